This is an optimization exercise on Yosys and OpenROAD, whose aim is small area, a short achievable clock period and few clock cycles, not a production implementation. RTL that was checked went through simulation tests only; none was proved equivalent to the original. Runs are listed by start time; runs that overlapped did not see each other's results, and the first one shown may already differ from the original design. Some runs may be left out. An edit can pass the tests and still lose a function that they never use. Only the layout flow was run in runs 3 to 8, 10, 13, 14, 16 to 22, 26, 27, 37, 40 and 41; the RTL was not checked for function there. Power and IR drop assume default switching activity.

==> flow/design.v <==
module frame_loader #(
    parameter int H_RES   = 640,
    parameter int V_RES   = 480,
    parameter int BPP     = 1,
    parameter int RAM_LAT = 1,
    parameter int ADDR_W  = 9,
    parameter int COORD_W = 11
) (
    input  logic           CLOCK_50,
    input  logic           reset_n,
    input  logic           start,
    input  logic           abort,
    input  logic           mirror,
    output logic           busy,
    output logic           done,
    output logic [ADDR_W-1:0]    read_addr,
    input  logic [H_RES*BPP-1:0] q,
    output logic [COORD_W-1:0]   pix_x,
    output logic [COORD_W-1:0]   pix_y,
    output logic [BPP-1:0]       pix_color,
    output logic                 pix_valid,
    input  logic                 pix_ready
);
    localparam int CW = H_RES > 1 ? $clog2(H_RES) : 1;
    localparam logic [CW-1:0]     X_LAST   = H_RES - 1;
    localparam logic [ADDR_W-1:0] Y_LAST   = V_RES - 1;
    localparam logic [1:0]        LAT_LAST = RAM_LAT - 1;
    typedef enum logic [2:0] {IDLE, FETCH, LATCH, STREAM, DONE} state_t;
    state_t               state_q, state_d;
    logic                 mirror_q, mirror_d;
    logic [ADDR_W-1:0]    row_q, row_d;
    logic [CW-1:0]        col_q, col_d;
    logic [1:0]           lat_cnt_q, lat_cnt_d;
    logic [H_RES*BPP-1:0] buf_q;
    logic                 busy_q, busy_d;
    logic                 done_q, done_d;
    logic                 valid_q, valid_d;
    logic [CW-1:0]        x_q, x_d;
    logic [BPP-1:0]       color_q, color_d;
    logic [CW-1:0]        first_x, next_x;
    logic [CW-1:0]        col_inc;
    assign col_inc = col_q + 1'b1;
    assign first_x = mirror_q ? X_LAST : '0;
    assign next_x  = mirror_q ? X_LAST - col_inc : col_inc;
    always_comb begin
        state_d   = state_q;
        mirror_d  = mirror_q;
        row_d     = row_q;
        col_d     = col_q;
        lat_cnt_d = lat_cnt_q;
        busy_d    = busy_q;
        done_d    = 1'b0;
        valid_d   = valid_q;
        x_d       = x_q;
        color_d   = color_q;
        if (abort) begin
            state_d = IDLE;
            busy_d  = 1'b0;
            valid_d = 1'b0;
        end else begin
            case (state_q)
                IDLE: if (start) begin
                    state_d   = FETCH;
                    mirror_d  = mirror;
                    row_d     = '0;
                    lat_cnt_d = '0;
                    busy_d    = 1'b1;
                end
                FETCH: begin
                    lat_cnt_d = lat_cnt_q + 1'b1;
                    if (lat_cnt_q == LAT_LAST) state_d = LATCH;
                end
                LATCH: begin
                    col_d   = '0;
                    x_d     = first_x;
                    color_d = q[first_x*BPP +: BPP];
                    valid_d = 1'b1;
                    state_d = STREAM;
                end
                STREAM: if (pix_ready) begin
                    if (col_q == X_LAST) begin
                        valid_d = 1'b0;
                        if (row_q == Y_LAST) begin
                            state_d = DONE;
                            busy_d  = 1'b0;
                            done_d  = 1'b1;
                        end else begin
                            row_d     = row_q + 1'b1;
                            lat_cnt_d = '0;
                            state_d   = FETCH;
                        end
                    end else begin
                        col_d   = col_q + 1'b1;
                        x_d     = next_x;
                        color_d = buf_q[next_x*BPP +: BPP];
                    end
                end
                default: state_d = IDLE;
            endcase
        end
    end
    always_ff @(posedge CLOCK_50 or negedge reset_n) begin
        if (!reset_n) begin
            state_q   <= IDLE;
            mirror_q  <= 1'b0;
            row_q     <= '0;
            col_q     <= '0;
            lat_cnt_q <= '0;
            busy_q    <= 1'b0;
            done_q    <= 1'b0;
            valid_q   <= 1'b0;
            x_q       <= '0;
            color_q   <= '0;
        end else begin
            state_q   <= state_d;
            mirror_q  <= mirror_d;
            row_q     <= row_d;
            col_q     <= col_d;
            lat_cnt_q <= lat_cnt_d;
            busy_q    <= busy_d;
            done_q    <= done_d;
            valid_q   <= valid_d;
            x_q       <= x_d;
            color_q   <= color_d;
        end
    end
    always_ff @(posedge CLOCK_50 or negedge reset_n) begin
        if (!reset_n)
            buf_q <= '0;
        else if (state_q == LATCH && !abort)
            buf_q <= q;
    end
    assign busy      = busy_q;
    assign done      = done_q;
    assign read_addr = row_q;
    assign pix_x     = {{(COORD_W-CW){1'b0}}, x_q};
    assign pix_y     = {{(COORD_W-ADDR_W){1'b0}}, row_q};
    assign pix_color = color_q;
    assign pix_valid = valid_q;
endmodule
==> flow/run.sh <==
#!/bin/bash
# synth_recipe.tcl (not shown) runs the flow's synth.tcl, then flattens the netlist and writes it again
# the make line also repeats each setting of config.mk as NAME=value (left out here)
make -C /OpenROAD-flow-scripts/flow DESIGN_CONFIG=/design/flow/config.mk WORK_HOME=/design/flow/orfs CLKGATE_MAP_FILE= SYNTH_SCRIPT=/design/flow/synth_recipe.tcl finish
==> flow/config.mk <==
export PLATFORM = sky130hd
export DESIGN_NAME = frame_loader
export DESIGN_NICKNAME = frame_loader
export VERILOG_FILES = /design/flow/design.v
export SDC_FILE = /design/flow/constraint.sdc
export NUM_CORES = 4
export LEC_CHECK = 0
export CAP_MARGIN = 20
export CORE_AREA = 10 10 290 290
export DIE_AREA = 0 0 300 300
export SLEW_MARGIN = 20
==> flow/constraint.sdc <==
create_clock -name core_clock -period 5.0 [get_ports {CLOCK_50}]
set_input_delay 1.0000 -clock core_clock [delete_from_list [all_inputs] [get_ports {CLOCK_50}]]
set_output_delay 1.0000 -clock core_clock [all_outputs]
set_load 0.01 [all_outputs]
==> results of run 1 <==
## cell usage in the layout, fill, tap and decap left out, types with 3 or more instances in the layout
cell type / count
a21oi_1: 26
a311oi_1: 12
a31oi_1: 9
a32oi_1: 64
and2_1: 5
and3_1: 19
buf_12: 16
buf_4: 37
bufinv_16: 5
clkbuf_1: 17
clkbuf_16: 79
clkbuf_8: 20
clkdlybuf4s50_1: 676
clkinv_2: 6
clkinvlp_4: 4
conb_1: 3
dfrtp_1: 678
diode_2: 11
ha_1: 4
inv_1: 8
mux2_2: 642
mux2i_1: 71
mux4_1: 8
mux4_2: 56
nand2_1: 337
nand2b_1: 7
nand3_1: 92
nand4_1: 35
nor2_1: 24
nor2_4: 3
nor3_1: 17
nor4_1: 11
o21ai_0: 41
o31ai_1: 8
or2_2: 5
or3_1: 4
xnor2_2: 3
xor2_1: 4
xor2_4: 3
## sequential cells by signal, indices dropped and copies added (netlist names)
name,flops
row_q,9
x_q,9
col_q,10
valid_q,1
buf_q,640
done_q,1
state_q,3
lat_cnt_q,2
mirror_q,1
busy_q,1
color_q,1
## report_power, final
part / internal [mW] / total (mW) / switching (mW)
logic: 5.72 / 11.9 / 6.14
registers: 8.14 / 9.65 / 1.50
clock network: 3.46 / 5.77 / 2.32
## logic make-up after synthesis
group	count (synthesis)	synth area share, %
AOI/OAI and AO/OA	182	4.11
DFF	678	53.8
muxes	777	29.8
and+or+nand+nor	568	7.97
buffers and inverters	190	3.31
xor gates and xnor gates	17	0.790
adders and majority gates	4	0.159
other	1	0.0119
## layout make-up
type	instances	area [µm²]	share of cell area, %
flip-flops and latches	678	17000	40.5
multi-input cells	1551	13600	32.5
repair buffers	730	7380	17.6
clock buffers	116	2320	5.53
well taps	1040	1300	3.11
clock inverters	20	269	0.642
inverters	8	30.0	0.0717
diodes	11	27.5	0.0657
## through the flow
| step | setup WS, ns | instance area [µm²] |
|---|---|---|
| after floorplan | 2.17 | 31500 |
| after global placement | 0.512 | 39300 |
| after detailed placement | 0.535 | 39300 |
| after CTS | 0.510 | 41900 |
| after global routing | 0.315 | 41900 |
| final | 0.427 | 41900 |
## worst min path at each step
stage,cells past startpoint,end,from,slack [ns]
floorplan,1,lat_cnt_q[0],lat_cnt_q[0],0.46
global placement,2,x_q[2],x_q[2],0.47
detailed placement,2,x_q[9],x_q[9],0.47
CTS,1,buf_q[105],reset_n,0.49
global route,1,buf_q[566],buf_q[566],0.51
finish,1,buf_q[124],reset_n,0.45
## per-layer routing
| layer | global-route usage [%] | vias up | share of wire [%] |
|---|---|---|---|
| met5 | 0 | - | 0.27 |
| met4 | 8.49 | 44 | 2.9 |
| met3 | 6.01 | 190 | 6.7 |
| met2 | 42.3 | 753 | 49 |
| met1 | 32.0 | 11800 | 41 |
| li1 | - | 10100 | - |
==> summary.txt, run 1 <==
max-cap violation count -> 0
initial core utilization -> 40.6%
critical path capture point type -> flip-flop
post-cts resize count -> 0
Worst-Skew Late Latency -> 0.63 ns
Seq cells post-synth -> 678
FP Rows -> 102
Max Fanout on Critical Path -> 33
H-tree levels -> 3
largest net degree at the start of global routing -> 145
number of global-route vias before repair -> 24.6k
Congestion Overflow GR -> 0
Worst Tran Pin Value -> 1.01 ns
Max stage delay on crit path -> 0.68 ns
post-layout util -> 54.0%
initial antenna violation count -> 40
most used cell, CP -> buf_4
hold-fix buffers at CTS -> 0
share of post-route cells with drive strength above 1 -> 28.7%
number of I/O pins -> 681
worst r2r path cells -> 12
number of remaining DRC errors -> 0
Area Growth Syn to Fin -> 32.9%
DR iter-0 viols -> 1647
Placed Cells -> 4007
register area share after synthesis -> 53.8%
status -> complete, no violations
Leakage -> 17.3 nW
top_reg_cell synth -> dfrtp_1
Max Slew Vio Count -> 0
Num CTS Buffers -> 77
Achievable Freq -> 0.219 GHz
CP endpoint -> color_q
CTS Sinks -> 678
WP depth -> 12
Commonest cells post-synth -> dfrtp_1 (678), mux2_2 (642), nand2_1 (337)
worst hold path type -> input port to asynchronous set/reset pin
asr flop ratio synth -> 100%
DRT Wirelength -> 117000 µm
r2r startpoint -> col_q[0]
final worst-path cycle share -> 91.5%
via/cell ratio -> 5.51
reg2reg setup slack -> 0.43 ns
worst slew margin relative to its limit -> 30.8%
post-CTS setup repair buffer count -> 0
Antenna Nets Post-Route -> 0
clk slew on worst S/H paths -> 0.06 ns
Setup Skew -> 0.0331 ns
Worst VDD drop -> 0.000524 V
syn_area_per_cell -> 13.0 µm²
Power, Total -> 27.3 mW
Die Wd -> 300 µm
Synth warnings -> 1
CP required -> 5.47 ns
Tmin final -> 4.57 ns
power per cell area -> 651 nW/µm²
Setup TNS -> 0 ns
Pre-antenna DRT Iters -> 5
Final setup viols -> 0
Slowest-stage cell, CP -> xnor3_2
synth unique cells -> 62
Final HPWL DP -> 88500 µm
synthesized netlist cell count -> 2417
Layout Nets -> 3696
Arrival @ worst endpoint -> 5.04 ns
CP bufs+invs -> 2
area of the mapped netlist -> 31500 µm²
most frequent cell after synthesis -> dfrtp_1
via count -> 22.9k
top-area cell type share of the netlist area -> 53.8%
Yosys top cell by area -> dfrtp_1
Die ar. -> 90000 µm²
cell family with most CP delay -> simple AND/OR/NAND/NOR gates
Die Y-Extent -> 300 µm
RSZ-0062 raised after global routing -> false
Setup CP Type -> flip-flop to flip-flop
Final Non-Filler Cells -> 4154
origin of the worst setup path -> col_q[0]
Wirelength per Cell -> 28.1 µm
FF-to-FF End -> color_q
gpl congestion -> 0.891
number of synthesized flops with an enable pin -> 0
Cell Chain, Critical Path -> ha_1 > xnor3_2 > and2_2 > buf_4 > buf_4 > a32oi_1 > and3_1 > a311oi_1 > o21bai_1 > o311a_1 > nor4_1 > o211ai_1
number of fill cells -> 6628
maximum clock insertion buffer count -> 3
clock root cell -> clkbuf_16
Hold WS -> 0.451 ns
first-pass GRT wire length -> 170000 µm
Placeable Area -> 77600 µm²
Total GRT Usage -> 25.3%
Port Buffers -> 677
Worst Setup Start Kind -> flip-flop
Hold Vio Cnt, Final -> 0
TritonCTS clock tree -> built
Area contributors post-synth -> dfrtp_1 (54%), mux2_2 (23%), nand2_1 (4.0%), mux4_2 (4.0%), mux2i_1 (2.3%)
Testbench counts, summed over its fixed seeds: cycles 4,930,592.
==> inputs of run 2 (changes only) <==
==> flow/design.v (replaced) <==
module frame_loader #(
    parameter int H_RES   = 640,
    parameter int V_RES   = 480,
    parameter int BPP     = 1,
    parameter int RAM_LAT = 1,
    parameter int ADDR_W  = 9,
    parameter int COORD_W = 11
) (
    input  logic           CLOCK_50,
    input  logic           reset_n,
    input  logic           start,
    input  logic           abort,
    input  logic           mirror,
    output logic           busy,
    output logic           done,
    output logic [ADDR_W-1:0]    read_addr,
    input  logic [H_RES*BPP-1:0] q,
    output logic [COORD_W-1:0]   pix_x,
    output logic [COORD_W-1:0]   pix_y,
    output logic [BPP-1:0]       pix_color,
    output logic                 pix_valid,
    input  logic                 pix_ready
);
    localparam int CW = 10;
    localparam logic [CW-1:0]     X_LAST = H_RES - 1;
    localparam logic [ADDR_W-1:0] Y_LAST = V_RES - 1;
    localparam logic [CW-1:0]     PRE_FWD = '1;
    localparam logic [CW-1:0]     PRE_REV = H_RES;
    logic              busy_q, done_q, valid_q, wait_q, mirror_q;
    logic [CW-1:0]     x_q;
    logic [ADDR_W-1:0] y_q;
    logic              color_q;
    logic          accept, row_end, frame_end, load;
    logic [CW-1:0] sel;
    assign accept    = valid_q && pix_ready && !abort;
    assign row_end   = x_q == (mirror_q ? '0 : X_LAST);
    assign frame_end = row_end && y_q == Y_LAST;
    assign load      = busy_q && !abort && (valid_q ? (pix_ready && !row_end) : !wait_q);
    assign sel       = mirror_q ? x_q - 1'b1 : x_q + 1'b1;
    always_ff @(posedge CLOCK_50 or negedge reset_n) begin
        if (!reset_n) begin
            busy_q  <= 1'b0;
            done_q  <= 1'b0;
            valid_q <= 1'b0;
            wait_q  <= 1'b0;
            y_q     <= '0;
        end else begin
            done_q <= 1'b0;
            if (!busy_q) begin
                if (start && !abort && !done_q) busy_q <= 1'b1;
                wait_q <= 1'b0;
            end else if (abort) begin
                busy_q  <= 1'b0;
                valid_q <= 1'b0;
                y_q     <= '0;
            end else if (valid_q) begin
                if (pix_ready && row_end) begin
                    valid_q <= 1'b0;
                    if (y_q == Y_LAST) begin
                        busy_q <= 1'b0;
                        done_q <= 1'b1;
                        y_q    <= '0;
                    end else begin
                        wait_q <= 1'b1;
                        y_q    <= y_q + 1'b1;
                    end
                end
            end else if (wait_q) begin
                wait_q <= 1'b0;
            end else begin
                valid_q <= 1'b1;
            end
        end
    end
    always_ff @(posedge CLOCK_50) begin
        if (!busy_q) begin
            mirror_q <= mirror;
            x_q      <= mirror ? PRE_REV : PRE_FWD;
        end else if (accept && row_end) begin
            x_q      <= mirror_q ? PRE_REV : PRE_FWD;
        end else if (load) begin
            x_q     <= sel;
            color_q <= q[sel];
        end
    end
    assign busy      = busy_q;
    assign done      = done_q;
    assign read_addr = y_q;
    assign pix_x     = {{(COORD_W-CW){1'b0}}, x_q};
    assign pix_y     = {{(COORD_W-ADDR_W){1'b0}}, y_q};
    assign pix_color = color_q;
    assign pix_valid = valid_q;
endmodule
==> summary.txt, run 2 <==
Area Growth Syn to Fin -> 114%
Die Wd -> 300 µm (unchanged)
Hold Vio Cnt, Final -> 0 (unchanged)
post-CTS setup repair buffer count -> 0 (unchanged)
clk slew on worst S/H paths -> 0.07 ns (about the same)
Max Slew Vio Count -> 0 (unchanged)
synthesized netlist cell count -> 576 (-76%)
initial core utilization -> 9.15% (-31 points)
CTS Sinks -> 25 (-96%)
syn_area_per_cell -> 12.3 µm² (-5.5%)
origin of the worst setup path -> x_q[0]
fin area -> 15200 µm² (-64%)
Final HPWL DP -> 53400 µm (-40%)
Num CTS Buffers -> 3 (-96%)
first-pass GRT wire length -> 79700 µm (-53%)
Max Fanout on Critical Path -> 72 (+120%)
pre-CTS setup slack -> 0.381 ns (-0.155 ns)
Worst Tran Pin Value -> 0.812 ns (-0.196 ns)
Worst Setup Start Kind -> flip-flop
reg2reg setup slack -> 0.43 ns (about the same)
gpl congestion -> 0.927 (+4.1%)
RSZ-0062 raised after global routing -> false
Achievable Freq -> 0.219 GHz (about the same)
area of the mapped netlist -> 7100 µm² (-77%)
DP Area -> 15100 µm² (-62%)
Synth warnings -> 1 (unchanged)
register area share after synthesis -> 9.66% (-44 points)
met2 Usage GRT -> 22.5% (-20 points)
number of global-route vias before repair -> 9938 (-60%)
post-layout util -> 19.6% (-34 points)
asr flop ratio synth -> 52.0% (-48 points)
worst r2r path cells -> 9 (-3)
initial antenna violation count -> 16 (-60%)
Congestion Overflow GR -> 0 (unchanged)
largest registers -> x_q (10), y_q (9)
Total GRT Usage -> 12.5% (-13 points)
met3 Use GR -> 4.63% (-1.4 points)
Wirelength per Cell -> 26.2 µm (-6.6%)
most frequent cells in the layout -> clkdlybuf4s50_1 (677), mux4_2 (166), mux2i_1 (73), nor2_1 (26), nand2_1 (26)
clock root cell -> clkbuf_16
Final setup viols -> 0 (unchanged)
via/cell ratio -> 3.80 (-31%)
share of post-route cells with drive strength above 1 -> 17.6% (-11 points)
maximum clock insertion buffer count -> 2 (-1)
power per cell area -> 246 nW/µm² (-62%)
Die ar. -> 90000 µm² (unchanged)
hold endpoint -> y_q[3]
worst hold path type -> flip-flop to flip-flop
Arrival @ worst endpoint -> 4.70 ns (-0.34 ns)
Area contributors post-synth -> mux4_2 (53%), mux2i_1 (10%), edfxtp_1 (5.1%), dfrtp_1 (4.6%), buf_4 (2.3%)
H-tree levels -> 1 (-2)
Commonest cells post-synth -> mux4_2 (166), mux2i_1 (73), nor2_1 (27)
Setup Skew -> 0.00562 ns (-0.0275 ns)
layer with the highest usage -> met2
TritonCTS clock tree -> built
Final WS setup -> 0.426 ns (-0.00110 ns)
Hold WS -> 0.553 ns (+0.103 ns)
Seq cells post-synth -> 25 (-96%)
Die Y-Extent -> 300 µm (unchanged)
Leakage -> 5.20 nW (-70%)
hold-fix buffers at CTS -> 0 (unchanged)
met1 Resource Use GR -> 14.2% (-18 points)
post-cts resize count -> 0 (unchanged)
final worst-path cycle share -> 91.5% (about the same)
r2r startpoint -> x_q[0]
largest net degree at the start of global routing -> 85 (-41%)
hold_sp -> y_q[3]
Worst VDD drop -> 0.000126 V (-76%)
Antenna Nets Post-Route -> 0 (unchanged)
Worst-Skew Late Latency -> 0.27 ns (-0.36 ns)
number of remaining DRC errors -> 0 (unchanged)
CP required -> 5.12 ns (-0.35 ns)
via count -> 8593 (-62%)
Yosys top cell by area -> mux4_2
top_reg_cell synth -> dfrtp_1
Layout Nets -> 1876 (-49%)
hold depth -> 1
FF-to-FF End -> color_q
top-area cell type share of the netlist area -> 52.7% (-1.2 points)
Setup CP Type -> flip-flop to flip-flop
FP Rows -> 102 (unchanged)
Placeable Area -> 77600 µm² (unchanged)
Pre-antenna DRT Iters -> 5 (unchanged)
most frequent cell after synthesis -> mux4_2
Biggest register -> x_q
synth unique cells -> 54 (-13%)
status -> complete, no violations
max-cap violation count -> 0 (unchanged)
Port Buffers -> 677 (unchanged)
commonest non-fill, non-tap cell in the layout -> clkdlybuf4s50_1
worst slew margin relative to its limit -> 45.7% (+15 points)
critical path capture point type -> flip-flop
DR iter-0 viols -> 361 (-78%)
number of I/O pins -> 681 (unchanged)
Setup TNS -> 0 ns (unchanged)
DRT Wirelength -> 59400 µm (-49%)
Tmin final -> 4.57 ns (+0.00110 ns)
number of synthesized flops with an enable pin -> 12 (+12)
max reg flops -> 10 (-98%)
-- run 2: cell types whose count changed in the layout (fill, tap and decap cells not counted), moves of 60 or more --
cell / change
nand3_1: -83
mux2_2: -630
clkbuf_16: -76
dfrtp_1: -665
mux4_2: +110
a32oi_1: -60
nand2_1: -311
-- run 2: worst max-delay path by stage --
| stage | endpoint |
|---|---|
| 2_1_floorplan | color_q |
| 5_1_grt | color_q |
| 4_1_cts | color_q |
| 6_report | color_q |
| 3_3_place_gp | color_q |
| 3_5_place_dp | color_q |
-- run 2: area by class of cell --
cell class	instances	area, µm²
multi-input cells	477	6050
flip-flops and latches	25	686
repair buffers	705	7040
well taps	1040	1300
fillers	8543	62400
diodes	3	7.51
inverters	8	30.0
clock buffers	4	82.6
-- run 2: routing by layer --
layer / up-vias / wire length (µm)
li1: 3772 / -
met2: 515 / 30000
met5: - / 72
met1: 4259 / 22900
met4: 12 / 531
met3: 35 / 5900
-- run 2: power by group --
part | total, mW | switching, mW | internal [mW] | leakage, nW
registers | 0.269 | 0.0238 | 0.246 | 0.291
logic | 3.27 | 1.64 | 1.63 | 4.87
clock network | 0.191 | 0.0762 | 0.115 | 0.0416
total | 3.73 | 1.74 | 1.99 | 5.20
-- run 2: metrics by stage --
| step | total power [mW] | instances |
|---|---|---|
| 4_1_cts | 3.87 | 2259 |
| 2_1_floorplan | 2.04 | 578 |
| 3_5_place_dp | 3.67 | 2255 |
| 6_report | 3.73 | 2262 |
| 3_3_place_gp | 3.65 | 2255 |
| 5_1_grt | 4.02 | 2259 |
-- run 2: worst max-delay path, cell delays in order (launching register included) --
cell	delay [ns]
edfxtp_1	0.47
fa_4	1.16
buf_12	0.37
mux4_2	0.30
mux2i_1	0.07
mux2i_1	0.35
a22oi_1	0.21
a2111oi_1	0.82
o21ai_0	0.36
nand4_1	0.19
-- run 2: kinds of logic after synthesis --
logic type	count (synthesis)	share of synthesized area, %
flops	25	9.66
compound gates	103	9.64
simple gates	100	6.85
mux	251	64.8
buf+inv	76	5.85
xor+xnor	10	1.23
fa+ha+maj	10	1.87
other cells	1	0.0528
Testbench counts for the RTL of run 2, summed over its fixed seeds: cycles 4,930,576.
==> inputs of run 3 (changes only) <==
--- a/flow/design.v
+++ b/flow/design.v
@@ -23,4 +23,6 @@
 );
     localparam int CW = 10;
+    localparam int NC = 32;           
+    localparam int NG = H_RES / NC;   
     localparam logic [CW-1:0]     X_LAST = H_RES - 1;
     localparam logic [ADDR_W-1:0] Y_LAST = V_RES - 1;
@@ -31,11 +33,26 @@
     logic [ADDR_W-1:0] y_q;
     logic              color_q;
-    logic          accept, row_end, frame_end, load;
+    logic          row_end, load;
     logic [CW-1:0] sel;
-    assign accept    = valid_q && pix_ready && !abort;
-    assign row_end   = x_q == (mirror_q ? '0 : X_LAST);
-    assign frame_end = row_end && y_q == Y_LAST;
-    assign load      = busy_q && !abort && (valid_q ? (pix_ready && !row_end) : !wait_q);
-    assign sel       = mirror_q ? x_q - 1'b1 : x_q + 1'b1;
+    assign row_end = x_q == (mirror_q ? '0 : X_LAST);
+    assign load    = busy_q && !abort && (valid_q ? (pix_ready && !row_end) : !wait_q);
+    assign sel     = mirror_q ? x_q - 1'b1 : x_q + 1'b1;
+    logic [4:0]    xc, xg;
+    logic          cy;
+    logic [NC-1:0] csel;
+    logic [NG-1:0] gsel, grp;
+    logic          pix_d;
+    assign xc = x_q[4:0];
+    assign xg = x_q[9:5];
+    assign cy = mirror_q ? xc == 5'd0 : xc == 5'd31;
+    always_comb begin
+        for (int k = 0; k < NC; k++)
+            csel[k] = mirror_q ? xc == 5'(k + 1) : xc == 5'(k - 1);
+        for (int j = 0; j < NG; j++)
+            gsel[j] = cy ? (mirror_q ? xg == 5'(j + 1) : xg == 5'(j - 1)) : xg == 5'(j);
+        for (int j = 0; j < NG; j++)
+            grp[j] = |(q[NC*j +: NC] & csel);
+    end
+    assign pix_d = |(grp & gsel);
     always_ff @(posedge CLOCK_50 or negedge reset_n) begin
         if (!reset_n) begin
@@ -77,9 +94,9 @@
             mirror_q <= mirror;
             x_q      <= mirror ? PRE_REV : PRE_FWD;
-        end else if (accept && row_end) begin
+        end else if (valid_q && pix_ready && !abort && row_end) begin
             x_q      <= mirror_q ? PRE_REV : PRE_FWD;
         end else if (load) begin
             x_q     <= sel;
-            color_q <= q[sel];
+            color_q <= pix_d;
         end
     end
==> flow/flow/run.sh (new file) <==
#!/bin/bash
# The standard layout (standard.sh), with every port buffered by the smallest
# buffer, sky130_fd_sc_hd__buf_1, instead of the one buffer_ports picks.
set -euo pipefail
echo 'export BUFFER_PORTS_ARGS = -buffer_cell sky130_fd_sc_hd__buf_1' >> config.mk
bash standard.sh > standard.log 2>&1
==> flow/standard.sh (new file) <==
#!/bin/bash
# synth_recipe.tcl (not shown) runs the flow's synth.tcl, then flattens the netlist and writes it again
# the make line also repeats each setting of config.mk as NAME=value (left out here)
make -C /OpenROAD-flow-scripts/flow DESIGN_CONFIG=/design/flow/config.mk WORK_HOME=/design/flow/orfs CLKGATE_MAP_FILE= SYNTH_SCRIPT=/design/flow/synth_recipe.tcl "${@:-finish}"
--- a/flow/config.mk
+++ b/flow/config.mk
@@ -7,5 +7,6 @@
 export LEC_CHECK = 0
 export CAP_MARGIN = 20
-export CORE_AREA = 10 10 290 290
-export DIE_AREA = 0 0 300 300
+export CORE_AREA = 5 5 165 165
+export DIE_AREA = 0 0 170 170
 export SLEW_MARGIN = 20
+export BUFFER_PORTS_ARGS = -buffer_cell sky130_fd_sc_hd__buf_1
removed: flow/run.sh
==> summary.txt, run 3 <==
asr flop ratio synth -> 52.0% (unchanged)
synth unique cells -> 73 (+35%)
stopping stage -> 3_2_place_iop
Synth warnings -> 1 (unchanged)
area of the mapped netlist -> 6060 µm² (-15%)
initial core utilization -> 24.1% (+15 points)
top_reg_cell synth -> dfrtp_1
Area contributors post-synth -> a22oi_1 (19%), a222oi_1 (8.4%), edfxtp_1 (5.9%), dfrtp_1 (5.4%), nand4_1 (4.7%)
most frequent cell after synthesis -> a22oi_1
first error -> [ERROR PPL-0024] Number of IO pins (681) exceeds maximum number of available positions (608). Increase the die perimeter from 680.00um to 926.16um.
status -> aborted with a tool error
register area share after synthesis -> 11.3% (+1.7 points)
Yosys top cell by area -> a22oi_1
Die Wd -> 170 µm (-43%)
synthesized netlist cell count -> 820 (+42%)
FP Rows -> 58 (-43%)
number of synthesized flops with an enable pin -> 12 (unchanged)
syn_area_per_cell -> 7.39 µm² (-40%)
Commonest cells post-synth -> a22oi_1 (156), nand2_1 (70), a222oi_1 (51)
Seq cells post-synth -> 25 (unchanged)
Die Y-Extent -> 170 µm (-43%)
top-area cell type share of the netlist area -> 19.3% (-33 points)
==> run 3: changes by cell type after synthesis, moves of 20 or more <==
cell,change
nand4_1,+41
a22o_1,+23
mux2i_1,-59
a222oi_1,+51
mux4_2,-166
nand2_1,+44
clkbuf_1,+32
a221oi_1,+20
a22oi_1,+150
==> run 3: cell families after synthesis <==
family	share of synthesized area, %
AO/OA/AOI/OAI	47.2
buffers and inverters	8.36
flip-flops	11.3
AND/OR/NAND/NOR	24.4
multiplexers	4.73
adder cells (fa/ha/maj)	2.19
other	0.0619
XOR/XNOR	1.71
==> inputs of run 4 (changes only) <==
--- a/flow/config.mk
+++ b/flow/config.mk
@@ -9,4 +9,5 @@
 export CORE_AREA = 5 5 165 165
 export DIE_AREA = 0 0 170 170
+export SETUP_SLACK_MARGIN = 2.5
 export SLEW_MARGIN = 20
 export BUFFER_PORTS_ARGS = -buffer_cell sky130_fd_sc_hd__buf_1
==> summary.txt, run 4 <==
status -> aborted with a tool error
stopping stage -> 3_2_place_iop
first error -> [ERROR PPL-0024] Number of IO pins (681) exceeds maximum number of available positions (608). Increase the die perimeter from 680.00um to 926.16um.
number of synthesized flops with an enable pin -> 12 (unchanged)
Seq cells post-synth -> 25 (unchanged)
area of the mapped netlist -> 6060 µm² (unchanged)
most frequent cell after synthesis -> a22oi_1
register area share after synthesis -> 11.3% (unchanged)
top_reg_cell synth -> dfrtp_1
syn_area_per_cell -> 7.39 µm² (unchanged)
FP Rows -> 58 (unchanged)
Die Y-Extent -> 170 µm (unchanged)
synth unique cells -> 73 (unchanged)
Commonest cells post-synth -> a22oi_1 (156), nand2_1 (70), a222oi_1 (51)
Area contributors post-synth -> a22oi_1 (19%), a222oi_1 (8.4%), edfxtp_1 (5.9%), dfrtp_1 (5.4%), nand4_1 (4.7%)
initial core utilization -> 24.1% (unchanged)
Die Wd -> 170 µm (unchanged)
Synth warnings -> 1 (unchanged)
Yosys top cell by area -> a22oi_1
synthesized netlist cell count -> 820 (unchanged)
asr flop ratio synth -> 52.0% (unchanged)
top-area cell type share of the netlist area -> 19.3% (unchanged)
==> run 4: cell counts after synthesis <==
Identical to the previous run, type by type.
==> run 4: logic make-up after synthesis <==
kind of cell             synth area share, %
XOR/XNOR                                1.71
adder cells (fa/ha/maj)                 2.19
multiplexers                            4.73
buffers and inverters                   8.36
flip-flops                              11.3
other                                 0.0619
AO/OA/AOI/OAI                           47.2
AND/OR/NAND/NOR                         24.4
==> inputs of run 5 (changes only) <==
==> flow/flow/run.sh (replaced) <==
#!/bin/bash
# The standard layout (standard.sh), with every port buffered by the smallest
# buffer, sky130_fd_sc_hd__buf_1, instead of the one buffer_ports picks, and
# any extra ORFS settings from flow/extra.mk.
set -euo pipefail
echo 'export BUFFER_PORTS_ARGS = -buffer_cell sky130_fd_sc_hd__buf_1' >> config.mk
if [[ -f flow/extra.mk ]]; then cat flow/extra.mk >> config.mk; fi
bash standard.sh > standard.log 2>&1
--- a/flow/config.mk
+++ b/flow/config.mk
@@ -7,7 +7,6 @@
 export LEC_CHECK = 0
 export CAP_MARGIN = 20
-export CORE_AREA = 5 5 165 165
-export DIE_AREA = 0 0 170 170
-export SETUP_SLACK_MARGIN = 2.5
+export CORE_AREA = 5 5 235 235
+export DIE_AREA = 0 0 240 240
 export SLEW_MARGIN = 20
 export BUFFER_PORTS_ARGS = -buffer_cell sky130_fd_sc_hd__buf_1
==> summary.txt, run 5 <==
status -> complete, no violations
largest family of logic cells by synthesized area -> compound AO/OA/AOI/OAI gates
hold depth -> 2
Biggest register -> x_q
initial core utilization -> 11.6% (-13 points)
worst slew margin relative to its limit -> 24.2%
Setup Skew -> 0.00809 ns
hold-fix buffers at CTS -> 0
most used cell, CP -> buf_4
clk slew on worst S/H paths -> 0.07 ns
adder-cell share of the synthesized area -> 2.19% (unchanged)
Max Slew Vio Count -> 0
most frequent cell after synthesis -> a22oi_1
WP depth -> 10
Area contributors post-synth -> a22oi_1 (19%), a222oi_1 (8.4%), edfxtp_1 (5.9%), dfrtp_1 (5.4%), nand4_1 (4.7%)
top_reg_cell synth -> dfrtp_1
area of the mapped netlist -> 6060 µm² (unchanged)
DRT Wirelength -> 74600 µm
first-pass GRT wire length -> 93500 µm
top-area cell type share of the netlist area -> 19.3% (unchanged)
CP bufs+invs -> 3
Setup CP Type -> flip-flop to flip-flop
mux contribution to synthesized area -> 4.73% (unchanged)
number of synthesized flops with an enable pin -> 12 (unchanged)
Worst Tran Pin Value -> 1.13 ns
Layout Nets -> 2123
Seq cells post-synth -> 25 (unchanged)
max reg flops -> 10
initial antenna violation count -> 23
Commonest cells post-synth -> a22oi_1 (156), nand2_1 (70), a222oi_1 (51)
synth unique cells -> 73 (unchanged)
maximum clock insertion buffer count -> 2
Pre-antenna DRT Iters -> 6
Die Wd -> 240 µm (+41%)
Max stage delay on crit path -> 0.81 ns
Achievable Freq -> 0.221 GHz
Area Growth Syn to Fin -> 61.7%
post-CTS setup repair buffer count -> 0
FP Rows -> 84 (+45%)
clock root cell -> clkbuf_16
worst r2r path cells -> 10
post-cts resize count -> 0
Cell Chain, Critical Path -> inv_1 > and4_1 > buf_4 > a222oi_1 > nand4_1 > a2111oi_0 > buf_4 > nor4b_1 > or4_1 > a211o_1
gpl congestion -> 0.898
number of I/O pins -> 681
Placeable Area -> 52400 µm²
number of fill cells -> 6116
register area share after synthesis -> 11.3% (unchanged)
post-synthesis simple-gate area fraction -> 24.4% (unchanged)
Compound-Gate Fraction of Synth Area -> 47.2% (unchanged)
via count -> 11.4k
syn_area_per_cell -> 7.39 µm² (unchanged)
xor/xnor share of the synthesized area -> 1.71% (unchanged)
RSZ-0062 raised after global routing -> false
H-tree levels -> 1
commonest non-fill, non-tap cell in the layout -> buf_1
largest registers -> x_q (10), y_q (9)
via/cell ratio -> 5.27
Slowest-stage cell, CP -> edfxtp_1
largest net degree at the start of global routing -> 28
final worst-path cycle share -> 90.6%
number of global-route vias before repair -> 11.0k
most frequent cells in the layout -> buf_1 (677), a22oi_1 (156), nand2_1 (70), buf_4 (53), a222oi_1 (51)
Setup TNS -> 0 ns
Worst-Skew Late Latency -> 0.27 ns
Final HPWL DP -> 61800 µm
Worst Setup Start Kind -> flip-flop
Final setup viols -> 0
worst hold path type -> flip-flop to flip-flop
Max Fanout on Critical Path -> 18
Port Buffers -> 677
TritonCTS clock tree -> built
synthesized netlist cell count -> 820 (unchanged)
Synth warnings -> 1 (unchanged)
Yosys top cell by area -> a22oi_1
Wirelength per Cell -> 34.5 µm
max-cap violation count -> 0
Total GRT Usage -> 23.8%
Arrival @ worst endpoint -> 4.56 ns
critical path capture point type -> flip-flop
Die Y-Extent -> 240 µm (+41%)
Die ar. -> 57600 µm²
share of post-route cells with drive strength above 1 -> 7.71%
Congestion Overflow GR -> 0
power per cell area -> 178 nW/µm²
cell family with most CP delay -> compound AO/OA/AOI/OAI gates
CP required -> 5.03 ns
CTS Sinks -> 25
DR iter-0 viols -> 1293
Worst VDD drop -> 0.000135 V
Num CTS Buffers -> 3
Leakage -> 2.99 nW
Hold Vio Cnt, Final -> 0
post-layout util -> 18.7%
Tmin final -> 4.53 ns
number of remaining DRC errors -> 0
asr flop ratio synth -> 52.0% (unchanged)
Antenna Nets Post-Route -> 0
run 5: metal layers:
layer	GRT usage, %	wire length [µm]	share of wire, %
met3	7.97	8270	11
met1	30.5	30200	41
met5	0	149	0.20
met2	38.2	33500	45
met4	6.67	2440	3.3
run 5: metrics by stage:
step / power [mW] / instance area [µm²] / worst slack [ns] / cells / hold WS [ns]
floorplan: 0.827 / 6070 / 1.90 / 822 / 0.478
global placement: 1.55 / 9660 / 0.448 / 2149 / 0.496
detailed placement: 1.56 / 9700 / 0.436 / 2150 / 0.535
CTS: 1.76 / 9780 / 0.407 / 2154 / 0.551
global route: 1.85 / 9780 / 0.253 / 2156 / 0.592
finish: 1.75 / 9800 / 0.470 / 2163 / 0.535
run 5: power by group:
| group | total (mW) | switching (mW) | leakage (nW) | internal, mW |
|---|---|---|---|---|
| combinational | 1.25 | 0.806 | 2.65 | 0.441 |
| sequential | 0.304 | 0.0624 | 0.297 | 0.242 |
| clock | 0.196 | 0.0809 | 0.0416 | 0.115 |
run 5: path summary, 6_finish.rpt:
kind	start	to	slack, ns
min reg2reg	wait_q	wait_q	0.53
max	x_q[3]	color_q	0.47
min in group asynchronous	reset_n	y_q[2]	0.75
max reg2reg	x_q[3]	color_q	0.47
max in group asynchronous	reset_n	valid_q	3.81
min	wait_q	wait_q	0.53
run 5: worst register-to-register path: cells and delay by family (launching register included):
kind                   cells  cell delay, ns
AOI/OAI and AO/OA          3            1.44
DFF                        1            0.81
and+or+nand+nor            4            1.25
buffers and inverters      3            0.79
run 5: cell type report:
cell class	instances	area [µm²]	share of cell area, %
flip-flops and latches	25	686	7.00
inverters	12	45.0	0.460
repair buffers	731	2970	30.3
well taps	688	861	8.78
diodes	9	22.5	0.230
multi-input cells	694	5140	52.4
clock buffers	4	82.6	0.842
run 5: kinds of logic (layout without fill, tap and decap cells):
kind of cell / after synthesis / count (layout)
AOI/OAI and AO/OA: 371 / 371
and+or+nand+nor: 273 / 273
buffers and inverters: 103 / 747
muxes: 26 / 26
DFF: 25 / 25
xor gates and xnor gates: 11 / 11
adders and majority gates: 10 / 10
other: 1 / 12
==> inputs of run 6 (changes only) <==
--- a/flow/design.v
+++ b/flow/design.v
@@ -27,6 +27,4 @@
     localparam logic [CW-1:0]     X_LAST = H_RES - 1;
     localparam logic [ADDR_W-1:0] Y_LAST = V_RES - 1;
-    localparam logic [CW-1:0]     PRE_FWD = '1;
-    localparam logic [CW-1:0]     PRE_REV = H_RES;
     logic              busy_q, done_q, valid_q, wait_q, mirror_q;
     logic [CW-1:0]     x_q;
@@ -34,23 +32,14 @@
     logic              color_q;
     logic          row_end, load;
-    logic [CW-1:0] sel;
+    logic [CW-1:0] s_q;    
     assign row_end = x_q == (mirror_q ? '0 : X_LAST);
     assign load    = busy_q && !abort && (valid_q ? (pix_ready && !row_end) : !wait_q);
-    assign sel     = mirror_q ? x_q - 1'b1 : x_q + 1'b1;
-    logic [4:0]    xc, xg;
-    logic          cy;
     logic [NC-1:0] csel;
     logic [NG-1:0] gsel, grp;
     logic          pix_d;
-    assign xc = x_q[4:0];
-    assign xg = x_q[9:5];
-    assign cy = mirror_q ? xc == 5'd0 : xc == 5'd31;
     always_comb begin
-        for (int k = 0; k < NC; k++)
-            csel[k] = mirror_q ? xc == 5'(k + 1) : xc == 5'(k - 1);
-        for (int j = 0; j < NG; j++)
-            gsel[j] = cy ? (mirror_q ? xg == 5'(j + 1) : xg == 5'(j - 1)) : xg == 5'(j);
-        for (int j = 0; j < NG; j++)
-            grp[j] = |(q[NC*j +: NC] & csel);
+        for (int k = 0; k < NC; k++) csel[k] = s_q[4:0] == 5'(k);
+        for (int j = 0; j < NG; j++) gsel[j] = s_q[9:5] == 5'(j);
+        for (int j = 0; j < NG; j++) grp[j] = |(q[NC*j +: NC] & csel);
     end
     assign pix_d = |(grp & gsel);
@@ -93,9 +82,10 @@
         if (!busy_q) begin
             mirror_q <= mirror;
-            x_q      <= mirror ? PRE_REV : PRE_FWD;
+            s_q      <= mirror ? X_LAST : '0;
         end else if (valid_q && pix_ready && !abort && row_end) begin
-            x_q      <= mirror_q ? PRE_REV : PRE_FWD;
+            s_q      <= mirror_q ? X_LAST : '0;
         end else if (load) begin
-            x_q     <= sel;
+            x_q     <= s_q;
+            s_q     <= mirror_q ? s_q - 1'b1 : s_q + 1'b1;
             color_q <= pix_d;
         end
--- a/flow/config.mk
+++ b/flow/config.mk
@@ -9,4 +9,5 @@
 export CORE_AREA = 5 5 235 235
 export DIE_AREA = 0 0 240 240
+export SETUP_SLACK_MARGIN = 2.5
 export SLEW_MARGIN = 20
 export BUFFER_PORTS_ARGS = -buffer_cell sky130_fd_sc_hd__buf_1
==> summary.txt, run 6 <==
Max Fanout on Critical Path -> 8 (-10)
r2r startpoint -> s_q[1]
Slowest-stage cell, CP -> edfxtp_1
Pre-antenna DRT Iters -> 5 (-1)
Worst-Skew Late Latency -> 0.28 ns (about the same)
P_sw -> 1.09 mW (+15%)
CP required -> 5.01 ns (-0.02 ns)
cell family with most CP delay -> simple AND/OR/NAND/NOR gates
top_reg_cell synth -> edfxtp_1
via count -> 12.5k (+9.5%)
Final setup viols -> 0 (unchanged)
Leakage -> 4.28 nW (+43%)
Hold Vio Cnt, Final -> 0 (unchanged)
Setup TNS -> 0 ns (unchanged)
reg2reg setup slack -> 1.87 ns (+1.40 ns)
Pint -> 1.15 mW (+44%)
clock root cell -> clkbuf_16
number of remaining DRC errors -> 0 (unchanged)
Achievable Freq -> 0.320 GHz (+45%)
register area share after synthesis -> 15.5% (+4.2 points)
max-cap violation count -> 0 (unchanged)
critical path capture point type -> flip-flop
Congestion Overflow GR -> 0 (unchanged)
Area contributors post-synth -> a22oi_1 (27%), edfxtp_1 (10%), and3_1 (8.5%), dfrtp_1 (5.1%), nand3_1 (4.7%)
CP bufs+invs -> 3 (unchanged)
TritonCTS clock tree -> built
most frequent cell after synthesis -> a22oi_1
worst slew margin relative to its limit -> 25.3% (+1.2 points)
Synth warnings -> 1 (unchanged)
final worst-path cycle share -> 62.6% (-28 points)
Die ar. -> 57600 µm² (unchanged)
Worst Setup Start Kind -> flip-flop
worst r2r path cells -> 11 (+1)
Wirelength per Cell -> 34.7 µm (+0.73%)
Power, Total -> 2.24 mW (+28%)
Arrival @ worst endpoint -> 3.14 ns (-1.42 ns)
Commonest cells post-synth -> a22oi_1 (232), and3_1 (87), nand3_1 (60)
Worst VDD drop -> 0.000138 V (+2.4%)
maximum clock insertion buffer count -> 2 (unchanged)
first-pass GRT wire length -> 102000 µm (+9.1%)
synth unique cells -> 73 (unchanged)
initial core utilization -> 12.2% (+0.60 points)
sw frac -> 48.7% (-5.6 points)
Cell Chain, Critical Path -> buf_4 > nand2b_4 > buf_4 > nor2_4 > buf_4 > a22oi_1 > nand4_1 > nor4_4 > a211oi_2 > nor4_2 > o2111ai_1
largest registers -> s_q (10), x_q (10), y_q (9)
Storage cell area -> 986 µm² (+44%)
Tmin final -> 3.13 ns (-1.40 ns)
status -> complete, no violations
Sequential Power Share -> 17.7% (+0.3 points)
Logic pwr share -> 68.7% (-2.7 points)
Seq cells post-synth -> 35 (+40%)
Max Slew Vio Count -> 0 (unchanged)
share of post-route cells with drive strength above 1 -> 18.8% (+11 points)
Port Buffers -> 677 (unchanged)
hold depth -> 1 (-1)
Die Y-Extent -> 240 µm (unchanged)
worst hold path type -> flip-flop to flip-flop
multi-input logic area -> 5790 µm² (+13%)
Max stage delay on crit path -> 0.47 ns (-0.34 ns)
largest net degree at the start of global routing -> 27 (-3.6%)
Final HPWL DP -> 60200 µm (-2.6%)
number of I/O pins -> 681 (unchanged)
Antenna Nets Post-Route -> 0 (unchanged)
via/cell ratio -> 5.37 (+1.9%)
most used cell, CP -> buf_4
Yosys top cell by area -> a22oi_1
DR iter-0 viols -> 1320 (+2.1%)
Worst Tran Pin Value -> 1.11 ns (-0.0200 ns)
Die Wd -> 240 µm (unchanged)
commonest non-fill, non-tap cell in the layout -> buf_1
Placeable Area -> 52400 µm² (unchanged)
Area Growth Syn to Fin -> 87.2%
Num CTS Buffers -> 5 (+2)
DRT Wirelength -> 80700 µm (+8.2%)
clk slew on worst S/H paths -> 0.06 ns (about the same)
number of synthesized flops with an enable pin -> 22 (+10)
Setup Skew -> 0.00310 ns (-0.00499 ns)
FF-to-FF End -> color_q
hold_sp -> y_q[8]
initial antenna violation count -> 14 (-39%)
syn_area_per_cell -> 7.44 µm² (+0.66%)
hold endpoint -> y_q[8]
synthesized netlist cell count -> 857 (+4.5%)
Clk pwr share -> 13.7% (+2.5 points)
number of fill cells -> 5933 (-3.0%)
top-area cell type share of the netlist area -> 27.3% (+8.0 points)
number of global-route vias before repair -> 12.4k (+13%)
CTS Sinks -> 35 (+40%)
asr flop ratio synth -> 37.1% (-15 points)
power per cell area -> 187 nW/µm² (+5.2%)
area of the mapped netlist -> 6380 µm² (+5.2%)
Layout Nets -> 2281 (+7.4%)
H-tree levels -> 2 (+1)
FP Rows -> 84 (unchanged)
Setup CP Type -> flip-flop to flip-flop
Total GRT Usage -> 25.9% (+2.2 points)
RSZ-0062 raised after global routing -> true
gpl congestion -> 0.990 (+10%)
most frequent cells in the layout -> buf_1 (677), a22oi_1 (221), buf_4 (122), and3_1 (85), nand3_1 (54)
-- run 6: cell count changes in the layout (fill, tap and decap cells not counted), sizes merged, moves of 18 or more --
cell	delta
a21oi	-20
a2111oi	+24
a22o	-18
nand2	-30
nand3	+36
and3	+75
a22oi	+76
buf	+108
a222oi	-46
-- run 6: cells by family (layout without fill, tap and decap cells) --
| group | Yosys count | after routing | synth area share (%) |
|---|---|---|---|
| simple gates | 360 | 361 | 31.8 |
| buf+inv | 94 | 860 | 7.79 |
| xor+xnor | 3 | 3 | 0.412 |
| flops | 35 | 35 | 15.5 |
| other cells | 1 | 13 | 0.0588 |
| compound gates | 349 | 349 | 41.6 |
| mux | 5 | 5 | 0.824 |
| fa+ha+maj | 10 | 10 | 2.08 |
-- run 6: power by group through the flow --
stage               sequential [mW]  clock (mW)  combinational (mW)
floorplan                     0.371           0               0.533
global placement              0.429           0                1.14
detailed placement            0.432           0                1.14
CTS                           0.393       0.306                1.42
global route                  0.399       0.317                1.61
finish                        0.395       0.306                1.54
-- run 6: repair_timing --
item                       in CTS  in global routing
setup endpoints to repair      20                 20
resized for setup              90                 57
pin swaps                      47                 41
setup buffers                 110                 15
gates cloned                    1                  1
hold endpoints to repair        0                  0
hold buffers                    0                  0
-- run 6: final cells by class --
class,instances,share of cell area [%]
well taps,688,7.21
multi-input cells,731,48.5
clock inverters,1,0.0419
inverters,13,0.409
repair buffers,839,34.2
diodes,10,0.210
clock buffers,7,1.11
flip-flops and latches,35,8.26
-- run 6: how the worst max path moves through the flow --
stage | start | endpoint | slack (ns) | cells past startpoint
finish | s_q[1] | color_q | 1.87 | 11
global route | s_q[3] | color_q | 1.75 | 12
CTS | s_q[3] | color_q | 1.89 | 11
detailed placement | s_q[0] | color_q | 0.67 | 9
global placement | s_q[0] | color_q | 0.75 | 9
floorplan | q[584] | color_q | 2.40 | 7
-- run 6: metrics by stage --
| stage | util [%] | instance area, µm² | setup slack, ns | hold WS [ns] | cells |
|---|---|---|---|---|---|
| 2_1_floorplan | - | 6440 | 2.40 | 0.449 | 859 |
| 3_3_place_gp | 18.9 | 9920 | 0.754 | 0.541 | 2179 |
| 3_5_place_dp | 18.9 | 9920 | 0.671 | 0.545 | 2179 |
| 4_1_cts | 22.0 | 11500 | 1.89 | 0.551 | 2298 |
| 5_1_grt | 22.8 | 11900 | 1.75 | 0.575 | 2322 |
| 6_report | 22.8 | 11900 | 1.87 | 0.553 | 2324 |
-- run 6: routing by layer --
metal / routed length [µm] / vias up / part of all wire, % / GRT usage (%)
li1: - / 5104 / - / -
met1: 29000 / 6027 / 36 / 30.1
met2: 38100 / 1105 / 47 / 44.0
met3: 8540 / 243 / 11 / 6.41
met4: 5050 / 4 / 6.3 / 13.9
met5: 23 / - / 0.029 / 0
==> inputs of run 7 (changes only) <==
--- a/flow/design.v
+++ b/flow/design.v
@@ -27,4 +27,6 @@
     localparam logic [CW-1:0]     X_LAST = H_RES - 1;
     localparam logic [ADDR_W-1:0] Y_LAST = V_RES - 1;
+    localparam logic [CW-1:0]     PRE_FWD = '1;
+    localparam logic [CW-1:0]     PRE_REV = H_RES;
     logic              busy_q, done_q, valid_q, wait_q, mirror_q;
     logic [CW-1:0]     x_q;
@@ -32,14 +34,23 @@
     logic              color_q;
     logic          row_end, load;
-    logic [CW-1:0] s_q;    
+    logic [CW-1:0] sel;
     assign row_end = x_q == (mirror_q ? '0 : X_LAST);
     assign load    = busy_q && !abort && (valid_q ? (pix_ready && !row_end) : !wait_q);
+    assign sel     = mirror_q ? x_q - 1'b1 : x_q + 1'b1;
+    logic [4:0]    xc, xg;
+    logic          cy;
     logic [NC-1:0] csel;
     logic [NG-1:0] gsel, grp;
     logic          pix_d;
+    assign xc = x_q[4:0];
+    assign xg = x_q[9:5];
+    assign cy = mirror_q ? xc == 5'd0 : xc == 5'd31;
     always_comb begin
-        for (int k = 0; k < NC; k++) csel[k] = s_q[4:0] == 5'(k);
-        for (int j = 0; j < NG; j++) gsel[j] = s_q[9:5] == 5'(j);
-        for (int j = 0; j < NG; j++) grp[j] = |(q[NC*j +: NC] & csel);
+        for (int k = 0; k < NC; k++)
+            csel[k] = mirror_q ? xc == 5'(k + 1) : xc == 5'(k - 1);
+        for (int j = 0; j < NG; j++)
+            gsel[j] = cy ? (mirror_q ? xg == 5'(j + 1) : xg == 5'(j - 1)) : xg == 5'(j);
+        for (int j = 0; j < NG; j++)
+            grp[j] = |(q[NC*j +: NC] & csel);
     end
     assign pix_d = |(grp & gsel);
@@ -82,10 +93,9 @@
         if (!busy_q) begin
             mirror_q <= mirror;
-            s_q      <= mirror ? X_LAST : '0;
+            x_q      <= mirror ? PRE_REV : PRE_FWD;
         end else if (valid_q && pix_ready && !abort && row_end) begin
-            s_q      <= mirror_q ? X_LAST : '0;
+            x_q      <= mirror_q ? PRE_REV : PRE_FWD;
         end else if (load) begin
-            x_q     <= s_q;
-            s_q     <= mirror_q ? s_q - 1'b1 : s_q + 1'b1;
+            x_q     <= sel;
             color_q <= pix_d;
         end
==> summary.txt, run 7 <==
status -> complete, no violations
hold depth -> 2 (+1)
Pre-antenna DRT Iters -> 6 (+1)
max reg flops -> 10
commonest non-fill, non-tap cell in the layout -> buf_1
Setup TNS -> 0 ns (unchanged)
gpl congestion -> 0.942 (-4.8%)
asr flop ratio synth -> 52.0% (+15 points)
most frequent cells in the layout -> buf_1 (676), a22oi_1 (151), buf_4 (133), nand2_1 (68), a222oi_1 (51)
top-area cell type share of the netlist area -> 19.3% (-8.0 points)
Max stage delay on crit path -> 0.49 ns (+0.02 ns)
synth unique cells -> 73 (unchanged)
number of global-route vias before repair -> 11.6k (-6.0%)
origin of the worst setup path -> mirror_q
Hold Vio Cnt, Final -> 0 (unchanged)
number of synthesized flops with an enable pin -> 12 (-45%)
syn_area_per_cell -> 7.39 µm² (-0.66%)
Die Y-Extent -> 240 µm (unchanged)
Compound-Gate Fraction of Synth Area -> 47.2% (+5.6 points)
Final HPWL DP -> 61600 µm (+2.4%)
FP Rows -> 84 (unchanged)
area of the mapped netlist -> 6060 µm² (-4.9%)
max-cap violation count -> 0 (unchanged)
Num CTS Buffers -> 3 (-2)
Worst Tran Pin Value -> 0.926 ns (-0.189 ns)
via count -> 12.0k (-4.3%)
number of I/O pins -> 681 (unchanged)
Slowest-stage cell, CP -> a2111oi_2
Synth warnings -> 1 (unchanged)
CTS Sinks -> 25 (-29%)
RSZ-0062 raised after global routing -> true
largest registers -> x_q (10), y_q (9)
most used cell, CP -> buf_12
Max Fanout on Critical Path -> 9 (+1)
clk slew on worst S/H paths -> 0.07 ns (about the same)
hold_sp -> wait_q
Antenna Nets Post-Route -> 0 (unchanged)
maximum clock insertion buffer count -> 2 (unchanged)
Final setup viols -> 0 (unchanged)
Port Buffers -> 677 (unchanged)
Worst-Skew Late Latency -> 0.26 ns (-0.02 ns)
mux contribution to synthesized area -> 4.73% (+3.9 points)
hold endpoint -> wait_q
Max Slew Vio Count -> 0 (unchanged)
synthesized netlist cell count -> 820 (-4.3%)
DRT Wirelength -> 78300 µm (-2.9%)
Setup Skew -> 0.00498 ns (+0.00188 ns)
initial core utilization -> 11.6% (-0.60 points)
final worst-path cycle share -> 73.5% (+11 points)
CP required -> 5.02 ns (about the same)
register area share after synthesis -> 11.3% (-4.2 points)
Layout Nets -> 2249 (-1.4%)
xor/xnor share of the synthesized area -> 1.71% (+1.3 points)
clock root cell -> clkbuf_16
H-tree levels -> 1 (-1)
Worst Setup Start Kind -> flip-flop
r2r startpoint -> mirror_q
via/cell ratio -> 5.20 (-3.1%)
power per cell area -> 182 nW/µm² (-2.9%)
worst r2r path cells -> 12 (+1)
Total GRT Usage -> 24.8% (-1.1 points)
Worst VDD drop -> 0.000147 V (+6.6%)
largest family of logic cells by synthesized area -> compound AO/OA/AOI/OAI gates
Biggest register -> x_q
most frequent cell after synthesis -> a22oi_1
pre-CTS setup slack -> 0.575 ns (-0.0960 ns)
top_reg_cell synth -> dfrtp_1
FF-to-FF End -> color_q
Area contributors post-synth -> a22oi_1 (19%), a222oi_1 (8.4%), edfxtp_1 (5.9%), dfrtp_1 (5.4%), nand4_1 (4.7%)
reg2reg setup slack -> 1.32 ns (-0.55 ns)
Final Non-Filler Cells -> 2296 (-1.2%)
post-synthesis simple-gate area fraction -> 24.4% (-7.4 points)
Placed Cells -> 2145 (-1.6%)
Achievable Freq -> 0.272 GHz (-15%)
largest net degree at the start of global routing -> 22 (-19%)
adder-cell share of the synthesized area -> 2.19% (+0.11 points)
Seq cells post-synth -> 25 (-29%)
Placeable Area -> 52400 µm² (unchanged)
first-pass GRT wire length -> 97800 µm (-4.2%)
share of post-route cells with drive strength above 1 -> 19.7% (+0.90 points)
Leakage -> 3.85 nW (-10%)
DR iter-0 viols -> 1287 (-2.5%)
critical path capture point type -> flip-flop
Cell Chain, Critical Path -> buf_6 > buf_12 > nand4b_1 > buf_12 > a21oi_4 > buf_12 > a22oi_1 > nand2_1 > a2111oi_2 > a211oi_4 > or4_1 > a211o_1
worst hold path type -> flip-flop to flip-flop
worst slew margin relative to its limit -> 38.3% (+13 points)
number of fill cells -> 5927 (-0.10%)
Yosys top cell by area -> a22oi_1
Congestion Overflow GR -> 0 (unchanged)
DP Area -> 9650 µm² (-2.7%)
number of remaining DRC errors -> 0 (unchanged)
Arrival @ worst endpoint -> 3.69 ns (+0.55 ns)
Wirelength per Cell -> 34.1 µm (-1.7%)
fin area -> 11600 µm² (-2.5%)
initial antenna violation count -> 30 (+16)
Final WS setup -> 1.32 ns (-0.548 ns)
Setup CP Type -> flip-flop to flip-flop
Hold WS -> 0.517 ns (-0.0361 ns)
Die Wd -> 240 µm (unchanged)
Tmin final -> 3.68 ns (+0.548 ns)
TritonCTS clock tree -> built
Commonest cells post-synth -> a22oi_1 (156), nand2_1 (70), a222oi_1 (51)
Area Growth Syn to Fin -> 92.1%
Die ar. -> 57600 µm² (unchanged)
==> run 7: critical path: cells and delay by family, from the launching register on <==
kind,cells,cell delay (ns)
AO/OA/AOI/OAI,5,1.39
AND/OR/NAND/NOR,3,0.98
buffers and inverters,4,0.58
flip-flops,1,0.45
==> run 7: power by group <==
part | leakage (nW) | internal (mW) | switching, mW | total [mW]
Sequential | 0.297 | 0.242 | 0.0517 | 0.293
Clock | 0.0417 | 0.115 | 0.0761 | 0.191
Combinational | 3.51 | 0.665 | 0.971 | 1.64
Total | 3.85 | 1.02 | 1.10 | 2.12
==> run 7: layer usage <==
layer	track usage, %	vias to the layer above	wire length [µm]
met5	0	-	131
met4	8.73	22	3620
met3	7.78	200	8520
met2	40.6	965	35500
met1	30.9	5717	30600
li1	-	5046	-
==> run 7: how the worst max path moves through the flow <==
stage | end | slack, ns | depth (start not counted)
global placement | color_q | 0.57 | 10
global route | color_q | 1.21 | 13
detailed placement | color_q | 0.57 | 8
floorplan | color_q | 1.95 | 10
CTS | color_q | 1.45 | 13
finish | color_q | 1.32 | 12
==> run 7: per-stage QoR <==
| stage | utilization, % | power [mW] |
|---|---|---|
| 3_5_place_dp | 18.4 | 1.55 |
| 4_1_cts | 21.7 | 2.06 |
| 6_report | 22.2 | 2.12 |
| 3_3_place_gp | 18.4 | 1.55 |
| 2_1_floorplan | - | 0.836 |
| 5_1_grt | 22.1 | 2.22 |
==> run 7: area by class of cell <==
| type | count | area (µm²) | area share [%] |
|---|---|---|---|
| Multi-Input combinational cell | 698 | 5720 | 49.1 |
| Timing Repair Buffer | 853 | 4200 | 36.1 |
| Tap cell | 688 | 861 | 7.39 |
| Sequential cell | 25 | 686 | 5.89 |
| Clock buffer | 4 | 82.6 | 0.709 |
| Inverter | 12 | 52.6 | 0.451 |
| Antenna cell | 16 | 40.0 | 0.344 |
==> run 7: cell families after synthesis <==
group,count (synthesis)
other,1
XOR/XNOR,11
buffers and inverters,103
flip-flops,25
multiplexers,26
AO/OA/AOI/OAI,371
adder cells (fa/ha/maj),10
AND/OR/NAND/NOR,273
==> run 7: what timing repair did <==
action                                  4_1_cts  5_1_grt
setup buffers                               114       12
pin swaps                                    56       24
endpoints found under the setup margin       31       33
gates resized for setup                     129       36
hold buffers                                  0        0
cloned                                        5        0
==> inputs of run 8 (changes only) <==
--- a/flow/design.v
+++ b/flow/design.v
@@ -29,30 +29,28 @@
     localparam logic [CW-1:0]     PRE_FWD = '1;
     localparam logic [CW-1:0]     PRE_REV = H_RES;
-    logic              busy_q, done_q, valid_q, wait_q, mirror_q;
+    logic              busy_q, done_q, valid_q, wait_q, prime_q, mirror_q;
     logic [CW-1:0]     x_q;
     logic [ADDR_W-1:0] y_q;
     logic              color_q;
+    logic [NG-1:0]     grp_n;
     logic          row_end, load;
-    logic [CW-1:0] sel;
+    logic [CW-1:0] x_next;
     assign row_end = x_q == (mirror_q ? '0 : X_LAST);
-    assign load    = busy_q && !abort && (valid_q ? (pix_ready && !row_end) : !wait_q);
-    assign sel     = mirror_q ? x_q - 1'b1 : x_q + 1'b1;
-    logic [4:0]    xc, xg;
-    logic          cy;
+    assign load    = busy_q && !abort && (valid_q ? (pix_ready && !row_end) : !prime_q);
+    assign x_next  = mirror_q ? x_q - 1'b1 : x_q + 1'b1;
+    logic [4:0]    c_lo;
     logic [NC-1:0] csel;
-    logic [NG-1:0] gsel, grp;
+    logic [NG-1:0] grp_d;
+    assign c_lo = mirror_q ? x_q[4:0] - (prime_q ? 5'd1 : 5'd2) : x_q[4:0] + (prime_q ? 5'd1 : 5'd2);
+    always_comb
+        for (int k = 0; k < NC; k++) csel[k] = c_lo == 5'(k);
+    for (genvar j = 0; j < NG; j++) begin : g_grp
+        fl_grp u (.d(q[NC*j +: NC]), .sel(csel), .y_n(grp_d[j]));
+    end
+    logic [NG-1:0] gsel;
     logic          pix_d;
-    assign xc = x_q[4:0];
-    assign xg = x_q[9:5];
-    assign cy = mirror_q ? xc == 5'd0 : xc == 5'd31;
-    always_comb begin
-        for (int k = 0; k < NC; k++)
-            csel[k] = mirror_q ? xc == 5'(k + 1) : xc == 5'(k - 1);
-        for (int j = 0; j < NG; j++)
-            gsel[j] = cy ? (mirror_q ? xg == 5'(j + 1) : xg == 5'(j - 1)) : xg == 5'(j);
-        for (int j = 0; j < NG; j++)
-            grp[j] = |(q[NC*j +: NC] & csel);
-    end
-    assign pix_d = |(grp & gsel);
+    always_comb
+        for (int j = 0; j < NG; j++) gsel[j] = x_next[9:5] == 5'(j);
+    assign pix_d = |(~grp_n & gsel);
     always_ff @(posedge CLOCK_50 or negedge reset_n) begin
         if (!reset_n) begin
@@ -61,4 +59,5 @@
             valid_q <= 1'b0;
             wait_q  <= 1'b0;
+            prime_q <= 1'b0;
             y_q     <= '0;
         end else begin
@@ -66,5 +65,6 @@
             if (!busy_q) begin
                 if (start && !abort && !done_q) busy_q <= 1'b1;
-                wait_q <= 1'b0;
+                wait_q  <= 1'b0;
+                prime_q <= 1'b1;
             end else if (abort) begin
                 busy_q  <= 1'b0;
@@ -79,10 +79,13 @@
                         y_q    <= '0;
                     end else begin
-                        wait_q <= 1'b1;
-                        y_q    <= y_q + 1'b1;
+                        wait_q  <= 1'b1;
+                        prime_q <= 1'b1;
+                        y_q     <= y_q + 1'b1;
                     end
                 end
             end else if (wait_q) begin
                 wait_q <= 1'b0;
+            end else if (prime_q) begin
+                prime_q <= 1'b0;
             end else begin
                 valid_q <= 1'b1;
@@ -97,8 +100,10 @@
             x_q      <= mirror_q ? PRE_REV : PRE_FWD;
         end else if (load) begin
-            x_q     <= sel;
+            x_q     <= x_next;
             color_q <= pix_d;
         end
     end
+    always_ff @(posedge CLOCK_50)
+        if (!valid_q || pix_ready) grp_n <= grp_d;
     assign busy      = busy_q;
     assign done      = done_q;
@@ -109,2 +114,9 @@
     assign pix_valid = valid_q;
 endmodule
+module fl_grp (
+    input  logic [31:0] d,
+    input  logic [31:0] sel,
+    output logic        y_n
+);
+    assign y_n = !(|(d & sel));
+endmodule
--- a/flow/config.mk
+++ b/flow/config.mk
@@ -11,3 +11,5 @@
 export SETUP_SLACK_MARGIN = 2.5
 export SLEW_MARGIN = 20
+export SYNTH_HIERARCHICAL = 1
+export SYNTH_MINIMUM_KEEP_SIZE = 0
 export BUFFER_PORTS_ARGS = -buffer_cell sky130_fd_sc_hd__buf_1
==> summary.txt, run 8 <==
DRT Wirelength -> 74200 µm (-5.3%)
hold depth -> 2 (unchanged)
RSZ-0062 raised after global routing -> true
Worst Setup Start Kind -> flip-flop
Worst-Skew Late Latency -> 0.33 ns (+0.07 ns)
CP required -> 5.15 ns (+0.13 ns)
P_sw -> 2.21 mW (+100%)
DR iter-0 viols -> 1211 (-5.9%)
Placeable Area -> 52400 µm² (unchanged)
Setup TNS -> 0 ns (unchanged)
Sequential Power Share -> 15.1% (+1.3 points)
Max Fanout on Critical Path -> 8 (-1)
Die Y-Extent -> 240 µm (unchanged)
Final setup viols -> 0 (unchanged)
Clk pwr share -> 8.9% (about the same)
status -> complete, no violations
Setup Skew -> 0.00675 ns (+0.00177 ns)
Layout Nets -> 2265 (+0.71%)
Arrival @ worst endpoint -> 3.50 ns (-0.19 ns)
Congestion Overflow GR -> 0 (unchanged)
clock root cell -> clkbuf_16
Logic pwr share -> 75.9% (-1.3 points)
Num CTS Buffers -> 5 (+2)
area of the mapped netlist -> 6220 µm² (+2.7%)
Setup CP Type -> flip-flop to flip-flop
Hold Vio Cnt, Final -> 0 (unchanged)
number of global-route vias before repair -> 11.3k (-3.2%)
syn_area_per_cell -> 8.64 µm² (+17%)
most frequent cells in the layout -> buf_1 (677), a22oi_1 (261), buf_4 (104), nand4_1 (83), a22oi_2 (60)
number of remaining DRC errors -> 0 (unchanged)
number of I/O pins -> 681 (unchanged)
Yosys top cell by area -> a22oi_1
worst hold path type -> flip-flop to flip-flop
CTS Sinks -> 46 (+84%)
largest registers -> grp_n (20), x_q (10), y_q (9)
critical path capture point type -> flip-flop
FP Rows -> 84 (unchanged)
number of fill cells -> 5734 (-3.3%)
Max Slew Vio Count -> 0 (unchanged)
Port Buffers -> 677 (unchanged)
Biggest register -> grp_n
synth unique cells -> 55 (-25%)
Commonest cells post-synth -> a22oi_1 (301), nand4_1 (83), nor2_1 (44)
Worst VDD drop -> 0.000162 V (+9.7%)
H-tree levels -> 2 (+1)
power per cell area -> 337 nW/µm² (+85%)
post-layout util -> 25.3% (+3.1 points)
Tmin final -> 3.35 ns (-0.324 ns)
Antenna Nets Post-Route -> 0 (unchanged)
via/cell ratio -> 5.16 (-0.89%)
hold-fix buffers at CTS -> 0 (unchanged)
Area Growth Syn to Fin -> 113%
Total GRT Usage -> 23.7% (-1.2 points)
commonest non-fill, non-tap cell in the layout -> buf_1
worst slew margin relative to its limit -> 46.3% (+8.0 points)
top-area cell type share of the netlist area -> 36.3% (+17 points)
Final HPWL DP -> 55000 µm (-11%)
first-pass GRT wire length -> 93400 µm (-4.5%)
fin area -> 13200 µm² (+14%)
initial antenna violation count -> 45 (+50%)
Leakage -> 4.10 nW (+6.6%)
max-cap violation count -> 0 (unchanged)
Placed Cells -> 2083 (-2.9%)
via count -> 12.0k (+0.32%)
maximum clock insertion buffer count -> 2 (unchanged)
Seq cells post-synth -> 46 (+84%)
worst r2r path cells -> 15 (+3)
synthesized netlist cell count -> 720 (-12%)
gpl congestion -> 0.977 (+3.7%)
initial core utilization -> 11.9% (+0.31 points)
sw frac -> 49.3% (-2.5 points)
Pre-antenna DRT Iters -> 6 (unchanged)
DP Area -> 9900 µm² (+2.6%)
top_reg_cell synth -> edfxtp_1
Pint -> 2.26 mW (+120%)
most frequent cell after synthesis -> a22oi_1
Achievable Freq -> 0.298 GHz (+9.7%)
share of post-route cells with drive strength above 1 -> 26.2% (+6.5 points)
Synth warnings -> 7 (+6)
Final Non-Filler Cells -> 2324 (+1.2%)
largest net degree at the start of global routing -> 21 (-4.5%)
Worst Tran Pin Value -> 0.806 ns (-0.120 ns)
Hold WS -> 0.525 ns (+0.00741 ns)
Die Wd -> 240 µm (unchanged)
register area share after synthesis -> 21.1% (+9.8 points)
clk slew on worst S/H paths -> 0.08 ns (about the same)
asr flop ratio synth -> 30.4% (-22 points)
TritonCTS clock tree -> built
Die ar. -> 57600 µm² (unchanged)
number of synthesized flops with an enable pin -> 32 (+20)
Area contributors post-synth -> a22oi_1 (36%), edfxtp_1 (15%), nand4_1 (8.3%), dfrtp_1 (5.6%), a22oi_2 (4.0%)
max reg flops -> 20 (+10)
final worst-path cycle share -> 67.0% (-6.5 points)
Wirelength per Cell -> 31.9 µm (-6.4%)
-- run 8: cell types whose count changed in the layout (fill, tap and decap cells not counted), moves of 18 or more --
cell,delta
nand2_1,-59
a22o_1,-23
a222oi_1,-51
a22oi_2,+55
nor2_4,+48
nand4_1,+37
buf_12,+42
a22oi_1,+110
edfxtp_1,+20
a221oi_1,-18
buf_4,-29
nor2_1,-18
-- run 8: cell type report --
class	count	area, µm²	area share [%]
sequential	46	1310	9.91
multi-input combinational	663	5860	44.2
timing repair buffer	878	4940	37.3
inverter	12	47.5	0.359
clock inverter	3	25.0	0.189
clock buffer	5	125	0.944
antenna	29	72.6	0.548
tap	688	861	6.50
-- run 8: final timing paths --
path                            startpoint       end  slack (ns)
worst min-delay path                wait_q    wait_q        0.52
worst min register to register      wait_q    wait_q        0.52
worst max-delay path               prime_q  grp_n[3]        1.65
min in group asynchronous          reset_n    busy_q        0.73
max in group asynchronous          reset_n   prime_q        3.72
worst max register to register     prime_q  grp_n[3]        1.65
-- run 8: logic make-up after synthesis --
kind of cell	synth area share (%)
AOI/OAI and AO/OA	47.0
and+or+nand+nor	21.8
DFF	21.1
buffers and inverters	3.06
adders and majority gates	2.85
xor gates and xnor gates	1.99
muxes	2.17
other	0.0603
-- run 8: per-layer routing --
metal,vias to the layer above,routed length [µm],track usage [%]
li1,5018,-,-
met1,5798,29100,30.2
met2,956,34000,38.0
met3,200,7740,7.27
met4,16,3240,8.25
met5,-,94,0
-- run 8: Yosys stat by module (local to each module, per instance) --
module | flip-flops and latches | copies in the design
fl_grp | 0 | 20
frame_loader | 46 | 1
-- run 8: per-stage QoR --
step | worst slack (ns) | power (mW)
6_report | 1.65 | 4.47
5_1_grt | 1.56 | 4.68
4_1_cts | 1.70 | 4.21
3_5_place_dp | 0.910 | 2.91
3_3_place_gp | 0.917 | 2.91
2_1_floorplan | 2.09 | 1.87
-- run 8: worst max-delay path: stages, from the launching register on --
cell and delay (ns):
dfrtp_2 0.49, ha_4 0.20, fa_2 0.36, nor2b_1 0.13, o21ai_1 0.07, nand2b_1 0.11
buf_6 0.14, xnor2_4 0.11, nand3b_1 0.12, buf_6 0.13, buf_12 0.11, nor2_4 0.04
buf_8 0.14, a22oi_2 0.15, nand4_1 0.48, nor4_2 0.36
-- run 8: power groups by stage --
| stage | Combinational [mW] | Sequential (mW) | Clock, mW |
|---|---|---|---|
| global placement | 2.24 | 0.674 | 0 |
| detailed placement | 2.24 | 0.674 | 0 |
| global route | 3.56 | 0.684 | 0.435 |
| floorplan | 1.24 | 0.635 | 0 |
| finish | 3.40 | 0.677 | 0.398 |
| CTS | 3.12 | 0.671 | 0.422 |
-- run 8: what timing repair did --
item / CTS / global route
resized for setup: 91 / 112
endpoints found under the setup margin: 56 / 54
gates cloned: 21 / 0
setup buffers: 130 / 53
pin swaps: 72 / 97
==> inputs of run 9 (changes only) <==
--- a/flow/design.v
+++ b/flow/design.v
@@ -39,10 +39,11 @@
     assign load    = busy_q && !abort && (valid_q ? (pix_ready && !row_end) : !prime_q);
     assign x_next  = mirror_q ? x_q - 1'b1 : x_q + 1'b1;
-    logic [4:0]    c_lo;
+    logic [4:0]    c_q;
+    logic          fill;
     logic [NC-1:0] csel;
     logic [NG-1:0] grp_d;
-    assign c_lo = mirror_q ? x_q[4:0] - (prime_q ? 5'd1 : 5'd2) : x_q[4:0] + (prime_q ? 5'd1 : 5'd2);
+    assign fill = load || (busy_q && !valid_q && prime_q && !wait_q);
     always_comb
-        for (int k = 0; k < NC; k++) csel[k] = c_lo == 5'(k);
+        for (int k = 0; k < NC; k++) csel[k] = c_q == 5'(k);
     for (genvar j = 0; j < NG; j++) begin : g_grp
         fl_grp u (.d(q[NC*j +: NC]), .sel(csel), .y_n(grp_d[j]));
@@ -104,6 +105,12 @@
         end
     end
-    always_ff @(posedge CLOCK_50)
-        if (!valid_q || pix_ready) grp_n <= grp_d;
+    always_ff @(posedge CLOCK_50) begin
+        if (!busy_q || valid_q && pix_ready && row_end) begin
+            c_q <= (busy_q ? mirror_q : mirror) ? 5'(H_RES - 1) : 5'd0;
+        end else if (fill) begin
+            grp_n <= grp_d;
+            c_q   <= mirror_q ? c_q - 1'b1 : c_q + 1'b1;
+        end
+    end
     assign busy      = busy_q;
     assign done      = done_q;
--- a/flow/config.mk
+++ b/flow/config.mk
@@ -9,5 +9,5 @@
 export CORE_AREA = 5 5 235 235
 export DIE_AREA = 0 0 240 240
-export SETUP_SLACK_MARGIN = 2.5
+export SETUP_SLACK_MARGIN = 3.2
 export SLEW_MARGIN = 20
 export SYNTH_HIERARCHICAL = 1
==> summary.txt, run 9 <==
maximum clock insertion buffer count -> 2 (unchanged)
TritonCTS clock tree -> built
Area Growth Syn to Fin -> 124%
Final WS setup -> 2.18 ns (+0.533 ns)
Arrival @ worst endpoint -> 3.04 ns (-0.46 ns)
max-cap violation count -> 0 (unchanged)
clock root cell -> clkbuf_16
Hold Vio Cnt, Final -> 0 (unchanged)
final worst-path cycle share -> 56.4% (-11 points)
power per cell area -> 239 nW/µm² (-29%)
Placed Cells -> 2086 (+0.14%)
number of remaining DRC errors -> 0 (unchanged)
Placeable Area -> 52400 µm² (unchanged)
Worst-Skew Late Latency -> 0.34 ns (about the same)
H-tree levels -> 2 (unchanged)
via/cell ratio -> 5.31 (+2.9%)
Cell Chain, Critical Path -> ha_4 > a21o_1 > a2111oi_4 > buf_4 > xnor2_4 > mux4_2 > or3_1 > o211ai_1 > a22o_1
gpl congestion -> 0.959 (-1.9%)
hold_sp -> y_q[5]
Die Y-Extent -> 240 µm (unchanged)
largest net degree at the start of global routing -> 18 (-14%)
DRT Wirelength -> 80200 µm (+8.1%)
Wirelength per Cell -> 34.2 µm (+7.1%)
hold-fix buffers at CTS -> 0 (unchanged)
Worst Tran Pin Value -> 0.776 ns (-0.0300 ns)
Total GRT Usage -> 25.7% (+2.1 points)
Antenna Nets Post-Route -> 0 (unchanged)
Layout Nets -> 2309 (+1.9%)
first-pass GRT wire length -> 101000 µm (+8.3%)
most frequent cell after synthesis -> a22oi_1
Setup Skew -> 0.0141 ns (+0.00736 ns)
area of the mapped netlist -> 6380 µm² (+2.6%)
most frequent cells in the layout -> buf_1 (646), a22oi_1 (234), buf_4 (101), a22oi_2 (87), nand4_1 (82)
Seq cells post-synth -> 51 (+11%)
critical path capture point type -> flip-flop
share of post-route cells with drive strength above 1 -> 30.1% (+3.9 points)
worst slew margin relative to its limit -> 48.3% (+2.0 points)
Commonest cells post-synth -> a22oi_1 (301), nand4_1 (82), nor2_1 (44)
RSZ-0062 raised after global routing -> true
Setup CP Type -> flip-flop to flip-flop
Synth warnings -> 7 (unchanged)
largest registers -> grp_n (20), x_q (10), y_q (9)
hold depth -> 1 (-1)
Achievable Freq -> 0.355 GHz (+19%)
Final setup viols -> 0 (unchanged)
status -> complete, no violations
worst r2r path cells -> 9 (-6)
Leakage -> 4.49 nW (+9.4%)
number of synthesized flops with an enable pin -> 36 (+13%)
DR iter-0 viols -> 1376 (+14%)
top-area cell type share of the netlist area -> 35.4% (-0.90 points)
Port Buffers -> 677 (unchanged)
Pre-antenna DRT Iters -> 8 (+2)
Worst Setup Start Kind -> flip-flop
reg2reg setup slack -> 2.18 ns (+0.53 ns)
CP bufs+invs -> 1 (-3)
via count -> 12.5k (+3.9%)
initial antenna violation count -> 32 (-29%)
clk slew on worst S/H paths -> 0.10 ns (+0.02 ns)
Max Fanout on Critical Path -> 7 (-1)
FP Rows -> 84 (unchanged)
hold endpoint -> y_q[5]
fin area -> 14300 µm² (+7.8%)
CTS Sinks -> 51 (+11%)
Max Slew Vio Count -> 0 (unchanged)
pre-CTS setup slack -> 1.93 ns (+1.02 ns)
Final HPWL DP -> 51100 µm (-7.1%)
cell family with most CP delay -> compound AO/OA/AOI/OAI gates
Max stage delay on crit path -> 0.54 ns (+0.05 ns)
commonest non-fill, non-tap cell in the layout -> buf_1
Worst VDD drop -> 0.000158 V (-2.0%)
Die ar. -> 57600 µm² (unchanged)
max reg flops -> 20 (unchanged)
CP required -> 5.22 ns (+0.07 ns)
number of global-route vias before repair -> 11.9k (+5.7%)
asr flop ratio synth -> 27.5% (-3.0 points)
top_reg_cell synth -> edfxtp_1
synthesized netlist cell count -> 733 (+1.8%)
FF-to-FF End -> color_q
number of I/O pins -> 681 (unchanged)
synth unique cells -> 62 (+13%)
Num CTS Buffers -> 5 (unchanged)
post-layout util -> 27.2% (+2.0 points)
DP Area -> 10200 µm² (+2.8%)
Area contributors post-synth -> a22oi_1 (35%), edfxtp_1 (17%), nand4_1 (8.0%), dfrtp_1 (5.5%), a22oi_2 (3.9%)
Slowest-stage cell, CP -> mux4_2
Biggest register -> grp_n
Yosys top cell by area -> a22oi_1
Final Non-Filler Cells -> 2346 (+0.95%)
Congestion Overflow GR -> 0 (unchanged)
initial core utilization -> 12.2% (+0.30 points)
r2r startpoint -> mirror_q
Tmin final -> 2.82 ns (-0.533 ns)
worst hold path type -> flip-flop to flip-flop
Setup TNS -> 0 ns (unchanged)
syn_area_per_cell -> 8.71 µm² (+0.73%)
Die Wd -> 240 µm (unchanged)
register area share after synthesis -> 22.7% (+1.7 points)
## run 9: changes by cell type after synthesis, sizes merged, moves of 4 or more
cell,delta
edfxtp,+4
ha,+5
nand3b,-4
mux2i,-7
nand2b,+4
nand2,+10
## run 9: per-stage QoR
step / hold WS, ns / power [mW]
after floorplan: 0.539 / 1.44
after global placement: 0.547 / 2.08
after detailed placement: 0.561 / 2.10
after CTS: 0.569 / 3.29
after global routing: 0.566 / 3.56
final: 0.543 / 3.41
## run 9: final cells by class
type	count	area, µm²
antenna	11	27.5
clock buffer	7	175
clock inverter	1	11.3
fill	5639	38200
inverter	10	47.5
multi-input combinational	686	6200
sequential	51	1470
tap	688	861
timing repair buffer	892	5490
## run 9: repair_timing
| item | CTS | global route |
|---|---|---|
| gates cloned | 38 | 2 |
| gates resized for setup | 214 | 61 |
| pin swaps | 144 | 55 |
| endpoints found under the setup margin | 118 | 118 |
| setup buffers | 167 | 34 |
## run 9: power by group
group          switching [mW]  internal, mW  leakage (nW)
combinational            1.27          1.02          3.87
sequential             0.0739         0.568         0.527
clock                   0.226         0.252        0.0924
total                    1.57          1.84          4.49
## run 9: cells by family after synthesis
kind of cell    share of synthesized area (%)
compound gates                           46.6
xor+xnor                                 1.78
fa+ha+maj                                3.45
buf+inv                                  2.61
flops                                    22.7
mux                                      1.67
other cells                            0.0588
simple gates                             21.1
## run 9: routing by layer
metal  vias up  track usage (%)  part of all wire, %
met5         -                0                 0.16
met3       242             7.34                   10
met2      1079             41.1                   45
met1      5999             33.5                   40
li1       5120                -                    -
met4        18             8.60                  4.8
## run 9: worst max path at each step
stage | start | end | slack [ns] | cells past startpoint
2_1_floorplan | x_q[1] | color_q | 2.28 | 8
5_1_grt | mirror_q | color_q | 2.09 | 9
6_report | mirror_q | color_q | 2.18 | 9
4_1_cts | mirror_q | color_q | 2.24 | 9
3_5_place_dp | x_q[0] | color_q | 1.93 | 8
3_3_place_gp | x_q[0] | color_q | 2.01 | 8
## run 9: per-module statistics from Yosys (local to each module, per instance)
module	times used	flops+latches	area [µm²]	cells inside
fl_grp	20	0	163	21
frame_loader	1	51	3130	313
Testbench counts for the RTL of run 9, summed over its fixed seeds: cycles 4,938,256.
==> inputs of run 10 (changes only) <==
--- a/flow/design.v
+++ b/flow/design.v
@@ -44,13 +44,15 @@
     logic [NG-1:0] grp_d;
     assign fill = load || (busy_q && !valid_q && prime_q && !wait_q);
-    always_comb
-        for (int k = 0; k < NC; k++) csel[k] = c_q == 5'(k);
+    fl_dec32 u_cdec (.a(c_q), .y(csel));
     for (genvar j = 0; j < NG; j++) begin : g_grp
         fl_grp u (.d(q[NC*j +: NC]), .sel(csel), .y_n(grp_d[j]));
     end
+    logic [4:0]    g_q;
+    logic [CW-1:0] x_next2;
     logic [NG-1:0] gsel;
     logic          pix_d;
+    assign x_next2 = mirror_q ? x_q - 2'd2 : x_q + 2'd2;
     always_comb
-        for (int j = 0; j < NG; j++) gsel[j] = x_next[9:5] == 5'(j);
+        for (int j = 0; j < NG; j++) gsel[j] = g_q == 5'(j);
     assign pix_d = |(~grp_n & gsel);
     always_ff @(posedge CLOCK_50 or negedge reset_n) begin
@@ -113,4 +115,10 @@
         end
     end
+    always_ff @(posedge CLOCK_50) begin
+        if (!busy_q || valid_q && pix_ready && row_end)
+            g_q <= (busy_q ? mirror_q : mirror) ? 5'(NG - 1) : 5'd0;
+        else if (load)
+            g_q <= x_next2[9:5];
+    end
     assign busy      = busy_q;
     assign done      = done_q;
@@ -128,2 +136,9 @@
     assign y_n = !(|(d & sel));
 endmodule
+module fl_dec32 (
+    input  logic [4:0]  a,
+    output logic [31:0] y
+);
+    always_comb
+        for (int k = 0; k < 32; k++) y[k] = a == 5'(k);
+endmodule
==> flow/flow/run.sh (replaced) <==
#!/bin/bash
# The standard layout (standard.sh) with two changes to how it is made:
# every port is buffered by the smallest buffer, sky130_fd_sc_hd__buf_1,
# instead of the one buffer_ports picks; and the q pins are placed in bit
# order (flow/io.tcl) so that each 32-bit group of the colour select sits
# together on one edge.
set -euo pipefail
echo 'export BUFFER_PORTS_ARGS = -buffer_cell sky130_fd_sc_hd__buf_1' >> config.mk
echo "export IO_CONSTRAINTS = $PWD/flow/io.tcl" >> config.mk
if [[ -f flow/extra.mk ]]; then cat flow/extra.mk >> config.mk; fi
bash standard.sh > standard.log 2>&1
==> flow/flow/io.tcl (new file) <==
# q pins in bit order, 160 to a side, so each 32-bit group of the colour
# select sits together on one edge
set sides {bottom right top left}
for {set s 0} {$s < 4} {incr s} {
  set names {}
  for {set i [expr {$s * 160}]} {$i < [expr {($s + 1) * 160}]} {incr i} {
    lappend names "q\[$i\]"
  }
  set_io_pin_constraint -region [lindex $sides $s]:* -pin_names $names -group -order
}
--- a/flow/config.mk
+++ b/flow/config.mk
@@ -9,7 +9,8 @@
 export CORE_AREA = 5 5 235 235
 export DIE_AREA = 0 0 240 240
-export SETUP_SLACK_MARGIN = 3.2
+export SETUP_SLACK_MARGIN = 3.1
 export SLEW_MARGIN = 20
 export SYNTH_HIERARCHICAL = 1
 export SYNTH_MINIMUM_KEEP_SIZE = 0
 export BUFFER_PORTS_ARGS = -buffer_cell sky130_fd_sc_hd__buf_1
+export IO_CONSTRAINTS = /design/flow/flow/io.tcl
==> summary.txt, run 10 <==
status -> complete, no violations
Die Y-Extent -> 240 µm (unchanged)
synthesized netlist cell count -> 746 (+1.8%)
most used cell, CP -> buf_6
hold_sp -> prime_q
Slowest-stage cell, CP -> or3b_4
P_sw -> 1.72 mW (+9.4%)
initial core utilization -> 12.7% (+0.52 points)
largest net degree at the start of global routing -> 21 (+3)
Placed Cells -> 2092 (+0.29%)
synth unique cells -> 57 (-8.1%)
Layout Nets -> 2305 (-0.17%)
number of fill cells -> 5532 (-1.9%)
TritonCTS clock tree -> built
worst hold path type -> flip-flop to flip-flop
Yosys top cell by area -> a22oi_1
r2r startpoint -> mirror_q
via count -> 12.6k (+0.88%)
Tmin final -> 2.46 ns (-0.364 ns)
area of the mapped netlist -> 6650 µm² (+4.3%)
multi-input logic area -> 5810 µm² (-6.3%)
via/cell ratio -> 5.38 (+1.3%)
Pint -> 2.01 mW (+9.3%)
number of synthesized flops with an enable pin -> 41 (+14%)
worst slew margin relative to its limit -> 44.7% (-3.6 points)
top_reg_cell synth -> edfxtp_1
largest registers -> grp_n (20), x_q (10), y_q (9)
clk slew on worst S/H paths -> 0.09 ns (about the same)
power per cell area -> 263 nW/µm² (+10%)
Setup Skew -> 0.0112 ns (-0.00295 ns)
number of I/O pins -> 681 (unchanged)
number of remaining DRC errors -> 0 (unchanged)
worst r2r path cells -> 10 (+1)
Sequential Power Share -> 20.0% (+1.2 points)
Max Fanout on Critical Path -> 6 (-1)
post-layout util -> 27.0% (-0.18 points)
Storage cell area -> 1620 µm² (+10%)
Die Wd -> 240 µm (unchanged)
Commonest cells post-synth -> a22oi_1 (301), nand4_1 (82), nor2_1 (47)
final worst-path cycle share -> 49.1% (-7.3 points)
Achievable Freq -> 0.407 GHz (+15%)
CTS Sinks -> 56 (+9.8%)
DRT Wirelength -> 73100 µm (-8.9%)
gpl congestion -> 0.899 (-6.2%)
Cell Chain, Critical Path -> buf_12 > buf_6 > ha_4 > nand4bb_4 > a211o_1 > buf_6 > a21boi_2 > or3b_4 > o21ai_4 > buf_16
Congestion Overflow GR -> 0 (unchanged)
Worst VDD drop -> 0.000147 V (-7.1%)
Wirelength per Cell -> 31.3 µm (-8.5%)
top-area cell type share of the netlist area -> 34.0% (-1.4 points)
Logic pwr share -> 68.5% (+1.4 points)
max-cap violation count -> 0 (unchanged)
Hold Vio Cnt, Final -> 0 (unchanged)
Area Growth Syn to Fin -> 113%
critical path capture point type -> flip-flop
Final setup viols -> 0 (unchanged)
fin area -> 14200 µm² (-0.65%)
most frequent cell after synthesis -> a22oi_1
Worst Tran Pin Value -> 0.830 ns (+0.0539 ns)
pre-CTS setup slack -> 2.13 ns (+0.199 ns)
CP required -> 5.05 ns (-0.17 ns)
RSZ-0062 raised after global routing -> true
Final HPWL DP -> 41500 µm (-19%)
Pre-antenna DRT Iters -> 6 (-2)
commonest non-fill, non-tap cell in the layout -> buf_1
Seq cells post-synth -> 56 (+9.8%)
DR iter-0 viols -> 1461 (+6.2%)
Arrival @ worst endpoint -> 2.51 ns (-0.53 ns)
Biggest register -> grp_n
Die ar. -> 57600 µm² (unchanged)
clock root cell -> clkbuf_16
hold depth -> 2 (+1)
first-pass GRT wire length -> 81700 µm (-19%)
hold endpoint -> prime_q
Setup TNS -> 0 ns (unchanged)
FF-to-FF End -> grp_n[4]
FP Rows -> 84 (unchanged)
Setup CP Type -> flip-flop to flip-flop
Max stage delay on crit path -> 0.43 ns (-0.11 ns)
register area share after synthesis -> 24.1% (+1.3 points)
number of global-route vias before repair -> 11.1k (-6.5%)
Port Buffers -> 677 (unchanged)
Placeable Area -> 52400 µm² (unchanged)
Final WS setup -> 2.54 ns (+0.364 ns)
Synth warnings -> 8 (+1)
sw frac -> 46.1% (about the same)
H-tree levels -> 2 (unchanged)
Antenna Nets Post-Route -> 0 (unchanged)
Total GRT Usage -> 20.2% (-5.5 points)
Max Slew Vio Count -> 0 (unchanged)
Area contributors post-synth -> a22oi_1 (34%), edfxtp_1 (19%), nand4_1 (7.7%), dfrtp_1 (5.3%), a22oi_2 (3.8%)
Leakage -> 4.55 nW (+1.4%)
max reg flops -> 20 (unchanged)
initial antenna violation count -> 5 (-84%)
maximum clock insertion buffer count -> 2 (unchanged)
Clk pwr share -> 11.5% (-2.5 points)
share of post-route cells with drive strength above 1 -> 28.2% (-1.9 points)
most frequent cells in the layout -> buf_1 (647), a22oi_1 (273), buf_4 (102), nand4_1 (82), buf_6 (63)
reg2reg setup slack -> 2.54 ns (+0.36 ns)
asr flop ratio synth -> 25.0% (-2.5 points)
Final Non-Filler Cells -> 2337 (-0.38%)
syn_area_per_cell -> 8.92 µm² (+2.4%)
Num CTS Buffers -> 5 (unchanged)
Worst-Skew Late Latency -> 0.34 ns (about the same)
Worst Setup Start Kind -> flip-flop
DP Area -> 10300 µm² (+0.76%)
[run 10: through the flow]
step	hold slack (ns)	power [mW]
2_1_floorplan	0.533	1.68
3_3_place_gp	0.567	2.38
3_5_place_dp	0.571	2.39
4_1_cts	0.592	3.03
5_1_grt	0.636	3.88
6_report	0.618	3.73
[run 10: worst max path at each step]
| stage | from | to | slack (ns) | cells past startpoint |
|---|---|---|---|---|
| floorplan | x_q[5] | x_q[0] | 2.63 | 9 |
| global placement | c_q[4] | grp_n[19] | 2.15 | 5 |
| detailed placement | pix_ready | x_q[8] | 2.13 | 6 |
| CTS | c_q[4] | grp_n[19] | 2.17 | 5 |
| global route | mirror_q | grp_n[6] | 2.51 | 10 |
| finish | mirror_q | grp_n[4] | 2.54 | 10 |
[run 10: worst max-delay path, delay by kind of cell, from the launching register on]
| kind | cells | cell delay, ns |
|---|---|---|
| flops | 1 | 0.37 |
| compound gates | 3 | 0.43 |
| fa+ha+maj | 1 | 0.23 |
| buf+inv | 4 | 0.59 |
| simple gates | 2 | 0.55 |
[run 10: cells by family after synthesis]
family	Yosys count	synth area share, %
AOI/OAI and AO/OA	389	44.5
and+or+nand+nor	224	20.7
DFF	56	24.1
buffers and inverters	33	2.84
xor gates and xnor gates	20	2.63
adders and majority gates	14	2.86
muxes	9	2.33
other	1	0.0564
[run 10: layer usage]
layer	vias to the layer above	wire length, µm	track usage (%)
met2	1246	32600	32.2
met3	271	8990	7.36
met1	5962	25700	23.1
met5	-	36	0.421
met4	2	5760	12.6
li1	5087	-	-
[run 10: power groups by stage]
stage               logic [mW]  clock network [mW]  registers [mW]
floorplan                0.952                   0           0.724
global placement          1.60                   0           0.783
detailed placement        1.60                   0           0.782
CTS                       1.83               0.452           0.747
global route              2.66               0.470           0.751
finish                    2.55               0.430           0.745
[run 10: layout make-up]
cell class,instances,share of cell area (%)
diodes,3,0.0529
repair buffers,904,40.2
well taps,688,6.07
flip-flops and latches,56,11.4
multi-input cells,670,41.0
clock buffers,5,0.882
clock inverters,3,0.203
inverters,8,0.212
[run 10: repair_timing]
item | in CTS | in global routing
resized for setup | 127 | 116
hold endpoints to repair | 0 | 0
setup buffers | 58 | 141
gates cloned | 2 | 13
hold buffers | 0 | 0
setup endpoints to repair | 128 | 128
pin swaps | 21 | 108
[run 10: modules after synthesis (local to each module, per instance)]
module        cells  area, µm²
frame_loader    279       3180
fl_grp           21        163
fl_dec32         47        221
==> inputs of run 11 (changes only) <==
--- a/flow/design.v
+++ b/flow/design.v
@@ -44,15 +44,13 @@
     logic [NG-1:0] grp_d;
     assign fill = load || (busy_q && !valid_q && prime_q && !wait_q);
-    fl_dec32 u_cdec (.a(c_q), .y(csel));
+    always_comb
+        for (int k = 0; k < NC; k++) csel[k] = c_q == 5'(k);
     for (genvar j = 0; j < NG; j++) begin : g_grp
         fl_grp u (.d(q[NC*j +: NC]), .sel(csel), .y_n(grp_d[j]));
     end
-    logic [4:0]    g_q;
-    logic [CW-1:0] x_next2;
     logic [NG-1:0] gsel;
     logic          pix_d;
-    assign x_next2 = mirror_q ? x_q - 2'd2 : x_q + 2'd2;
     always_comb
-        for (int j = 0; j < NG; j++) gsel[j] = g_q == 5'(j);
+        for (int j = 0; j < NG; j++) gsel[j] = x_next[9:5] == 5'(j);
     assign pix_d = |(~grp_n & gsel);
     always_ff @(posedge CLOCK_50 or negedge reset_n) begin
@@ -115,10 +113,4 @@
         end
     end
-    always_ff @(posedge CLOCK_50) begin
-        if (!busy_q || valid_q && pix_ready && row_end)
-            g_q <= (busy_q ? mirror_q : mirror) ? 5'(NG - 1) : 5'd0;
-        else if (load)
-            g_q <= x_next2[9:5];
-    end
     assign busy      = busy_q;
     assign done      = done_q;
@@ -136,9 +128,2 @@
     assign y_n = !(|(d & sel));
 endmodule
-module fl_dec32 (
-    input  logic [4:0]  a,
-    output logic [31:0] y
-);
-    always_comb
-        for (int k = 0; k < 32; k++) y[k] = a == 5'(k);
-endmodule
==> flow/flow/run.sh (replaced) <==
#!/bin/bash
# The standard layout (standard.sh), with every port buffered by the smallest
# buffer, sky130_fd_sc_hd__buf_1, instead of the one buffer_ports picks, and
# any extra ORFS settings from flow/extra.mk.
set -euo pipefail
echo 'export BUFFER_PORTS_ARGS = -buffer_cell sky130_fd_sc_hd__buf_1' >> config.mk
if [[ -f flow/extra.mk ]]; then cat flow/extra.mk >> config.mk; fi
bash standard.sh > standard.log 2>&1
--- a/flow/config.mk
+++ b/flow/config.mk
@@ -9,8 +9,7 @@
 export CORE_AREA = 5 5 235 235
 export DIE_AREA = 0 0 240 240
-export SETUP_SLACK_MARGIN = 3.1
+export SETUP_SLACK_MARGIN = 2.5
 export SLEW_MARGIN = 20
 export SYNTH_HIERARCHICAL = 1
 export SYNTH_MINIMUM_KEEP_SIZE = 0
 export BUFFER_PORTS_ARGS = -buffer_cell sky130_fd_sc_hd__buf_1
-export IO_CONSTRAINTS = /design/flow/flow/io.tcl
removed: flow/flow/io.tcl
==> summary.txt, run 11 <==
syn_area_per_cell -> 8.71 µm² (-2.4%)
Die Wd -> 240 µm (unchanged)
Final HPWL DP -> 49900 µm (+20%)
synth unique cells -> 62 (+8.8%)
number of remaining DRC errors -> 0 (unchanged)
largest registers -> grp_n (20), x_q (10), y_q (9)
first-pass GRT wire length -> 88000 µm (+7.7%)
Synth warnings -> 7 (-1)
origin of the worst setup path -> x_q[1]
Layout Nets -> 2177 (-5.6%)
power per cell area -> 243 nW/µm² (-7.4%)
Worst Tran Pin Value -> 0.967 ns (+0.137 ns)
Area Growth Syn to Fin -> 84.5%
Logic pwr share -> 64.5% (-4.0 points)
CP bufs+invs -> 0 (-4)
max reg flops -> 20 (unchanged)
Biggest register -> grp_n
number of I/O pins -> 681 (unchanged)
Leakage -> 3.49 nW (-23%)
Congestion Overflow GR -> 0 (unchanged)
Worst VDD drop -> 0.000153 V (+3.7%)
share of post-route cells with drive strength above 1 -> 16.6% (-12 points)
RSZ-0062 raised after global routing -> true
Cell Chain, Critical Path -> ha_1 > a21o_1 > a2111oi_4 > xnor2_2 > mux4_2 > or3_1 > o211ai_1 > a22o_1
final worst-path cycle share -> 55.4% (+6.3 points)
via/cell ratio -> 5.16 (-4.1%)
DRT Wirelength -> 69600 µm (-4.7%)
via count -> 11.4k (-9.2%)
clk slew on worst S/H paths -> 0.09 ns (about the same)
top-area cell type share of the netlist area -> 35.4% (+1.4 points)
hold_sp -> y_q[2]
status -> complete, no violations
Antenna Nets Post-Route -> 0 (unchanged)
largest net degree at the start of global routing -> 21 (unchanged)
P_sw -> 1.36 mW (-21%)
Slowest-stage cell, CP -> mux4_2
number of synthesized flops with an enable pin -> 36 (-12%)
top_reg_cell synth -> edfxtp_1
commonest non-fill, non-tap cell in the layout -> buf_1
worst slew margin relative to its limit -> 35.5% (-9.2 points)
H-tree levels -> 2 (unchanged)
Area contributors post-synth -> a22oi_1 (35%), edfxtp_1 (17%), nand4_1 (8.0%), dfrtp_1 (5.5%), a22oi_2 (3.9%)
Final setup viols -> 0 (unchanged)
gpl congestion -> 0.908 (+1.1%)
Achievable Freq -> 0.361 GHz (-11%)
Setup Skew -> 0.0140 ns (+0.00282 ns)
initial core utilization -> 12.2% (-0.52 points)
Total GRT Usage -> 22.1% (+1.9 points)
Sequential Power Share -> 22.2% (+2.2 points)
worst hold path type -> flip-flop to flip-flop
register area share after synthesis -> 22.7% (-1.3 points)
Pre-antenna DRT Iters -> 7 (+1)
most frequent cell after synthesis -> a22oi_1
Arrival @ worst endpoint -> 2.96 ns (+0.45 ns)
Hold Vio Cnt, Final -> 0 (unchanged)
max-cap violation count -> 0 (unchanged)
Setup CP Type -> flip-flop to flip-flop
Num CTS Buffers -> 5 (unchanged)
Worst-Skew Late Latency -> 0.31 ns (-0.03 ns)
sw frac -> 47.6% (+1.5 points)
synthesized netlist cell count -> 733 (-1.7%)
Tmin final -> 2.77 ns (+0.315 ns)
Power, Total -> 2.87 mW (-23%)
Max Fanout on Critical Path -> 5 (-1)
critical path capture point type -> flip-flop
Die ar. -> 57600 µm² (unchanged)
DR iter-0 viols -> 1135 (-22%)
clock root cell -> clkbuf_16
Setup TNS -> 0 ns (unchanged)
CP required -> 5.19 ns (+0.14 ns)
FP Rows -> 84 (unchanged)
Yosys top cell by area -> a22oi_1
Seq cells post-synth -> 51 (-8.9%)
Placeable Area -> 52400 µm² (unchanged)
TritonCTS clock tree -> built
number of global-route vias before repair -> 10.9k (-2.1%)
Die Y-Extent -> 240 µm (unchanged)
cell family with most CP delay -> compound AO/OA/AOI/OAI gates
Pint -> 1.50 mW (-25%)
CTS Sinks -> 51 (-8.9%)
Clk pwr share -> 13.3% (+1.8 points)
Max Slew Vio Count -> 0 (unchanged)
area of the mapped netlist -> 6380 µm² (-4.1%)
hold-fix buffers at CTS -> 0 (unchanged)
maximum clock insertion buffer count -> 2 (unchanged)
Port Buffers -> 677 (unchanged)
r2r startpoint -> x_q[1]
Max stage delay on crit path -> 0.53 ns (+0.10 ns)
Worst Setup Start Kind -> flip-flop
asr flop ratio synth -> 27.5% (+2.5 points)
Commonest cells post-synth -> a22oi_1 (301), nand4_1 (82), nor2_1 (44)
most frequent cells in the layout -> buf_1 (677), a22oi_1 (288), nand4_1 (82), buf_4 (65), edfxtp_1 (36)
initial antenna violation count -> 19 (+14)
Wirelength per Cell -> 31.5 µm (+0.61%)
## run 11: cells by family after synthesis
group	after synthesis	share of synthesized area, %
other	1	0.0588
buffers and inverters	32	2.61
and+or+nand+nor	224	21.1
AOI/OAI and AO/OA	389	46.6
DFF	51	22.7
adders and majority gates	17	3.45
xor gates and xnor gates	13	1.78
muxes	6	1.67
## run 11: per-stage QoR
stage	area, µm²	std cells	setup WS [ns]	hold WS (ns)	utilization [%]
6_report	11800	2213	2.23	0.583	22.5
5_1_grt	11800	2206	2.07	0.603	22.4
4_1_cts	11200	2167	2.24	0.576	21.3
3_5_place_dp	10000	2095	1.97	0.563	19.1
3_3_place_gp	10000	2095	1.98	0.554	19.1
2_1_floorplan	6460	735	2.28	0.539	-
## run 11: worst reg2reg max path, delay by kind of cell (launching register included)
kind                       cells  cell delay, ns
adders and majority gates      1            0.31
DFF                            1            0.45
AOI/OAI and AO/OA              4            0.82
xor gates and xnor gates       1            0.23
and+or+nand+nor                1            0.31
muxes                          1            0.53
## run 11: layout make-up
type | count | area, µm²
clock buffers | 5 | 125
flip-flops and latches | 51 | 1460
multi-input cells | 668 | 5560
inverters | 10 | 41.3
well taps | 688 | 861
clock inverters | 3 | 26.3
diodes | 10 | 25.0
fillers | 5866 | 40700
repair buffers | 778 | 3680
## run 11: worst paths after layout
kind / cells past startpoint / to / slack [ns]
min reg2reg: 1 / y_q[2] / 0.58
min in group asynchronous: 1 / y_q[8] / 0.72
max: 8 / color_q / 2.23
max reg2reg: 8 / color_q / 2.23
max in group asynchronous: 1 / wait_q / 3.80
min: 1 / y_q[2] / 0.58
## run 11: per-module statistics from Yosys, one instance, submodules excluded
module / cells / flops+latches
frame_loader: 313 / 51
fl_grp: 21 / 0
## run 11: repair_timing
item                                   CTS  global route
setup endpoints to repair               47            37
gates resized for setup                 81            28
pin swaps                               42            35
gates cloned                            17             1
endpoints found under the hold margin    0             0
setup buffers                           47            35
## run 11: power by group through the flow
stage	logic [mW]	clock network (mW)	registers, mW
floorplan	0.723	0	0.615
global placement	1.40	0	0.666
detailed placement	1.40	0	0.664
CTS	1.72	0.393	0.637
global route	1.97	0.409	0.643
finish	1.85	0.381	0.635
## run 11: routing by layer
metal | GRT usage, % | wire, µm
met1 | 28.8 | 27600
met2 | 36.8 | 32400
met3 | 4.81 | 6800
met4 | 6.69 | 2770
met5 | 0 | 49
Testbench counts for the RTL of run 11, summed over its fixed seeds: cycles 4,938,256.
==> inputs of run 12 (changes only) <==
==> flow/design.v (replaced) <==
module frame_loader #(
    parameter int H_RES   = 640,
    parameter int V_RES   = 480,
    parameter int BPP     = 1,
    parameter int RAM_LAT = 1,
    parameter int ADDR_W  = 9,
    parameter int COORD_W = 11
) (
    input  logic           CLOCK_50,
    input  logic           reset_n,
    input  logic           start,
    input  logic           abort,
    input  logic           mirror,
    output logic           busy,
    output logic           done,
    output logic [ADDR_W-1:0]    read_addr,
    input  logic [H_RES*BPP-1:0] q,
    output logic [COORD_W-1:0]   pix_x,
    output logic [COORD_W-1:0]   pix_y,
    output logic [BPP-1:0]       pix_color,
    output logic                 pix_valid,
    input  logic                 pix_ready
);
    localparam int CW = 10;
    localparam int NC = 32;           
    localparam int NG = H_RES / NC;   
    localparam logic [CW-1:0]     X_LAST = H_RES - 1;
    localparam logic [ADDR_W-1:0] Y_LAST = V_RES - 1;
    localparam logic [CW-1:0]     PRE_FWD = '1;
    localparam logic [CW-1:0]     PRE_REV = H_RES;
    logic              busy_q, done_q, valid_q, wait_q, prime_q, first_q;
    logic [ADDR_W-1:0] y_q;
    logic              mirror_q, last_q, color_q;
    logic [CW-1:0]     x_q;
    logic [NG-1:0]     grp_n;
    logic [3:0]        lo_q;      
    logic [7:0]        hi_q;      
    logic [4:0]        g_q;       
    logic hs, row_start, step, fill, mir;
    assign hs        = valid_q && pix_ready;
    assign row_start = !busy_q || hs && last_q;    
    assign step      = first_q || hs && !last_q;   
    assign fill      = prime_q || step;            
    assign mir       = busy_q ? mirror_q : mirror;
    logic [CW-1:0] x_next, x_next2;
    assign x_next  = mirror_q ? x_q - 1'b1 : x_q + 1'b1;
    assign x_next2 = mirror_q ? x_q - 2'd2 : x_q + 2'd2;
    logic [NC-1:0] csel;
    logic [NG-1:0] grp_d;
    always_comb
        for (int k = 0; k < NC; k++) csel[k] = lo_q[k % 4] && hi_q[k / 4];
    for (genvar j = 0; j < NG; j++) begin : g_grp
        fl_grp u (.d(q[NC*j +: NC]), .sel(csel), .y_n(grp_d[j]));
    end
    logic [NG-1:0] gsel;
    logic          pix_d;
    always_comb
        for (int j = 0; j < NG; j++) gsel[j] = g_q == 5'(j);
    assign pix_d = |(~grp_n & gsel);
    always_ff @(posedge CLOCK_50 or negedge reset_n) begin
        if (!reset_n) begin
            busy_q  <= 1'b0;
            done_q  <= 1'b0;
            valid_q <= 1'b0;
            wait_q  <= 1'b0;
            prime_q <= 1'b0;
            first_q <= 1'b0;
            y_q     <= '0;
        end else begin
            done_q <= 1'b0;
            if (!busy_q) begin
                if (start && !abort && !done_q) busy_q <= 1'b1;
                prime_q <= 1'b1;
            end else if (abort) begin
                busy_q  <= 1'b0;
                valid_q <= 1'b0;
                wait_q  <= 1'b0;
                prime_q <= 1'b0;
                first_q <= 1'b0;
                y_q     <= '0;
            end else if (valid_q) begin
                if (pix_ready && last_q) begin
                    valid_q <= 1'b0;
                    if (y_q == Y_LAST) begin
                        busy_q <= 1'b0;
                        done_q <= 1'b1;
                        y_q    <= '0;
                    end else begin
                        wait_q <= 1'b1;
                        y_q    <= y_q + 1'b1;
                    end
                end
            end else if (wait_q) begin
                wait_q  <= 1'b0;
                prime_q <= 1'b1;
            end else if (prime_q) begin
                prime_q <= 1'b0;
                first_q <= 1'b1;
            end else if (first_q) begin
                first_q <= 1'b0;
                valid_q <= 1'b1;
            end
        end
    end
    always_ff @(posedge CLOCK_50) begin
        if (!busy_q) mirror_q <= mirror;
        if (row_start) begin
            x_q    <= mir ? PRE_REV : PRE_FWD;
            last_q <= 1'b0;
            g_q    <= mir ? 5'(NG - 1) : 5'd0;
        end else if (step) begin
            x_q     <= x_next;
            last_q  <= x_next == (mirror_q ? '0 : X_LAST);
            g_q     <= x_next2[9:5];
            color_q <= pix_d;
        end
        if (row_start) begin
            lo_q <= mir ? 4'b1000 : 4'b0001;
            hi_q <= mir ? 8'h80 : 8'h01;
        end else if (fill) begin
            lo_q <= mirror_q ? {lo_q[0], lo_q[3:1]} : {lo_q[2:0], lo_q[3]};
            if (mirror_q ? lo_q[0] : lo_q[3])
                hi_q <= mirror_q ? {hi_q[0], hi_q[7:1]} : {hi_q[6:0], hi_q[7]};
        end
        if (fill) grp_n <= grp_d;
    end
    assign busy      = busy_q;
    assign done      = done_q;
    assign read_addr = y_q;
    assign pix_x     = {{(COORD_W-CW){1'b0}}, x_q};
    assign pix_y     = {{(COORD_W-ADDR_W){1'b0}}, y_q};
    assign pix_color = color_q;
    assign pix_valid = valid_q;
endmodule
module fl_grp (
    input  logic [31:0] d,
    input  logic [31:0] sel,
    output logic        y_n
);
    assign y_n = !(|(d & sel));
endmodule
==> flow/flow/run.sh (replaced) <==
#!/bin/bash
# The standard layout (standard.sh) with two changes to how it is made:
# every port is buffered by the smallest buffer, sky130_fd_sc_hd__buf_1,
# instead of the one buffer_ports picks; and the q pins are placed in bit
# order (flow/io.tcl) so that each 32-bit group of the colour select sits
# together on one edge.
set -euo pipefail
echo 'export BUFFER_PORTS_ARGS = -buffer_cell sky130_fd_sc_hd__buf_1' >> config.mk
echo "export IO_CONSTRAINTS = $PWD/flow/io.tcl" >> config.mk
if [[ -f flow/extra.mk ]]; then cat flow/extra.mk >> config.mk; fi
bash standard.sh > standard.log 2>&1
==> flow/flow/io.tcl (new file) <==
# q pins in bit order, 160 to a side, so each 32-bit group of the colour
# select sits together on one edge
set sides {bottom right top left}
for {set s 0} {$s < 4} {incr s} {
  set names {}
  for {set i [expr {$s * 160}]} {$i < [expr {($s + 1) * 160}]} {incr i} {
    lappend names "q\[$i\]"
  }
  set_io_pin_constraint -region [lindex $sides $s]:* -pin_names $names -group -order
}
--- a/flow/config.mk
+++ b/flow/config.mk
@@ -9,7 +9,8 @@
 export CORE_AREA = 5 5 235 235
 export DIE_AREA = 0 0 240 240
-export SETUP_SLACK_MARGIN = 2.5
+export SETUP_SLACK_MARGIN = 3.0
 export SLEW_MARGIN = 20
 export SYNTH_HIERARCHICAL = 1
 export SYNTH_MINIMUM_KEEP_SIZE = 0
 export BUFFER_PORTS_ARGS = -buffer_cell sky130_fd_sc_hd__buf_1
+export IO_CONSTRAINTS = /design/flow/flow/io.tcl
==> summary.txt, run 12 <==
pre-CTS setup slack -> 2.32 ns (+0.345 ns)
CP required -> 4.00 ns (-1.19 ns)
critical path capture point type -> output port
clock root cell -> clkbuf_16
Antenna Nets Post-Route -> 0 (unchanged)
Die Y-Extent -> 240 µm (unchanged)
FP Rows -> 84 (unchanged)
number of I/O pins -> 681 (unchanged)
power per cell area -> 339 nW/µm² (+39%)
area of the mapped netlist -> 7000 µm² (+9.6%)
Arrival @ worst endpoint -> 1.11 ns (-1.85 ns)
max-cap violation count -> 0 (unchanged)
largest registers -> grp_n (20), x_q (10), y_q (9)
Pre-antenna DRT Iters -> 6 (-1)
Wirelength per Cell -> 34.4 µm (+9.2%)
clk slew on worst S/H paths -> 0.06 ns (-0.03 ns)
Die ar. -> 57600 µm² (unchanged)
Setup TNS -> 0 ns (unchanged)
initial core utilization -> 13.3% (+1.2 points)
reg2reg setup slack -> 2.91 ns (+0.68 ns)
Seq cells post-synth -> 65 (+27%)
Max Slew Vio Count -> 0 (unchanged)
Synth warnings -> 7 (unchanged)
worst hold path type -> flip-flop to flip-flop
first-pass GRT wire length -> 88400 µm (+0.49%)
via count -> 12.3k (+7.5%)
Achievable Freq -> 0.473 GHz (+31%)
Final WS setup -> 2.89 ns (+0.659 ns)
Area contributors post-synth -> a22oi_1 (32%), edfxtp_1 (21%), nand4_1 (7.5%), dfrtp_1 (5.4%), a22oi_2 (3.6%)
commonest non-fill, non-tap cell in the layout -> buf_1
Die Wd -> 240 µm (unchanged)
Tmin final -> 2.11 ns (-0.659 ns)
Commonest cells post-synth -> a22oi_1 (301), nand4_1 (84), edfxtp_1 (48)
asr flop ratio synth -> 23.1% (-4.4 points)
largest net degree at the start of global routing -> 24 (+14%)
Layout Nets -> 2213 (+1.7%)
Final HPWL DP -> 40300 µm (-19%)
register area share after synthesis -> 26.5% (+3.8 points)
DRT Wirelength -> 77500 µm (+11%)
Worst Setup Start Kind -> flip-flop
Hold Vio Cnt, Final -> 0 (unchanged)
top-area cell type share of the netlist area -> 32.3% (-3.1 points)
CTS Sinks -> 65 (+27%)
Max Fanout on Critical Path -> 2 (-3)
Setup CP Type -> flip-flop to output port
Worst Tran Pin Value -> 0.853 ns (-0.114 ns)
Biggest register -> grp_n
Leakage -> 3.92 nW (+12%)
Worst-Skew Late Latency -> 0.37 ns (+0.06 ns)
share of post-route cells with drive strength above 1 -> 18.3% (+1.7 points)
TritonCTS clock tree -> built
synth unique cells -> 54 (-13%)
Port Buffers -> 677 (unchanged)
RSZ-0062 raised after global routing -> true
Congestion Overflow GR -> 0 (unchanged)
number of global-route vias before repair -> 11.0k (+1.2%)
Yosys top cell by area -> a22oi_1
most frequent cell after synthesis -> a22oi_1
initial antenna violation count -> 17 (-2)
most frequent cells in the layout -> buf_1 (664), a22oi_1 (299), nand4_1 (84), and2_4 (62), buf_4 (62)
Area Growth Syn to Fin -> 76.6%
number of remaining DRC errors -> 0 (unchanged)
maximum clock insertion buffer count -> 2 (unchanged)
H-tree levels -> 3 (+1)
Total GRT Usage -> 22.5% (+0.40 points)
max reg flops -> 20 (unchanged)
synthesized netlist cell count -> 766 (+4.5%)
gpl congestion -> 0.864 (-4.9%)
Setup Skew -> 0.0180 ns (+0.00403 ns)
Final setup viols -> 0 (unchanged)
Worst VDD drop -> 0.000163 V (+6.8%)
top_reg_cell synth -> edfxtp_1
Placed Cells -> 2109 (+0.67%)
syn_area_per_cell -> 9.13 µm² (+4.9%)
status -> complete, no violations
worst slew margin relative to its limit -> 43.1% (+7.7 points)
number of synthesized flops with an enable pin -> 48 (+33%)
Num CTS Buffers -> 9 (+4)
final worst-path cycle share -> 42.2% (-13 points)
DR iter-0 viols -> 1588 (+40%)
via/cell ratio -> 5.44 (+5.5%)
Placeable Area -> 52400 µm² (unchanged)
Final Non-Filler Cells -> 2256 (+1.9%)
run 12: cell count changes after synthesis, moves of 10 or more:
cell      delta
mux2i_1     +13
o21ai_0     -10
edfxtp_1    +12
a21oi_1     +13
nand2_1     -10
and2_1      +31
run 12: timing repair:
item                       CTS  global route
gates resized for setup    117            69
setup buffers               28            58
setup endpoints to repair   87            61
cloned                      22            17
hold buffers                 0             0
pin swaps                   26            57
run 12: area by class of cell:
cell class | count | area [µm²]
diodes | 6 | 15.0
clock buffers | 9 | 225
clock inverters | 7 | 110
fillers | 5822 | 40100
inverters | 9 | 50.0
multi-input cells | 704 | 5660
flip-flops and latches | 65 | 1870
well taps | 688 | 861
repair buffers | 768 | 3560
run 12: power by group:
part | leakage (nW) | internal, mW | switching [mW]
Sequential | 0.717 | 0.764 | 0.121
Combinational | 3.04 | 1.00 | 1.54
Clock | 0.162 | 0.450 | 0.306
run 12: path summary, 6_finish.rpt:
| check | startpoint | end | cells past startpoint |
|---|---|---|---|
| min | wait_q | wait_q | 2 |
| max reg2reg | mirror_q | last_q | 8 |
| min reg2reg | wait_q | wait_q | 2 |
| min in group asynchronous | reset_n | y_q[8] | 1 |
| max in group asynchronous | reset_n | busy_q | 1 |
| max | x_q[4] | pix_x[4] | 2 |
run 12: Yosys stat by module, one instance, submodules excluded:
module        cell area [µm²]  copies in the design  flops+latches
frame_loader             3740                     1             65
fl_grp                    163                    20              0
run 12: cell families after synthesis:
group,count (synthesis),share of synthesized area [%]
compound gates,387,41.7
xor+xnor,14,1.75
flops,65,26.5
buf+inv,36,3.09
other cells,1,0.0536
mux,21,4.08
simple gates,232,20.9
fa+ha+maj,10,1.90
run 12: routing by layer:
layer	global-route usage, %	up-vias	routed length, µm
li1	-	4978	-
met1	27.8	5876	28900
met2	33.7	1209	33600
met3	8.98	210	10600
met4	11.6	6	4240
met5	1.60	-	206
run 12: worst max-delay path, stage by stage, from the launching register on:
cell      delay, ns
edfxtp_1       0.47
buf_6          0.16
buf_6          0.13
run 12: metrics by stage:
| step | util [%] | hold WS [ns] | cell area [µm²] | total power [mW] |
|---|---|---|---|---|
| after floorplan | - | 0.507 | 7020 | 1.84 |
| after global placement | 19.6 | 0.577 | 10300 | 2.63 |
| after detailed placement | 19.6 | 0.577 | 10300 | 2.63 |
| after CTS | 21.7 | 0.588 | 11400 | 3.79 |
| after global routing | 23.5 | 0.612 | 12300 | 4.34 |
| final | 23.6 | 0.584 | 12400 | 4.18 |
Testbench counts for the RTL of run 12, summed over its fixed seeds: cycles 4,938,256.
==> inputs of run 13 (changes only) <==
--- a/flow/design.v
+++ b/flow/design.v
@@ -38,4 +38,5 @@
     logic [4:0]        g_q;       
     logic hs, row_start, step, fill, mir;
+    logic pix_d;
     assign hs        = valid_q && pix_ready;
     assign row_start = !busy_q || hs && last_q;    
@@ -43,7 +44,16 @@
     assign fill      = prime_q || step;            
     assign mir       = busy_q ? mirror_q : mirror;
-    logic [CW-1:0] x_next, x_next2;
+    logic [CW-1:0] x_next, x_next2, x_step;
     assign x_next  = mirror_q ? x_q - 1'b1 : x_q + 1'b1;
     assign x_next2 = mirror_q ? x_q - 2'd2 : x_q + 2'd2;
+    logic [CW-1:0] x_d;
+    logic          color_d;
+    logic [CW-1:0] x_pre;
+    assign x_pre = mir ? PRE_REV : PRE_FWD;
+    for (genvar i = 0; i < CW; i++) begin : g_xmux
+        fl_mux u_step (.s(step), .a(x_next[i]), .b(x_q[i]), .y(x_step[i]));
+        fl_mux u_row (.s(row_start), .a(x_pre[i]), .b(x_step[i]), .y(x_d[i]));
+    end
+    fl_mux u_cmux (.s(step), .a(pix_d), .b(color_q), .y(color_d));
     logic [NC-1:0] csel;
     logic [NG-1:0] grp_d;
@@ -54,5 +64,4 @@
     end
     logic [NG-1:0] gsel;
-    logic          pix_d;
     always_comb
         for (int j = 0; j < NG; j++) gsel[j] = g_q == 5'(j);
@@ -106,13 +115,12 @@
         if (!busy_q) mirror_q <= mirror;
         if (row_start) begin
-            x_q    <= mir ? PRE_REV : PRE_FWD;
             last_q <= 1'b0;
             g_q    <= mir ? 5'(NG - 1) : 5'd0;
         end else if (step) begin
-            x_q     <= x_next;
             last_q  <= x_next == (mirror_q ? '0 : X_LAST);
             g_q     <= x_next2[9:5];
-            color_q <= pix_d;
         end
+        x_q     <= x_d;
+        color_q <= color_d;
         if (row_start) begin
             lo_q <= mir ? 4'b1000 : 4'b0001;
@@ -140,2 +148,10 @@
     assign y_n = !(|(d & sel));
 endmodule
+module fl_mux (
+    input  logic s,
+    input  logic a,
+    input  logic b,
+    output logic y
+);
+    assign y = s ? a : b;
+endmodule
==> summary.txt, run 13 <==
Layout Nets -> 2169 (-2.0%)
clk slew on worst S/H paths -> 0.06 ns (about the same)
largest net degree at the start of global routing -> 24 (unchanged)
Wirelength per Cell -> 30.8 µm (-10%)
post-synthesis simple-gate area fraction -> 19.2% (-1.6 points)
via/cell ratio -> 5.41 (-0.62%)
Worst Setup Start Kind -> flip-flop
number of synthesized flops with an enable pin -> 37 (-23%)
register area share after synthesis -> 24.9% (-1.6 points)
final worst-path cycle share -> 48.5% (+6.3 points)
initial antenna violation count -> 12 (-5)
mux contribution to synthesized area -> 8.42% (+4.3 points)
Achievable Freq -> 0.412 GHz (-13%)
worst hold path type -> flip-flop to flip-flop
Die Wd -> 240 µm (unchanged)
Seq cells post-synth -> 65 (unchanged)
max-cap violation count -> 0 (unchanged)
maximum clock insertion buffer count -> 2 (unchanged)
Hold Vio Cnt, Final -> 0 (unchanged)
synthesized netlist cell count -> 758 (-1.0%)
Logic pwr share -> 60.4% (-0.4 points)
status -> complete, no violations
Max Slew Vio Count -> 0 (unchanged)
Pint -> 2.03 mW (-8.4%)
Setup Skew -> 0.00972 ns (-0.00829 ns)
Leakage -> 3.72 nW (-5.1%)
Area Growth Syn to Fin -> 67.9%
number of global-route vias before repair -> 10.7k (-3.2%)
Max Fanout on Critical Path -> 8 (+6)
Die ar. -> 57600 µm² (unchanged)
Clk pwr share -> 16.5% (-1.6 points)
hold depth -> 1 (-1)
worst slew margin relative to its limit -> 42.7% (-0.37 points)
Commonest cells post-synth -> a22oi_1 (300), nand4_1 (83), edfxtp_1 (37)
CTS Sinks -> 65 (unchanged)
most frequent cell after synthesis -> a22oi_1
Num CTS Buffers -> 9 (unchanged)
Port Buffers -> 677 (unchanged)
largest family of logic cells by synthesized area -> compound AO/OA/AOI/OAI gates
sw frac -> 46.4% (-0.70 points)
synth unique cells -> 52 (-3.7%)
Tmin final -> 2.43 ns (+0.315 ns)
worst r2r path cells -> 9 (+1)
Placeable Area -> 52400 µm² (unchanged)
DRT Wirelength -> 68200 µm (-12%)
H-tree levels -> 3 (unchanged)
via count -> 12.0k (-2.6%)
Die Y-Extent -> 240 µm (unchanged)
critical path capture point type -> flip-flop
max reg flops -> 20 (unchanged)
FP Rows -> 84 (unchanged)
syn_area_per_cell -> 9.25 µm² (+1.3%)
number of I/O pins -> 681 (unchanged)
Worst-Skew Late Latency -> 0.35 ns (-0.02 ns)
first-pass GRT wire length -> 78600 µm (-11%)
Final setup viols -> 0 (unchanged)
commonest non-fill, non-tap cell in the layout -> buf_1
Sequential Power Share -> 23.2% (+2.0 points)
Synth warnings -> 7 (unchanged)
CP required -> 5.28 ns (+1.28 ns)
Arrival @ worst endpoint -> 2.71 ns (+1.60 ns)
Worst VDD drop -> 0.000189 V (+16%)
Worst Tran Pin Value -> 0.859 ns (+0.00548 ns)
Total GRT Usage -> 19.3% (-3.2 points)
asr flop ratio synth -> 23.1% (unchanged)
initial core utilization -> 13.4% (+0.036 points)
Congestion Overflow GR -> 0 (unchanged)
DR iter-0 viols -> 1555 (-2.1%)
RSZ-0062 raised after global routing -> true
Compound-Gate Fraction of Synth Area -> 41.0% (-0.68 points)
P_sw -> 1.75 mW (-11%)
Power, Total -> 3.78 mW (-9.6%)
Antenna Nets Post-Route -> 0 (unchanged)
power per cell area -> 321 nW/µm² (-5.1%)
Biggest register -> grp_n
largest registers -> grp_n (20), x_q (10), y_q (9)
TritonCTS clock tree -> built
Yosys top cell by area -> a22oi_1
Pre-antenna DRT Iters -> 8 (+2)
number of remaining DRC errors -> 0 (unchanged)
area of the mapped netlist -> 7010 µm² (+0.27%)
Setup TNS -> 0 ns (unchanged)
adder-cell share of the synthesized area -> 1.89% (-0.0051 points)
post-layout util -> 22.5% (-1.1 points)
share of post-route cells with drive strength above 1 -> 18.1% (-0.19 points)
gpl congestion -> 0.869 (+0.60%)
Setup CP Type -> flip-flop to flip-flop
xor/xnor share of the synthesized area -> 1.73% (-0.023 points)
top_reg_cell synth -> edfxtp_1
Final HPWL DP -> 38800 µm (-3.7%)
top-area cell type share of the netlist area -> 32.1% (-0.19 points)
most frequent cells in the layout -> buf_1 (667), a22oi_1 (296), nand4_1 (83), and2_4 (53), buf_4 (51)
clock root cell -> clkbuf_16
Area contributors post-synth -> a22oi_1 (32%), edfxtp_1 (16%), nand4_1 (7.4%), dfrtp_1 (5.4%), mux2_4 (4.5%)
run 13: cell types whose count changed after synthesis, sizes merged, moves of 4 or more:
cell	before	now
nor2	38	23
dfxtp	2	13
mux2	0	21
o21ai	22	18
edfxtp	48	37
run 13: Yosys stat by module, one instance, submodules excluded:
module / times used / cell area [µm²] / flip-flops and latches / cells
fl_grp: 20 / 163 / 0 / 21
fl_mux: 21 / 15.0 / 0 / 1
frame_loader: 1 / 3450 / 65 / 317
run 13: final timing paths:
kind / startpoint / to / slack [ns]
max: mirror_q / last_q / 2.57
min: color_q / color_q / 0.48
max reg2reg: mirror_q / last_q / 2.57
min reg2reg: color_q / color_q / 0.48
max in group asynchronous: reset_n / y_q[6] / 3.67
min in group asynchronous: reset_n / done_q / 0.74
run 13: cell type report:
class / count / area [µm²]
Antenna cell: 5 / 12.5
Clock buffer: 10 / 229
Clock inverter: 6 / 45.0
Fill cell: 5841 / 40700
Inverter: 10 / 45.0
Multi-Input combinational cell: 695 / 5770
Sequential cell: 65 / 1780
Tap cell: 688 / 861
Timing Repair Buffer: 732 / 3030
run 13: layer usage:
| layer | routed length (µm) | up-vias | GRT usage, % |
|---|---|---|---|
| li1 | - | 4856 | - |
| met1 | 26100 | 5700 | 21.9 |
| met2 | 29700 | 1182 | 31.4 |
| met3 | 8580 | 222 | 6.92 |
| met4 | 3780 | 0 | 11.0 |
| met5 | 0 | - | 0 |
run 13: logic make-up after synthesis:
logic type | count (synthesis)
adder cells (fa/ha/maj) | 10
other | 2
flip-flops | 65
multiplexers | 41
AO/OA/AOI/OAI | 379
XOR/XNOR | 13
AND/OR/NAND/NOR | 214
buffers and inverters | 34
run 13: repair_timing:
item	CTS	global route
setup endpoints to repair	71	70
gates cloned	4	29
gates resized for setup	78	51
hold buffers	0	0
setup buffers	25	30
pin swaps	18	39
run 13: power groups by stage:
| stage | logic (mW) | clock network (mW) | registers (mW) |
|---|---|---|---|
| 5_1_grt | 2.38 | 0.665 | 0.896 |
| 3_5_place_dp | 1.76 | 0 | 0.929 |
| 4_1_cts | 1.97 | 0.648 | 0.894 |
| 3_3_place_gp | 1.76 | 0 | 0.933 |
| 2_1_floorplan | 1.06 | 0 | 0.853 |
| 6_report | 2.28 | 0.623 | 0.877 |
run 13: worst max-delay path: stages, from the launching register on:
cell      delay (ns)
dfxtp_4         0.40
buf_8           0.15
ha_4            0.29
nand2_1         0.07
o21ai_2         0.16
a21oi_2         0.09
xnor2_2         0.15
or4_1           0.53
a2111o_1        0.39
a21oi_2         0.12
run 13: stage by stage:
stage / hold WS [ns] / instance area (µm²) / std cells / setup slack (ns)
6_report: 0.483 / 11800 / 2211 / 2.57
5_1_grt: 0.508 / 11800 / 2206 / 2.45
4_1_cts: 0.488 / 11100 / 2147 / 2.58
3_5_place_dp: 0.479 / 10400 / 2102 / 2.24
3_3_place_gp: 0.475 / 10400 / 2102 / 2.32
2_1_floorplan: 0.468 / 7180 / 761 / 2.73
==> inputs of run 14 (changes only) <==
--- a/flow/design.v
+++ b/flow/design.v
@@ -45,6 +45,15 @@
     assign mir       = busy_q ? mirror_q : mirror;
     logic [CW-1:0] x_next, x_next2, x_step;
-    assign x_next  = mirror_q ? x_q - 1'b1 : x_q + 1'b1;
-    assign x_next2 = mirror_q ? x_q - 2'd2 : x_q + 2'd2;
+    logic [CW-1:0] x_t, x_c1, x_c2;
+    assign x_t = x_q ^ {CW{mirror_q}};
+    always_comb begin
+        x_c1[0] = 1'b1;
+        x_c2[0] = 1'b0;
+        x_c2[1] = 1'b1;
+        for (int i = 1; i < CW; i++) x_c1[i] = x_c1[i-1] && x_t[i-1];
+        for (int i = 2; i < CW; i++) x_c2[i] = x_c2[i-1] && x_t[i-1];
+    end
+    assign x_next  = x_q ^ x_c1;
+    assign x_next2 = x_q ^ x_c2;
     logic [CW-1:0] x_d;
     logic          color_d;
@@ -118,5 +127,5 @@
             g_q    <= mir ? 5'(NG - 1) : 5'd0;
         end else if (step) begin
-            last_q  <= x_next == (mirror_q ? '0 : X_LAST);
+            last_q  <= x_q == (mirror_q ? 10'd1 : X_LAST - 1'b1);
             g_q     <= x_next2[9:5];
         end
==> summary.txt, run 14 <==
via count -> 12.2k (+2.2%)
Commonest cells post-synth -> a22oi_1 (302), nand4_1 (83), edfxtp_1 (37)
WP depth -> 5 (-4)
adder-cell share of the synthesized area -> 0.180% (-1.7 points)
CP bufs+invs -> 1 (unchanged)
Final WS setup -> 2.94 ns (+0.365 ns)
FF-to-FF End -> grp_n[19]
Setup CP Type -> flip-flop to flip-flop
Pre-antenna DRT Iters -> 11 (+3)
top_reg_cell synth -> edfxtp_1
worst r2r path cells -> 5 (-4)
Die Wd -> 240 µm (unchanged)
Port Buffers -> 677 (unchanged)
Pint -> 2.11 mW (+4.0%)
FP Rows -> 84 (unchanged)
TritonCTS clock tree -> built
power per cell area -> 308 nW/µm² (-4.2%)
Yosys top cell by area -> a22oi_1
initial core utilization -> 13.3% (-0.11 points)
Max Slew Vio Count -> 0 (unchanged)
synthesized netlist cell count -> 762 (+0.53%)
Synth warnings -> 7 (unchanged)
mux contribution to synthesized area -> 7.48% (-0.94 points)
max-cap violation count -> 0 (unchanged)
sw frac -> 45.8% (-0.55 points)
syn_area_per_cell -> 9.13 µm² (-1.4%)
via/cell ratio -> 5.40 (-0.26%)
status -> complete, no violations
initial antenna violation count -> 13 (+1)
CTS Sinks -> 65 (unchanged)
DR iter-0 viols -> 1270 (-18%)
DP Area -> 10400 µm² (-0.61%)
xor/xnor share of the synthesized area -> 2.27% (+0.54 points)
origin of the worst setup path -> lo_q[0]
Slowest-stage cell, CP -> nor4_4
maximum clock insertion buffer count -> 2 (unchanged)
P_sw -> 1.78 mW (+1.7%)
fin area -> 12600 µm² (+7.4%)
area of the mapped netlist -> 6960 µm² (-0.84%)
Final HPWL DP -> 40300 µm (+3.9%)
Worst Tran Pin Value -> 0.835 ns (-0.0235 ns)
Leakage -> 4.03 nW (+8.5%)
max reg flops -> 20 (unchanged)
CP required -> 5.09 ns (-0.19 ns)
critical path capture point type -> flip-flop
Cell Chain, Critical Path -> buf_6 > and2_4 > a22oi_1 > nand4_1 > nor4_4
Area contributors post-synth -> a22oi_1 (33%), edfxtp_1 (16%), nand4_1 (7.5%), dfrtp_1 (5.4%), mux2_4 (4.5%)
met2 Usage GRT -> 36.6% (+5.2 points)
commonest non-fill, non-tap cell in the layout -> buf_1
Worst VDD drop -> 0.000233 V (+23%)
largest registers -> grp_n (20), x_q (10), y_q (9)
Clk pwr share -> 17.2% (+0.7 points)
Biggest register -> grp_n
Final setup viols -> 0 (unchanged)
r2r startpoint -> lo_q[0]
Setup TNS -> 0 ns (unchanged)
Placeable Area -> 52400 µm² (unchanged)
Worst-Skew Late Latency -> 0.33 ns (-0.02 ns)
worst slew margin relative to its limit -> 44.3% (+1.6 points)
asr flop ratio synth -> 23.1% (unchanged)
Antenna Nets Post-Route -> 0 (unchanged)
Wirelength per Cell -> 33.5 µm (+8.5%)
number of global-route vias before repair -> 11.6k (+9.0%)
met1 Resource Use GR -> 26.2% (+4.3 points)
Die ar. -> 57600 µm² (unchanged)
clock root cell -> clkbuf_16
first-pass GRT wire length -> 89300 µm (+14%)
Sequential Power Share -> 22.6% (-0.6 points)
Seq cells post-synth -> 65 (unchanged)
Arrival @ worst endpoint -> 2.16 ns (-0.55 ns)
cell family with most CP delay -> simple AND/OR/NAND/NOR gates
DRT Wirelength -> 75800 µm (+11%)
Num CTS Buffers -> 9 (unchanged)
Max Fanout on Critical Path -> 11 (+3)
synth unique cells -> 56 (+7.7%)
Final Non-Filler Cells -> 2265 (+2.4%)
reg2reg setup slack -> 2.94 ns (+0.37 ns)
gpl congestion -> 0.878 (+0.97%)
largest family of logic cells by synthesized area -> compound AO/OA/AOI/OAI gates
Setup Skew -> 0.00820 ns (-0.00152 ns)
layer with the highest usage -> met2
Area Growth Syn to Fin -> 81.8%
CP endpoint -> grp_n[19]
register area share after synthesis -> 25.1% (+0.21 points)
largest net degree at the start of global routing -> 22 (-8.3%)
Achievable Freq -> 0.485 GHz (+18%)
Layout Nets -> 2214 (+2.1%)
Placed Cells -> 2117 (+0.71%)
post-synthesis simple-gate area fraction -> 21.1% (+1.8 points)
Worst Setup Start Kind -> flip-flop
H-tree levels -> 3 (unchanged)
Compound-Gate Fraction of Synth Area -> 40.7% (-0.35 points)
most frequent cell after synthesis -> a22oi_1
number of remaining DRC errors -> 0 (unchanged)
worst hold path type -> flip-flop to flip-flop
number of synthesized flops with an enable pin -> 37 (unchanged)
Total GRT Usage -> 22.3% (+3.0 points)
met3 Use GR -> 7.18% (+0.26 points)
Power, Total -> 3.89 mW (+2.9%)
pre-CTS setup slack -> 2.02 ns (-0.216 ns)
Logic pwr share -> 60.2% (-0.2 points)
top-area cell type share of the netlist area -> 32.6% (+0.49 points)
Max stage delay on crit path -> 0.47 ns (-0.06 ns)
Congestion Overflow GR -> 0 (unchanged)
number of I/O pins -> 681 (unchanged)
Tmin final -> 2.06 ns (-0.365 ns)
RSZ-0062 raised after global routing -> true
share of post-route cells with drive strength above 1 -> 20.9% (+2.7 points)
final worst-path cycle share -> 41.2% (-7.3 points)
Hold Vio Cnt, Final -> 0 (unchanged)
clk slew on worst S/H paths -> 0.06 ns (about the same)
Die Y-Extent -> 240 µm (unchanged)
most frequent cells in the layout -> buf_1 (671), a22oi_1 (273), nand4_1 (83), and2_4 (57), buf_4 (54)
-- run 14: per-layer routing --
| metal | part of all wire (%) | vias to the layer above |
|---|---|---|
| li1 | - | 4983 |
| met1 | 36 | 5815 |
| met5 | 0.046 | - |
| met4 | 5.7 | 6 |
| met2 | 45 | 1172 |
| met3 | 13 | 244 |
-- run 14: worst min-delay path by stage --
stage | startpoint | end | depth (start not counted)
global placement | color_q | color_q | 1
floorplan | last_q | last_q | 2
detailed placement | color_q | color_q | 1
global route | color_q | color_q | 1
finish | color_q | color_q | 1
CTS | color_q | color_q | 1
-- run 14: worst register-to-register path, cell delays in order, from the launching register on --
cell	delay, ns
edfxtp_1	0.42
buf_6	0.19
and2_4	0.31
a22oi_1	0.25
nand4_1	0.18
nor4_4	0.47
-- run 14: logic make-up (layout without fill, tap and decap cells) --
logic type	count (synthesis)	after routing
xor gates and xnor gates	18	18
and+or+nand+nor	227	256
other	2	10
adders and majority gates	1	1
buffers and inverters	37	815
DFF	65	65
AOI/OAI and AO/OA	373	373
muxes	39	39
-- run 14: final cells by class --
class | count | area, µm²
antenna | 5 | 12.5
timing repair inverter | 1 | 6.26
timing repair buffer | 788 | 3860
fill | 5767 | 39800
sequential | 65 | 1780
inverter | 10 | 46.3
multi-input combinational | 692 | 5760
clock inverter | 5 | 58.8
clock buffer | 11 | 264
tap | 688 | 861
-- run 14: power groups by stage --
stage | combinational, mW | clock [mW] | sequential (mW)
5_1_grt | 2.45 | 0.700 | 0.899
3_3_place_gp | 1.59 | 0 | 0.894
4_1_cts | 2.08 | 0.677 | 0.876
3_5_place_dp | 1.59 | 0 | 0.895
2_1_floorplan | 0.889 | 0 | 0.825
6_report | 2.34 | 0.670 | 0.881
-- run 14: timing repair --
action,in CTS,in global routing
hold buffers,0,0
resized for setup,140,64
endpoints found under the setup margin,98,50
pin swaps,36,55
gates cloned,20,12
setup buffers,53,42
-- run 14: metrics by stage --
stage / util, % / hold slack (ns)
after floorplan: - / 0.513
after global placement: 19.8 / 0.510
after detailed placement: 19.8 / 0.508
after CTS: 22.7 / 0.517
after global routing: 24.1 / 0.533
final: 24.1 / 0.518
-- run 14: per-module statistics from Yosys, one instance, submodules excluded --
module | cells | area [µm²]
fl_grp | 21 | 163
frame_loader | 321 | 3390
fl_mux | 1 | 15.0
==> inputs of run 15 (changes only) <==
--- a/flow/design.v
+++ b/flow/design.v
@@ -38,5 +38,4 @@
     logic [4:0]        g_q;       
     logic hs, row_start, step, fill, mir;
-    logic pix_d;
     assign hs        = valid_q && pix_ready;
     assign row_start = !busy_q || hs && last_q;    
@@ -44,25 +43,7 @@
     assign fill      = prime_q || step;            
     assign mir       = busy_q ? mirror_q : mirror;
-    logic [CW-1:0] x_next, x_next2, x_step;
-    logic [CW-1:0] x_t, x_c1, x_c2;
-    assign x_t = x_q ^ {CW{mirror_q}};
-    always_comb begin
-        x_c1[0] = 1'b1;
-        x_c2[0] = 1'b0;
-        x_c2[1] = 1'b1;
-        for (int i = 1; i < CW; i++) x_c1[i] = x_c1[i-1] && x_t[i-1];
-        for (int i = 2; i < CW; i++) x_c2[i] = x_c2[i-1] && x_t[i-1];
-    end
-    assign x_next  = x_q ^ x_c1;
-    assign x_next2 = x_q ^ x_c2;
-    logic [CW-1:0] x_d;
-    logic          color_d;
-    logic [CW-1:0] x_pre;
-    assign x_pre = mir ? PRE_REV : PRE_FWD;
-    for (genvar i = 0; i < CW; i++) begin : g_xmux
-        fl_mux u_step (.s(step), .a(x_next[i]), .b(x_q[i]), .y(x_step[i]));
-        fl_mux u_row (.s(row_start), .a(x_pre[i]), .b(x_step[i]), .y(x_d[i]));
-    end
-    fl_mux u_cmux (.s(step), .a(pix_d), .b(color_q), .y(color_d));
+    logic [CW-1:0] x_next, x_next2;
+    assign x_next  = mirror_q ? x_q - 1'b1 : x_q + 1'b1;
+    assign x_next2 = mirror_q ? x_q - 2'd2 : x_q + 2'd2;
     logic [NC-1:0] csel;
     logic [NG-1:0] grp_d;
@@ -73,4 +54,5 @@
     end
     logic [NG-1:0] gsel;
+    logic          pix_d;
     always_comb
         for (int j = 0; j < NG; j++) gsel[j] = g_q == 5'(j);
@@ -124,12 +106,13 @@
         if (!busy_q) mirror_q <= mirror;
         if (row_start) begin
+            x_q    <= mir ? PRE_REV : PRE_FWD;
             last_q <= 1'b0;
             g_q    <= mir ? 5'(NG - 1) : 5'd0;
         end else if (step) begin
-            last_q  <= x_q == (mirror_q ? 10'd1 : X_LAST - 1'b1);
+            x_q     <= x_next;
+            last_q  <= x_next == (mirror_q ? '0 : X_LAST);
             g_q     <= x_next2[9:5];
+            color_q <= pix_d;
         end
-        x_q     <= x_d;
-        color_q <= color_d;
         if (row_start) begin
             lo_q <= mir ? 4'b1000 : 4'b0001;
@@ -157,10 +140,2 @@
     assign y_n = !(|(d & sel));
 endmodule
-module fl_mux (
-    input  logic s,
-    input  logic a,
-    input  logic b,
-    output logic y
-);
-    assign y = s ? a : b;
-endmodule
--- a/flow/config.mk
+++ b/flow/config.mk
@@ -9,5 +9,5 @@
 export CORE_AREA = 5 5 235 235
 export DIE_AREA = 0 0 240 240
-export SETUP_SLACK_MARGIN = 3.0
+export SETUP_SLACK_MARGIN = 2.7
 export SLEW_MARGIN = 20
 export SYNTH_HIERARCHICAL = 1
==> summary.txt, run 15 <==
origin of the worst setup path -> lo_q[3]
top-area cell type share of the netlist area -> 32.3% (-0.29 points)
Cell Chain, Critical Path -> and2_2 > buf_4 > a22oi_1 > nand4_1 > nor4_4
number of synthesized flops with an enable pin -> 48 (+30%)
critical path capture point type -> flip-flop
Worst-Skew Late Latency -> 0.35 ns (+0.02 ns)
FF-to-FF End -> grp_n[5]
Seq cells post-synth -> 65 (unchanged)
Slowest-stage cell, CP -> edfxtp_1
synthesized netlist cell count -> 766 (+0.52%)
clock root cell -> clkbuf_16
Die ar. -> 57600 µm² (unchanged)
Worst Setup Start Kind -> flip-flop
Hold Vio Cnt, Final -> 0 (unchanged)
Max Fanout on Critical Path -> 11 (unchanged)
status -> complete, no violations
initial core utilization -> 13.3% (+0.076 points)
Worst Tran Pin Value -> 1.07 ns (+0.234 ns)
first-pass GRT wire length -> 79100 µm (-11%)
worst hold path type -> flip-flop to flip-flop
Area contributors post-synth -> a22oi_1 (32%), edfxtp_1 (21%), nand4_1 (7.5%), dfrtp_1 (5.4%), a22oi_2 (3.6%)
Final HPWL DP -> 44900 µm (+11%)
worst r2r path cells -> 5 (unchanged)
Setup TNS -> 0 ns (unchanged)
Commonest cells post-synth -> a22oi_1 (301), nand4_1 (84), edfxtp_1 (48)
register area share after synthesis -> 26.5% (+1.4 points)
share of post-route cells with drive strength above 1 -> 10.4% (-11 points)
number of remaining DRC errors -> 0 (unchanged)
Synth warnings -> 7 (unchanged)
via count -> 11.3k (-7.5%)
maximum clock insertion buffer count -> 2 (unchanged)
DR iter-0 viols -> 1388 (+9.3%)
Port Buffers -> 677 (unchanged)
DP Area -> 10500 µm² (+1.0%)
H-tree levels -> 3 (unchanged)
Num CTS Buffers -> 9 (unchanged)
Total GRT Usage -> 19.4% (-2.8 points)
clk slew on worst S/H paths -> 0.07 ns (about the same)
Yosys top cell by area -> a22oi_1
cell family with most CP delay -> simple AND/OR/NAND/NOR gates
Layout Nets -> 2119 (-4.3%)
Arrival @ worst endpoint -> 2.40 ns (+0.24 ns)
synth unique cells -> 54 (-3.6%)
hold-fix buffers at CTS -> 0 (unchanged)
TritonCTS clock tree -> built
reg2reg setup slack -> 2.71 ns (-0.23 ns)
Worst VDD drop -> 0.000152 V (-35%)
initial antenna violation count -> 3 (-10)
Setup Skew -> 0.0141 ns (+0.00592 ns)
power per cell area -> 313 nW/µm² (+1.8%)
via/cell ratio -> 5.24 (-2.8%)
Max Slew Vio Count -> 0 (unchanged)
CTS Sinks -> 65 (unchanged)
Biggest register -> grp_n
Die Wd -> 240 µm (unchanged)
Achievable Freq -> 0.437 GHz (-9.9%)
Max stage delay on crit path -> 0.50 ns (+0.03 ns)
largest registers -> grp_n (20), x_q (10), y_q (9)
fin area -> 11000 µm² (-13%)
Congestion Overflow GR -> 0 (unchanged)
Final setup viols -> 0 (unchanged)
commonest non-fill, non-tap cell in the layout -> buf_1
max reg flops -> 20 (unchanged)
largest net degree at the start of global routing -> 30 (+36%)
top_reg_cell synth -> edfxtp_1
Final Non-Filler Cells -> 2157 (-4.8%)
gpl congestion -> 0.892 (+1.6%)
syn_area_per_cell -> 9.13 µm² (about the same)
worst slew margin relative to its limit -> 28.7% (-16 points)
number of I/O pins -> 681 (unchanged)
asr flop ratio synth -> 23.1% (unchanged)
number of fill cells -> 5938 (+3.0%)
most frequent cells in the layout -> buf_1 (677), a22oi_1 (301), nand4_1 (84), edfxtp_1 (48), nor2_1 (37)
Leakage -> 3.28 nW (-19%)
CP required -> 5.11 ns (+0.02 ns)
CP bufs+invs -> 1 (unchanged)
Placed Cells -> 2136 (+0.90%)
final worst-path cycle share -> 45.8% (+4.5 points)
WP depth -> 5 (unchanged)
max-cap violation count -> 0 (unchanged)
area of the mapped netlist -> 7000 µm² (+0.58%)
Tmin final -> 2.29 ns (+0.227 ns)
Die Y-Extent -> 240 µm (unchanged)
FP Rows -> 84 (unchanged)
Setup CP Type -> flip-flop to flip-flop
most frequent cell after synthesis -> a22oi_1
Placeable Area -> 52400 µm² (unchanged)
number of global-route vias before repair -> 11.0k (-5.5%)
DRT Wirelength -> 61600 µm (-19%)
Antenna Nets Post-Route -> 0 (unchanged)
CP endpoint -> grp_n[5]
r2r startpoint -> lo_q[3]
Area Growth Syn to Fin -> 57.2%
Pre-antenna DRT Iters -> 6 (-5)
Wirelength per Cell -> 28.5 µm (-15%)
RSZ-0062 raised after global routing -> true
run 15: stage by stage:
| step | setup WS, ns | power [mW] | hold WS (ns) | util [%] |
|---|---|---|---|---|
| floorplan | 2.76 | 1.84 | 0.507 | - |
| global route | 2.58 | 3.63 | 0.580 | 21.0 |
| CTS | 2.59 | 3.40 | 0.551 | 20.7 |
| global placement | 2.19 | 2.66 | 0.538 | 20.0 |
| finish | 2.71 | 3.45 | 0.549 | 21.0 |
| detailed placement | 2.18 | 2.66 | 0.535 | 20.0 |
run 15: layout make-up:
class                      count  area, µm²  area share (%)
inverter                       9       37.5           0.341
clock inverter                 7       77.6           0.705
timing repair buffer         710       2820            25.6
antenna                        1       2.50          0.0228
tap                          688        861            7.83
clock buffer                   9        225            2.05
timing repair inverter         1       7.51          0.0683
sequential                    65       1860            16.9
multi-input combinational    667       5110            46.5
run 15: power by group:
group          leakage (nW)  switching (mW)  internal (mW)
sequential            0.724           0.149          0.763
combinational          2.41            1.17          0.707
clock                 0.146           0.270          0.391
run 15: kinds of logic after synthesis:
family | share of synthesized area (%)
buf+inv | 3.09
mux | 4.08
flops | 26.5
compound gates | 41.7
fa+ha+maj | 1.90
xor+xnor | 1.75
other cells | 0.0536
simple gates | 20.9
run 15: per-layer routing:
| metal | GRT usage (%) | share of wire, % |
|---|---|---|
| met4 | 9.13 | 5.3 |
| met2 | 29.5 | 43 |
| met5 | 0 | 0.021 |
| met1 | 24.4 | 39 |
| met3 | 7.40 | 13 |
run 15: worst min path at each step:
stage	startpoint	to	slack [ns]	cells past startpoint
after global placement	last_q	last_q	0.54	2
after CTS	last_q	last_q	0.55	2
after detailed placement	last_q	last_q	0.53	2
final	last_q	last_q	0.55	2
after floorplan	last_q	last_q	0.51	2
after global routing	last_q	last_q	0.58	2
run 15: Yosys stat by module (local to each module, per instance):
module	flip-flops and latches	cells inside
fl_grp	0	21
frame_loader	65	346
run 15: worst register-to-register path, stage by stage, from the launching register on:
cell      delay [ns]
edfxtp_1        0.50
and2_2          0.39
buf_4           0.31
a22oi_1         0.24
nand4_1         0.17
nor4_4          0.43
run 15: timing repair:
item                       CTS  global route
pin swaps                    2             1
setup buffers                0             2
setup endpoints to repair   52            48
gates cloned                 0             2
resized for setup           18            20
Testbench counts for the RTL of run 15, summed over its fixed seeds: cycles 4,938,256.
==> inputs of run 16 (changes only) <==
--- a/flow/design.v
+++ b/flow/design.v
@@ -38,4 +38,5 @@
     logic [4:0]        g_q;       
     logic hs, row_start, step, fill, mir;
+    logic pix_d;
     assign hs        = valid_q && pix_ready;
     assign row_start = !busy_q || hs && last_q;    
@@ -43,7 +44,25 @@
     assign fill      = prime_q || step;            
     assign mir       = busy_q ? mirror_q : mirror;
-    logic [CW-1:0] x_next, x_next2;
-    assign x_next  = mirror_q ? x_q - 1'b1 : x_q + 1'b1;
-    assign x_next2 = mirror_q ? x_q - 2'd2 : x_q + 2'd2;
+    logic [CW-1:0] x_next, x_next2, x_step;
+    logic [CW-1:0] x_t, x_c1, x_c2;
+    assign x_t = x_q ^ {CW{mirror_q}};
+    always_comb begin
+        x_c1[0] = 1'b1;
+        x_c2[0] = 1'b0;
+        x_c2[1] = 1'b1;
+        for (int i = 1; i < CW; i++) x_c1[i] = x_c1[i-1] && x_t[i-1];
+        for (int i = 2; i < CW; i++) x_c2[i] = x_c2[i-1] && x_t[i-1];
+    end
+    assign x_next  = x_q ^ x_c1;
+    assign x_next2 = x_q ^ x_c2;
+    logic [CW-1:0] x_d;
+    logic          color_d;
+    logic [CW-1:0] x_pre;
+    assign x_pre = mir ? PRE_REV : PRE_FWD;
+    for (genvar i = 0; i < CW; i++) begin : g_xmux
+        fl_mux u_step (.s(step), .a(x_next[i]), .b(x_q[i]), .y(x_step[i]));
+        fl_mux u_row (.s(row_start), .a(x_pre[i]), .b(x_step[i]), .y(x_d[i]));
+    end
+    fl_mux u_cmux (.s(step), .a(pix_d), .b(color_q), .y(color_d));
     logic [NC-1:0] csel;
     logic [NG-1:0] grp_d;
@@ -54,5 +73,4 @@
     end
     logic [NG-1:0] gsel;
-    logic          pix_d;
     always_comb
         for (int j = 0; j < NG; j++) gsel[j] = g_q == 5'(j);
@@ -106,13 +124,12 @@
         if (!busy_q) mirror_q <= mirror;
         if (row_start) begin
-            x_q    <= mir ? PRE_REV : PRE_FWD;
             last_q <= 1'b0;
             g_q    <= mir ? 5'(NG - 1) : 5'd0;
         end else if (step) begin
-            x_q     <= x_next;
-            last_q  <= x_next == (mirror_q ? '0 : X_LAST);
+            last_q  <= x_q == (mirror_q ? 10'd1 : X_LAST - 1'b1);
             g_q     <= x_next2[9:5];
-            color_q <= pix_d;
         end
+        x_q     <= x_d;
+        color_q <= color_d;
         if (row_start) begin
             lo_q <= mir ? 4'b1000 : 4'b0001;
@@ -140,2 +157,10 @@
     assign y_n = !(|(d & sel));
 endmodule
+module fl_mux (
+    input  logic s,
+    input  logic a,
+    input  logic b,
+    output logic y
+);
+    assign y = s ? a : b;
+endmodule
--- a/flow/config.mk
+++ b/flow/config.mk
@@ -9,8 +9,9 @@
 export CORE_AREA = 5 5 235 235
 export DIE_AREA = 0 0 240 240
-export SETUP_SLACK_MARGIN = 2.7
+export SETUP_SLACK_MARGIN = 3.0
 export SLEW_MARGIN = 20
 export SYNTH_HIERARCHICAL = 1
 export SYNTH_MINIMUM_KEEP_SIZE = 0
+export TNS_END_PERCENT = 5
 export BUFFER_PORTS_ARGS = -buffer_cell sky130_fd_sc_hd__buf_1
 export IO_CONSTRAINTS = /design/flow/flow/io.tcl
==> summary.txt, run 16 <==
status -> complete, no violations
area of the mapped netlist -> 6960 µm² (-0.57%)
worst slew margin relative to its limit -> 43.7% (+15 points)
Yosys top cell by area -> a22oi_1
most frequent cells in the layout -> buf_1 (667), a22oi_1 (297), nand4_1 (83), buf_4 (53), and2_4 (45)
Port Buffers -> 677 (unchanged)
clock root cell -> clkbuf_16
syn_area_per_cell -> 9.13 µm² (about the same)
Max Fanout on Critical Path -> 7 (-4)
Area contributors post-synth -> a22oi_1 (33%), edfxtp_1 (16%), nand4_1 (7.5%), dfrtp_1 (5.4%), mux2_4 (4.5%)
maximum clock insertion buffer count -> 2 (unchanged)
Worst Tran Pin Value -> 0.844 ns (-0.226 ns)
CP required -> 4.00 ns (-1.11 ns)
Hold WS -> 0.510 ns (-0.0389 ns)
first-pass GRT wire length -> 83200 µm (+5.2%)
Tmin final -> 2.18 ns (-0.112 ns)
number of I/O pins -> 681 (unchanged)
Synth warnings -> 7 (unchanged)
Final HPWL DP -> 41100 µm (-8.4%)
Layout Nets -> 2166 (+2.2%)
Slowest-stage cell, CP -> dfxtp_1
critical path capture point type -> output port
Cell Chain, Critical Path -> buf_1
Num CTS Buffers -> 9 (unchanged)
Max stage delay on crit path -> 0.47 ns (-0.03 ns)
Achievable Freq -> 0.459 GHz (+5.2%)
DP Area -> 10400 µm² (-1.1%)
gpl congestion -> 0.886 (-0.59%)
top_reg_cell synth -> edfxtp_1
via count -> 12.0k (+5.8%)
Final setup viols -> 0 (unchanged)
number of remaining DRC errors -> 0 (unchanged)
register area share after synthesis -> 25.1% (-1.4 points)
cell family with most CP delay -> flip-flops
Hold Vio Cnt, Final -> 0 (unchanged)
TritonCTS clock tree -> built
Power, Total -> 3.63 mW (+5.2%)
Die ar. -> 57600 µm² (unchanged)
Setup CP Type -> flip-flop to output port
number of global-route vias before repair -> 11.1k (+1.1%)
Antenna Nets Post-Route -> 0 (unchanged)
Leakage -> 3.66 nW (+11%)
Seq cells post-synth -> 65 (unchanged)
share of post-route cells with drive strength above 1 -> 15.9% (+5.6 points)
Wirelength per Cell -> 32.6 µm (+14%)
worst hold path type -> flip-flop to flip-flop
Commonest cells post-synth -> a22oi_1 (302), nand4_1 (83), edfxtp_1 (37)
top-area cell type share of the netlist area -> 32.6% (+0.29 points)
Worst Setup Start Kind -> flip-flop
power per cell area -> 311 nW/µm² (-0.84%)
Pre-antenna DRT Iters -> 7 (+1)
DR iter-0 viols -> 1635 (+18%)
Biggest register -> grp_n
Area Growth Syn to Fin -> 67.8%
commonest non-fill, non-tap cell in the layout -> buf_1
Setup TNS -> 0 ns (unchanged)
Placed Cells -> 2117 (-0.89%)
H-tree levels -> 3 (unchanged)
CP bufs+invs -> 1 (unchanged)
initial antenna violation count -> 11 (+8)
asr flop ratio synth -> 23.1% (unchanged)
Arrival @ worst endpoint -> 1.18 ns (-1.22 ns)
Congestion Overflow GR -> 0 (unchanged)
most frequent cell after synthesis -> a22oi_1
largest registers -> grp_n (20), x_q (10), y_q (9)
Total GRT Usage -> 20.3% (+0.89 points)
number of synthesized flops with an enable pin -> 37 (-23%)
Placeable Area -> 52400 µm² (unchanged)
Worst-Skew Late Latency -> 0.34 ns (about the same)
synth unique cells -> 56 (+3.7%)
DRT Wirelength -> 72300 µm (+17%)
largest net degree at the start of global routing -> 30 (unchanged)
Die Wd -> 240 µm (unchanged)
via/cell ratio -> 5.40 (+3.0%)
max-cap violation count -> 0 (unchanged)
FP Rows -> 84 (unchanged)
RSZ-0062 raised after global routing -> true
Die Y-Extent -> 240 µm (unchanged)
clk slew on worst S/H paths -> 0.06 ns (about the same)
Max Slew Vio Count -> 0 (unchanged)
initial core utilization -> 13.3% (-0.076 points)
hold-fix buffers at CTS -> 0 (unchanged)
synthesized netlist cell count -> 762 (-0.52%)
Setup Skew -> 0.0121 ns (-0.00199 ns)
post-layout util -> 22.3% (+1.3 points)
final worst-path cycle share -> 43.5% (-2.2 points)
Final WS setup -> 2.82 ns (+0.112 ns)
Final Non-Filler Cells -> 2216 (+2.7%)
pre-CTS setup slack -> 1.96 ns (-0.224 ns)
fin area -> 11700 µm² (+6.1%)
max reg flops -> 20 (unchanged)
Worst VDD drop -> 0.000138 V (-9.4%)
number of fill cells -> 5854 (-1.4%)
CTS Sinks -> 65 (unchanged)
==> run 16: timing repair <==
item | CTS | global route
setup endpoints to repair | 97 | 71
resized for setup | 74 | 41
pin swaps | 16 | 26
setup buffers | 29 | 27
cloned | 8 | 15
==> run 16: per-layer routing <==
layer  global-route usage, %  up-vias  routed length [µm]
met5                       0        -                  68
met4                    11.9        4                5010
met3                    6.78      224                9040
met2                    33.1     1136               32900
met1                    23.2     5724               25400
li1                        -     4879                   -
==> run 16: area by class of cell <==
| cell class | instances | area (µm²) | share of cell area, % |
|---|---|---|---|
| inverter | 10 | 51.3 | 0.439 |
| sequential | 65 | 1760 | 15.0 |
| multi-input combinational | 685 | 5530 | 47.4 |
| clock inverter | 7 | 45.0 | 0.386 |
| clock buffer | 9 | 225 | 1.93 |
| antenna | 4 | 10.0 | 0.0858 |
| timing repair buffer | 747 | 3180 | 27.3 |
| tap | 688 | 861 | 7.37 |
| timing repair inverter | 1 | 8.76 | 0.0750 |
==> run 16: cell families (layout without fill, tap and decap cells) <==
kind of cell,after synthesis,count (layout),share of synthesized area (%)
AO/OA/AOI/OAI,373,373,40.7
XOR/XNOR,18,18,2.27
adder cells (fa/ha/maj),1,1,0.180
buffers and inverters,37,774,3.08
flip-flops,65,65,25.1
multiplexers,39,39,7.48
other,2,9,0.108
AND/OR/NAND/NOR,227,249,21.1
==> run 16: final timing paths <==
path	from	to	slack, ns	cells after the start
worst max-delay path	x_q[2]	pix_x[2]	2.82	1
worst min-delay path	color_q	color_q	0.51	1
worst max register to register	lo_q[1]	grp_n[11]	2.83	6
worst min register to register	color_q	color_q	0.51	1
max in group asynchronous	reset_n	busy_q	3.67	1
min in group asynchronous	reset_n	y_q[3]	0.75	1
==> run 16: power by group <==
group          switching (mW)  internal (mW)  leakage (nW)  total (mW)
clock network           0.251          0.335         0.132       0.585
registers               0.166          0.733         0.712       0.899
logic                    1.33          0.811          2.81        2.14
==> run 16: per-module statistics from Yosys (local to each module, per instance) <==
module,flops+latches,cells inside
fl_grp,0,21
fl_mux,0,1
frame_loader,65,321
==> inputs of run 17 (changes only) <==
--- a/flow/design.v
+++ b/flow/design.v
@@ -33,5 +33,5 @@
     logic              mirror_q, last_q, color_q;
     logic [CW-1:0]     x_q;
-    logic [NG-1:0]     grp_n;
+    logic [NG-1:0]     grp_q;     
     logic [3:0]        lo_q;      
     logic [7:0]        hi_q;      
@@ -70,10 +70,14 @@
         for (int k = 0; k < NC; k++) csel[k] = lo_q[k % 4] && hi_q[k / 4];
     for (genvar j = 0; j < NG; j++) begin : g_grp
-        fl_grp u (.d(q[NC*j +: NC]), .sel(csel), .y_n(grp_d[j]));
+        logic [3:0] oct;
+        for (genvar i = 0; i < 4; i++) begin : g_oct
+            fl_oct u (.d(q[NC*j + 8*i +: 8]), .sel(csel[8*i +: 8]), .y(oct[i]));
+        end
+        assign grp_d[j] = |oct;
     end
     logic [NG-1:0] gsel;
     always_comb
         for (int j = 0; j < NG; j++) gsel[j] = g_q == 5'(j);
-    assign pix_d = |(~grp_n & gsel);
+    assign pix_d = |(grp_q & gsel);
     always_ff @(posedge CLOCK_50 or negedge reset_n) begin
         if (!reset_n) begin
@@ -140,5 +144,5 @@
                 hi_q <= mirror_q ? {hi_q[0], hi_q[7:1]} : {hi_q[6:0], hi_q[7]};
         end
-        if (fill) grp_n <= grp_d;
+        if (fill) grp_q <= grp_d;
     end
     assign busy      = busy_q;
@@ -150,10 +154,10 @@
     assign pix_valid = valid_q;
 endmodule
-module fl_grp (
-    input  logic [31:0] d,
-    input  logic [31:0] sel,
-    output logic        y_n
+module fl_oct (
+    input  logic [7:0] d,
+    input  logic [7:0] sel,
+    output logic       y
 );
-    assign y_n = !(|(d & sel));
+    assign y = |(d & sel);
 endmodule
 module fl_mux (
--- a/flow/config.mk
+++ b/flow/config.mk
@@ -13,5 +13,4 @@
 export SYNTH_HIERARCHICAL = 1
 export SYNTH_MINIMUM_KEEP_SIZE = 0
-export TNS_END_PERCENT = 5
 export BUFFER_PORTS_ARGS = -buffer_cell sky130_fd_sc_hd__buf_1
 export IO_CONSTRAINTS = /design/flow/flow/io.tcl
==> summary.txt, run 17 <==
asr flop ratio synth -> 23.1% (unchanged)
Worst Tran Pin Value -> 0.857 ns (+0.0127 ns)
top_reg_cell synth -> edfxtp_1
register area share after synthesis -> 25.8% (+0.73 points)
max reg flops -> 20 (unchanged)
most frequent cells in the layout -> buf_1 (664), a22oi_1 (228), and2_4 (99), a22oi_2 (92), nand4_1 (84)
commonest non-fill, non-tap cell in the layout -> buf_1
Placed Cells -> 2093 (-1.1%)
top-area cell type share of the netlist area -> 35.5% (+2.9 points)
largest net degree at the start of global routing -> 21 (-30%)
area of the mapped netlist -> 6760 µm² (-2.8%)
initial antenna violation count -> 4 (-7)
max-cap violation count -> 0 (unchanged)
Area contributors post-synth -> a22oi_1 (36%), edfxtp_1 (16%), nand4_1 (7.8%), dfrtp_1 (5.6%), mux2_4 (4.7%)
initial core utilization -> 12.9% (-0.37 points)
share of post-route cells with drive strength above 1 -> 23.3% (+7.4 points)
hold depth -> 1 (unchanged)
number of I/O pins -> 681 (unchanged)
clock root cell -> clkbuf_16
Die Y-Extent -> 240 µm (unchanged)
Setup CP Type -> flip-flop to flip-flop
Max Slew Vio Count -> 0 (unchanged)
Yosys top cell by area -> a22oi_1
status -> complete, no violations
Antenna Nets Post-Route -> 0 (unchanged)
final worst-path cycle share -> 42.6% (-0.89 points)
worst slew margin relative to its limit -> 42.9% (-0.85 points)
number of synthesized flops with an enable pin -> 37 (unchanged)
DR iter-0 viols -> 1102 (-33%)
Area Growth Syn to Fin -> 79.9%
Tmin final -> 2.13 ns (-0.0446 ns)
synth unique cells -> 60 (+7.1%)
largest registers -> grp_q (20), x_q (10), y_q (9)
Final HPWL DP -> 35400 µm (-14%)
synthesized netlist cell count -> 753 (-1.2%)
power per cell area -> 309 nW/µm² (-0.44%)
Wirelength per Cell -> 37.3 µm (+14%)
FP Rows -> 84 (unchanged)
Achievable Freq -> 0.469 GHz (+2.1%)
Worst VDD drop -> 0.000203 V (+48%)
Die Wd -> 240 µm (unchanged)
post-layout util -> 23.2% (+0.93 points)
gpl congestion -> 0.809 (-8.7%)
Layout Nets -> 2180 (+0.65%)
fin area -> 12200 µm² (+4.2%)
H-tree levels -> 3 (unchanged)
Final Non-Filler Cells -> 2233 (+0.77%)
Setup Skew -> 0.00733 ns (-0.00481 ns)
hold-fix buffers at CTS -> 0 (unchanged)
Congestion Overflow GR -> 0 (unchanged)
Arrival @ worst endpoint -> 2.19 ns (+1.01 ns)
maximum clock insertion buffer count -> 2 (unchanged)
Leakage -> 3.79 nW (+3.7%)
Hold Vio Cnt, Final -> 0 (unchanged)
syn_area_per_cell -> 8.98 µm² (-1.7%)
number of global-route vias before repair -> 10.7k (-4.1%)
Synth warnings -> 7 (unchanged)
Num CTS Buffers -> 9 (unchanged)
via/cell ratio -> 5.30 (-1.8%)
first-pass GRT wire length -> 95700 µm (+15%)
most frequent cell after synthesis -> a22oi_1
Final setup viols -> 0 (unchanged)
Port Buffers -> 677 (unchanged)
Worst Setup Start Kind -> flip-flop
via count -> 11.8k (-1.1%)
TritonCTS clock tree -> built
Seq cells post-synth -> 65 (unchanged)
Die ar. -> 57600 µm² (unchanged)
CP required -> 5.06 ns (+1.06 ns)
DP Area -> 10400 µm² (+0.64%)
Power, Total -> 3.76 mW (+3.7%)
RSZ-0062 raised after global routing -> true
DRT Wirelength -> 83200 µm (+15%)
Setup TNS -> 0 ns (unchanged)
Total GRT Usage -> 25.2% (+4.9 points)
Commonest cells post-synth -> a22oi_1 (320), nand4_1 (84), edfxtp_1 (37)
worst r2r path cells -> 5 (-1)
Max Fanout on Critical Path -> 17 (+10)
Biggest register -> grp_q
clk slew on worst S/H paths -> 0.07 ns (about the same)
Pre-antenna DRT Iters -> 6 (-1)
CTS Sinks -> 65 (unchanged)
Worst-Skew Late Latency -> 0.35 ns (about the same)
number of remaining DRC errors -> 0 (unchanged)
critical path capture point type -> flip-flop
Placeable Area -> 52400 µm² (unchanged)
worst hold path type -> flip-flop to flip-flop
run 17: cell types whose count changed after synthesis, sizes merged, moves of 5 or more:
cell | before | now
nand2 | 12 | 19
xor2 | 2 | 10
or4 | 1 | 23
nor2 | 27 | 22
nor4 | 29 | 2
o21ai | 16 | 10
xnor2 | 16 | 6
run 17: through the flow:
| stage | worst slack (ns) | hold slack, ns |
|---|---|---|
| finish | 2.87 | 0.526 |
| global route | 2.86 | 0.567 |
| CTS | 2.91 | 0.549 |
| detailed placement | 2.15 | 0.516 |
| global placement | 2.16 | 0.513 |
| floorplan | 2.76 | 0.469 |
run 17: timing repair:
item / 4_1_cts / 5_1_grt
cloned: 56 / 12
pin swaps: 47 / 17
endpoints found under the hold margin: 0 / 0
setup endpoints to repair: 98 / 55
setup buffers: 43 / 6
resized for setup: 166 / 43
run 17: critical path, stage by stage (launching register included):
cell,delay [ns]
edfxtp_1,0.38
buf_4,0.23
and2_4,0.32
a22oi_1,0.22
nand4_1,0.13
or4_1,0.55
run 17: Yosys stat by module (local to each module, per instance):
module / flops+latches / cells / copies in the design
fl_mux: 0 / 1 / 21
fl_oct: 0 / 5 / 80
frame_loader: 65 / 332 / 1
run 17: worst paths after layout:
path	to	slack, ns	from
max	grp_q[10]	2.87	lo_q[3]
min	y_q[8]	0.53	y_q[8]
max reg2reg	grp_q[10]	2.87	lo_q[3]
min reg2reg	y_q[8]	0.53	y_q[8]
max in group asynchronous	busy_q	3.64	reset_n
min in group asynchronous	y_q[7]	0.73	reset_n
run 17: report_power, final:
| part | leakage (nW) | total, mW | switching [mW] | internal (mW) |
|---|---|---|---|---|
| Sequential | 0.671 | 0.871 | 0.128 | 0.743 |
| Clock | 0.153 | 0.676 | 0.274 | 0.402 |
| Combinational | 2.97 | 2.21 | 1.36 | 0.852 |
run 17: area by class of cell:
type / instances / area, µm²
Fill cell: 5866 / 40300
Multi-Input combinational cell: 718 / 6090
Timing Repair Buffer: 728 / 3030
Sequential cell: 65 / 1790
Tap cell: 688 / 861
Clock buffer: 10 / 239
Clock inverter: 6 / 66.3
Inverter: 10 / 56.3
Antenna cell: 7 / 17.5
Timing Repair inverter: 1 / 8.76
run 17: cell families (layout without fill, tap and decap cells):
group	count (synthesis)	after routing	synth area share (%)
adder cells (fa/ha/maj)	1	1	0.185
multiplexers	44	44	8.85
AO/OA/AOI/OAI	366	366	40.0
buffers and inverters	39	755	3.17
AND/OR/NAND/NOR	220	286	19.7
other	2	12	0.111
flip-flops	65	65	25.8
XOR/XNOR	16	16	2.07
run 17: layer usage:
layer	GRT usage (%)	wire, µm	vias up
li1	-	-	4953
met2	41.9	38000	988
met1	31.6	32600	5706
met3	6.41	8600	185
met5	0	138	-
met4	9.22	3870	4
==> inputs of run 18 (changes only) <==
--- a/flow/config.mk
+++ b/flow/config.mk
@@ -9,8 +9,9 @@
 export CORE_AREA = 5 5 235 235
 export DIE_AREA = 0 0 240 240
-export SETUP_SLACK_MARGIN = 3.0
+export SETUP_SLACK_MARGIN = 2.7
 export SLEW_MARGIN = 20
 export SYNTH_HIERARCHICAL = 1
 export SYNTH_MINIMUM_KEEP_SIZE = 0
+export TNS_END_PERCENT = 5
 export BUFFER_PORTS_ARGS = -buffer_cell sky130_fd_sc_hd__buf_1
 export IO_CONSTRAINTS = /design/flow/flow/io.tcl
==> summary.txt, run 18 <==
status -> complete, no violations
Worst-Skew Late Latency -> 0.34 ns (about the same)
syn_area_per_cell -> 8.98 µm² (unchanged)
CP required -> 5.03 ns (-0.03 ns)
most frequent cell after synthesis -> a22oi_1
FF-to-FF End -> grp_q[5]
Seq cells post-synth -> 65 (unchanged)
initial antenna violation count -> 1 (-3)
hold-fix buffers at CTS -> 0 (unchanged)
via/cell ratio -> 5.07 (-4.3%)
Layout Nets -> 2068 (-5.1%)
Biggest register -> grp_q
Total GRT Usage -> 17.3% (-8.0 points)
FP Rows -> 84 (unchanged)
via count -> 10.7k (-9.4%)
largest family of logic cells by synthesized area -> compound AO/OA/AOI/OAI gates
number of fill cells -> 5950 (+1.4%)
adder-cell share of the synthesized area -> 0.185% (unchanged)
Setup CP Type -> flip-flop to flip-flop
Arrival @ worst endpoint -> 2.48 ns (+0.29 ns)
post-synthesis simple-gate area fraction -> 19.7% (unchanged)
Die Wd -> 240 µm (unchanged)
Achievable Freq -> 0.408 GHz (-13%)
Worst Setup Start Kind -> flip-flop
clk slew on worst S/H paths -> 0.06 ns (about the same)
top_reg_cell synth -> edfxtp_1
most frequent cells in the layout -> buf_1 (677), a22oi_1 (320), nand4_1 (84), edfxtp_1 (37), and2_4 (24)
Tmin final -> 2.45 ns (+0.317 ns)
fin area -> 10500 µm² (-14%)
CTS Sinks -> 65 (unchanged)
Die Y-Extent -> 240 µm (unchanged)
area of the mapped netlist -> 6760 µm² (unchanged)
number of synthesized flops with an enable pin -> 37 (unchanged)
power per cell area -> 293 nW/µm² (-5.3%)
Slowest-stage cell, CP -> and2_2
TritonCTS clock tree -> built
Antenna Nets Post-Route -> 0 (unchanged)
Placeable Area -> 52400 µm² (unchanged)
gpl congestion -> 0.817 (+0.93%)
Commonest cells post-synth -> a22oi_1 (320), nand4_1 (84), edfxtp_1 (37)
Num CTS Buffers -> 9 (unchanged)
maximum clock insertion buffer count -> 2 (unchanged)
initial core utilization -> 12.9% (unchanged)
asr flop ratio synth -> 23.1% (unchanged)
Synth warnings -> 7 (unchanged)
worst slew margin relative to its limit -> 23.7% (-19 points)
Max Slew Vio Count -> 0 (unchanged)
Worst VDD drop -> 0.000155 V (-24%)
Area contributors post-synth -> a22oi_1 (36%), edfxtp_1 (16%), nand4_1 (7.8%), dfrtp_1 (5.6%), mux2_4 (4.7%)
RSZ-0062 raised after global routing -> true
Worst Tran Pin Value -> 1.14 ns (+0.288 ns)
commonest non-fill, non-tap cell in the layout -> buf_1
register area share after synthesis -> 25.8% (unchanged)
origin of the worst setup path -> lo_q[3]
number of remaining DRC errors -> 0 (unchanged)
Setup Skew -> 0.00952 ns (+0.00219 ns)
worst r2r path cells -> 4 (-1)
DP Area -> 10100 µm² (-3.5%)
number of I/O pins -> 681 (unchanged)
mux contribution to synthesized area -> 8.85% (unchanged)
Storage cell area -> 1750 µm² (-2.4%)
largest registers -> grp_q (20), x_q (10), y_q (9)
Setup TNS -> 0 ns (unchanged)
DR iter-0 viols -> 1101 (-0.091%)
clock root cell -> clkbuf_16
reg2reg setup slack -> 2.55 ns (-0.32 ns)
synthesized netlist cell count -> 753 (unchanged)
Congestion Overflow GR -> 0 (unchanged)
Area Growth Syn to Fin -> 54.8%
Compound-Gate Fraction of Synth Area -> 40.0% (unchanged)
multi-input logic area -> 4910 µm² (-19%)
Leakage -> 3.13 nW (-17%)
Port Buffers -> 677 (unchanged)
Max Fanout on Critical Path -> 20 (+3)
share of post-route cells with drive strength above 1 -> 6.87% (-16 points)
Die ar. -> 57600 µm² (unchanged)
hold depth -> 1 (unchanged)
first-pass GRT wire length -> 69800 µm (-27%)
CP endpoint -> grp_q[5]
synth unique cells -> 60 (unchanged)
DRT Wirelength -> 55600 µm (-33%)
top-area cell type share of the netlist area -> 35.5% (unchanged)
Antenna Cells -> 0 (-7)
critical path capture point type -> flip-flop
Max stage delay on crit path -> 0.60 ns (+0.05 ns)
number of global-route vias before repair -> 9616 (-9.7%)
Pre-antenna DRT Iters -> 5 (-1)
Cell Chain, Critical Path -> and2_2 > a22oi_1 > nand4_1 > or4_1
max-cap violation count -> 0 (unchanged)
worst hold path type -> flip-flop to flip-flop
Yosys top cell by area -> a22oi_1
Hold WS -> 0.503 ns (-0.0230 ns)
Hold Vio Cnt, Final -> 0 (unchanged)
Final setup viols -> 0 (unchanged)
r2r startpoint -> lo_q[3]
max reg flops -> 20 (unchanged)
H-tree levels -> 3 (unchanged)
largest net degree at the start of global routing -> 30 (+43%)
final worst-path cycle share -> 49.0% (+6.3 points)
Wirelength per Cell -> 26.3 µm (-29%)
xor/xnor share of the synthesized area -> 2.07% (unchanged)
Final HPWL DP -> 35400 µm (about the same)
post-layout util -> 20.0% (-3.2 points)
run 18: cell counts after synthesis:
Identical to the previous run, type by type.
run 18: critical path, delay by kind of cell, from the launching register on:
kind               cells  cell delay [ns]
and+or+nand+nor        3             1.28
DFF                    1             0.52
AOI/OAI and AO/OA      1             0.31
run 18: repair_timing:
item,CTS,global route
resized for setup,29,3
setup buffers,2,1
endpoints found under the setup margin,74,69
cloned,0,0
run 18: worst min-delay path by stage:
stage | start | end | slack [ns]
6_report | color_q | color_q | 0.50
5_1_grt | color_q | color_q | 0.51
4_1_cts | color_q | color_q | 0.50
3_5_place_dp | color_q | color_q | 0.49
3_3_place_gp | color_q | color_q | 0.48
2_1_floorplan | last_q | last_q | 0.47
run 18: metal layers:
| metal | routed length (µm) | vias up | track usage [%] |
|---|---|---|---|
| met2 | 23800 | 924 | 26.5 |
| li1 | - | 4618 | - |
| met1 | 21900 | 5034 | 22.1 |
| met5 | 13 | - | 0 |
| met4 | 2330 | 2 | 6.34 |
| met3 | 7570 | 144 | 6.52 |
run 18: per-module statistics from Yosys (local to each module, per instance):
module        times used  flip-flops and latches  cells
frame_loader           1                      65    332
fl_mux                21                       0      1
fl_oct                80                       0      5
run 18: logic make-up after synthesis:
group / Yosys count
fa+ha+maj: 1
simple gates: 220
xor+xnor: 16
mux: 44
compound gates: 366
flops: 65
other cells: 2
buf+inv: 39
run 18: through the flow:
step / std cells / power [mW] / worst slack (ns)
6_report: 2114 / 3.06 / 2.55
5_1_grt: 2114 / 3.23 / 2.52
3_3_place_gp: 2095 / 2.35 / 2.07
4_1_cts: 2113 / 3.06 / 2.56
3_5_place_dp: 2095 / 2.35 / 2.02
2_1_floorplan: 756 / 1.60 / 2.59
run 18: final cells by class:
cell class / instances / share of cell area, %
clock inverters: 5 / 0.383
repair buffers: 683 / 24.8
well taps: 688 / 8.23
flip-flops and latches: 65 / 16.7
clock buffers: 11 / 2.63
multi-input cells: 652 / 46.9
inverters: 10 / 0.395
run 18: where the power goes:
group / internal, mW / total [mW] / switching (mW)
logic: 0.599 / 1.51 / 0.911
clock network: 0.401 / 0.664 / 0.263
registers: 0.734 / 0.891 / 0.157
==> inputs of run 19 (changes only) <==
--- a/flow/config.mk
+++ b/flow/config.mk
@@ -9,5 +9,5 @@
 export CORE_AREA = 5 5 235 235
 export DIE_AREA = 0 0 240 240
-export SETUP_SLACK_MARGIN = 2.7
+export SETUP_SLACK_MARGIN = 3.3
 export SLEW_MARGIN = 20
 export SYNTH_HIERARCHICAL = 1
==> summary.txt, run 19 <==
Tmin final -> 2.20 ns (-0.245 ns)
critical path capture point type -> flip-flop
Area Growth Syn to Fin -> 70.1%
post-layout util -> 21.9% (+2.0 points)
Power, Total -> 3.46 mW (+13%)
Final WS setup -> 2.80 ns (+0.245 ns)
Hold Vio Cnt, Final -> 0 (unchanged)
Pint -> 1.88 mW (+8.3%)
H-tree levels -> 3 (unchanged)
number of fill cells -> 5841 (-1.8%)
Final setup viols -> 0 (unchanged)
Placeable Area -> 52400 µm² (unchanged)
Slowest-stage cell, CP -> or4_4
sw frac -> 45.7% (+2.2 points)
most frequent cells in the layout -> buf_1 (675), a22oi_1 (317), nand4_1 (84), and2_4 (80), edfxtp_1 (37)
FP Rows -> 84 (unchanged)
Area contributors post-synth -> a22oi_1 (36%), edfxtp_1 (16%), nand4_1 (7.8%), dfrtp_1 (5.6%), mux2_4 (4.7%)
top_reg_cell synth -> edfxtp_1
Die ar. -> 57600 µm² (unchanged)
Total GRT Usage -> 22.2% (+4.9 points)
initial antenna violation count -> 11 (+10)
Setup CP Type -> flip-flop to flip-flop
syn_area_per_cell -> 8.98 µm² (unchanged)
top-area cell type share of the netlist area -> 35.5% (unchanged)
commonest non-fill, non-tap cell in the layout -> buf_1
number of global-route vias before repair -> 9962 (+3.6%)
Num CTS Buffers -> 9 (unchanged)
number of I/O pins -> 681 (unchanged)
clk slew on worst S/H paths -> 0.06 ns (about the same)
Die Y-Extent -> 240 µm (unchanged)
share of post-route cells with drive strength above 1 -> 14.8% (+8.0 points)
Seq cells post-synth -> 65 (unchanged)
Max stage delay on crit path -> 0.59 ns (about the same)
reg2reg setup slack -> 2.80 ns (+0.24 ns)
final worst-path cycle share -> 44.1% (-4.9 points)
CP required -> 5.06 ns (+0.03 ns)
max reg flops -> 20 (unchanged)
FF-to-FF End -> grp_q[5]
via/cell ratio -> 5.31 (+4.6%)
Final Non-Filler Cells -> 2217 (+4.9%)
Clk pwr share -> 17.4% (-4.3 points)
Sequential Power Share -> 25.6% (-3.5 points)
r2r startpoint -> lo_q[3]
Commonest cells post-synth -> a22oi_1 (320), nand4_1 (84), edfxtp_1 (37)
CP endpoint -> grp_q[5]
gpl congestion -> 0.792 (-3.1%)
clock root cell -> clkbuf_16
RSZ-0062 raised after global routing -> true
Wirelength per Cell -> 34.2 µm (+30%)
fin area -> 11500 µm² (+9.9%)
largest registers -> grp_q (20), x_q (10), y_q (9)
Die Wd -> 240 µm (unchanged)
area of the mapped netlist -> 6760 µm² (unchanged)
register area share after synthesis -> 25.8% (unchanged)
P_sw -> 1.58 mW (+19%)
number of synthesized flops with an enable pin -> 37 (unchanged)
Worst Tran Pin Value -> 0.896 ns (-0.249 ns)
Port Buffers -> 677 (unchanged)
Yosys top cell by area -> a22oi_1
asr flop ratio synth -> 23.1% (unchanged)
max-cap violation count -> 0 (unchanged)
synthesized netlist cell count -> 753 (unchanged)
Pre-antenna DRT Iters -> 6 (+1)
Final HPWL DP -> 35300 µm (-0.24%)
Layout Nets -> 2159 (+4.4%)
Placed Cells -> 2093 (-0.095%)
Antenna Nets Post-Route -> 0 (unchanged)
hold-fix buffers at CTS -> 0 (unchanged)
largest net degree at the start of global routing -> 26 (-13%)
Worst VDD drop -> 0.000251 V (+62%)
Biggest register -> grp_q
Logic pwr share -> 57.0% (+7.7 points)
origin of the worst setup path -> lo_q[3]
initial core utilization -> 12.9% (unchanged)
TritonCTS clock tree -> built
DP Area -> 10100 µm² (about the same)
worst r2r path cells -> 5 (+1)
most frequent cell after synthesis -> a22oi_1
Setup Skew -> 0.00953 ns (+0.00000833 ns)
synth unique cells -> 60 (unchanged)
worst slew margin relative to its limit -> 40.3% (+17 points)
DRT Wirelength -> 75800 µm (+36%)
Cell Chain, Critical Path -> buf_4 > and2_4 > a22oi_1 > nand4_1 > or4_4
status -> complete, no violations
Worst-Skew Late Latency -> 0.34 ns (about the same)
Synth warnings -> 7 (unchanged)
Leakage -> 3.62 nW (+16%)
number of remaining DRC errors -> 0 (unchanged)
Achievable Freq -> 0.454 GHz (+11%)
Arrival @ worst endpoint -> 2.26 ns (-0.22 ns)
via count -> 11.8k (+9.7%)
Worst Setup Start Kind -> flip-flop
DR iter-0 viols -> 1511 (+37%)
first-pass GRT wire length -> 85100 µm (+22%)
Setup TNS -> 0 ns (unchanged)
worst hold path type -> flip-flop to flip-flop
Congestion Overflow GR -> 0 (unchanged)
power per cell area -> 301 nW/µm² (+2.7%)
pre-CTS setup slack -> 2.17 ns (+0.149 ns)
Max Fanout on Critical Path -> 20 (unchanged)
maximum clock insertion buffer count -> 2 (unchanged)
Max Slew Vio Count -> 0 (unchanged)
CTS Sinks -> 65 (unchanged)
Hold WS -> 0.499 ns (-0.00341 ns)
-- run 19: cell counts after synthesis --
Identical to the previous run, type by type.
-- run 19: power by group through the flow --
stage	registers [mW]	logic [mW]	clock network [mW]
2_1_floorplan	0.828	0.777	0
3_3_place_gp	0.890	1.44	0
3_5_place_dp	0.894	1.45	0
4_1_cts	0.873	1.83	0.607
5_1_grt	0.901	2.05	0.633
6_report	0.884	1.97	0.603
-- run 19: worst max-delay path, delay by kind of cell, from the launching register on --
family	cells	cell delay, ns
AND/OR/NAND/NOR	3	1.07
AO/OA/AOI/OAI	1	0.22
flip-flops	1	0.37
buffers and inverters	1	0.24
-- run 19: metal layers --
layer | vias to the layer above | track usage, % | share of wire (%)
li1 | 4870 | - | -
met1 | 5625 | 27.5 | 38
met2 | 1059 | 35.5 | 44
met3 | 213 | 6.16 | 12
met4 | 0 | 11.0 | 5.8
met5 | - | 0 | 0
-- run 19: area by class of cell --
class	instances	area, µm²	share of cell area, %
well taps	688	861	7.49
flip-flops and latches	65	1770	15.4
diodes	12	30.0	0.261
clock buffers	11	254	2.21
inverters	10	46.3	0.403
multi-input cells	700	5450	47.4
repair buffers	726	3050	26.5
clock inverters	5	28.8	0.250
-- run 19: what timing repair did --
action,in CTS,in global routing
gates cloned,37,11
endpoints found under the setup margin,130,130
pin swaps,25,11
resized for setup,105,28
setup buffers,23,25
-- run 19: cell families after synthesis --
| logic type | Yosys count | synth area share [%] |
|---|---|---|
| AO/OA/AOI/OAI | 366 | 40.0 |
| AND/OR/NAND/NOR | 220 | 19.7 |
| flip-flops | 65 | 25.8 |
| multiplexers | 44 | 8.85 |
| buffers and inverters | 39 | 3.17 |
| XOR/XNOR | 16 | 2.07 |
| other | 2 | 0.111 |
| adder cells (fa/ha/maj) | 1 | 0.185 |
-- run 19: how the worst min path moves through the flow --
stage             from  endpoint  slack, ns  cells after the start
6_report       color_q   color_q       0.50                      1
5_1_grt        color_q   color_q       0.53                      1
4_1_cts        color_q   color_q       0.50                      1
3_5_place_dp   color_q   color_q       0.49                      1
3_3_place_gp   color_q   color_q       0.49                      1
2_1_floorplan   last_q    last_q       0.47                      2
-- run 19: modules after synthesis (local to each module, per instance) --
module | cells | cell area [µm²] | times used
fl_mux | 1 | 15.0 | 21
fl_oct | 5 | 36.3 | 80
frame_loader | 332 | 3540 | 1
==> inputs of run 20 (changes only) <==
--- a/flow/design.v
+++ b/flow/design.v
@@ -29,5 +29,5 @@
     localparam logic [CW-1:0]     PRE_FWD = '1;
     localparam logic [CW-1:0]     PRE_REV = H_RES;
-    logic              busy_q, done_q, valid_q, wait_q, prime_q, first_q;
+    logic              busy_q, done_q, valid_q, wait_q, prime_q;
     logic [ADDR_W-1:0] y_q;
     logic              mirror_q, last_q, color_q;
@@ -41,6 +41,6 @@
     assign hs        = valid_q && pix_ready;
     assign row_start = !busy_q || hs && last_q;    
-    assign step      = first_q || hs && !last_q;   
-    assign fill      = prime_q || step;            
+    assign step      = prime_q || hs && !last_q;   
+    assign fill      = step;                       
     assign mir       = busy_q ? mirror_q : mirror;
     logic [CW-1:0] x_next, x_next2, x_step;
@@ -64,5 +64,7 @@
         fl_mux u_row (.s(row_start), .a(x_pre[i]), .b(x_step[i]), .y(x_d[i]));
     end
-    fl_mux u_cmux (.s(step), .a(pix_d), .b(color_q), .y(color_d));
+    logic color_n;
+    assign color_n = prime_q ? (mirror_q ? q[H_RES-1] : q[0]) : pix_d;
+    fl_mux u_cmux (.s(step), .a(color_n), .b(color_q), .y(color_d));
     logic [NC-1:0] csel;
     logic [NG-1:0] grp_d;
@@ -87,5 +89,4 @@
             wait_q  <= 1'b0;
             prime_q <= 1'b0;
-            first_q <= 1'b0;
             y_q     <= '0;
         end else begin
@@ -99,5 +100,4 @@
                 wait_q  <= 1'b0;
                 prime_q <= 1'b0;
-                first_q <= 1'b0;
                 y_q     <= '0;
             end else if (valid_q) begin
@@ -118,7 +118,4 @@
             end else if (prime_q) begin
                 prime_q <= 1'b0;
-                first_q <= 1'b1;
-            end else if (first_q) begin
-                first_q <= 1'b0;
                 valid_q <= 1'b1;
             end
@@ -137,5 +134,5 @@
         color_q <= color_d;
         if (row_start) begin
-            lo_q <= mir ? 4'b1000 : 4'b0001;
+            lo_q <= mir ? 4'b0100 : 4'b0010;
             hi_q <= mir ? 8'h80 : 8'h01;
         end else if (fill) begin
--- a/flow/config.mk
+++ b/flow/config.mk
@@ -9,5 +9,5 @@
 export CORE_AREA = 5 5 235 235
 export DIE_AREA = 0 0 240 240
-export SETUP_SLACK_MARGIN = 3.3
+export SETUP_SLACK_MARGIN = 2.9
 export SLEW_MARGIN = 20
 export SYNTH_HIERARCHICAL = 1
==> summary.txt, run 20 <==
Arrival @ worst endpoint -> 2.32 ns (+0.06 ns)
number of global-route vias before repair -> 9762 (-2.0%)
number of remaining DRC errors -> 0 (unchanged)
Die Y-Extent -> 240 µm (unchanged)
Achievable Freq -> 0.440 GHz (-3.1%)
Commonest cells post-synth -> a22oi_1 (320), nand4_1 (84), edfxtp_1 (37)
worst r2r path cells -> 5 (unchanged)
TritonCTS clock tree -> built
most frequent cells in the layout -> buf_1 (674), a22oi_1 (312), nand4_1 (84), and2_4 (70), buf_4 (38)
Port Buffers -> 677 (unchanged)
Total GRT Usage -> 18.4% (-3.8 points)
clk slew on worst S/H paths -> 0.05 ns (about the same)
Num CTS Buffers -> 9 (unchanged)
Max Slew Vio Count -> 0 (unchanged)
Synth warnings -> 7 (unchanged)
met2 Usage GRT -> 30.8% (-4.7 points)
Final setup viols -> 0 (unchanged)
Die ar. -> 57600 µm² (unchanged)
Slowest-stage cell, CP -> or4_4
largest registers -> grp_q (20), x_q (10), y_q (9)
Placeable Area -> 52400 µm² (unchanged)
hold depth -> 1 (unchanged)
share of post-route cells with drive strength above 1 -> 13.8% (-1.1 points)
power per cell area -> 293 nW/µm² (-2.4%)
top-area cell type share of the netlist area -> 35.9% (+0.32 points)
gpl congestion -> 0.813 (+2.7%)
Cell Chain, Critical Path -> buf_4 > and2_4 > a22oi_1 > nand4_1 > or4_4
number of synthesized flops with an enable pin -> 37 (unchanged)
DRT Wirelength -> 74500 µm (-1.7%)
r2r startpoint -> lo_q[3]
reg2reg setup slack -> 2.73 ns (-0.07 ns)
Wirelength per Cell -> 33.7 µm (-1.5%)
Area Growth Syn to Fin -> 69.3%
maximum clock insertion buffer count -> 2 (unchanged)
clock root cell -> clkbuf_16
Worst Setup Start Kind -> flip-flop
Leakage -> 3.54 nW (-2.1%)
max reg flops -> 20 (unchanged)
via/cell ratio -> 5.40 (+1.7%)
Antenna Nets Post-Route -> 0 (unchanged)
Setup TNS -> 0 ns (unchanged)
Setup CP Type -> flip-flop to flip-flop
Final HPWL DP -> 35500 µm (+0.60%)
asr flop ratio synth -> 21.9% (-1.2 points)
DR iter-0 viols -> 1424 (-5.8%)
Area contributors post-synth -> a22oi_1 (36%), edfxtp_1 (17%), nand4_1 (7.8%), dfrtp_1 (5.2%), mux2_4 (4.7%)
Max Fanout on Critical Path -> 20 (unchanged)
status -> complete, no violations
Hold WS -> 0.520 ns (+0.0207 ns)
via count -> 11.9k (+1.5%)
RSZ-0062 raised after global routing -> true
commonest non-fill, non-tap cell in the layout -> buf_1
Pre-antenna DRT Iters -> 6 (unchanged)
number of fill cells -> 5899 (+0.99%)
final worst-path cycle share -> 45.5% (+1.4 points)
hold endpoint -> color_q
worst slew margin relative to its limit -> 37.7% (-2.5 points)
synthesized netlist cell count -> 752 (-0.13%)
Congestion Overflow GR -> 0 (unchanged)
met3 Use GR -> 6.64% (+0.48 points)
Worst VDD drop -> 0.000211 V (-16%)
cell family with most CP delay -> simple AND/OR/NAND/NOR gates
Max stage delay on crit path -> 0.61 ns (+0.02 ns)
CP required -> 5.05 ns (about the same)
layer with the highest usage -> met2
max-cap violation count -> 0 (unchanged)
Biggest register -> grp_q
FP Rows -> 84 (unchanged)
Worst-Skew Late Latency -> 0.34 ns (about the same)
Die Wd -> 240 µm (unchanged)
worst hold path type -> flip-flop to flip-flop
most frequent cell after synthesis -> a22oi_1
synth unique cells -> 53 (-12%)
Tmin final -> 2.27 ns (+0.0704 ns)
Yosys top cell by area -> a22oi_1
number of I/O pins -> 681 (unchanged)
hold_sp -> color_q
met1 Resource Use GR -> 21.7% (-5.8 points)
first-pass GRT wire length -> 73900 µm (-13%)
syn_area_per_cell -> 8.91 µm² (-0.76%)
critical path capture point type -> flip-flop
top_reg_cell synth -> edfxtp_1
Seq cells post-synth -> 64 (-1.5%)
area of the mapped netlist -> 6700 µm² (-0.89%)
largest net degree at the start of global routing -> 30 (+15%)
CTS Sinks -> 64 (-1.5%)
Worst Tran Pin Value -> 0.933 ns (+0.0374 ns)
CP bufs+invs -> 1 (unchanged)
Hold Vio Cnt, Final -> 0 (unchanged)
initial core utilization -> 12.8% (-0.11 points)
register area share after synthesis -> 25.7% (-0.14 points)
Setup Skew -> 0.00659 ns (-0.00294 ns)
Layout Nets -> 2154 (-0.23%)
H-tree levels -> 3 (unchanged)
FF-to-FF End -> grp_q[0]
initial antenna violation count -> 13 (+2)
[run 20: metal layers]
metal | vias to the layer above | part of all wire [%]
met4 | 10 | 5.3
met2 | 1213 | 45
met5 | - | 0.16
met3 | 234 | 13
met1 | 5627 | 36
li1 | 4856 | -
[run 20: how the worst max path moves through the flow]
| stage | from | slack [ns] | cells after the start | endpoint |
|---|---|---|---|---|
| floorplan | pix_ready | 2.59 | 4 | x_q[0] |
| global placement | pix_ready | 2.02 | 5 | x_q[7] |
| detailed placement | pix_ready | 1.99 | 5 | g_q[0] |
| CTS | busy_q | 2.70 | 1 | busy |
| global route | hi_q[3] | 2.71 | 7 | grp_q[11] |
| finish | lo_q[3] | 2.73 | 5 | grp_q[0] |
[run 20: kinds of logic after synthesis]
| kind of cell | share of synthesized area (%) |
|---|---|
| compound gates | 40.6 |
| xor+xnor | 2.09 |
| fa+ha+maj | 0.187 |
| buf+inv | 3.03 |
| flops | 25.7 |
| mux | 8.46 |
| other cells | 0.112 |
| simple gates | 19.8 |
[run 20: through the flow]
stage / setup slack, ns / utilization, % / cell area (µm²) / cells / total power, mW
6_report: 2.73 / 21.6 / 11300 / 2211 / 3.33
5_1_grt: 2.71 / 21.6 / 11300 / 2200 / 3.42
4_1_cts: 2.70 / 20.2 / 10600 / 2130 / 2.97
3_5_place_dp: 1.99 / 19.1 / 10000 / 2096 / 2.16
3_3_place_gp: 2.02 / 19.1 / 10000 / 2096 / 2.16
2_1_floorplan: 2.59 / - / 6730 / 755 / 1.46
[run 20: area by class of cell]
type | instances | area (µm²) | area share [%]
repair buffers | 726 | 2980 | 26.3
well taps | 688 | 861 | 7.59
repair inverters | 1 | 7.51 | 0.0662
clock inverters | 4 | 53.8 | 0.474
multi-input cells | 696 | 5360 | 47.3
inverters | 9 | 37.5 | 0.331
flip-flops and latches | 64 | 1730 | 15.2
clock buffers | 12 | 289 | 2.55
diodes | 11 | 27.5 | 0.243
[run 20: modules after synthesis (local to each module, per instance)]
module / flops+latches / copies in the design / cell area, µm²
fl_mux: 0 / 21 / 15.0
fl_oct: 0 / 80 / 36.3
frame_loader: 64 / 1 / 3480
[run 20: timing repair]
action | 4_1_cts | 5_1_grt
gates cloned | 8 | 33
gates resized for setup | 47 | 67
hold buffers | 0 | 0
pin swaps | 12 | 33
setup endpoints to repair | 79 | 54
setup buffers | 10 | 37
[run 20: report_power, final]
group / total (mW) / switching (mW) / internal (mW)
Clock: 0.711 / 0.248 / 0.463
Combinational: 1.79 / 1.12 / 0.670
Sequential: 0.823 / 0.131 / 0.692
==> inputs of run 21 (changes only) <==
--- a/flow/design.v
+++ b/flow/design.v
@@ -67,14 +67,15 @@
     assign color_n = prime_q ? (mirror_q ? q[H_RES-1] : q[0]) : pix_d;
     fl_mux u_cmux (.s(step), .a(color_n), .b(color_q), .y(color_d));
-    logic [NC-1:0] csel;
     logic [NG-1:0] grp_d;
-    always_comb
-        for (int k = 0; k < NC; k++) csel[k] = lo_q[k % 4] && hi_q[k / 4];
-    for (genvar j = 0; j < NG; j++) begin : g_grp
-        logic [3:0] oct;
-        for (genvar i = 0; i < 4; i++) begin : g_oct
-            fl_oct u (.d(q[NC*j + 8*i +: 8]), .sel(csel[8*i +: 8]), .y(oct[i]));
+    for (genvar s = 0; s < 4; s++) begin : g_side
+        logic [NC-1:0] csel;
+        fl_cdec u_dec (.lo(lo_q), .hi(hi_q), .sel(csel));
+        for (genvar j = s * NG / 4; j < (s + 1) * NG / 4; j++) begin : g_grp
+            logic [3:0] oct;
+            for (genvar i = 0; i < 4; i++) begin : g_oct
+                fl_oct u (.d(q[NC*j + 8*i +: 8]), .sel(csel[8*i +: 8]), .y(oct[i]));
+            end
+            assign grp_d[j] = |oct;
         end
-        assign grp_d[j] = |oct;
     end
     logic [NG-1:0] gsel;
@@ -151,4 +152,12 @@
     assign pix_valid = valid_q;
 endmodule
+module fl_cdec (
+    input  logic [3:0]  lo,
+    input  logic [7:0]  hi,
+    output logic [31:0] sel
+);
+    always_comb
+        for (int k = 0; k < 32; k++) sel[k] = lo[k % 4] && hi[k / 4];
+endmodule
 module fl_oct (
     input  logic [7:0] d,
==> summary.txt, run 21 <==
Port Buffers -> 677 (unchanged)
commonest non-fill, non-tap cell in the layout -> buf_1
final worst-path cycle share -> 44.0% (-1.5 points)
hold endpoint -> busy_q
Slowest-stage cell, CP -> dfxtp_1
Commonest cells post-synth -> a22oi_1 (320), and2_1 (129), nand4_1 (84)
Die Wd -> 240 µm (unchanged)
Antenna Nets Post-Route -> 0 (unchanged)
fin area -> 11800 µm² (+4.3%)
top_reg_cell synth -> edfxtp_1
critical path capture point type -> output port
Worst Tran Pin Value -> 0.924 ns (-0.00914 ns)
TritonCTS clock tree -> built
clock root cell -> clkbuf_16
Worst VDD drop -> 0.000145 V (-31%)
area of the mapped netlist -> 7300 µm² (+9.0%)
Hold Vio Cnt, Final -> 0 (unchanged)
Synth warnings -> 8 (+1)
number of I/O pins -> 681 (unchanged)
Setup CP Type -> flip-flop to output port
number of global-route vias before repair -> 11.2k (+14%)
hold depth -> 3 (+2)
initial antenna violation count -> 7 (-6)
Hold WS -> 0.560 ns (+0.0402 ns)
Final Non-Filler Cells -> 2252 (+1.9%)
CP bufs+invs -> 1 (unchanged)
syn_area_per_cell -> 8.61 µm² (-3.4%)
DRT Wirelength -> 60900 µm (-18%)
Area contributors post-synth -> a22oi_1 (33%), edfxtp_1 (15%), and2_1 (11%), nand4_1 (7.2%), dfrtp_1 (4.8%)
Setup TNS -> 0 ns (unchanged)
hold_sp -> done_q
most frequent cells in the layout -> buf_1 (674), a22oi_1 (305), nand4_1 (84), and2_4 (56)
Arrival @ worst endpoint -> 1.20 ns (-1.12 ns)
Setup Skew -> 0.0138 ns (+0.00720 ns)
Placeable Area -> 52400 µm² (unchanged)
number of remaining DRC errors -> 0 (unchanged)
Worst Setup Start Kind -> flip-flop
hold-fix buffers at CTS -> 0 (unchanged)
max reg flops -> 20 (unchanged)
reg2reg setup slack -> 2.83 ns (+0.10 ns)
Final HPWL DP -> 47600 µm (+34%)
FP Rows -> 84 (unchanged)
power per cell area -> 277 nW/µm² (-5.5%)
Die ar. -> 57600 µm² (unchanged)
Max Fanout on Critical Path -> 8 (-60%)
Placed Cells -> 2199 (+4.9%)
synth unique cells -> 53 (unchanged)
via count -> 11.8k (-1.1%)
r2r startpoint -> lo_q[0]
Max Slew Vio Count -> 0 (unchanged)
Num CTS Buffers -> 9 (unchanged)
Seq cells post-synth -> 64 (unchanged)
Die Y-Extent -> 240 µm (unchanged)
via/cell ratio -> 5.25 (-2.9%)
gpl congestion -> 1.22 (+50%)
Area Growth Syn to Fin -> 62.2%
most frequent cell after synthesis -> a22oi_1
first-pass GRT wire length -> 79600 µm (+7.7%)
Max stage delay on crit path -> 0.52 ns (-0.09 ns)
H-tree levels -> 3 (unchanged)
Yosys top cell by area -> a22oi_1
number of synthesized flops with an enable pin -> 37 (unchanged)
CTS Sinks -> 64 (unchanged)
Achievable Freq -> 0.455 GHz (+3.5%)
Final setup viols -> 0 (unchanged)
largest net degree at the start of global routing -> 29 (-3.3%)
Congestion Overflow GR -> 0 (unchanged)
max-cap violation count -> 0 (unchanged)
largest registers -> grp_q (20), x_q (10), y_q (9)
worst r2r path cells -> 6 (+1)
cell family with most CP delay -> flip-flops
RSZ-0062 raised after global routing -> true
Tmin final -> 2.20 ns (-0.0763 ns)
clk slew on worst S/H paths -> 0.06 ns (about the same)
Total GRT Usage -> 19.2% (+0.77 points)
Wirelength per Cell -> 27.1 µm (-20%)
FF-to-FF End -> grp_q[1]
maximum clock insertion buffer count -> 2 (unchanged)
initial core utilization -> 13.9% (+1.1 points)
Cell Chain, Critical Path -> buf_1
Layout Nets -> 2204 (+2.3%)
DP Area -> 10600 µm² (+6.1%)
synthesized netlist cell count -> 848 (+13%)
Worst-Skew Late Latency -> 0.36 ns (+0.02 ns)
asr flop ratio synth -> 21.9% (unchanged)
worst hold path type -> flip-flop to flip-flop
Biggest register -> grp_q
share of post-route cells with drive strength above 1 -> 15.0% (+1.3 points)
DR iter-0 viols -> 1217 (-15%)
Power, Total -> 3.28 mW (-1.4%)
status -> complete, no violations
CP required -> 4.00 ns (-1.05 ns)
Pre-antenna DRT Iters -> 6 (unchanged)
Leakage -> 3.73 nW (+5.1%)
worst slew margin relative to its limit -> 38.4% (+0.65 points)
top-area cell type share of the netlist area -> 32.9% (-3.0 points)
register area share after synthesis -> 23.6% (-2.1 points)
-- run 21: changes by cell type in the layout (fill, tap and decap cells not counted), moves of 7 or more --
cell / previous run / this run
a22oi_1: 312 / 305
a22oi_2: 8 / 15
and2_1: 0 / 36
and2_2: 2 / 37
and2_4: 70 / 56
buf_12: 3 / 10
buf_4: 38 / 24
diode_2: 11 / 2
-- run 21: metal layers --
layer	GRT usage (%)	share of wire (%)	vias up
li1	-	-	5017
met2	33.7	49	1021
met5	0	0.011	-
met3	4.40	11	130
met4	6.53	3.6	2
met1	23.1	37	5643
-- run 21: Yosys stat by module (local to each module, per instance) --
| module | times used | cell area [µm²] |
|---|---|---|
| frame_loader | 1 | 3280 |
| fl_cdec | 4 | 200 |
| fl_oct | 80 | 36.3 |
| fl_mux | 21 | 15.0 |
-- run 21: logic make-up (layout without fill, tap and decap cells) --
group           count (synthesis)  in the layout  synth area share [%]
mux                            43             43                  7.76
xor+xnor                       16             16                  1.92
flops                          64             64                  23.6
compound gates                370            371                  37.3
other cells                     2              7                 0.103
buf+inv                        35            745                  2.78
fa+ha+maj                       1              1                 0.171
simple gates                  317            317                  26.4
-- run 21: how the worst max path moves through the flow --
stage / startpoint / to / slack [ns] / cells past startpoint
final: x_q[1] / pix_x[1] / 2.80 / 1
after global routing: lo_q[0] / grp_q[1] / 2.77 / 6
after CTS: x_q[6] / pix_x[6] / 2.73 / 1
after detailed placement: pix_ready / x_q[2] / 1.94 / 5
after global placement: pix_ready / x_q[4] / 1.97 / 5
after floorplan: pix_ready / x_q[0] / 2.59 / 4
-- run 21: what timing repair did --
item	in CTS	in global routing
endpoints found under the setup margin	91	83
setup buffers	28	0
cloned	6	1
resized for setup	107	110
pin swaps	5	6
-- run 21: worst reg2reg max path: stages (launching register included) --
cell	delay [ns]
edfxtp_1	0.40
buf_6	0.17
buf_16	0.17
and2_1	0.27
a22oi_2	0.17
nand4_1	0.12
or4_4	0.59
-- run 21: power breakdown --
group          total (mW)  switching, mW  internal [mW]  leakage, nW
Combinational        1.76           1.02          0.749         2.92
Sequential          0.821          0.128          0.693        0.647
Clock               0.697          0.275          0.423        0.157
-- run 21: layout make-up --
type                       instances  area, µm²
tap                              688        861
sequential                        64       1730
inverter                           9       37.5
clock inverter                     6       72.6
timing repair buffer             719       3090
timing repair inverter             1       7.51
antenna                            2       5.00
clock buffer                      10        250
fill                            5901      40600
multi-input combinational        753       5780
-- run 21: stage by stage --
stage	setup WS, ns	util (%)
after detailed placement	1.94	20.3
after global routing	2.77	22.6
final	2.80	22.6
after floorplan	2.59	-
after CTS	2.73	22.1
after global placement	1.97	20.3
==> inputs of run 22 (changes only) <==
--- a/flow/design.v
+++ b/flow/design.v
@@ -67,4 +67,23 @@
     assign color_n = prime_q ? (mirror_q ? q[H_RES-1] : q[0]) : pix_d;
     fl_mux u_cmux (.s(step), .a(color_n), .b(color_q), .y(color_d));
+    logic [3:0] lo_d, lo_n;
+    logic [7:0] hi_d, hi_n;
+    logic       hi_en;
+    always_comb begin
+        if (row_start) begin
+            lo_n = mir ? 4'b0100 : 4'b0010;
+            hi_n = mir ? 8'h80 : 8'h01;
+        end else begin
+            lo_n = mirror_q ? {lo_q[0], lo_q[3:1]} : {lo_q[2:0], lo_q[3]};
+            hi_n = mirror_q ? {hi_q[0], hi_q[7:1]} : {hi_q[6:0], hi_q[7]};
+        end
+    end
+    assign hi_en = row_start || fill && (mirror_q ? lo_q[0] : lo_q[3]);
+    for (genvar i = 0; i < 4; i++) begin : g_lomux
+        fl_mux u (.s(row_start || fill), .a(lo_n[i]), .b(lo_q[i]), .y(lo_d[i]));
+    end
+    for (genvar i = 0; i < 8; i++) begin : g_himux
+        fl_mux u (.s(hi_en), .a(hi_n[i]), .b(hi_q[i]), .y(hi_d[i]));
+    end
     logic [NG-1:0] grp_d;
     for (genvar s = 0; s < 4; s++) begin : g_side
@@ -134,12 +153,6 @@
         x_q     <= x_d;
         color_q <= color_d;
-        if (row_start) begin
-            lo_q <= mir ? 4'b0100 : 4'b0010;
-            hi_q <= mir ? 8'h80 : 8'h01;
-        end else if (fill) begin
-            lo_q <= mirror_q ? {lo_q[0], lo_q[3:1]} : {lo_q[2:0], lo_q[3]};
-            if (mirror_q ? lo_q[0] : lo_q[3])
-                hi_q <= mirror_q ? {hi_q[0], hi_q[7:1]} : {hi_q[6:0], hi_q[7]};
-        end
+        lo_q <= lo_d;
+        hi_q <= hi_d;
         if (fill) grp_q <= grp_d;
     end
==> summary.txt, run 22 <==
status -> complete, no violations
Num CTS Buffers -> 9 (unchanged)
DR iter-0 viols -> 1418 (+17%)
Worst Setup Start Kind -> flip-flop
post-layout util -> 21.6% (-0.98 points)
DRT Wirelength -> 57800 µm (-5.1%)
syn_area_per_cell -> 8.63 µm² (+0.21%)
synth unique cells -> 53 (unchanged)
max-cap violation count -> 0 (unchanged)
Setup CP Type -> flip-flop to flip-flop
TritonCTS clock tree -> built
fin area -> 11300 µm² (-4.3%)
gpl congestion -> 1.22 (-0.21%)
Die Wd -> 240 µm (unchanged)
Commonest cells post-synth -> a22oi_1 (322), and2_1 (133), nand4_1 (83)
largest registers -> grp_q (20), x_q (10), y_q (9)
clk slew on worst S/H paths -> 0.05 ns (about the same)
Max Fanout on Critical Path -> 12 (+4)
power per cell area -> 238 nW/µm² (-14%)
Placed Cells -> 2204 (+0.23%)
Worst VDD drop -> 0.000192 V (+33%)
via/cell ratio -> 5.21 (-0.67%)
FP Rows -> 84 (unchanged)
Arrival @ worst endpoint -> 2.32 ns (+1.12 ns)
critical path capture point type -> flip-flop
Hold Vio Cnt, Final -> 0 (unchanged)
Die Y-Extent -> 240 µm (unchanged)
Hold WS -> 0.530 ns (-0.0300 ns)
Worst Tran Pin Value -> 0.834 ns (-0.0899 ns)
most frequent cell after synthesis -> a22oi_1
Setup TNS -> 0 ns (unchanged)
number of synthesized flops with an enable pin -> 25 (-32%)
Wirelength per Cell -> 25.9 µm (-4.2%)
final worst-path cycle share -> 45.3% (+1.3 points)
Antenna Nets Post-Route -> 0 (unchanged)
Leakage -> 3.66 nW (-1.9%)
Setup Skew -> 0.0118 ns (-0.00196 ns)
Area contributors post-synth -> a22oi_1 (33%), and2_1 (11%), edfxtp_1 (10%), nand4_1 (7.1%), dfxtp_1 (6.8%)
Congestion Overflow GR -> 0 (unchanged)
max reg flops -> 20 (unchanged)
largest net degree at the start of global routing -> 36 (+24%)
Synth warnings -> 8 (unchanged)
Max Slew Vio Count -> 0 (unchanged)
commonest non-fill, non-tap cell in the layout -> buf_1
number of I/O pins -> 681 (unchanged)
area of the mapped netlist -> 7340 µm² (+0.57%)
number of remaining DRC errors -> 0 (unchanged)
Worst-Skew Late Latency -> 0.34 ns (-0.02 ns)
share of post-route cells with drive strength above 1 -> 9.94% (-5.1 points)
top-area cell type share of the netlist area -> 32.9% (about the same)
Layout Nets -> 2181 (-1.0%)
RSZ-0062 raised after global routing -> true
Final HPWL DP -> 47800 µm (+0.47%)
H-tree levels -> 3 (unchanged)
Yosys top cell by area -> a22oi_1
number of fill cells -> 5938 (+0.63%)
Area Growth Syn to Fin -> 54.2%
synthesized netlist cell count -> 851 (+0.35%)
most frequent cells in the layout -> buf_1 (674), a22oi_1 (321), and2_1 (96), nand4_1 (83), mux2_4 (33)
Port Buffers -> 677 (unchanged)
Seq cells post-synth -> 64 (unchanged)
clock root cell -> clkbuf_16
number of global-route vias before repair -> 11.0k (-1.9%)
CTS Sinks -> 64 (unchanged)
Final Non-Filler Cells -> 2229 (-1.0%)
Die ar. -> 57600 µm² (unchanged)
maximum clock insertion buffer count -> 2 (unchanged)
DP Area -> 10700 µm² (+0.94%)
Total GRT Usage -> 18.3% (-0.86 points)
Pre-antenna DRT Iters -> 6 (unchanged)
Biggest register -> grp_q
register area share after synthesis -> 21.8% (-1.8 points)
worst slew margin relative to its limit -> 44.4% (+6.0 points)
Tmin final -> 2.26 ns (+0.0660 ns)
Achievable Freq -> 0.442 GHz (-2.9%)
initial core utilization -> 14.0% (+0.079 points)
top_reg_cell synth -> edfxtp_1
initial antenna violation count -> 11 (+4)
reg2reg setup slack -> 2.74 ns (-0.09 ns)
Final setup viols -> 0 (unchanged)
first-pass GRT wire length -> 76600 µm (-3.8%)
via count -> 11.6k (-1.7%)
asr flop ratio synth -> 21.9% (unchanged)
worst hold path type -> flip-flop to flip-flop
CP required -> 5.05 ns (+1.05 ns)
Placeable Area -> 52400 µm² (unchanged)
run 22: cell types whose count changed after synthesis, sizes merged, moves of 5 or more:
| cell | delta |
|---|---|
| and3 | +5 |
| dfxtp | +12 |
| edfxtp | -12 |
| mux2 | +8 |
| nand2 | -6 |
| nand2b | -5 |
| nand3 | -9 |
| nor2 | +8 |
run 22: report_power, final:
part           switching (mW)  internal, mW  total [mW]
combinational           0.648         0.525        1.17
sequential              0.152         0.683       0.835
clock                   0.236         0.447       0.684
total                    1.04          1.66        2.69
run 22: Yosys stat by module (local to each module, per instance):
module	cell area, µm²	cells	flip-flops and latches
fl_cdec	200	32	0
fl_mux	15.0	1	0
fl_oct	36.3	5	0
frame_loader	3140	290	64
run 22: layout make-up:
type	instances	area, µm²	area share (%)
Clock buffer	10	239	2.11
Timing Repair Buffer	696	2740	24.2
Sequential cell	64	1620	14.3
Tap cell	688	861	7.60
Antenna cell	2	5.00	0.0442
Multi-Input combinational cell	756	5740	50.7
Clock inverter	6	81.3	0.718
Timing Repair inverter	1	7.51	0.0663
Inverter	6	26.3	0.232
run 22: cell families after synthesis:
group	synth area share, %
fa+ha+maj	0.170
xor+xnor	2.03
mux	10.7
other cells	0.102
flops	21.8
compound gates	36.5
simple gates	26.1
buf+inv	2.56
run 22: worst paths after layout:
path | from | to | depth (start not counted)
hold reg to reg | color_q | color_q | 1
hold / removal | color_q | color_q | 1
max in group asynchronous | reset_n | busy_q | 1
setup reg to reg | hi_q[4] | grp_q[19] | 5
setup / recovery | hi_q[4] | grp_q[19] | 5
min in group asynchronous | reset_n | wait_q | 1
run 22: worst max-delay path, stage by stage, from the launching register on:
cell and delay, ns:
dfxtp_1 0.45, buf_4 0.28, and2_1 0.33, a22oi_1 0.23, nand4_1 0.18, or4_4 0.50
run 22: per-stage QoR:
step                total power [mW]  worst slack, ns
CTS                             2.69             2.76
finish                          2.69             2.74
detailed placement              1.94             1.92
global placement                1.94             1.94
floorplan                       1.32             2.56
global route                    2.83             2.75
run 22: repair_timing:
| action | 4_1_cts | 5_1_grt |
|---|---|---|
| cloned | 1 | 0 |
| pin swaps | 2 | 0 |
| endpoints found under the setup margin | 84 | 70 |
| setup buffers | 6 | 0 |
| hold buffers | 0 | 0 |
| hold endpoints to repair | 0 | 0 |
| resized for setup | 41 | 52 |
run 22: per-layer routing:
metal  routed length [µm]  GRT usage [%]  share of wire (%)  up-vias
met2                27600           31.9                 48     1013
met5                   14              0              0.024        -
li1                     -              -                  -     4956
met1                21400           21.9                 37     5475
met4                 3000           7.86                5.2        2
met3                 5700           3.80                9.9      168
==> inputs of run 23 (changes only) <==
--- a/flow/design.v
+++ b/flow/design.v
@@ -67,34 +67,17 @@
     assign color_n = prime_q ? (mirror_q ? q[H_RES-1] : q[0]) : pix_d;
     fl_mux u_cmux (.s(step), .a(color_n), .b(color_q), .y(color_d));
-    logic [3:0] lo_d, lo_n;
-    logic [7:0] hi_d, hi_n;
-    logic       hi_en;
-    always_comb begin
-        if (row_start) begin
-            lo_n = mir ? 4'b0100 : 4'b0010;
-            hi_n = mir ? 8'h80 : 8'h01;
-        end else begin
-            lo_n = mirror_q ? {lo_q[0], lo_q[3:1]} : {lo_q[2:0], lo_q[3]};
-            hi_n = mirror_q ? {hi_q[0], hi_q[7:1]} : {hi_q[6:0], hi_q[7]};
+    logic [NC-1:0] csel;
+    logic [NG-1:0] grp_d;
+    always_comb
+        for (int k = 0; k < NC; k++) csel[k] = lo_q[k % 4] && hi_q[k / 4];
+    for (genvar j = 0; j < NG; j++) begin : g_grp
+        logic [3:0] oct;
+        for (genvar i = 0; i < 4; i++) begin : g_oct
+            fl_oct u (.d(q[NC*j + 8*i +: 8]), .sel(csel[8*i +: 8]), .y(oct[i]));
         end
-    end
-    assign hi_en = row_start || fill && (mirror_q ? lo_q[0] : lo_q[3]);
-    for (genvar i = 0; i < 4; i++) begin : g_lomux
-        fl_mux u (.s(row_start || fill), .a(lo_n[i]), .b(lo_q[i]), .y(lo_d[i]));
-    end
-    for (genvar i = 0; i < 8; i++) begin : g_himux
-        fl_mux u (.s(hi_en), .a(hi_n[i]), .b(hi_q[i]), .y(hi_d[i]));
-    end
-    logic [NG-1:0] grp_d;
-    for (genvar s = 0; s < 4; s++) begin : g_side
-        logic [NC-1:0] csel;
-        fl_cdec u_dec (.lo(lo_q), .hi(hi_q), .sel(csel));
-        for (genvar j = s * NG / 4; j < (s + 1) * NG / 4; j++) begin : g_grp
-            logic [3:0] oct;
-            for (genvar i = 0; i < 4; i++) begin : g_oct
-                fl_oct u (.d(q[NC*j + 8*i +: 8]), .sel(csel[8*i +: 8]), .y(oct[i]));
-            end
-            assign grp_d[j] = |oct;
-        end
+        logic [1:0] pair_n;
+        fl_nor2 u_p0 (.a(oct[0]), .b(oct[1]), .y(pair_n[0]));
+        fl_nor2 u_p1 (.a(oct[2]), .b(oct[3]), .y(pair_n[1]));
+        fl_nand2 u_g (.a(pair_n[0]), .b(pair_n[1]), .y(grp_d[j]));
     end
     logic [NG-1:0] gsel;
@@ -153,6 +136,12 @@
         x_q     <= x_d;
         color_q <= color_d;
-        lo_q <= lo_d;
-        hi_q <= hi_d;
+        if (row_start) begin
+            lo_q <= mir ? 4'b0100 : 4'b0010;
+            hi_q <= mir ? 8'h80 : 8'h01;
+        end else if (fill) begin
+            lo_q <= mirror_q ? {lo_q[0], lo_q[3:1]} : {lo_q[2:0], lo_q[3]};
+            if (mirror_q ? lo_q[0] : lo_q[3])
+                hi_q <= mirror_q ? {hi_q[0], hi_q[7:1]} : {hi_q[6:0], hi_q[7]};
+        end
         if (fill) grp_q <= grp_d;
     end
@@ -165,11 +154,9 @@
     assign pix_valid = valid_q;
 endmodule
-module fl_cdec (
-    input  logic [3:0]  lo,
-    input  logic [7:0]  hi,
-    output logic [31:0] sel
-);
-    always_comb
-        for (int k = 0; k < 32; k++) sel[k] = lo[k % 4] && hi[k / 4];
+module fl_nor2 (input logic a, b, output logic y);
+    assign y = !(a || b);
+endmodule
+module fl_nand2 (input logic a, b, output logic y);
+    assign y = !(a && b);
 endmodule
 module fl_oct (
==> summary.txt, run 23 <==
Congestion Overflow GR -> 0 (unchanged)
Layout Nets -> 2106 (-3.4%)
initial antenna violation count -> 0 (-11)
H-tree levels -> 3 (unchanged)
number of synthesized flops with an enable pin -> 37 (+48%)
max reg flops -> 20 (unchanged)
Achievable Freq -> 0.456 GHz (+3.2%)
CP required -> 4.00 ns (-1.05 ns)
Yosys top cell by area -> a22oi_1
TritonCTS clock tree -> built
power per cell area -> 287 nW/µm² (+21%)
Pre-antenna DRT Iters -> 5 (-1)
Slowest-stage cell, CP -> dfrtp_1
top-area cell type share of the netlist area -> 35.7% (+2.8 points)
Worst-Skew Late Latency -> 0.33 ns (about the same)
Power, Total -> 3.04 mW (+13%)
Max stage delay on crit path -> 0.48 ns (-0.02 ns)
FP Rows -> 84 (unchanged)
Area Growth Syn to Fin -> 57.0%
Antenna Nets Post-Route -> 0 (unchanged)
critical path capture point type -> output port
synthesized netlist cell count -> 784 (-7.9%)
DRT Wirelength -> 54100 µm (-6.5%)
worst hold path type -> flip-flop to flip-flop
Final HPWL DP -> 34700 µm (-27%)
syn_area_per_cell -> 8.61 µm² (-0.15%)
Seq cells post-synth -> 64 (unchanged)
commonest non-fill, non-tap cell in the layout -> buf_1
Placeable Area -> 52400 µm² (unchanged)
number of global-route vias before repair -> 9540 (-13%)
Area contributors post-synth -> a22oi_1 (36%), edfxtp_1 (16%), nand4_1 (7.6%), dfrtp_1 (5.2%), mux2_4 (4.7%)
Num CTS Buffers -> 9 (unchanged)
maximum clock insertion buffer count -> 2 (unchanged)
largest net degree at the start of global routing -> 29 (-19%)
Setup TNS -> 0 ns (unchanged)
Final setup viols -> 0 (unchanged)
Worst VDD drop -> 0.000188 V (-2.3%)
Max Fanout on Critical Path -> 6 (-6)
first-pass GRT wire length -> 68200 µm (-11%)
Die Wd -> 240 µm (unchanged)
Max Slew Vio Count -> 0 (unchanged)
share of post-route cells with drive strength above 1 -> 7.04% (-2.9 points)
synth unique cells -> 56 (+5.7%)
number of remaining DRC errors -> 0 (unchanged)
asr flop ratio synth -> 21.9% (unchanged)
initial core utilization -> 12.9% (-1.1 points)
final worst-path cycle share -> 43.9% (-1.4 points)
Leakage -> 3.20 nW (-13%)
Biggest register -> grp_q
CTS Sinks -> 64 (unchanged)
register area share after synthesis -> 25.5% (+3.7 points)
Commonest cells post-synth -> a22oi_1 (321), nand4_1 (82), nor2_1 (60)
Arrival @ worst endpoint -> 1.19 ns (-1.13 ns)
Final Non-Filler Cells -> 2153 (-3.4%)
RSZ-0062 raised after global routing -> true
status -> complete, no violations
Worst Tran Pin Value -> 0.774 ns (-0.0607 ns)
number of I/O pins -> 681 (unchanged)
Setup Skew -> 0.00579 ns (-0.00604 ns)
area of the mapped netlist -> 6750 µm² (-8.0%)
DR iter-0 viols -> 1357 (-4.3%)
CP bufs+invs -> 1 (unchanged)
Synth warnings -> 7 (-1)
largest registers -> grp_q (20), x_q (10), y_q (9)
worst slew margin relative to its limit -> 48.4% (+4.0 points)
top_reg_cell synth -> edfxtp_1
gpl congestion -> 0.803 (-34%)
Setup CP Type -> flip-flop to output port
Wirelength per Cell -> 25.1 µm (-3.2%)
Placed Cells -> 2129 (-3.4%)
clock root cell -> clkbuf_16
clk slew on worst S/H paths -> 0.06 ns (about the same)
most frequent cells in the layout -> buf_1 (674), a22oi_1 (321), nand4_1 (82), nor2_1 (60), edfxtp_1 (37)
via count -> 10.8k (-7.1%)
Tmin final -> 2.19 ns (-0.0706 ns)
Worst Setup Start Kind -> flip-flop
Die Y-Extent -> 240 µm (unchanged)
Port Buffers -> 677 (unchanged)
Total GRT Usage -> 16.6% (-1.7 points)
Hold Vio Cnt, Final -> 0 (unchanged)
cell family with most CP delay -> flip-flops
Die ar. -> 57600 µm² (unchanged)
max-cap violation count -> 0 (unchanged)
Hold WS -> 0.495 ns (-0.0352 ns)
Cell Chain, Critical Path -> buf_1
hold-fix buffers at CTS -> 0 (unchanged)
via/cell ratio -> 5.01 (-3.8%)
most frequent cell after synthesis -> a22oi_1
post-layout util -> 20.2% (-1.4 points)
==> run 23: changes by cell type in the layout (fill, tap and decap cells not counted), sizes merged, moves of 4 or more <==
cell / previous run / this run
and2: 133 / 36
buf: 694 / 683
dfxtp: 25 / 13
edfxtp: 25 / 37
mux2: 34 / 22
mux2i: 19 / 15
nand2: 17 / 33
nand2b: 2 / 7
nor2: 24 / 60
or4: 21 / 4
==> run 23: final timing paths <==
path	startpoint	end	slack, ns	cells past startpoint
setup / recovery	y_q[2]	read_addr[2]	2.81	1
hold / removal	color_q	color_q	0.49	1
setup reg to reg	lo_q[0]	grp_q[5]	2.86	6
hold reg to reg	color_q	color_q	0.49	1
max in group asynchronous	reset_n	busy_q	3.74	1
min in group asynchronous	reset_n	done_q	0.72	1
==> run 23: modules after synthesis, one instance, submodules excluded <==
| module | flip-flops and latches | area (µm²) | cells inside |
|---|---|---|---|
| frame_loader | 64 | 3310 | 303 |
| fl_oct | 0 | 36.3 | 5 |
| fl_nor2 | 0 | 3.75 | 1 |
| fl_nand2 | 0 | 3.75 | 1 |
| fl_mux | 0 | 15.0 | 1 |
==> run 23: timing repair <==
action	CTS	global route
gates resized for setup	38	7
setup endpoints to repair	54	54
gates cloned	1	0
pin swaps	2	2
setup buffers	0	6
==> run 23: layout make-up <==
class	instances	area, µm²
multi-input combinational	690	4990
clock inverter	5	85.1
timing repair buffer	687	2640
antenna	1	2.50
inverter	7	31.3
tap	688	861
fill	5950	41800
sequential	64	1730
clock buffer	11	264
==> run 23: per-stage QoR <==
step	setup WS (ns)	instance area (µm²)
after floorplan	2.85	6790
after global routing	2.80	10600
after detailed placement	2.39	10100
after global placement	2.42	10100
final	2.81	10600
after CTS	2.82	10500
==> run 23: logic make-up after synthesis <==
logic type      synth area share (%)
mux                             8.39
compound gates                  40.3
other cells                    0.111
flops                           25.5
fa+ha+maj                      0.185
xor+xnor                        2.33
buf+inv                         2.76
simple gates                    20.4
==> run 23: metal layers <==
layer  routed length, µm  track usage, %
met5                   0               0
met2               26200            29.0
met4                2170            5.98
met1               19500            20.0
met3                6160            3.69
==> run 23: power breakdown <==
part	internal [mW]	total (mW)	switching (mW)	leakage, nW
registers	0.693	0.843	0.150	0.649
logic	0.560	1.48	0.920	2.38
clock network	0.483	0.718	0.236	0.167
total	1.74	3.04	1.31	3.20
Testbench counts for the RTL of run 23, summed over its fixed seeds: cycles 4,930,576.
==> inputs of run 24 (changes only) <==
--- a/flow/config.mk
+++ b/flow/config.mk
@@ -13,5 +13,5 @@
 export SYNTH_HIERARCHICAL = 1
 export SYNTH_MINIMUM_KEEP_SIZE = 0
-export TNS_END_PERCENT = 5
+export TNS_END_PERCENT = 25
 export BUFFER_PORTS_ARGS = -buffer_cell sky130_fd_sc_hd__buf_1
 export IO_CONSTRAINTS = /design/flow/flow/io.tcl
==> summary.txt, run 24 <==
initial core utilization -> 12.9% (unchanged)
hold-fix buffers at CTS -> 0 (unchanged)
critical path capture point type -> output port
Die ar. -> 57600 µm² (unchanged)
Setup Skew -> 0.00446 ns (-0.00133 ns)
largest registers -> grp_q (20), x_q (10), y_q (9)
Congestion Overflow GR -> 0 (unchanged)
Final setup viols -> 0 (unchanged)
power per cell area -> 282 nW/µm² (-1.7%)
largest net degree at the start of global routing -> 32 (+10%)
post-layout util -> 20.2% (about the same)
fin area -> 10600 µm² (about the same)
asr flop ratio synth -> 21.9% (unchanged)
Placed Cells -> 2129 (unchanged)
final worst-path cycle share -> 43.7% (-0.21 points)
Arrival @ worst endpoint -> 1.18 ns (about the same)
Wirelength per Cell -> 25.5 µm (+1.7%)
layer with the highest usage -> met2
synth unique cells -> 56 (unchanged)
most frequent cell after synthesis -> a22oi_1
syn_area_per_cell -> 8.61 µm² (unchanged)
synthesized netlist cell count -> 784 (unchanged)
area of the mapped netlist -> 6750 µm² (unchanged)
gpl congestion -> 0.805 (+0.27%)
DRT Wirelength -> 55000 µm (+1.7%)
via/cell ratio -> 5.07 (+1.1%)
clock root cell -> clkbuf_16
first-pass GRT wire length -> 68700 µm (+0.72%)
clk slew on worst S/H paths -> 0.05 ns (about the same)
most frequent cells in the layout -> buf_1 (675), a22oi_1 (321), nand4_1 (82), nor2_1 (60), edfxtp_1 (37)
Port Buffers -> 677 (unchanged)
status -> complete, no violations
Setup TNS -> 0 ns (unchanged)
Worst Tran Pin Value -> 0.788 ns (+0.0144 ns)
Commonest cells post-synth -> a22oi_1 (321), nand4_1 (82), nor2_1 (60)
CP required -> 4.00 ns (about the same)
Logic pwr share -> 49.7% (+1.0 points)
Area contributors post-synth -> a22oi_1 (36%), edfxtp_1 (16%), nand4_1 (7.6%), dfrtp_1 (5.2%), mux2_4 (4.7%)
Pint -> 1.69 mW (-2.5%)
WP depth -> 1 (unchanged)
Cell Chain, Critical Path -> buf_1
Die Wd -> 240 µm (unchanged)
Biggest register -> grp_q
RSZ-0062 raised after global routing -> true
Leakage -> 3.19 nW (-0.33%)
Max stage delay on crit path -> 0.45 ns (-0.03 ns)
Clk pwr share -> 21.9% (-1.7 points)
FP Rows -> 84 (unchanged)
commonest non-fill, non-tap cell in the layout -> buf_1
worst slew margin relative to its limit -> 47.5% (-0.96 points)
Final HPWL DP -> 35100 µm (+1.1%)
Worst-Skew Late Latency -> 0.33 ns (about the same)
worst hold path type -> flip-flop to flip-flop
Yosys top cell by area -> a22oi_1
Tmin final -> 2.18 ns (-0.0105 ns)
DR iter-0 viols -> 1278 (-5.8%)
Max Slew Vio Count -> 0 (unchanged)
Final WS setup -> 2.82 ns (+0.0105 ns)
H-tree levels -> 3 (unchanged)
Final Non-Filler Cells -> 2153 (unchanged)
Antenna Nets Post-Route -> 0 (unchanged)
met1 Resource Use GR -> 20.7% (+0.64 points)
Synth warnings -> 7 (unchanged)
number of remaining DRC errors -> 0 (unchanged)
via count -> 10.9k (+1.1%)
Seq cells post-synth -> 64 (unchanged)
top-area cell type share of the netlist area -> 35.7% (unchanged)
share of post-route cells with drive strength above 1 -> 7.17% (+0.13 points)
Pre-antenna DRT Iters -> 6 (+1)
maximum clock insertion buffer count -> 2 (unchanged)
max-cap violation count -> 0 (unchanged)
hold depth -> 1 (unchanged)
Area Growth Syn to Fin -> 56.9% (about the same)
initial antenna violation count -> 0 (unchanged)
Sequential Power Share -> 28.4% (+0.7 points)
TritonCTS clock tree -> built
CP bufs+invs -> 1 (unchanged)
Hold Vio Cnt, Final -> 0 (unchanged)
max reg flops -> 20 (unchanged)
DP Area -> 10100 µm² (unchanged)
number of global-route vias before repair -> 9818 (+2.9%)
number of synthesized flops with an enable pin -> 37 (unchanged)
register area share after synthesis -> 25.5% (unchanged)
CTS Sinks -> 64 (unchanged)
Num CTS Buffers -> 9 (unchanged)
pre-CTS setup slack -> 2.39 ns (+0.00520 ns)
Max Fanout on Critical Path -> 6 (unchanged)
Setup CP Type -> flip-flop to output port
met2 Usage GRT -> 28.8% (-0.21 points)
Total GRT Usage -> 16.8% (+0.19 points)
Placeable Area -> 52400 µm² (unchanged)
top_reg_cell synth -> edfxtp_1
Power, Total -> 2.99 mW (-1.8%)
sw frac -> 43.3% (+0.42 points)
Worst Setup Start Kind -> flip-flop
Hold WS -> 0.497 ns (+0.00213 ns)
Antenna Cells -> 0 (-1)
Achievable Freq -> 0.458 GHz (+0.48%)
Die Y-Extent -> 240 µm (unchanged)
number of I/O pins -> 681 (unchanged)
Slowest-stage cell, CP -> dfrtp_1
Worst VDD drop -> 0.000176 V (-6.6%)
worst r2r path cells -> 6 (unchanged)
cell family with most CP delay -> flip-flops
P_sw -> 1.30 mW (-0.79%)
Layout Nets -> 2107 (+0.047%)
met3 Use GR -> 3.64% (-0.057 points)
run 24: cell families after synthesis:
group	Yosys count	synth area share, %
xor+xnor	18	2.33
flops	64	25.5
simple gates	255	20.4
fa+ha+maj	1	0.185
mux	41	8.39
other cells	2	0.111
buf+inv	34	2.76
compound gates	369	40.3
run 24: routing by layer:
metal / vias to the layer above / wire [µm]
met5: - / 0
met3: 140 / 6060
li1: 4703 / -
met1: 5191 / 20500
met2: 882 / 26000
met4: 0 / 2430
run 24: Yosys stat by module, one instance, submodules excluded:
module	times used	flops+latches
fl_oct	80	0
frame_loader	1	64
fl_nor2	40	0
fl_mux	21	0
fl_nand2	20	0
run 24: final cells by class:
cell class                      count  area (µm²)
Clock buffer                       10         229
Clock inverter                      6        83.8
Fill cell                        5957       41900
Inverter                            7        31.3
Multi-Input combinational cell    690        5000
Sequential cell                    64        1730
Tap cell                          688         861
Timing Repair Buffer              688        2660
run 24: power by group through the flow:
stage | clock (mW) | sequential (mW) | combinational (mW)
final | 0.654 | 0.849 | 1.48
after global routing | 0.691 | 0.863 | 1.57
after CTS | 0.660 | 0.842 | 1.43
after detailed placement | 0 | 0.844 | 1.40
after global placement | 0 | 0.842 | 1.39
after floorplan | 0 | 0.781 | 0.745
run 24: worst paths after layout:
kind,from,endpoint,slack [ns]
min in group asynchronous,reset_n,done_q,0.73
hold / removal,color_q,color_q,0.50
setup reg to reg,lo_q[3],grp_q[6],2.88
max in group asynchronous,reset_n,busy_q,3.69
setup / recovery,y_q[2],read_addr[2],2.82
hold reg to reg,color_q,color_q,0.50
run 24: timing repair:
action,4_1_cts,5_1_grt
resized for setup,38,13
setup buffers,0,6
endpoints found under the setup margin,56,57
pin swaps,1,3
gates cloned,0,2
==> inputs of run 25 (changes only) <==
==> flow/flow/run.sh (replaced) <==
#!/bin/bash
# The standard layout (standard.sh) with three changes to how it is made:
# every input port is buffered by the smallest buffer, sky130_fd_sc_hd__buf_1,
# instead of the one buffer_ports picks, and every output port buffer is then
# made a buf_4 (flow/outbuf.tcl, after global placement); and the q pins are
# placed in bit order (flow/io.tcl) so that each 32-bit group of the colour
# select sits together on one edge.
set -euo pipefail
echo 'export BUFFER_PORTS_ARGS = -buffer_cell sky130_fd_sc_hd__buf_1' >> config.mk
echo "export IO_CONSTRAINTS = $PWD/flow/io.tcl" >> config.mk
echo "export POST_GLOBAL_PLACE_TCL = $PWD/flow/outbuf.tcl" >> config.mk
if [[ -f flow/extra.mk ]]; then cat flow/extra.mk >> config.mk; fi
bash standard.sh > standard.log 2>&1
==> flow/flow/outbuf.tcl (new file) <==
# Output ports: give each port buffer the drive of a buf_4 instead of buf_1,
# as the pins sit far from the flip-flops that drive them.
set db_master [[ord::get_db] findMaster sky130_fd_sc_hd__buf_4]
set n 0
foreach bterm [[ord::get_db_block] getBTerms] {
  if { [$bterm getIoType] != "OUTPUT" } { continue }
  set net [$bterm getNet]
  if { $net == "NULL" } { continue }
  foreach iterm [$net getITerms] {
    if { ![$iterm isOutputSignal] } { continue }
    set inst [$iterm getInst]
    if { [[$inst getMaster] getName] == "sky130_fd_sc_hd__buf_1" } {
      $inst swapMaster $db_master
      incr n
    }
  }
}
puts "outbuf.tcl: $n output port buffers made buf_4"
--- a/flow/config.mk
+++ b/flow/config.mk
@@ -16,2 +16,3 @@
 export BUFFER_PORTS_ARGS = -buffer_cell sky130_fd_sc_hd__buf_1
 export IO_CONSTRAINTS = /design/flow/flow/io.tcl
+export POST_GLOBAL_PLACE_TCL = /design/flow/flow/outbuf.tcl
==> summary.txt, run 25 <==
Sequential Power Share -> 28.7% (+0.3 points)
synth unique cells -> 56 (unchanged)
reg2reg setup slack -> 2.89 ns (about the same)
Seq cells post-synth -> 64 (unchanged)
fin area -> 10700 µm² (+0.70%)
number of global-route vias before repair -> 9945 (+1.3%)
worst r2r path cells -> 6 (unchanged)
power per cell area -> 277 nW/µm² (-1.9%)
Worst Setup Start Kind -> input port
initial antenna violation count -> 1 (+1)
FF-to-FF End -> grp_q[6]
syn_area_per_cell -> 8.61 µm² (unchanged)
clock root cell -> clkbuf_16
Setup Skew -> 0.00565 ns (+0.00120 ns)
critical path capture point type -> flip-flop
Slowest-stage cell, CP -> or4_1
WP depth -> 5 (+4)
max layer used -> met5
number of synthesized flops with an enable pin -> 37 (unchanged)
Leakage -> 3.29 nW (+3.3%)
P_sw -> 1.28 mW (-1.1%)
worst slew margin relative to its limit -> 46.7% (-0.77 points)
Antenna Nets Post-Route -> 0 (unchanged)
TritonCTS clock tree -> built
Tmin final -> 2.17 ns (-0.0100 ns)
largest net degree at the start of global routing -> 29 (-9.4%)
Setup CP Type -> input port to flip-flop
DP Area -> 10200 µm² (+1.2%)
Wirelength per Cell -> 25.2 µm (-1.2%)
largest registers -> grp_q (20), x_q (10), y_q (9)
Die ar. -> 57600 µm² (unchanged)
top_reg_cell synth -> edfxtp_1
Met1 Wirelength -> 19000 µm (-7.2%)
Worst VDD drop -> 0.000199 V (+13%)
Total GRT Usage -> 16.6% (-0.17 points)
Achievable Freq -> 0.460 GHz (+0.46%)
initial core utilization -> 12.9% (unchanged)
met2 WL post-DR -> 25800 µm (-1.0%)
Max Fanout on Critical Path -> 8 (+2)
Power, Total -> 2.95 mW (-1.2%)
via count -> 10.9k (+0.28%)
maximum clock insertion buffer count -> 2 (unchanged)
Commonest cells post-synth -> a22oi_1 (321), nand4_1 (82), nor2_1 (60)
max reg flops -> 20 (unchanged)
CP bufs+invs -> 1 (unchanged)
Max Slew Vio Count -> 0 (unchanged)
Area Growth Syn to Fin -> 58.0%
Final setup viols -> 0 (unchanged)
share of post-route cells with drive strength above 1 -> 9.08% (+1.9 points)
Hold Vio Cnt, Final -> 0 (unchanged)
CP required -> 5.23 ns (+1.23 ns)
Worst Tran Pin Value -> 0.800 ns (+0.0115 ns)
Max stage delay on crit path -> 0.52 ns (+0.07 ns)
area of the mapped netlist -> 6750 µm² (unchanged)
number of remaining DRC errors -> 0 (unchanged)
register area share after synthesis -> 25.5% (unchanged)
commonest non-fill, non-tap cell in the layout -> buf_1
Clk pwr share -> 20.1% (-1.8 points)
Logic pwr share -> 51.1% (+1.4 points)
Congestion Overflow GR -> 0 (unchanged)
most frequent cell after synthesis -> a22oi_1
RSZ-0062 raised after global routing -> true
Port Buffers -> 677 (unchanged)
hold-fix buffers at CTS -> 0 (unchanged)
top-area cell type share of the netlist area -> 35.7% (unchanged)
number of I/O pins -> 681 (unchanged)
Worst-Skew Late Latency -> 0.32 ns (about the same)
number of fill cells -> 5934 (-0.39%)
Layout Nets -> 2107 (unchanged)
Pre-antenna DRT Iters -> 6 (unchanged)
Arrival @ worst endpoint -> 2.40 ns (+1.22 ns)
Final HPWL DP -> 35100 µm (about the same)
max-cap violation count -> 0 (unchanged)
DRT Wirelength -> 54300 µm (-1.2%)
FP Rows -> 84 (unchanged)
synthesized netlist cell count -> 784 (unchanged)
CP endpoint -> y_q[7]
met3 wire length -> 6770 µm (+12%)
via/cell ratio -> 5.08 (+0.24%)
most frequent cells in the layout -> buf_1 (644), a22oi_1 (321), nand4_1 (82), nor2_1 (60), buf_4 (39)
CTS Sinks -> 64 (unchanged)
Yosys top cell by area -> a22oi_1
cell family with most CP delay -> simple AND/OR/NAND/NOR gates
Area contributors post-synth -> a22oi_1 (36%), edfxtp_1 (16%), nand4_1 (7.6%), dfrtp_1 (5.2%), mux2_4 (4.7%)
final worst-path cycle share -> 43.5% (-0.20 points)
Placeable Area -> 52400 µm² (unchanged)
Cell Chain, Critical Path -> buf_1 > a31o_2 > nand2_1 > or4_1 > a21oi_1
Biggest register -> grp_q
Synth warnings -> 7 (unchanged)
Die Y-Extent -> 240 µm (unchanged)
Setup TNS -> 0 ns (unchanged)
asr flop ratio synth -> 21.9% (unchanged)
sw frac -> 43.4% (+0.077 points)
Num CTS Buffers -> 9 (unchanged)
r2r startpoint -> lo_q[0]
first-pass GRT wire length -> 68400 µm (-0.42%)
worst hold path type -> flip-flop to flip-flop
origin of the worst setup path -> abort
Pint -> 1.67 mW (-1.4%)
status -> complete, no violations
H-tree levels -> 3 (unchanged)
clk slew on worst S/H paths -> 0.05 ns (about the same)
DR iter-0 viols -> 1217 (-4.8%)
Die Wd -> 240 µm (unchanged)
[run 25: cell counts after synthesis]
Identical to the previous run, type by type.
[run 25: what timing repair did]
item / 4_1_cts / 5_1_grt
setup buffers: 1 / 6
cloned: 1 / 0
resized for setup: 41 / 8
setup endpoints to repair: 54 / 42
pin swaps: 2 / 2
[run 25: per-layer routing]
metal | track usage [%] | vias up
li1 | - | 4702
met1 | 19.1 | 5166
met2 | 28.7 | 911
met3 | 4.77 | 166
met4 | 7.31 | 2
met5 | 0 | -
[run 25: cells by family (layout without fill, tap and decap cells)]
logic type               count (synthesis)  count (layout)  share of synthesized area, %
AO/OA/AOI/OAI                          369             370                          40.3
AND/OR/NAND/NOR                        255             255                          20.4
flip-flops                              64              64                          25.5
multiplexers                            41              41                          8.39
buffers and inverters                   34             711                          2.76
XOR/XNOR                                18              18                          2.33
other                                    2               6                         0.111
adder cells (fa/ha/maj)                  1               1                         0.185
[run 25: area by class of cell]
type	instances	area, µm²	area share [%]
multi-input combinational	690	5000	46.9
timing repair buffer	688	2750	25.8
clock inverter	4	46.3	0.434
clock buffer	12	236	2.22
antenna	1	2.50	0.0235
tap	688	861	8.07
sequential	64	1730	16.2
inverter	7	40.0	0.375
[run 25: how the worst min path moves through the flow]
stage                  from  depth (start not counted)       to
CTS                 color_q                          1  color_q
finish              color_q                          1  color_q
detailed placement  color_q                          1  color_q
floorplan            wait_q                          2   wait_q
global placement    color_q                          1  color_q
global route        color_q                          1  color_q
[run 25: stage by stage]
stage / cells / worst slack [ns] / hold slack (ns) / util (%)
2_1_floorplan: 787 / 2.86 / 0.517 / -
3_3_place_gp: 2129 / 2.40 / 0.477 / 19.2
3_5_place_dp: 2129 / 2.39 / 0.493 / 19.5
4_1_cts: 2147 / 2.83 / 0.505 / 20.2
5_1_grt: 2153 / 2.79 / 0.532 / 20.3
6_report: 2154 / 2.83 / 0.504 / 20.3
[run 25: power groups by stage]
| stage | clock network [mW] | registers, mW | logic (mW) |
|---|---|---|---|
| 4_1_cts | 0.600 | 0.844 | 1.47 |
| 5_1_grt | 0.628 | 0.863 | 1.60 |
| 3_3_place_gp | 0 | 0.842 | 1.39 |
| 2_1_floorplan | 0 | 0.781 | 0.745 |
| 6_report | 0.594 | 0.848 | 1.51 |
| 3_5_place_dp | 0 | 0.846 | 1.44 |
[run 25: Yosys stat by module, one instance, submodules excluded]
module | area, µm² | copies in the design | flops+latches
fl_mux | 15.0 | 21 | 0
fl_nand2 | 3.75 | 20 | 0
fl_nor2 | 3.75 | 40 | 0
frame_loader | 3310 | 1 | 64
fl_oct | 36.3 | 80 | 0
==> inputs of run 26 (changes only) <==
--- a/flow/design.v
+++ b/flow/design.v
@@ -85,4 +85,12 @@
         for (int j = 0; j < NG; j++) gsel[j] = g_q == 5'(j);
     assign pix_d = |(grp_q & gsel);
+    logic [ADDR_W-1:0] y_nxt, y_step, y_d;
+    logic              y_clr;
+    assign y_nxt = y_q == Y_LAST ? '0 : y_q + 1'b1;
+    assign y_clr = busy_q && abort;
+    for (genvar i = 0; i < ADDR_W; i++) begin : g_ymux
+        fl_mux u_step (.s(busy_q && hs && last_q), .a(y_nxt[i]), .b(y_q[i]), .y(y_step[i]));
+        fl_mux u_clr (.s(y_clr), .a(1'b0), .b(y_step[i]), .y(y_d[i]));
+    end
     always_ff @(posedge CLOCK_50 or negedge reset_n) begin
         if (!reset_n) begin
@@ -94,4 +102,5 @@
             y_q     <= '0;
         end else begin
+            y_q    <= y_d;
             done_q <= 1'b0;
             if (!busy_q) begin
@@ -103,5 +112,4 @@
                 wait_q  <= 1'b0;
                 prime_q <= 1'b0;
-                y_q     <= '0;
             end else if (valid_q) begin
                 if (pix_ready && last_q) begin
@@ -110,8 +118,6 @@
                         busy_q <= 1'b0;
                         done_q <= 1'b1;
-                        y_q    <= '0;
                     end else begin
                         wait_q <= 1'b1;
-                        y_q    <= y_q + 1'b1;
                     end
                 end
==> summary.txt, run 26 <==
Final HPWL DP -> 36500 µm (+3.9%)
worst hold path type -> flip-flop to flip-flop
H-tree levels -> 3 (unchanged)
area of the mapped netlist -> 6950 µm² (+2.9%)
Setup Skew -> 0.00414 ns (-0.00151 ns)
Met1 Wirelength -> 19400 µm (+2.3%)
reg2reg setup slack -> 2.86 ns (-0.03 ns)
synthesized netlist cell count -> 778 (-0.77%)
Max stage delay on crit path -> 0.31 ns (-0.21 ns)
top_reg_cell synth -> edfxtp_1
Congestion Overflow GR -> 0 (unchanged)
FP Rows -> 84 (unchanged)
hold depth -> 1 (unchanged)
number of remaining DRC errors -> 0 (unchanged)
Clk pwr share -> 23.1% (+3.0 points)
power per cell area -> 287 nW/µm² (+3.7%)
Achievable Freq -> 0.464 GHz (+0.89%)
initial antenna violation count -> 1 (unchanged)
Placed Cells -> 2134 (+0.23%)
Placeable Area -> 52400 µm² (unchanged)
Hold WS -> 0.526 ns (+0.0219 ns)
r2r startpoint -> mirror_q
met2 WL post-DR -> 26400 µm (+2.3%)
Die Y-Extent -> 240 µm (unchanged)
Final setup viols -> 0 (unchanged)
Tmin final -> 2.15 ns (-0.0192 ns)
hold_sp -> color_q
Worst Setup Start Kind -> input port
commonest non-fill, non-tap cell in the layout -> buf_1
TritonCTS clock tree -> built
DR iter-0 viols -> 1461 (+20%)
Worst VDD drop -> 0.000195 V (-1.7%)
max layer used -> met4
Leakage -> 3.48 nW (+5.6%)
hold endpoint -> color_q
Slowest-stage cell, CP -> mux2_4
first-pass GRT wire length -> 69500 µm (+1.7%)
Final Non-Filler Cells -> 2165 (+0.51%)
post-layout util -> 21.1% (+0.72 points)
P_sw -> 1.34 mW (+4.4%)
register area share after synthesis -> 24.8% (-0.73 points)
maximum clock insertion buffer count -> 2 (unchanged)
sw frac -> 42.2% (-1.2 points)
clock root cell -> clkbuf_16
origin of the worst setup path -> pix_ready
Commonest cells post-synth -> a22oi_1 (320), nand4_1 (81), nor2_1 (58)
CP required -> 5.22 ns (about the same)
Area Growth Syn to Fin -> 58.9%
met3 wire length -> 7060 µm (+4.3%)
largest registers -> grp_q (20), x_q (10), y_q (9)
status -> complete, no violations
number of synthesized flops with an enable pin -> 37 (unchanged)
asr flop ratio synth -> 21.9% (unchanged)
Die Wd -> 240 µm (unchanged)
max reg flops -> 20 (unchanged)
Max Slew Vio Count -> 0 (unchanged)
Logic pwr share -> 50.6% (-0.5 points)
Pre-antenna DRT Iters -> 6 (unchanged)
FF-to-FF End -> x_q[9]
number of global-route vias before repair -> 9692 (-2.5%)
Port Buffers -> 677 (unchanged)
RSZ-0062 raised after global routing -> true
initial core utilization -> 13.3% (+0.38 points)
DP Area -> 10500 µm² (+2.4%)
Worst-Skew Late Latency -> 0.33 ns (about the same)
Num CTS Buffers -> 9 (unchanged)
syn_area_per_cell -> 8.93 µm² (+3.7%)
clk slew on worst S/H paths -> 0.06 ns (about the same)
most frequent cell after synthesis -> a22oi_1
Layout Nets -> 2116 (+0.43%)
CTS Sinks -> 64 (unchanged)
via/cell ratio -> 5.01 (-1.4%)
Hold Vio Cnt, Final -> 0 (unchanged)
worst r2r path cells -> 7 (+1)
cell family with most CP delay -> multiplexers
Seq cells post-synth -> 64 (unchanged)
Yosys top cell by area -> a22oi_1
Setup CP Type -> input port to flip-flop
worst slew margin relative to its limit -> 40.5% (-6.2 points)
DRT Wirelength -> 55300 µm (+1.8%)
largest net degree at the start of global routing -> 34 (+17%)
Arrival @ worst endpoint -> 2.37 ns (-0.03 ns)
Setup TNS -> 0 ns (unchanged)
most frequent cells in the layout -> buf_1 (645), a22oi_1 (320), nand4_1 (81), nor2_1 (57), buf_4 (41)
Sequential Power Share -> 26.3% (-2.4 points)
Cell Chain, Critical Path -> buf_1 > a21oi_4 > a21oi_4 > buf_4 > mux2_4 > mux2_4
Area contributors post-synth -> a22oi_1 (35%), edfxtp_1 (16%), mux2_4 (8.4%), nand4_1 (7.3%), dfrtp_1 (5.0%)
hold-fix buffers at CTS -> 0 (unchanged)
synth unique cells -> 55 (-1.8%)
Worst Tran Pin Value -> 0.893 ns (+0.0937 ns)
share of post-route cells with drive strength above 1 -> 11.2% (+2.1 points)
number of I/O pins -> 681 (unchanged)
Pint -> 1.83 mW (+9.7%)
final worst-path cycle share -> 43.1% (-0.38 points)
max-cap violation count -> 0 (unchanged)
fin area -> 11000 µm² (+3.5%)
Die ar. -> 57600 µm² (unchanged)
top-area cell type share of the netlist area -> 34.6% (-1.1 points)
Antenna Nets Post-Route -> 0 (unchanged)
Biggest register -> grp_q
Synth warnings -> 7 (unchanged)
via count -> 10.9k (-0.88%)
Total GRT Usage -> 17.1% (+0.46 points)
CP bufs+invs -> 2 (+1)
Wirelength per Cell -> 25.5 µm (+1.3%)
Max Fanout on Critical Path -> 6 (-2)
critical path capture point type -> flip-flop
==> run 26: cell count changes in the layout (fill, tap and decap cells not counted), moves of 4 or more <==
cell     before  now
xor2_1        8   13
o21ai_1       6    1
conb_1        5   14
a21oi_1      15   11
mux2_4       21   39
==> run 26: how the worst max path moves through the flow <==
stage,endpoint,slack [ns],depth (start not counted)
after global routing,x_q[9],2.78,7
after detailed placement,x_q[7],2.14,6
final,x_q[0],2.85,6
after CTS,grp_q[0],2.75,5
after floorplan,x_q[6],2.55,4
after global placement,x_q[9],2.03,5
==> run 26: layout make-up <==
class,count,area (µm²)
Tap cell,688,861
Clock inverter,6,115
Clock buffer,10,239
Timing Repair Buffer,690,2810
Fill cell,5918,41400
Antenna cell,3,7.51
Multi-Input combinational cell,696,5250
Timing Repair inverter,1,5.00
Inverter,7,30.0
Sequential cell,64,1730
==> run 26: repair_timing <==
| action | CTS | global route |
|---|---|---|
| setup endpoints to repair | 72 | 63 |
| gates cloned | 1 | 0 |
| setup buffers | 4 | 7 |
| resized for setup | 15 | 36 |
| hold endpoints to repair | 0 | 0 |
| pin swaps | 1 | 2 |
==> run 26: per-module statistics from Yosys, one instance, submodules excluded <==
module        cells inside  flops+latches  times used  cell area (µm²)
frame_loader           279             64           1             3240
fl_oct                   5              0          80             36.3
fl_mux                   1              0          39             15.0
fl_nand2                 1              0          20             3.75
fl_nor2                  1              0          40             3.75
==> run 26: through the flow <==
| stage | worst slack, ns | total power, mW |
|---|---|---|
| after floorplan | 2.55 | 1.58 |
| after global placement | 2.03 | 2.31 |
| after detailed placement | 2.14 | 2.36 |
| after CTS | 2.75 | 3.13 |
| after global routing | 2.78 | 3.31 |
| final | 2.85 | 3.17 |
==> run 26: power by group through the flow <==
stage               Combinational (mW)  Clock, mW  Sequential [mW]
global route                      1.68      0.775            0.850
finish                            1.60      0.732            0.834
CTS                               1.55      0.749            0.825
detailed placement                1.53          0            0.830
floorplan                        0.795          0            0.789
global placement                  1.48          0            0.828
==> run 26: cells by family after synthesis <==
family	synth area share, %
AO/OA/AOI/OAI	37.6
other	0.108
multiplexers	12.4
AND/OR/NAND/NOR	19.5
XOR/XNOR	2.77
flip-flops	24.8
buffers and inverters	2.70
adder cells (fa/ha/maj)	0.180
==> run 26: metal layers <==
layer / GRT usage [%] / vias to the layer above
met2: 29.3 / 951
met5: 0 / -
met4: 7.10 / 0
met1: 20.1 / 5060
met3: 4.67 / 149
li1: - / 4691
==> inputs of run 27 (changes only) <==
--- a/flow/config.mk
+++ b/flow/config.mk
@@ -8,4 +8,5 @@
 export CAP_MARGIN = 20
 export CORE_AREA = 5 5 235 235
+export CTS_BUF_LIST = sky130_fd_sc_hd__clkbuf_4 sky130_fd_sc_hd__clkbuf_8
 export DIE_AREA = 0 0 240 240
 export SETUP_SLACK_MARGIN = 2.9
==> summary.txt, run 27 <==
number of synthesized flops with an enable pin -> 37 (unchanged)
Yosys top cell by area -> a22oi_1
number of global-route vias before repair -> 9677 (-0.15%)
clock root cell -> clkbuf_8
CP bufs+invs -> 1 (-1)
top_reg_cell synth -> edfxtp_1
number of remaining DRC errors -> 0 (unchanged)
power per cell area -> 274 nW/µm² (-4.6%)
r2r startpoint -> x_q[1]
Setup TNS -> 0 ns (unchanged)
most frequent cells in the layout -> buf_1 (645), a22oi_1 (320), nand4_1 (81), nor2_1 (57), buf_4 (48)
hold_sp -> color_q
FF-to-FF End -> x_q[6]
initial core utilization -> 13.3% (unchanged)
Area Growth Syn to Fin -> 58.8% (about the same)
Port Buffers -> 677 (unchanged)
Synth warnings -> 7 (unchanged)
DR iter-0 viols -> 1360 (-6.9%)
hold-fix buffers at CTS -> 0 (unchanged)
Die Wd -> 240 µm (unchanged)
maximum clock insertion buffer count -> 2 (unchanged)
via count -> 10.9k (+0.77%)
Final setup viols -> 0 (unchanged)
DP Area -> 10500 µm² (unchanged)
worst r2r path cells -> 6 (-1)
CTS Sinks -> 64 (unchanged)
Final Non-Filler Cells -> 2171 (+0.28%)
share of post-route cells with drive strength above 1 -> 11.7% (+0.55 points)
Hold Vio Cnt, Final -> 0 (unchanged)
Congestion Overflow GR -> 0 (unchanged)
Achievable Freq -> 0.461 GHz (-0.74%)
max-cap violation count -> 0 (unchanged)
synth unique cells -> 55 (unchanged)
Area contributors post-synth -> a22oi_1 (35%), edfxtp_1 (16%), mux2_4 (8.4%), nand4_1 (7.3%), dfrtp_1 (5.0%)
Placed Cells -> 2134 (unchanged)
Max Fanout on Critical Path -> 8 (+2)
final worst-path cycle share -> 43.4% (+0.32 points)
Max stage delay on crit path -> 0.59 ns (+0.28 ns)
TritonCTS clock tree -> built
Final WS setup -> 2.83 ns (-0.0161 ns)
Tmin final -> 2.17 ns (+0.0161 ns)
Worst-Skew Late Latency -> 0.35 ns (+0.02 ns)
largest registers -> grp_q (20), x_q (10), y_q (9)
FP Rows -> 84 (unchanged)
status -> complete, no violations
max reg flops -> 20 (unchanged)
syn_area_per_cell -> 8.93 µm² (unchanged)
pre-CTS setup slack -> 2.14 ns (unchanged)
Slowest-stage cell, CP -> dfrtp_1
Arrival @ worst endpoint -> 1.17 ns (-1.20 ns)
Cell Chain, Critical Path -> buf_4
largest net degree at the start of global routing -> 34 (unchanged)
origin of the worst setup path -> y_q[5]
Commonest cells post-synth -> a22oi_1 (320), nand4_1 (81), nor2_1 (58)
reg2reg setup slack -> 2.92 ns (+0.06 ns)
Seq cells post-synth -> 64 (unchanged)
Die ar. -> 57600 µm² (unchanged)
Antenna Nets Post-Route -> 0 (unchanged)
Wirelength per Cell -> 25.6 µm (+0.15%)
Worst Setup Start Kind -> flip-flop
Final HPWL DP -> 36500 µm (unchanged)
initial antenna violation count -> 2 (+1)
CP required -> 4.00 ns (-1.22 ns)
asr flop ratio synth -> 21.9% (unchanged)
Max Slew Vio Count -> 0 (unchanged)
Die Y-Extent -> 240 µm (unchanged)
top-area cell type share of the netlist area -> 34.6% (unchanged)
via/cell ratio -> 5.04 (+0.50%)
fin area -> 11000 µm² (about the same)
worst slew margin relative to its limit -> 41.6% (+1.1 points)
hold depth -> 1 (unchanged)
critical path capture point type -> output port
most frequent cell after synthesis -> a22oi_1
Placeable Area -> 52400 µm² (unchanged)
area of the mapped netlist -> 6950 µm² (unchanged)
Num CTS Buffers -> 9 (unchanged)
commonest non-fill, non-tap cell in the layout -> buf_1
Biggest register -> grp_q
Worst Tran Pin Value -> 0.876 ns (-0.0167 ns)
H-tree levels -> 3 (unchanged)
number of I/O pins -> 681 (unchanged)
Setup Skew -> 0.00957 ns (+0.00543 ns)
Pre-antenna DRT Iters -> 6 (unchanged)
register area share after synthesis -> 24.8% (unchanged)
Worst VDD drop -> 0.000158 V (-19%)
hold endpoint -> color_q
synthesized netlist cell count -> 778 (unchanged)
Total GRT Usage -> 17.1% (-0.019 points)
cell family with most CP delay -> flip-flops
RSZ-0062 raised after global routing -> true
DRT Wirelength -> 55500 µm (+0.43%)
Layout Nets -> 2124 (+0.38%)
clk slew on worst S/H paths -> 0.07 ns (about the same)
worst hold path type -> flip-flop to flip-flop
Setup CP Type -> flip-flop to output port
first-pass GRT wire length -> 69400 µm (-0.18%)
Leakage -> 3.49 nW (+0.29%)
==> run 27: cell counts after synthesis <==
Identical to the previous run, type by type.
==> run 27: worst max path at each step <==
stage / depth (start not counted) / slack, ns / end
floorplan: 4 / 2.55 / x_q[6]
global placement: 5 / 2.03 / x_q[9]
detailed placement: 6 / 2.14 / x_q[7]
CTS: 5 / 2.78 / grp_q[0]
global route: 1 / 2.78 / read_addr[5]
finish: 1 / 2.83 / read_addr[5]
==> run 27: cell families (layout without fill, tap and decap cells) <==
group / Yosys count / after routing / share of synthesized area [%]
multiplexers: 60 / 60 / 12.4
other: 2 / 15 / 0.108
buffers and inverters: 30 / 722 / 2.70
XOR/XNOR: 22 / 22 / 2.77
AO/OA/AOI/OAI: 355 / 355 / 37.6
adder cells (fa/ha/maj): 1 / 1 / 0.180
AND/OR/NAND/NOR: 244 / 244 / 19.5
flip-flops: 64 / 64 / 24.8
==> run 27: final cells by class <==
type	count	area, µm²
timing repair buffer	698	2890
fill	5926	41400
multi-input combinational	696	5250
clock inverter	6	115
tap	688	861
timing repair inverter	1	7.51
inverter	7	30.0
clock buffer	10	138
sequential	64	1740
antenna	1	2.50
==> run 27: power by group <==
part | switching (mW) | internal [mW]
clock network | 0.208 | 0.347
logic | 0.975 | 0.668
registers | 0.141 | 0.682
==> run 27: per-stage QoR <==
stage	hold WS, ns	power [mW]	utilization [%]
after floorplan	0.503	1.58	-
after global placement	0.519	2.31	19.7
after detailed placement	0.510	2.36	19.9
after CTS	0.526	2.95	20.7
after global routing	0.549	3.16	21.0
final	0.531	3.02	21.0
==> run 27: Yosys stat by module, one instance, submodules excluded <==
module / times used / cells inside / flops+latches
fl_oct: 80 / 5 / 0
fl_nor2: 40 / 1 / 0
fl_nand2: 20 / 1 / 0
fl_mux: 39 / 1 / 0
frame_loader: 1 / 279 / 64
==> run 27: layer usage <==
metal  track usage, %  part of all wire, %
met5                0                0.023
met4             6.89                  5.1
met3             4.68                   12
met2             29.4                   47
met1             20.1                   36
==> run 27: what timing repair did <==
item | 4_1_cts | 5_1_grt
pin swaps | 0 | 3
cloned | 1 | 1
gates resized for setup | 17 | 43
setup buffers | 6 | 12
endpoints found under the setup margin | 67 | 79
==> inputs of run 28 (changes only) <==
--- a/flow/design.v
+++ b/flow/design.v
@@ -85,12 +85,4 @@
         for (int j = 0; j < NG; j++) gsel[j] = g_q == 5'(j);
     assign pix_d = |(grp_q & gsel);
-    logic [ADDR_W-1:0] y_nxt, y_step, y_d;
-    logic              y_clr;
-    assign y_nxt = y_q == Y_LAST ? '0 : y_q + 1'b1;
-    assign y_clr = busy_q && abort;
-    for (genvar i = 0; i < ADDR_W; i++) begin : g_ymux
-        fl_mux u_step (.s(busy_q && hs && last_q), .a(y_nxt[i]), .b(y_q[i]), .y(y_step[i]));
-        fl_mux u_clr (.s(y_clr), .a(1'b0), .b(y_step[i]), .y(y_d[i]));
-    end
     always_ff @(posedge CLOCK_50 or negedge reset_n) begin
         if (!reset_n) begin
@@ -102,5 +94,4 @@
             y_q     <= '0;
         end else begin
-            y_q    <= y_d;
             done_q <= 1'b0;
             if (!busy_q) begin
@@ -112,4 +103,5 @@
                 wait_q  <= 1'b0;
                 prime_q <= 1'b0;
+                y_q     <= '0;
             end else if (valid_q) begin
                 if (pix_ready && last_q) begin
@@ -118,6 +110,8 @@
                         busy_q <= 1'b0;
                         done_q <= 1'b1;
+                        y_q    <= '0;
                     end else begin
                         wait_q <= 1'b1;
+                        y_q    <= y_q + 1'b1;
                     end
                 end
==> flow/flow/run.sh (replaced) <==
#!/bin/bash
# The standard layout (standard.sh) with two changes to how it is made:
# every port is buffered by the smallest buffer, sky130_fd_sc_hd__buf_1,
# instead of the one buffer_ports picks; and the q pins are placed in bit
# order (flow/io.tcl) so that each 32-bit group of the colour select sits
# together on one edge.
set -euo pipefail
echo 'export BUFFER_PORTS_ARGS = -buffer_cell sky130_fd_sc_hd__buf_1' >> config.mk
echo "export IO_CONSTRAINTS = $PWD/flow/io.tcl" >> config.mk
if [[ -f flow/extra.mk ]]; then cat flow/extra.mk >> config.mk; fi
bash standard.sh > standard.log 2>&1
--- a/flow/config.mk
+++ b/flow/config.mk
@@ -8,7 +8,6 @@
 export CAP_MARGIN = 20
 export CORE_AREA = 5 5 235 235
-export CTS_BUF_LIST = sky130_fd_sc_hd__clkbuf_4 sky130_fd_sc_hd__clkbuf_8
 export DIE_AREA = 0 0 240 240
-export SETUP_SLACK_MARGIN = 2.9
+export SETUP_SLACK_MARGIN = 2.8
 export SLEW_MARGIN = 20
 export SYNTH_HIERARCHICAL = 1
@@ -17,3 +16,2 @@
 export BUFFER_PORTS_ARGS = -buffer_cell sky130_fd_sc_hd__buf_1
 export IO_CONSTRAINTS = /design/flow/flow/io.tcl
-export POST_GLOBAL_PLACE_TCL = /design/flow/flow/outbuf.tcl
removed: flow/flow/outbuf.tcl
==> summary.txt, run 28 <==
Pre-antenna DRT Iters -> 6 (unchanged)
pre-CTS setup slack -> 2.39 ns (+0.249 ns)
largest net degree at the start of global routing -> 32 (-5.9%)
most frequent cells in the layout -> buf_1 (677), a22oi_1 (321), nand4_1 (82), nor2_1 (60), edfxtp_1 (37)
power per cell area -> 287 nW/µm² (+4.9%)
number of fill cells -> 5957 (+0.52%)
Total GRT Usage -> 16.6% (-0.50 points)
initial antenna violation count -> 0 (-2)
Layout Nets -> 2100 (-1.1%)
Tmin final -> 2.22 ns (+0.0527 ns)
max-cap violation count -> 0 (unchanged)
H-tree levels -> 3 (unchanged)
Worst-Skew Late Latency -> 0.33 ns (-0.02 ns)
Die Y-Extent -> 240 µm (unchanged)
initial core utilization -> 12.9% (-0.38 points)
post-layout util -> 20.1% (-0.95 points)
Logic pwr share -> 48.4% (-6.0 points)
CTS Sinks -> 64 (unchanged)
Area contributors post-synth -> a22oi_1 (36%), edfxtp_1 (16%), nand4_1 (7.6%), dfrtp_1 (5.2%), mux2_4 (4.7%)
number of synthesized flops with an enable pin -> 37 (unchanged)
area of the mapped netlist -> 6750 µm² (-2.8%)
maximum clock insertion buffer count -> 2 (unchanged)
Sequential Power Share -> 27.9% (+0.7 points)
FP Rows -> 84 (unchanged)
Congestion Overflow GR -> 0 (unchanged)
Final HPWL DP -> 34700 µm (-4.8%)
top_reg_cell synth -> edfxtp_1
Final WS setup -> 2.78 ns (-0.0527 ns)
hold depth -> 1 (unchanged)
Setup CP Type -> flip-flop to output port
Achievable Freq -> 0.450 GHz (-2.4%)
Yosys top cell by area -> a22oi_1
number of global-route vias before repair -> 9552 (-1.3%)
Setup TNS -> 0 ns (unchanged)
Worst VDD drop -> 0.000184 V (+16%)
synthesized netlist cell count -> 784 (+0.77%)
Slowest-stage cell, CP -> dfrtp_1
Max Slew Vio Count -> 0 (unchanged)
Cell Chain, Critical Path -> buf_1
hold endpoint -> color_q
Worst Setup Start Kind -> flip-flop
DR iter-0 viols -> 1345 (-1.1%)
Leakage -> 3.16 nW (-9.4%)
P_sw -> 1.30 mW (-1.9%)
hold-fix buffers at CTS -> 0 (unchanged)
clock root cell -> clkbuf_16
r2r startpoint -> mirror_q
status -> complete, no violations
register area share after synthesis -> 25.5% (+0.73 points)
worst hold path type -> flip-flop to flip-flop
Commonest cells post-synth -> a22oi_1 (321), nand4_1 (82), nor2_1 (60)
Die Wd -> 240 µm (unchanged)
Clk pwr share -> 23.8% (+5.4 points)
origin of the worst setup path -> y_q[1]
Pint -> 1.73 mW (+1.7%)
Biggest register -> grp_q
most frequent cell after synthesis -> a22oi_1
Wirelength per Cell -> 25.1 µm (-2.0%)
syn_area_per_cell -> 8.61 µm² (-3.6%)
FF-to-FF End -> x_q[9]
asr flop ratio synth -> 21.9% (unchanged)
Worst Tran Pin Value -> 0.791 ns (-0.0852 ns)
worst slew margin relative to its limit -> 47.3% (+5.7 points)
Antenna Cells -> 0 (-1)
Hold Vio Cnt, Final -> 0 (unchanged)
critical path capture point type -> output port
RSZ-0062 raised after global routing -> true
Placeable Area -> 52400 µm² (unchanged)
synth unique cells -> 56 (+1.8%)
TritonCTS clock tree -> built
Power, Total -> 3.02 mW (+0.12%)
via count -> 10.8k (-1.7%)
CP required -> 4.00 ns (about the same)
share of post-route cells with drive strength above 1 -> 6.31% (-5.4 points)
number of I/O pins -> 681 (unchanged)
gpl congestion -> 0.803
Die ar. -> 57600 µm² (unchanged)
Setup Skew -> 0.00888 ns (-0.000698 ns)
cell family with most CP delay -> flip-flops
Synth warnings -> 7 (unchanged)
Port Buffers -> 677 (unchanged)
WP depth -> 1 (unchanged)
Arrival @ worst endpoint -> 1.22 ns (+0.05 ns)
reg2reg setup slack -> 2.81 ns (-0.11 ns)
max reg flops -> 20 (unchanged)
Antenna Nets Post-Route -> 0 (unchanged)
sw frac -> 42.9% (-0.88 points)
Seq cells post-synth -> 64 (unchanged)
DRT Wirelength -> 53800 µm (-3.1%)
Area Growth Syn to Fin -> 56.1%
first-pass GRT wire length -> 68000 µm (-2.0%)
number of remaining DRC errors -> 0 (unchanged)
CP bufs+invs -> 1 (unchanged)
Final setup viols -> 0 (unchanged)
Max Fanout on Critical Path -> 5 (-3)
clk slew on worst S/H paths -> 0.06 ns (about the same)
via/cell ratio -> 5.01 (-0.51%)
Max stage delay on crit path -> 0.45 ns (-0.14 ns)
Num CTS Buffers -> 9 (unchanged)
final worst-path cycle share -> 44.5% (+1.1 points)
hold_sp -> color_q
commonest non-fill, non-tap cell in the layout -> buf_1
worst r2r path cells -> 7 (+1)
largest registers -> grp_q (20), x_q (10), y_q (9)
top-area cell type share of the netlist area -> 35.7% (+1.1 points)
run 28: cell count changes in the layout (fill, tap and decap cells not counted), sizes merged, moves of 3 or more:
cell / change
a31oi: +3
buf: -15
conb: -9
mux2: -18
nor2b: +3
nor4b: -3
o21ai: +3
o22ai: -3
or4: +3
xor2: -5
run 28: kinds of logic after synthesis:
logic type               count (synthesis)  share of synthesized area (%)
AO/OA/AOI/OAI                          369                           40.3
AND/OR/NAND/NOR                        255                           20.4
flip-flops                              64                           25.5
multiplexers                            41                           8.39
buffers and inverters                   34                           2.76
XOR/XNOR                                18                           2.33
other                                    2                          0.111
adder cells (fa/ha/maj)                  1                          0.185
run 28: power groups by stage:
stage,logic (mW),registers (mW),clock network (mW)
floorplan,0.743,0.781,0
global placement,1.40,0.840,0
detailed placement,1.40,0.845,0
CTS,1.43,0.841,0.724
global route,1.54,0.862,0.748
finish,1.46,0.843,0.718
run 28: how the worst max path moves through the flow:
stage	endpoint	slack [ns]
2_1_floorplan	hi_q[0]	2.85
3_3_place_gp	x_q[3]	2.42
3_5_place_dp	x_q[0]	2.39
4_1_cts	hi_q[0]	2.75
5_1_grt	x_q[9]	2.71
6_report	read_addr[1]	2.78
run 28: per-module statistics from Yosys (local to each module, per instance):
module	cell area (µm²)	cells inside	flip-flops and latches
fl_mux	15.0	1	0
fl_nand2	3.75	1	0
fl_nor2	3.75	1	0
fl_oct	36.3	5	0
frame_loader	3310	303	64
run 28: per-layer routing:
metal	wire length, µm	vias up	GRT usage (%)
met3	6060	104	3.65
met1	19500	5089	19.9
li1	-	4684	-
met4	2000	0	5.83
met2	26200	877	29.1
met5	0	-	0
run 28: what timing repair did:
| item | in CTS | in global routing |
|---|---|---|
| pin swaps | 0 | 1 |
| gates resized for setup | 35 | 3 |
| endpoints found under the setup margin | 28 | 26 |
| setup buffers | 0 | 1 |
run 28: layout make-up:
class | count | area, µm² | share of cell area (%)
well taps | 688 | 861 | 8.17
inverters | 7 | 28.8 | 0.273
multi-input cells | 689 | 4980 | 47.3
repair buffers | 682 | 2590 | 24.6
clock buffers | 11 | 264 | 2.51
flip-flops and latches | 64 | 1720 | 16.4
clock inverters | 5 | 85.1 | 0.807
run 28: stage by stage:
step,hold slack [ns],std cells,cell area (µm²)
after global routing,0.517,2146,10500
final,0.494,2146,10500
after CTS,0.492,2145,10500
after global placement,0.477,2129,10100
after detailed placement,0.480,2129,10100
after floorplan,0.517,787,6790
Testbench counts for the RTL of run 28, summed over its fixed seeds: cycles 4,930,576.
==> inputs of run 29 (changes only) <==
--- a/flow/config.mk
+++ b/flow/config.mk
@@ -9,5 +9,5 @@
 export CORE_AREA = 5 5 235 235
 export DIE_AREA = 0 0 240 240
-export SETUP_SLACK_MARGIN = 2.8
+export SETUP_SLACK_MARGIN = 3.25
 export SLEW_MARGIN = 20
 export SYNTH_HIERARCHICAL = 1
==> summary.txt, run 29 <==
syn_area_per_cell -> 8.61 µm² (unchanged)
asr flop ratio synth -> 21.9% (unchanged)
Clk pwr share -> 15.5% (-8.3 points)
Setup Skew -> 0.00981 ns (+0.000934 ns)
Synth warnings -> 7 (unchanged)
number of global-route vias before repair -> 9827 (+2.9%)
Logic pwr share -> 62.3% (+14 points)
Max Fanout on Critical Path -> 2 (-3)
Sequential Power Share -> 22.2% (-5.7 points)
final worst-path cycle share -> 40.2% (-4.3 points)
Achievable Freq -> 0.498 GHz (+11%)
Setup CP Type -> flip-flop to output port
max reg flops -> 20 (unchanged)
worst r2r path cells -> 6 (-1)
first-pass GRT wire length -> 67400 µm (-0.94%)
most frequent cells in the layout -> buf_1 (661), a22oi_1 (290), and2_4 (112), nand4_1 (82), nor2_1 (53)
Commonest cells post-synth -> a22oi_1 (321), nand4_1 (82), nor2_1 (60)
Cell Chain, Critical Path -> buf_1
largest net degree at the start of global routing -> 28 (-13%)
initial core utilization -> 12.9% (unchanged)
register area share after synthesis -> 25.5% (unchanged)
Seq cells post-synth -> 64 (unchanged)
share of post-route cells with drive strength above 1 -> 19.8% (+14 points)
clock root cell -> clkbuf_16
Area Growth Syn to Fin -> 78.4%
Arrival @ worst endpoint -> 1.01 ns (-0.21 ns)
Congestion Overflow GR -> 0 (unchanged)
Yosys top cell by area -> a22oi_1
number of remaining DRC errors -> 0 (unchanged)
Hold WS -> 0.539 ns (+0.0452 ns)
Worst Tran Pin Value -> 0.828 ns (+0.0367 ns)
Placeable Area -> 52400 µm² (unchanged)
synthesized netlist cell count -> 784 (unchanged)
Num CTS Buffers -> 9 (unchanged)
Pint -> 1.82 mW (+5.5%)
critical path capture point type -> output port
sw frac -> 49.3% (+6.3 points)
commonest non-fill, non-tap cell in the layout -> buf_1
status -> complete, no violations
Max stage delay on crit path -> 0.47 ns (+0.02 ns)
FP Rows -> 84 (unchanged)
via count -> 12.3k (+15%)
CP bufs+invs -> 1 (unchanged)
Pre-antenna DRT Iters -> 7 (+1)
Worst-Skew Late Latency -> 0.34 ns (about the same)
gpl congestion -> 0.781 (-2.8%)
Slowest-stage cell, CP -> dfxtp_1
CTS Sinks -> 64 (unchanged)
initial antenna violation count -> 11 (+11)
worst slew margin relative to its limit -> 44.8% (-2.4 points)
number of synthesized flops with an enable pin -> 37 (unchanged)
largest registers -> grp_q (20), x_q (10), y_q (9)
Worst VDD drop -> 0.000217 V (+18%)
Area contributors post-synth -> a22oi_1 (36%), edfxtp_1 (16%), nand4_1 (7.6%), dfrtp_1 (5.2%), mux2_4 (4.7%)
P_sw -> 1.77 mW (+36%)
most frequent cell after synthesis -> a22oi_1
Setup TNS -> 0 ns (unchanged)
power per cell area -> 298 nW/µm² (+3.8%)
Die ar. -> 57600 µm² (unchanged)
WP depth -> 1 (unchanged)
Die Wd -> 240 µm (unchanged)
Hold Vio Cnt, Final -> 0 (unchanged)
worst hold path type -> flip-flop to flip-flop
Final HPWL DP -> 34700 µm (-0.17%)
post-layout util -> 23.0% (+2.9 points)
maximum clock insertion buffer count -> 2 (unchanged)
Biggest register -> grp_q
hold-fix buffers at CTS -> 0 (unchanged)
number of I/O pins -> 681 (unchanged)
top_reg_cell synth -> edfxtp_1
via/cell ratio -> 5.39 (+7.5%)
hold depth -> 2 (+1)
Port Buffers -> 677 (unchanged)
DRT Wirelength -> 87800 µm (+63%)
Final setup viols -> 0 (unchanged)
Tmin final -> 2.01 ns (-0.213 ns)
H-tree levels -> 3 (unchanged)
DR iter-0 viols -> 1450 (+7.8%)
Leakage -> 3.86 nW (+22%)
Total GRT Usage -> 16.3% (-0.30 points)
Max Slew Vio Count -> 0 (unchanged)
RSZ-0062 raised after global routing -> true
Wirelength per Cell -> 38.4 µm (+53%)
Power, Total -> 3.59 mW (+19%)
Antenna Nets Post-Route -> 0 (unchanged)
top-area cell type share of the netlist area -> 35.7% (unchanged)
cell family with most CP delay -> flip-flops
area of the mapped netlist -> 6750 µm² (unchanged)
Worst Setup Start Kind -> flip-flop
synth unique cells -> 56 (unchanged)
Layout Nets -> 2237 (+6.5%)
Die Y-Extent -> 240 µm (unchanged)
max-cap violation count -> 0 (unchanged)
clk slew on worst S/H paths -> 0.05 ns (about the same)
TritonCTS clock tree -> built
CP required -> 4.00 ns (about the same)
run 29: worst paths after layout:
path	start	end	slack, ns
max	color_q	pix_color[0]	2.99
min	done_q	busy_q	0.54
max reg2reg	x_q[4]	x_q[9]	3.03
min reg2reg	done_q	busy_q	0.54
max in group asynchronous	reset_n	busy_q	3.66
min in group asynchronous	reset_n	prime_q	0.73
run 29: kinds of logic after synthesis:
group | synth area share, %
AOI/OAI and AO/OA | 40.3
and+or+nand+nor | 20.4
buffers and inverters | 2.76
xor gates and xnor gates | 2.33
muxes | 8.39
other | 0.111
DFF | 25.5
adders and majority gates | 0.185
run 29: per-stage QoR:
| stage | setup slack, ns | area (µm²) | std cells |
|---|---|---|---|
| finish | 2.99 | 12000 | 2288 |
| global route | 3.00 | 12000 | 2283 |
| CTS | 3.05 | 10700 | 2161 |
| detailed placement | 2.45 | 10100 | 2127 |
| global placement | 2.47 | 10100 | 2127 |
| floorplan | 2.90 | 6860 | 787 |
run 29: layout make-up:
type	instances	area [µm²]
inverters	7	33.8
fillers	5869	40400
clock buffers	15	248
multi-input cells	777	6020
flip-flops and latches	64	1760
well taps	688	861
diodes	5	12.5
clock inverters	1	5.00
repair buffers	731	3110
run 29: power groups by stage:
stage | Combinational, mW | Sequential, mW | Clock [mW]
2_1_floorplan | 0.754 | 0.781 | 0
3_3_place_gp | 1.38 | 0.838 | 0
3_5_place_dp | 1.38 | 0.837 | 0
4_1_cts | 1.50 | 0.816 | 0.550
5_1_grt | 2.29 | 0.806 | 0.580
6_report | 2.24 | 0.798 | 0.555
run 29: metal layers:
layer	up-vias	global-route usage (%)	wire (µm)
met5	-	0	228
li1	5069	-	-
met1	5875	19.4	32800
met4	12	6.33	5350
met3	235	3.91	10500
met2	1133	28.1	38900
run 29: repair_timing:
action                                  CTS  global route
gates cloned                              2            87
endpoints found under the setup margin  127            91
resized for setup                        87           153
setup buffers                            16            35
pin swaps                                10            56
run 29: Yosys stat by module (local to each module, per instance):
module | copies in the design | cell area (µm²)
fl_mux | 21 | 15.0
fl_nand2 | 20 | 3.75
fl_nor2 | 40 | 3.75
fl_oct | 80 | 36.3
frame_loader | 1 | 3310
==> inputs of run 30 (changes only) <==
--- a/flow/config.mk
+++ b/flow/config.mk
@@ -9,5 +9,5 @@
 export CORE_AREA = 5 5 235 235
 export DIE_AREA = 0 0 240 240
-export SETUP_SLACK_MARGIN = 3.25
+export SETUP_SLACK_MARGIN = 3.1
 export SLEW_MARGIN = 20
 export SYNTH_HIERARCHICAL = 1
==> summary.txt, run 30 <==
Port Buffers -> 677 (unchanged)
Num CTS Buffers -> 9 (unchanged)
gpl congestion -> 0.830 (+6.3%)
final worst-path cycle share -> 40.6% (+0.38 points)
Max Slew Vio Count -> 0 (unchanged)
share of post-route cells with drive strength above 1 -> 13.3% (-6.6 points)
maximum clock insertion buffer count -> 2 (unchanged)
via/cell ratio -> 5.29 (-1.9%)
Worst Tran Pin Value -> 0.799 ns (-0.0293 ns)
post-layout util -> 21.5% (-1.5 points)
clock root cell -> clkbuf_16
Tmin final -> 2.03 ns (+0.0189 ns)
DR iter-0 viols -> 1506 (+3.9%)
max-cap violation count -> 0 (unchanged)
Total GRT Usage -> 21.1% (+4.9 points)
commonest non-fill, non-tap cell in the layout -> buf_1
Wirelength per Cell -> 30.9 µm (-20%)
syn_area_per_cell -> 8.61 µm² (unchanged)
Final HPWL DP -> 34500 µm (-0.34%)
Area Growth Syn to Fin -> 66.7%
Yosys top cell by area -> a22oi_1
number of global-route vias before repair -> 10.3k (+5.2%)
Die Wd -> 240 µm (unchanged)
Setup TNS -> 0 ns (unchanged)
Max Fanout on Critical Path -> 6 (+4)
Congestion Overflow GR -> 0 (unchanged)
via count -> 11.8k (-4.5%)
number of I/O pins -> 681 (unchanged)
Leakage -> 3.53 nW (-8.5%)
TritonCTS clock tree -> built
Final setup viols -> 0 (unchanged)
Synth warnings -> 7 (unchanged)
synth unique cells -> 56 (unchanged)
Setup Skew -> 0.00717 ns (-0.00264 ns)
first-pass GRT wire length -> 83000 µm (+23%)
number of remaining DRC errors -> 0 (unchanged)
pre-CTS setup slack -> 2.47 ns (+0.0210 ns)
Final WS setup -> 2.97 ns (-0.0189 ns)
Commonest cells post-synth -> a22oi_1 (321), nand4_1 (82), nor2_1 (60)
Hold WS -> 0.560 ns (+0.0209 ns)
clk slew on worst S/H paths -> 0.06 ns (about the same)
top-area cell type share of the netlist area -> 35.7% (unchanged)
number of fill cells -> 5908 (+0.66%)
Worst VDD drop -> 0.000215 V (-0.97%)
area of the mapped netlist -> 6750 µm² (unchanged)
FP Rows -> 84 (unchanged)
largest family of logic cells by synthesized area -> compound AO/OA/AOI/OAI gates
max reg flops -> 20 (unchanged)
Worst-Skew Late Latency -> 0.33 ns (about the same)
Arrival @ worst endpoint -> 2.25 ns (+1.24 ns)
top_reg_cell synth -> edfxtp_1
Antenna Nets Post-Route -> 0 (unchanged)
asr flop ratio synth -> 21.9% (unchanged)
adder-cell share of the synthesized area -> 0.185% (unchanged)
largest registers -> grp_q (20), x_q (10), y_q (9)
most frequent cells in the layout -> buf_1 (667), a22oi_1 (321), nand4_1 (82), nor2_1 (58), and2_4 (56)
Pre-antenna DRT Iters -> 6 (-1)
DRT Wirelength -> 68800 µm (-22%)
synthesized netlist cell count -> 784 (unchanged)
RSZ-0062 raised after global routing -> true
Area contributors post-synth -> a22oi_1 (36%), edfxtp_1 (16%), nand4_1 (7.6%), dfrtp_1 (5.2%), mux2_4 (4.7%)
initial antenna violation count -> 9 (-2)
worst slew margin relative to its limit -> 46.8% (+2.0 points)
CTS Sinks -> 64 (unchanged)
Achievable Freq -> 0.493 GHz (-0.93%)
post-synthesis simple-gate area fraction -> 20.4% (unchanged)
Hold Vio Cnt, Final -> 0 (unchanged)
Placeable Area -> 52400 µm² (unchanged)
power per cell area -> 285 nW/µm² (-4.5%)
initial core utilization -> 12.9% (unchanged)
register area share after synthesis -> 25.5% (unchanged)
Biggest register -> grp_q
mux contribution to synthesized area -> 8.39% (unchanged)
critical path capture point type -> flip-flop
worst hold path type -> flip-flop to flip-flop
hold-fix buffers at CTS -> 0 (unchanged)
Compound-Gate Fraction of Synth Area -> 40.3% (unchanged)
status -> complete, no violations
CP required -> 5.22 ns (+1.22 ns)
Worst Setup Start Kind -> flip-flop
largest net degree at the start of global routing -> 28 (unchanged)
most frequent cell after synthesis -> a22oi_1
Setup CP Type -> flip-flop to flip-flop
Die Y-Extent -> 240 µm (unchanged)
xor/xnor share of the synthesized area -> 2.33% (unchanged)
Die ar. -> 57600 µm² (unchanged)
H-tree levels -> 3 (unchanged)
Seq cells post-synth -> 64 (unchanged)
number of synthesized flops with an enable pin -> 37 (unchanged)
Layout Nets -> 2173 (-2.9%)
[run 30: cell types whose count changed in the layout (fill, tap and decap cells not counted), moves of 5 or more]
cell,previous run,this run
nor2_2,7,2
and2_4,112,56
buf_1,661,667
a22oi_2,31,0
buf_4,41,46
a22oi_1,290,321
buf_6,14,4
nor2_1,53,58
nand2_2,16,6
nand2_1,17,27
clkbuf_1,6,1
[run 30: critical path, stage by stage, from the launching register on]
cell	delay, ns
dfxtp_4	0.36
or2_4	0.26
o32ai_4	0.38
o211ai_1	0.19
xnor2_1	0.18
mux2_4	0.27
mux2_4	0.27
[run 30: layout make-up]
class,count,area [µm²],share of cell area [%]
antenna,7,17.5,0.156
clock buffer,11,243,2.16
clock inverter,5,32.5,0.289
inverter,7,33.8,0.300
multi-input combinational,717,5300,47.1
sequential,64,1760,15.6
tap,688,861,7.65
timing repair buffer,727,3010,26.8
[run 30: stage by stage]
step | cell area, µm² | cells | total power, mW
after global placement | 10100 | 2126 | 2.21
after detailed placement | 10100 | 2126 | 2.22
after floorplan | 6860 | 787 | 1.53
final | 11300 | 2226 | 3.20
after global routing | 11200 | 2219 | 3.31
after CTS | 11000 | 2203 | 3.08
[run 30: logic make-up (layout without fill, tap and decap cells)]
| logic type | count (synthesis) | count (layout) |
|---|---|---|
| AO/OA/AOI/OAI | 369 | 370 |
| AND/OR/NAND/NOR | 255 | 282 |
| flip-flops | 64 | 64 |
| multiplexers | 41 | 41 |
| buffers and inverters | 34 | 750 |
| XOR/XNOR | 18 | 18 |
| other | 2 | 12 |
| adder cells (fa/ha/maj) | 1 | 1 |
[run 30: power breakdown]
group / switching [mW] / total [mW] / internal [mW]
Combinational: 1.15 / 1.81 / 0.664
Sequential: 0.111 / 0.810 / 0.699
Clock: 0.235 / 0.582 / 0.347
Total: 1.49 / 3.20 / 1.71
[run 30: routing by layer]
layer	part of all wire (%)	GRT usage, %
met5	0.049	0
met4	4.3	8.13
met3	13	8.06
met2	47	35.7
met1	35	24.2
[run 30: per-module statistics from Yosys (local to each module, per instance)]
| module | cell area [µm²] | copies in the design | flip-flops and latches |
|---|---|---|---|
| frame_loader | 3310 | 1 | 64 |
| fl_oct | 36.3 | 80 | 0 |
| fl_mux | 15.0 | 21 | 0 |
| fl_nand2 | 3.75 | 20 | 0 |
| fl_nor2 | 3.75 | 40 | 0 |
[run 30: repair_timing]
item                                    4_1_cts  5_1_grt
pin swaps                                    26        8
setup buffers                                35       13
gates resized for setup                      67       54
endpoints found under the setup margin       89       91
cloned                                       26        3
[run 30: final timing paths]
check / startpoint / to / slack, ns / cells past startpoint
setup / recovery: x_q[4] / x_q[9] / 2.97 / 6
hold / removal: done_q / busy_q / 0.56 / 2
setup reg to reg: x_q[4] / x_q[9] / 2.97 / 6
hold reg to reg: done_q / busy_q / 0.56 / 2
max in group asynchronous: reset_n / busy_q / 3.69 / 1
min in group asynchronous: reset_n / y_q[2] / 0.73 / 1
==> inputs of run 31 (changes only) <==
--- a/flow/config.mk
+++ b/flow/config.mk
@@ -9,5 +9,5 @@
 export CORE_AREA = 5 5 235 235
 export DIE_AREA = 0 0 240 240
-export SETUP_SLACK_MARGIN = 3.1
+export SETUP_SLACK_MARGIN = 3.0
 export SLEW_MARGIN = 20
 export SYNTH_HIERARCHICAL = 1
==> summary.txt, run 31 <==
gpl congestion -> 0.811 (-2.3%)
CP endpoint -> read_addr[3]
H-tree levels -> 3 (unchanged)
Seq cells post-synth -> 64 (unchanged)
worst slew margin relative to its limit -> 48.5% (+1.7 points)
Total GRT Usage -> 16.9% (-4.3 points)
Hold Vio Cnt, Final -> 0 (unchanged)
synthesized netlist cell count -> 784 (unchanged)
reg2reg setup slack -> 2.96 ns (about the same)
Achievable Freq -> 0.479 GHz (-2.8%)
Commonest cells post-synth -> a22oi_1 (321), nand4_1 (82), nor2_1 (60)
Setup Skew -> 0.00703 ns (-0.000146 ns)
Layout Nets -> 2126 (-2.2%)
Die Y-Extent -> 240 µm (unchanged)
status -> complete, no violations
Final Non-Filler Cells -> 2172 (-2.4%)
max-cap violation count -> 0 (unchanged)
Die Wd -> 240 µm (unchanged)
Slowest-stage cell, CP -> dfrtp_1
Die ar. -> 57600 µm² (unchanged)
cell family with most CP delay -> flip-flops
Max Fanout on Critical Path -> 6 (unchanged)
Max Slew Vio Count -> 0 (unchanged)
worst r2r path cells -> 6 (unchanged)
Antenna Cells -> 0 (-7)
Final WS setup -> 2.91 ns (-0.0579 ns)
initial antenna violation count -> 2 (-7)
critical path capture point type -> output port
Leakage -> 3.29 nW (-6.8%)
Synth warnings -> 7 (unchanged)
Wirelength per Cell -> 25.5 µm (-18%)
CP required -> 4.00 ns (-1.22 ns)
share of post-route cells with drive strength above 1 -> 8.96% (-4.3 points)
Power, Total -> 3.00 mW (-6.5%)
Port Buffers -> 677 (unchanged)
power per cell area -> 278 nW/µm² (-2.2%)
area of the mapped netlist -> 6750 µm² (unchanged)
number of global-route vias before repair -> 9833 (-4.9%)
FF-to-FF End -> grp_q[9]
Antenna Nets Post-Route -> 0 (unchanged)
final worst-path cycle share -> 41.7% (+1.2 points)
synth unique cells -> 56 (unchanged)
Max stage delay on crit path -> 0.48 ns (+0.10 ns)
Worst Tran Pin Value -> 0.773 ns (-0.0259 ns)
max reg flops -> 20 (unchanged)
Final HPWL DP -> 34800 µm (+0.74%)
maximum clock insertion buffer count -> 2 (unchanged)
Worst VDD drop -> 0.000195 V (-9.4%)
via/cell ratio -> 5.05 (-4.4%)
RSZ-0062 raised after global routing -> true
Worst-Skew Late Latency -> 0.33 ns (about the same)
Num CTS Buffers -> 9 (unchanged)
register area share after synthesis -> 25.5% (unchanged)
DR iter-0 viols -> 1214 (-19%)
clock root cell -> clkbuf_16
CTS Sinks -> 64 (unchanged)
Congestion Overflow GR -> 0 (unchanged)
number of synthesized flops with an enable pin -> 37 (unchanged)
Cell Chain, Critical Path -> clkbuf_2
Setup TNS -> 0 ns (unchanged)
Setup CP Type -> flip-flop to output port
multi-input logic area -> 5020 µm² (-5.2%)
most frequent cells in the layout -> buf_1 (674), a22oi_1 (321), nand4_1 (82), nor2_1 (60), edfxtp_1 (37)
worst hold path type -> flip-flop to flip-flop
number of I/O pins -> 681 (unchanged)
Biggest register -> grp_q
r2r startpoint -> hi_q[6]
TritonCTS clock tree -> built
syn_area_per_cell -> 8.61 µm² (unchanged)
commonest non-fill, non-tap cell in the layout -> buf_1
WP depth -> 1 (-5)
most frequent cell after synthesis -> a22oi_1
Placeable Area -> 52400 µm² (unchanged)
Pre-antenna DRT Iters -> 5 (-1)
FP Rows -> 84 (unchanged)
Area contributors post-synth -> a22oi_1 (36%), edfxtp_1 (16%), nand4_1 (7.6%), dfrtp_1 (5.2%), mux2_4 (4.7%)
asr flop ratio synth -> 21.9% (unchanged)
Storage cell area -> 1750 µm² (-0.64%)
largest registers -> grp_q (20), x_q (10), y_q (9)
Tmin final -> 2.09 ns (+0.0579 ns)
Placed Cells -> 2131 (+0.24%)
top_reg_cell synth -> edfxtp_1
CP bufs+invs -> 1 (+1)
number of fill cells -> 5957 (+0.83%)
largest net degree at the start of global routing -> 29 (+3.6%)
initial core utilization -> 12.9% (unchanged)
hold-fix buffers at CTS -> 0 (unchanged)
number of remaining DRC errors -> 0 (unchanged)
top-area cell type share of the netlist area -> 35.7% (unchanged)
Arrival @ worst endpoint -> 1.09 ns (-1.16 ns)
Worst Setup Start Kind -> flip-flop
Final setup viols -> 0 (unchanged)
first-pass GRT wire length -> 69500 µm (-16%)
DRT Wirelength -> 55300 µm (-20%)
via count -> 11.0k (-6.7%)
post-layout util -> 20.5% (-0.94 points)
pre-CTS setup slack -> 2.48 ns (+0.00820 ns)
Area Growth Syn to Fin -> 59.3%
origin of the worst setup path -> y_q[3]
Yosys top cell by area -> a22oi_1
clk slew on worst S/H paths -> 0.05 ns (about the same)
-- run 31: cell types whose count changed in the layout (fill, tap and decap cells not counted), moves of 3 or more --
cell        delta
and2_4        -27
buf_4         -23
buf_1          +7
diode_2        -7
dfxtp_1        +4
nand2_1        +4
nand2_2        -4
clkinvlp_4     -3
dfxtp_4        -3
-- run 31: worst min path at each step --
stage,from,end,slack (ns),cells past startpoint
after detailed placement,color_q,color_q,0.51,1
after global placement,color_q,color_q,0.48,1
final,color_q,color_q,0.52,1
after global routing,color_q,color_q,0.54,1
after floorplan,wait_q,wait_q,0.52,2
after CTS,color_q,color_q,0.52,1
-- run 31: metrics by stage --
step	hold slack [ns]	instance area (µm²)
floorplan	0.517	6830
global placement	0.481	10100
detailed placement	0.509	10100
CTS	0.520	10600
global route	0.541	10800
finish	0.515	10800
-- run 31: layout make-up --
class                   count  share of cell area, %
multi-input cells         691                   46.7
repair buffers            706                   26.1
flip-flops and latches     64                   16.2
well taps                 688                   8.00
clock buffers              12                   2.29
clock inverters             4                  0.419
inverters                   7                  0.291
-- run 31: per-module statistics from Yosys (local to each module, per instance) --
| module | flip-flops and latches | cell area, µm² | cells inside |
|---|---|---|---|
| frame_loader | 64 | 3310 | 303 |
| fl_oct | 0 | 36.3 | 5 |
| fl_mux | 0 | 15.0 | 1 |
| fl_nand2 | 0 | 3.75 | 1 |
| fl_nor2 | 0 | 3.75 | 1 |
-- run 31: kinds of logic after synthesis --
group / after synthesis / synth area share (%)
xor+xnor: 18 / 2.33
compound gates: 369 / 40.3
flops: 64 / 25.5
mux: 41 / 8.39
buf+inv: 34 / 2.76
fa+ha+maj: 1 / 0.185
simple gates: 255 / 20.4
other cells: 2 / 0.111
-- run 31: timing repair --
action / in CTS / in global routing
pin swaps: 3 / 2
resized for setup: 45 / 17
cloned: 1 / 2
endpoints found under the setup margin: 68 / 59
setup buffers: 11 / 11
-- run 31: report_power, final --
group	leakage, nW	internal (mW)	total, mW	switching (mW)
combinational	2.50	0.598	1.53	0.936
clock	0.146	0.397	0.618	0.221
sequential	0.646	0.699	0.844	0.145
-- run 31: metal layers --
| layer | global-route usage (%) | vias to the layer above | wire length [µm] |
|---|---|---|---|
| met3 | 4.29 | 143 | 6330 |
| met1 | 19.9 | 5176 | 20100 |
| met4 | 6.84 | 2 | 2460 |
| li1 | - | 4750 | - |
| met5 | 0 | - | 13 |
| met2 | 29.2 | 906 | 26400 |
==> inputs of run 32 (changes only) <==
==> flow/flow/run.sh (replaced) <==
#!/bin/bash
# The standard layout (standard.sh) with three changes to how it is made:
# every input port is buffered by the smallest buffer, sky130_fd_sc_hd__buf_1,
# instead of the one buffer_ports picks, and every output port buffer is then
# made a buf_4 (flow/outbuf.tcl, after global placement); and the q pins are
# placed in bit order (flow/io.tcl) so that each 32-bit group of the colour
# select sits together on one edge.
set -euo pipefail
echo 'export BUFFER_PORTS_ARGS = -buffer_cell sky130_fd_sc_hd__buf_1' >> config.mk
echo "export IO_CONSTRAINTS = $PWD/flow/io.tcl" >> config.mk
echo "export POST_GLOBAL_PLACE_TCL = $PWD/flow/outbuf.tcl" >> config.mk
if [[ -f flow/extra.mk ]]; then cat flow/extra.mk >> config.mk; fi
bash standard.sh > standard.log 2>&1
==> flow/flow/outbuf.tcl (new file) <==
# Output ports: give each port buffer the drive of a buf_4 instead of buf_1,
# as the pins sit far from the flip-flops that drive them.
set db_master [[ord::get_db] findMaster sky130_fd_sc_hd__buf_4]
set n 0
foreach bterm [[ord::get_db_block] getBTerms] {
  if { [$bterm getIoType] != "OUTPUT" } { continue }
  set net [$bterm getNet]
  if { $net == "NULL" } { continue }
  foreach iterm [$net getITerms] {
    if { ![$iterm isOutputSignal] } { continue }
    set inst [$iterm getInst]
    if { [[$inst getMaster] getName] == "sky130_fd_sc_hd__buf_1" } {
      $inst swapMaster $db_master
      incr n
    }
  }
}
puts "outbuf.tcl: $n output port buffers made buf_4"
--- a/flow/config.mk
+++ b/flow/config.mk
@@ -16,2 +16,3 @@
 export BUFFER_PORTS_ARGS = -buffer_cell sky130_fd_sc_hd__buf_1
 export IO_CONSTRAINTS = /design/flow/flow/io.tcl
+export POST_GLOBAL_PLACE_TCL = /design/flow/flow/outbuf.tcl
==> summary.txt, run 32 <==
Area contributors post-synth -> a22oi_1 (36%), edfxtp_1 (16%), nand4_1 (7.6%), dfrtp_1 (5.2%), mux2_4 (4.7%)
Worst Tran Pin Value -> 0.798 ns (+0.0252 ns)
via count -> 11.3k (+2.5%)
Setup Skew -> 0.00582 ns (-0.00120 ns)
Wirelength per Cell -> 28.0 µm (+9.8%)
maximum clock insertion buffer count -> 2 (unchanged)
max-cap violation count -> 0 (unchanged)
Seq cells post-synth -> 64 (unchanged)
RSZ-0062 raised after global routing -> true
DP Area -> 10200 µm² (+1.2%)
Final setup viols -> 0 (unchanged)
Pre-antenna DRT Iters -> 8 (+3)
worst hold path type -> flip-flop to flip-flop
Cell Chain, Critical Path -> buf_4
DRT Wirelength -> 61400 µm (+11%)
Arrival @ worst endpoint -> 1.07 ns (-0.02 ns)
Max Fanout on Critical Path -> 5 (-1)
first-pass GRT wire length -> 69700 µm (+0.32%)
initial core utilization -> 12.9% (unchanged)
syn_area_per_cell -> 8.61 µm² (unchanged)
clock root cell -> clkbuf_16
Worst VDD drop -> 0.000169 V (-13%)
asr flop ratio synth -> 21.9% (unchanged)
H-tree levels -> 3 (unchanged)
Placeable Area -> 52400 µm² (unchanged)
Num CTS Buffers -> 9 (unchanged)
Setup CP Type -> flip-flop to output port
number of synthesized flops with an enable pin -> 37 (unchanged)
commonest non-fill, non-tap cell in the layout -> buf_1
Port Buffers -> 677 (unchanged)
Die ar. -> 57600 µm² (unchanged)
share of post-route cells with drive strength above 1 -> 12.5% (+3.5 points)
Slowest-stage cell, CP -> dfrtp_1
Die Y-Extent -> 240 µm (unchanged)
clk slew on worst S/H paths -> 0.05 ns (about the same)
worst r2r path cells -> 6 (unchanged)
synth unique cells -> 56 (unchanged)
Yosys top cell by area -> a22oi_1
power per cell area -> 279 nW/µm² (+0.36%)
Total GRT Usage -> 17.0% (+0.082 points)
max reg flops -> 20 (unchanged)
register area share after synthesis -> 25.5% (unchanged)
FP Rows -> 84 (unchanged)
Worst-Skew Late Latency -> 0.32 ns (about the same)
top-area cell type share of the netlist area -> 35.7% (unchanged)
Die Wd -> 240 µm (unchanged)
WP depth -> 1 (unchanged)
largest registers -> grp_q (20), x_q (10), y_q (9)
cell family with most CP delay -> flip-flops
Commonest cells post-synth -> a22oi_1 (321), nand4_1 (82), nor2_1 (60)
largest net degree at the start of global routing -> 29 (unchanged)
Final HPWL DP -> 34900 µm (+0.33%)
top_reg_cell synth -> edfxtp_1
via/cell ratio -> 5.13 (+1.5%)
origin of the worst setup path -> y_q[1]
number of global-route vias before repair -> 9917 (+0.85%)
worst slew margin relative to its limit -> 46.8% (-1.7 points)
critical path capture point type -> output port
TritonCTS clock tree -> built
Tmin final -> 2.07 ns (-0.0192 ns)
number of remaining DRC errors -> 0 (unchanged)
Biggest register -> grp_q
FF-to-FF End -> grp_q[3]
CP endpoint -> read_addr[1]
Leakage -> 3.51 nW (+6.6%)
Congestion Overflow GR -> 0 (unchanged)
hold-fix buffers at CTS -> 0 (unchanged)
Area Growth Syn to Fin -> 63.9%
CP bufs+invs -> 1 (unchanged)
synthesized netlist cell count -> 784 (unchanged)
Setup TNS -> 0 ns (unchanged)
Synth warnings -> 7 (unchanged)
post-layout util -> 21.1% (+0.58 points)
final worst-path cycle share -> 41.3% (-0.39 points)
status -> complete, no violations
Hold Vio Cnt, Final -> 0 (unchanged)
Max stage delay on crit path -> 0.55 ns (+0.07 ns)
CP required -> 4.00 ns (about the same)
Antenna Cells -> 0 (unchanged)
Layout Nets -> 2148 (+1.0%)
r2r startpoint -> lo_q[1]
fin area -> 11100 µm² (+2.8%)
Achievable Freq -> 0.484 GHz (+0.93%)
most frequent cells in the layout -> buf_1 (643), a22oi_1 (319), nand4_1 (82), nor2_1 (60), buf_4 (59)
CTS Sinks -> 64 (unchanged)
number of I/O pins -> 681 (unchanged)
Antenna Nets Post-Route -> 0 (unchanged)
Max Slew Vio Count -> 0 (unchanged)
Worst Setup Start Kind -> flip-flop
most frequent cell after synthesis -> a22oi_1
area of the mapped netlist -> 6750 µm² (unchanged)
reg2reg setup slack -> 3.00 ns (+0.04 ns)
DR iter-0 viols -> 1196 (-1.5%)
initial antenna violation count -> 3 (+1)
## run 32: cell counts after synthesis
No cell type changed its count.
## run 32: power by group
part	total [mW]	internal [mW]	switching (mW)
combinational	1.65	0.657	0.996
clock	0.591	0.383	0.208
sequential	0.849	0.699	0.150
total	3.09	1.74	1.35
## run 32: how the worst min path moves through the flow
stage	startpoint	to	slack, ns	cells after the start
finish	color_q	color_q	0.52	1
floorplan	wait_q	wait_q	0.52	2
detailed placement	color_q	color_q	0.51	1
global placement	color_q	color_q	0.48	1
global route	color_q	color_q	0.54	1
CTS	color_q	color_q	0.52	1
## run 32: through the flow
step / cells / power [mW] / worst slack (ns) / hold WS, ns
2_1_floorplan: 787 / 1.53 / 2.90 / 0.517
3_3_place_gp: 2131 / 2.24 / 2.50 / 0.481
3_5_place_dp: 2131 / 2.28 / 2.47 / 0.507
4_1_cts: 2159 / 2.94 / 2.86 / 0.518
5_1_grt: 2194 / 3.25 / 2.90 / 0.536
6_report: 2194 / 3.09 / 2.93 / 0.518
## run 32: what timing repair did
action,in CTS,in global routing
pin swaps,3,3
setup endpoints to repair,63,58
gates resized for setup,44,27
setup buffers,10,20
gates cloned,2,15
## run 32: layout make-up
cell class | instances | area [µm²]
multi-input combinational | 705 | 5140
timing repair buffer | 714 | 3010
clock buffer | 12 | 236
tap | 688 | 861
inverter | 7 | 33.8
fill | 5915 | 41400
clock inverter | 4 | 45.0
sequential | 64 | 1740
## run 32: cell families after synthesis
group / share of synthesized area [%]
compound gates: 40.3
xor+xnor: 2.33
fa+ha+maj: 0.185
buf+inv: 2.76
flops: 25.5
mux: 8.39
other cells: 0.111
simple gates: 20.4
## run 32: routing by layer
metal / wire length [µm] / share of wire (%) / vias up / global-route usage (%)
li1: - / - / 4803 / -
met1: 21900 / 36 / 5332 / 19.8
met2: 28500 / 46 / 944 / 29.0
met3: 8060 / 13 / 170 / 4.62
met4: 2900 / 4.7 / 2 / 7.87
met5: 17 / 0.028 / - / 0
## run 32: per-module statistics from Yosys (local to each module, per instance)
module / cells / area, µm²
fl_nor2: 1 / 3.75
fl_oct: 5 / 36.3
fl_mux: 1 / 15.0
fl_nand2: 1 / 3.75
frame_loader: 303 / 3310
## run 32: worst register-to-register path, stage by stage, from the launching register on
cell and delay (ns):
edfxtp_1 0.39, buf_2 0.24, and2_2 0.46, a22oi_1 0.24
nand4_1 0.11, nor2_1 0.14, nand2_1 0.15
==> inputs of run 33 (changes only) <==
==> flow/flow/run.sh (replaced) <==
#!/bin/bash
# The standard layout (standard.sh) with two changes to how it is made:
# every port is buffered by the smallest buffer, sky130_fd_sc_hd__buf_1,
# instead of the one buffer_ports picks; and the q pins are placed in bit
# order (flow/io.tcl) so that each 32-bit group of the colour select sits
# together on one edge.
set -euo pipefail
echo 'export BUFFER_PORTS_ARGS = -buffer_cell sky130_fd_sc_hd__buf_1' >> config.mk
echo "export IO_CONSTRAINTS = $PWD/flow/io.tcl" >> config.mk
if [[ -f flow/extra.mk ]]; then cat flow/extra.mk >> config.mk; fi
bash standard.sh > standard.log 2>&1
--- a/flow/config.mk
+++ b/flow/config.mk
@@ -9,4 +9,5 @@
 export CORE_AREA = 5 5 235 235
 export DIE_AREA = 0 0 240 240
+export PLACE_DENSITY = 0.4
 export SETUP_SLACK_MARGIN = 3.0
 export SLEW_MARGIN = 20
@@ -16,3 +17,2 @@
 export BUFFER_PORTS_ARGS = -buffer_cell sky130_fd_sc_hd__buf_1
 export IO_CONSTRAINTS = /design/flow/flow/io.tcl
-export POST_GLOBAL_PLACE_TCL = /design/flow/flow/outbuf.tcl
removed: flow/flow/outbuf.tcl
==> summary.txt, run 33 <==
synthesized netlist cell count -> 784 (unchanged)
largest net degree at the start of global routing -> 29 (unchanged)
Leakage -> 3.36 nW (-4.3%)
share of post-route cells with drive strength above 1 -> 10.3% (-2.2 points)
final worst-path cycle share -> 41.1% (-0.27 points)
fin area -> 10900 µm² (-1.5%)
synth unique cells -> 56 (unchanged)
CP required -> 5.26 ns (+1.26 ns)
origin of the worst setup path -> pix_ready
largest registers -> grp_q (20), x_q (10), y_q (9)
maximum clock insertion buffer count -> 2 (unchanged)
Die Y-Extent -> 240 µm (unchanged)
Congestion Overflow GR -> 0 (unchanged)
most frequent cells in the layout -> buf_1 (667), a22oi_1 (321), nand4_1 (82), nor2_1 (60), edfxtp_1 (37)
FP Rows -> 84 (unchanged)
first-pass GRT wire length -> 72800 µm (+4.3%)
Worst-Skew Late Latency -> 0.34 ns (+0.02 ns)
Biggest register -> grp_q
Max Fanout on Critical Path -> 7 (+2)
Hold WS -> 0.585 ns (+0.0671 ns)
Seq cells post-synth -> 64 (unchanged)
syn_area_per_cell -> 8.61 µm² (unchanged)
Antenna Nets Post-Route -> 0 (unchanged)
Tmin final -> 2.05 ns (-0.0133 ns)
DP Area -> 10100 µm² (-1.5%)
status -> complete, no violations
Num CTS Buffers -> 9 (unchanged)
clk slew on worst S/H paths -> 0.05 ns (about the same)
Die ar. -> 57600 µm² (unchanged)
Final setup viols -> 0 (unchanged)
Synth warnings -> 7 (unchanged)
Clk pwr share -> 19.7% (+0.6 points)
H-tree levels -> 3 (unchanged)
initial core utilization -> 12.9% (unchanged)
sw frac -> 45.4% (+1.7 points)
max reg flops -> 20 (unchanged)
Power, Total -> 3.13 mW (+1.2%)
r2r startpoint -> hi_q[4]
P_sw -> 1.42 mW (+5.0%)
via count -> 11.3k (+0.0089%)
top_reg_cell synth -> edfxtp_1
Commonest cells post-synth -> a22oi_1 (321), nand4_1 (82), nor2_1 (60)
Pint -> 1.71 mW (-1.8%)
Worst Setup Start Kind -> input port
power per cell area -> 287 nW/µm² (+2.7%)
Logic pwr share -> 53.9% (+0.5 points)
max-cap violation count -> 0 (unchanged)
number of remaining DRC errors -> 0 (unchanged)
number of global-route vias before repair -> 10.5k (+6.0%)
Hold Vio Cnt, Final -> 0 (unchanged)
Layout Nets -> 2142 (-0.28%)
commonest non-fill, non-tap cell in the layout -> buf_1
Setup CP Type -> input port to flip-flop
Area Growth Syn to Fin -> 61.4%
via/cell ratio -> 5.14 (+0.19%)
Worst Tran Pin Value -> 0.836 ns (+0.0377 ns)
DRT Wirelength -> 66500 µm (+8.4%)
post-layout util -> 20.8% (-0.31 points)
number of synthesized flops with an enable pin -> 37 (unchanged)
hold-fix buffers at CTS -> 0 (unchanged)
critical path capture point type -> flip-flop
worst slew margin relative to its limit -> 44.3% (-2.5 points)
RSZ-0062 raised after global routing -> true
Setup Skew -> 0.00675 ns (+0.000928 ns)
area of the mapped netlist -> 6750 µm² (unchanged)
Total GRT Usage -> 17.5% (+0.53 points)
Final HPWL DP -> 37800 µm (+8.2%)
Pre-antenna DRT Iters -> 6 (-2)
Port Buffers -> 677 (unchanged)
Die Wd -> 240 µm (unchanged)
clock root cell -> clkbuf_16
top-area cell type share of the netlist area -> 35.7% (unchanged)
Worst VDD drop -> 0.000159 V (-6.0%)
hold_sp -> done_q
worst hold path type -> flip-flop to flip-flop
CTS Sinks -> 64 (unchanged)
gpl congestion -> 0.789
asr flop ratio synth -> 21.9% (unchanged)
register area share after synthesis -> 25.5% (unchanged)
most frequent cell after synthesis -> a22oi_1
Achievable Freq -> 0.487 GHz (+0.65%)
Yosys top cell by area -> a22oi_1
Max Slew Vio Count -> 0 (unchanged)
Sequential Power Share -> 26.4% (-1.1 points)
Setup TNS -> 0 ns (unchanged)
Arrival @ worst endpoint -> 2.31 ns (+1.24 ns)
Area contributors post-synth -> a22oi_1 (36%), edfxtp_1 (16%), nand4_1 (7.6%), dfrtp_1 (5.2%), mux2_4 (4.7%)
initial antenna violation count -> 2 (-1)
DR iter-0 viols -> 1173 (-1.9%)
Placeable Area -> 52400 µm² (unchanged)
TritonCTS clock tree -> built
Wirelength per Cell -> 30.4 µm (+8.6%)
number of I/O pins -> 681 (unchanged)
[run 33: routing by layer]
layer  track usage [%]  routed length [µm]
met1              21.5               26000
met2              30.1               31000
met3              3.13                6660
met4              7.50                2840
met5                 0                   0
[run 33: per-module statistics from Yosys, one instance, submodules excluded]
module,flops+latches,copies in the design
fl_mux,0,21
fl_nand2,0,20
fl_nor2,0,40
fl_oct,0,80
frame_loader,64,1
[run 33: worst paths after layout]
kind | to | slack [ns] | cells after the start
max | y_q[7] | 2.95 | 5
min reg2reg | busy_q | 0.59 | 2
max reg2reg | grp_q[18] | 3.01 | 6
min | busy_q | 0.59 | 2
max in group asynchronous | busy_q | 3.65 | 1
min in group asynchronous | valid_q | 0.74 | 1
[run 33: cell families after synthesis]
family          synth area share (%)
compound gates                  40.3
xor+xnor                        2.33
fa+ha+maj                      0.185
buf+inv                         2.76
flops                           25.5
mux                             8.39
other cells                    0.111
simple gates                    20.4
[run 33: critical path, cell delays in order]
cell and delay [ns]:
buf_2 0.20, a31o_2 0.27, nand2_1 0.15, or4_1 0.53, a21oi_1 0.15
[run 33: what timing repair did]
action	CTS	global route
pin swaps	2	27
setup endpoints to repair	71	49
setup buffers	3	21
cloned	1	20
hold endpoints to repair	0	0
resized for setup	53	25
[run 33: metrics by stage]
stage,std cells,setup slack [ns]
3_5_place_dp,2127,2.44
4_1_cts,2147,2.87
6_report,2190,2.95
2_1_floorplan,787,2.90
5_1_grt,2188,2.89
3_3_place_gp,2127,2.44
[run 33: cell type report]
class,count,area [µm²]
Fill cell,5976,41500
Multi-Input combinational cell,709,5140
Timing Repair Buffer,704,2820
Sequential cell,64,1750
Tap cell,688,861
Clock buffer,12,236
Clock inverter,4,46.3
Inverter,7,31.3
Antenna cell,2,5.00
[run 33: power by group through the flow]
stage                     combinational, mW  clock (mW)  sequential, mW
final                                  1.68       0.617           0.827
after detailed placement               1.40           0           0.846
after floorplan                       0.749           0           0.781
after global placement                 1.38           0           0.848
after global routing                   1.78       0.648           0.839
after CTS                              1.44       0.632           0.847
==> inputs of run 34 (changes only) <==
--- a/flow/config.mk
+++ b/flow/config.mk
@@ -7,7 +7,7 @@
 export LEC_CHECK = 0
 export CAP_MARGIN = 20
-export CORE_AREA = 5 5 235 235
-export DIE_AREA = 0 0 240 240
-export PLACE_DENSITY = 0.4
+export CORE_AREA = 3 3 231 231
+export DIE_AREA = 0 0 234 234
+export PLACE_DENSITY = 0.8
 export SETUP_SLACK_MARGIN = 3.0
 export SLEW_MARGIN = 20
==> summary.txt, run 34 <==
status -> complete, no violations
synth unique cells -> 56 (unchanged)
Synth warnings -> 7 (unchanged)
most frequent cell after synthesis -> a22oi_1
power per cell area -> 286 nW/µm² (-0.32%)
number of synthesized flops with an enable pin -> 37 (unchanged)
Setup TNS -> 0 ns (unchanged)
Biggest register -> grp_q
Commonest cells post-synth -> a22oi_1 (321), nand4_1 (82), nor2_1 (60)
Hold WS -> 0.501 ns (-0.0841 ns)
number of remaining DRC errors -> 0 (unchanged)
Total GRT Usage -> 21.0% (+3.5 points)
post-synthesis simple-gate area fraction -> 20.4% (unchanged)
initial antenna violation count -> 14 (+12)
top_reg_cell synth -> edfxtp_1
Die Y-Extent -> 234 µm (-2.5%)
share of post-route cells with drive strength above 1 -> 10.1% (-0.27 points)
largest family of logic cells by synthesized area -> compound AO/OA/AOI/OAI gates
Worst Tran Pin Value -> 0.760 ns (-0.0757 ns)
Seq cells post-synth -> 64 (unchanged)
RSZ-0062 raised after global routing -> true
mux contribution to synthesized area -> 8.39% (unchanged)
Area contributors post-synth -> a22oi_1 (36%), edfxtp_1 (16%), nand4_1 (7.6%), dfrtp_1 (5.2%), mux2_4 (4.7%)
Cell Chain, Critical Path -> and2_4 > a22oi_1 > nand4_1 > nor2_1 > nand2_1
Die Wd -> 234 µm (-2.5%)
CP required -> 5.12 ns (-0.14 ns)
Final Non-Filler Cells -> 2179 (-0.50%)
Placed Cells -> 2110 (-0.80%)
Power, Total -> 3.12 mW (-0.27%)
TritonCTS clock tree -> built
final worst-path cycle share -> 42.1% (+1.0 points)
Final HPWL DP -> 32400 µm (-14%)
top-area cell type share of the netlist area -> 35.7% (unchanged)
number of global-route vias before repair -> 9797 (-6.8%)
gpl congestion -> 0.831 (+5.3%)
Pre-antenna DRT Iters -> 6 (unchanged)
Port Buffers -> 677 (unchanged)
syn_area_per_cell -> 8.61 µm² (unchanged)
Hold Vio Cnt, Final -> 0 (unchanged)
adder-cell share of the synthesized area -> 0.185% (unchanged)
Die ar. -> 54800 µm² (-4.9%)
DP Area -> 10100 µm² (-0.27%)
FP Rows -> 82 (-2.4%)
xor/xnor share of the synthesized area -> 2.33% (unchanged)
clk slew on worst S/H paths -> 0.05 ns (about the same)
pre-CTS setup slack -> 2.50 ns (+0.0581 ns)
Placeable Area -> 50800 µm² (-3.2%)
Congestion Overflow GR -> 0 (unchanged)
H-tree levels -> 3 (unchanged)
Setup CP Type -> flip-flop to flip-flop
Setup Skew -> 0.00732 ns (+0.000567 ns)
Worst VDD drop -> 0.000202 V (+27%)
via count -> 11.8k (+4.6%)
synthesized netlist cell count -> 784 (unchanged)
via/cell ratio -> 5.40 (+5.1%)
worst hold path type -> flip-flop to flip-flop
Worst Setup Start Kind -> flip-flop
largest net degree at the start of global routing -> 29 (unchanged)
Leakage -> 3.35 nW (-0.11%)
asr flop ratio synth -> 21.9% (unchanged)
hold-fix buffers at CTS -> 0 (unchanged)
Layout Nets -> 2143 (+0.047%)
Wirelength per Cell -> 28.9 µm (-4.9%)
Arrival @ worst endpoint -> 2.22 ns (-0.09 ns)
critical path capture point type -> flip-flop
Worst-Skew Late Latency -> 0.33 ns (about the same)
area of the mapped netlist -> 6750 µm² (unchanged)
clock root cell -> clkbuf_16
max reg flops -> 20 (unchanged)
maximum clock insertion buffer count -> 2 (unchanged)
Max stage delay on crit path -> 0.66 ns (+0.13 ns)
max-cap violation count -> 0 (unchanged)
Antenna Nets Post-Route -> 0 (unchanged)
fin area -> 10900 µm² (about the same)
commonest non-fill, non-tap cell in the layout -> buf_1
Compound-Gate Fraction of Synth Area -> 40.3% (unchanged)
Final WS setup -> 2.89 ns (-0.0518 ns)
Max Fanout on Critical Path -> 20 (+13)
Max Slew Vio Count -> 0 (unchanged)
largest registers -> grp_q (20), x_q (10), y_q (9)
register area share after synthesis -> 25.5% (unchanged)
first-pass GRT wire length -> 78300 µm (+7.6%)
Achievable Freq -> 0.475 GHz (-2.5%)
Num CTS Buffers -> 9 (unchanged)
number of I/O pins -> 681 (unchanged)
Final setup viols -> 0 (unchanged)
DRT Wirelength -> 62900 µm (-5.4%)
Yosys top cell by area -> a22oi_1
Tmin final -> 2.11 ns (+0.0518 ns)
Area Growth Syn to Fin -> 61.5% (about the same)
worst slew margin relative to its limit -> 49.3% (+5.0 points)
DR iter-0 viols -> 1713 (+46%)
Slowest-stage cell, CP -> and2_4
most frequent cells in the layout -> buf_1 (674), a22oi_1 (321), nand4_1 (82), nor2_1 (60), edfxtp_1 (37)
post-layout util -> 21.5% (+0.69 points)
initial core utilization -> 13.3% (+0.42 points)
CTS Sinks -> 64 (unchanged)
==> run 34: worst max-delay path: cells and delay by family, from the launching register on <==
family,cells,cell delay (ns)
AOI/OAI and AO/OA,1,0.13
DFF,1,0.63
and+or+nand+nor,4,1.09
==> run 34: cells by family (layout without fill, tap and decap cells) <==
family                   after synthesis  after routing
AND/OR/NAND/NOR                      255            283
adder cells (fa/ha/maj)                1              1
XOR/XNOR                              18             18
multiplexers                          41             41
flip-flops                            64             64
AO/OA/AOI/OAI                        369            370
buffers and inverters                 34            719
other                                  2             11
==> run 34: per-layer routing <==
metal  vias to the layer above  track usage [%]  wire length, µm
met5                         -           0.0893               63
met4                         6             7.19             2450
met3                       210             8.33             8500
met2                      1109             35.5            29900
met1                      5639             24.1            22000
li1                       4802                -                -
==> run 34: path summary, 6_finish.rpt <==
| path | start | endpoint | slack [ns] | cells after the start |
|---|---|---|---|---|
| worst min-delay path | color_q | color_q | 0.50 | 1 |
| max in group asynchronous | reset_n | busy_q | 3.74 | 1 |
| worst max register to register | hi_q[7] | grp_q[5] | 2.89 | 5 |
| worst min register to register | color_q | color_q | 0.50 | 1 |
| worst max-delay path | hi_q[7] | grp_q[5] | 2.89 | 5 |
| min in group asynchronous | reset_n | done_q | 0.71 | 1 |
==> run 34: area by class of cell <==
class	count	area, µm²
Antenna cell	6	15.0
Clock buffer	12	278
Clock inverter	4	22.5
Fill cell	5553	39900
Inverter	7	31.3
Multi-Input combinational cell	718	5240
Sequential cell	64	1740
Tap cell	672	841
Timing Repair Buffer	696	2740
==> run 34: what timing repair did <==
action / 4_1_cts / 5_1_grt
resized for setup: 51 / 11
setup buffers: 14 / 3
gates cloned: 29 / 1
setup endpoints to repair: 63 / 56
pin swaps: 26 / 3
==> run 34: per-module statistics from Yosys (local to each module, per instance) <==
module | copies in the design | flip-flops and latches | cell area [µm²] | cells
frame_loader | 1 | 64 | 3310 | 303
fl_oct | 80 | 0 | 36.3 | 5
fl_mux | 21 | 0 | 15.0 | 1
fl_nand2 | 20 | 0 | 3.75 | 1
fl_nor2 | 40 | 0 | 3.75 | 1
==> run 34: power breakdown <==
| group | switching (mW) | internal [mW] | total, mW | leakage (nW) |
|---|---|---|---|---|
| Combinational | 1.04 | 0.599 | 1.64 | 2.55 |
| Clock | 0.235 | 0.391 | 0.627 | 0.154 |
| Sequential | 0.155 | 0.696 | 0.851 | 0.649 |
==> inputs of run 35 (changes only) <==
--- a/flow/config.mk
+++ b/flow/config.mk
@@ -7,6 +7,7 @@
 export LEC_CHECK = 0
 export CAP_MARGIN = 20
-export CORE_AREA = 3 3 231 231
-export DIE_AREA = 0 0 234 234
+export CORE_AREA = 5 5 235 235
+export DIE_AREA = 0 0 240 240
+export GPL_ROUTABILITY_DRIVEN = 0
 export PLACE_DENSITY = 0.8
 export SETUP_SLACK_MARGIN = 3.0
==> summary.txt, run 35 <==
Achievable Freq -> 0.482 GHz (+1.5%)
top_reg_cell synth -> edfxtp_1
Commonest cells post-synth -> a22oi_1 (321), nand4_1 (82), nor2_1 (60)
Arrival @ worst endpoint -> 1.07 ns (-1.15 ns)
Num CTS Buffers -> 9 (unchanged)
CTS Sinks -> 64 (unchanged)
register area share after synthesis -> 25.5% (unchanged)
Slowest-stage cell, CP -> dfrtp_1
Final HPWL DP -> 35100 µm (+8.5%)
worst slew margin relative to its limit -> 49.5% (+0.17 points)
Placed Cells -> 2127 (+0.81%)
DP Area -> 10100 µm² (+0.27%)
Die ar. -> 57600 µm² (+5.2%)
sw frac -> 45.0% (-0.93 points)
asr flop ratio synth -> 21.9% (unchanged)
Total GRT Usage -> 17.0% (-4.0 points)
Setup CP Type -> flip-flop to output port
Die Y-Extent -> 240 µm (+2.6%)
commonest non-fill, non-tap cell in the layout -> buf_1
Biggest register -> grp_q
FP Rows -> 84 (+2.4%)
Final setup viols -> 0 (unchanged)
Tmin final -> 2.07 ns (-0.0310 ns)
maximum clock insertion buffer count -> 2 (unchanged)
Area contributors post-synth -> a22oi_1 (36%), edfxtp_1 (16%), nand4_1 (7.6%), dfrtp_1 (5.2%), mux2_4 (4.7%)
Clk pwr share -> 20.3% (+0.2 points)
critical path capture point type -> output port
via/cell ratio -> 5.23 (-3.2%)
most frequent cell after synthesis -> a22oi_1
number of remaining DRC errors -> 0 (unchanged)
Max stage delay on crit path -> 0.48 ns (-0.18 ns)
Final Non-Filler Cells -> 2165 (-0.64%)
area of the mapped netlist -> 6750 µm² (unchanged)
number of global-route vias before repair -> 9998 (+2.1%)
share of post-route cells with drive strength above 1 -> 9.48% (-0.58 points)
Leakage -> 3.27 nW (-2.6%)
top-area cell type share of the netlist area -> 35.7% (unchanged)
Die Wd -> 240 µm (+2.6%)
Cell Chain, Critical Path -> clkbuf_2
Wirelength per Cell -> 25.8 µm (-11%)
CP required -> 4.00 ns (-1.12 ns)
number of I/O pins -> 681 (unchanged)
fin area -> 10700 µm² (-1.6%)
Placeable Area -> 52400 µm² (+3.3%)
Sequential Power Share -> 28.1% (+0.8 points)
r2r startpoint -> x_q[5]
status -> complete, no violations
via count -> 11.3k (-3.8%)
RSZ-0062 raised after global routing -> true
Final WS setup -> 2.93 ns (+0.0310 ns)
worst hold path type -> flip-flop to flip-flop
Seq cells post-synth -> 64 (unchanged)
Worst-Skew Late Latency -> 0.33 ns (about the same)
final worst-path cycle share -> 41.5% (-0.62 points)
P_sw -> 1.35 mW (-6.0%)
Port Buffers -> 677 (unchanged)
Max Slew Vio Count -> 0 (unchanged)
initial core utilization -> 12.9% (-0.42 points)
Congestion Overflow GR -> 0 (unchanged)
most frequent cells in the layout -> buf_1 (668), a22oi_1 (321), nand4_1 (82), nor2_1 (60), edfxtp_1 (37)
clk slew on worst S/H paths -> 0.06 ns (about the same)
Setup Skew -> 0.00639 ns (-0.000932 ns)
max reg flops -> 20 (unchanged)
Worst Tran Pin Value -> 0.757 ns (-0.00258 ns)
number of synthesized flops with an enable pin -> 37 (unchanged)
first-pass GRT wire length -> 69600 µm (-11%)
origin of the worst setup path -> y_q[7]
max-cap violation count -> 0 (unchanged)
TritonCTS clock tree -> built
power per cell area -> 279 nW/µm² (-2.4%)
Max Fanout on Critical Path -> 5 (-75%)
initial antenna violation count -> 0 (-14)
CP bufs+invs -> 1 (+1)
Antenna Cells -> 0 (-6)
H-tree levels -> 3 (unchanged)
Worst Setup Start Kind -> flip-flop
Layout Nets -> 2119 (-1.1%)
Pre-antenna DRT Iters -> 6 (unchanged)
DRT Wirelength -> 55800 µm (-11%)
post-layout util -> 20.5% (-1.0 points)
Pint -> 1.65 mW (-2.4%)
Hold WS -> 0.500 ns (-0.00146 ns)
Area Growth Syn to Fin -> 58.8%
largest net degree at the start of global routing -> 29 (unchanged)
hold-fix buffers at CTS -> 0 (unchanged)
Hold Vio Cnt, Final -> 0 (unchanged)
Setup TNS -> 0 ns (unchanged)
Yosys top cell by area -> a22oi_1
Synth warnings -> 7 (unchanged)
synth unique cells -> 56 (unchanged)
Worst VDD drop -> 0.000200 V (-0.85%)
Power, Total -> 2.99 mW (-4.0%)
Antenna Nets Post-Route -> 0 (unchanged)
cell family with most CP delay -> flip-flops
hold_sp -> color_q
syn_area_per_cell -> 8.61 µm² (unchanged)
synthesized netlist cell count -> 784 (unchanged)
largest registers -> grp_q (20), x_q (10), y_q (9)
clock root cell -> clkbuf_16
Logic pwr share -> 51.7% (-0.9 points)
pre-CTS setup slack -> 2.51 ns (+0.00832 ns)
DR iter-0 viols -> 1405 (-18%)
[run 35: cell counts after synthesis]
No cell type changed its count.
[run 35: power groups by stage]
stage / sequential (mW) / clock, mW / combinational, mW
floorplan: 0.781 / 0 / 0.749
global placement: 0.840 / 0 / 1.38
detailed placement: 0.845 / 0 / 1.40
CTS: 0.835 / 0.603 / 1.45
global route: 0.853 / 0.632 / 1.62
finish: 0.841 / 0.606 / 1.55
[run 35: per-module statistics from Yosys (local to each module, per instance)]
module | flops+latches | copies in the design | cells inside | area [µm²]
frame_loader | 64 | 1 | 303 | 3310
fl_oct | 0 | 80 | 5 | 36.3
fl_mux | 0 | 21 | 1 | 15.0
fl_nand2 | 0 | 20 | 1 | 3.75
fl_nor2 | 0 | 40 | 1 | 3.75
[run 35: cells by family (layout without fill, tap and decap cells)]
family | count (synthesis) | in the layout | synth area share [%]
adder cells (fa/ha/maj) | 1 | 1 | 0.185
flip-flops | 64 | 64 | 25.5
XOR/XNOR | 18 | 18 | 2.33
multiplexers | 41 | 41 | 8.39
other | 2 | 5 | 0.111
AND/OR/NAND/NOR | 255 | 255 | 20.4
AO/OA/AOI/OAI | 369 | 370 | 40.3
buffers and inverters | 34 | 723 | 2.76
[run 35: repair_timing]
| action | in CTS | in global routing |
|---|---|---|
| setup endpoints to repair | 80 | 57 |
| cloned | 1 | 1 |
| pin swaps | 4 | 2 |
| setup buffers | 8 | 12 |
| gates resized for setup | 55 | 28 |
[run 35: final cells by class]
| cell class | instances | area [µm²] |
|---|---|---|
| fillers | 5794 | 41700 |
| multi-input cells | 690 | 5030 |
| repair buffers | 700 | 2770 |
| flip-flops and latches | 64 | 1750 |
| well taps | 688 | 861 |
| clock buffers | 10 | 250 |
| clock inverters | 6 | 38.8 |
| inverters | 7 | 31.3 |
[run 35: metal layers]
layer  share of wire (%)  track usage, %  vias up
met4                 5.0            7.53        2
met1                  34            19.0     5327
met2                  47            28.5     1069
met3                  14            6.94      194
li1                    -               -     4725
met5               0.025               0        -
[run 35: worst paths after layout]
kind                             to  slack (ns)  cells past startpoint
max                        pix_y[7]        2.93                      1
min                         color_q        0.50                      1
max reg2reg                  g_q[4]        2.95                      4
min reg2reg                 color_q        0.50                      1
max in group asynchronous    busy_q        3.73                      1
min in group asynchronous    done_q        0.71                      1
==> inputs of run 36 (changes only) <==
--- a/flow/config.mk
+++ b/flow/config.mk
@@ -9,5 +9,4 @@
 export CORE_AREA = 5 5 235 235
 export DIE_AREA = 0 0 240 240
-export GPL_ROUTABILITY_DRIVEN = 0
 export PLACE_DENSITY = 0.8
 export SETUP_SLACK_MARGIN = 3.0
==> summary.txt, run 36 <==
first-pass GRT wire length -> 69600 µm (unchanged)
top_reg_cell synth -> edfxtp_1
commonest non-fill, non-tap cell in the layout -> buf_1
Placeable Area -> 52400 µm² (unchanged)
asr flop ratio synth -> 21.9% (unchanged)
Tmin final -> 2.07 ns (unchanged)
max-cap violation count -> 0 (unchanged)
power per cell area -> 279 nW/µm² (unchanged)
CTS Sinks -> 64 (unchanged)
number of global-route vias before repair -> 9998 (unchanged)
synth unique cells -> 56 (unchanged)
Seq cells post-synth -> 64 (unchanged)
Biggest register -> grp_q
number of I/O pins -> 681 (unchanged)
Storage cell area -> 1750 µm² (unchanged)
Worst VDD drop -> 0.000200 V (unchanged)
Leakage -> 3.27 nW (unchanged)
Pre-antenna DRT Iters -> 6 (unchanged)
area of the mapped netlist -> 6750 µm² (unchanged)
Port Buffers -> 677 (unchanged)
largest net degree at the start of global routing -> 29 (unchanged)
H-tree levels -> 3 (unchanged)
cell family with most CP delay -> flip-flops
Worst Tran Pin Value -> 0.757 ns (unchanged)
DRT Wirelength -> 55800 µm (unchanged)
fin area -> 10700 µm² (unchanged)
Max stage delay on crit path -> 0.48 ns (about the same)
number of fill cells -> 5794 (unchanged)
Hold Vio Cnt, Final -> 0 (unchanged)
DR iter-0 viols -> 1405 (unchanged)
Cell Chain, Critical Path -> clkbuf_2
Area contributors post-synth -> a22oi_1 (36%), edfxtp_1 (16%), nand4_1 (7.6%), dfrtp_1 (5.2%), mux2_4 (4.7%)
Worst-Skew Late Latency -> 0.33 ns (about the same)
Max Slew Vio Count -> 0 (unchanged)
via/cell ratio -> 5.23 (unchanged)
Worst Setup Start Kind -> flip-flop
Arrival @ worst endpoint -> 1.07 ns (about the same)
Commonest cells post-synth -> a22oi_1 (321), nand4_1 (82), nor2_1 (60)
Area Growth Syn to Fin -> 58.8% (unchanged)
number of synthesized flops with an enable pin -> 37 (unchanged)
Die Y-Extent -> 240 µm (unchanged)
Setup CP Type -> flip-flop to output port
Die ar. -> 57600 µm² (unchanged)
multi-input logic area -> 5030 µm² (unchanged)
Setup Skew -> 0.00639 ns (unchanged)
post-layout util -> 20.5% (unchanged)
max reg flops -> 20 (unchanged)
synthesized netlist cell count -> 784 (unchanged)
CP bufs+invs -> 1 (unchanged)
clock root cell -> clkbuf_16
syn_area_per_cell -> 8.61 µm² (unchanged)
critical path capture point type -> output port
Die Wd -> 240 µm (unchanged)
number of remaining DRC errors -> 0 (unchanged)
initial antenna violation count -> 0 (unchanged)
top-area cell type share of the netlist area -> 35.7% (unchanged)
Achievable Freq -> 0.482 GHz (unchanged)
Setup TNS -> 0 ns (unchanged)
via count -> 11.3k (unchanged)
Antenna Cells -> 0 (unchanged)
Congestion Overflow GR -> 0 (unchanged)
initial core utilization -> 12.9% (unchanged)
FP Rows -> 84 (unchanged)
Wirelength per Cell -> 25.8 µm (unchanged)
RSZ-0062 raised after global routing -> true
DP Area -> 10100 µm² (unchanged)
TritonCTS clock tree -> built
gpl congestion -> 0.820
Final HPWL DP -> 35100 µm (unchanged)
worst slew margin relative to its limit -> 49.5% (unchanged)
most frequent cells in the layout -> buf_1 (668), a22oi_1 (321), nand4_1 (82), nor2_1 (60), edfxtp_1 (37)
most frequent cell after synthesis -> a22oi_1
CP required -> 4.00 ns (about the same)
Slowest-stage cell, CP -> dfrtp_1
Total GRT Usage -> 17.0% (unchanged)
Yosys top cell by area -> a22oi_1
largest registers -> grp_q (20), x_q (10), y_q (9)
clk slew on worst S/H paths -> 0.06 ns (about the same)
register area share after synthesis -> 25.5% (unchanged)
share of post-route cells with drive strength above 1 -> 9.48% (unchanged)
maximum clock insertion buffer count -> 2 (unchanged)
Layout Nets -> 2119 (unchanged)
Num CTS Buffers -> 9 (unchanged)
status -> complete, no violations
Antenna Nets Post-Route -> 0 (unchanged)
final worst-path cycle share -> 41.5% (unchanged)
worst hold path type -> flip-flop to flip-flop
Max Fanout on Critical Path -> 5 (unchanged)
Final setup viols -> 0 (unchanged)
Synth warnings -> 7 (unchanged)
run 36: cell counts in the layout (fill, tap and decap cells not counted):
No cell type changed its count.
run 36: what timing repair did:
item,4_1_cts,5_1_grt
pin swaps,4,2
setup endpoints to repair,80,57
gates resized for setup,55,28
setup buffers,8,12
hold buffers,0,0
cloned,1,1
run 36: final cells by class:
cell class,count,area share (%)
sequential,64,16.3
multi-input combinational,690,46.9
clock inverter,6,0.362
timing repair buffer,700,25.8
tap,688,8.03
clock buffer,10,2.33
inverter,7,0.292
run 36: metrics by stage:
stage	hold WS (ns)	power, mW	std cells	setup slack (ns)
floorplan	0.517	1.53	787	2.90
global placement	0.479	2.22	2127	2.52
detailed placement	0.487	2.24	2127	2.51
CTS	0.499	2.89	2152	2.88
global route	0.522	3.10	2165	2.90
finish	0.500	2.99	2165	2.93
run 36: power by group:
part	internal [mW]	leakage (nW)	switching (mW)
Clock	0.365	0.141	0.241
Sequential	0.699	0.642	0.142
Combinational	0.583	2.48	0.964
Total	1.65	3.27	1.35
run 36: logic make-up (layout without fill, tap and decap cells):
kind of cell | Yosys count | in the layout | synth area share [%]
flip-flops | 64 | 64 | 25.5
multiplexers | 41 | 41 | 8.39
buffers and inverters | 34 | 723 | 2.76
AND/OR/NAND/NOR | 255 | 255 | 20.4
other | 2 | 5 | 0.111
AO/OA/AOI/OAI | 369 | 370 | 40.3
adder cells (fa/ha/maj) | 1 | 1 | 0.185
XOR/XNOR | 18 | 18 | 2.33
run 36: layer usage:
layer,part of all wire [%],global-route usage [%]
met1,34,19.0
met2,47,28.5
met3,14,6.94
met4,5.0,7.53
met5,0.025,0
run 36: final timing paths:
path,endpoint,depth (start not counted),slack [ns],from
max in group asynchronous,busy_q,1,3.73,reset_n
worst max register to register,g_q[4],4,2.95,x_q[5]
worst min-delay path,color_q,1,0.50,color_q
worst min register to register,color_q,1,0.50,color_q
min in group asynchronous,done_q,1,0.71,reset_n
worst max-delay path,pix_y[7],1,2.93,y_q[7]
run 36: per-module statistics from Yosys (local to each module, per instance):
| module | times used | cells inside | area [µm²] |
|---|---|---|---|
| fl_nor2 | 40 | 1 | 3.75 |
| fl_oct | 80 | 5 | 36.3 |
| fl_nand2 | 20 | 1 | 3.75 |
| frame_loader | 1 | 303 | 3310 |
| fl_mux | 21 | 1 | 15.0 |
==> inputs of run 37 (changes only) <==
--- a/flow/design.v
+++ b/flow/design.v
@@ -67,17 +67,37 @@
     assign color_n = prime_q ? (mirror_q ? q[H_RES-1] : q[0]) : pix_d;
     fl_mux u_cmux (.s(step), .a(color_n), .b(color_q), .y(color_d));
-    logic [NC-1:0] csel;
+    logic [3:0] lo_d, lo_n;
+    logic [7:0] hi_d, hi_n;
+    logic       hi_en;
+    always_comb begin
+        if (row_start) begin
+            lo_n = mir ? 4'b0100 : 4'b0010;
+            hi_n = mir ? 8'h80 : 8'h01;
+        end else begin
+            lo_n = mirror_q ? {lo_q[0], lo_q[3:1]} : {lo_q[2:0], lo_q[3]};
+            hi_n = mirror_q ? {hi_q[0], hi_q[7:1]} : {hi_q[6:0], hi_q[7]};
+        end
+    end
+    assign hi_en = row_start || fill && (mirror_q ? lo_q[0] : lo_q[3]);
+    for (genvar i = 0; i < 4; i++) begin : g_lomux
+        fl_mux u (.s(row_start || fill), .a(lo_n[i]), .b(lo_q[i]), .y(lo_d[i]));
+    end
+    for (genvar i = 0; i < 8; i++) begin : g_himux
+        fl_mux u (.s(hi_en), .a(hi_n[i]), .b(hi_q[i]), .y(hi_d[i]));
+    end
     logic [NG-1:0] grp_d;
-    always_comb
-        for (int k = 0; k < NC; k++) csel[k] = lo_q[k % 4] && hi_q[k / 4];
-    for (genvar j = 0; j < NG; j++) begin : g_grp
-        logic [3:0] oct;
-        for (genvar i = 0; i < 4; i++) begin : g_oct
-            fl_oct u (.d(q[NC*j + 8*i +: 8]), .sel(csel[8*i +: 8]), .y(oct[i]));
+    for (genvar s = 0; s < 4; s++) begin : g_side
+        logic [NC-1:0] csel;
+        fl_cdec u_dec (.lo(lo_q), .hi(hi_q), .sel(csel));
+        for (genvar j = s * NG / 4; j < (s + 1) * NG / 4; j++) begin : g_grp
+            logic [3:0] oct;
+            for (genvar i = 0; i < 4; i++) begin : g_oct
+                fl_oct u (.d(q[NC*j + 8*i +: 8]), .sel(csel[8*i +: 8]), .y(oct[i]));
+            end
+            logic [1:0] pair_n;
+            fl_nor2 u_p0 (.a(oct[0]), .b(oct[1]), .y(pair_n[0]));
+            fl_nor2 u_p1 (.a(oct[2]), .b(oct[3]), .y(pair_n[1]));
+            fl_nand2 u_g (.a(pair_n[0]), .b(pair_n[1]), .y(grp_d[j]));
         end
-        logic [1:0] pair_n;
-        fl_nor2 u_p0 (.a(oct[0]), .b(oct[1]), .y(pair_n[0]));
-        fl_nor2 u_p1 (.a(oct[2]), .b(oct[3]), .y(pair_n[1]));
-        fl_nand2 u_g (.a(pair_n[0]), .b(pair_n[1]), .y(grp_d[j]));
     end
     logic [NG-1:0] gsel;
@@ -136,12 +156,6 @@
         x_q     <= x_d;
         color_q <= color_d;
-        if (row_start) begin
-            lo_q <= mir ? 4'b0100 : 4'b0010;
-            hi_q <= mir ? 8'h80 : 8'h01;
-        end else if (fill) begin
-            lo_q <= mirror_q ? {lo_q[0], lo_q[3:1]} : {lo_q[2:0], lo_q[3]};
-            if (mirror_q ? lo_q[0] : lo_q[3])
-                hi_q <= mirror_q ? {hi_q[0], hi_q[7:1]} : {hi_q[6:0], hi_q[7]};
-        end
+        lo_q <= lo_d;
+        hi_q <= hi_d;
         if (fill) grp_q <= grp_d;
     end
@@ -153,4 +167,12 @@
     assign pix_color = color_q;
     assign pix_valid = valid_q;
+endmodule
+module fl_cdec (
+    input  logic [3:0]  lo,
+    input  logic [7:0]  hi,
+    output logic [31:0] sel
+);
+    always_comb
+        for (int k = 0; k < 32; k++) sel[k] = lo[k % 4] && hi[k / 4];
 endmodule
 module fl_nor2 (input logic a, b, output logic y);
==> summary.txt, run 37 <==
Placeable Area -> 52400 µm² (unchanged)
Area Growth Syn to Fin -> 56.3%
Worst-Skew Late Latency -> 0.34 ns (about the same)
Die ar. -> 57600 µm² (unchanged)
Pre-antenna DRT Iters -> 6 (unchanged)
Clk pwr share -> 24.7% (+4.4 points)
Num CTS Buffers -> 9 (unchanged)
initial antenna violation count -> 12 (+12)
Setup CP Type -> flip-flop to flip-flop
Achievable Freq -> 0.473 GHz (-2.0%)
RSZ-0062 raised after global routing -> true
Setup TNS -> 0 ns (unchanged)
Worst Setup Start Kind -> flip-flop
max reg flops -> 20 (unchanged)
clk slew on worst S/H paths -> 0.06 ns (about the same)
P_sw -> 1.14 mW (-16%)
synthesized netlist cell count -> 893 (+14%)
gpl congestion -> 1.02 (+24%)
Wirelength per Cell -> 26.4 µm (+2.3%)
worst hold path type -> flip-flop to flip-flop
Final Non-Filler Cells -> 2295 (+6.0%)
Arrival @ worst endpoint -> 2.34 ns (+1.27 ns)
Final WS setup -> 2.88 ns (-0.0414 ns)
fin area -> 11600 µm² (+8.2%)
Placed Cells -> 2249 (+5.7%)
first-pass GRT wire length -> 80100 µm (+15%)
Storage cell area -> 1640 µm² (-6.2%)
asr flop ratio synth -> 21.9% (unchanged)
hold depth -> 1 (unchanged)
hold_sp -> hi_q[7]
Hold WS -> 0.510 ns (+0.0101 ns)
Worst Tran Pin Value -> 0.861 ns (+0.103 ns)
maximum clock insertion buffer count -> 2 (unchanged)
hold endpoint -> hi_q[7]
Synth warnings -> 8 (+1)
commonest non-fill, non-tap cell in the layout -> buf_1
area of the mapped netlist -> 7430 µm² (+10%)
Max Fanout on Critical Path -> 6 (+1)
H-tree levels -> 3 (unchanged)
r2r startpoint -> mirror_q
Hold Vio Cnt, Final -> 0 (unchanged)
Final setup viols -> 0 (unchanged)
DR iter-0 viols -> 1236 (-12%)
critical path capture point type -> flip-flop
worst r2r path cells -> 7 (+3)
number of I/O pins -> 681 (unchanged)
via count -> 12.1k (+6.7%)
reg2reg setup slack -> 2.88 ns (-0.07 ns)
Seq cells post-synth -> 64 (unchanged)
sw frac -> 40.9% (-4.1 points)
final worst-path cycle share -> 42.3% (+0.83 points)
Leakage -> 3.78 nW (+16%)
Commonest cells post-synth -> a22oi_1 (320), and2_1 (129), nand4_1 (85)
Die Y-Extent -> 240 µm (unchanged)
Die Wd -> 240 µm (unchanged)
Total GRT Usage -> 19.2% (+2.2 points)
FF-to-FF End -> x_q[4]
most frequent cell after synthesis -> a22oi_1
CP required -> 5.22 ns (+1.22 ns)
multi-input logic area -> 5820 µm² (+16%)
Final HPWL DP -> 48300 µm (+37%)
Worst VDD drop -> 0.000172 V (-14%)
power per cell area -> 239 nW/µm² (-14%)
number of fill cells -> 5839 (+0.78%)
worst slew margin relative to its limit -> 42.6% (-6.9 points)
via/cell ratio -> 5.26 (+0.64%)
syn_area_per_cell -> 8.32 µm² (-3.4%)
number of global-route vias before repair -> 11.5k (+15%)
Max Slew Vio Count -> 0 (unchanged)
DP Area -> 10800 µm² (+7.3%)
Logic pwr share -> 46.3% (-5.4 points)
Antenna Nets Post-Route -> 0 (unchanged)
largest registers -> grp_q (20), x_q (10), y_q (9)
Area contributors post-synth -> a22oi_1 (32%), and2_1 (11%), edfxtp_1 (10%), nand4_1 (7.2%), dfxtp_1 (6.7%)
status -> complete, no violations
synth unique cells -> 58 (+3.6%)
pre-CTS setup slack -> 1.94 ns (-0.571 ns)
top_reg_cell synth -> edfxtp_1
clock root cell -> clkbuf_16
initial core utilization -> 14.2% (+1.3 points)
Yosys top cell by area -> a22oi_1
number of synthesized flops with an enable pin -> 25 (-32%)
CTS Sinks -> 64 (unchanged)
Setup Skew -> 0.00737 ns (+0.000983 ns)
TritonCTS clock tree -> built
number of remaining DRC errors -> 0 (unchanged)
largest net degree at the start of global routing -> 28 (-3.4%)
origin of the worst setup path -> mirror_q
FP Rows -> 84 (unchanged)
Port Buffers -> 677 (unchanged)
Congestion Overflow GR -> 0 (unchanged)
top-area cell type share of the netlist area -> 32.3% (-3.3 points)
max-cap violation count -> 0 (unchanged)
Biggest register -> grp_q
Sequential Power Share -> 29.1% (+1.0 points)
most frequent cells in the layout -> buf_1 (665), a22oi_1 (320), and2_1 (87), nand4_1 (85), nor2_1 (58)
Pint -> 1.64 mW (-0.27%)
share of post-route cells with drive strength above 1 -> 11.8% (+2.3 points)
register area share after synthesis -> 21.6% (-3.9 points)
Tmin final -> 2.12 ns (+0.0414 ns)
DRT Wirelength -> 60500 µm (+8.4%)
Layout Nets -> 2240 (+5.7%)
## run 37: through the flow
step / total power, mW / utilization (%)
after floorplan: 1.34 / -
after global placement: 1.98 / 20.7
after detailed placement: 1.99 / 20.7
after CTS: 2.72 / 21.8
after global routing: 2.90 / 22.1
final: 2.78 / 22.1
## run 37: worst max-delay path by stage
stage,to,slack (ns)
after global placement,hi_q[6],2.01
after detailed placement,g_q[4],1.94
after global routing,g_q[4],2.84
after floorplan,x_q[0],2.59
after CTS,grp_q[15],2.87
final,x_q[4],2.88
## run 37: what timing repair did
item | CTS | global route
hold buffers | 0 | 0
gates resized for setup | 45 | 68
pin swaps | 5 | 3
setup buffers | 15 | 3
gates cloned | 3 | 0
setup endpoints to repair | 106 | 96
## run 37: power groups by stage
stage / Sequential, mW / Combinational (mW) / Clock (mW)
detailed placement: 0.811 / 1.18 / 0
finish: 0.808 / 1.29 / 0.685
global placement: 0.809 / 1.17 / 0
floorplan: 0.779 / 0.564 / 0
global route: 0.821 / 1.37 / 0.713
CTS: 0.805 / 1.23 / 0.689
## run 37: cells by family (layout without fill, tap and decap cells)
kind of cell / after synthesis / count (layout) / share of synthesized area (%)
xor+xnor: 16 / 16 / 1.89
other cells: 2 / 14 / 0.101
simple gates: 347 / 347 / 26.5
mux: 54 / 54 / 10.4
flops: 64 / 64 / 21.6
fa+ha+maj: 1 / 1 / 0.168
buf+inv: 36 / 737 / 2.58
compound gates: 373 / 374 / 36.9
## run 37: layer usage
| layer | global-route usage (%) | wire, µm |
|---|---|---|
| met4 | 10.4 | 3690 |
| met2 | 32.0 | 28100 |
| met5 | 0 | 0 |
| met3 | 5.57 | 7250 |
| met1 | 22.2 | 21400 |
## run 37: Yosys stat by module (local to each module, per instance)
| module | flip-flops and latches | cell area [µm²] | cells | times used |
|---|---|---|---|---|
| fl_nor2 | 0 | 3.75 | 1 | 40 |
| fl_cdec | 0 | 200 | 32 | 4 |
| fl_oct | 0 | 36.3 | 5 | 80 |
| frame_loader | 64 | 3000 | 272 | 1 |
| fl_mux | 0 | 15.0 | 1 | 33 |
| fl_nand2 | 0 | 3.75 | 1 | 20 |
## run 37: layout make-up
class / instances / area share, %
diodes: 9 / 0.194
multi-input cells: 797 / 50.1
flip-flops and latches: 64 / 14.2
repair buffers: 710 / 24.9
clock inverters: 7 / 0.819
well taps: 688 / 7.42
inverters: 10 / 0.356
repair inverters: 1 / 0.0647
clock buffers: 9 / 1.94
## run 37: worst max-delay path, cell delays in order, from the launching register on
cell and delay, ns:
dfxtp_4 0.36, buf_12 0.10, or4b_4 0.47, mux2i_4 0.27, buf_4 0.17, xor2_1 0.08
mux2_4 0.27, mux2_4 0.27
==> inputs of run 38 (changes only) <==
==> flow/design.v: back to that of run 23 <==
--- a/flow/config.mk
+++ b/flow/config.mk
@@ -8,4 +8,5 @@
 export CAP_MARGIN = 20
 export CORE_AREA = 5 5 235 235
+export CTS_BUF_LIST = sky130_fd_sc_hd__clkbuf_4 sky130_fd_sc_hd__clkbuf_8
 export DIE_AREA = 0 0 240 240
 export PLACE_DENSITY = 0.8
==> summary.txt, run 38 <==
status -> complete, no violations
worst r2r path cells -> 7 (unchanged)
share of post-route cells with drive strength above 1 -> 9.69% (-2.1 points)
power per cell area -> 266 nW/µm² (+11%)
number of I/O pins -> 681 (unchanged)
CP endpoint -> pix_y[8]
Achievable Freq -> 0.479 GHz (+1.3%)
top_reg_cell synth -> edfxtp_1
asr flop ratio synth -> 21.9% (unchanged)
worst slew margin relative to its limit -> 49.2% (+6.6 points)
Area Growth Syn to Fin -> 58.0%
Storage cell area -> 1760 µm² (+6.9%)
Seq cells post-synth -> 64 (unchanged)
Worst-Skew Late Latency -> 0.35 ns (about the same)
Antenna Nets Post-Route -> 0 (unchanged)
layer with the highest usage -> met2
DR iter-0 viols -> 1265 (+2.3%)
Biggest register -> grp_q
Leakage -> 3.24 nW (-14%)
met2 Usage GRT -> 28.1% (-3.9 points)
Num CTS Buffers -> 9 (unchanged)
Cell Chain, Critical Path -> buf_2
cell family with most CP delay -> flip-flops
Worst Setup Start Kind -> flip-flop
Setup Skew -> 0.00974 ns (+0.00237 ns)
multi-input logic area -> 5030 µm² (-14%)
clk slew on worst S/H paths -> 0.07 ns (about the same)
Tmin final -> 2.09 ns (-0.0280 ns)
reg2reg setup slack -> 2.97 ns (+0.09 ns)
max reg flops -> 20 (unchanged)
Yosys top cell by area -> a22oi_1
most frequent cells in the layout -> buf_1 (666), a22oi_1 (321), nand4_1 (82), nor2_1 (60), edfxtp_1 (37)
number of synthesized flops with an enable pin -> 37 (+48%)
top-area cell type share of the netlist area -> 35.7% (+3.3 points)
Congestion Overflow GR -> 0 (unchanged)
number of fill cells -> 5808 (-0.53%)
Layout Nets -> 2118 (-5.4%)
gpl congestion -> 0.820 (-19%)
H-tree levels -> 3 (unchanged)
Final HPWL DP -> 35100 µm (-27%)
CP bufs+invs -> 1 (-1)
syn_area_per_cell -> 8.61 µm² (+3.5%)
met1 Resource Use GR -> 19.3% (-2.9 points)
WP depth -> 1 (-6)
met3 Use GR -> 6.29% (+0.71 points)
area of the mapped netlist -> 6750 µm² (-9.1%)
largest net degree at the start of global routing -> 29 (+3.6%)
Max Slew Vio Count -> 0 (unchanged)
via/cell ratio -> 5.26 (about the same)
Hold Vio Cnt, Final -> 0 (unchanged)
clock root cell -> clkbuf_8
Final Non-Filler Cells -> 2166 (-5.6%)
Max stage delay on crit path -> 0.46 ns (about the same)
Pre-antenna DRT Iters -> 5 (-1)
most frequent cell after synthesis -> a22oi_1
Die ar. -> 57600 µm² (unchanged)
register area share after synthesis -> 25.5% (+3.9 points)
Slowest-stage cell, CP -> dfrtp_1
Setup TNS -> 0 ns (unchanged)
Max Fanout on Critical Path -> 5 (-1)
critical path capture point type -> output port
Wirelength per Cell -> 25.7 µm (-2.5%)
final worst-path cycle share -> 41.8% (-0.56 points)
DRT Wirelength -> 55700 µm (-8.0%)
r2r startpoint -> mirror_q
via count -> 11.4k (-5.7%)
worst hold path type -> flip-flop to flip-flop
synthesized netlist cell count -> 784 (-12%)
Final setup viols -> 0 (unchanged)
origin of the worst setup path -> y_q[8]
Placed Cells -> 2127 (-5.4%)
Port Buffers -> 677 (unchanged)
Area contributors post-synth -> a22oi_1 (36%), edfxtp_1 (16%), nand4_1 (7.6%), dfrtp_1 (5.2%), mux2_4 (4.7%)
Worst VDD drop -> 0.000200 V (+16%)
Hold WS -> 0.510 ns (+0.000294 ns)
first-pass GRT wire length -> 69100 µm (-14%)
Power, Total -> 2.84 mW (+2.2%)
CP required -> 4.00 ns (-1.22 ns)
Worst Tran Pin Value -> 0.762 ns (-0.0990 ns)
number of remaining DRC errors -> 0 (unchanged)
largest registers -> grp_q (20), x_q (10), y_q (9)
initial core utilization -> 12.9% (-1.3 points)
Commonest cells post-synth -> a22oi_1 (321), nand4_1 (82), nor2_1 (60)
Placeable Area -> 52400 µm² (unchanged)
FP Rows -> 84 (unchanged)
maximum clock insertion buffer count -> 2 (unchanged)
TritonCTS clock tree -> built
Setup CP Type -> flip-flop to output port
FF-to-FF End -> x_q[9]
RSZ-0062 raised after global routing -> true
max-cap violation count -> 0 (unchanged)
commonest non-fill, non-tap cell in the layout -> buf_1
Synth warnings -> 7 (-1)
Die Wd -> 240 µm (unchanged)
Arrival @ worst endpoint -> 1.09 ns (-1.25 ns)
CTS Sinks -> 64 (unchanged)
number of global-route vias before repair -> 9927 (-14%)
synth unique cells -> 56 (-3.4%)
initial antenna violation count -> 1 (-11)
Die Y-Extent -> 240 µm (unchanged)
Total GRT Usage -> 16.9% (-2.3 points)
[run 38: changes by cell type after synthesis, sizes merged, moves of 4 or more]
cell    before  now
or4          0    4
edfxtp      25   37
mux2        34   22
o21ai       15   11
clkbuf       6   10
and2       129   36
dfxtp       25   13
[run 38: per-module statistics from Yosys (local to each module, per instance)]
| module | cells inside | cell area, µm² | flops+latches |
|---|---|---|---|
| fl_nor2 | 1 | 3.75 | 0 |
| fl_nand2 | 1 | 3.75 | 0 |
| fl_mux | 1 | 15.0 | 0 |
| fl_oct | 5 | 36.3 | 0 |
| frame_loader | 303 | 3310 | 64 |
[run 38: cells by family (layout without fill, tap and decap cells)]
family,after synthesis,count (layout),share of synthesized area (%)
AO/OA/AOI/OAI,369,370,40.3
flip-flops,64,64,25.5
other,2,7,0.111
AND/OR/NAND/NOR,255,255,20.4
adder cells (fa/ha/maj),1,1,0.185
buffers and inverters,34,722,2.76
multiplexers,41,41,8.39
XOR/XNOR,18,18,2.33
[run 38: worst min path at each step]
stage	start	endpoint	slack [ns]	cells after the start
after floorplan	wait_q	wait_q	0.52	2
after global placement	color_q	color_q	0.48	1
after detailed placement	color_q	color_q	0.49	1
after CTS	color_q	color_q	0.50	1
after global routing	color_q	color_q	0.53	1
final	color_q	color_q	0.51	1
[run 38: layer usage]
layer / wire, µm / up-vias
li1: - / 4724
met1: 19100 / 5355
met2: 25900 / 1089
met3: 7540 / 220
met4: 3140 / 0
met5: 0 / -
[run 38: stage by stage]
step,util (%),setup slack [ns],cell area (µm²)
2_1_floorplan,-,2.90,6830
3_3_place_gp,19.3,2.52,10100
3_5_place_dp,19.3,2.51,10100
4_1_cts,19.9,2.88,10500
5_1_grt,20.3,2.90,10700
6_report,20.3,2.91,10700
[run 38: where the power goes]
| part | internal (mW) | leakage (nW) | switching [mW] |
|---|---|---|---|
| combinational | 0.591 | 2.50 | 0.960 |
| clock | 0.230 | 0.0964 | 0.216 |
| sequential | 0.698 | 0.640 | 0.146 |
| total | 1.52 | 3.24 | 1.32 |
[run 38: what timing repair did]
action | in CTS | in global routing
endpoints found under the setup margin | 83 | 58
setup buffers | 8 | 10
pin swaps | 2 | 3
hold buffers | 0 | 0
gates cloned | 1 | 2
gates resized for setup | 58 | 32
[run 38: layout make-up]
cell class	count	area share (%)
Sequential cell	64	16.5
Antenna cell	2	0.0469
Clock buffer	9	1.16
Multi-Input combinational cell	690	47.1
Clock inverter	7	0.645
Tap cell	688	8.07
Inverter	7	0.293
Timing Repair Buffer	699	26.2
Testbench counts for the RTL of run 38, summed over its fixed seeds: cycles 4,930,576.
==> inputs of run 39 (changes only) <==
--- a/flow/config.mk
+++ b/flow/config.mk
@@ -8,5 +8,5 @@
 export CAP_MARGIN = 20
 export CORE_AREA = 5 5 235 235
-export CTS_BUF_LIST = sky130_fd_sc_hd__clkbuf_4 sky130_fd_sc_hd__clkbuf_8
+export CTS_BUF_LIST = sky130_fd_sc_hd__clkbuf_8
 export DIE_AREA = 0 0 240 240
 export PLACE_DENSITY = 0.8
==> summary.txt, run 39 <==
status -> complete, no violations
most frequent cell after synthesis -> a22oi_1
Worst VDD drop -> 0.000200 V (unchanged)
Setup CP Type -> flip-flop to output port
reg2reg setup slack -> 2.97 ns (about the same)
Setup Skew -> 0.00974 ns (unchanged)
Max Slew Vio Count -> 0 (unchanged)
Area contributors post-synth -> a22oi_1 (36%), edfxtp_1 (16%), nand4_1 (7.6%), dfrtp_1 (5.2%), mux2_4 (4.7%)
Final Non-Filler Cells -> 2166 (unchanged)
worst slew margin relative to its limit -> 49.2% (unchanged)
worst hold path type -> flip-flop to flip-flop
number of synthesized flops with an enable pin -> 37 (unchanged)
top_reg_cell synth -> edfxtp_1
Sequential Power Share -> 29.7% (about the same)
Num CTS Buffers -> 9 (unchanged)
Arrival @ worst endpoint -> 1.09 ns (about the same)
fin area -> 10700 µm² (unchanged)
critical path capture point type -> output port
CP bufs+invs -> 1 (unchanged)
initial antenna violation count -> 1 (unchanged)
Yosys top cell by area -> a22oi_1
Total GRT Usage -> 16.9% (unchanged)
worst r2r path cells -> 7 (unchanged)
cell family with most CP delay -> flip-flops
DRT Wirelength -> 55700 µm (unchanged)
synth unique cells -> 56 (unchanged)
most frequent cells in the layout -> buf_1 (666), a22oi_1 (321), nand4_1 (82), nor2_1 (60), edfxtp_1 (37)
Pre-antenna DRT Iters -> 5 (unchanged)
Die Wd -> 240 µm (unchanged)
max-cap violation count -> 0 (unchanged)
area of the mapped netlist -> 6750 µm² (unchanged)
Layout Nets -> 2118 (unchanged)
Final setup viols -> 0 (unchanged)
FF-to-FF End -> x_q[9]
Die Y-Extent -> 240 µm (unchanged)
top-area cell type share of the netlist area -> 35.7% (unchanged)
first-pass GRT wire length -> 69100 µm (unchanged)
Hold WS -> 0.510 ns (unchanged)
hold depth -> 1 (unchanged)
Worst-Skew Late Latency -> 0.35 ns (about the same)
Hold Vio Cnt, Final -> 0 (unchanged)
Worst Tran Pin Value -> 0.762 ns (unchanged)
hold endpoint -> color_q
Seq cells post-synth -> 64 (unchanged)
clk slew on worst S/H paths -> 0.07 ns (about the same)
Max Fanout on Critical Path -> 5 (unchanged)
Final HPWL DP -> 35100 µm (unchanged)
H-tree levels -> 3 (unchanged)
max reg flops -> 20 (unchanged)
Pint -> 1.52 mW (unchanged)
DR iter-0 viols -> 1265 (unchanged)
maximum clock insertion buffer count -> 2 (unchanged)
TritonCTS clock tree -> built
hold-fix buffers at CTS -> 0 (unchanged)
Tmin final -> 2.09 ns (unchanged)
FP Rows -> 84 (unchanged)
Die ar. -> 57600 µm² (unchanged)
CTS Sinks -> 64 (unchanged)
Logic pwr share -> 54.6% (about the same)
Congestion Overflow GR -> 0 (unchanged)
via/cell ratio -> 5.26 (unchanged)
DP Area -> 10100 µm² (unchanged)
synthesized netlist cell count -> 784 (unchanged)
CP required -> 4.00 ns (about the same)
initial core utilization -> 12.9% (unchanged)
number of remaining DRC errors -> 0 (unchanged)
asr flop ratio synth -> 21.9% (unchanged)
largest registers -> grp_q (20), x_q (10), y_q (9)
Cell Chain, Critical Path -> buf_2
sw frac -> 46.5% (unchanged)
share of post-route cells with drive strength above 1 -> 9.69% (unchanged)
Max stage delay on crit path -> 0.46 ns (about the same)
hold_sp -> color_q
Area Growth Syn to Fin -> 58.0% (unchanged)
Wirelength per Cell -> 25.7 µm (unchanged)
register area share after synthesis -> 25.5% (unchanged)
Achievable Freq -> 0.479 GHz (unchanged)
gpl congestion -> 0.820 (unchanged)
r2r startpoint -> mirror_q
commonest non-fill, non-tap cell in the layout -> buf_1
power per cell area -> 266 nW/µm² (unchanged)
clock root cell -> clkbuf_8
RSZ-0062 raised after global routing -> true
Biggest register -> grp_q
Clk pwr share -> 15.7% (about the same)
Placed Cells -> 2127 (unchanged)
via count -> 11.4k (unchanged)
Antenna Nets Post-Route -> 0 (unchanged)
Commonest cells post-synth -> a22oi_1 (321), nand4_1 (82), nor2_1 (60)
P_sw -> 1.32 mW (unchanged)
Port Buffers -> 677 (unchanged)
Setup TNS -> 0 ns (unchanged)
Slowest-stage cell, CP -> dfrtp_1
largest net degree at the start of global routing -> 29 (unchanged)
Placeable Area -> 52400 µm² (unchanged)
syn_area_per_cell -> 8.61 µm² (unchanged)
Worst Setup Start Kind -> flip-flop
number of I/O pins -> 681 (unchanged)
number of global-route vias before repair -> 9927 (unchanged)
Synth warnings -> 7 (unchanged)
final worst-path cycle share -> 41.8% (unchanged)
Leakage -> 3.24 nW (unchanged)
run 39: cell counts in the layout (fill, tap and decap cells not counted):
No cell type changed its count.
run 39: how the worst max path moves through the flow:
stage,startpoint,depth (start not counted),end
after floorplan,pix_ready,3,x_q[3]
after global placement,mirror,5,g_q[4]
after CTS,y_q[0],1,pix_y[0]
final,y_q[8],1,pix_y[8]
after detailed placement,mirror,5,lo_q[2]
after global routing,lo_q[0],5,grp_q[4]
run 39: Yosys stat by module, one instance, submodules excluded:
module        flops+latches  cells  copies in the design  cell area [µm²]
fl_mux                    0      1                    21             15.0
fl_nand2                  0      1                    20             3.75
fl_nor2                   0      1                    40             3.75
fl_oct                    0      5                    80             36.3
frame_loader             64    303                     1             3310
run 39: cell families (layout without fill, tap and decap cells):
logic type                 Yosys count  after routing  synth area share, %
adders and majority gates            1              1                0.185
xor gates and xnor gates            18             18                 2.33
other                                2              7                0.111
buffers and inverters               34            722                 2.76
AOI/OAI and AO/OA                  369            370                 40.3
muxes                               41             41                 8.39
and+or+nand+nor                    255            255                 20.4
DFF                                 64             64                 25.5
run 39: power by group through the flow:
stage          registers, mW  logic [mW]  clock network (mW)
6_report               0.844        1.55               0.446
5_1_grt                0.857        1.62               0.468
4_1_cts                0.836        1.45               0.444
3_5_place_dp           0.845        1.40                   0
3_3_place_gp           0.840        1.38                   0
2_1_floorplan          0.781       0.749                   0
run 39: per-stage QoR:
step                      worst slack (ns)  power [mW]  util, %
after detailed placement              2.51        2.24     19.3
after CTS                             2.88        2.73     19.9
after global placement                2.52        2.22     19.3
after global routing                  2.90        2.95     20.3
final                                 2.91        2.84     20.3
after floorplan                       2.90        1.53        -
run 39: layout make-up:
| type | count | area (µm²) |
|---|---|---|
| fillers | 5808 | 41800 |
| multi-input cells | 690 | 5030 |
| clock inverters | 7 | 68.8 |
| well taps | 688 | 861 |
| repair buffers | 699 | 2790 |
| clock buffers | 9 | 124 |
| diodes | 2 | 5.00 |
| inverters | 7 | 31.3 |
| flip-flops and latches | 64 | 1760 |
run 39: per-layer routing:
layer / up-vias / GRT usage (%) / part of all wire, % / wire length (µm)
li1: 4724 / - / - / -
met1: 5355 / 19.3 / 34 / 19100
met2: 1089 / 28.1 / 47 / 25900
met3: 220 / 6.29 / 14 / 7540
met4: 0 / 8.01 / 5.6 / 3140
met5: - / 0 / 0 / 0
run 39: timing repair:
action | 4_1_cts | 5_1_grt
pin swaps | 2 | 3
endpoints found under the setup margin | 83 | 58
gates resized for setup | 58 | 32
setup buffers | 8 | 10
cloned | 1 | 2
==> inputs of run 40 (changes only) <==
--- a/flow/design.v
+++ b/flow/design.v
@@ -60,7 +60,7 @@
     logic [CW-1:0] x_pre;
     assign x_pre = mir ? PRE_REV : PRE_FWD;
+    assign x_step = row_start ? x_pre : x_next;
     for (genvar i = 0; i < CW; i++) begin : g_xmux
-        fl_mux u_step (.s(step), .a(x_next[i]), .b(x_q[i]), .y(x_step[i]));
-        fl_mux u_row (.s(row_start), .a(x_pre[i]), .b(x_step[i]), .y(x_d[i]));
+        fl_mux u_load (.s(row_start || step), .a(x_step[i]), .b(x_q[i]), .y(x_d[i]));
     end
     logic color_n;
--- a/flow/config.mk
+++ b/flow/config.mk
@@ -8,5 +8,4 @@
 export CAP_MARGIN = 20
 export CORE_AREA = 5 5 235 235
-export CTS_BUF_LIST = sky130_fd_sc_hd__clkbuf_8
 export DIE_AREA = 0 0 240 240
 export PLACE_DENSITY = 0.8
==> summary.txt, run 40 <==
status -> complete, no violations
Final WS setup -> 2.90 ns (-0.00963 ns)
most frequent cells in the layout -> buf_1 (673), a22oi_1 (324), nand4_1 (82), nor2_1 (61), and2_4 (43)
CP required -> 4.00 ns (about the same)
worst slew margin relative to its limit -> 49.5% (+0.30 points)
final worst-path cycle share -> 41.9% (+0.19 points)
largest registers -> grp_q (20), x_q (10), y_q (9)
layer with the highest usage -> met2
Max Slew Vio Count -> 0 (unchanged)
asr flop ratio synth -> 21.9% (unchanged)
Synth warnings -> 7 (unchanged)
maximum clock insertion buffer count -> 2 (unchanged)
Commonest cells post-synth -> a22oi_1 (324), nand4_1 (82), nor2_1 (64)
Pre-antenna DRT Iters -> 6 (+1)
Hold WS -> 0.500 ns (-0.00962 ns)
clk slew on worst S/H paths -> 0.05 ns (-0.02 ns)
Num CTS Buffers -> 9 (unchanged)
met3 Use GR -> 4.54% (-1.7 points)
Die ar. -> 57600 µm² (unchanged)
Die Wd -> 240 µm (unchanged)
Worst Setup Start Kind -> flip-flop
Final setup viols -> 0 (unchanged)
H-tree levels -> 3 (unchanged)
cell family with most CP delay -> flip-flops
top_reg_cell synth -> edfxtp_1
largest net degree at the start of global routing -> 33 (+14%)
Achievable Freq -> 0.477 GHz (-0.46%)
max reg flops -> 20 (unchanged)
worst hold path type -> flip-flop to flip-flop
Worst-Skew Late Latency -> 0.33 ns (-0.02 ns)
multi-input logic area -> 5180 µm² (+3.1%)
commonest non-fill, non-tap cell in the layout -> buf_1
Setup TNS -> 0 ns (unchanged)
Layout Nets -> 2152 (+1.6%)
Antenna Nets Post-Route -> 0 (unchanged)
Max Fanout on Critical Path -> 11 (+6)
Max stage delay on crit path -> 0.57 ns (+0.11 ns)
Setup CP Type -> flip-flop to output port
number of remaining DRC errors -> 0 (unchanged)
met2 Usage GRT -> 28.7% (+0.62 points)
max-cap violation count -> 0 (unchanged)
gpl congestion -> 0.859 (+4.8%)
Storage cell area -> 1730 µm² (-1.5%)
RSZ-0062 raised after global routing -> true
Worst VDD drop -> 0.000204 V (+2.3%)
Worst Tran Pin Value -> 0.757 ns (-0.00454 ns)
synth unique cells -> 50 (-11%)
Yosys top cell by area -> a22oi_1
DR iter-0 viols -> 1160 (-8.3%)
area of the mapped netlist -> 6640 µm² (-1.6%)
initial antenna violation count -> 9 (+8)
Slowest-stage cell, CP -> dfrtp_2
CP bufs+invs -> 1 (unchanged)
Seq cells post-synth -> 64 (unchanged)
critical path capture point type -> output port
synthesized netlist cell count -> 778 (-0.77%)
Port Buffers -> 677 (unchanged)
clock root cell -> clkbuf_16
Final HPWL DP -> 33300 µm (-5.2%)
Cell Chain, Critical Path -> buf_1
syn_area_per_cell -> 8.54 µm² (-0.85%)
share of post-route cells with drive strength above 1 -> 10.5% (+0.84 points)
Biggest register -> grp_q
TritonCTS clock tree -> built
Hold Vio Cnt, Final -> 0 (unchanged)
pre-CTS setup slack -> 2.40 ns (-0.114 ns)
initial core utilization -> 12.7% (-0.21 points)
FP Rows -> 84 (unchanged)
CTS Sinks -> 64 (unchanged)
post-layout util -> 20.9% (+0.57 points)
Die Y-Extent -> 240 µm (unchanged)
number of global-route vias before repair -> 9688 (-2.4%)
register area share after synthesis -> 25.9% (+0.42 points)
power per cell area -> 284 nW/µm² (+6.6%)
Leakage -> 3.34 nW (+3.1%)
Area contributors post-synth -> a22oi_1 (37%), edfxtp_1 (17%), nand4_1 (7.7%), dfrtp_1 (5.3%), dfxtp_1 (3.9%)
Arrival @ worst endpoint -> 1.10 ns (about the same)
Total GRT Usage -> 16.5% (-0.45 points)
number of synthesized flops with an enable pin -> 37 (unchanged)
top-area cell type share of the netlist area -> 36.6% (+0.92 points)
via count -> 11.4k (+0.47%)
DRT Wirelength -> 67300 µm (+21%)
met1 Resource Use GR -> 18.6% (-0.67 points)
Congestion Overflow GR -> 0 (unchanged)
most frequent cell after synthesis -> a22oi_1
via/cell ratio -> 5.20 (-1.1%)
Area Growth Syn to Fin -> 65.1%
Setup Skew -> 0.00644 ns (-0.00330 ns)
number of fill cells -> 5800 (-0.14%)
Tmin final -> 2.10 ns (+0.00963 ns)
Placeable Area -> 52400 µm² (unchanged)
Wirelength per Cell -> 30.6 µm (+19%)
first-pass GRT wire length -> 67600 µm (-2.2%)
number of I/O pins -> 681 (unchanged)
run 40: cell types whose count changed in the layout (fill, tap and decap cells not counted), sizes merged, moves of 5 or more:
cell   previous run  this run
mux2             22        12
and2             36        65
buf             694       705
inv              10         5
a31oi             4         9
run 40: worst paths after layout:
check                         from        end  slack, ns  depth (start not counted)
setup / recovery            busy_q       busy       2.90                          1
hold / removal             color_q    color_q       0.50                          1
setup reg to reg           lo_q[0]  grp_q[14]       2.93                          6
hold reg to reg            color_q    color_q       0.50                          1
max in group asynchronous  reset_n     busy_q       3.76                          1
min in group asynchronous  reset_n     y_q[6]       0.72                          1
run 40: cell families after synthesis:
| kind of cell | count (synthesis) | share of synthesized area [%] |
|---|---|---|
| XOR/XNOR | 15 | 1.98 |
| AO/OA/AOI/OAI | 377 | 41.5 |
| other | 1 | 0.0564 |
| adder cells (fa/ha/maj) | 1 | 0.188 |
| multiplexers | 34 | 6.72 |
| buffers and inverters | 31 | 2.84 |
| AND/OR/NAND/NOR | 255 | 20.8 |
| flip-flops | 64 | 25.9 |
run 40: modules after synthesis, one instance, submodules excluded:
| module | cells inside | flops+latches | copies in the design | area, µm² |
|---|---|---|---|---|
| fl_nor2 | 1 | 0 | 40 | 3.75 |
| fl_mux | 1 | 0 | 11 | 15.0 |
| fl_nand2 | 1 | 0 | 20 | 3.75 |
| frame_loader | 307 | 64 | 1 | 3350 |
| fl_oct | 5 | 0 | 80 | 36.3 |
run 40: power by group:
| group | internal, mW | switching, mW |
|---|---|---|
| Combinational | 0.564 | 1.07 |
| Sequential | 0.665 | 0.0929 |
| Clock | 0.487 | 0.235 |
| Total | 1.72 | 1.40 |
run 40: stage by stage:
| stage | total power, mW | area (µm²) | cells |
|---|---|---|---|
| final | 3.11 | 11000 | 2200 |
| after detailed placement | 2.06 | 9960 | 2121 |
| after global placement | 2.04 | 9960 | 2121 |
| after floorplan | 1.38 | 6670 | 780 |
| after CTS | 2.82 | 10500 | 2144 |
| after global routing | 3.22 | 11000 | 2198 |
run 40: what timing repair did:
action | CTS | global route
cloned | 1 | 30
setup endpoints to repair | 68 | 60
resized for setup | 49 | 32
pin swaps | 1 | 23
hold buffers | 0 | 0
setup buffers | 6 | 24
run 40: final cells by class:
class	count	area share (%)
repair buffers	709	25.8
flip-flops and latches	64	15.8
clock buffers	9	2.05
clock inverters	7	1.10
inverters	5	0.171
multi-input cells	716	47.3
diodes	2	0.0456
well taps	688	7.85
run 40: layer usage:
metal  share of wire [%]  wire length (µm)
met1                  37             24800
met2                  46             31100
met3                  12              7820
met4                 5.3              3570
met5               0.010                 7
==> inputs of run 41 (changes only) <==
--- a/flow/config.mk
+++ b/flow/config.mk
@@ -8,4 +8,5 @@
 export CAP_MARGIN = 20
 export CORE_AREA = 5 5 235 235
+export CTS_BUF_LIST = sky130_fd_sc_hd__clkbuf_8
 export DIE_AREA = 0 0 240 240
 export PLACE_DENSITY = 0.8
==> summary.txt, run 41 <==
first-pass GRT wire length -> 67500 µm (-0.12%)
Arrival @ worst endpoint -> 2.12 ns (+1.02 ns)
RSZ-0062 raised after global routing -> true
max-cap violation count -> 0 (unchanged)
Achievable Freq -> 0.472 GHz (-0.98%)
Setup Skew -> 0.00900 ns (+0.00256 ns)
mux contribution to synthesized area -> 6.72% (unchanged)
number of fill cells -> 5828 (+0.48%)
status -> complete, no violations
Leakage -> 3.23 nW (-3.2%)
sw frac -> 46.5% (+1.7 points)
Setup CP Type -> input port to flip-flop
reg2reg setup slack -> 2.92 ns (about the same)
area of the mapped netlist -> 6640 µm² (unchanged)
Antenna Nets Post-Route -> 0 (unchanged)
max reg flops -> 20 (unchanged)
Clk pwr share -> 18.8% (-4.4 points)
Die Wd -> 240 µm (unchanged)
Commonest cells post-synth -> a22oi_1 (324), nand4_1 (82), nor2_1 (64)
power per cell area -> 267 nW/µm² (-5.8%)
H-tree levels -> 3 (unchanged)
syn_area_per_cell -> 8.54 µm² (unchanged)
hold endpoint -> color_q
Worst-Skew Late Latency -> 0.34 ns (about the same)
largest family of logic cells by synthesized area -> compound AO/OA/AOI/OAI gates
Tmin final -> 2.12 ns (+0.0207 ns)
Die Y-Extent -> 240 µm (unchanged)
number of remaining DRC errors -> 0 (unchanged)
register area share after synthesis -> 25.9% (unchanged)
worst slew margin relative to its limit -> 48.1% (-1.4 points)
Compound-Gate Fraction of Synth Area -> 41.5% (unchanged)
DR iter-0 viols -> 1300 (+12%)
Congestion Overflow GR -> 0 (unchanged)
top_reg_cell synth -> edfxtp_1
Final Non-Filler Cells -> 2187 (-0.59%)
clk slew on worst S/H paths -> 0.07 ns (+0.02 ns)
Hold Vio Cnt, Final -> 0 (unchanged)
Wirelength per Cell -> 29.6 µm (-3.2%)
largest net degree at the start of global routing -> 33 (unchanged)
worst hold path type -> flip-flop to flip-flop
Port Buffers -> 677 (unchanged)
TritonCTS clock tree -> built
Worst Setup Start Kind -> input port
largest registers -> grp_q (20), x_q (10), y_q (9)
Placeable Area -> 52400 µm² (unchanged)
Synth warnings -> 7 (unchanged)
Placed Cells -> 2121 (unchanged)
hold depth -> 1 (unchanged)
Worst Tran Pin Value -> 0.778 ns (+0.0207 ns)
hold-fix buffers at CTS -> 0 (unchanged)
number of synthesized flops with an enable pin -> 37 (unchanged)
critical path capture point type -> flip-flop
Num CTS Buffers -> 9 (unchanged)
number of global-route vias before repair -> 9730 (+0.43%)
initial antenna violation count -> 8 (-1)
CP required -> 5.01 ns (+1.01 ns)
Final setup viols -> 0 (unchanged)
Pre-antenna DRT Iters -> 5 (-1)
pre-CTS setup slack -> 2.40 ns (unchanged)
final worst-path cycle share -> 42.4% (+0.41 points)
clock root cell -> clkbuf_8
Yosys top cell by area -> a22oi_1
xor/xnor share of the synthesized area -> 1.98% (unchanged)
Max Fanout on Critical Path -> 14 (+3)
maximum clock insertion buffer count -> 2 (unchanged)
hold_sp -> color_q
Final HPWL DP -> 33300 µm (unchanged)
synthesized netlist cell count -> 778 (unchanged)
multi-input logic area -> 5110 µm² (-1.3%)
Final WS setup -> 2.88 ns (-0.0207 ns)
via/cell ratio -> 5.21 (+0.27%)
adder-cell share of the synthesized area -> 0.188% (unchanged)
Seq cells post-synth -> 64 (unchanged)
post-synthesis simple-gate area fraction -> 20.8% (unchanged)
number of I/O pins -> 681 (unchanged)
share of post-route cells with drive strength above 1 -> 9.96% (-0.57 points)
synth unique cells -> 50 (unchanged)
top-area cell type share of the netlist area -> 36.6% (unchanged)
Logic pwr share -> 54.5% (+2.0 points)
Die ar. -> 57600 µm² (unchanged)
most frequent cells in the layout -> buf_1 (672), a22oi_1 (324), nand4_1 (82), nor2_1 (63), and2_4 (42)
initial core utilization -> 12.7% (unchanged)
CTS Sinks -> 64 (unchanged)
Max Slew Vio Count -> 0 (unchanged)
DRT Wirelength -> 64800 µm (-3.7%)
r2r startpoint -> lo_q[0]
Hold WS -> 0.508 ns (+0.00749 ns)
Biggest register -> grp_q
Area contributors post-synth -> a22oi_1 (37%), edfxtp_1 (17%), nand4_1 (7.7%), dfrtp_1 (5.3%), dfxtp_1 (3.9%)
via count -> 11.4k (-0.32%)
Sequential Power Share -> 26.6% (+2.3 points)
worst r2r path cells -> 6 (unchanged)
Layout Nets -> 2138 (-0.65%)
P_sw -> 1.34 mW (-4.1%)
Area Growth Syn to Fin -> 62.0%
most frequent cell after synthesis -> a22oi_1
Pint -> 1.54 mW (-10%)
FP Rows -> 84 (unchanged)
gpl congestion -> 0.859 (unchanged)
Storage cell area -> 1740 µm² (+0.58%)
Power, Total -> 2.88 mW (-7.6%)
Setup TNS -> 0 ns (unchanged)
Total GRT Usage -> 16.5% (about the same)
Worst VDD drop -> 0.000186 V (-8.9%)
asr flop ratio synth -> 21.9% (unchanged)
FF-to-FF End -> grp_q[14]
commonest non-fill, non-tap cell in the layout -> buf_1
-- run 41: changes by cell type in the layout (fill, tap and decap cells not counted), sizes merged --
cell and change:
diode +1, buf -6, and2 -8
-- run 41: logic make-up after synthesis --
family / after synthesis
other: 1
AND/OR/NAND/NOR: 255
adder cells (fa/ha/maj): 1
buffers and inverters: 31
flip-flops: 64
multiplexers: 34
XOR/XNOR: 15
AO/OA/AOI/OAI: 377
-- run 41: how the worst max path moves through the flow --
stage                     slack [ns]  depth (start not counted)      start  endpoint
final                           2.88                          4  pix_ready   hi_q[7]
after global routing            2.83                          4  pix_ready   hi_q[7]
after CTS                       2.90                          1     busy_q      busy
after detailed placement        2.40                          6  pix_ready    x_q[0]
after global placement          2.44                          6  pix_ready    x_q[0]
after floorplan                 2.90                          5      abort    y_q[6]
-- run 41: Yosys stat by module, one instance, submodules excluded --
module	copies in the design	flip-flops and latches	cell area, µm²	cells
frame_loader	1	64	3350	307
fl_nand2	20	0	3.75	1
fl_mux	11	0	15.0	1
fl_oct	80	0	36.3	5
fl_nor2	40	0	3.75	1
-- run 41: power by group through the flow --
stage,clock [mW],combinational (mW),sequential (mW)
3_5_place_dp,0,1.29,0.768
2_1_floorplan,0,0.653,0.731
5_1_grt,0.574,1.63,0.776
4_1_cts,0.545,1.34,0.767
6_report,0.542,1.57,0.767
3_3_place_gp,0,1.28,0.765
-- run 41: cell type report --
| cell class | count | area share [%] |
|---|---|---|
| tap | 688 | 8.00 |
| multi-input combinational | 708 | 47.5 |
| antenna | 3 | 0.0697 |
| timing repair buffer | 703 | 25.8 |
| inverter | 5 | 0.174 |
| sequential | 64 | 16.2 |
| clock buffer | 9 | 1.15 |
| clock inverter | 7 | 1.12 |
-- run 41: per-stage QoR --
stage	cell area [µm²]	util (%)
4_1_cts	10400	19.8
3_5_place_dp	9960	19.0
2_1_floorplan	6670	-
6_report	10800	20.5
5_1_grt	10800	20.5
3_3_place_gp	9960	19.0
-- run 41: worst max-delay path, cell delays in order --
cell,delay (ns)
buf_2,0.18
nand3_1,0.25
and2_4,0.32
a32oi_4,0.37
-- run 41: repair_timing --
item                       CTS  global route
setup buffers                6            17
pin swaps                    1            10
setup endpoints to repair   67            70
cloned                       1            23
resized for setup           54            27
-- run 41: metal layers --
metal | track usage [%] | wire length (µm) | part of all wire [%]
met2 | 28.9 | 30900 | 48
met1 | 18.4 | 23300 | 36
met5 | 0 | 27 | 0.042
met3 | 4.92 | 7660 | 12
met4 | 7.50 | 2970 | 4.6

==> re-timing with driven ports <==
Ports are ideal in the flow. The routed layouts listed here were re-timed in OpenROAD. Step 1: set_driving_cell puts a clkbuf_16 on CLOCK_50 and a buf_2 on each other input, an assumption about the parent block. Step 2 moves the port delays by t, midway between the first and last clock arrival at a register: inputs arrive t later, outputs are due t later. That takes back most of the time a late clock gives input paths. Slacks: no drivers / after step 1 / after step 2; pairs: no drivers / after step 1.
run	t, ns	setup slack, ns	slew at the worst register clock pin (ns)	worst slew at a driven data input, ns
run 1	0.678	0.427 / 0.427 / 0.427	0.06 / 0.06	0.17
run 2	0.303	0.426 / 0.426 / 0.426	0.07 / 0.07	0.27
run 5	0.307	0.470 / 0.470 / 0.470	0.07 / 0.07	0.20
run 6	0.337	1.872 / 1.872 / 1.774	0.06 / 0.06	0.15
run 7	0.297	1.324 / 1.324 / 1.324	0.07 / 0.07	0.19
run 8	0.378	1.648 / 1.648 / 1.648	0.08 / 0.08	0.25
run 9	0.387	2.181 / 2.181 / 2.181	0.10 / 0.10	0.21
run 10	0.396	2.545 / 2.545 / 2.202	0.10 / 0.10	0.21
run 11	0.357	2.229 / 2.229 / 2.229	0.09 / 0.09	0.18
run 12	0.403	2.888 / 2.842 / 2.662	0.08 / 0.08	0.13
run 13	0.391	2.573 / 2.573 / 2.573	0.07 / 0.07	0.05
run 14	0.370	2.938 / 2.938 / 2.689	0.06 / 0.06	0.08
run 15	0.394	2.711 / 2.711 / 2.402	0.07 / 0.07	0.10
run 16	0.366	2.823 / 2.790 / 2.606	0.06 / 0.06	0.14
run 17	0.399	2.868 / 2.868 / 2.552	0.07 / 0.07	0.17
run 18	0.383	2.551 / 2.551 / 2.283	0.07 / 0.07	0.09
run 19	0.390	2.796 / 2.791 / 2.436	0.06 / 0.06	0.16
run 20	0.386	2.725 / 2.725 / 2.430	0.06 / 0.06	0.15
run 21	0.401	2.802 / 2.752 / 2.511	0.07 / 0.07	0.10
run 22	0.380	2.736 / 2.736 / 2.467	0.06 / 0.06	0.15
run 23	0.362	2.806 / 2.768 / 2.527	0.06 / 0.06	0.05
run 24	0.353	2.817 / 2.788 / 2.562	0.05 / 0.05	0.05
run 25	0.352	2.827 / 2.815 / 2.465	0.05 / 0.05	0.05
run 26	0.375	2.846 / 2.768 / 2.393	0.06 / 0.06	0.12
run 27	0.386	2.830 / 2.788 / 2.469	0.08 / 0.08	0.10
run 28	0.360	2.777 / 2.741 / 2.413	0.06 / 0.06	0.05
run 29	0.367	2.991 / 2.959 / 2.788	0.06 / 0.06	0.05
run 30	0.364	2.972 / 2.946 / 2.678	0.06 / 0.06	0.05
run 31	0.357	2.914 / 2.884 / 2.593	0.06 / 0.06	0.05
run 32	0.349	2.933 / 2.902 / 2.614	0.05 / 0.05	0.05
run 33	0.371	2.947 / 2.913 / 2.571	0.06 / 0.06	0.07
run 34	0.362	2.895 / 2.864 / 2.618	0.06 / 0.06	0.04
run 35	0.384	2.926 / 2.872 / 2.580	0.06 / 0.06	0.05
run 36	0.384	2.926 / 2.872 / 2.580	0.06 / 0.06	0.05
run 37	0.373	2.884 / 2.848 / 2.516	0.06 / 0.06	0.10
run 38	0.394	2.912 / 2.859 / 2.586	0.08 / 0.08	0.05
run 39	0.394	2.912 / 2.859 / 2.586	0.08 / 0.08	0.05
run 40	0.357	2.903 / 2.871 / 2.546	0.06 / 0.06	0.05
run 41	0.368	2.882 / 2.868 / 2.500	0.08 / 0.08	0.05
After both steps every run listed still meets setup and hold. For run 26, which loses most, drivers alone change the setup slack by -0.078 ns; drivers and shift together by -0.453 ns.
